This is an optimization exercise on Yosys and OpenROAD, whose aim is small area, a short achievable clock period and few clock cycles per item, not a production implementation. At most, simulation tests tie the RTL to the original design; equivalence was not proved. Order is by start time. A run may have started before the one above it ended, and the first run may already hold edits. Some runs may be left out. An edit can pass the tests and still lose a function that they never use. Only the layout flow was run in runs 3, 6, 7, 10, 13, 16, 17 and 27 to 30; the RTL was not checked for function there.

==> design/flow/design.v <==
`default_nettype none
module mod_vector_seq #(
  parameter int N   = 8,
  parameter int W   = 16,
  parameter int WW  = 2 * 16,
  parameter int P   = 4,
  parameter int BPC = 4
) (
  input  logic            clk,
  input  logic            rst,
  input  logic            in_valid,
  output logic            in_ready,
  input  logic [N*WW-1:0] in_vec,
  input  logic [W-1:0]    q_in,
  input  logic            signed_mode,
  output logic            out_valid,
  input  logic            out_ready,
  output logic [N*W-1:0]  out_vec,
  output logic            err
);
  localparam int WWP    = WW + 1;
  localparam int STEPS  = (WWP + BPC - 1) / BPC;
  localparam int CHUNKS = N / P;
  localparam int CW     = (CHUNKS > 1) ? $clog2(CHUNKS) : 1;
  localparam int SW     = (STEPS > 1) ? $clog2(STEPS) : 1;
  typedef enum logic [1:0] {
    IDLE = 2'd0,
    BUSY = 2'd1,
    DONE = 2'd2
  } state_t;
  state_t           state;
  logic [CW-1:0]    chunk_r;
  logic [SW-1:0]    step_r;
  logic [N*WW-1:0]  vec_r;
  logic [W-1:0]     q_r;
  logic             smode_r;
  logic [WWP-1:0]   t_r   [P];
  logic             neg_r [P];
  logic [WWP:0]     lane_prep [P];
  logic [WWP-1:0]   t_cur     [P];
  logic             neg_cur   [P];
  logic [WWP-1:0]   t_next    [P];
  logic [W-1:0]     r_lane    [P];
  logic [W-1:0]     res       [P];
  function automatic logic [WWP:0] prep(input logic [WW-1:0] lane,
                                        input logic sm);
    logic [WWP-1:0] ext;
    ext = sm ? {lane[WW-1], lane} : {1'b0, lane};
    prep = {ext[WWP-1], (ext[WWP-1] ? -ext : ext)};
  endfunction
  function automatic logic [WWP-1:0] reduce(input logic [WWP-1:0] t,
                                            input logic [W-1:0]   q,
                                            input int             kt);
    logic [WWP+W-1:0] acc;
    logic [WWP+W-1:0] sub;
    acc = {{W{1'b0}}, t};
    for (int j = 0; j < BPC; j++) begin
      if (kt - j >= 0) begin
        sub = {{WWP{1'b0}}, q} << (kt - j);
        if (acc >= sub) acc = acc - sub;
      end
    end
    reduce = acc[WWP-1:0];
  endfunction
  always_comb begin
    for (int p = 0; p < P; p++) begin
      lane_prep[p] = prep(vec_r[(int'(chunk_r) * P + p) * WW +: WW], smode_r);
      neg_cur[p]   = (step_r == '0) ? lane_prep[p][WWP] : neg_r[p];
      t_cur[p]     = (step_r == '0) ? lane_prep[p][WWP-1:0] : t_r[p];
      t_next[p]    = reduce(t_cur[p], q_r, WWP - 1 - int'(step_r) * BPC);
      r_lane[p]    = t_next[p][W-1:0];
      res[p]       = (neg_cur[p] && (r_lane[p] != '0)) ? (q_r - r_lane[p])
                                                       : r_lane[p];
    end
  end
  always_ff @(posedge clk or posedge rst) begin
    if (rst) begin
      state     <= IDLE;
      in_ready  <= 1'b1;
      out_valid <= 1'b0;
      err       <= 1'b0;
      out_vec   <= '0;
      chunk_r   <= '0;
      step_r    <= '0;
      vec_r     <= '0;
      q_r       <= '0;
      smode_r   <= 1'b0;
      for (int p = 0; p < P; p++) begin
        t_r[p]   <= '0;
        neg_r[p] <= 1'b0;
      end
    end else begin
      case (state)
        IDLE: begin
          if (in_valid) begin
            vec_r    <= in_vec;
            q_r      <= q_in;
            smode_r  <= signed_mode;
            out_vec  <= '0;
            chunk_r  <= '0;
            step_r   <= '0;
            in_ready <= 1'b0;
            if (q_in == '0) begin
              state     <= DONE;
              err       <= 1'b1;
              out_valid <= 1'b1;
            end else begin
              state <= BUSY;
              err   <= 1'b0;
            end
          end
        end
        BUSY: begin
          for (int p = 0; p < P; p++) begin
            t_r[p]   <= t_next[p];
            neg_r[p] <= neg_cur[p];
          end
          if (step_r == SW'(STEPS - 1)) begin
            for (int p = 0; p < P; p++) begin
              out_vec[(int'(chunk_r) * P + p) * W +: W] <= res[p];
            end
            step_r <= '0;
            if (chunk_r == CW'(CHUNKS - 1)) begin
              state     <= DONE;
              out_valid <= 1'b1;
            end else begin
              chunk_r <= chunk_r + 1'b1;
            end
          end else begin
            step_r <= step_r + 1'b1;
          end
        end
        DONE: begin
          if (out_ready) begin
            state     <= IDLE;
            out_valid <= 1'b0;
            in_ready  <= 1'b1;
          end
        end
        default: begin
          state     <= IDLE;
          in_ready  <= 1'b1;
          out_valid <= 1'b0;
        end
      endcase
    end
  end
endmodule
`default_nettype wire
==> design/flow/run.sh <==
#!/bin/bash
# synth_recipe.tcl (not shown) runs the flow's synth.tcl, then flattens the netlist and writes it again
# the make line also repeats each setting of config.mk as NAME=value (left out here)
make -C /OpenROAD-flow-scripts/flow DESIGN_CONFIG=/design/flow/config.mk WORK_HOME=/design/flow/orfs CLKGATE_MAP_FILE= SYNTH_SCRIPT=/design/flow/synth_recipe.tcl finish
==> design/flow/config.mk <==
export PLATFORM = sky130hd
export DESIGN_NAME = mod_vector_seq
export DESIGN_NICKNAME = mod_vector_seq
export VERILOG_FILES = /design/flow/design.v
export SDC_FILE = /design/flow/constraint.sdc
export NUM_CORES = 4
export LEC_CHECK = 0
export CAP_MARGIN = 20
export CORE_MARGIN = 2
export CORE_UTILIZATION = 40
export SLEW_MARGIN = 20
==> design/flow/constraint.sdc <==
create_clock -name core_clock -period 22.0 [get_ports {clk}]
set_input_delay 4.4000 -clock core_clock [delete_from_list [all_inputs] [get_ports {clk}]]
set_output_delay 4.4000 -clock core_clock [all_outputs]
set_load 0.01 [all_outputs]
==> flow_summary_export.csv, run 1 <==
group,metric,value,unit
synth,syn_avg_cell_area,7.26,µm²
synth,synth-edff-count,0,
critical_path,crit_slowest_cell,"dfrtp_4",
timing,fin_crit,20.81,ns
layout,layout_commonest_cell,"nand2_1",
floorplan,coreArea,173000,µm²
placement,dp_hpwl,251000,µm
synth,seq_area_frac_synth,19.7,%
critical_path,critPathLaunchType,"register",
cts,cts_sinks,547,
detailed_routing,vias_per_cell,6.09,
critical_path,critical_path_arrival,21.36,ns
timing,slew_headroom,10.5,%
cts,cts_tree,"done",
timing,setup_viol_count_final,0,
global_routing,grt_pass1_wl,456000,µm
critical_path,crit_top_cell,"a21oi_1",
critical_path,cp.required,22.55,ns
job,cap_violations,0,
detailed_routing,avgRoutedWirePerCell,25.5,µm
floorplan,pin_count,408,
detailed_routing,drt-pass1-iter-count,6,
cts,htree_levels,3,
synth,synth_cells,9578,
cts,root_buffer,"clkbuf_16",
cts,cts.path.max_buffers,3,
cts,clk_pin_slew_worst_paths,0.06,ns
synth,async_flop_share,100,%
detailed_routing,drt_iter0_drc,7980,
layout,fin_nets,10938,
global_routing,grt_overflow,0,
floorplan,rows,153,
layout,drive_above_1_share,5.79,%
layout,area_growth,14.4,%
timing,finalMaxSlewViolations,0,
critical_path,cp_max_fo,41,
timing,fmaxAchievable,0.0481,GHz
global_routing,grt_usage,34.0,%
layout,layout_common_cells,"1,774 x nand2_1, 816 x a21oi_1, 806 x o21ai_0",
floorplan,dieArea,177000,µm²
worst_hold_path,hold_class,"reg2reg",
detailed_routing,wl,315000,µm
timing,setup_tns,0,ns
timing,rsz0062_at_grt,"false",
timing,hold_viol_final,0,
timing,clock_skew,0.0468,ns
global_routing,antenna_found_initial,18,
cts,cts-hold-fix-buffers,0,
floorplan,dieHeight,421,µm
synth,synthFlopType,"dfrtp_1",
placement,gp_congestion,1.06,
critical_path,cp-end-kind,"register",
detailed_routing,post-route-drc-count,0,
global_routing,grt_max_degree,211,
timing,finalCritPeriodShare,94.6,%
synth,ys_ff_latch,547,
detailed_routing,vias,74969,
floorplan,dieWidth,421,µm
cts,numCtsBuffers,70,
placement,port_buffers,407,
synth,mappedNetlistArea,69500,µm²
synth,synth.distinct_cells,102,
floorplan,start_util,40.1,%
outcome,status,"timing/DRC/antenna clean",
critical_path,critical_path_class,"reg2reg",
synth,synth_warnings,9,
detailed_routing,postRouteAntennaNets,0,
cts,insertion_delay,0.73,ns
critical_path,slowest_delay,0.67,ns
global_routing,grt_pass1_vias,69451,
timing,worst_slew_pin_slew,1.33,ns
==> layout make-up <==
| class | count | area [µm²] |
|---|---|---|
| clock buffer | 98 | 1980 |
| inverter | 264 | 998 |
| multi-input combinational | 8396 | 53600 |
| clock inverter | 25 | 398 |
| tap | 2325 | 2910 |
| timing repair buffer | 646 | 5930 |
| antenna | 11 | 27.5 |
| sequential | 547 | 13700 |
| fill | 17527 | 93700 |
==> flip-flops by register name, indices dropped and copies added (netlist names) <==
signal,flops
state,2
chunk_r,1
err,1
out_valid,1
vec_r,256
out_vec,128
neg_r,4
smode_r,1
q_r,16
in_ready,1
t_r,132
step_r,4
==> routing by layer <==
metal | track usage [%] | up-vias | wire (µm) | part of all wire [%]
li1 | - | 35108 | - | -
met1 | 45.2 | 35567 | 133000 | 42
met2 | 50.3 | 3497 | 130000 | 41
met3 | 7.33 | 783 | 29800 | 9.5
met4 | 20.0 | 14 | 21900 | 7.0
met5 | 0.430 | - | 192 | 0.061
==> Yosys cell counts, types with 74 or more instances <==
master	n	area [µm²]
a211oi_1	92	691
a21o_1	306	2300
a21oi_1	823	4120
a31oi_1	110	688
and2_1	74	463
and3_1	89	557
clkbuf_1	310	1160
dfrtp_1	546	13700
ha_1	732	9160
inv_1	260	976
mux2_2	92	1040
mux2i_1	189	1890
nand2_1	1776	6670
nand2b_1	91	569
nand3_1	158	791
nand4_1	89	557
nor2_1	792	2970
nor2b_1	93	582
nor3_1	228	1140
o21a_1	165	1240
o21ai_0	811	4060
o31ai_1	114	856
xnor2_1	406	3560
xor2_1	275	2410
==> kinds of logic (layout without fill, tap and decap cells) <==
| family | after synthesis | in the layout | synth area share [%] |
|---|---|---|---|
| fa+ha+maj | 758 | 758 | 13.6 |
| flops | 547 | 547 | 19.7 |
| xor+xnor | 681 | 681 | 8.58 |
| simple gates | 3616 | 3616 | 22.9 |
| mux | 282 | 282 | 4.23 |
| compound gates | 3023 | 3023 | 27.3 |
| other cells | 1 | 47 | 0.00539 |
| buf+inv | 670 | 1033 | 3.73 |
==> metrics by stage <==
stage / std cells / instance area, µm² / hold WS, ns / setup slack [ns] / utilization, %
final: 12312 / 79500 / 0.471 / 1.19 / 45.9
after global routing: 12305 / 79500 / 0.485 / 0.00996 / 45.9
after CTS: 12299 / 79500 / 0.472 / 0.871 / 45.9
after detailed placement: 12176 / 77100 / 0.459 / 0.942 / 44.5
after global placement: 12176 / 77100 / 0.456 / 1.22 / 44.5
after floorplan: 9613 / 69700 / 0.439 / 2.31 / -
==> critical path, delay by kind of cell, from the launching register on <==
family / cells / cell delay, ns
compound gates: 39 / 10.63
xor+xnor: 4 / 0.86
fa+ha+maj: 8 / 2.58
buf+inv: 4 / 0.98
flops: 1 / 0.67
mux: 1 / 0.43
simple gates: 20 / 4.41
==> worst paths after layout <==
path,start,endpoint,slack [ns],depth (start not counted)
max,chunk_r,out_vec[94],1.19,76
min,vec_r[127],vec_r[127],0.47,2
max reg2reg,chunk_r,out_vec[94],1.19,76
min reg2reg,vec_r[127],vec_r[127],0.47,2
max in group asynchronous,rst,t_r[1][16],14.65,5
min in group asynchronous,rst,vec_r[109],4.23,2
==> what timing repair did <==
item / in CTS / in global routing
setup buffers: 0 / 1
setup endpoints to repair: 0 / 32
gates resized for setup: 0 / 5
Testbench counts, summed over its fixed seeds: cycles 40,960, items 2,048.
Power of run 1 is left out: the tool's default activity adds up to more than one toggle a clock period on the data nets, which glitch-free logic cannot reach.
==> run 2: changes to the inputs <==
==> design/flow/design.v (replaced) <==
`default_nettype none
module mod_vector_seq #(
  parameter int N  = 8,
  parameter int W  = 16,
  parameter int WW = 32,
  parameter int K  = 4
) (
  input  logic            clk,
  input  logic            rst,
  input  logic            in_valid,
  output logic            in_ready,
  input  logic [N*WW-1:0] in_vec,
  input  logic [W-1:0]    q_in,
  input  logic            signed_mode,
  output logic            out_valid,
  input  logic            out_ready,
  output logic [N*W-1:0]  out_vec,
  output logic            err
);
  localparam int G  = WW / K;            
  localparam int GW = $clog2(G);
  logic [GW-1:0]  ld_cnt;                
  logic           bb_valid;              
  logic           bb_first;              
  logic           bb_last;               
  logic [K-1:0]   bb    [N];             
  logic [W-1:0]   qm1_r;                 
  logic           qz_r;                  
  logic           sm_r;                  
  logic [W-1:0]   r     [N];             
  logic [W-1:0]   r_nx  [N];
  logic stall;
  assign stall = out_valid & ~out_ready;
  assign in_ready = (ld_cnt == GW'(G - 1));
  function automatic logic [W-1:0] step(input logic [W-1:0] rr,
                                        input logic         b,
                                        input logic [W-1:0] qm1);
    logic [W:0] t;
    t = {rr, b};
    step = (t > {1'b0, qm1}) ? W'(t - {1'b0, qm1} - 1'b1) : t[W-1:0];
  endfunction
  always_comb begin
    for (int i = 0; i < N; i++) begin
      logic [K-1:0] bits;
      logic [W-1:0] a;
      bits = bb[i] & {K{~qz_r}};
      if (bb_first)
        a = (sm_r & bits[K-1]) ? qm1_r : {{(W-1){1'b0}}, bits[K-1] & (qm1_r != '0)};
      else
        a = step(r[i], bits[K-1], qm1_r);
      for (int j = K - 2; j >= 0; j--)
        a = step(a, bits[j], qm1_r);
      r_nx[i] = a;
    end
  end
  always_ff @(posedge clk) begin
    if (!stall) begin
      for (int i = 0; i < N; i++) begin
        r[i]  <= r_nx[i];
        bb[i] <= in_vec[i*WW + WW - 1 - int'(ld_cnt) * K -: K];
      end
      bb_first <= (ld_cnt == '0);
      bb_last  <= (ld_cnt == GW'(G - 1));
      if (ld_cnt == '0) begin
        qm1_r <= q_in - 1'b1;
        qz_r  <= (q_in == '0);
        sm_r  <= signed_mode;
      end
    end
  end
  always_ff @(posedge clk or posedge rst) begin
    if (rst) begin
      ld_cnt    <= '0;
      out_valid <= 1'b0;
      err       <= 1'b0;
    end else begin
      if (!stall && in_valid)
        ld_cnt <= (ld_cnt == GW'(G - 1)) ? '0 : ld_cnt + 1'b1;
      if (out_valid && out_ready)
        out_valid <= 1'b0;
      if (bb_valid && bb_last && !stall) begin
        out_valid <= 1'b1;
        err       <= qz_r;
      end
    end
  end
  always_ff @(posedge clk or posedge rst) begin
    if (rst)         bb_valid <= 1'b0;
    else if (!stall) bb_valid <= in_valid;
  end
  always_comb
    for (int i = 0; i < N; i++)
      out_vec[i*W +: W] = r[i];
endmodule
`default_nettype wire
==> run 2 against run 1 <==
Still clean on timing, DRC and antenna; synthesized cell count fell by 49%; global-route usage fell by 1.9 points; flip-flop and latch count fell by 361; critical path depth fell by 35; design area fell by 42%; count of clock-buffer cells in the layout fell by 79; highest routed layer unchanged.
==> flow_summary_export.csv, run 2 <==
group,metric,value,unit
layout,drive_above_1_share,9.10,%
detailed_routing,vias_per_cell,6.27,
cts,ctsResizeCount,0,
synth,mappedNetlistArea,40200,µm²
detailed_routing,post-route-drc-count,0,
timing,finalMaxSlewViolations,0,
synth,synthAdderAreaFrac,18.7,%
timing,worst_slew_pin_slew,1.05,ns
layout,layout_common_cells,"547 x ha_1, 507 x a21oi_1, 407 x clkdlybuf4s50_1",
synth,synth_area_leaders,"ha_1 17%, edfxtp_1 13%, mux2_2 6.3%",
detailed_routing,drt_iter0_drc,4170,
layout,final_core_util,46.5,%
timing,fin_crit,13.08,ns
layout,nFillCells,9853,
layout,area_growth,15.6,%
synth,synth_compound_area_share,25.6,%
synth,synth.distinct_cells,100,
timing,fmaxAchievable,0.0764,GHz
global_routing,grt_pass1_vias,39015,
critical_path,critical_path_class,"reg2reg",
floorplan,pin_count,408,
critical_path,critPathBufInv,4,
detailed_routing,met2RoutedLength,75600,µm
cts,cts.path.max_buffers,2,
critical_path,cp.required,22.31,ns
floorplan,dieWidth,321,µm
global_routing,grt_overflow,0,
synth,synth_top_cell_by_area,"ha_1",
critical_path,cp-end-kind,"register",
global_routing,grt_pass1_wl,247000,µm
detailed_routing,drt-pass1-iter-count,8,
placement,dp.cells,6529,
detailed_routing,top_layer,"met5",
synth,synthFlopType,"edfxtp_1",
detailed_routing,postRouteAntennaNets,0,
timing,slew_headroom,30.2,%
critical_path,cp_top_family,"compound AO/OA/AOI/OAI gates",
floorplan,rows,116,
detailed_routing,wl_met1,70400,µm
placement,dp_hpwl,134000,µm
cts,cts_sinks,186,
timing,finalCritPeriodShare,59.5,%
critical_path,critPathLaunchType,"register",
layout,layout_commonest_cell,"ha_1",
cts,insertion_delay,0.55,ns
synth,synth-edff-count,180,
synth,synthXorXnorAreaFrac,9.05,%
outcome,status,"timing/DRC/antenna clean",
critical_path,cp_max_fo,29,
layout,largest_register_ffs,128,
critical_path,critical_path_arrival,13.39,ns
timing,setup_tns,0,ns
layout,top_register,"r",
synth,seq_area_frac_synth,13.8,%
job,cap_violations,0,
cts,cts_setup_buffers,0,
detailed_routing,routed-wl-met3,16600,µm
cts,cts_tree,"done",
global_routing,grt_usage,32.1,%
synth,yosysTopAreaCellShare,17.1,%
synth,yosys.area_share.simple,15.6,%
detailed_routing,vias,41126,
cts,numCtsBuffers,17,
global_routing,antenna_found_initial,10,
floorplan,dieHeight,321,µm
cts,cts-hold-fix-buffers,0,
cts,htree_levels,4,
detailed_routing,wl,171000,µm
synth,synthTopCellsByCount,"549 x ha_1, 507 x a21oi_1, 382 x nor2_1",
synth,syn_avg_cell_area,8.20,µm²
synth,synth_comb_area_leader,"compound AO/OA/AOI/OAI gates",
worst_hold_path,hold_class,"reg2reg",
placement,port_buffers,407,
synth,synth_warnings,4,
timing,clock_skew,0.0301,ns
layout,stdcell_count,6563,
timing,setup_viol_count_final,0,
synth,synthMuxAreaShare,13.3,%
synth,synth_cells,4896,
cts,clk_pin_slew_worst_paths,0.09,ns
critical_path,crit_slowest_cell,"edfxtp_1",
floorplan,dieArea,103000,µm²
synth,synth.most_common_cell,"ha_1",
timing,rsz0062_at_grt,"false",
layout,fin_nets,6108,
floorplan,coreArea,99900,µm²
critical_path,slowest_delay,0.75,ns
synth,async_flop_share,3.23,%
floorplan,start_util,40.2,%
global_routing,grt_max_degree,64,
timing,hold_viol_final,0,
cts,root_buffer,"clkbuf_16",
layout,biggestRegsByFlops,"r x128, bb x32, qm1_r x16",
placement,gp_congestion,1.01,
detailed_routing,avgRoutedWirePerCell,26.0,µm
synth,ys_ff_latch,186,
==> run 2: cell types whose count changed after synthesis, sizes merged, moves of 183 or more <==
cell	previous run	this run
nand2	1776	301
o21ai	834	288
dfrtp	546	6
nor2	793	383
a21oi	823	508
clkbuf	311	99
ha	732	549
==> run 2: area by class of cell <==
type	instances	area [µm²]	share of cell area, %
Sequential cell	186	5560	12.0
Clock inverter	13	109	0.235
Clock buffer	19	433	0.933
Inverter	257	967	2.08
Antenna cell	2	5.00	0.0108
Multi-Input combinational cell	4311	33100	71.3
Tap cell	1298	1620	3.50
Timing Repair Buffer	477	4600	9.91
==> run 2: per-stage QoR <==
stage / hold slack [ns] / cell area, µm² / setup slack [ns]
2_1_floorplan: 0.448 / 40200 / 10.11
3_3_place_gp: 0.487 / 45800 / 9.40
3_5_place_dp: 0.498 / 45800 / 9.45
4_1_cts: 0.519 / 46400 / 9.40
5_1_grt: 0.542 / 46400 / 8.51
6_report: 0.518 / 46400 / 8.92
==> run 2: cell families (layout without fill, tap and decap cells) <==
group / count (synthesis) / in the layout
adders and majority gates: 581 / 581
AOI/OAI and AO/OA: 1601 / 1601
buffers and inverters: 399 / 766
xor gates and xnor gates: 415 / 415
DFF: 186 / 186
and+or+nand+nor: 1286 / 1286
muxes: 428 / 428
other: 0 / 2
==> run 2: per-layer routing <==
layer	GRT usage, %	vias up
met4	14.4	10
li1	-	19308
met2	51.1	1879
met3	7.11	352
met1	41.4	19577
met5	0	-
==> run 2: worst paths after layout <==
path | slack [ns] | start | depth (start not counted) | end
max | 8.92 | qm1_r[7] | 41 | r[2][0]
min | 0.52 | err | 1 | err
max reg2reg | 8.92 | qm1_r[7] | 41 | r[2][0]
min reg2reg | 0.52 | err | 1 | err
max in group asynchronous | 17.63 | rst | 2 | ld_cnt[0]
min in group asynchronous | 4.11 | rst | 2 | out_valid
Testbench counts for the RTL of run 2, summed over its fixed seeds: cycles 16,400, items 2,048.
Power of run 2 is left out for the same reason.
==> run 3: changes to the inputs <==
==> design/flow/design.v (replaced) <==
`default_nettype none
module mod_vector_seq #(
  parameter int N  = 8,
  parameter int W  = 16,
  parameter int WW = 32,
  parameter int K  = 2
) (
  input  logic            clk,
  input  logic            rst,
  input  logic            in_valid,
  output logic            in_ready,
  input  logic [N*WW-1:0] in_vec,
  input  logic [W-1:0]    q_in,
  input  logic            signed_mode,
  output logic            out_valid,
  input  logic            out_ready,
  output logic [N*W-1:0]  out_vec,
  output logic            err
);
  localparam int G  = WW / K;            
  localparam int GL = (WW - W) / K;      
  localparam int GW = $clog2(G);
  logic [GW-1:0]  ld_cnt;                
  logic           act;                   
  logic           bb_v;                  
  logic           bb_last;               
  logic [K-1:0]   bb    [N];             
  logic [W-1:0]   q_r;                   
  logic           qz_r;                  
  logic [W-1:0]   r     [N];             
  logic [W-1:0]   r0    [N];             
  logic [W-1:0]   rs    [N];             
  logic idle, stall, start, qlong, qzero;
  logic [GW-1:0] g0, ld_sel;
  assign stall  = out_valid & ~out_ready;
  assign idle   = ~act & ~bb_v;
  assign start  = idle & in_valid & ~stall;
  assign qlong  = q_in[W-1];
  assign qzero  = (q_in == '0);
  assign g0     = qlong ? GW'(GL) : '0;
  assign ld_sel = idle ? g0 : ld_cnt;
  assign in_ready = act & (ld_cnt == GW'(G - 1));
  function automatic logic [W-1:0] step(input logic [W-1:0] rr,
                                        input logic         b,
                                        input logic [W-1:0] q);
    logic [W:0]   t;
    logic [W+1:0] s;
    t = {rr, b};
    s = {1'b0, t} + {2'b01, ~q} + 1'b1;
    step = s[W+1] ? s[W-1:0] : t[W-1:0];
  endfunction
  logic [W-1:0] qa;
  assign qa = idle ? q_in : q_r;
  always_comb begin
    for (int i = 0; i < N; i++) begin
      logic [WW-1:0] x;
      logic          sneg, add;
      logic [W-1:0]  h, a;
      logic [W:0]    t;
      logic [W+1:0]  s;
      x    = in_vec[i*WW +: WW];
      sneg = signed_mode & x[WW-1];
      h    = qlong ? x[WW-1 -: W] : {W{sneg}};
      add  = idle & sneg;
      a    = r[i];
      for (int j = K - 1; j >= 1; j--)
        a = step(a, bb[i][j] & ~qz_r, q_r);
      t    = idle ? {1'b0, h} : {a, bb[i][0] & ~qz_r};
      s    = {1'b0, t} + (add ? {2'b00, qa} : {2'b01, ~qa}) + {{(W+1){1'b0}}, ~add};
      rs[i] = (s[W+1] | add) ? s[W-1:0] : t[W-1:0];
      r0[i] = rs[i] & {W{~qzero}};
    end
  end
  always_ff @(posedge clk) begin
    for (int i = 0; i < N; i++) begin
      bb[i] <= in_vec[i*WW + WW - 1 - int'(ld_sel) * K -: K];
      if (!stall)
        r[i] <= idle ? r0[i] : rs[i];
    end
    if (idle) begin
      q_r  <= q_in;
      qz_r <= qzero;
    end
  end
  always_ff @(posedge clk or posedge rst) begin
    if (rst) begin
      act       <= 1'b0;
      bb_v      <= 1'b0;
      bb_last   <= 1'b0;
      ld_cnt    <= '0;
      out_valid <= 1'b0;
      err       <= 1'b0;
    end else begin
      bb_v    <= start | act;
      bb_last <= act & (ld_cnt == GW'(G - 1));
      if (start) begin
        act    <= 1'b1;
        ld_cnt <= g0 + 1'b1;
      end else if (act) begin
        ld_cnt <= ld_cnt + 1'b1;
        if (ld_cnt == GW'(G - 1))
          act <= 1'b0;
      end
      if (out_valid && out_ready)
        out_valid <= 1'b0;
      if (bb_v && bb_last) begin
        out_valid <= 1'b1;
        err       <= qz_r;
      end
    end
  end
  always_comb
    for (int i = 0; i < N; i++)
      out_vec[i*W +: W] = r[i];
endmodule
`default_nettype wire
==> run 3 against run 2 <==
Still clean on timing, DRC and antenna; fmax rose by 36%; synthesized area fell by 38%; synthesized cell count is 40% lower; via count is 38% lower.
==> flow_summary_export.csv, run 3 <==
group,metric,value,unit
cts,cts_setup_buffers,0,
global_routing,antenna_found_initial,9,
global_routing,grt_pass1_wl,157000,µm
detailed_routing,routed-wl-met3,9430,µm
floorplan,dieHeight,254,µm
synth,synth_cells,2926,
global_routing,grt_overflow,0,
cts,cts_sinks,170,
timing,setup_tns,0,ns
placement,dp_hpwl,81300,µm
layout,final_core_util,49.5,%
cts,htree_levels,4,
detailed_routing,drt_iter0_drc,2709,
synth,synth_warnings,5,
critical_path,cp.required,22.31,ns
global_routing,grt_max_degree,83,
detailed_routing,top_layer,"met5",
critical_path,cp_max_fo,22,
timing,finalCritPeriodShare,43.8,%
detailed_routing,postRouteAntennaNets,0,
layout,biggestRegsByFlops,"r x128, bb x16, q_r x16",
detailed_routing,vias_per_cell,6.23,
critical_path,cp-end-kind,"register",
floorplan,dieWidth,254,µm
floorplan,dieArea,64300,µm²
synth,synthTopCellsByCount,"355 x a21oi_1, 259 x ha_1, 242 x nor2_1",
global_routing,grt_usage,33.0,%
layout,fin_nets,3824,
detailed_routing,vias,25696,
worst_hold_path,hold_class,"reg2reg",
timing,worst_slew_pin_slew,1.36,ns
floorplan,rows,91,
timing,finalMaxSlewViolations,0,
cts,insertion_delay,0.51,ns
synth,seq_area_frac_synth,19.0,%
layout,drive_above_1_share,7.91,%
cts,cts_tree,"done",
synth,async_flop_share,5.29,%
floorplan,start_util,40.5,%
cts,cts.path.max_buffers,2,
detailed_routing,post-route-drc-count,0,
placement,gp_congestion,0.987,
critical_path,critical_path_arrival,9.95,ns
cts,clk_pin_slew_worst_paths,0.08,ns
layout,top_register,"r",
placement,port_buffers,407,
floorplan,coreArea,61600,µm²
cts,root_buffer,"clkbuf_16",
job,cap_violations,0,
detailed_routing,met2RoutedLength,47200,µm
timing,fmaxAchievable,0.104,GHz
timing,setup_viol_count_final,0,
cts,cts-hold-fix-buffers,0,
detailed_routing,wl_met1,45700,µm
detailed_routing,drt-pass1-iter-count,6,
synth,synth.distinct_cells,100,
layout,layout_common_cells,"406 x clkdlybuf4s50_1, 355 x a21oi_1, 257 x ha_1",
detailed_routing,wl,108000,µm
cts,ctsResizeCount,0,
synth,synthFlopType,"edfxtp_1",
floorplan,pin_count,408,
global_routing,grt_pass1_vias,24604,
layout,diodes,0,
layout,largest_register_ffs,128,
timing,fin_crit,9.64,ns
outcome,status,"timing/DRC/antenna clean",
critical_path,critPathLaunchType,"input pin",
synth,ys_ff_latch,170,
layout,layout_commonest_cell,"clkdlybuf4s50_1",
synth,yosysTopAreaCellShare,15.5,%
synth,mappedNetlistArea,24900,µm²
timing,rsz0062_at_grt,"false",
synth,synth_area_leaders,"edfxtp_1 16%, ha_1 13%, xnor2_1 8.4%",
synth,synth.most_common_cell,"a21oi_1",
timing,clock_skew,0.0169,ns
detailed_routing,avgRoutedWirePerCell,26.1,µm
layout,area_growth,22.5,%
synth,synth-edff-count,129,
critical_path,critical_path_class,"in2reg",
synth,syn_avg_cell_area,8.52,µm²
timing,slew_headroom,8.65,%
cts,numCtsBuffers,17,
timing,hold_viol_final,0,
synth,synth_top_cell_by_area,"edfxtp_1",
[run 3: changes by cell type in the layout (fill, tap and decap cells not counted), moves of 41 or more]
cell and change:
a21oi_1 -152, nand4_1 -73, ha_1 -290, o21bai_1 -42
nand2_1 -61, o21ai_0 -138, nor2_1 -141, edfxtp_1 -51
mux2_2 -214, o22ai_1 -101, inv_1 -131, nand3_1 -41
xor2_1 -86, a21o_1 -144
[run 3: final timing paths]
kind,start,slack (ns),end,depth (start not counted)
hold reg to reg,err,0.49,err,2
setup reg to reg,qz_r,14.51,r[1][2],23
min in group asynchronous,rst,4.21,err,2
hold / removal,err,0.49,err,2
max in group asynchronous,rst,17.44,ld_cnt[1],2
setup / recovery,signed_mode,12.36,r[7][2],18
[run 3: layout make-up]
cell class | instances | area, µm²
fill | 5881 | 31100
timing repair buffer | 457 | 4450
sequential | 170 | 4740
multi-input combinational | 2508 | 19300
clock inverter | 13 | 109
clock buffer | 19 | 453
tap | 837 | 1050
inverter | 118 | 444
[run 3: through the flow]
step	cells	hold slack, ns	worst slack, ns	instance area [µm²]
2_1_floorplan	2926	0.458	12.92	24900
6_report	4122	0.490	12.36	30500
4_1_cts	4122	0.497	12.57	30500
3_5_place_dp	4090	0.478	12.05	29900
5_1_grt	4122	0.536	12.11	30500
3_3_place_gp	4090	0.466	12.19	29900
[run 3: cells by family (layout without fill, tap and decap cells)]
| logic type | Yosys count | count (layout) | share of synthesized area, % |
|---|---|---|---|
| AOI/OAI and AO/OA | 902 | 902 | 23.6 |
| xor gates and xnor gates | 294 | 294 | 10.3 |
| adders and majority gates | 275 | 275 | 14.3 |
| buffers and inverters | 248 | 607 | 4.26 |
| DFF | 170 | 170 | 19.0 |
| muxes | 237 | 237 | 13.4 |
| and+or+nand+nor | 800 | 800 | 15.1 |
[run 3: per-layer routing]
metal  vias up  track usage [%]
met1     12509             45.0
met3       219             5.08
met2      1314             50.9
met4         4             15.7
met5         -                0
li1      11650                -
[run 3: critical path: stages]
cell and delay, ns:
clkdlybuf4s50_1 0.45, buf_4 0.29, nor2b_1 0.81, nand2_1 0.12
nand2_1 0.43, a21oi_1 0.08, a21oi_1 0.20, ha_1 0.31
a21oi_1 0.17, o21ai_0 0.19, o311ai_0 0.50, a21oi_2 0.10
a311oi_2 0.38, a21oi_2 0.14, a31oi_4 0.61, and2_1 0.55
nand2_1 0.12, o41ai_1 0.08
Power of run 3 is left out for the same reason.
==> run 4: changes to the inputs <==
--- a/design/flow/design.v
+++ b/design/flow/design.v
@@ -5,3 +5,3 @@
   parameter int WW = 32,
-  parameter int K  = 2
+  parameter int K  = 4
 ) (
--- a/design/flow/config.mk
+++ b/design/flow/config.mk
@@ -7,5 +7,7 @@
 export LEC_CHECK = 0
+export ABC_AREA = 1
 export CAP_MARGIN = 20
 export CORE_MARGIN = 2
-export CORE_UTILIZATION = 40
+export CORE_UTILIZATION = 70
+export PLACE_DENSITY = 0.85
 export SLEW_MARGIN = 20
==> run 4 against run 3 <==
Still clean; flip-flop and latch count grew 15; first-iteration DRC count grew to 2.5 times the previous value; non-clock buffer count shrank 1; fmax shrank 10%; via count grew 100%; count of clock-buffer cells in the layout grew 1; routed wire length grew 61%; synthesized cell count grew 140%; worst hold slack gained 0.0034 ns; critical endpoint is now r[5][2]; largest cell class unchanged; highest routed layer unchanged.
==> flow_summary_export.csv, run 4 <==
group,metric,value,unit
placement,pre_cts_ws,11.89,ns
synth,synth_top_cell_by_area,"nand2_1",
detailed_routing,met2RoutedLength,68700,µm
critical_path,slowest_delay,0.80,ns
floorplan,rows,90,
layout,biggestRegsByFlops,"r x128, bb x32, q_r x16",
cts,numCtsBuffers,17,
cts,cts_tree,"done",
detailed_routing,drt_iter0_drc,6866,
placement,gp_congestion,1.09,
critical_path,crit_top_cell,"nand2_1",
cts,insertion_delay,0.50,ns
cts,cts-hold-fix-buffers,0,
detailed_routing,postRouteAntennaNets,0,
critical_path,critical_path_class,"reg2reg",
detailed_routing,avgRoutedWirePerCell,21.7,µm
synth,synth_area_leaders,"nand2_1 16%, ha_1 15%, edfxtp_1 9.1%",
timing,slew_headroom,15.3,%
global_routing,grt_overflow,0,
synth,yosysTopAreaCellShare,16.3,%
synth,syn_avg_cell_area,6.17,µm²
timing,worst_slew_pin_slew,1.27,ns
critical_path,worstReg2RegEnd,"r[5][2]",
synth,synthTopCellsByCount,"1,857 x nand2_1, 770 x inv_1, 652 x a21oi_1",
synth,mappedNetlistArea,42700,µm²
detailed_routing,wl_met1,58800,µm
timing,fin_crit,10.73,ns
synth,synth.distinct_cells,65,
critical_path,cp.required,22.22,ns
synth,synth_warnings,5,
critical_path,critical_path_arrival,10.95,ns
critical_path,crit_path_end,"r[5][2]",
floorplan,coreArea,60400,µm²
cts,cts_setup_buffers,0,
worst_hold_path,worstHoldPathCells,2,
critical_path,critPathLaunchType,"register",
global_routing,grt_pass1_wl,259000,µm
placement,port_buffers,407,
job,cap_violations,0,
floorplan,pin_count,408,
timing,setup_viol_count_final,0,
cts,cts_sinks,185,
timing,hold_viol_final,0,
detailed_routing,post-route-drc-count,0,
detailed_routing,vias_per_cell,6.47,
floorplan,dieArea,63100,µm²
global_routing,grt_pass1_vias,46789,
timing,fmaxAchievable,0.0932,GHz
detailed_routing,vias,51646,
synth,synth_cells,6929,
detailed_routing,wl,173000,µm
synth,ys_ff_latch,185,
timing,clock_skew,0.0183,ns
timing,setup_tns,0,ns
cts,htree_levels,4,
detailed_routing,top_layer,"met5",
global_routing,grt_usage,52.7,%
synth,synth.most_common_cell,"nand2_1",
layout,layout_commonest_cell,"nand2_1",
global_routing,grt_max_degree,152,
critical_path,rr_worst_depth,47,
layout,largest_register_ffs,128,
detailed_routing,drt-pass1-iter-count,10,
layout,area_growth,11.6,%
synth,seq_area_frac_synth,11.8,%
synth,synthFlopType,"edfxtp_1",
critical_path,cp-end-kind,"register",
placement,dp_hpwl,131000,µm
timing,finalCritPeriodShare,48.8,%
floorplan,dieWidth,251,µm
critical_path,reg2reg_slack,11.27,ns
timing,finalWorstSetupSlack,11.27,ns
placement,place_area,47000,µm²
critical_path,crit_slowest_cell,"nand3_1",
cts,root_buffer,"clkbuf_16",
layout,fin_nets,8005,
floorplan,dieHeight,251,µm
worst_hold_path,hold_class,"reg2reg",
layout,top_register,"r",
timing,whs,0.493,ns
global_routing,antenna_found_initial,10,
layout,layout_common_cells,"1,855 x nand2_1, 753 x inv_1, 652 x a21oi_1",
outcome,status,"timing/DRC/antenna clean",
timing,finalMaxSlewViolations,0,
synth,async_flop_share,4.32,%
layout,final_area,47700,µm²
cts,cts.path.max_buffers,2,
critical_path,startpoint,"q_r[10]",
detailed_routing,routed-wl-met3,27500,µm
floorplan,start_util,70.8,%
timing,rsz0062_at_grt,"false",
cts,clk_pin_slew_worst_paths,0.07,ns
layout,nFillCells,4760,
synth,synth-edff-count,129,
cts,ctsResizeCount,0,
critical_path,r2r_start,"q_r[10]",
layout,drive_above_1_share,4.57,%
critical_path,cp_max_fo,30,
-- run 4: cell count changes in the layout (fill, tap and decap cells not counted), moves of 133 or more --
cell	before	now
a21oi_1	355	652
ha_1	257	512
inv_1	108	753
mux2i_1	135	2
nand2_1	240	1855
nand3_1	46	459
nor2_1	241	424
o21ai_0	145	579
xor2_1	55	301
-- run 4: how the worst min path moves through the flow --
stage	slack, ns	from	end
finish	0.49	bb_last	out_valid
global route	0.53	bb_last	out_valid
CTS	0.50	bb_last	out_valid
floorplan	0.46	bb_last	out_valid
global placement	0.47	err	err
detailed placement	0.49	bb_last	out_valid
-- run 4: layer usage --
layer  GRT usage, %  up-vias
li1               -    23731
met1           62.0    22852
met2           77.1     3910
met3           17.8     1141
met4           44.9       12
met5              0        -
-- run 4: area by class of cell --
type / instances / area [µm²] / share of cell area (%)
antenna: 6 / 15.0 / 0.0315
clock buffer: 20 / 472 / 0.989
clock inverter: 12 / 133 / 0.278
inverter: 806 / 3030 / 6.36
multi-input combinational: 5716 / 33600 / 70.4
sequential: 185 / 5040 / 10.6
tap: 782 / 978 / 2.05
timing repair buffer: 456 / 4440 / 9.32
-- run 4: worst max-delay path: cells and delay by family, from the launching register on --
family / cells / cell delay, ns
AND/OR/NAND/NOR: 26 / 4.21
AO/OA/AOI/OAI: 12 / 3.02
buffers and inverters: 5 / 1.48
adder cells (fa/ha/maj): 4 / 1.40
flip-flops: 1 / 0.31
-- run 4: logic make-up (layout without fill, tap and decap cells) --
logic type | count (synthesis) | in the layout | share of synthesized area (%)
compound gates | 1647 | 1647 | 21.5
fa+ha+maj | 546 | 546 | 16.5
flops | 185 | 185 | 11.8
mux | 2 | 2 | 0.0468
simple gates | 3035 | 3035 | 30.3
other cells | 0 | 6 | 0
xor+xnor | 486 | 486 | 9.96
buf+inv | 1028 | 1294 | 9.92
-- run 4: per-stage QoR --
step           instances  utilization [%]
2_1_floorplan       6929                -
3_5_place_dp        7943             77.9
5_1_grt             7977             79.0
3_3_place_gp        7943             77.9
6_report            7983             79.0
4_1_cts             7975             78.9
Testbench counts for the RTL of run 4, summed over its fixed seeds: cycles 10,248, items 2,048.
Power of run 4 is left out for the same reason.
==> run 5: changes to the inputs <==
==> design/flow/flow/run.sh (new file) <==
#!/bin/bash
set -euo pipefail
bash standard.sh SETUP_SLACK_MARGIN=14.5 finish > standard_flow.log 2>&1
==> design/flow/standard.sh (new file) <==
#!/bin/bash
# synth_recipe.tcl (not shown) runs the flow's synth.tcl, then flattens the netlist and writes it again
# the make line also repeats each setting of config.mk as NAME=value (left out here)
make -C /OpenROAD-flow-scripts/flow DESIGN_CONFIG=/design/flow/config.mk WORK_HOME=/design/flow/orfs CLKGATE_MAP_FILE= SYNTH_SCRIPT=/design/flow/synth_recipe.tcl "${@:-finish}"
--- a/design/flow/config.mk
+++ b/design/flow/config.mk
@@ -10,4 +10,3 @@
 export CORE_MARGIN = 2
-export CORE_UTILIZATION = 70
-export PLACE_DENSITY = 0.85
+export CORE_UTILIZATION = 40
 export SLEW_MARGIN = 20
removed: design/flow/run.sh
==> run 5 against run 4 <==
Still clean; critical path depth grew 8; non-clock buffer count grew 850; die area grew 74%; sequential share of layout area shrank 3.0 points; synthesized area is the same; synthesized cell count is the same.
==> flow_summary_export.csv, run 5 <==
group,metric,value,unit
layout,area_growth,55.8,%
job,cap_violations,0,
synth,mappedNetlistArea,42700,µm²
cts,root_buffer,"clkbuf_16",
synth,seq_area_frac_synth,11.8,%
layout,layout_common_cells,"1,437 x nand2_1, 696 x buf_4, 653 x inv_1",
detailed_routing,wl,230000,µm
critical_path,startpoint,"q_r[14]",
detailed_routing,avgRoutedWirePerCell,24.2,µm
floorplan,pin_count,408,
layout,drive_above_1_share,33.7,%
detailed_routing,vias,56232,
layout,biggestRegsByFlops,"r x128, bb x32, q_r x16",
timing,setup_tns,0,ns
floorplan,dieHeight,331,µm
synth,synth-edff-count,129,
critical_path,crit_slowest_cell,"ha_2",
timing,worst_slew_pin_slew,1.23,ns
synth,synth_top_cell_by_area,"nand2_1",
global_routing,grt_pass1_vias,49232,
synth,synth_warnings,5,
cts,cts-hold-fix-buffers,0,
floorplan,dieArea,109000,µm²
timing,setup_viol_count_final,0,
synth,synthTopCellsByCount,"1,857 x nand2_1, 770 x inv_1, 652 x a21oi_1",
synth,yosysTopAreaCellShare,16.3,%
synth,syn_avg_cell_area,6.17,µm²
critical_path,slowest_delay,0.38,ns
detailed_routing,vias_per_cell,5.92,
critical_path,cp_max_fo,6,
synth,synthFlopType,"edfxtp_1",
critical_path,cp_top_family,"buffers and inverters",
critical_path,critPathLaunchType,"register",
critical_path,cp-end-kind,"register",
synth,synth.distinct_cells,65,
timing,clock_skew,0.0172,ns
timing,rsz0062_at_grt,"true",
floorplan,start_util,40.4,%
floorplan,dieWidth,331,µm
layout,top_register,"r",
timing,slew_headroom,17.2,%
synth,synth_area_leaders,"nand2_1 16%, ha_1 15%, edfxtp_1 9.1%",
timing,hold_viol_final,0,
critical_path,critPathBufInv,26,
timing,finalMaxSlewViolations,0,
cts,cts_tree,"done",
cts,insertion_delay,0.55,ns
synth,ys_ff_latch,185,
synth,synth.most_common_cell,"nand2_1",
worst_hold_path,hold_class,"reg2reg",
floorplan,rows,119,
cts,clk_pin_slew_worst_paths,0.08,ns
worst_hold_path,hp-start,"bb_last",
detailed_routing,drt_iter0_drc,5956,
placement,dp_hpwl,153000,µm
cts,htree_levels,4,
cts,numCtsBuffers,17,
timing,fin_crit,7.86,ns
global_routing,grt_pass1_wl,310000,µm
global_routing,grt_overflow,0,
detailed_routing,drt-pass1-iter-count,8,
critical_path,critical_path_class,"reg2reg",
layout,largest_register_ffs,128,
global_routing,antenna_found_initial,11,
outcome,status,"timing/DRC/antenna clean",
synth,synth_cells,6929,
timing,finalCritPeriodShare,35.7,%
placement,port_buffers,407,
synth,async_flop_share,4.32,%
floorplan,coreArea,106000,µm²
timing,fmaxAchievable,0.127,GHz
placement,gp_congestion,1.01,
cts,cts_sinks,185,
layout,fin_nets,8919,
global_routing,grt_max_degree,95,
layout,layout_commonest_cell,"nand2_1",
critical_path,cp.required,22.40,ns
critical_path,critical_path_arrival,8.26,ns
global_routing,grt_usage,37.8,%
detailed_routing,post-route-drc-count,0,
detailed_routing,postRouteAntennaNets,0,
critical_path,crit_top_cell,"buf_4",
critical_path,r2r_start,"q_r[14]",
cts,cts.path.max_buffers,2,
run 5: stage by stage:
step	instances	instance area [µm²]	util [%]	hold WS, ns	worst slack (ns)
final	9504	66600	63.0	0.574	14.14
after global routing	9502	66600	63.0	0.571	13.95
after CTS	9084	57300	54.2	0.559	14.44
after detailed placement	8568	48000	45.4	0.535	11.41
after global placement	8568	48000	45.4	0.531	11.46
after floorplan	6929	42800	-	0.458	14.20
run 5: cell families (layout without fill, tap and decap cells):
logic type | after synthesis | count (layout) | synth area share [%]
xor+xnor | 486 | 486 | 9.96
simple gates | 3035 | 3076 | 30.3
compound gates | 1647 | 1647 | 21.5
buf+inv | 1028 | 2167 | 9.92
mux | 2 | 2 | 0.0468
flops | 185 | 185 | 11.8
other cells | 0 | 4 | 0
fa+ha+maj | 546 | 546 | 16.5
run 5: final timing paths:
path	endpoint	slack (ns)	cells past startpoint
setup reg to reg	r[0][2]	14.14	55
max in group asynchronous	ld_cnt[0]	17.58	2
setup / recovery	r[0][2]	14.14	55
min in group asynchronous	act	4.13	2
hold / removal	out_valid	0.57	2
hold reg to reg	out_valid	0.57	2
run 5: area by class of cell:
cell class,count,area (µm²)
Antenna cell,4,10.0
Timing Repair inverter,23,220
Inverter,806,3250
Fill cell,9378,39100
Clock buffer,19,475
Timing Repair Buffer,1306,12400
Multi-Input combinational cell,5757,43300
Clock inverter,13,120
Sequential cell,185,5060
Tap cell,1391,1740
run 5: tightest hold or removal path, stage by stage (launching register included):
cell and delay (ns):
dfrtp_1 0.33, nand2_1 0.11, nand2_1 0.10
run 5: routing by layer:
layer	up-vias	track usage, %	part of all wire (%)
li1	25677	-	-
met4	14	20.5	7.0
met3	772	7.40	11
met5	-	0	0.066
met2	3308	57.6	43
met1	26461	50.0	39
run 5: timing repair:
item | in CTS | in global routing
gates resized for setup | 991 | 1348
pin swaps | 257 | 536
setup buffers | 429 | 398
setup endpoints to repair | 147 | 134
cloned | 55 | 18
Power of run 5 is left out for the same reason.
==> run 6: changes to the inputs <==
--- a/design/flow/design.v
+++ b/design/flow/design.v
@@ -27,3 +27,4 @@
   logic [K-1:0]   bb    [N];             
-  logic [W-1:0]   q_r;                   
+  logic [W-1:0]   q1_r;                  
+  logic [W-1:0]   nq_r;                  
   logic           qz_r;                  
@@ -44,3 +45,3 @@
                                         input logic         b,
-                                        input logic [W-1:0] q);
+                                        input logic [W-1:0] nq);
     logic [W:0]   t;
@@ -48,7 +49,5 @@
     t = {rr, b};
-    s = {1'b0, t} + {2'b01, ~q} + 1'b1;
+    s = {1'b0, t} + {2'b01, nq} + 1'b1;
     step = s[W+1] ? s[W-1:0] : t[W-1:0];
   endfunction
-  logic [W-1:0] qa;
-  assign qa = idle ? q_in : q_r;
   always_comb begin
@@ -66,5 +65,6 @@
       for (int j = K - 1; j >= 1; j--)
-        a = step(a, bb[i][j] & ~qz_r, q_r);
+        a = step(a, bb[i][j] & ~qz_r, (j == K - 1) ? ~q1_r : nq_r);
       t    = idle ? {1'b0, h} : {a, bb[i][0] & ~qz_r};
-      s    = {1'b0, t} + (add ? {2'b00, qa} : {2'b01, ~qa}) + {{(W+1){1'b0}}, ~add};
+      s    = {1'b0, t} + (!idle ? {2'b01, nq_r} : add ? {2'b00, q_in} : {2'b01, ~q_in})
+           + {{(W+1){1'b0}}, ~add};
       rs[i] = (s[W+1] | add) ? s[W-1:0] : t[W-1:0];
@@ -80,3 +80,4 @@
     if (idle) begin
-      q_r  <= q_in;
+      q1_r <= q_in;
+      nq_r <= ~q_in;
       qz_r <= qzero;
==> design/flow/flow/run.sh (replaced) <==
#!/bin/bash
set -euo pipefail
bash standard.sh SETUP_SLACK_MARGIN=14 MATCH_CELL_FOOTPRINT=0 finish > standard_flow.log 2>&1
==> run 6 against run 5 <==
Still clean; design area shrank 8.8%; sequential share of layout area grew 1.7 points; non-clock buffer count shrank 362; critical path type is now in2reg.
==> flow_summary_export.csv, run 6 <==
group,metric,value,unit
detailed_routing,drt-pass1-iter-count,6,
worst_hold_path,hold_class,"reg2reg",
synth,synth_compound_area_share,22.6,%
layout,nFillCells,10741,
timing,fmaxAchievable,0.125,GHz
global_routing,grt_pass1_wl,336000,µm
layout,largest_register_ffs,128,
synth,synthMuxAreaShare,0.0459,%
global_routing,grt_overflow,0,
synth,ys_ff_latch,201,
global_routing,grt_pass1_vias,49624,
synth,mappedNetlistArea,43600,µm²
floorplan,coreArea,109000,µm²
critical_path,cp-end-kind,"register",
placement,dp_hpwl,179000,µm
timing,rsz0062_at_grt,"true",
critical_path,critical_path_arrival,8.44,ns
critical_path,crit_path_end,"r[0][15]",
synth,synth-edff-count,161,
timing,slew_headroom,10.9,%
layout,ff_latch_area,5680,µm²
timing,worst_slew_pin_slew,1.32,ns
placement,port_buffers,407,
floorplan,dieHeight,334,µm
cts,cts-hold-fix-buffers,0,
synth,synth_warnings,5,
synth,synth_comb_area_leader,"simple AND/OR/NAND/NOR gates",
cts,cts.path.max_buffers,3,
floorplan,rows,121,
global_routing,grt_max_degree,131,
floorplan,start_util,40.2,%
detailed_routing,routed-wl-met3,26600,µm
cts,cts_tree,"done",
layout,fin_nets,8764,
timing,hold_viol_final,0,
cts,clk_pin_slew_worst_paths,0.07,ns
synth,synth_top_cell_by_area,"nand2_1",
outcome,status,"timing/DRC/antenna clean",
synth,synthTopCellsByCount,"1,854 x nand2_1, 829 x inv_1, 801 x a21oi_1",
detailed_routing,postRouteAntennaNets,0,
layout,area_growth,39.2,%
cts,numCtsBuffers,30,
synth,async_flop_share,3.98,%
cts,insertion_delay,0.64,ns
cts,root_buffer,"clkbuf_16",
synth,synth_area_leaders,"nand2_1 16%, ha_1 15%, edfxtp_1 11%",
layout,biggestRegsByFlops,"r x128, bb x32",
floorplan,dieArea,112000,µm²
detailed_routing,top_layer,"met5",
synth,synthAdderAreaFrac,16.8,%
detailed_routing,drt_iter0_drc,6951,
placement,gp_congestion,1.02,
detailed_routing,vias_per_cell,5.99,
timing,whs,0.502,ns
detailed_routing,avgRoutedWirePerCell,26.3,µm
synth,syn_avg_cell_area,6.10,µm²
timing,finalCritPeriodShare,36.5,%
synth,synth.most_common_cell,"nand2_1",
layout,drive_above_1_share,21.8,%
cts,htree_levels,1,
floorplan,pin_count,408,
timing,fin_crit,8.03,ns
timing,setup_tns,0,ns
layout,layout_common_cells,"1,617 x nand2_1, 766 x inv_1, 604 x a21oi_1",
global_routing,grt_usage,40.7,%
layout,layout_commonest_cell,"nand2_1",
critical_path,cp.required,22.41,ns
cts,cts_sinks,201,
job,cap_violations,0,
critical_path,startpoint,"q_in[15]",
synth,synth_cells,7155,
synth,seq_area_frac_synth,13.0,%
layout,multi_input_area,39700,µm²
floorplan,dieWidth,334,µm
detailed_routing,wl,247000,µm
critical_path,reg2reg_slack,14.14,ns
layout,top_register,"r",
timing,finalMaxSlewViolations,0,
synth,yosys.area_share.simple,29.4,%
detailed_routing,vias,56146,
timing,setup_viol_count_final,0,
synth,synthFlopType,"edfxtp_1",
critical_path,r2r_start,"q1_r[1]",
detailed_routing,post-route-drc-count,0,
critical_path,worstReg2RegEnd,"r[6][5]",
timing,clock_skew,0.0504,ns
synth,yosysTopAreaCellShare,15.9,%
synth,synthXorXnorAreaFrac,8.09,%
global_routing,antenna_found_initial,22,
critical_path,critical_path_class,"in2reg",
synth,synth.distinct_cells,59,
critical_path,critPathLaunchType,"input pin",
critical_path,rr_worst_depth,57,
detailed_routing,met2RoutedLength,104000,µm
critical_path,cp_max_fo,30,
detailed_routing,wl_met1,102000,µm
run 6: per-stage QoR:
stage | worst slack, ns | instance area, µm² | utilization, % | std cells
after global placement | 10.86 | 49100 | 45.2 | 8817
final | 13.97 | 60700 | 55.9 | 9369
after CTS | 13.94 | 53600 | 49.4 | 9111
after global routing | 13.74 | 60700 | 55.9 | 9363
after floorplan | 14.03 | 43600 | - | 7155
after detailed placement | 10.45 | 49100 | 45.2 | 8817
run 6: worst min-delay path by stage:
stage	from	to	slack, ns	cells after the start
4_1_cts	bb_last	out_valid	0.51	2
2_1_floorplan	bb_last	out_valid	0.46	2
6_report	bb_last	out_valid	0.50	2
5_1_grt	bb_last	out_valid	0.53	2
3_5_place_dp	err	err	0.49	2
3_3_place_gp	bb_last	out_valid	0.49	2
run 6: cell type report:
cell class	instances	share of cell area, %
multi-input combinational	5856	65.3
timing repair buffer	944	14.7
sequential	201	9.35
inverter	864	5.59
tap	1414	2.91
clock buffer	37	1.36
clock inverter	19	0.375
timing repair inverter	28	0.369
antenna	6	0.0247
run 6: metal layers:
metal  track usage [%]  up-vias
met5                 0        -
met4              19.6       14
met3              6.92      629
met2              61.4     3239
met1              55.9    26544
li1                  -    25720
run 6: repair_timing:
action                                  in CTS  in global routing
pin swaps                                   81                344
setup buffers                              203                234
resized for setup                          441               1071
endpoints found under the setup margin     141                132
cloned                                      35                 18
run 6: cell families after synthesis:
family | Yosys count
AND/OR/NAND/NOR | 3068
AO/OA/AOI/OAI | 1802
buffers and inverters | 1117
adder cells (fa/ha/maj) | 562
XOR/XNOR | 403
flip-flops | 201
multiplexers | 2
run 6: critical path, stage by stage:
cell and delay, ns:
clkbuf_4 0.33, inv_6 0.20, nor2_4 0.18, buf_8 0.26
clkinvlp_4 0.24, buf_4 0.23, nand2_2 0.25, o21ai_0 0.25
nand2_1 0.17, inv_1 0.07, ha_1 0.33, inv_2 0.09
o21bai_2 0.09, a21oi_1 0.12, nand2_1 0.11, nand2_1 0.09
nand2_1 0.07, a21oi_2 0.18, o21ai_2 0.09, nand2_1 0.09
nor2_1 0.04, nor2_1 0.12, xor2_1 0.15, a21oi_1 0.08
nand2_1 0.09, inv_1 0.04
Power of run 6 is left out for the same reason.
==> run 7: changes to the inputs <==
==> design/flow/flow/run.sh (replaced) <==
#!/bin/bash
set -euo pipefail
bash standard.sh SETUP_SLACK_MARGIN=12 finish > standard_flow.log 2>&1
--- a/design/flow/config.mk
+++ b/design/flow/config.mk
@@ -7,3 +7,2 @@
 export LEC_CHECK = 0
-export ABC_AREA = 1
 export CAP_MARGIN = 20
==> run 7 against run 6 <==
Still clean; design area shrank 15%; core utilization down 4.0 points; die area shrank 7.7%; count of clock-buffer cells in the layout grew 2; final cell count down 26%; synthesized area fell by 7.8%; non-clock buffer count fell by 192; worst hold slack better by 0.068 ns; register-to-register slack worse by 2.1 ns; critical path type is now reg2reg; critical endpoint is now r[0][7].
==> flow_summary_export.csv, run 7 <==
group,metric,value,unit
layout,stdcell_count,6896,
placement,dp.cells,6579,
floorplan,coreArea,99900,µm²
layout,drive_above_1_share,19.0,%
floorplan,rows,116,
layout,largest_register_ffs,128,
synth,synth.most_common_cell,"ha_1",
layout,layout_commonest_cell,"ha_1",
synth,ys_ff_latch,201,
timing,clock_skew,0.0395,ns
synth,yosysTopAreaCellShare,16.2,%
synth,synthFlopType,"edfxtp_1",
synth,mappedNetlistArea,40200,µm²
global_routing,grt_pass1_wl,264000,µm
synth,async_flop_share,3.98,%
job,cap_violations,0,
timing,setup_viol_count_final,0,
synth,seq_area_frac_synth,14.1,%
floorplan,pin_count,408,
detailed_routing,drt_iter0_drc,5081,
synth,synth_top_cell_by_area,"ha_1",
timing,fmaxAchievable,0.101,GHz
critical_path,critPathLaunchType,"register",
detailed_routing,vias,43878,
timing,slew_headroom,19.5,%
timing,setup_tns,0,ns
critical_path,crit_slowest_cell,"a2111o_1",
critical_path,cp.required,22.39,ns
global_routing,grt_pass1_vias,40025,
synth,synthTopCellsByCount,"522 x ha_1, 428 x a21oi_1, 420 x nor2_1",
layout,top_register,"r",
cts,root_buffer,"clkbuf_16",
placement,gp_congestion,0.979,
layout,biggestRegsByFlops,"r x128, bb x32",
detailed_routing,wl,191000,µm
synth,synth_cells,5002,
timing,hold_viol_final,0,
cts,cts_sinks,201,
worst_hold_path,hold_class,"reg2reg",
cts,cts.path.max_buffers,3,
global_routing,grt_max_degree,109,
cts,clk_pin_slew_worst_paths,0.07,ns
cts,cts-hold-fix-buffers,0,
critical_path,slowest_delay,0.42,ns
critical_path,crit_top_cell,"buf_6",
floorplan,start_util,40.3,%
detailed_routing,postRouteAntennaNets,0,
synth,synth.distinct_cells,92,
critical_path,cp_max_fo,8,
timing,finalCritPeriodShare,45.0,%
global_routing,grt_usage,34.6,%
synth,synth_warnings,5,
timing,fin_crit,9.91,ns
detailed_routing,drt-pass1-iter-count,6,
detailed_routing,post-route-drc-count,0,
synth,synth-edff-count,161,
layout,layout_common_cells,"475 x ha_1, 406 x clkdlybuf4s50_1, 405 x nor2_1",
timing,finalMaxSlewViolations,0,
detailed_routing,avgRoutedWirePerCell,27.8,µm
layout,nFillCells,9456,
timing,worst_slew_pin_slew,1.21,ns
layout,area_growth,29.0,%
outcome,status,"timing/DRC/antenna clean",
critical_path,critical_path_arrival,10.30,ns
critical_path,critical_path_class,"reg2reg",
placement,port_buffers,407,
global_routing,grt_overflow,0,
synth,syn_avg_cell_area,8.04,µm²
cts,cts_tree,"done",
floorplan,dieArea,103000,µm²
synth,synth_area_leaders,"ha_1 16%, edfxtp_1 12%, xnor2_1 7.7%",
layout,fin_nets,6412,
cts,htree_levels,1,
cts,numCtsBuffers,28,
cts,insertion_delay,0.64,ns
detailed_routing,vias_per_cell,6.36,
global_routing,antenna_found_initial,9,
timing,rsz0062_at_grt,"true",
critical_path,cp-end-kind,"register",
placement,dp_hpwl,143000,µm
floorplan,dieWidth,321,µm
floorplan,dieHeight,321,µm
-- run 7: layout make-up --
class                           instances  area (µm²)  area share, %
Clock buffer                           39         890           1.71
Antenna cell                            3        7.51         0.0145
Timing Repair Buffer                  752        7120           13.7
Sequential cell                       201        5680           10.9
Multi-Input combinational cell       4392       35600           68.7
Clock inverter                         13         114          0.219
Inverter                              198         815           1.57
Tap cell                             1298        1620           3.13
-- run 7: metal layers --
metal,global-route usage [%],share of wire (%),vias to the layer above
met2,52.7,43,2479
met4,19.8,6.9,21
met1,44.9,39,20995
li1,-,-,19855
met3,7.68,11,528
met5,0,0.084,-
-- run 7: what timing repair did --
item,in CTS,in global routing
setup buffers,98,138
hold endpoints to repair,0,0
gates cloned,13,13
resized for setup,223,373
pin swaps,56,207
setup endpoints to repair,128,128
-- run 7: worst max-delay path: cells and delay by family (launching register included) --
| family | cells | cell delay [ns] |
|---|---|---|
| AOI/OAI and AO/OA | 25 | 5.72 |
| adders and majority gates | 4 | 1.01 |
| buffers and inverters | 9 | 1.10 |
| DFF | 1 | 0.38 |
| muxes | 3 | 0.77 |
| and+or+nand+nor | 5 | 0.65 |
-- run 7: cell families after synthesis --
family          Yosys count  share of synthesized area, %
compound gates         1569                          25.1
fa+ha+maj               562                          18.2
xor+xnor                496                          10.8
flops                   201                          14.1
mux                     355                          11.2
buf+inv                 416                          3.98
simple gates           1403                          16.6
-- run 7: final timing paths --
| kind | from | end | slack, ns | depth (start not counted) |
|---|---|---|---|---|
| min in group asynchronous | rst | out_valid | 4.04 | 2 |
| setup / recovery | q1_r[6] | r[0][7] | 12.09 | 46 |
| hold reg to reg | bb_last | out_valid | 0.57 | 2 |
| max in group asynchronous | rst | ld_cnt[2] | 17.70 | 2 |
| hold / removal | bb_last | out_valid | 0.57 | 2 |
| setup reg to reg | q1_r[6] | r[0][7] | 12.09 | 46 |
-- run 7: stage by stage --
stage / setup WS (ns) / cell area, µm² / hold WS, ns / util (%)
after floorplan: 12.00 / 40300 / 0.452 / -
after global placement: 10.05 / 45900 / 0.557 / 46.0
after detailed placement: 9.81 / 45900 / 0.533 / 46.0
after CTS: 11.99 / 48800 / 0.561 / 48.9
after global routing: 11.79 / 51900 / 0.612 / 51.9
final: 12.09 / 51900 / 0.570 / 51.9
Power of run 7 is left out for the same reason.
==> run 8: changes to the inputs <==
--- a/design/flow/design.v
+++ b/design/flow/design.v
@@ -27,4 +27,3 @@
   logic [K-1:0]   bb    [N];             
-  logic [W-1:0]   q1_r;                  
-  logic [W-1:0]   nq_r;                  
+  logic [W-1:0]   q_r;                   
   logic           qz_r;                  
@@ -45,3 +44,3 @@
                                         input logic         b,
-                                        input logic [W-1:0] nq);
+                                        input logic [W-1:0] q);
     logic [W:0]   t;
@@ -49,5 +48,7 @@
     t = {rr, b};
-    s = {1'b0, t} + {2'b01, nq} + 1'b1;
+    s = {1'b0, t} + {2'b01, ~q} + 1'b1;
     step = s[W+1] ? s[W-1:0] : t[W-1:0];
   endfunction
+  logic [W-1:0] qa;
+  assign qa = idle ? q_in : q_r;
   always_comb begin
@@ -65,6 +66,5 @@
       for (int j = K - 1; j >= 1; j--)
-        a = step(a, bb[i][j] & ~qz_r, (j == K - 1) ? ~q1_r : nq_r);
+        a = step(a, bb[i][j] & ~qz_r, q_r);
       t    = idle ? {1'b0, h} : {a, bb[i][0] & ~qz_r};
-      s    = {1'b0, t} + (!idle ? {2'b01, nq_r} : add ? {2'b00, q_in} : {2'b01, ~q_in})
-           + {{(W+1){1'b0}}, ~add};
+      s    = {1'b0, t} + (add ? {2'b00, qa} : {2'b01, ~qa}) + {{(W+1){1'b0}}, ~add};
       rs[i] = (s[W+1] | add) ? s[W-1:0] : t[W-1:0];
@@ -80,4 +80,3 @@
     if (idle) begin
-      q1_r <= q_in;
-      nq_r <= ~q_in;
+      q_r  <= q_in;
       qz_r <= qzero;
--- a/design/flow/config.mk
+++ b/design/flow/config.mk
@@ -7,2 +7,3 @@
 export LEC_CHECK = 0
+export ABC_AREA = 1
 export CAP_MARGIN = 20
==> run 8 against run 7 <==
Still clean; design area is 5.8% lower; non-clock buffer count down 276; worst hold slack worse by 0.038 ns; worst setup slack improved by 0.40 ns; final cell count grew 25%; sequential share of layout area fell by 0.63 points; first-iteration DRC count grew 4.9%; routed wire length is 5.4% higher; register-to-register slack better by 0.40 ns; largest cell class unchanged.
==> flow_summary_export.csv, run 8 <==
group,metric,value,unit
synth,synth_compound_area_share,21.5,%
timing,setup_viol_count_final,0,
timing,fin_crit,9.51,ns
floorplan,coreArea,106000,µm²
timing,slew_headroom,12.9,%
layout,nFillCells,11481,
synth,synth.most_common_cell,"nand2_1",
synth,yosysTopAreaCellShare,16.3,%
timing,rsz0062_at_grt,"false",
timing,hold_viol_final,0,
synth,synthTopCellsByCount,"1,857 x nand2_1, 770 x inv_1, 652 x a21oi_1",
global_routing,grt_max_degree,111,
global_routing,antenna_found_initial,12,
cts,insertion_delay,0.54,ns
worst_hold_path,worstHoldPathCells,2,
timing,finalMaxSlewViolations,0,
synth,synth_top_cell_by_area,"nand2_1",
critical_path,r2r_start,"qz_r",
critical_path,startpoint,"qz_r",
floorplan,pin_count,408,
timing,clock_skew,0.0178,ns
critical_path,cp_top_family,"compound AO/OA/AOI/OAI gates",
critical_path,slowest_delay,0.45,ns
cts,root_buffer,"clkbuf_16",
cts,numCtsBuffers,17,
floorplan,dieHeight,331,µm
critical_path,critical_path_arrival,9.84,ns
placement,gp_congestion,0.992,
synth,synth.distinct_cells,65,
layout,largest_register_ffs,128,
worst_hold_path,whs_endpoint,"out_valid",
floorplan,dieArea,109000,µm²
synth,synthFlopType,"edfxtp_1",
synth,synth_comb_area_leader,"simple AND/OR/NAND/NOR gates",
detailed_routing,drt-pass1-iter-count,6,
global_routing,grt_pass1_vias,45519,
synth,ys_ff_latch,185,
synth,synthAdderAreaFrac,16.5,%
synth,synth_warnings,5,
critical_path,critPathBufInv,5,
synth,seq_area_frac_synth,11.8,%
worst_hold_path,hp-start,"bb_last",
cts,cts_tree,"done",
synth,async_flop_share,4.32,%
timing,finalCritPeriodShare,43.2,%
global_routing,grt_usage,35.6,%
detailed_routing,wl,202000,µm
cts,cts.path.max_buffers,2,
timing,fmaxAchievable,0.105,GHz
critical_path,critical_path_class,"reg2reg",
detailed_routing,vias_per_cell,5.77,
timing,worst_slew_pin_slew,1.29,ns
synth,synth_area_leaders,"nand2_1 16%, ha_1 15%, edfxtp_1 9.1%",
global_routing,grt_pass1_wl,291000,µm
critical_path,cp-end-kind,"register",
synth,synthXorXnorAreaFrac,9.96,%
placement,dp_hpwl,157000,µm
placement,dp.cells,8566,
global_routing,grt_overflow,0,
placement,port_buffers,407,
layout,top_register,"r",
critical_path,reg2reg_slack,12.49,ns
detailed_routing,post-route-drc-count,0,
critical_path,cp.required,22.33,ns
synth,synth-edff-count,129,
layout,biggestRegsByFlops,"r x128, bb x32, q_r x16",
timing,setup_tns,0,ns
detailed_routing,vias,49705,
layout,layout_common_cells,"1,853 x nand2_1, 749 x inv_1, 650 x a21oi_1",
synth,synthMuxAreaShare,0.0468,%
cts,clk_pin_slew_worst_paths,0.10,ns
floorplan,rows,119,
critical_path,rr_worst_depth,49,
synth,syn_avg_cell_area,6.17,µm²
critical_path,critPathLaunchType,"register",
critical_path,cp_max_fo,27,
synth,yosys.area_share.simple,30.3,%
critical_path,crit_slowest_cell,"ha_1",
detailed_routing,avgRoutedWirePerCell,23.4,µm
layout,fin_nets,8031,
cts,htree_levels,4,
detailed_routing,postRouteAntennaNets,0,
detailed_routing,drt_iter0_drc,5330,
timing,whs,0.531,ns
layout,layout_commonest_cell,"nand2_1",
cts,cts_sinks,185,
outcome,status,"timing/DRC/antenna clean",
layout,drive_above_1_share,5.11,%
cts,cts-hold-fix-buffers,0,
critical_path,worstReg2RegEnd,"r[0][1]",
layout,stdcell_count,8616,
worst_hold_path,hold_class,"reg2reg",
layout,area_growth,14.3,%
synth,synth_cells,6929,
floorplan,start_util,40.4,%
critical_path,crit_top_cell,"nand2_1",
floorplan,dieWidth,331,µm
synth,mappedNetlistArea,42700,µm²
job,cap_violations,0,
run 8: changes by cell type after synthesis, sizes merged, moves of 99 or more:
cell   change
o21ai    +304
nand3    +329
mux2     -156
mux2i    -137
xnor2    -167
nand2   +1571
inv      +607
xor2     +157
a21oi    +252
buf       +99
run 8: worst max-delay path by stage:
stage | endpoint | slack, ns | depth (start not counted)
3_3_place_gp | r[6][5] | 11.51 | 49
6_report | r[0][1] | 12.49 | 49
2_1_floorplan | ld_cnt[2] | 13.38 | 8
3_5_place_dp | r[6][14] | 11.47 | 50
4_1_cts | r[1][12] | 12.01 | 49
5_1_grt | r[4][4] | 11.98 | 48
run 8: metrics by stage:
step	worst slack [ns]	utilization (%)	area [µm²]
2_1_floorplan	13.38	-	42700
3_3_place_gp	11.51	45.3	47900
3_5_place_dp	11.47	45.4	48000
4_1_cts	12.01	46.0	48600
5_1_grt	11.98	46.2	48800
6_report	12.49	46.2	48900
run 8: final cells by class:
type	instances	area, µm²	share of cell area (%)
multi-input combinational	5719	33700	69.0
sequential	185	5040	10.3
timing repair buffer	476	4680	9.59
inverter	806	3070	6.28
tap	1391	1740	3.56
clock buffer	17	425	0.871
clock inverter	15	151	0.310
timing repair inverter	3	20.0	0.0410
antenna	4	10.0	0.0205
run 8: tightest hold or removal path, cell delays in order (launching register included):
cell and delay, ns:
dfrtp_1 0.33, nand2_1 0.09, nand2_1 0.08
run 8: what timing repair did:
item,in CTS,in global routing
endpoints found under the setup margin,47,128
pin swaps,1,5
setup buffers,0,8
cloned,1,5
resized for setup,14,61
run 8: kinds of logic after synthesis:
family / Yosys count
AO/OA/AOI/OAI: 1647
XOR/XNOR: 486
adder cells (fa/ha/maj): 546
buffers and inverters: 1028
flip-flops: 185
multiplexers: 2
AND/OR/NAND/NOR: 3035
run 8: layer usage:
metal | GRT usage [%] | wire [µm] | up-vias
met5 | 0 | 49 | -
met1 | 48.0 | 87000 | 23165
li1 | - | - | 23776
met4 | 15.8 | 9790 | 8
met3 | 6.61 | 18500 | 411
met2 | 55.1 | 86500 | 2345
Testbench counts for the RTL of run 8, summed over its fixed seeds: cycles 10,248, items 2,048.
Power of run 8 is left out for the same reason.
==> run 9: changes to the inputs <==
==> design/flow/run.sh (new file) <==
#!/bin/bash
# synth_recipe.tcl (not shown) runs the flow's synth.tcl, then flattens the netlist and writes it again
# the make line also repeats each setting of config.mk as NAME=value (left out here)
make -C /OpenROAD-flow-scripts/flow DESIGN_CONFIG=/design/flow/config.mk WORK_HOME=/design/flow/orfs CLKGATE_MAP_FILE= SYNTH_SCRIPT=/design/flow/synth_recipe.tcl finish
removed: design/flow/flow/run.sh
removed: design/flow/standard.sh
==> run 9 against run 8 <==
Still clean on timing, DRC and antenna; register-to-register slack worse by 1.2 ns; count of clock-buffer cells in the layout unchanged; highest routed layer unchanged; worst hold slack lost 0.0068 ns.
==> flow_summary_export.csv, run 9 <==
group,metric,value,unit
synth,syn_avg_cell_area,6.17,µm²
critical_path,slowest_delay,0.69,ns
synth,synthFlopType,"edfxtp_1",
synth,async_flop_share,4.32,%
layout,area_growth,13.6,%
synth,synthXorXnorAreaFrac,9.96,%
critical_path,crit_slowest_cell,"a21oi_2",
global_routing,grt_max_degree,111,
synth,synth_compound_area_share,21.5,%
cts,insertion_delay,0.53,ns
layout,fin_nets,8017,
placement,port_buffers,407,
critical_path,critical_path_class,"reg2reg",
global_routing,grt_pass1_wl,291000,µm
detailed_routing,post-route-drc-count,0,
synth,synth_area_leaders,"nand2_1 16%, ha_1 15%, edfxtp_1 9.1%",
layout,top_register,"r",
worst_hold_path,hold_class,"reg2reg",
cts,cts.path.max_buffers,2,
placement,gp_congestion,0.992,
critical_path,critPathBufInv,7,
detailed_routing,drt-pass1-iter-count,8,
layout,layout_common_cells,"1,855 x nand2_1, 753 x inv_1, 651 x a21oi_1",
floorplan,rows,119,
global_routing,grt_pass1_vias,45524,
synth,ys_ff_latch,185,
detailed_routing,avgRoutedWirePerCell,23.4,µm
synth,synth_warnings,5,
timing,rsz0062_at_grt,"false",
synth,synth_top_cell_by_area,"nand2_1",
critical_path,cp-end-kind,"register",
synth,synth_comb_area_leader,"simple AND/OR/NAND/NOR gates",
timing,worst_slew_pin_slew,1.22,ns
layout,final_core_util,45.9,%
floorplan,dieArea,109000,µm²
placement,dp_hpwl,157000,µm
critical_path,cp_top_family,"simple AND/OR/NAND/NOR gates",
synth,synth.most_common_cell,"nand2_1",
critical_path,cp.required,22.25,ns
critical_path,critPathLaunchType,"register",
floorplan,coreArea,106000,µm²
detailed_routing,wl,201000,µm
timing,finalMaxSlewViolations,0,
layout,layout_commonest_cell,"nand2_1",
cts,htree_levels,4,
synth,synth-edff-count,129,
floorplan,dieWidth,331,µm
synth,synth_cells,6929,
cts,cts-hold-fix-buffers,0,
synth,yosys.area_share.simple,30.3,%
synth,synthMuxAreaShare,0.0468,%
synth,seq_area_frac_synth,11.8,%
synth,synthAdderAreaFrac,16.5,%
synth,mappedNetlistArea,42700,µm²
floorplan,dieHeight,331,µm
timing,fmaxAchievable,0.0931,GHz
timing,setup_tns,0,ns
cts,clk_pin_slew_worst_paths,0.09,ns
detailed_routing,postRouteAntennaNets,0,
critical_path,critical_path_arrival,10.98,ns
synth,synth.distinct_cells,65,
layout,nFillCells,11487,
detailed_routing,vias_per_cell,5.77,
cts,ctsResizeCount,0,
timing,setup_viol_count_final,0,
cts,numCtsBuffers,17,
synth,synthTopCellsByCount,"1,857 x nand2_1, 770 x inv_1, 652 x a21oi_1",
layout,biggestRegsByFlops,"r x128, bb x32, q_r x16",
layout,drive_above_1_share,4.73,%
cts,cts_tree,"done",
global_routing,grt_overflow,0,
global_routing,grt_usage,35.6,%
timing,finalCritPeriodShare,48.8,%
job,cap_violations,0,
layout,largest_register_ffs,128,
detailed_routing,drt_iter0_drc,5354,
synth,yosysTopAreaCellShare,16.3,%
floorplan,start_util,40.4,%
global_routing,antenna_found_initial,13,
timing,hold_viol_final,0,
timing,clock_skew,0.0199,ns
outcome,status,"timing/DRC/antenna clean",
cts,cts_sinks,185,
cts,root_buffer,"clkbuf_16",
timing,fin_crit,10.74,ns
critical_path,crit_top_cell,"nand2_1",
floorplan,pin_count,408,
cts,cts_setup_buffers,0,
timing,slew_headroom,17.9,%
detailed_routing,vias,49651,
critical_path,cp_max_fo,27,
-- run 9: area by class of cell --
class	count	area [µm²]	area share [%]
multi-input combinational	5716	33600	69.2
sequential	185	5040	10.4
timing repair buffer	468	4550	9.37
inverter	806	3030	6.25
tap	1391	1740	3.58
clock buffer	17	425	0.876
clock inverter	15	151	0.312
antenna	4	10.0	0.0206
-- run 9: kinds of logic (layout without fill, tap and decap cells) --
kind of cell,Yosys count,in the layout
AOI/OAI and AO/OA,1647,1647
xor gates and xnor gates,486,486
adders and majority gates,546,546
buffers and inverters,1028,1306
DFF,185,185
muxes,2,2
other,0,4
and+or+nand+nor,3035,3035
-- run 9: path summary, 6_finish.rpt --
| check | start | endpoint | slack [ns] | depth (start not counted) |
|---|---|---|---|---|
| worst max-delay path | q_r[13] | r[3][0] | 11.26 | 52 |
| worst min-delay path | bb_last | out_valid | 0.52 | 2 |
| worst max register to register | q_r[13] | r[3][0] | 11.26 | 52 |
| worst min register to register | bb_last | out_valid | 0.52 | 2 |
| max in group asynchronous | rst | ld_cnt[2] | 17.55 | 2 |
| min in group asynchronous | rst | out_valid | 4.16 | 2 |
-- run 9: tightest hold or removal path, cell delays in order, from the launching register on --
cell	delay [ns]
dfrtp_1	0.33
nand2_1	0.09
nand2_1	0.08
-- run 9: through the flow --
step / area (µm²) / std cells / hold WS [ns] / worst slack, ns
after floorplan: 42700 / 6929 / 0.458 / 13.38
after CTS: 48500 / 8598 / 0.532 / 11.47
after global routing: 48500 / 8598 / 0.563 / 10.31
after global placement: 47900 / 8565 / 0.494 / 11.51
final: 48500 / 8602 / 0.525 / 11.26
after detailed placement: 48000 / 8566 / 0.501 / 11.47
-- run 9: layer usage --
metal / up-vias / GRT usage [%] / wire length (µm)
li1: 23750 / - / -
met1: 23090 / 47.7 / 86000
met2: 2382 / 55.3 / 86300
met3: 421 / 6.85 / 19100
met4: 8 / 15.6 / 9680
met5: - / 0 / 49
Power of run 9 is left out for the same reason.
==> run 10: changes to the inputs <==
--- a/design/flow/design.v
+++ b/design/flow/design.v
@@ -5,3 +5,3 @@
   parameter int WW = 32,
-  parameter int K  = 4
+  parameter int K  = 2
 ) (
@@ -27,3 +27,4 @@
   logic [K-1:0]   bb    [N];             
-  logic [W-1:0]   q_r;                   
+  logic [W-1:0]   q1_r;                  
+  logic [W-1:0]   nq_r;                  
   logic           qz_r;                  
@@ -44,3 +45,3 @@
                                         input logic         b,
-                                        input logic [W-1:0] q);
+                                        input logic [W-1:0] nq);
     logic [W:0]   t;
@@ -48,7 +49,5 @@
     t = {rr, b};
-    s = {1'b0, t} + {2'b01, ~q} + 1'b1;
+    s = {1'b0, t} + {2'b01, nq} + 1'b1;
     step = s[W+1] ? s[W-1:0] : t[W-1:0];
   endfunction
-  logic [W-1:0] qa;
-  assign qa = idle ? q_in : q_r;
   always_comb begin
@@ -66,5 +65,6 @@
       for (int j = K - 1; j >= 1; j--)
-        a = step(a, bb[i][j] & ~qz_r, q_r);
+        a = step(a, bb[i][j] & ~qz_r, (j == K - 1) ? ~q1_r : nq_r);
       t    = idle ? {1'b0, h} : {a, bb[i][0] & ~qz_r};
-      s    = {1'b0, t} + (add ? {2'b00, qa} : {2'b01, ~qa}) + {{(W+1){1'b0}}, ~add};
+      s    = {1'b0, t} + (!idle ? {2'b01, nq_r} : add ? {2'b00, q_in} : {2'b01, ~q_in})
+           + {{(W+1){1'b0}}, ~add};
       rs[i] = (s[W+1] | add) ? s[W-1:0] : t[W-1:0];
@@ -80,3 +80,4 @@
     if (idle) begin
-      q_r  <= q_in;
+      q1_r <= q_in;
+      nq_r <= ~q_in;
       qz_r <= qzero;
==> design/flow/flow/run.sh (new file) <==
#!/bin/bash
set -euo pipefail
bash standard.sh SETUP_SLACK_MARGIN=14.5 finish > standard_flow.log 2>&1
==> design/flow/standard.sh (new file) <==
#!/bin/bash
# synth_recipe.tcl (not shown) runs the flow's synth.tcl, then flattens the netlist and writes it again
# the make line also repeats each setting of config.mk as NAME=value (left out here)
make -C /OpenROAD-flow-scripts/flow DESIGN_CONFIG=/design/flow/config.mk WORK_HOME=/design/flow/orfs CLKGATE_MAP_FILE= SYNTH_SCRIPT=/design/flow/synth_recipe.tcl "${@:-finish}"
--- a/design/flow/config.mk
+++ b/design/flow/config.mk
@@ -8,5 +8,5 @@
 export ABC_AREA = 1
-export CAP_MARGIN = 20
+export CAP_MARGIN = 30
 export CORE_MARGIN = 2
 export CORE_UTILIZATION = 40
-export SLEW_MARGIN = 20
+export SLEW_MARGIN = 30
removed: design/flow/run.sh
==> run 10 against run 9 <==
Still clean on timing, DRC and antenna; via count decreased by 28%; global-route usage down 0.52 points; clock skew about the same; flip-flop and latch count increased by 1; worst setup slack improved by 3.3 ns; non-clock buffer count is 32 higher; sequential share of layout area grew 4.5 points; core utilization is 3.4 points higher; synthesized area fell by 30%; design area fell by 26%; fmax up 45%; count of clock-buffer cells in the layout unchanged.
==> flow_summary_export.csv, run 10 <==
group,metric,value,unit
outcome,status,"timing/DRC/antenna clean",
cts,htree_levels,4,
floorplan,dieArea,76600,µm²
critical_path,startpoint,"q_in[11]",
timing,slew_headroom,27.9,%
detailed_routing,vias_per_cell,5.65,
layout,largest_register_ffs,128,
global_routing,grt_overflow,0,
synth,async_flop_share,4.84,%
critical_path,r2r_start,"q1_r[4]",
layout,drive_above_1_share,5.43,%
synth,synthMuxAreaShare,0.0379,%
cts,numCtsBuffers,17,
synth,synthAdderAreaFrac,12.5,%
layout,nFillCells,7794,
worst_hold_path,whs_endpoint,"out_valid",
timing,setup_tns,0,ns
detailed_routing,vias,35529,
cts,cts_tree,"done",
synth,mappedNetlistArea,29700,µm²
synth,yosys.area_share.simple,36.7,%
synth,synth_compound_area_share,16.2,%
floorplan,rows,99,
cts,cts_sinks,186,
detailed_routing,post-route-drc-count,0,
placement,gp_congestion,0.971,
synth,syn_avg_cell_area,5.99,µm²
critical_path,critical_path_arrival,7.69,ns
floorplan,dieHeight,277,µm
detailed_routing,avgRoutedWirePerCell,22.3,µm
detailed_routing,drt-pass1-iter-count,6,
critical_path,rr_worst_depth,24,
placement,dp_hpwl,105000,µm
synth,synth-edff-count,161,
synth,synth.most_common_cell,"nand2_1",
critical_path,reg2reg_slack,16.24,ns
detailed_routing,drt_iter0_drc,4395,
critical_path,critical_path_class,"in2reg",
layout,layout_common_cells,"1,393 x nand2_1, 702 x inv_1, 669 x nand3_1",
global_routing,grt_max_degree,127,
synth,synthXorXnorAreaFrac,4.21,%
cts,cts.path.max_buffers,2,
layout,multi_input_area,21200,µm²
timing,setup_viol_count_final,0,
critical_path,cp_max_fo,14,
synth,seq_area_frac_synth,18.1,%
synth,synth.distinct_cells,49,
layout,layout_commonest_cell,"nand2_1",
detailed_routing,wl,140000,µm
timing,worst_slew_pin_slew,1.08,ns
critical_path,crit_path_cell_trace,"clkdlybuf4s50_1, inv_1, o21ai_0, a21oi_1, ha_1, nand2_2, nor4_4, nand3_2, nand4_4, inv_8, buf_4, o21ai_0, nor2_1",
worst_hold_path,hold_class,"reg2reg",
floorplan,dieWidth,277,µm
synth,synthTopCellsByCount,"1,414 x nand2_1, 711 x inv_1, 670 x nand3_1",
cts,insertion_delay,0.52,ns
synth,yosysTopAreaCellShare,17.8,%
synth,synth_cells,4965,
global_routing,grt_pass1_wl,203000,µm
synth,ys_ff_latch,186,
placement,pre_cts_ws,12.36,ns
global_routing,antenna_found_initial,13,
synth,synthFlopType,"edfxtp_1",
layout,fin_nets,5873,
timing,finalMaxSlewViolations,0,
timing,fin_crit,7.42,ns
critical_path,cp.required,22.26,ns
critical_path,slowest_delay,0.95,ns
critical_path,critPathLaunchType,"input pin",
critical_path,crit_slowest_cell,"clkdlybuf4s50_1",
worst_hold_path,hp-start,"bb_last",
critical_path,cp-end-kind,"register",
critical_path,crit_top_cell,"o21ai_0",
placement,port_buffers,407,
floorplan,start_util,40.6,%
job,cap_violations,0,
layout,top_register,"r",
synth,synth_comb_area_leader,"simple AND/OR/NAND/NOR gates",
critical_path,worstReg2RegEnd,"r[6][15]",
synth,synth_top_cell_by_area,"nand2_1",
floorplan,pin_count,408,
timing,finalWorstSetupSlack,14.58,ns
global_routing,grt_pass1_vias,32053,
layout,area_growth,21.6,%
detailed_routing,postRouteAntennaNets,0,
timing,finalCritPeriodShare,33.7,%
cts,root_buffer,"clkbuf_16",
synth,synth_warnings,5,
timing,clock_skew,0.0197,ns
synth,synth_area_leaders,"nand2_1 18%, edfxtp_1 16%, nand3_1 11%",
layout,ff_latch_area,5380,µm²
timing,rsz0062_at_grt,"false",
cts,clk_pin_slew_worst_paths,0.08,ns
timing,hold_viol_final,0,
floorplan,coreArea,73300,µm²
timing,fmaxAchievable,0.135,GHz
global_routing,grt_usage,35.0,%
worst_hold_path,worstHoldPathCells,2,
==> run 10: cell types whose count changed in the layout (fill, tap and decap cells not counted), moves of 51 or more <==
cell / change
ha_1: -254
o21ai_0: -206
a21oi_1: -243
xnor2_1: -153
nor2_1: -200
o21ai_1: -67
nand3_1: +210
inv_1: -51
nand2_1: -462
xor2_1: -190
==> run 10: worst max-delay path by stage <==
stage,end,slack (ns),cells past startpoint
2_1_floorplan,ld_cnt[1],14.51,7
3_3_place_gp,r[3][6],12.06,15
3_5_place_dp,r[3][6],12.36,14
4_1_cts,r[6][12],14.39,20
5_1_grt,r[1][14],14.46,19
6_report,r[7][0],14.58,13
==> run 10: logic make-up (layout without fill, tap and decap cells) <==
| kind of cell | Yosys count | count (layout) |
|---|---|---|
| AO/OA/AOI/OAI | 920 | 921 |
| XOR/XNOR | 143 | 143 |
| adder cells (fa/ha/maj) | 283 | 283 |
| buffers and inverters | 911 | 1268 |
| flip-flops | 186 | 186 |
| multiplexers | 1 | 1 |
| other | 0 | 8 |
| AND/OR/NAND/NOR | 2521 | 2524 |
==> run 10: area by class of cell <==
class / count / area share [%]
Clock buffer: 17 / 1.18
Clock inverter: 15 / 0.478
Timing Repair Buffer: 500 / 13.6
Tap cell: 959 / 3.32
Sequential cell: 186 / 14.9
Multi-Input combinational cell: 3872 / 58.7
Inverter: 734 / 7.81
Antenna cell: 8 / 0.0554
Timing Repair inverter: 2 / 0.0346
==> run 10: per-stage QoR <==
step | util [%] | area [µm²] | hold slack [ns] | instances
2_1_floorplan | - | 29800 | 0.458 | 4965
3_3_place_gp | 47.0 | 34400 | 0.488 | 6188
3_5_place_dp | 47.0 | 34500 | 0.479 | 6188
4_1_cts | 48.3 | 35500 | 0.508 | 6240
5_1_grt | 49.3 | 36100 | 0.551 | 6287
6_report | 49.3 | 36200 | 0.504 | 6293
==> run 10: critical path, delay by kind of cell <==
kind / cells / cell delay (ns)
buffers and inverters: 4 / 1.49
AO/OA/AOI/OAI: 3 / 0.52
adder cells (fa/ha/maj): 1 / 0.41
AND/OR/NAND/NOR: 5 / 0.85
==> run 10: layer usage <==
metal	part of all wire, %	track usage (%)
met1	42	47.5
met2	42	53.7
met3	10	7.13
met4	4.8	15.2
met5	0.021	0
==> run 10: repair_timing <==
item / 4_1_cts / 5_1_grt
endpoints found under the hold margin: 0 / 0
resized for setup: 69 / 103
pin swaps: 11 / 17
hold buffers: 0 / 0
setup buffers: 19 / 39
gates cloned: 1 / 6
endpoints found under the setup margin: 143 / 128
Power of run 10 is left out for the same reason.
==> run 11: changes to the inputs <==
--- a/design/flow/design.v
+++ b/design/flow/design.v
@@ -5,3 +5,3 @@
   parameter int WW = 32,
-  parameter int K  = 2
+  parameter int K  = 4
 ) (
@@ -26,3 +26,5 @@
   logic           bb_last;               
+  logic           prim;                  
   logic [K-1:0]   bb    [N];             
+  logic [W-1:0]   h_r   [N];             
   logic [W-1:0]   q1_r;                  
@@ -31,3 +33,3 @@
   logic [W-1:0]   r     [N];             
-  logic [W-1:0]   r0    [N];             
+  logic [W-1:0]   h0    [N];             
   logic [W-1:0]   rs    [N];             
@@ -37,3 +39,3 @@
   assign idle   = ~act & ~bb_v;
-  assign start  = idle & in_valid & ~stall;
+  assign start  = idle & prim & in_valid & ~stall;
   assign qlong  = q_in[W-1];
@@ -41,3 +43,3 @@
   assign g0     = qlong ? GW'(GL) : '0;
-  assign ld_sel = idle ? g0 : ld_cnt;
+  assign ld_sel = act ? ld_cnt : start ? g0 + 1'b1 : g0;
   assign in_ready = act & (ld_cnt == GW'(G - 1));
@@ -55,18 +57,14 @@
       logic [WW-1:0] x;
-      logic          sneg, add;
+      logic          sneg;
       logic [W-1:0]  h, a;
-      logic [W:0]    t;
-      logic [W+1:0]  s;
+      logic [W:0]    s;
       x    = in_vec[i*WW +: WW];
-      sneg = signed_mode & x[WW-1];
+      sneg = signed_mode & x[WW-1] & ~qzero;
       h    = qlong ? x[WW-1 -: W] : {W{sneg}};
-      add  = idle & sneg;
-      a    = r[i];
-      for (int j = K - 1; j >= 1; j--)
+      s    = {1'b0, h} + {1'b0, sneg ? q_in : ~q_in} + {{W{1'b0}}, ~sneg};
+      h0[i] = (sneg | s[W]) ? s[W-1:0] : h;
+      a = idle ? h_r[i] : r[i];
+      for (int j = K - 1; j >= 0; j--)
         a = step(a, bb[i][j] & ~qz_r, (j == K - 1) ? ~q1_r : nq_r);
-      t    = idle ? {1'b0, h} : {a, bb[i][0] & ~qz_r};
-      s    = {1'b0, t} + (!idle ? {2'b01, nq_r} : add ? {2'b00, q_in} : {2'b01, ~q_in})
-           + {{(W+1){1'b0}}, ~add};
-      rs[i] = (s[W+1] | add) ? s[W-1:0] : t[W-1:0];
-      r0[i] = rs[i] & {W{~qzero}};
+      rs[i] = a;
     end
@@ -75,7 +73,8 @@
     for (int i = 0; i < N; i++) begin
-      bb[i] <= in_vec[i*WW + WW - 1 - int'(ld_sel) * K -: K];
+      bb[i]  <= in_vec[i*WW + WW - 1 - int'(ld_sel) * K -: K];
+      h_r[i] <= h0[i];
       if (!stall)
-        r[i] <= idle ? r0[i] : rs[i];
+        r[i] <= rs[i];
     end
-    if (idle) begin
+    if (!act) begin
       q1_r <= q_in;
@@ -90,2 +89,3 @@
       bb_last   <= 1'b0;
+      prim      <= 1'b0;
       ld_cnt    <= '0;
@@ -94,2 +94,3 @@
     end else begin
+      prim    <= in_valid;
       bb_v    <= start | act;
@@ -98,3 +99,3 @@
         act    <= 1'b1;
-        ld_cnt <= g0 + 1'b1;
+        ld_cnt <= g0 + 2'd2;
       end else if (act) begin
==> design/flow/run.sh (new file) <==
#!/bin/bash
# synth_recipe.tcl (not shown) runs the flow's synth.tcl, then flattens the netlist and writes it again
# the make line also repeats each setting of config.mk as NAME=value (left out here)
make -C /OpenROAD-flow-scripts/flow DESIGN_CONFIG=/design/flow/config.mk WORK_HOME=/design/flow/orfs CLKGATE_MAP_FILE= SYNTH_SCRIPT=/design/flow/synth_recipe.tcl finish
--- a/design/flow/config.mk
+++ b/design/flow/config.mk
@@ -8,5 +8,5 @@
 export ABC_AREA = 1
-export CAP_MARGIN = 30
+export CAP_MARGIN = 20
 export CORE_MARGIN = 2
 export CORE_UTILIZATION = 40
-export SLEW_MARGIN = 30
+export SLEW_MARGIN = 20
removed: design/flow/flow/run.sh
removed: design/flow/standard.sh
==> run 11 against run 10 <==
Non-clock buffer count is 1 lower; first-iteration DRC count is 50% higher; critical path depth is 37 higher; design area is 65% higher; die area is 74% higher; critical path type is now reg2reg; largest cell class unchanged.
==> flow_summary_export.csv, run 11 <==
group,metric,value,unit
cts,cts_setup_buffers,0,
placement,dp_hpwl,192000,µm
critical_path,cp-end-kind,"register",
layout,stdcell_count,10338,
critical_path,crit_slowest_cell,"nand4_1",
cts,clk_pin_slew_worst_paths,0.06,ns
cts,root_buffer,"clkbuf_16",
global_routing,grt_pass1_wl,346000,µm
floorplan,coreArea,129000,µm²
synth,synth_cells,8235,
timing,rsz0062_at_grt,"false",
placement,gp_congestion,1.03,
floorplan,rows,132,
job,cap_violations,0,
global_routing,grt_max_degree,72,
critical_path,critical_path_class,"reg2reg",
synth,synth.most_common_cell,"nand2_1",
layout,layout_common_cells,"2,870 x nand2_1, 756 x a21oi_1, 643 x ha_1",
cts,cts-hold-fix-buffers,0,
synth,yosysTopAreaCellShare,20.7,%
critical_path,reg2reg_slack,9.55,ns
critical_path,crit_top_cell,"nand2_1",
critical_path,cp_max_fo,66,
global_routing,grt_usage,35.0,%
outcome,status,"timing/DRC/antenna clean",
synth,synth_area_leaders,"nand2_1 21%, ha_1 15%, edfxtp_1 9.3%",
detailed_routing,vias_per_cell,5.68,
cts,cts_tree,"done",
global_routing,grt_pass1_vias,54119,
layout,biggestRegsByFlops,"h_r x128, r x128, bb x32",
synth,syn_avg_cell_area,6.32,µm²
detailed_routing,avgRoutedWirePerCell,23.4,µm
global_routing,grt_overflow,0,
timing,slew_headroom,18.2,%
timing,worst_slew_pin_slew,1.23,ns
floorplan,dieArea,133000,µm²
cts,ctsResizeCount,0,
timing,fin_crit,12.45,ns
detailed_routing,postRouteAntennaNets,0,
placement,port_buffers,407,
floorplan,dieWidth,365,µm
timing,finalCritPeriodShare,56.6,%
layout,area_growth,14.3,%
layout,fin_nets,9513,
cts,insertion_delay,0.67,ns
placement,dp.cells,10245,
timing,fmaxAchievable,0.0803,GHz
critical_path,slowest_delay,0.82,ns
timing,hold_viol_final,0,
synth,ys_ff_latch,330,
synth,synth-edff-count,161,
worst_hold_path,hold_class,"reg2reg",
timing,setup_tns,0,ns
timing,finalMaxSlewViolations,0,
timing,setup_viol_count_final,0,
critical_path,critical_path_arrival,12.82,ns
floorplan,start_util,40.3,%
detailed_routing,drt_iter0_drc,6589,
detailed_routing,vias,58765,
synth,mappedNetlistArea,52100,µm²
cts,htree_levels,2,
floorplan,dieHeight,365,µm
detailed_routing,drt-pass1-iter-count,6,
critical_path,critPathLaunchType,"register",
synth,synth.distinct_cells,61,
synth,synthFlopType,"edfxtp_1",
timing,clock_skew,0.0579,ns
synth,async_flop_share,2.73,%
detailed_routing,wl,242000,µm
global_routing,antenna_found_initial,20,
critical_path,cp.required,22.37,ns
floorplan,pin_count,408,
synth,synth_top_cell_by_area,"nand2_1",
synth,seq_area_frac_synth,15.9,%
layout,drive_above_1_share,4.19,%
cts,cts.path.max_buffers,3,
layout,layout_commonest_cell,"nand2_1",
cts,numCtsBuffers,47,
detailed_routing,post-route-drc-count,0,
synth,synth_warnings,6,
synth,synthTopCellsByCount,"2,871 x nand2_1, 756 x a21oi_1, 644 x ha_1",
cts,cts_sinks,330,
[run 11: changes by cell type after synthesis, moves of 29 or more]
cell,before,now
a21boi_0,0,29
a21oi_1,433,756
and2_1,39,7
dfxtp_1,16,160
ha_1,259,644
inv_1,711,606
nand2_1,1414,2871
nand3_1,670,503
nor2_1,237,392
o2111ai_1,0,32
o21ai_0,394,585
o21ai_1,3,58
xnor2_1,32,218
xor2_1,111,365
[run 11: cell type report]
cell class	count	area, µm²
clock inverters	29	256
clock buffers	58	1360
well taps	1742	2180
flip-flops and latches	330	8260
fillers	13676	69800
diodes	6	15.0
multi-input cells	7036	40300
inverters	638	2400
repair buffers	499	4770
[run 11: stage by stage]
stage	utilization (%)	setup slack [ns]	hold WS, ns	area (µm²)
global route	46.0	8.28	0.539	59500
detailed placement	44.8	9.87	0.486	57900
finish	46.0	9.55	0.507	59500
global placement	44.8	10.07	0.497	57900
floorplan	-	11.99	0.458	52100
CTS	46.0	9.84	0.505	59500
[run 11: layer usage]
metal	track usage, %	part of all wire (%)
met1	49.0	44
met2	51.5	41
met3	7.92	11
met4	13.7	4.3
met5	0	0.064
[run 11: worst paths after layout]
path | from | endpoint | depth (start not counted)
worst min register to register | bb_last | out_valid | 2
worst min-delay path | bb_last | out_valid | 2
worst max register to register | act | r[0][13] | 50
min in group asynchronous | rst | ld_cnt[0] | 2
max in group asynchronous | rst | ld_cnt[1] | 2
worst max-delay path | act | r[0][13] | 50
[run 11: worst max-delay path, delay by kind of cell, from the launching register on]
family,cells,cell delay (ns)
compound gates,12,3.05
buf+inv,4,1.48
flops,1,0.51
simple gates,30,5.69
fa+ha+maj,4,1.28
[run 11: cells by family after synthesis]
logic type                 Yosys count  share of synthesized area, %
adders and majority gates          684                          17.0
buffers and inverters              869                          6.83
xor gates and xnor gates           583                          9.80
muxes                                2                        0.0384
and+or+nand+nor                   4073                          32.7
DFF                                330                          15.9
AOI/OAI and AO/OA                 1694                          17.8
Testbench counts for the RTL of run 11, summed over its fixed seeds: cycles 8,208, items 2,048.
Power of run 11 is left out for the same reason.
==> run 12: changes to the inputs <==
==> design/flow/flow/run.sh (new file) <==
#!/bin/bash
set -euo pipefail
bash standard.sh SETUP_SLACK_MARGIN=12.5 finish > standard_flow.log 2>&1
==> design/flow/standard.sh (new file) <==
#!/bin/bash
# synth_recipe.tcl (not shown) runs the flow's synth.tcl, then flattens the netlist and writes it again
# the make line also repeats each setting of config.mk as NAME=value (left out here)
make -C /OpenROAD-flow-scripts/flow DESIGN_CONFIG=/design/flow/config.mk WORK_HOME=/design/flow/orfs CLKGATE_MAP_FILE= SYNTH_SCRIPT=/design/flow/synth_recipe.tcl "${@:-finish}"
--- a/design/flow/config.mk
+++ b/design/flow/config.mk
@@ -8,5 +8,5 @@
 export ABC_AREA = 1
-export CAP_MARGIN = 20
+export CAP_MARGIN = 30
 export CORE_MARGIN = 2
 export CORE_UTILIZATION = 40
-export SLEW_MARGIN = 20
+export SLEW_MARGIN = 30
removed: design/flow/run.sh
==> run 12 against run 11 <==
Critical path type is now in2reg; worst setup slack better by 3.1 ns; still clean; die area unchanged; final cell count rose by 0.89%; sequential share of layout area is 0.33 points lower; global-route usage fell by 0.54 points; largest cell class unchanged.
==> flow_summary_export.csv, run 12 <==
group,metric,value,unit
outcome,status,"timing/DRC/antenna clean",
synth,async_flop_share,2.73,%
floorplan,coreArea,129000,µm²
detailed_routing,vias,59696,
global_routing,grt_max_degree,85,
critical_path,slowest_delay,0.68,ns
timing,worst_slew_pin_slew,1.05,ns
detailed_routing,drt_iter0_drc,6336,
timing,whs,0.489,ns
detailed_routing,drt-pass1-iter-count,8,
cts,insertion_delay,0.66,ns
critical_path,crit_slowest_cell,"ha_2",
synth,seq_area_frac_synth,15.9,%
floorplan,start_util,40.3,%
cts,numCtsBuffers,46,
timing,fin_crit,9.35,ns
layout,biggestRegsByFlops,"h_r x128, r x128, bb x32",
critical_path,critical_path_arrival,9.84,ns
placement,dp_hpwl,186000,µm
cts,cts.path.max_buffers,3,
critical_path,worstReg2RegEnd,"r[7][12]",
global_routing,antenna_found_initial,15,
critical_path,reg2reg_slack,12.93,ns
synth,yosysTopAreaCellShare,20.7,%
timing,clock_skew,0.0389,ns
timing,setup_tns,0,ns
timing,setup_viol_count_final,0,
cts,clk_pin_slew_worst_paths,0.08,ns
placement,gp_congestion,1.02,
floorplan,dieHeight,365,µm
placement,port_buffers,407,
detailed_routing,vias_per_cell,5.72,
global_routing,grt_usage,34.4,%
floorplan,dieWidth,365,µm
layout,fin_nets,9604,
layout,area_growth,17.1,%
synth,synth_cells,8235,
timing,finalMaxSlewViolations,0,
synth,synth-edff-count,161,
worst_hold_path,worstHoldPathCells,2,
critical_path,crit_path_end,"bb[1][1]",
synth,synth_top_cell_by_area,"nand2_1",
timing,rsz0062_at_grt,"true",
critical_path,crit_path_cell_trace,"clkdlybuf4s50_1, inv_1, nand2_8, nand4_2, nand2_4, inv_2, ha_2, inv_1, buf_4, a21oi_1, o21ai_0, nand3_1, o21ai_0, or2_2, a31oi_1",
global_routing,grt_pass1_wl,341000,µm
cts,cts_sinks,330,
synth,synth.most_common_cell,"nand2_1",
critical_path,critPathLaunchType,"input pin",
synth,synth_area_leaders,"nand2_1 21%, ha_1 15%, edfxtp_1 9.3%",
cts,htree_levels,2,
cts,cts-hold-fix-buffers,0,
floorplan,pin_count,408,
synth,synth.distinct_cells,61,
layout,layout_commonest_cell,"nand2_1",
detailed_routing,wl,241000,µm
timing,hold_viol_final,0,
synth,syn_avg_cell_area,6.32,µm²
critical_path,critical_path_class,"in2reg",
synth,synth_warnings,6,
timing,slew_headroom,30.0,%
synth,ys_ff_latch,330,
critical_path,cp_max_fo,42,
critical_path,rr_worst_depth,49,
critical_path,r2r_start,"act",
cts,root_buffer,"clkbuf_16",
critical_path,cp-end-kind,"register",
layout,layout_common_cells,"2,856 x nand2_1, 733 x a21oi_1, 643 x ha_1",
floorplan,dieArea,133000,µm²
critical_path,startpoint,"out_ready",
detailed_routing,avgRoutedWirePerCell,23.1,µm
synth,synthTopCellsByCount,"2,871 x nand2_1, 756 x a21oi_1, 644 x ha_1",
layout,drive_above_1_share,6.11,%
synth,synthFlopType,"edfxtp_1",
detailed_routing,postRouteAntennaNets,0,
worst_hold_path,hold_class,"reg2reg",
synth,mappedNetlistArea,52100,µm²
timing,fmaxAchievable,0.107,GHz
global_routing,grt_overflow,0,
critical_path,cp.required,22.49,ns
timing,finalCritPeriodShare,42.5,%
detailed_routing,post-route-drc-count,0,
job,cap_violations,0,
floorplan,rows,132,
cts,cts_tree,"done",
global_routing,grt_pass1_vias,53746,
run 12: cell types whose count changed in the layout (fill, tap and decap cells not counted), moves of 9 or more:
cell	previous run	this run
o21ai_0	585	530
buf_4	92	143
o21ai_1	58	94
a21oi_1	756	733
a21oi_2	2	22
o21ai_2	9	28
nand2_1	2870	2856
buf_12	0	11
nand3_1	501	490
nand2_4	7	17
a21boi_0	29	20
nand3_4	3	12
run 12: cell type report:
| type | instances | area, µm² |
|---|---|---|
| timing repair inverter | 10 | 67.6 |
| antenna | 7 | 17.5 |
| fill | 13634 | 68300 |
| tap | 1742 | 2180 |
| timing repair buffer | 568 | 5510 |
| multi-input combinational | 7049 | 40900 |
| clock buffer | 64 | 1430 |
| sequential | 330 | 8270 |
| clock inverter | 22 | 155 |
| inverter | 638 | 2490 |
run 12: worst max-delay path: cells and delay by family:
kind | cells | cell delay (ns)
simple gates | 5 | 1.55
fa+ha+maj | 1 | 0.68
buf+inv | 5 | 1.51
compound gates | 4 | 1.63
run 12: worst min-delay path by stage:
stage          startpoint         to  slack, ns
4_1_cts               err        err       0.50
3_5_place_dp          err        err       0.48
3_3_place_gp          err        err       0.48
6_report              err        err       0.49
2_1_floorplan     bb_last  out_valid       0.46
5_1_grt               err        err       0.57
run 12: logic make-up (layout without fill, tap and decap cells):
kind of cell | Yosys count | in the layout | share of synthesized area [%]
and+or+nand+nor | 4073 | 4086 | 32.7
buffers and inverters | 869 | 1302 | 6.83
xor gates and xnor gates | 583 | 583 | 9.80
other | 0 | 7 | 0
DFF | 330 | 330 | 15.9
adders and majority gates | 684 | 684 | 17.0
AOI/OAI and AO/OA | 1694 | 1694 | 17.8
muxes | 2 | 2 | 0.0384
run 12: metrics by stage:
stage                     utilization [%]  setup slack (ns)  cells  cell area, µm²
after floorplan                         -             13.35   8235           52100
after global placement               44.7              9.96  10229           57800
after detailed placement             44.7              9.89  10229           57800
after CTS                            46.3             12.46  10342           59900
after global routing                 47.2             12.43  10425           61000
final                                47.2             12.65  10430           61000
run 12: timing repair:
action                                  in CTS  in global routing
resized for setup                           87                128
endpoints found under the setup margin     149                230
setup buffers                               16                 66
pin swaps                                   10                 30
gates cloned                                11                 13
run 12: per-layer routing:
layer,GRT usage (%),wire [µm],up-vias
met5,0,57,-
met2,50.6,98000,2989
met3,7.81,27400,442
li1,-,-,28529
met1,47.9,104000,27728
met4,14.5,11500,8
Power of run 12 is left out for the same reason.
==> run 13: changes to the inputs <==
--- a/design/flow/design.v
+++ b/design/flow/design.v
@@ -27,2 +27,3 @@
   logic           prim;                  
+  logic           idle;                  
   logic [K-1:0]   bb    [N];             
@@ -35,6 +36,5 @@
   logic [W-1:0]   rs    [N];             
-  logic idle, stall, start, qlong, qzero;
+  logic stall, start, qlong, qzero, act_nx, bb_v_nx;
   logic [GW-1:0] g0, ld_sel;
   assign stall  = out_valid & ~out_ready;
-  assign idle   = ~act & ~bb_v;
   assign start  = idle & prim & in_valid & ~stall;
@@ -45,2 +45,4 @@
   assign in_ready = act & (ld_cnt == GW'(G - 1));
+  assign bb_v_nx  = start | act;
+  assign act_nx   = start | (act & (ld_cnt != GW'(G - 1)));
   function automatic logic [W-1:0] step(input logic [W-1:0] rr,
@@ -88,2 +90,3 @@
       bb_v      <= 1'b0;
+      idle      <= 1'b1;
       bb_last   <= 1'b0;
@@ -95,3 +98,4 @@
       prim    <= in_valid;
-      bb_v    <= start | act;
+      bb_v    <= bb_v_nx;
+      idle    <= ~act_nx & ~bb_v_nx;
       bb_last <= act & (ld_cnt == GW'(G - 1));
==> run 13 against run 12 <==
Still clean on timing, DRC and antenna; clock skew up 0.010 ns; first-iteration DRC count rose by 16%; final cell count increased by 4.1%; global-route usage rose by 1.2 points; flip-flop and latch count is 1 higher; synthesized area rose by 3.7%.
==> flow_summary_export.csv, run 13 <==
group,metric,value,unit
critical_path,cp_top_family,"simple AND/OR/NAND/NOR gates",
detailed_routing,postRouteAntennaNets,0,
synth,yosysTopAreaCellShare,19.0,%
synth,syn_avg_cell_area,6.25,µm²
placement,place_area,59900,µm²
placement,dp_hpwl,201000,µm
timing,worst_slew_pin_slew,1.09,ns
floorplan,dieArea,138000,µm²
timing,finalCritPeriodShare,43.1,%
global_routing,grt_usage,35.6,%
synth,synth-edff-count,161,
critical_path,critPathLaunchType,"input pin",
critical_path,critPathBufInv,6,
synth,synth_warnings,6,
detailed_routing,vias_per_cell,5.75,
synth,synth.distinct_cells,60,
critical_path,cp.required,22.48,ns
detailed_routing,vias,62447,
floorplan,pin_count,408,
detailed_routing,avgRoutedWirePerCell,23.9,µm
layout,layout_common_cells,"2,715 x nand2_1, 946 x inv_1, 633 x ha_1",
critical_path,crit_path_cell_trace,"clkdlybuf4s50_1, inv_1, nand2_8, nand4_1, nand2_1, nand2_4, ha_2, inv_1, buf_4, nand2_1, clkinv_2, buf_4, nand2_2, nand4_1, nand3_1, nand2_1, nor2_1, a31oi_1",
placement,port_buffers,407,
critical_path,crit_top_cell,"nand2_1",
critical_path,rr_worst_depth,50,
global_routing,grt_pass1_wl,366000,µm
timing,finalWorstSetupSlack,12.53,ns
layout,final_area,63300,µm²
worst_hold_path,whs_endpoint,"err",
timing,rsz0062_at_grt,"true",
detailed_routing,wl,260000,µm
detailed_routing,drt_iter0_drc,7366,
cts,cts_sinks,331,
synth,mappedNetlistArea,54000,µm²
layout,area_growth,17.1,%
timing,setup_tns,0,ns
floorplan,start_util,40.4,%
floorplan,rows,134,
critical_path,worstReg2RegEnd,"r[6][14]",
layout,layout_commonest_cell,"nand2_1",
synth,synthTopCellsByCount,"2,730 x nand2_1, 958 x inv_1, 683 x a21oi_1",
cts,cts_tree,"done",
timing,setup_viol_count_final,0,
layout,fin_nets,10010,
cts,root_buffer,"clkbuf_16",
placement,pre_cts_ws,10.55,ns
layout,nFillCells,14049,
worst_hold_path,hp-start,"err",
synth,synth_cells,8643,
critical_path,cp_max_fo,40,
timing,slew_headroom,27.1,%
synth,synthFlopType,"edfxtp_1",
global_routing,grt_max_degree,83,
critical_path,slowest_delay,0.60,ns
critical_path,cp-end-kind,"register",
timing,clock_skew,0.0491,ns
synth,synth_top_cell_by_area,"nand2_1",
timing,fin_crit,9.47,ns
floorplan,dieWidth,372,µm
global_routing,grt_overflow,0,
timing,finalMaxSlewViolations,0,
cts,numCtsBuffers,43,
outcome,status,"timing/DRC/antenna clean",
critical_path,reg2reg_slack,12.90,ns
synth,seq_area_frac_synth,15.3,%
detailed_routing,drt-pass1-iter-count,7,
critical_path,startpoint,"out_ready",
synth,synth.most_common_cell,"nand2_1",
job,cap_violations,0,
critical_path,r2r_start,"idle",
timing,fmaxAchievable,0.106,GHz
cts,htree_levels,2,
cts,cts.path.max_buffers,3,
floorplan,dieHeight,372,µm
cts,insertion_delay,0.67,ns
layout,drive_above_1_share,7.36,%
detailed_routing,post-route-drc-count,0,
cts,clk_pin_slew_worst_paths,0.06,ns
global_routing,antenna_found_initial,31,
floorplan,coreArea,134000,µm²
synth,async_flop_share,3.02,%
placement,gp_congestion,1.03,
critical_path,critical_path_arrival,9.95,ns
worst_hold_path,worstHoldPathCells,2,
timing,hold_viol_final,0,
global_routing,grt_pass1_vias,56362,
synth,synth_area_leaders,"nand2_1 19%, ha_1 15%, edfxtp_1 8.9%",
critical_path,critical_path_class,"in2reg",
layout,biggestRegsByFlops,"h_r x128, r x128, bb x32",
synth,ys_ff_latch,331,
critical_path,crit_slowest_cell,"a31oi_1",
worst_hold_path,hold_class,"reg2reg",
## run 13: changes by cell type after synthesis, sizes merged, moves of 10 or more
cell and change:
xnor2 +16, xor2 -39, nor2 +10, nand3 +116
o21a +10, nand2 -136, inv +344, nand4 +79
a21oi -65, a31oi -13, o211ai +18, o21ai -24
or2 +88, a31o -12
## run 13: logic make-up (layout without fill, tap and decap cells)
kind of cell	Yosys count	after routing	share of synthesized area, %
other	0	8	0
AND/OR/NAND/NOR	4233	4253	33.6
adder cells (fa/ha/maj)	684	684	16.4
buffers and inverters	1213	1634	8.90
multiplexers	7	7	0.130
AO/OA/AOI/OAI	1615	1615	16.5
XOR/XNOR	560	560	9.08
flip-flops	331	331	15.3
## run 13: layout make-up
| type | count | area, µm² | area share (%) |
|---|---|---|---|
| diodes | 8 | 20.0 | 0.0316 |
| clock inverters | 28 | 275 | 0.435 |
| well taps | 1768 | 2210 | 3.50 |
| repair inverters | 4 | 27.5 | 0.0435 |
| flip-flops and latches | 331 | 8290 | 13.1 |
| inverters | 983 | 3740 | 5.91 |
| repair buffers | 567 | 5390 | 8.52 |
| clock buffers | 52 | 1210 | 1.92 |
| multi-input cells | 7119 | 42100 | 66.5 |
## run 13: metal layers
layer	vias to the layer above	share of wire (%)	global-route usage [%]
met1	29121	42	47.9
met5	-	0.038	0
met4	14	5.0	15.6
li1	29637	-	-
met2	3138	41	53.3
met3	537	12	9.26
## run 13: timing repair
item | 4_1_cts | 5_1_grt
gates cloned | 4 | 21
hold buffers | 0 | 0
setup buffers | 21 | 52
endpoints found under the setup margin | 185 | 252
pin swaps | 14 | 37
resized for setup | 111 | 200
## run 13: worst register-to-register path: cells and delay by family, from the launching register on
family / cells / cell delay (ns)
simple gates: 24 / 3.29
compound gates: 13 / 2.50
buf+inv: 9 / 1.29
fa+ha+maj: 4 / 1.20
flops: 1 / 0.70
## run 13: per-stage QoR
step / hold slack [ns] / util (%) / cells
after floorplan: 0.454 / - / 8643
after global placement: 0.481 / 44.8 / 10673
after detailed placement: 0.490 / 44.8 / 10674
after CTS: 0.508 / 46.3 / 10779
after global routing: 0.549 / 47.3 / 10854
final: 0.506 / 47.3 / 10860
## run 13: how the worst max path moves through the flow
| stage | endpoint | depth (start not counted) |
|---|---|---|
| final | bb[1][1] | 18 |
| after global routing | bb[1][1] | 18 |
| after CTS | h_r[2][14] | 21 |
| after detailed placement | r[3][2] | 51 |
| after global placement | r[3][14] | 51 |
| after floorplan | bb[7][3] | 20 |
Power of run 13 is left out for the same reason.
==> run 14: changes to the inputs <==
--- a/design/flow/design.v
+++ b/design/flow/design.v
@@ -27,3 +27,2 @@
   logic           prim;                  
-  logic           idle;                  
   logic [K-1:0]   bb    [N];             
@@ -36,5 +35,6 @@
   logic [W-1:0]   rs    [N];             
-  logic stall, start, qlong, qzero, act_nx, bb_v_nx;
+  logic idle, stall, start, qlong, qzero;
   logic [GW-1:0] g0, ld_sel;
   assign stall  = out_valid & ~out_ready;
+  assign idle   = ~act & ~bb_v;
   assign start  = idle & prim & in_valid & ~stall;
@@ -45,4 +45,2 @@
   assign in_ready = act & (ld_cnt == GW'(G - 1));
-  assign bb_v_nx  = start | act;
-  assign act_nx   = start | (act & (ld_cnt != GW'(G - 1)));
   function automatic logic [W-1:0] step(input logic [W-1:0] rr,
@@ -90,3 +88,2 @@
       bb_v      <= 1'b0;
-      idle      <= 1'b1;
       bb_last   <= 1'b0;
@@ -98,4 +95,3 @@
       prim    <= in_valid;
-      bb_v    <= bb_v_nx;
-      idle    <= ~act_nx & ~bb_v_nx;
+      bb_v    <= start | act;
       bb_last <= act & (ld_cnt == GW'(G - 1));
==> design/flow/flow/run.sh (replaced) <==
#!/bin/bash
set -euo pipefail
bash standard.sh SETUP_SLACK_MARGIN=13.5 finish > standard_flow.log 2>&1
==> run 14 against run 13 <==
Fmax is 12% higher; final cell count down 2.0%; critical endpoint is now bb[1][2]; via count shrank 1.1%; clock skew decreased by 0.013 ns; non-clock buffer count rose by 191; largest cell class unchanged; flip-flop and latch count fell by 1; core utilization grew 3.5 points.
==> flow_summary_export.csv, run 14 <==
group,metric,value,unit
cts,htree_levels,2,
timing,rsz0062_at_grt,"true",
detailed_routing,drt-pass1-iter-count,6,
job,cap_violations,0,
synth,synth.most_common_cell,"nand2_1",
timing,clock_skew,0.0362,ns
synth,synthTopCellsByCount,"2,871 x nand2_1, 756 x a21oi_1, 644 x ha_1",
critical_path,critical_path_class,"in2reg",
cts,clk_pin_slew_worst_paths,0.06,ns
global_routing,antenna_found_initial,21,
layout,drive_above_1_share,12.9,%
floorplan,dieHeight,365,µm
placement,port_buffers,407,
global_routing,grt_max_degree,81,
global_routing,grt_pass1_vias,55612,
worst_hold_path,whs_endpoint,"err",
layout,final_core_util,50.8,%
critical_path,cp-end-kind,"register",
floorplan,start_util,40.3,%
detailed_routing,drt_iter0_drc,6982,
placement,dp.cells,10238,
synth,synth_warnings,6,
layout,area_growth,26.3,%
global_routing,grt_usage,35.8,%
placement,pre_cts_ws,10.02,ns
critical_path,r2r_start,"act",
placement,gp_congestion,1.02,
critical_path,reg2reg_slack,13.75,ns
cts,cts-hold-fix-buffers,0,
global_routing,grt_overflow,0,
floorplan,coreArea,129000,µm²
detailed_routing,vias,61735,
layout,layout_common_cells,"2,796 x nand2_1, 652 x a21oi_1, 588 x inv_1",
global_routing,grt_pass1_wl,355000,µm
floorplan,rows,132,
synth,yosysTopAreaCellShare,20.7,%
cts,cts_sinks,330,
timing,finalCritPeriodShare,38.5,%
layout,biggestRegsByFlops,"h_r x128, r x128, bb x32",
critical_path,critical_path_arrival,8.97,ns
timing,fin_crit,8.46,ns
timing,hold_viol_final,0,
timing,finalWorstSetupSlack,13.54,ns
timing,finalMaxSlewViolations,0,
synth,syn_avg_cell_area,6.32,µm²
critical_path,worstReg2RegEnd,"r[2][3]",
synth,seq_area_frac_synth,15.9,%
critical_path,cp.required,22.50,ns
floorplan,dieArea,133000,µm²
synth,synth.distinct_cells,61,
timing,fmaxAchievable,0.118,GHz
layout,fin_nets,9822,
worst_hold_path,hp-start,"err",
timing,setup_tns,0,ns
layout,nFillCells,13148,
detailed_routing,wl,254000,µm
detailed_routing,postRouteAntennaNets,0,
cts,insertion_delay,0.67,ns
worst_hold_path,hold_class,"reg2reg",
cts,numCtsBuffers,48,
detailed_routing,vias_per_cell,5.80,
synth,mappedNetlistArea,52100,µm²
detailed_routing,post-route-drc-count,0,
critical_path,cp_max_fo,37,
synth,synth_area_leaders,"nand2_1 21%, ha_1 15%, edfxtp_1 9.3%",
synth,ys_ff_latch,330,
synth,synthFlopType,"edfxtp_1",
synth,synth-edff-count,161,
cts,cts.path.max_buffers,3,
critical_path,rr_worst_depth,53,
floorplan,dieWidth,365,µm
outcome,status,"timing/DRC/antenna clean",
critical_path,critPathLaunchType,"input pin",
timing,setup_viol_count_final,0,
layout,stdcell_count,10647,
cts,cts_tree,"done",
synth,async_flop_share,2.73,%
cts,root_buffer,"clkbuf_16",
synth,synth_top_cell_by_area,"nand2_1",
layout,layout_commonest_cell,"nand2_1",
worst_hold_path,worstHoldPathCells,2,
placement,dp_hpwl,189000,µm
floorplan,pin_count,408,
detailed_routing,avgRoutedWirePerCell,23.9,µm
synth,synth_cells,8235,
timing,slew_headroom,19.4,%
timing,worst_slew_pin_slew,1.20,ns
## run 14: layout make-up
class	count	area, µm²	share of cell area (%)
antenna	6	15.0	0.0228
clock buffer	53	1290	1.97
clock inverter	35	319	0.485
inverter	638	2560	3.89
multi-input combinational	7062	43700	66.4
sequential	330	8270	12.6
tap	1742	2180	3.31
timing repair buffer	758	7280	11.1
timing repair inverter	23	189	0.287
## run 14: cell families after synthesis
family | Yosys count | share of synthesized area [%]
AO/OA/AOI/OAI | 1694 | 17.8
XOR/XNOR | 583 | 9.80
adder cells (fa/ha/maj) | 684 | 17.0
buffers and inverters | 869 | 6.83
flip-flops | 330 | 15.9
multiplexers | 2 | 0.0384
AND/OR/NAND/NOR | 4073 | 32.7
## run 14: critical path, cell delays in order
cell             delay [ns]
clkdlybuf4s50_1        0.51
clkinvlp_4             0.32
nand2_8                0.20
nand4_4                0.21
nand2_4                0.28
inv_4                  0.17
ha_2                   0.46
buf_4                  0.38
buf_6                  0.35
o21ai_0                0.16
o21ai_0                0.24
o21ai_0                0.31
o21ai_0                0.29
nor2_1                 0.10
a31oi_2                0.49
## run 14: worst max path at each step
stage | start | endpoint | slack (ns) | cells after the start
detailed placement | act | r[0][12] | 10.02 | 47
finish | out_ready | bb[1][2] | 13.54 | 15
global route | act | r[2][13] | 13.30 | 52
floorplan | act | r[0][7] | 13.61 | 62
CTS | act | r[5][14] | 13.41 | 53
global placement | act | r[0][12] | 10.11 | 47
## run 14: metal layers
layer	track usage (%)	part of all wire [%]
met5	0	0.037
met4	16.5	5.5
met3	8.10	11
met2	53.4	41
met1	48.6	42
## run 14: repair_timing
| action | in CTS | in global routing |
|---|---|---|
| gates cloned | 38 | 21 |
| gates resized for setup | 307 | 567 |
| setup buffers | 107 | 149 |
| pin swaps | 65 | 146 |
| setup endpoints to repair | 274 | 242 |
| hold endpoints to repair | 0 | 0 |
## run 14: metrics by stage
step	area, µm²	hold slack [ns]
3_3_place_gp	57800	0.476
3_5_place_dp	57900	0.501
5_1_grt	65800	0.556
2_1_floorplan	52100	0.458
6_report	65800	0.519
4_1_cts	61700	0.532
Testbench counts for the RTL of run 14, summed over its fixed seeds: cycles 8,208, items 2,048.
Power of run 14 is left out for the same reason.
==> run 15: changes to the inputs <==
==> design/flow/flow/run.sh (replaced) <==
#!/bin/bash
set -euo pipefail
bash standard.sh SETUP_SLACK_MARGIN=14.5 finish > standard_flow.log 2>&1
==> run 15 against run 14 <==
Still clean; design area rose by 18%; final cell count rose by 4.6%; via count rose by 6.8%; worst hold slack improved by 0.039 ns; first-iteration DRC count rose by 7.0%; critical path type is now reg2reg.
==> flow_summary_export.csv, run 15 <==
group,metric,value,unit
worst_hold_path,hold_class,"reg2reg",
detailed_routing,post-route-drc-count,0,
cts,clk_pin_slew_worst_paths,0.07,ns
timing,finalMaxSlewViolations,0,
synth,ys_ff_latch,330,
layout,fin_nets,10314,
synth,async_flop_share,2.73,%
layout,layout_commonest_cell,"nand2_1",
cts,htree_levels,2,
global_routing,grt_pass1_wl,391000,µm
layout,area_growth,49.3,%
critical_path,cp-end-kind,"register",
floorplan,rows,132,
timing,setup_tns,0,ns
timing,finalCritPeriodShare,36.1,%
critical_path,cp_max_fo,7,
synth,synthTopCellsByCount,"2,871 x nand2_1, 756 x a21oi_1, 644 x ha_1",
floorplan,pin_count,408,
layout,biggestRegsByFlops,"h_r x128, r x128, bb x32",
detailed_routing,top_layer,"met4",
synth,synthFlopType,"edfxtp_1",
critical_path,reg2reg_slack,14.06,ns
timing,slew_headroom,20.9,%
placement,dp_hpwl,195000,µm
detailed_routing,vias,65911,
synth,synth.most_common_cell,"nand2_1",
global_routing,antenna_found_initial,13,
critical_path,crit_top_cell,"nand2_2",
placement,port_buffers,407,
outcome,status,"timing/DRC/antenna clean",
synth,syn_avg_cell_area,6.32,µm²
synth,mappedNetlistArea,52100,µm²
global_routing,grt_overflow,0,
detailed_routing,drt_iter0_drc,7473,
global_routing,grt_usage,39.5,%
timing,hold_viol_final,0,
cts,cts_sinks,330,
layout,layout_common_cells,"2,335 x nand2_1, 663 x buf_4, 547 x inv_1",
global_routing,grt_pass1_vias,60401,
cts,insertion_delay,0.67,ns
detailed_routing,drt-pass1-iter-count,7,
floorplan,coreArea,129000,µm²
synth,synth_top_cell_by_area,"nand2_1",
floorplan,dieWidth,365,µm
detailed_routing,vias_per_cell,5.92,
timing,fmaxAchievable,0.126,GHz
timing,clock_skew,0.0321,ns
layout,drive_above_1_share,28.9,%
detailed_routing,wl,283000,µm
detailed_routing,met2RoutedLength,119000,µm
floorplan,dieHeight,365,µm
synth,seq_area_frac_synth,15.9,%
cts,numCtsBuffers,47,
synth,synth_cells,8235,
detailed_routing,postRouteAntennaNets,0,
job,cap_violations,0,
cts,root_buffer,"clkbuf_16",
detailed_routing,routed-wl-met3,31300,µm
synth,synth.distinct_cells,61,
detailed_routing,wl_met1,114000,µm
worst_hold_path,hp-start,"ld_cnt[2]",
critical_path,startpoint,"act",
placement,gp_congestion,1.01,
floorplan,start_util,40.3,%
floorplan,dieArea,133000,µm²
critical_path,critical_path_arrival,8.46,ns
critical_path,slowest_delay,0.53,ns
timing,setup_viol_count_final,0,
critical_path,critPathLaunchType,"register",
critical_path,critical_path_class,"reg2reg",
critical_path,r2r_start,"act",
detailed_routing,avgRoutedWirePerCell,25.4,µm
synth,synth_area_leaders,"nand2_1 21%, ha_1 15%, edfxtp_1 9.3%",
synth,synth_warnings,6,
timing,rsz0062_at_grt,"true",
synth,synth-edff-count,161,
cts,cts.path.max_buffers,3,
cts,cts_tree,"done",
timing,worst_slew_pin_slew,1.17,ns
synth,yosysTopAreaCellShare,20.7,%
global_routing,grt_max_degree,57,
cts,cts-hold-fix-buffers,0,
critical_path,crit_slowest_cell,"dfrtp_4",
critical_path,cp.required,22.52,ns
timing,fin_crit,7.94,ns
-- run 15: cell counts after synthesis --
Identical to the previous run, type by type.
-- run 15: per-stage QoR --
stage          setup slack, ns  utilization (%)  hold WS [ns]  std cells  cell area [µm²]
5_1_grt                  13.80             60.1         0.593      11137            77700
2_1_floorplan            14.50                -         0.458       8235            53700
3_3_place_gp             11.02             45.7         0.533      10220            59000
3_5_place_dp             10.91             45.7         0.533      10220            59100
6_report                 14.06             60.1         0.558      11141            77700
4_1_cts                  14.36             54.4         0.550      10796            70400
-- run 15: worst max-delay path: cells and delay by family (launching register included) --
| kind | cells | cell delay, ns |
|---|---|---|
| simple gates | 29 | 2.92 |
| flops | 1 | 0.53 |
| buf+inv | 11 | 1.50 |
| compound gates | 11 | 1.68 |
| fa+ha+maj | 4 | 1.13 |
-- run 15: final timing paths --
kind,to,cells past startpoint
min in group asynchronous,prim,2
max in group asynchronous,act,2
max reg2reg,r[1][8],55
min reg2reg,ld_cnt[2],2
max,r[1][8],55
min,ld_cnt[2],2
-- run 15: what timing repair did --
| action | 4_1_cts | 5_1_grt |
|---|---|---|
| setup endpoints to repair | 288 | 257 |
| pin swaps | 364 | 365 |
| setup buffers | 406 | 324 |
| gates cloned | 84 | 12 |
| resized for setup | 1178 | 1059 |
-- run 15: metal layers --
layer / vias up / track usage [%]
met4: 0 / 21.1
met5: - / 0
met2: 3687 / 60.0
met3: 750 / 8.27
li1: 30081 / -
met1: 31393 / 52.1
-- run 15: logic make-up after synthesis --
group	Yosys count	synth area share (%)
simple gates	4073	32.7
fa+ha+maj	684	17.0
buf+inv	869	6.83
compound gates	1694	17.8
xor+xnor	583	9.80
flops	330	15.9
mux	2	0.0384
-- run 15: cell type report --
cell class / count / area (µm²)
diodes: 9 / 22.5
clock buffers: 59 / 1370
clock inverters: 27 / 273
fillers: 11754 / 51600
inverters: 638 / 2750
multi-input cells: 7078 / 50900
flip-flops and latches: 330 / 8270
well taps: 1742 / 2180
repair buffers: 1223 / 11600
repair inverters: 35 / 387
Power of run 15 is left out for the same reason.
==> run 16: changes to the inputs <==
--- a/design/flow/design.v
+++ b/design/flow/design.v
@@ -27,2 +27,3 @@
   logic           prim;                  
+  logic           idle;                  
   logic [K-1:0]   bb    [N];             
@@ -35,7 +36,6 @@
   logic [W-1:0]   rs    [N];             
-  logic idle, stall, start, qlong, qzero;
-  logic [GW-1:0] g0, ld_sel;
+  logic stall, start, qlong, qzero, act_nx, bb_v_nx;
+  logic [GW-1:0] g0;
   assign stall  = out_valid & ~out_ready;
-  assign idle   = ~act & ~bb_v;
-  assign start  = idle & prim & in_valid & ~stall;
+  assign start  = idle & prim & ~stall;    
   assign qlong  = q_in[W-1];
@@ -43,4 +43,5 @@
   assign g0     = qlong ? GW'(GL) : '0;
-  assign ld_sel = act ? ld_cnt : start ? g0 + 1'b1 : g0;
   assign in_ready = act & (ld_cnt == GW'(G - 1));
+  assign bb_v_nx  = start | act;
+  assign act_nx   = start | (act & (ld_cnt != GW'(G - 1)));
   function automatic logic [W-1:0] step(input logic [W-1:0] rr,
@@ -73,3 +74,10 @@
     for (int i = 0; i < N; i++) begin
-      bb[i]  <= in_vec[i*WW + WW - 1 - int'(ld_sel) * K -: K];
+      logic [WW-1:0] x;
+      x = in_vec[i*WW +: WW];
+      if (act)
+        bb[i] <= x[WW - 1 - int'(ld_cnt) * K -: K];
+      else if (start)
+        bb[i] <= qlong ? x[WW - 1 - (GL + 1) * K -: K] : x[WW - 1 - K -: K];
+      else
+        bb[i] <= qlong ? x[WW - 1 - GL * K -: K] : x[WW - 1 -: K];
       h_r[i] <= h0[i];
@@ -88,2 +96,3 @@
       bb_v      <= 1'b0;
+      idle      <= 1'b1;
       bb_last   <= 1'b0;
@@ -95,3 +104,4 @@
       prim    <= in_valid;
-      bb_v    <= start | act;
+      bb_v    <= bb_v_nx;
+      idle    <= ~act_nx & ~bb_v_nx;
       bb_last <= act & (ld_cnt == GW'(G - 1));
==> design/flow/flow/run.sh (replaced) <==
#!/bin/bash
set -euo pipefail
bash standard.sh SETUP_SLACK_MARGIN=13.5 finish > standard_flow.log 2>&1
==> run 16 against run 15 <==
Worst setup slack lost 0.50 ns; global-route usage decreased by 3.0 points; first-iteration DRC count is 8.9% lower; count of clock-buffer cells in the layout unchanged; final cell count shrank 0.13%; register-to-register slack lost 0.50 ns; core utilization shrank 8.7 points; via count shrank 2.4%; synthesized area up 3.8%; fmax down 5.9%; clock skew rose by 0.0097 ns; critical path type unchanged; highest routed layer is now met5.
==> flow_summary_export.csv, run 16 <==
group,metric,value,unit
outcome,status,"timing/DRC/antenna clean",
global_routing,busiest_layer,"met2",
layout,biggestRegsByFlops,"h_r x128, r x128, bb x32",
global_routing,global_route.usage.met2,56.5,%
critical_path,reg2reg_slack,13.56,ns
floorplan,rows,134,
timing,rsz0062_at_grt,"true",
timing,clock_skew,0.0418,ns
timing,worst_slew_pin_slew,1.05,ns
global_routing,grt_pass1_wl,378000,µm
global_routing,use_met3,7.16,%
layout,stdcell_count,11127,
cts,cts_tree,"done",
synth,synth_area_leaders,"nand2_1 17%, ha_1 15%, edfxtp_1 8.9%",
detailed_routing,avgRoutedWirePerCell,24.2,µm
global_routing,grt_util_met1,48.2,%
detailed_routing,drt_iter0_drc,6811,
synth,mappedNetlistArea,54000,µm²
placement,dp_hpwl,194000,µm
synth,synth.most_common_cell,"nand2_1",
synth,yosysTopAreaCellShare,17.5,%
layout,layout_common_cells,"2,428 x nand2_1, 1,020 x inv_1, 597 x o21ai_0",
detailed_routing,vias_per_cell,5.78,
critical_path,slowest_delay,0.67,ns
layout,area_growth,27.3,%
global_routing,grt_usage,36.5,%
synth,synth_cells,8653,
critical_path,worstReg2RegEnd,"r[1][14]",
critical_path,crit_top_cell,"nand2_1",
critical_path,critPathLaunchType,"register",
layout,layout_commonest_cell,"nand2_1",
timing,fmaxAchievable,0.118,GHz
timing,fin_crit,8.44,ns
placement,gp_congestion,1.02,
placement,port_buffers,407,
critical_path,critical_path_arrival,8.83,ns
critical_path,cp.required,22.39,ns
synth,synthFlopType,"edfxtp_1",
global_routing,grt_pass1_vias,59278,
cts,numCtsBuffers,46,
detailed_routing,vias,64338,
cts,cts.path.max_buffers,3,
worst_hold_path,hold_class,"reg2reg",
critical_path,rr_worst_depth,49,
synth,synth-edff-count,161,
detailed_routing,postRouteAntennaNets,0,
synth,synth.distinct_cells,66,
critical_path,cp-end-kind,"register",
placement,dp.cells,10705,
critical_path,r2r_start,"idle",
floorplan,coreArea,134000,µm²
floorplan,pin_count,408,
synth,seq_area_frac_synth,15.3,%
cts,clk_pin_slew_worst_paths,0.07,ns
global_routing,grt_max_degree,66,
detailed_routing,drt-pass1-iter-count,7,
timing,setup_viol_count_final,0,
timing,slew_headroom,29.7,%
timing,finalMaxSlewViolations,0,
floorplan,dieHeight,372,µm
critical_path,cp_max_fo,12,
cts,insertion_delay,0.69,ns
critical_path,critical_path_class,"reg2reg",
layout,drive_above_1_share,13.6,%
detailed_routing,wl,270000,µm
critical_path,crit_slowest_cell,"dfstp_4",
detailed_routing,post-route-drc-count,0,
synth,syn_avg_cell_area,6.25,µm²
cts,root_buffer,"clkbuf_16",
cts,cts_sinks,331,
synth,ys_ff_latch,331,
timing,finalCritPeriodShare,38.4,%
global_routing,grt_overflow,0,
synth,synthTopCellsByCount,"2,515 x nand2_1, 1,046 x inv_1, 778 x o21ai_0",
worst_hold_path,worstHoldPathCells,2,
synth,async_flop_share,3.02,%
synth,synth_warnings,6,
worst_hold_path,hp-start,"err",
global_routing,antenna_found_initial,12,
timing,hold_viol_final,0,
timing,setup_tns,0,ns
worst_hold_path,whs_endpoint,"err",
job,cap_violations,0,
synth,synth_top_cell_by_area,"nand2_1",
floorplan,dieArea,138000,µm²
cts,htree_levels,2,
floorplan,start_util,40.4,%
floorplan,dieWidth,372,µm
layout,fin_nets,10272,
[run 16: changes by cell type after synthesis, sizes merged, moves of 31 or more]
cell and delta:
buf -40, inv +438, nor2 +89, xor2 -33
o21ai +175, a22o +45, nand2 -375, a211oi +31
or2 +60, o22ai +47, clkbuf +35, a21oi -97
[run 16: repair_timing]
item	in CTS	in global routing
setup buffers	103	165
cloned	32	27
endpoints found under the setup margin	256	255
hold buffers	0	0
pin swaps	68	143
hold endpoints to repair	0	0
resized for setup	382	608
[run 16: worst max path at each step]
stage,start,to,depth (start not counted),slack [ns]
finish,idle,r[1][14],49,13.56
CTS,idle,r[3][13],51,13.50
detailed placement,idle,r[1][15],47,10.25
floorplan,idle,r[7][7],55,13.51
global route,idle,r[0][12],54,13.20
global placement,idle,r[1][15],46,9.96
[run 16: final cells by class]
type                            count  area, µm²
Fill cell                       13610      65000
Multi-Input combinational cell   7052      44600
Sequential cell                   331       8300
Timing Repair Buffer              790       7700
Inverter                         1076       4170
Tap cell                         1768       2210
Clock buffer                       59       1340
Clock inverter                     27        314
Timing Repair inverter             15        121
Antenna cell                        9       22.5
[run 16: worst max-delay path, delay by kind of cell, from the launching register on]
| kind | cells | cell delay (ns) |
|---|---|---|
| buffers and inverters | 11 | 1.46 |
| flip-flops | 1 | 0.67 |
| AND/OR/NAND/NOR | 21 | 2.29 |
| AO/OA/AOI/OAI | 12 | 2.26 |
| multiplexers | 1 | 0.19 |
| adder cells (fa/ha/maj) | 4 | 1.23 |
[run 16: metal layers]
metal,vias to the layer above,part of all wire [%]
li1,30256,-
met4,2,5.8
met5,-,0.0033
met3,668,10
met2,3258,43
met1,30154,42
[run 16: metrics by stage]
stage	hold slack, ns	instance area [µm²]	util [%]	setup slack, ns
after CTS	0.522	64500	48.2	13.50
after global routing	0.577	68800	51.4	13.20
after global placement	0.474	60200	45.0	9.96
after floorplan	0.454	54100	-	13.51
after detailed placement	0.497	60200	45.0	10.25
final	0.512	68800	51.4	13.56
[run 16: cell families after synthesis]
group | share of synthesized area, %
mux | 0.185
fa+ha+maj | 16.4
compound gates | 19.6
xor+xnor | 9.19
flops | 15.3
simple gates | 30.0
buf+inv | 9.35
Power of run 16 is left out for the same reason.
==> run 17: changes to the inputs <==
==> design/flow/run.sh (new file) <==
#!/bin/bash
# synth_recipe.tcl (not shown) runs the flow's synth.tcl, then flattens the netlist and writes it again
# the make line also repeats each setting of config.mk as NAME=value (left out here)
make -C /OpenROAD-flow-scripts/flow DESIGN_CONFIG=/design/flow/config.mk WORK_HOME=/design/flow/orfs CLKGATE_MAP_FILE= SYNTH_SCRIPT=/design/flow/synth_recipe.tcl finish
--- a/design/flow/config.mk
+++ b/design/flow/config.mk
@@ -8,5 +8,5 @@
 export ABC_AREA = 1
-export CAP_MARGIN = 30
+export CAP_MARGIN = 20
 export CORE_MARGIN = 2
 export CORE_UTILIZATION = 40
-export SLEW_MARGIN = 30
+export SLEW_MARGIN = 20
removed: design/flow/flow/run.sh
removed: design/flow/standard.sh
==> run 17 against run 16 <==
Still clean on timing, DRC and antenna; non-clock buffer count decreased by 282; routed wire length down 8.3%; worst hold slack gained 0.064 ns; register-to-register slack got worse by 3.6 ns; critical path depth rose by 1; via count down 5.5%; die area did not move.
==> flow_summary_export.csv, run 17 <==
group,metric,value,unit
critical_path,crit_slowest_cell,"dfstp_4",
global_routing,grt_pass1_wl,356000,µm
worst_hold_path,hold_class,"reg2reg",
placement,gp_congestion,1.01,
detailed_routing,vias,60773,
detailed_routing,postRouteAntennaNets,0,
detailed_routing,drt-pass1-iter-count,8,
cts,cts-hold-fix-buffers,0,
synth,ys_ff_latch,331,
synth,synth_cells,8653,
floorplan,pin_count,408,
synth,synth.distinct_cells,66,
global_routing,antenna_found_initial,20,
detailed_routing,wl,247000,µm
floorplan,coreArea,134000,µm²
detailed_routing,drt_iter0_drc,6061,
synth,mappedNetlistArea,54000,µm²
timing,rsz0062_at_grt,"false",
layout,fin_nets,9945,
synth,seq_area_frac_synth,15.3,%
cts,insertion_delay,0.68,ns
layout,layout_common_cells,"2,514 x nand2_1, 1,041 x inv_1, 777 x o21ai_0",
cts,htree_levels,2,
critical_path,crit_top_cell,"nand2_1",
layout,stdcell_count,10796,
critical_path,slowest_delay,0.98,ns
synth,yosysTopAreaCellShare,17.5,%
cts,cts_setup_buffers,0,
synth,synth_area_leaders,"nand2_1 17%, ha_1 15%, edfxtp_1 8.9%",
cts,ctsResizeCount,0,
layout,ff_latch_area,8300,µm²
synth,synth.most_common_cell,"nand2_1",
cts,numCtsBuffers,48,
cts,root_buffer,"clkbuf_16",
job,cap_violations,0,
layout,layout_commonest_cell,"nand2_1",
critical_path,critical_path_arrival,12.56,ns
timing,hold_viol_final,0,
synth,synthFlopType,"edfxtp_1",
placement,dp_hpwl,189000,µm
outcome,status,"timing/DRC/antenna clean",
detailed_routing,post-route-drc-count,0,
global_routing,grt_usage,34.4,%
synth,synth_top_cell_by_area,"nand2_1",
critical_path,critical_path_class,"reg2reg",
timing,setup_tns,0,ns
placement,dp.cells,10703,
synth,synth_warnings,6,
detailed_routing,vias_per_cell,5.63,
layout,multi_input_area,40800,µm²
layout,area_growth,14.5,%
synth,syn_avg_cell_area,6.25,µm²
cts,cts_tree,"done",
floorplan,dieHeight,372,µm
global_routing,grt_max_degree,83,
cts,cts.path.max_buffers,3,
timing,clock_skew,0.0430,ns
timing,setup_viol_count_final,0,
critical_path,cp_max_fo,65,
cts,cts_sinks,331,
placement,port_buffers,407,
global_routing,grt_overflow,0,
floorplan,dieArea,138000,µm²
critical_path,cp.required,22.53,ns
timing,fin_crit,12.03,ns
layout,biggestRegsByFlops,"h_r x128, r x128, bb x32",
global_routing,grt_pass1_vias,56111,
timing,fmaxAchievable,0.0831,GHz
floorplan,start_util,40.4,%
synth,synth-edff-count,161,
critical_path,critPathLaunchType,"register",
layout,drive_above_1_share,4.51,%
critical_path,cp-end-kind,"register",
synth,synthTopCellsByCount,"2,515 x nand2_1, 1,046 x inv_1, 778 x o21ai_0",
floorplan,dieWidth,372,µm
floorplan,rows,134,
synth,async_flop_share,3.02,%
cts,clk_pin_slew_worst_paths,0.06,ns
timing,finalMaxSlewViolations,0,
timing,worst_slew_pin_slew,1.15,ns
detailed_routing,avgRoutedWirePerCell,22.9,µm
timing,slew_headroom,22.9,%
layout,nFillCells,14135,
timing,finalCritPeriodShare,54.7,%
## run 17: cell counts after synthesis
No cell type changed its count.
## run 17: final timing paths
path,startpoint,to,slack [ns],cells past startpoint
worst max-delay path,idle,r[3][9],9.97,50
worst min-delay path,err,err,0.58,2
worst max register to register,idle,r[3][9],9.97,50
worst min register to register,err,err,0.58,2
max in group asynchronous,rst,ld_cnt[0],17.39,2
min in group asynchronous,rst,out_valid,4.12,2
## run 17: logic make-up (layout without fill, tap and decap cells)
logic type | Yosys count | in the layout | share of synthesized area, %
simple gates | 3869 | 3869 | 30.0
xor+xnor | 567 | 567 | 9.19
flops | 331 | 331 | 15.3
buf+inv | 1302 | 1673 | 9.35
mux | 10 | 10 | 0.185
other cells | 0 | 4 | 0
fa+ha+maj | 683 | 683 | 16.4
compound gates | 1891 | 1891 | 19.6
## run 17: cell type report
class | instances | share of cell area (%)
multi-input cells | 7020 | 65.9
flip-flops and latches | 331 | 13.4
repair buffers | 508 | 7.81
inverters | 1076 | 6.55
well taps | 1768 | 3.58
clock buffers | 61 | 2.26
clock inverters | 28 | 0.449
diodes | 4 | 0.0162
## run 17: critical path: cells and delay by family (launching register included)
kind | cells | cell delay, ns
AO/OA/AOI/OAI | 11 | 2.75
flip-flops | 1 | 0.98
AND/OR/NAND/NOR | 26 | 3.99
adder cells (fa/ha/maj) | 4 | 1.43
buffers and inverters | 9 | 2.49
## run 17: through the flow
step,setup slack [ns],utilization [%],hold WS [ns],cell area [µm²]
floorplan,13.29,-,0.454,54000
detailed placement,10.15,45.0,0.531,60200
finish,9.97,46.2,0.576,61900
CTS,10.05,46.2,0.562,61800
global route,8.94,46.2,0.583,61900
global placement,10.11,45.0,0.556,60200
## run 17: metal layers
metal  track usage, %  wire length (µm)
met2             53.2            104000
met5                0                 7
met4             15.7             13000
met3             8.30             25400
met1             45.0            104000
Power of run 17 is left out for the same reason.
==> run 18: changes to the inputs <==
--- a/design/flow/design.v
+++ b/design/flow/design.v
@@ -27,3 +27,2 @@
   logic           prim;                  
-  logic           idle;                  
   logic [K-1:0]   bb    [N];             
@@ -36,6 +35,7 @@
   logic [W-1:0]   rs    [N];             
-  logic stall, start, qlong, qzero, act_nx, bb_v_nx;
-  logic [GW-1:0] g0;
+  logic idle, stall, start, qlong, qzero;
+  logic [GW-1:0] g0, ld_sel;
   assign stall  = out_valid & ~out_ready;
-  assign start  = idle & prim & ~stall;    
+  assign idle   = ~act & ~bb_v;
+  assign start  = idle & prim & in_valid & ~stall;
   assign qlong  = q_in[W-1];
@@ -43,5 +43,4 @@
   assign g0     = qlong ? GW'(GL) : '0;
+  assign ld_sel = act ? ld_cnt : start ? g0 + 1'b1 : g0;
   assign in_ready = act & (ld_cnt == GW'(G - 1));
-  assign bb_v_nx  = start | act;
-  assign act_nx   = start | (act & (ld_cnt != GW'(G - 1)));
   function automatic logic [W-1:0] step(input logic [W-1:0] rr,
@@ -74,10 +73,3 @@
     for (int i = 0; i < N; i++) begin
-      logic [WW-1:0] x;
-      x = in_vec[i*WW +: WW];
-      if (act)
-        bb[i] <= x[WW - 1 - int'(ld_cnt) * K -: K];
-      else if (start)
-        bb[i] <= qlong ? x[WW - 1 - (GL + 1) * K -: K] : x[WW - 1 - K -: K];
-      else
-        bb[i] <= qlong ? x[WW - 1 - GL * K -: K] : x[WW - 1 -: K];
+      bb[i]  <= in_vec[i*WW + WW - 1 - int'(ld_sel) * K -: K];
       h_r[i] <= h0[i];
@@ -96,3 +88,2 @@
       bb_v      <= 1'b0;
-      idle      <= 1'b1;
       bb_last   <= 1'b0;
@@ -104,4 +95,3 @@
       prim    <= in_valid;
-      bb_v    <= bb_v_nx;
-      idle    <= ~act_nx & ~bb_v_nx;
+      bb_v    <= start | act;
       bb_last <= act & (ld_cnt == GW'(G - 1));
==> design/flow/flow/run.sh (new file) <==
#!/bin/bash
set -euo pipefail
bash standard.sh SETUP_SLACK_MARGIN=13.5 MATCH_CELL_FOOTPRINT=0 finish > standard_flow.log 2>&1
==> design/flow/standard.sh (new file) <==
#!/bin/bash
# synth_recipe.tcl (not shown) runs the flow's synth.tcl, then flattens the netlist and writes it again
# the make line also repeats each setting of config.mk as NAME=value (left out here)
make -C /OpenROAD-flow-scripts/flow DESIGN_CONFIG=/design/flow/config.mk WORK_HOME=/design/flow/orfs CLKGATE_MAP_FILE= SYNTH_SCRIPT=/design/flow/synth_recipe.tcl "${@:-finish}"
--- a/design/flow/config.mk
+++ b/design/flow/config.mk
@@ -8,5 +8,5 @@
 export ABC_AREA = 1
-export CAP_MARGIN = 20
+export CAP_MARGIN = 30
 export CORE_MARGIN = 2
 export CORE_UTILIZATION = 40
-export SLEW_MARGIN = 20
+export SLEW_MARGIN = 30
removed: design/flow/run.sh
==> run 18 against run 17 <==
Still clean on timing, DRC and antenna; first-iteration DRC count grew 8.7%; synthesized area fell by 3.6%; sequential share of layout area is 0.80 points lower; final cell count fell by 1.5%; register-to-register slack improved by 3.8 ns; flip-flop and latch count down 1; critical path depth is 34 lower; global-route usage increased by 1.4 points; die area fell by 3.6%.
==> flow_summary_export.csv, run 18 <==
group,metric,value,unit
critical_path,critical_path_arrival,9.01,ns
cts,insertion_delay,0.67,ns
synth,syn_avg_cell_area,6.32,µm²
layout,drive_above_1_share,12.6,%
cts,root_buffer,"clkbuf_16",
synth,async_flop_share,2.73,%
global_routing,grt_usage,35.8,%
synth,synth_comb_area_leader,"simple AND/OR/NAND/NOR gates",
placement,dp_hpwl,189000,µm
timing,finalCritPeriodShare,38.2,%
detailed_routing,vias_per_cell,5.78,
synth,synth_top_cell_by_area,"nand2_1",
job,cap_violations,0,
synth,synthMuxAreaShare,0.0384,%
floorplan,pin_count,408,
synth,synthXorXnorAreaFrac,9.80,%
synth,synth-edff-count,161,
cts,cts-hold-fix-buffers,0,
worst_hold_path,hold_class,"reg2reg",
synth,synthFlopType,"edfxtp_1",
synth,synth_compound_area_share,17.8,%
critical_path,cp_max_fo,37,
timing,finalMaxSlewViolations,0,
timing,fmaxAchievable,0.119,GHz
synth,synth_warnings,6,
synth,synth.most_common_cell,"nand2_1",
outcome,status,"timing/DRC/antenna clean",
layout,layout_common_cells,"2,801 x nand2_1, 654 x a21oi_1, 590 x inv_1",
layout,area_growth,25.8,%
synth,synthAdderAreaFrac,17.0,%
floorplan,coreArea,129000,µm²
floorplan,rows,132,
floorplan,dieArea,133000,µm²
global_routing,grt_pass1_wl,356000,µm
timing,hold_viol_final,0,
synth,synth_area_leaders,"nand2_1 21%, ha_1 15%, edfxtp_1 9.3%",
synth,mappedNetlistArea,52100,µm²
critical_path,crit_top_cell,"buf_4",
detailed_routing,avgRoutedWirePerCell,23.9,µm
global_routing,grt_overflow,0,
detailed_routing,drt_iter0_drc,6588,
detailed_routing,wl,254000,µm
floorplan,dieHeight,365,µm
timing,setup_tns,0,ns
critical_path,crit_slowest_cell,"o21ai_0",
synth,ys_ff_latch,330,
cts,htree_levels,2,
placement,dp.cells,10238,
timing,clock_skew,0.0331,ns
detailed_routing,vias,61461,
layout,layout_commonest_cell,"nand2_1",
cts,cts.path.max_buffers,3,
timing,rsz0062_at_grt,"true",
layout,final_core_util,50.7,%
timing,fin_crit,8.40,ns
cts,clk_pin_slew_worst_paths,0.06,ns
critical_path,crit_path_cell_trace,"clkdlybuf4s50_1, clkinvlp_4, nand2_8, nand4_4, nand2_4, inv_4, ha_2, buf_4, buf_4, o21ai_0, nor2_2, o22ai_1, buf_4, o21ai_0, nand2_1, nand2_1",
timing,setup_viol_count_final,0,
layout,biggestRegsByFlops,"h_r x128, r x128, bb x32",
synth,synth_cells,8235,
detailed_routing,post-route-drc-count,0,
cts,cts_sinks,330,
synth,synth.distinct_cells,61,
placement,port_buffers,407,
synth,yosysTopAreaCellShare,20.7,%
placement,gp_congestion,1.02,
critical_path,slowest_delay,0.54,ns
timing,slew_headroom,23.7,%
critical_path,critical_path_class,"in2reg",
detailed_routing,postRouteAntennaNets,0,
synth,seq_area_frac_synth,15.9,%
global_routing,antenna_found_initial,22,
floorplan,start_util,40.3,%
global_routing,grt_max_degree,81,
detailed_routing,drt-pass1-iter-count,7,
synth,synthTopCellsByCount,"2,871 x nand2_1, 756 x a21oi_1, 644 x ha_1",
layout,stdcell_count,10635,
floorplan,dieWidth,365,µm
critical_path,rr_worst_depth,47,
synth,yosys.area_share.simple,32.7,%
critical_path,cp.required,22.60,ns
timing,worst_slew_pin_slew,1.13,ns
worst_hold_path,worstHoldPathCells,2,
layout,fin_nets,9807,
cts,cts_tree,"done",
critical_path,cp-end-kind,"register",
global_routing,grt_pass1_vias,55609,
critical_path,critPathLaunchType,"input pin",
cts,numCtsBuffers,48,
run 18: cell types whose count changed in the layout (fill, tap and decap cells not counted), sizes merged, moves of 23 or more:
| cell | before | now |
|---|---|---|
| buf | 102 | 331 |
| a211oi | 33 | 2 |
| nor2 | 504 | 421 |
| a21oi | 661 | 758 |
| nand4 | 64 | 88 |
| clkinvlp | 3 | 29 |
| o21ai | 827 | 652 |
| inv | 1081 | 640 |
| or2 | 95 | 35 |
| nand2 | 2531 | 2912 |
| xor2 | 332 | 365 |
| o21a | 37 | 14 |
| a22o | 45 | 0 |
| o22ai | 53 | 6 |
run 18: what timing repair did:
| item | in CTS | in global routing |
|---|---|---|
| gates cloned | 37 | 22 |
| setup buffers | 98 | 143 |
| pin swaps | 54 | 121 |
| endpoints found under the setup margin | 274 | 245 |
| resized for setup | 316 | 537 |
run 18: layout make-up:
type / instances / area (µm²)
Clock buffer: 53 / 1290
Timing Repair inverter: 23 / 189
Multi-Input combinational cell: 7063 / 43600
Clock inverter: 35 / 319
Sequential cell: 330 / 8270
Timing Repair Buffer: 742 / 7080
Tap cell: 1742 / 2180
Antenna cell: 9 / 22.5
Inverter: 638 / 2580
Fill cell: 13173 / 63800
run 18: logic make-up after synthesis:
family,after synthesis
AND/OR/NAND/NOR,4073
AO/OA/AOI/OAI,1694
buffers and inverters,869
adder cells (fa/ha/maj),684
XOR/XNOR,583
flip-flops,330
multiplexers,2
run 18: layer usage:
metal  routed length [µm]  up-vias  global-route usage (%)
met5                  109        -                       0
met4                13200        9                    16.3
met3                28900      604                    8.71
met2               106000     3161                    53.8
met1               106000    28682                    48.1
li1                     -    29005                       -
run 18: critical path: cells and delay by family:
family,cells,cell delay [ns]
buffers and inverters,6,1.89
and+or+nand+nor,6,1.29
AOI/OAI and AO/OA,3,0.93
adders and majority gates,1,0.46
run 18: worst paths after layout:
path	to	from	slack [ns]
min in group asynchronous	out_valid	rst	4.15
setup / recovery	bb[5][0]	out_ready	13.60
hold / removal	err	err	0.53
setup reg to reg	r[7][3]	act	13.81
max in group asynchronous	act	rst	17.31
hold reg to reg	err	err	0.53
run 18: metrics by stage:
step / hold slack [ns] / setup WS, ns / instance area (µm²)
after global routing: 0.556 / 13.36 / 65500
final: 0.526 / 13.60 / 65500
after global placement: 0.476 / 10.11 / 57800
after detailed placement: 0.501 / 10.02 / 57900
after CTS: 0.532 / 13.41 / 61600
after floorplan: 0.458 / 13.61 / 52100
Testbench counts for the RTL of run 18, summed over its fixed seeds: cycles 8,208, items 2,048.
Power of run 18 is left out for the same reason.
==> run 19: changes to the inputs <==
==> design/flow/flow/run.sh (replaced) <==
#!/bin/bash
# Standard synthesis and layout, with these changes to how the layout is made:
# - port buffers use the plain buf_1 cell (every input and output port is
#   still buffered);
set -euo pipefail
export BUFFER_PORTS_ARGS="-buffer_cell sky130_fd_sc_hd__buf_1"
bash standard.sh SETUP_SLACK_MARGIN=13.5 MATCH_CELL_FOOTPRINT=0 \
  "BUFFER_PORTS_ARGS=-buffer_cell sky130_fd_sc_hd__buf_1" finish > standard_flow.log 2>&1
==> run 19 against run 18 <==
First-iteration DRC count fell by 1.5%; synthesized cell count did not move; routed wire length fell by 0.29%; worst setup slack got worse by 0.15 ns; synthesized area did not move; non-clock buffer count fell by 7; die area did not move; fmax fell by 1.8%; via count fell by 0.21%; worst hold slack got worse by 0.0020 ns; clock skew rose by 0.012 ns; flip-flop and latch count did not move; critical endpoint is now bb[5][2].
==> flow_summary_export.csv, run 19 <==
group,metric,value,unit
critical_path,cp_max_fo,37,
synth,synth_top_cell_by_area,"nand2_1",
synth,synth_cells,8235,
layout,ff_latch_area,8270,µm²
critical_path,critPathBufInv,7,
placement,port_buffers,407,
synth,yosysTopAreaCellShare,20.7,%
floorplan,dieHeight,365,µm
cts,root_buffer,"clkbuf_16",
detailed_routing,wl,254000,µm
worst_hold_path,hold_class,"reg2reg",
timing,fmaxAchievable,0.117,GHz
layout,area_growth,21.9,%
critical_path,cp_top_family,"simple AND/OR/NAND/NOR gates",
timing,setup_viol_count_final,0,
synth,synth.most_common_cell,"nand2_1",
synth,synthTopCellsByCount,"2,871 x nand2_1, 756 x a21oi_1, 644 x ha_1",
floorplan,dieArea,133000,µm²
synth,synth_warnings,6,
cts,cts.path.max_buffers,3,
layout,nFillCells,13480,
floorplan,coreArea,129000,µm²
critical_path,cp.required,22.57,ns
timing,rsz0062_at_grt,"true",
floorplan,rows,132,
layout,layout_commonest_cell,"nand2_1",
synth,ys_ff_latch,330,
placement,gp_congestion,1.04,
synth,synth_area_leaders,"nand2_1 21%, ha_1 15%, edfxtp_1 9.3%",
cts,cts_sinks,330,
cts,htree_levels,2,
synth,mappedNetlistArea,52100,µm²
layout,biggestRegsByFlops,"h_r x128, r x128, bb x32",
timing,finalCritPeriodShare,38.9,%
global_routing,grt_pass1_vias,55466,
layout,layout_common_cells,"2,783 x nand2_1, 646 x a21oi_1, 593 x inv_1",
global_routing,grt_usage,35.6,%
global_routing,grt_overflow,0,
global_routing,grt_pass1_wl,353000,µm
synth,async_flop_share,2.73,%
layout,multi_input_area,44200,µm²
timing,setup_tns,0,ns
timing,fin_crit,8.56,ns
critical_path,crit_path_cell_trace,"buf_1, inv_1, nand2_8, nand4_4, nand2_8, inv_4, ha_2, inv_1, buf_4, nand2_1, inv_4, buf_6, a22oi_1, o21ai_0, o21a_1, nand2_1, nand2_1, nor2_1, a31oi_1",
critical_path,slowest_delay,0.41,ns
synth,synth-edff-count,161,
cts,cts_tree,"done",
floorplan,start_util,40.3,%
critical_path,critical_path_arrival,9.13,ns
cts,cts-hold-fix-buffers,0,
detailed_routing,drt-pass1-iter-count,6,
floorplan,dieWidth,365,µm
placement,dp_hpwl,189000,µm
detailed_routing,vias_per_cell,5.77,
critical_path,critical_path_class,"in2reg",
critical_path,critPathLaunchType,"input pin",
timing,slew_headroom,20.8,%
synth,seq_area_frac_synth,15.9,%
layout,drive_above_1_share,13.1,%
detailed_routing,drt_iter0_drc,6487,
synth,syn_avg_cell_area,6.32,µm²
critical_path,crit_slowest_cell,"ha_2",
cts,clk_pin_slew_worst_paths,0.06,ns
detailed_routing,postRouteAntennaNets,0,
floorplan,pin_count,408,
global_routing,grt_max_degree,61,
timing,finalMaxSlewViolations,0,
critical_path,cp-end-kind,"register",
detailed_routing,vias,61335,
detailed_routing,post-route-drc-count,0,
outcome,status,"timing/DRC/antenna clean",
synth,synthFlopType,"edfxtp_1",
timing,worst_slew_pin_slew,1.18,ns
timing,hold_viol_final,0,
synth,synth.distinct_cells,61,
layout,fin_nets,9794,
detailed_routing,avgRoutedWirePerCell,23.9,µm
job,cap_violations,0,
global_routing,antenna_found_initial,22,
cts,numCtsBuffers,48,
cts,insertion_delay,0.68,ns
critical_path,crit_top_cell,"nand2_1",
timing,clock_skew,0.0450,ns
## run 19: cell counts after synthesis
No cell type changed its count.
## run 19: cells by family (layout without fill, tap and decap cells)
family,count (synthesis),after routing,share of synthesized area [%]
buffers and inverters,869,1488,6.83
AND/OR/NAND/NOR,4073,4092,32.7
XOR/XNOR,583,583,9.80
adder cells (fa/ha/maj),684,684,17.0
other,0,8,0
multiplexers,2,2,0.0384
AO/OA/AOI/OAI,1694,1694,17.8
flip-flops,330,330,15.9
## run 19: layer usage
metal	up-vias	part of all wire, %	global-route usage [%]	routed length (µm)
met1	28612	42	48.6	108000
met3	612	11	8.66	28700
li1	28977	-	-	-
met5	-	0.031	0	79
met4	10	5.5	16.2	13900
met2	3124	41	52.6	103000
## run 19: final timing paths
kind	start	endpoint	slack (ns)	cells after the start
worst max register to register	bb_v	r[0][14]	13.66	46
max in group asynchronous	rst	act	17.64	2
worst min register to register	err	err	0.52	2
worst max-delay path	out_ready	bb[5][2]	13.44	19
min in group asynchronous	rst	bb_last	3.84	2
worst min-delay path	err	err	0.52	2
## run 19: what timing repair did
action                     4_1_cts  5_1_grt
cloned                          25       30
setup buffers                   88      130
setup endpoints to repair      275      177
pin swaps                       55      132
gates resized for setup        284      652
## run 19: stage by stage
step | setup slack (ns) | hold slack (ns) | cell area, µm² | cells | utilization, %
after global placement | 10.61 | 0.471 | 55400 | 10249 | 42.8
final | 13.44 | 0.524 | 63500 | 10623 | 49.1
after CTS | 13.19 | 0.516 | 58900 | 10454 | 45.5
after global routing | 13.25 | 0.541 | 63500 | 10621 | 49.1
after floorplan | 13.61 | 0.458 | 52100 | 8235 | -
after detailed placement | 10.55 | 0.488 | 55400 | 10251 | 42.9
## run 19: final cells by class
| class | instances | share of cell area [%] |
|---|---|---|
| antenna | 8 | 0.0315 |
| clock buffer | 58 | 2.06 |
| clock inverter | 32 | 0.479 |
| inverter | 638 | 4.00 |
| multi-input combinational | 7055 | 69.6 |
| sequential | 330 | 13.0 |
| tap | 1742 | 3.43 |
| timing repair buffer | 735 | 7.06 |
| timing repair inverter | 25 | 0.313 |
## run 19: worst min-delay path, cell delays in order (launching register included)
cell and delay [ns]:
dfrtp_1 0.35, nand2_1 0.05, o21ai_0 0.08
Power of run 19 is left out for the same reason.
==> run 20: changes to the inputs <==
--- a/design/flow/flow/run.sh
+++ b/design/flow/flow/run.sh
@@ -6,3 +6,3 @@
 export BUFFER_PORTS_ARGS="-buffer_cell sky130_fd_sc_hd__buf_1"
-bash standard.sh SETUP_SLACK_MARGIN=13.5 MATCH_CELL_FOOTPRINT=0 \
+bash standard.sh SETUP_SLACK_MARGIN=14 MATCH_CELL_FOOTPRINT=0 \
   "BUFFER_PORTS_ARGS=-buffer_cell sky130_fd_sc_hd__buf_1" finish > standard_flow.log 2>&1
==> run 20 against run 19 <==
Flip-flop and latch count stayed put; routed wire length is 5.0% higher; count of clock-buffer cells in the layout is 1 lower; critical path type is now reg2reg; core utilization grew 4.7 points; final cell count grew 2.2%; synthesized cell count unchanged; design area increased by 9.5%; critical endpoint is now r[1][7]; global-route usage grew 0.88 points.
==> flow_summary_export.csv, run 20 <==
group,metric,value,unit
outcome,status,"timing/DRC/antenna clean",
cts,insertion_delay,0.67,ns
cts,root_buffer,"clkbuf_16",
synth,mappedNetlistArea,52100,µm²
critical_path,startpoint,"bb_v",
detailed_routing,top_layer,"met5",
layout,layout_common_cells,"2,545 x nand2_1, 576 x a21oi_1, 569 x inv_1",
timing,rsz0062_at_grt,"true",
critical_path,reg2reg_slack,14.00,ns
critical_path,cp-end-kind,"register",
worst_hold_path,hold_class,"reg2reg",
timing,setup_tns,0,ns
detailed_routing,routed-wl-met3,33000,µm
layout,drive_above_1_share,22.1,%
synth,synth.most_common_cell,"nand2_1",
layout,biggestRegsByFlops,"h_r x128, r x128, bb x32",
timing,finalCritPeriodShare,36.4,%
detailed_routing,wl,266000,µm
floorplan,coreArea,129000,µm²
synth,synth_warnings,6,
placement,gp_congestion,1.04,
critical_path,rr_worst_depth,60,
critical_path,critical_path_class,"reg2reg",
layout,layout_commonest_cell,"nand2_1",
cts,htree_levels,2,
timing,slew_headroom,3.89,%
global_routing,grt_usage,36.5,%
critical_path,cp_max_fo,8,
critical_path,r2r_start,"bb_v",
cts,numCtsBuffers,46,
timing,fin_crit,8.00,ns
timing,finalMaxSlewViolations,0,
critical_path,critPathLaunchType,"register",
critical_path,critical_path_arrival,8.52,ns
floorplan,pin_count,408,
floorplan,dieArea,133000,µm²
cts,cts.path.max_buffers,3,
critical_path,crit_slowest_cell,"dfrtp_2",
placement,dp_hpwl,184000,µm
timing,setup_viol_count_final,0,
synth,synth_cells,8235,
synth,synth_area_leaders,"nand2_1 21%, ha_1 15%, edfxtp_1 9.3%",
synth,synth_top_cell_by_area,"nand2_1",
detailed_routing,postRouteAntennaNets,0,
cts,cts_sinks,330,
layout,nFillCells,12666,
detailed_routing,vias,63503,
detailed_routing,met2RoutedLength,109000,µm
synth,synthFlopType,"edfxtp_1",
critical_path,crit_top_cell,"nand2_2",
synth,seq_area_frac_synth,15.9,%
timing,hold_viol_final,0,
floorplan,dieWidth,365,µm
global_routing,grt_max_degree,68,
placement,port_buffers,407,
job,cap_violations,0,
critical_path,cp.required,22.51,ns
synth,syn_avg_cell_area,6.32,µm²
synth,ys_ff_latch,330,
cts,cts_tree,"done",
detailed_routing,wl_met1,108000,µm
synth,yosysTopAreaCellShare,20.7,%
timing,clock_skew,0.0473,ns
cts,clk_pin_slew_worst_paths,0.06,ns
layout,area_growth,33.5,%
floorplan,rows,132,
global_routing,grt_pass1_vias,56402,
detailed_routing,drt-pass1-iter-count,7,
timing,worst_slew_pin_slew,1.44,ns
detailed_routing,vias_per_cell,5.85,
timing,fmaxAchievable,0.125,GHz
global_routing,grt_pass1_wl,362000,µm
synth,synthTopCellsByCount,"2,871 x nand2_1, 756 x a21oi_1, 644 x ha_1",
cts,cts-hold-fix-buffers,0,
detailed_routing,drt_iter0_drc,7075,
synth,async_flop_share,2.73,%
critical_path,worstReg2RegEnd,"r[1][7]",
critical_path,crit_path_end,"r[1][7]",
global_routing,antenna_found_initial,20,
global_routing,grt_overflow,0,
synth,synth-edff-count,161,
detailed_routing,avgRoutedWirePerCell,24.5,µm
synth,synth.distinct_cells,61,
floorplan,dieHeight,365,µm
critical_path,slowest_delay,0.44,ns
detailed_routing,post-route-drc-count,0,
layout,fin_nets,10032,
floorplan,start_util,40.3,%
==> run 20: how the worst min path moves through the flow <==
| stage | start | endpoint | cells after the start |
|---|---|---|---|
| 5_1_grt | ld_cnt[2] | ld_cnt[2] | 2 |
| 4_1_cts | err | err | 2 |
| 3_5_place_dp | ld_cnt[0] | ld_cnt[0] | 2 |
| 3_3_place_gp | ld_cnt[0] | ld_cnt[0] | 2 |
| 6_report | err | err | 2 |
| 2_1_floorplan | bb_last | out_valid | 2 |
==> run 20: kinds of logic after synthesis <==
| logic type | after synthesis | synth area share [%] |
|---|---|---|
| AOI/OAI and AO/OA | 1694 | 17.8 |
| adders and majority gates | 684 | 17.0 |
| DFF | 330 | 15.9 |
| xor gates and xnor gates | 583 | 9.80 |
| buffers and inverters | 869 | 6.83 |
| and+or+nand+nor | 4073 | 32.7 |
| muxes | 2 | 0.0384 |
==> run 20: per-layer routing <==
metal	global-route usage (%)	vias up
met2	54.2	3562
li1	-	29459
met1	49.3	29709
met4	16.6	10
met5	0	-
met3	9.34	763
==> run 20: critical path: cells and delay by family, from the launching register on <==
family                     cells  cell delay, ns
AOI/OAI and AO/OA             12            1.52
adders and majority gates      4            1.17
buffers and inverters         12            1.37
DFF                            1            0.44
and+or+nand+nor               32            3.29
==> run 20: cell type report <==
cell class              count  area (µm²)  share of cell area, %
repair buffers            971        6760                   9.72
multi-input cells        7054       47900                   68.9
well taps                1742        2180                   3.13
clock buffers              57        1300                   1.86
inverters                 638        2580                   3.72
flip-flops and latches    330        8270                   11.9
clock inverters            28         238                  0.342
diodes                      8        20.0                 0.0288
repair inverters           30         274                  0.394
==> run 20: timing repair <==
item	CTS	global route
gates resized for setup	567	1198
setup buffers	163	289
cloned	45	28
setup endpoints to repair	288	249
pin swaps	116	371
==> run 20: per-stage QoR <==
step | hold WS, ns | cell area [µm²] | std cells | worst slack, ns | util, %
floorplan | 0.458 | 52200 | 8235 | 14.00 | -
global placement | 0.530 | 55400 | 10237 | 10.06 | 42.8
detailed placement | 0.539 | 55400 | 10239 | 10.08 | 42.9
CTS | 0.556 | 61200 | 10532 | 13.91 | 47.3
global route | 0.581 | 69500 | 10854 | 13.72 | 53.8
finish | 0.561 | 69500 | 10858 | 14.00 | 53.8
Power of run 20 is left out for the same reason.
==> run 21: changes to the inputs <==
==> design/flow/design.v: back to that of run 4 <==
--- a/design/flow/flow/run.sh
+++ b/design/flow/flow/run.sh
@@ -6,3 +6,3 @@
 export BUFFER_PORTS_ARGS="-buffer_cell sky130_fd_sc_hd__buf_1"
-bash standard.sh SETUP_SLACK_MARGIN=14 MATCH_CELL_FOOTPRINT=0 \
+bash standard.sh SETUP_SLACK_MARGIN=12.5 MATCH_CELL_FOOTPRINT=0 \
   "BUFFER_PORTS_ARGS=-buffer_cell sky130_fd_sc_hd__buf_1" finish > standard_flow.log 2>&1
==> run 21 against run 20 <==
Count of clock-buffer cells in the layout decreased by 39; die area down 18%; first-iteration DRC count fell by 27%.
==> flow_summary_export.csv, run 21 <==
group,metric,value,unit
timing,setup_tns,0,ns
cts,cts_tree,"done",
floorplan,pin_count,408,
critical_path,worstReg2RegEnd,"r[5][3]",
synth,syn_avg_cell_area,6.17,µm²
synth,yosysTopAreaCellShare,16.3,%
outcome,status,"timing/DRC/antenna clean",
floorplan,dieWidth,331,µm
critical_path,cp.required,22.26,ns
worst_hold_path,whs_endpoint,"err",
synth,synth_area_leaders,"nand2_1 16%, ha_1 15%, edfxtp_1 9.1%",
detailed_routing,drt_iter0_drc,5182,
timing,rsz0062_at_grt,"true",
synth,synthTopCellsByCount,"1,857 x nand2_1, 770 x inv_1, 652 x a21oi_1",
timing,worst_slew_pin_slew,1.24,ns
timing,finalCritPeriodShare,40.6,%
critical_path,critical_path_arrival,9.19,ns
cts,clk_pin_slew_worst_paths,0.10,ns
worst_hold_path,hold_class,"reg2reg",
synth,synth_warnings,5,
synth,synthFlopType,"edfxtp_1",
layout,top_register,"r",
layout,layout_commonest_cell,"nand2_1",
critical_path,critPathBufInv,7,
job,cap_violations,0,
synth,ys_ff_latch,185,
synth,synth.most_common_cell,"nand2_1",
detailed_routing,vias,49555,
cts,cts.path.max_buffers,2,
cts,numCtsBuffers,17,
timing,hold_viol_final,0,
timing,fin_crit,8.93,ns
global_routing,grt_usage,34.5,%
timing,setup_viol_count_final,0,
critical_path,critPathLaunchType,"register",
detailed_routing,avgRoutedWirePerCell,22.7,µm
floorplan,dieArea,109000,µm²
global_routing,antenna_found_initial,12,
detailed_routing,postRouteAntennaNets,0,
global_routing,grt_max_degree,95,
synth,synth-edff-count,129,
detailed_routing,post-route-drc-count,0,
synth,mappedNetlistArea,42700,µm²
detailed_routing,vias_per_cell,5.72,
floorplan,coreArea,106000,µm²
global_routing,grt_pass1_vias,44903,
layout,biggestRegsByFlops,"r x128, bb x32, q_r x16",
critical_path,crit_top_cell,"nand2_1",
placement,port_buffers,407,
synth,async_flop_share,4.32,%
detailed_routing,drt-pass1-iter-count,6,
synth,seq_area_frac_synth,11.8,%
layout,largest_register_ffs,128,
timing,finalMaxSlewViolations,0,
critical_path,reg2reg_slack,13.07,ns
timing,fmaxAchievable,0.112,GHz
floorplan,dieHeight,331,µm
critical_path,cp-end-kind,"register",
synth,synth.distinct_cells,65,
critical_path,cp_top_family,"simple AND/OR/NAND/NOR gates",
critical_path,crit_slowest_cell,"a21oi_4",
timing,clock_skew,0.0213,ns
global_routing,grt_overflow,0,
layout,fin_nets,8071,
critical_path,slowest_delay,0.43,ns
detailed_routing,wl,197000,µm
critical_path,rr_worst_depth,49,
worst_hold_path,hp-start,"err",
critical_path,crit_cells,49,
global_routing,grt_pass1_wl,281000,µm
worst_hold_path,worstHoldPathCells,2,
cts,insertion_delay,0.54,ns
layout,drive_above_1_share,5.77,%
critical_path,cp_max_fo,24,
layout,layout_common_cells,"1,853 x nand2_1, 748 x inv_1, 646 x a21oi_1",
synth,synth_top_cell_by_area,"nand2_1",
timing,slew_headroom,16.5,%
cts,htree_levels,4,
critical_path,startpoint,"q_r[10]",
critical_path,r2r_start,"q_r[10]",
floorplan,start_util,40.4,%
placement,gp_congestion,1.03,
placement,dp_hpwl,154000,µm
cts,root_buffer,"clkbuf_16",
floorplan,rows,119,
synth,synth_cells,6929,
layout,area_growth,9.66,%
cts,cts_sinks,185,
critical_path,critical_path_class,"reg2reg",
==> run 21: cell count changes in the layout (fill, tap and decap cells not counted), moves of 69 or more <==
cell | before | now
o21ai_2 | 125 | 35
a21oi_1 | 576 | 646
a21oi_2 | 147 | 32
nand2_1 | 2545 | 1853
o21ai_0 | 374 | 556
dfxtp_1 | 160 | 46
ha_4 | 257 | 2
ha_1 | 364 | 512
nor2_1 | 356 | 425
nand2_2 | 288 | 29
buf_4 | 456 | 81
inv_1 | 569 | 748
==> run 21: worst min-delay path, cell delays in order (launching register included) <==
cell,delay (ns)
dfrtp_1,0.36
nand2_1,0.05
o21ai_0,0.07
==> run 21: cell type report <==
class                   count  area [µm²]
clock inverters            14         134
clock buffers              18         439
multi-input cells        5722       33800
fillers                 11602       58800
repair inverters            5        32.5
inverters                 806        3130
repair buffers            511        2500
diodes                      4        10.0
flip-flops and latches    185        5040
well taps                1391        1740
==> run 21: worst max-delay path by stage <==
stage	endpoint	slack (ns)
after global placement	r[5][14]	11.79
after global routing	r[5][2]	12.45
after CTS	r[5][3]	12.51
final	r[5][3]	13.07
after detailed placement	r[5][14]	11.76
after floorplan	ld_cnt[2]	13.38
==> run 21: what timing repair did <==
action / in CTS / in global routing
gates cloned: 5 / 6
gates resized for setup: 34 / 116
pin swaps: 4 / 11
setup buffers: 1 / 32
setup endpoints to repair: 87 / 128
hold buffers: 0 / 0
==> run 21: per-stage QoR <==
step	hold slack (ns)	std cells	cell area, µm²	util, %	worst slack [ns]
floorplan	0.458	6929	42700	-	13.38
detailed placement	0.485	8574	45500	43.1	11.76
finish	0.512	8656	46900	44.3	13.07
CTS	0.514	8612	46200	43.7	12.51
global route	0.543	8653	46900	44.3	12.45
global placement	0.476	8572	45400	43.0	11.79
==> run 21: cell families after synthesis <==
logic type,share of synthesized area (%)
adders and majority gates,16.5
buffers and inverters,9.92
and+or+nand+nor,30.3
DFF,11.8
muxes,0.0468
xor gates and xnor gates,9.96
AOI/OAI and AO/OA,21.5
==> run 21: per-layer routing <==
metal | vias up | share of wire, % | track usage [%]
met3 | 414 | 9.1 | 5.38
met2 | 2361 | 43 | 53.9
met1 | 22919 | 43 | 46.6
met5 | - | 0.017 | 0
li1 | 23857 | - | -
met4 | 4 | 5.0 | 15.6
Testbench counts for the RTL of run 21, summed over its fixed seeds: cycles 10,248, items 2,048.
Power of run 21 is left out for the same reason.
==> run 22: changes to the inputs <==
--- a/design/flow/flow/run.sh
+++ b/design/flow/flow/run.sh
@@ -6,3 +6,3 @@
 export BUFFER_PORTS_ARGS="-buffer_cell sky130_fd_sc_hd__buf_1"
-bash standard.sh SETUP_SLACK_MARGIN=12.5 MATCH_CELL_FOOTPRINT=0 \
+bash standard.sh SETUP_SLACK_MARGIN=13.5 MATCH_CELL_FOOTPRINT=0 \
   "BUFFER_PORTS_ARGS=-buffer_cell sky130_fd_sc_hd__buf_1" finish > standard_flow.log 2>&1
==> run 22 against run 21 <==
Non-clock buffer count up 200; sequential share of layout area is 0.78 points lower; global-route usage increased by 0.54 points; still clean; synthesized cell count stayed put; critical path depth is 3 higher; critical path type unchanged.
==> flow_summary_export.csv, run 22 <==
group,metric,value,unit
outcome,status,"timing/DRC/antenna clean",
synth,yosysTopAreaCellShare,16.3,%
layout,drive_above_1_share,12.1,%
cts,cts-hold-fix-buffers,0,
timing,setup_tns,0,ns
synth,synth_cells,6929,
global_routing,grt_pass1_wl,286000,µm
critical_path,rr_worst_depth,52,
layout,top_register,"r",
floorplan,start_util,40.4,%
floorplan,pin_count,408,
floorplan,dieWidth,331,µm
critical_path,cp-end-kind,"register",
layout,area_growth,18.3,%
synth,synth_warnings,5,
detailed_routing,avgRoutedWirePerCell,23.0,µm
synth,synth.distinct_cells,65,
synth,synth_area_leaders,"nand2_1 16%, ha_1 15%, edfxtp_1 9.1%",
global_routing,grt_max_degree,110,
critical_path,crit_slowest_cell,"ha_1",
timing,clock_skew,0.0205,ns
floorplan,rows,119,
synth,ys_ff_latch,185,
layout,biggestRegsByFlops,"r x128, bb x32, q_r x16",
synth,seq_area_frac_synth,11.8,%
synth,async_flop_share,4.32,%
detailed_routing,drt-pass1-iter-count,7,
detailed_routing,postRouteAntennaNets,0,
global_routing,grt_overflow,0,
critical_path,slowest_delay,0.38,ns
detailed_routing,post-route-drc-count,0,
timing,hold_viol_final,0,
detailed_routing,met2RoutedLength,88800,µm
cts,cts.path.max_buffers,2,
synth,synthTopCellsByCount,"1,857 x nand2_1, 770 x inv_1, 652 x a21oi_1",
cts,numCtsBuffers,17,
detailed_routing,wl_met1,84700,µm
detailed_routing,vias_per_cell,5.77,
critical_path,cp.required,22.41,ns
placement,dp_hpwl,153000,µm
layout,layout_commonest_cell,"nand2_1",
critical_path,crit_top_cell,"nand2_1",
timing,finalMaxSlewViolations,0,
synth,synth.most_common_cell,"nand2_1",
timing,fmaxAchievable,0.121,GHz
timing,rsz0062_at_grt,"true",
synth,syn_avg_cell_area,6.17,µm²
detailed_routing,wl,204000,µm
global_routing,antenna_found_initial,13,
critical_path,critical_path_arrival,8.70,ns
detailed_routing,drt_iter0_drc,5027,
cts,insertion_delay,0.55,ns
placement,port_buffers,407,
timing,fin_crit,8.29,ns
cts,cts_sinks,185,
global_routing,grt_usage,35.0,%
critical_path,cp_max_fo,13,
layout,layout_common_cells,"1,810 x nand2_1, 745 x inv_1, 576 x a21oi_1",
floorplan,dieHeight,331,µm
cts,root_buffer,"clkbuf_16",
synth,synthFlopType,"edfxtp_1",
worst_hold_path,worstHoldPathCells,2,
detailed_routing,vias,51229,
cts,cts_tree,"done",
cts,clk_pin_slew_worst_paths,0.08,ns
worst_hold_path,hold_class,"reg2reg",
layout,ff_latch_area,5040,µm²
layout,largest_register_ffs,128,
detailed_routing,top_layer,"met5",
cts,htree_levels,4,
timing,worst_slew_pin_slew,1.14,ns
synth,synth_top_cell_by_area,"nand2_1",
floorplan,coreArea,106000,µm²
timing,slew_headroom,23.4,%
layout,nFillCells,11233,
synth,mappedNetlistArea,42700,µm²
job,cap_violations,0,
synth,synth-edff-count,129,
global_routing,grt_pass1_vias,45574,
detailed_routing,routed-wl-met3,20200,µm
timing,finalCritPeriodShare,37.7,%
layout,multi_input_area,35600,µm²
timing,setup_viol_count_final,0,
floorplan,dieArea,109000,µm²
layout,fin_nets,8289,
critical_path,critPathLaunchType,"register",
critical_path,critical_path_class,"reg2reg",
placement,gp_congestion,1.04,
run 22: cell counts after synthesis:
No cell type changed its count.
run 22: layout make-up:
cell class              instances  share of cell area [%]
multi-input cells            5738                    70.4
flip-flops and latches        185                    9.97
repair buffers                711                    8.69
inverters                     806                    6.32
well taps                    1391                    3.44
clock buffers                  20                   0.863
clock inverters                12                   0.230
repair inverters                7                  0.0990
diodes                          2                 0.00990
run 22: worst paths after layout:
kind | start | end | slack, ns
hold reg to reg | bb_last | out_valid | 0.53
min in group asynchronous | rst | err | 3.79
setup reg to reg | q_r[13] | r[3][14] | 13.71
hold / removal | bb_last | out_valid | 0.53
setup / recovery | q_r[13] | r[3][14] | 13.71
max in group asynchronous | rst | ld_cnt[0] | 17.93
run 22: kinds of logic after synthesis:
family | share of synthesized area [%]
buffers and inverters | 9.92
adder cells (fa/ha/maj) | 16.5
AO/OA/AOI/OAI | 21.5
multiplexers | 0.0468
XOR/XNOR | 9.96
AND/OR/NAND/NOR | 30.3
flip-flops | 11.8
run 22: critical path, delay by kind of cell (launching register included):
family	cells	cell delay (ns)
AO/OA/AOI/OAI	7	1.39
adder cells (fa/ha/maj)	4	1.41
buffers and inverters	12	1.51
flip-flops	1	0.34
AND/OR/NAND/NOR	29	3.45
run 22: stage by stage:
step	std cells	cell area, µm²	utilization (%)	hold slack, ns	worst slack [ns]
finish	8872	50600	47.8	0.533	13.71
global route	8870	50600	47.8	0.566	13.37
CTS	8671	47300	44.8	0.529	13.47
detailed placement	8564	45400	43.0	0.501	11.34
global placement	8562	45400	42.9	0.494	11.38
floorplan	6929	42800	-	0.458	13.83
run 22: repair_timing:
action | CTS | global route
pin swaps | 21 | 95
setup buffers | 60 | 182
endpoints found under the hold margin | 0 | 0
gates cloned | 15 | 16
gates resized for setup | 208 | 399
endpoints found under the setup margin | 128 | 128
run 22: routing by layer:
metal / GRT usage, % / up-vias
li1: - / 24357
met1: 46.7 / 23817
met2: 55.1 / 2569
met3: 6.17 / 480
met4: 15.7 / 6
met5: 0 / -
Power of run 22 is left out for the same reason.
==> run 23: changes to the inputs <==
--- a/design/flow/flow/run.sh
+++ b/design/flow/flow/run.sh
@@ -6,3 +6,3 @@
 export BUFFER_PORTS_ARGS="-buffer_cell sky130_fd_sc_hd__buf_1"
-bash standard.sh SETUP_SLACK_MARGIN=13.5 MATCH_CELL_FOOTPRINT=0 \
+bash standard.sh SETUP_SLACK_MARGIN=13 MATCH_CELL_FOOTPRINT=0 \
   "BUFFER_PORTS_ARGS=-buffer_cell sky130_fd_sc_hd__buf_1" finish > standard_flow.log 2>&1
==> run 23 against run 22 <==
Still clean on timing, DRC and antenna; fmax fell by 3.2%; critical path depth rose by 1; final cell count fell by 1.5%; synthesized area did not move; worst setup slack got worse by 0.27 ns; highest routed layer unchanged.
==> flow_summary_export.csv, run 23 <==
group,metric,value,unit
timing,setup_tns,0,ns
timing,rsz0062_at_grt,"false",
cts,root_buffer,"clkbuf_16",
critical_path,crit_slowest_cell,"ha_1",
layout,biggestRegsByFlops,"r x128, bb x32, q_r x16",
synth,synth.distinct_cells,65,
critical_path,slowest_delay,0.36,ns
cts,clk_pin_slew_worst_paths,0.10,ns
timing,finalCritPeriodShare,38.9,%
synth,syn_avg_cell_area,6.17,µm²
timing,hold_viol_final,0,
synth,synth_area_leaders,"nand2_1 16%, ha_1 15%, edfxtp_1 9.1%",
detailed_routing,post-route-drc-count,0,
global_routing,antenna_found_initial,12,
timing,clock_skew,0.0250,ns
floorplan,rows,119,
global_routing,grt_pass1_vias,44944,
layout,layout_common_cells,"1,848 x nand2_1, 748 x inv_1, 624 x a21oi_1",
synth,mappedNetlistArea,42700,µm²
synth,synthFlopType,"edfxtp_1",
critical_path,worstReg2RegEnd,"r[3][0]",
synth,synth.most_common_cell,"nand2_1",
cts,insertion_delay,0.54,ns
detailed_routing,avgRoutedWirePerCell,22.9,µm
floorplan,dieArea,109000,µm²
layout,area_growth,12.3,%
placement,port_buffers,407,
cts,cts_tree,"done",
timing,whs,0.513,ns
floorplan,dieWidth,331,µm
critical_path,cp.required,22.28,ns
detailed_routing,wl,200000,µm
placement,dp.cells,8574,
floorplan,pin_count,408,
timing,fmaxAchievable,0.117,GHz
critical_path,reg2reg_slack,13.44,ns
global_routing,grt_max_degree,95,
synth,synth_top_cell_by_area,"nand2_1",
critical_path,crit_top_cell,"nand2_1",
synth,ys_ff_latch,185,
placement,dp_hpwl,154000,µm
critical_path,crit_cells,53,
global_routing,grt_usage,34.5,%
critical_path,cp_max_fo,15,
layout,largest_register_ffs,128,
synth,seq_area_frac_synth,11.8,%
placement,pre_cts_ws,11.76,ns
synth,yosysTopAreaCellShare,16.3,%
layout,drive_above_1_share,7.56,%
critical_path,cp_top_family,"simple AND/OR/NAND/NOR gates",
timing,worst_slew_pin_slew,1.16,ns
critical_path,critPathLaunchType,"register",
cts,numCtsBuffers,17,
job,cap_violations,0,
critical_path,crit_path_end,"r[3][0]",
layout,top_register,"r",
detailed_routing,drt_iter0_drc,5141,
critical_path,critPathBufInv,11,
cts,htree_levels,4,
critical_path,critical_path_arrival,8.83,ns
timing,setup_viol_count_final,0,
floorplan,dieHeight,331,µm
critical_path,rr_worst_depth,53,
critical_path,critical_path_class,"reg2reg",
global_routing,grt_pass1_wl,282000,µm
layout,nFillCells,11531,
synth,synthTopCellsByCount,"1,857 x nand2_1, 770 x inv_1, 652 x a21oi_1",
synth,synth_warnings,5,
critical_path,r2r_start,"q_r[12]",
worst_hold_path,hold_class,"reg2reg",
detailed_routing,postRouteAntennaNets,0,
cts,cts_sinks,185,
layout,layout_commonest_cell,"nand2_1",
cts,cts.path.max_buffers,2,
detailed_routing,vias,50244,
synth,synth_cells,6929,
synth,synth-edff-count,129,
timing,finalWorstSetupSlack,13.44,ns
timing,fin_crit,8.56,ns
synth,async_flop_share,4.32,%
timing,slew_headroom,21.7,%
placement,gp_congestion,1.03,
detailed_routing,drt-pass1-iter-count,6,
floorplan,coreArea,106000,µm²
critical_path,cp-end-kind,"register",
floorplan,start_util,40.4,%
timing,finalMaxSlewViolations,0,
critical_path,startpoint,"q_r[12]",
layout,fin_nets,8150,
detailed_routing,vias_per_cell,5.75,
outcome,status,"timing/DRC/antenna clean",
global_routing,grt_overflow,0,
layout,stdcell_count,8736,
==> run 23: worst min path at each step <==
stage	startpoint	endpoint	cells after the start
after floorplan	bb_last	out_valid	2
after global placement	err	err	2
after detailed placement	err	err	2
after CTS	err	err	2
after global routing	err	err	2
final	err	err	2
==> run 23: cell families after synthesis <==
kind of cell	Yosys count	share of synthesized area, %
adder cells (fa/ha/maj)	546	16.5
buffers and inverters	1028	9.92
AO/OA/AOI/OAI	1647	21.5
XOR/XNOR	486	9.96
multiplexers	2	0.0468
AND/OR/NAND/NOR	3035	30.3
flip-flops	185	11.8
==> run 23: worst register-to-register path: cells and delay by family (launching register included) <==
kind / cells / cell delay [ns]
xor+xnor: 1 / 0.13
buf+inv: 11 / 1.60
fa+ha+maj: 4 / 1.37
compound gates: 10 / 1.71
flops: 1 / 0.35
simple gates: 27 / 3.13
==> run 23: final cells by class <==
class / count / area, µm² / area share, %
flip-flops and latches: 185 / 5040 / 10.5
inverters: 806 / 3190 / 6.65
multi-input cells: 5730 / 34300 / 71.4
repair inverters: 8 / 56.3 / 0.117
repair buffers: 579 / 3120 / 6.50
clock buffers: 18 / 439 / 0.915
clock inverters: 14 / 134 / 0.279
well taps: 1391 / 1740 / 3.63
diodes: 5 / 12.5 / 0.0261
==> run 23: stage by stage <==
stage | area, µm² | util, %
global route | 48000 | 45.4
CTS | 46400 | 43.9
detailed placement | 45500 | 43.1
global placement | 45400 | 43.0
finish | 48000 | 45.4
floorplan | 42700 | -
==> run 23: metal layers <==
metal	GRT usage, %	share of wire, %	up-vias	wire [µm]
li1	-	-	24057	-
met1	46.7	42	23336	84700
met2	53.9	43	2392	85800
met3	5.36	9.2	451	18500
met4	15.6	5.3	8	10600
met5	0	0.045	-	90
==> run 23: timing repair <==
action / in CTS / in global routing
cloned: 5 / 18
setup buffers: 9 / 91
setup endpoints to repair: 128 / 128
pin swaps: 8 / 40
endpoints found under the hold margin: 0 / 0
resized for setup: 94 / 186
hold buffers: 0 / 0
Power of run 23 is left out for the same reason.
==> run 24: changes to the inputs <==
--- a/design/flow/config.mk
+++ b/design/flow/config.mk
@@ -8,5 +8,5 @@
 export ABC_AREA = 1
-export CAP_MARGIN = 30
+export CAP_MARGIN = 20
 export CORE_MARGIN = 2
 export CORE_UTILIZATION = 40
-export SLEW_MARGIN = 30
+export SLEW_MARGIN = 20
==> run 24 against run 23 <==
Via count up 0.21%; die area unchanged; non-clock buffer count up 2; worst setup slack worse by 0.00080 ns; worst hold slack worse by 0.0052 ns; critical path depth unchanged; highest routed layer unchanged; synthesized area unchanged.
==> flow_summary_export.csv, run 24 <==
group,metric,value,unit
global_routing,grt_pass1_wl,282000,µm
synth,synthTopCellsByCount,"1,857 x nand2_1, 770 x inv_1, 652 x a21oi_1",
timing,finalMaxSlewViolations,0,
floorplan,coreArea,106000,µm²
detailed_routing,wl,200000,µm
cts,numCtsBuffers,17,
synth,ys_ff_latch,185,
layout,layout_commonest_cell,"nand2_1",
global_routing,grt_overflow,0,
synth,mappedNetlistArea,42700,µm²
timing,fmaxAchievable,0.117,GHz
cts,root_buffer,"clkbuf_16",
cts,cts_tree,"done",
detailed_routing,postRouteAntennaNets,0,
placement,port_buffers,407,
global_routing,global_route.usage.met2,54.5,%
critical_path,cp.required,22.35,ns
timing,hold_viol_final,0,
detailed_routing,post-route-drc-count,0,
job,cap_violations,0,
synth,seq_area_frac_synth,11.8,%
timing,clock_skew,0.0210,ns
layout,layout_common_cells,"1,849 x nand2_1, 748 x inv_1, 620 x a21oi_1",
synth,synth-edff-count,129,
timing,whs,0.508,ns
detailed_routing,vias,50352,
layout,fin_nets,8153,
critical_path,crit_top_cell,"nand2_1",
outcome,status,"timing/DRC/antenna clean",
layout,drive_above_1_share,7.56,%
floorplan,dieWidth,331,µm
timing,slew_headroom,18.0,%
timing,finalCritPeriodShare,38.9,%
cts,clk_pin_slew_worst_paths,0.08,ns
global_routing,grt_util_met1,47.1,%
synth,synth.most_common_cell,"nand2_1",
detailed_routing,avgRoutedWirePerCell,22.9,µm
detailed_routing,vias_per_cell,5.76,
layout,nFillCells,11470,
global_routing,use_met3,4.59,%
detailed_routing,drt_iter0_drc,5541,
critical_path,critical_path_class,"reg2reg",
synth,yosysTopAreaCellShare,16.3,%
floorplan,pin_count,408,
critical_path,critPathLaunchType,"register",
detailed_routing,drt-pass1-iter-count,7,
critical_path,critical_path_arrival,8.91,ns
worst_hold_path,hold_class,"reg2reg",
layout,biggestRegsByFlops,"r x128, bb x32, q_r x16",
critical_path,cp_max_fo,13,
synth,synth_cells,6929,
synth,synthFlopType,"edfxtp_1",
synth,synth_area_leaders,"nand2_1 16%, ha_1 15%, edfxtp_1 9.1%",
cts,insertion_delay,0.54,ns
synth,async_flop_share,4.32,%
floorplan,dieHeight,331,µm
global_routing,busiest_layer,"met2",
layout,area_growth,12.4,%
layout,top_register,"r",
floorplan,rows,119,
floorplan,start_util,40.4,%
cts,cts.path.max_buffers,2,
placement,dp_hpwl,154000,µm
synth,synth_top_cell_by_area,"nand2_1",
timing,rsz0062_at_grt,"true",
timing,setup_tns,0,ns
cts,htree_levels,4,
critical_path,cp-end-kind,"register",
critical_path,crit_slowest_cell,"edfxtp_1",
global_routing,grt_usage,34.6,%
layout,largest_register_ffs,128,
synth,syn_avg_cell_area,6.17,µm²
cts,cts_sinks,185,
synth,synth_warnings,5,
timing,fin_crit,8.56,ns
global_routing,antenna_found_initial,15,
global_routing,grt_pass1_vias,44982,
floorplan,dieArea,109000,µm²
global_routing,grt_max_degree,95,
synth,synth.distinct_cells,65,
critical_path,slowest_delay,0.44,ns
timing,worst_slew_pin_slew,1.22,ns
timing,setup_viol_count_final,0,
placement,gp_congestion,1.03,
## run 24: cell counts after synthesis
No cell type changed its count.
## run 24: area by class of cell
| type | instances | area (µm²) | share of cell area, % |
|---|---|---|---|
| antenna | 3 | 7.51 | 0.0156 |
| clock buffer | 19 | 464 | 0.966 |
| clock inverter | 13 | 125 | 0.260 |
| inverter | 806 | 3200 | 6.66 |
| multi-input combinational | 5731 | 34300 | 71.4 |
| sequential | 185 | 5040 | 10.5 |
| tap | 1391 | 1740 | 3.62 |
| timing repair buffer | 581 | 3130 | 6.52 |
| timing repair inverter | 8 | 53.8 | 0.112 |
## run 24: metrics by stage
stage,setup slack [ns],utilization (%),cells,instance area [µm²]
after floorplan,13.38,-,6929,42700
after global routing,12.92,45.4,8734,48000
final,13.44,45.4,8737,48000
after global placement,11.79,43.0,8572,45400
after CTS,13.00,43.9,8617,46400
after detailed placement,11.68,43.0,8572,45400
## run 24: what timing repair did
action,CTS,global route
setup buffers,8,98
gates resized for setup,96,194
hold buffers,0,0
pin swaps,8,37
endpoints found under the setup margin,128,128
gates cloned,5,19
## run 24: logic make-up (layout without fill, tap and decap cells)
group / count (synthesis) / count (layout) / synth area share [%]
flops: 185 / 185 / 11.8
xor+xnor: 486 / 486 / 9.96
buf+inv: 1028 / 1427 / 9.92
compound gates: 1647 / 1647 / 21.5
simple gates: 3035 / 3050 / 30.3
fa+ha+maj: 546 / 546 / 16.5
other cells: 0 / 3 / 0
mux: 2 / 2 / 0.0468
## run 24: critical path: cells and delay by family (launching register included)
family          cells  cell delay, ns
compound gates     15            2.38
fa+ha+maj           5            1.58
buf+inv             9            1.14
flops               1            0.44
simple gates       24            2.78
## run 24: metal layers
| layer | up-vias | part of all wire, % |
|---|---|---|
| met3 | 436 | 9.2 |
| met4 | 4 | 5.1 |
| met2 | 2480 | 43 |
| li1 | 24080 | - |
| met1 | 23352 | 43 |
| met5 | - | 0.017 |
## run 24: final timing paths
kind	from	endpoint	slack, ns	cells past startpoint
hold reg to reg	bb_last	out_valid	0.51	2
setup reg to reg	qz_r	r[4][12]	13.44	53
setup / recovery	qz_r	r[4][12]	13.44	53
hold / removal	bb_last	out_valid	0.51	2
min in group asynchronous	rst	bb_v	3.79	2
max in group asynchronous	rst	ld_cnt[0]	17.97	2
Power of run 24 is left out for the same reason.
==> run 25: changes to the inputs <==
--- a/design/flow/design.v
+++ b/design/flow/design.v
@@ -20,3 +20,3 @@
   localparam int G  = WW / K;            
-  localparam int GL = (WW - W) / K;      
+  localparam int GM = W / K;             
   localparam int GW = $clog2(G);
@@ -32,3 +32,3 @@
   logic [W-1:0]   rs    [N];             
-  logic idle, stall, start, qlong, qzero;
+  logic idle, stall, start, qzero;
   logic [GW-1:0] g0, ld_sel;
@@ -37,5 +37,9 @@
   assign start  = idle & in_valid & ~stall;
-  assign qlong  = q_in[W-1];
   assign qzero  = (q_in == '0);
-  assign g0     = qlong ? GW'(GL) : '0;
+  always_comb begin
+    g0 = '0;
+    for (int g = 1; g <= GM; g++)
+      if ((q_in >> (g * K - 1)) != '0)
+        g0 = GW'(g);
+  end
   assign ld_sel = idle ? g0 : ld_cnt;
@@ -62,3 +66,7 @@
       sneg = signed_mode & x[WW-1];
-      h    = qlong ? x[WW-1 -: W] : {W{sneg}};
+      h    = {W{sneg}};
+      for (int g = 1; g <= GM; g++)
+        if (g0 == GW'(g))
+          for (int j = 0; j < g * K; j++)
+            h[j] = x[WW - g * K + j];
       add  = idle & sneg;
--- a/design/flow/config.mk
+++ b/design/flow/config.mk
@@ -8,5 +8,5 @@
 export ABC_AREA = 1
-export CAP_MARGIN = 20
+export CAP_MARGIN = 30
 export CORE_MARGIN = 2
 export CORE_UTILIZATION = 40
-export SLEW_MARGIN = 20
+export SLEW_MARGIN = 30
==> run 25 against run 24 <==
Die area rose by 5.7%; flip-flop and latch count unchanged; register-to-register slack worse by 0.03 ns; via count up 10%; worst hold slack improved by 0.015 ns.
==> flow_summary_export.csv, run 25 <==
group,metric,value,unit
critical_path,cp_max_fo,120,
global_routing,busiest_layer,"met2",
synth,ys_ff_latch,185,
floorplan,rows,123,
timing,setup_tns,0,ns
job,cap_violations,0,
synth,mappedNetlistArea,45200,µm²
placement,gp_congestion,1.03,
timing,slew_headroom,29.7,%
detailed_routing,post-route-drc-count,0,
global_routing,grt_usage,37.6,%
detailed_routing,vias,55528,
timing,clock_skew,0.0253,ns
floorplan,dieWidth,340,µm
cts,clk_pin_slew_worst_paths,0.09,ns
floorplan,coreArea,112000,µm²
critical_path,critical_path_arrival,9.34,ns
floorplan,start_util,40.2,%
timing,finalCritPeriodShare,40.5,%
synth,synth_area_leaders,"nand2_1 17%, ha_1 14%, edfxtp_1 8.6%",
timing,setup_viol_count_final,0,
global_routing,global_route.usage.met2,53.4,%
layout,fin_nets,8667,
floorplan,dieArea,116000,µm²
layout,largest_register_ffs,128,
synth,synth_cells,7441,
cts,cts.path.max_buffers,2,
cts,cts_tree,"done",
synth,syn_avg_cell_area,6.07,µm²
detailed_routing,drt_iter0_drc,6840,
global_routing,use_met3,13.0,%
synth,seq_area_frac_synth,11.1,%
cts,htree_levels,4,
synth,synth_warnings,5,
cts,cts-hold-fix-buffers,0,
synth,synth.distinct_cells,68,
detailed_routing,drt-pass1-iter-count,7,
detailed_routing,vias_per_cell,5.90,
detailed_routing,wl,233000,µm
layout,top_register,"r",
critical_path,critPathLaunchType,"input pin",
synth,async_flop_share,4.32,%
critical_path,critical_path_class,"in2reg",
layout,layout_commonest_cell,"nand2_1",
timing,finalMaxSlewViolations,0,
outcome,status,"timing/DRC/antenna clean",
layout,area_growth,13.5,%
synth,synthFlopType,"edfxtp_1",
synth,synth-edff-count,129,
placement,pre_cts_ws,11.41,ns
critical_path,cp-end-kind,"register",
cts,insertion_delay,0.54,ns
detailed_routing,avgRoutedWirePerCell,24.8,µm
cts,cts_sinks,185,
placement,dp_hpwl,175000,µm
floorplan,pin_count,408,
synth,synth_top_cell_by_area,"nand2_1",
timing,hold_viol_final,0,
synth,synthTopCellsByCount,"2,077 x nand2_1, 820 x inv_1, 648 x nor2_1",
critical_path,cp.required,22.43,ns
floorplan,dieHeight,340,µm
global_routing,grt_pass1_vias,49846,
layout,biggestRegsByFlops,"r x128, bb x32, q_r x16",
timing,fin_crit,8.90,ns
critical_path,reg2reg_slack,13.41,ns
cts,numCtsBuffers,17,
worst_hold_path,hold_class,"reg2reg",
global_routing,grt_util_met1,50.1,%
synth,synth.most_common_cell,"nand2_1",
global_routing,antenna_found_initial,87,
cts,root_buffer,"clkbuf_16",
global_routing,grt_max_degree,121,
global_routing,grt_overflow,0,
placement,port_buffers,407,
timing,rsz0062_at_grt,"false",
layout,drive_above_1_share,8.44,%
layout,layout_common_cells,"2,056 x nand2_1, 788 x inv_1, 634 x nor2_1",
timing,fmaxAchievable,0.112,GHz
detailed_routing,postRouteAntennaNets,0,
timing,worst_slew_pin_slew,1.05,ns
synth,yosysTopAreaCellShare,17.2,%
timing,finalWorstSetupSlack,13.10,ns
global_routing,grt_pass1_wl,325000,µm
run 25: cell types whose count changed in the layout (fill, tap and decap cells not counted), moves of 112 or more:
cell / before / now
nor2_1: 420 / 634
nand2_1: 1849 / 2056
o21ai_0: 538 / 391
xnor2_1: 184 / 328
xor2_1: 301 / 166
a21oi_1: 620 / 508
run 25: path summary, 6_finish.rpt:
| path | from | endpoint | depth (start not counted) |
|---|---|---|---|
| max in group asynchronous | rst | ld_cnt[2] | 2 |
| min in group asynchronous | rst | out_valid | 2 |
| worst min register to register | bb_last | out_valid | 2 |
| worst max-delay path | q_in[15] | bb[7][3] | 20 |
| worst min-delay path | bb_last | out_valid | 2 |
| worst max register to register | q_r[6] | r[7][8] | 50 |
run 25: kinds of logic (layout without fill, tap and decap cells):
group	Yosys count	count (layout)	synth area share, %
AO/OA/AOI/OAI	1562	1562	20.0
AND/OR/NAND/NOR	3548	3585	33.5
multiplexers	4	4	0.0886
XOR/XNOR	494	494	9.57
other	0	45	0
adder cells (fa/ha/maj)	539	539	15.5
flip-flops	185	185	11.1
buffers and inverters	1109	1495	10.2
run 25: timing repair:
item	CTS	global route
setup endpoints to repair	160	134
cloned	13	27
pin swaps	12	44
gates resized for setup	125	237
setup buffers	38	85
run 25: area by class of cell:
type | count | area [µm²]
well taps | 1500 | 1880
clock inverters | 14 | 146
fillers | 12266 | 61000
flip-flops and latches | 185 | 5040
multi-input cells | 6184 | 36900
inverters | 859 | 3390
repair buffers | 602 | 3390
clock buffers | 18 | 450
diodes | 45 | 113
repair inverters | 2 | 15.0
run 25: worst max-delay path: stages:
cell,delay [ns]
clkbuf_2,0.08
buf_4,0.28
nor2_8,0.18
buf_6,0.39
nand3_4,0.41
nand2_2,0.17
nand2_2,0.09
o21ai_4,0.06
buf_6,0.38
bufinv_8,0.49
ha_4,0.70
clkinv_8,0.36
o21ai_0,0.22
a21oi_1,0.12
o21ai_0,0.25
o21ai_1,0.18
nand2_1,0.14
nand3_1,0.08
nand2_1,0.14
nand2_1,0.06
run 25: through the flow:
| stage | utilization, % | area, µm² | cells | hold WS [ns] |
|---|---|---|---|---|
| 2_1_floorplan | - | 45200 | 7441 | 0.458 |
| 3_3_place_gp | 42.6 | 47900 | 9168 | 0.496 |
| 3_5_place_dp | 42.7 | 48000 | 9169 | 0.494 |
| 4_1_cts | 44.0 | 49500 | 9252 | 0.517 |
| 5_1_grt | 45.6 | 51300 | 9391 | 0.531 |
| 6_report | 45.7 | 51300 | 9409 | 0.523 |
run 25: layer usage:
layer,vias up,routed length (µm)
met3,701,32500
li1,25791,-
met5,-,526
met4,86,14200
met1,25635,93600
met2,3315,92300
Testbench counts for the RTL of run 25, summed over its fixed seeds: cycles 10,248, items 2,048.
Power of run 25 is left out for the same reason.
==> run 26: changes to the inputs <==
--- a/design/flow/design.v
+++ b/design/flow/design.v
@@ -20,3 +20,3 @@
   localparam int G  = WW / K;            
-  localparam int GM = W / K;             
+  localparam int GL = (WW - W) / K;      
   localparam int GW = $clog2(G);
@@ -32,3 +32,3 @@
   logic [W-1:0]   rs    [N];             
-  logic idle, stall, start, qzero;
+  logic idle, stall, start, qlong, qzero;
   logic [GW-1:0] g0, ld_sel;
@@ -37,9 +37,5 @@
   assign start  = idle & in_valid & ~stall;
+  assign qlong  = q_in[W-1];
   assign qzero  = (q_in == '0);
-  always_comb begin
-    g0 = '0;
-    for (int g = 1; g <= GM; g++)
-      if ((q_in >> (g * K - 1)) != '0)
-        g0 = GW'(g);
-  end
+  assign g0     = qlong ? GW'(GL) : '0;
   assign ld_sel = idle ? g0 : ld_cnt;
@@ -66,7 +62,3 @@
       sneg = signed_mode & x[WW-1];
-      h    = {W{sneg}};
-      for (int g = 1; g <= GM; g++)
-        if (g0 == GW'(g))
-          for (int j = 0; j < g * K; j++)
-            h[j] = x[WW - g * K + j];
+      h    = qlong ? x[WW-1 -: W] : {W{sneg}};
       add  = idle & sneg;
--- a/design/flow/config.mk
+++ b/design/flow/config.mk
@@ -10,3 +10,3 @@
 export CORE_MARGIN = 2
-export CORE_UTILIZATION = 40
+export CORE_UTILIZATION = 60
 export SLEW_MARGIN = 30
==> run 26 against run 25 <==
Still clean; design area decreased by 7.2%; worst hold slack got worse by 0.010 ns; core utilization increased by 22 points; synthesized cell count decreased by 6.9%; die area decreased by 37%; critical path depth increased by 26; first-iteration DRC count decreased by 0.77%; global-route usage increased by 9.5 points; flip-flop and latch count unchanged; worst setup slack improved by 0.28 ns; synthesized area decreased by 5.4%; register-to-register slack got worse by 0.03 ns; critical endpoint is now r[6][15].
==> flow_summary_export.csv, run 26 <==
group,metric,value,unit
outcome,status,"timing/DRC/antenna clean",
critical_path,cp_max_fo,24,
global_routing,grt_pass1_vias,46160,
global_routing,global_route.usage.met2,71.3,%
floorplan,rows,97,
timing,finalCritPeriodShare,39.2,%
detailed_routing,wl,185000,µm
layout,largest_register_ffs,128,
detailed_routing,avgRoutedWirePerCell,22.3,µm
critical_path,critPathLaunchType,"register",
synth,synthAdderAreaFrac,16.5,%
detailed_routing,drt_iter0_drc,6787,
global_routing,grt_util_met1,57.8,%
synth,ys_ff_latch,185,
layout,fin_nets,8151,
timing,finalMaxSlewViolations,0,
cts,cts_sinks,185,
global_routing,use_met3,11.3,%
timing,rsz0062_at_grt,"false",
layout,multi_input_area,34400,µm²
worst_hold_path,hold_class,"reg2reg",
layout,biggestRegsByFlops,"r x128, bb x32, q_r x16",
cts,insertion_delay,0.54,ns
detailed_routing,postRouteAntennaNets,0,
synth,synth_top_cell_by_area,"nand2_1",
critical_path,cp.required,22.29,ns
layout,ff_latch_area,5040,µm²
layout,drive_above_1_share,7.83,%
cts,root_buffer,"clkbuf_16",
synth,synth_area_leaders,"nand2_1 16%, ha_1 15%, edfxtp_1 9.1%",
synth,yosys.area_share.simple,30.3,%
synth,synth_comb_area_leader,"simple AND/OR/NAND/NOR gates",
synth,synth_compound_area_share,21.5,%
layout,nFillCells,6559,
critical_path,critical_path_class,"reg2reg",
job,cap_violations,0,
synth,yosysTopAreaCellShare,16.3,%
floorplan,dieHeight,271,µm
cts,numCtsBuffers,17,
cts,cts-hold-fix-buffers,0,
cts,clk_pin_slew_worst_paths,0.08,ns
synth,seq_area_frac_synth,11.8,%
timing,slew_headroom,27.1,%
layout,top_register,"r",
critical_path,crit_top_cell,"nand2_1",
detailed_routing,vias,51468,
global_routing,grt_max_degree,98,
global_routing,grt_overflow,0,
timing,hold_viol_final,0,
placement,gp_congestion,1.08,
critical_path,crit_slowest_cell,"fa_1",
floorplan,start_util,60.8,%
global_routing,busiest_layer,"met2",
detailed_routing,drt-pass1-iter-count,6,
synth,synth-edff-count,129,
synth,synth_cells,6929,
synth,synthFlopType,"edfxtp_1",
layout,area_growth,11.3,%
synth,synth_warnings,5,
synth,synth.distinct_cells,65,
critical_path,cp-end-kind,"register",
cts,htree_levels,4,
cts,cts.path.max_buffers,2,
global_routing,grt_pass1_wl,267000,µm
synth,synthMuxAreaShare,0.0468,%
synth,synthTopCellsByCount,"1,857 x nand2_1, 770 x inv_1, 652 x a21oi_1",
synth,async_flop_share,4.32,%
global_routing,grt_usage,47.1,%
timing,setup_tns,0,ns
floorplan,coreArea,70300,µm²
timing,clock_skew,0.0240,ns
floorplan,dieArea,73400,µm²
cts,cts_tree,"done",
floorplan,pin_count,408,
global_routing,antenna_found_initial,8,
synth,synthXorXnorAreaFrac,9.96,%
timing,worst_slew_pin_slew,1.08,ns
critical_path,slowest_delay,0.44,ns
critical_path,critical_path_arrival,8.91,ns
layout,layout_commonest_cell,"nand2_1",
timing,fin_crit,8.62,ns
placement,dp_hpwl,139000,µm
detailed_routing,vias_per_cell,6.21,
synth,synth.most_common_cell,"nand2_1",
layout,layout_common_cells,"1,847 x nand2_1, 748 x inv_1, 615 x a21oi_1",
synth,mappedNetlistArea,42700,µm²
floorplan,dieWidth,271,µm
synth,syn_avg_cell_area,6.17,µm²
placement,port_buffers,407,
timing,fmaxAchievable,0.116,GHz
detailed_routing,post-route-drc-count,0,
timing,setup_viol_count_final,0,
==> run 26: timing repair <==
| item | in CTS | in global routing |
|---|---|---|
| setup buffers | 6 | 111 |
| gates cloned | 5 | 14 |
| endpoints found under the hold margin | 0 | 0 |
| resized for setup | 90 | 214 |
| pin swaps | 6 | 29 |
| endpoints found under the setup margin | 128 | 128 |
==> run 26: cell type report <==
class                           instances  share of cell area (%)
Tap cell                              940                    2.47
Timing Repair Buffer                  584                    6.79
Timing Repair inverter                  4                  0.0578
Clock buffer                           21                    1.03
Multi-Input combinational cell       5730                    72.2
Clock inverter                         11                   0.210
Sequential cell                       185                    10.6
Inverter                              806                    6.65
Antenna cell                            2                  0.0105
==> run 26: metrics by stage <==
step / hold slack (ns) / utilization (%) / std cells / area (µm²) / worst slack [ns]
floorplan: 0.458 / - / 6929 / 42700 / 13.38
global placement: 0.481 / 63.7 / 8113 / 44800 / 12.06
detailed placement: 0.482 / 63.8 / 8113 / 44800 / 11.88
CTS: 0.509 / 65.1 / 8156 / 45700 / 13.01
global route: 0.535 / 67.7 / 8282 / 47600 / 12.89
finish: 0.513 / 67.7 / 8283 / 47600 / 13.38
==> run 26: kinds of logic (layout without fill, tap and decap cells) <==
kind of cell | count (synthesis) | in the layout
and+or+nand+nor | 3035 | 3049
AOI/OAI and AO/OA | 1647 | 1647
buffers and inverters | 1028 | 1426
adders and majority gates | 546 | 546
xor gates and xnor gates | 486 | 486
DFF | 185 | 185
muxes | 2 | 2
other | 0 | 2
==> run 26: worst paths after layout <==
path	slack (ns)	startpoint	endpoint	depth (start not counted)
setup / recovery	13.38	qz_r	r[6][15]	46
hold / removal	0.51	bb_last	out_valid	2
setup reg to reg	13.38	qz_r	r[6][15]	46
hold reg to reg	0.51	bb_last	out_valid	2
max in group asynchronous	17.93	rst	ld_cnt[0]	2
min in group asynchronous	3.81	rst	act	2
==> run 26: metal layers <==
layer	part of all wire [%]	routed length (µm)	vias to the layer above
met5	0.021	38	-
met4	9.5	17500	6
met3	13	23400	862
met2	41	76500	3402
met1	36	67400	23144
li1	-	-	24054
==> run 26: worst max-delay path, delay by kind of cell (launching register included) <==
| family | cells | cell delay, ns |
|---|---|---|
| xor+xnor | 1 | 0.17 |
| compound gates | 11 | 2.15 |
| fa+ha+maj | 5 | 1.79 |
| flops | 1 | 0.42 |
| simple gates | 20 | 2.39 |
| buf+inv | 9 | 1.41 |
Testbench counts for the RTL of run 26, summed over its fixed seeds: cycles 10,248, items 2,048.
Power of run 26 is left out for the same reason.
==> run 27: changes to the inputs <==
--- a/design/flow/design.v
+++ b/design/flow/design.v
@@ -29,2 +29,4 @@
   logic           qz_r;                  
+  logic           sm_r;                  
+  logic           prim;                  
   logic [W-1:0]   r     [N];             
@@ -36,4 +38,4 @@
   assign idle   = ~act & ~bb_v;
-  assign start  = idle & in_valid & ~stall;
-  assign qlong  = q_in[W-1];
+  assign start  = idle & prim & ~stall;    
+  assign qlong  = q_r[W-1];
   assign qzero  = (q_in == '0);
@@ -51,4 +53,2 @@
   endfunction
-  logic [W-1:0] qa;
-  assign qa = idle ? q_in : q_r;
   always_comb begin
@@ -61,3 +61,3 @@
       x    = in_vec[i*WW +: WW];
-      sneg = signed_mode & x[WW-1];
+      sneg = sm_r & x[WW-1];
       h    = qlong ? x[WW-1 -: W] : {W{sneg}};
@@ -68,5 +68,5 @@
       t    = idle ? {1'b0, h} : {a, bb[i][0] & ~qz_r};
-      s    = {1'b0, t} + (add ? {2'b00, qa} : {2'b01, ~qa}) + {{(W+1){1'b0}}, ~add};
+      s    = {1'b0, t} + (add ? {2'b00, q_r} : {2'b01, ~q_r}) + {{(W+1){1'b0}}, ~add};
       rs[i] = (s[W+1] | add) ? s[W-1:0] : t[W-1:0];
-      r0[i] = rs[i] & {W{~qzero}};
+      r0[i] = rs[i] & {W{~qz_r}};
     end
@@ -79,6 +79,5 @@
     end
-    if (idle) begin
-      q_r  <= q_in;
-      qz_r <= qzero;
-    end
+    q_r  <= q_in;
+    qz_r <= qzero;
+    sm_r <= signed_mode;
   end
@@ -89,2 +88,3 @@
       bb_last   <= 1'b0;
+      prim      <= 1'b0;
       ld_cnt    <= '0;
@@ -93,2 +93,3 @@
     end else begin
+      prim    <= in_valid;
       bb_v    <= start | act;
--- a/design/flow/config.mk
+++ b/design/flow/config.mk
@@ -10,3 +10,3 @@
 export CORE_MARGIN = 2
-export CORE_UTILIZATION = 60
+export CORE_UTILIZATION = 40
 export SLEW_MARGIN = 30
==> run 27 against run 26 <==
Design area up 1.6%; flip-flop and latch count up 2; first-iteration DRC count down 23%; critical endpoint is now r[4][7]; sequential share of layout area about the same; count of clock-buffer cells in the layout down 3; highest routed layer unchanged; via count down 3.2%.
==> flow_summary_export.csv, run 27 <==
group,metric,value,unit
outcome,status,"timing/DRC/antenna clean",
floorplan,dieArea,109000,µm²
detailed_routing,vias_per_cell,5.71,
synth,synthTopCellsByCount,"1,901 x nand2_1, 809 x inv_1, 681 x a21oi_1",
critical_path,critical_path_arrival,9.02,ns
synth,synth_top_cell_by_area,"nand2_1",
cts,cts.path.max_buffers,2,
critical_path,cp_top_family,"simple AND/OR/NAND/NOR gates",
cts,htree_levels,4,
synth,synth.most_common_cell,"nand2_1",
synth,synth_area_leaders,"nand2_1 17%, ha_1 15%, edfxtp_1 9.0%",
global_routing,grt_overflow,0,
placement,gp_congestion,1.00,
cts,clk_pin_slew_worst_paths,0.09,ns
detailed_routing,vias,49802,
layout,drive_above_1_share,8.01,%
critical_path,cp-end-kind,"register",
timing,setup_tns,0,ns
synth,async_flop_share,4.81,%
detailed_routing,postRouteAntennaNets,0,
critical_path,critPathLaunchType,"register",
synth,synthFlopType,"edfxtp_1",
cts,cts_sinks,187,
synth,synth_warnings,5,
timing,fmaxAchievable,0.116,GHz
floorplan,pin_count,408,
detailed_routing,wl,194000,µm
placement,dp.cells,8528,
critical_path,slowest_delay,0.48,ns
timing,fin_crit,8.65,ns
timing,clock_skew,0.0170,ns
timing,setup_viol_count_final,0,
synth,synth.distinct_cells,64,
layout,largest_register_ffs,128,
timing,worst_slew_pin_slew,1.01,ns
detailed_routing,avgRoutedWirePerCell,22.2,µm
layout,layout_commonest_cell,"nand2_1",
worst_hold_path,hold_class,"reg2reg",
global_routing,grt_max_degree,79,
floorplan,dieWidth,330,µm
global_routing,grt_pass1_wl,274000,µm
detailed_routing,post-route-drc-count,0,
cts,cts_tree,"done",
timing,finalWorstSetupSlack,13.35,ns
floorplan,coreArea,105000,µm²
synth,ys_ff_latch,187,
worst_hold_path,worstHoldPathCells,2,
global_routing,grt_usage,33.4,%
timing,slew_headroom,32.7,%
detailed_routing,drt_iter0_drc,5219,
layout,fin_nets,8137,
synth,mappedNetlistArea,42500,µm²
critical_path,crit_top_cell,"nand2_1",
job,cap_violations,0,
timing,rsz0062_at_grt,"true",
critical_path,cp.required,22.37,ns
synth,synth_cells,6864,
critical_path,cp_max_fo,32,
layout,stdcell_count,8720,
floorplan,dieHeight,330,µm
global_routing,grt_pass1_vias,44535,
cts,numCtsBuffers,17,
synth,syn_avg_cell_area,6.19,µm²
placement,port_buffers,407,
placement,dp_hpwl,147000,µm
detailed_routing,drt-pass1-iter-count,7,
critical_path,crit_cells,51,
timing,finalCritPeriodShare,39.3,%
cts,insertion_delay,0.54,ns
synth,yosysTopAreaCellShare,16.8,%
critical_path,critPathBufInv,10,
critical_path,critical_path_class,"reg2reg",
cts,root_buffer,"clkbuf_16",
layout,layout_common_cells,"1,896 x nand2_1, 802 x inv_1, 643 x a21oi_1",
synth,seq_area_frac_synth,11.9,%
floorplan,rows,119,
placement,pre_cts_ws,11.16,ns
layout,area_growth,13.9,%
cts,cts-hold-fix-buffers,0,
global_routing,antenna_found_initial,7,
critical_path,rr_worst_depth,51,
floorplan,start_util,40.4,%
timing,finalMaxSlewViolations,0,
layout,final_core_util,45.9,%
synth,synth-edff-count,128,
critical_path,crit_slowest_cell,"dfxtp_4",
layout,top_register,"r",
timing,hold_viol_final,0,
layout,biggestRegsByFlops,"r x128, bb x32, q_r x16",
## run 27: path summary, 6_finish.rpt
kind	startpoint	end	slack, ns
min	err	err	0.51
max reg2reg	q_r[15]	r[4][7]	13.35
max in group asynchronous	rst	ld_cnt[0]	17.83
min in group asynchronous	rst	ld_cnt[1]	3.84
max	q_r[15]	r[4][7]	13.35
min reg2reg	err	err	0.51
## run 27: cell families (layout without fill, tap and decap cells)
group | after synthesis | after routing | share of synthesized area, %
multiplexers | 1 | 1 | 0.0236
adder cells (fa/ha/maj) | 546 | 546 | 16.6
other | 0 | 2 | 0
buffers and inverters | 1049 | 1499 | 10.2
XOR/XNOR | 463 | 463 | 9.54
flip-flops | 187 | 187 | 11.9
AO/OA/AOI/OAI | 1603 | 1605 | 21.1
AND/OR/NAND/NOR | 3015 | 3026 | 30.5
## run 27: final cells by class
cell class              instances  area [µm²]
repair buffers                600        3530
diodes                          2        5.00
repair inverters                9        62.6
flip-flops and latches        187        5100
well taps                    1391        1740
inverters                     858        3410
clock buffers                  18         429
fillers                     11282       56900
clock inverters                14         166
multi-input cells            5641       33900
## run 27: tightest hold or removal path: stages, from the launching register on
cell and delay (ns):
dfrtp_1 0.35, nand2_1 0.05, o21ai_0 0.07
## run 27: per-layer routing
layer	GRT usage (%)	wire [µm]	up-vias
met4	12.3	7330	6
met1	45.4	82000	23138
met5	0	36	-
li1	-	-	23960
met2	52.4	84300	2325
met3	6.23	19900	373
## run 27: through the flow
stage | instance area (µm²) | hold slack (ns)
floorplan | 42500 | 0.458
global placement | 45100 | 0.473
detailed placement | 45100 | 0.485
CTS | 46300 | 0.521
global route | 48400 | 0.558
finish | 48400 | 0.512
## run 27: what timing repair did
item,4_1_cts,5_1_grt
pin swaps,8,40
resized for setup,133,248
setup endpoints to repair,128,128
gates cloned,6,20
setup buffers,19,111
Power of run 27 is left out for the same reason.
==> run 28: changes to the inputs <==
--- a/design/flow/flow/run.sh
+++ b/design/flow/flow/run.sh
@@ -6,3 +6,3 @@
 export BUFFER_PORTS_ARGS="-buffer_cell sky130_fd_sc_hd__buf_1"
-bash standard.sh SETUP_SLACK_MARGIN=13 MATCH_CELL_FOOTPRINT=0 \
+bash standard.sh SETUP_SLACK_MARGIN=14 MATCH_CELL_FOOTPRINT=0 \
   "BUFFER_PORTS_ARGS=-buffer_cell sky130_fd_sc_hd__buf_1" finish > standard_flow.log 2>&1
==> run 28 against run 27 <==
Sequential share of layout area fell by 1.4 points; worst setup slack improved by 0.78 ns; design area up 15%; core utilization up 7.1 points; critical endpoint is now r[4][13]; non-clock buffer count increased by 297; fmax up 9.9%; highest routed layer unchanged; critical path type unchanged.
==> flow_summary_export.csv, run 28 <==
group,metric,value,unit
floorplan,start_util,40.4,%
detailed_routing,vias,52769,
layout,nFillCells,10538,
critical_path,cp.required,22.39,ns
timing,rsz0062_at_grt,"false",
synth,async_flop_share,4.81,%
synth,synthTopCellsByCount,"1,901 x nand2_1, 809 x inv_1, 681 x a21oi_1",
synth,ys_ff_latch,187,
global_routing,grt_overflow,0,
detailed_routing,wl,211000,µm
timing,setup_viol_count_final,0,
global_routing,grt_usage,35.1,%
detailed_routing,drt-pass1-iter-count,10,
floorplan,pin_count,408,
floorplan,coreArea,105000,µm²
synth,synth.distinct_cells,64,
worst_hold_path,hold_class,"reg2reg",
synth,synth_cells,6864,
detailed_routing,drt_iter0_drc,5696,
cts,cts-hold-fix-buffers,0,
critical_path,cp-end-kind,"register",
critical_path,crit_slowest_cell,"dfxtp_4",
outcome,status,"timing/DRC/antenna clean",
floorplan,rows,119,
critical_path,critical_path_class,"reg2reg",
synth,synth_warnings,5,
timing,setup_tns,0,ns
timing,fin_crit,7.87,ns
synth,mappedNetlistArea,42500,µm²
cts,cts.path.max_buffers,2,
critical_path,reg2reg_slack,14.13,ns
cts,root_buffer,"clkbuf_16",
timing,worst_slew_pin_slew,1.07,ns
critical_path,critical_path_arrival,8.26,ns
placement,gp_congestion,1.01,
global_routing,grt_max_degree,61,
layout,biggestRegsByFlops,"r x128, bb x32, q_r x16",
cts,insertion_delay,0.56,ns
cts,clk_pin_slew_worst_paths,0.10,ns
job,cap_violations,0,
global_routing,antenna_found_initial,16,
timing,slew_headroom,28.1,%
synth,yosysTopAreaCellShare,16.8,%
synth,synth_area_leaders,"nand2_1 17%, ha_1 15%, edfxtp_1 9.0%",
cts,htree_levels,4,
floorplan,dieHeight,330,µm
synth,synth.most_common_cell,"nand2_1",
layout,top_register,"r",
placement,port_buffers,407,
detailed_routing,post-route-drc-count,0,
detailed_routing,avgRoutedWirePerCell,23.3,µm
layout,fin_nets,8456,
synth,synth_top_cell_by_area,"nand2_1",
global_routing,grt_pass1_wl,286000,µm
layout,layout_common_cells,"1,740 x nand2_1, 777 x inv_1, 537 x a21oi_1",
synth,syn_avg_cell_area,6.19,µm²
floorplan,dieArea,109000,µm²
synth,synth-edff-count,128,
timing,finalMaxSlewViolations,0,
placement,dp_hpwl,150000,µm
layout,drive_above_1_share,20.4,%
timing,hold_viol_final,0,
global_routing,grt_pass1_vias,46278,
detailed_routing,postRouteAntennaNets,0,
floorplan,dieWidth,330,µm
cts,numCtsBuffers,17,
layout,area_growth,31.4,%
timing,finalCritPeriodShare,35.8,%
detailed_routing,vias_per_cell,5.84,
synth,synthFlopType,"edfxtp_1",
critical_path,slowest_delay,0.38,ns
cts,cts_tree,"done",
timing,fmaxAchievable,0.127,GHz
timing,clock_skew,0.0252,ns
layout,largest_register_ffs,128,
synth,seq_area_frac_synth,11.9,%
cts,cts_sinks,187,
critical_path,critPathLaunchType,"register",
layout,layout_commonest_cell,"nand2_1",
critical_path,cp_max_fo,17,
-- run 28: per-stage QoR --
stage / setup slack (ns) / cell area [µm²] / hold WS (ns) / util [%] / cells
2_1_floorplan: 14.01 / 42500 / 0.458 / - / 6864
3_3_place_gp: 11.52 / 45100 / 0.489 / 42.9 / 8527
3_5_place_dp: 11.55 / 45200 / 0.490 / 42.9 / 8529
4_1_cts: 14.00 / 49100 / 0.513 / 46.7 / 8750
5_1_grt: 13.83 / 55800 / 0.524 / 53.0 / 9037
6_report: 14.13 / 55800 / 0.510 / 53.0 / 9041
-- run 28: final timing paths --
kind	startpoint	end	depth (start not counted)
worst min-delay path	err	err	2
worst min register to register	err	err	2
min in group asynchronous	rst	out_valid	2
worst max-delay path	q_r[9]	r[4][13]	52
worst max register to register	q_r[9]	r[4][13]	52
max in group asynchronous	rst	prim	2
-- run 28: layout make-up --
class	count	area, µm²	area share, %
Timing Repair inverter	17	133	0.238
Tap cell	1391	1740	3.12
Inverter	858	3490	6.25
Clock buffer	18	429	0.769
Multi-Input combinational cell	5655	38300	68.6
Antenna cell	4	10.0	0.0179
Timing Repair Buffer	897	6390	11.4
Clock inverter	14	205	0.368
Sequential cell	187	5120	9.18
-- run 28: logic make-up after synthesis --
group | synth area share, %
simple gates | 30.5
compound gates | 21.1
buf+inv | 10.2
fa+ha+maj | 16.6
xor+xnor | 9.54
flops | 11.9
mux | 0.0236
-- run 28: routing by layer --
layer	up-vias	wire, µm	global-route usage (%)
li1	24651	-	-
met2	2968	91400	55.0
met1	24584	84500	46.5
met3	554	23300	6.65
met4	12	11500	16.0
met5	-	95	0
-- run 28: repair_timing --
action / CTS / global route
setup buffers: 167 / 253
setup endpoints to repair: 128 / 128
pin swaps: 72 / 264
gates cloned: 22 / 33
resized for setup: 442 / 872
-- run 28: critical path: cells and delay by family (launching register included) --
kind / cells / cell delay, ns
AOI/OAI and AO/OA: 10 / 1.37
adders and majority gates: 4 / 1.19
buffers and inverters: 13 / 1.77
DFF: 1 / 0.38
and+or+nand+nor: 25 / 2.92
Power of run 28 is left out for the same reason.
==> run 29: changes to the inputs <==
--- a/design/flow/flow/run.sh
+++ b/design/flow/flow/run.sh
@@ -6,3 +6,3 @@
 export BUFFER_PORTS_ARGS="-buffer_cell sky130_fd_sc_hd__buf_1"
-bash standard.sh SETUP_SLACK_MARGIN=14 MATCH_CELL_FOOTPRINT=0 \
+bash standard.sh SETUP_SLACK_MARGIN=13.5 MATCH_CELL_FOOTPRINT=0 \
   "BUFFER_PORTS_ARGS=-buffer_cell sky130_fd_sc_hd__buf_1" finish > standard_flow.log 2>&1
==> run 29 against run 28 <==
Still clean on timing, DRC and antenna; worst setup slack worse by 0.37 ns; sequential share of layout area is 0.90 points higher; routed wire length is 2.2% lower; critical path depth stayed put; flip-flop and latch count stayed put; critical path type unchanged; critical endpoint is now r[0][11].
==> flow_summary_export.csv, run 29 <==
group,metric,value,unit
outcome,status,"timing/DRC/antenna clean",
layout,layout_common_cells,"1,854 x nand2_1, 800 x inv_1, 607 x a21oi_1",
detailed_routing,avgRoutedWirePerCell,23.3,µm
critical_path,crit_top_cell,"nand2_1",
cts,insertion_delay,0.55,ns
synth,yosysTopAreaCellShare,16.8,%
detailed_routing,wl,206000,µm
synth,synthTopCellsByCount,"1,901 x nand2_1, 809 x inv_1, 681 x a21oi_1",
layout,multi_input_area,35200,µm²
detailed_routing,vias_per_cell,5.78,
critical_path,cp_max_fo,17,
detailed_routing,vias,51095,
cts,cts_tree,"done",
synth,mappedNetlistArea,42500,µm²
timing,fin_crit,8.24,ns
critical_path,slowest_delay,0.40,ns
detailed_routing,drt-pass1-iter-count,8,
timing,finalMaxSlewViolations,0,
timing,setup_tns,0,ns
synth,syn_avg_cell_area,6.19,µm²
global_routing,grt_pass1_wl,287000,µm
global_routing,global_route.usage.met2,55.5,%
timing,worst_slew_pin_slew,1.00,ns
floorplan,start_util,40.4,%
placement,dp_hpwl,154000,µm
layout,fin_nets,8260,
placement,gp_congestion,1.00,
cts,cts-hold-fix-buffers,0,
worst_hold_path,hold_class,"reg2reg",
timing,slew_headroom,32.5,%
layout,area_growth,19.8,%
detailed_routing,post-route-drc-count,0,
detailed_routing,drt_iter0_drc,5658,
layout,top_register,"r",
synth,synthFlopType,"edfxtp_1",
timing,rsz0062_at_grt,"true",
floorplan,coreArea,105000,µm²
timing,fmaxAchievable,0.121,GHz
placement,port_buffers,407,
synth,synth.most_common_cell,"nand2_1",
global_routing,grt_util_met1,47.5,%
layout,drive_above_1_share,12.2,%
global_routing,antenna_found_initial,12,
synth,async_flop_share,4.81,%
global_routing,busiest_layer,"met2",
synth,synth_area_leaders,"nand2_1 17%, ha_1 15%, edfxtp_1 9.0%",
layout,largest_register_ffs,128,
floorplan,dieHeight,330,µm
critical_path,critPathLaunchType,"register",
synth,synth_cells,6864,
synth,ys_ff_latch,187,
cts,cts.path.max_buffers,2,
timing,clock_skew,0.0216,ns
job,cap_violations,0,
synth,synth_warnings,5,
layout,nFillCells,11175,
critical_path,cp-end-kind,"register",
timing,hold_viol_final,0,
synth,synth.distinct_cells,64,
layout,biggestRegsByFlops,"r x128, bb x32, q_r x16",
global_routing,use_met3,5.28,%
cts,root_buffer,"clkbuf_16",
global_routing,grt_max_degree,90,
detailed_routing,postRouteAntennaNets,0,
floorplan,pin_count,408,
cts,htree_levels,4,
cts,numCtsBuffers,17,
layout,layout_commonest_cell,"nand2_1",
cts,clk_pin_slew_worst_paths,0.09,ns
synth,synth_top_cell_by_area,"nand2_1",
floorplan,rows,119,
timing,finalCritPeriodShare,37.5,%
critical_path,cp.required,22.30,ns
floorplan,dieWidth,330,µm
synth,synth-edff-count,128,
critical_path,critical_path_class,"reg2reg",
layout,ff_latch_area,5130,µm²
global_routing,grt_pass1_vias,45754,
global_routing,grt_usage,35.1,%
cts,cts_sinks,187,
synth,seq_area_frac_synth,11.9,%
global_routing,grt_overflow,0,
critical_path,critical_path_arrival,8.55,ns
floorplan,dieArea,109000,µm²
critical_path,crit_slowest_cell,"dfxtp_4",
timing,setup_viol_count_final,0,
run 29: cell types whose count changed in the layout (fill, tap and decap cells not counted), sizes merged:
cell	before	now
bufinv	4	1
nand3	505	500
inv	855	856
nand2	1941	1938
clkinv	17	11
clkbuf	31	27
buf	884	709
nor2	368	369
clkinvlp	13	11
run 29: kinds of logic after synthesis:
group	count (synthesis)	share of synthesized area (%)
multiplexers	1	0.0236
AO/OA/AOI/OAI	1603	21.1
buffers and inverters	1049	10.2
adder cells (fa/ha/maj)	546	16.6
XOR/XNOR	463	9.54
AND/OR/NAND/NOR	3015	30.5
flip-flops	187	11.9
run 29: final timing paths:
path,depth (start not counted),startpoint,slack (ns),endpoint
setup / recovery,52,q_r[13],13.76,r[0][11]
hold / removal,2,bb_last,0.51,out_valid
setup reg to reg,52,q_r[13],13.76,r[0][11]
hold reg to reg,2,bb_last,0.51,out_valid
max in group asynchronous,2,rst,17.85,prim
min in group asynchronous,2,rst,3.83,ld_cnt[0]
run 29: worst max-delay path, delay by kind of cell (launching register included):
family,cells,cell delay [ns]
buffers and inverters,8,1.08
flip-flops,1,0.40
AND/OR/NAND/NOR,31,3.75
AO/OA/AOI/OAI,9,1.39
adder cells (fa/ha/maj),4,1.36
run 29: stage by stage:
step                      hold slack [ns]  cells  setup WS, ns  util (%)  area (µm²)
after floorplan                     0.458   6864         13.51         -       42500
after global placement              0.474   8526         11.66      42.8       45100
after detailed placement            0.484   8527         11.54      42.8       45100
after CTS                           0.512   8642         13.50      44.7       47100
after global routing                0.524   8842         13.35      48.3       50900
final                               0.512   8845         13.76      48.3       50900
run 29: metal layers:
metal / share of wire, % / up-vias
li1: - / 24254
met1: 42 / 23738
met2: 43 / 2610
met3: 9.6 / 491
met4: 5.2 / 2
met5: 0.0058 / -
run 29: layout make-up:
cell class / instances / share of cell area, %
timing repair inverter: 7 / 0.0934
tap: 1391 / 3.42
timing repair buffer: 718 / 9.22
clock buffer: 18 / 0.843
sequential: 187 / 10.1
antenna: 4 / 0.0197
inverter: 858 / 6.81
clock inverter: 14 / 0.297
multi-input combinational: 5648 / 69.2
run 29: timing repair:
item / in CTS / in global routing
setup buffers: 74 / 170
endpoints found under the setup margin: 128 / 128
gates resized for setup: 231 / 472
pin swaps: 27 / 108
gates cloned: 9 / 28
endpoints found under the hold margin: 0 / 0
Power of run 29 is left out for the same reason.
==> run 30: changes to the inputs <==
--- a/design/flow/design.v
+++ b/design/flow/design.v
@@ -32,3 +32,2 @@
   logic [W-1:0]   r     [N];             
-  logic [W-1:0]   r0    [N];             
   logic [W-1:0]   rs    [N];             
@@ -61,3 +60,3 @@
       x    = in_vec[i*WW +: WW];
-      sneg = sm_r & x[WW-1];
+      sneg = sm_r & x[WW-1] & ~qz_r;       
       h    = qlong ? x[WW-1 -: W] : {W{sneg}};
@@ -70,3 +69,2 @@
       rs[i] = (s[W+1] | add) ? s[W-1:0] : t[W-1:0];
-      r0[i] = rs[i] & {W{~qz_r}};
     end
@@ -77,3 +75,3 @@
       if (!stall)
-        r[i] <= idle ? r0[i] : rs[i];
+        r[i] <= rs[i];
     end
--- a/design/flow/flow/run.sh
+++ b/design/flow/flow/run.sh
@@ -6,3 +6,3 @@
 export BUFFER_PORTS_ARGS="-buffer_cell sky130_fd_sc_hd__buf_1"
-bash standard.sh SETUP_SLACK_MARGIN=13.5 MATCH_CELL_FOOTPRINT=0 \
+bash standard.sh SETUP_SLACK_MARGIN=13 MATCH_CELL_FOOTPRINT=0 \
   "BUFFER_PORTS_ARGS=-buffer_cell sky130_fd_sc_hd__buf_1" finish > standard_flow.log 2>&1
==> run 30 against run 29 <==
Still clean on timing, DRC and antenna; non-clock buffer count down 135; routed wire length up 2.5%; design area down 3.3%; critical endpoint is now r[4][12]; largest cell class unchanged.
==> flow_summary_export.csv, run 30 <==
group,metric,value,unit
outcome,status,"timing/DRC/antenna clean",
cts,numCtsBuffers,17,
synth,mappedNetlistArea,43900,µm²
synth,syn_avg_cell_area,5.98,µm²
floorplan,dieWidth,335,µm
critical_path,cp_top_family,"simple AND/OR/NAND/NOR gates",
layout,area_growth,12.1,%
detailed_routing,routed-wl-met3,19700,µm
detailed_routing,top_layer,"met5",
cts,cts_tree,"done",
global_routing,grt_pass1_wl,299000,µm
synth,synth_warnings,4,
synth,seq_area_frac_synth,11.5,%
timing,rsz0062_at_grt,"true",
cts,cts-hold-fix-buffers,0,
synth,synth_cells,7347,
floorplan,coreArea,109000,µm²
detailed_routing,met2RoutedLength,90600,µm
timing,setup_tns,0,ns
synth,ys_ff_latch,187,
synth,synth.distinct_cells,65,
cts,htree_levels,4,
cts,cts_sinks,187,
timing,finalMaxSlewViolations,0,
cts,cts.path.max_buffers,2,
detailed_routing,wl_met1,91100,µm
layout,layout_common_cells,"2,267 x nand2_1, 876 x inv_1, 630 x nand3_1",
floorplan,start_util,40.3,%
critical_path,cp-end-kind,"register",
layout,fin_nets,8590,
cts,insertion_delay,0.54,ns
synth,synth_top_cell_by_area,"nand2_1",
timing,fmaxAchievable,0.116,GHz
synth,synth_area_leaders,"nand2_1 19%, ha_1 15%, edfxtp_1 8.8%",
critical_path,critPathLaunchType,"register",
detailed_routing,wl,211000,µm
detailed_routing,postRouteAntennaNets,0,
timing,clock_skew,0.0245,ns
critical_path,slowest_delay,0.39,ns
detailed_routing,vias,52132,
layout,drive_above_1_share,6.44,%
floorplan,pin_count,408,
detailed_routing,avgRoutedWirePerCell,23.0,µm
timing,fin_crit,8.65,ns
timing,hold_viol_final,0,
timing,setup_viol_count_final,0,
placement,port_buffers,407,
floorplan,dieHeight,335,µm
critical_path,r2r_start,"q_r[7]",
detailed_routing,drt_iter0_drc,5240,
critical_path,crit_slowest_cell,"ha_1",
synth,synth.most_common_cell,"nand2_1",
worst_hold_path,whs_endpoint,"err",
timing,slew_headroom,25.8,%
floorplan,rows,121,
timing,finalCritPeriodShare,39.3,%
global_routing,grt_usage,35.6,%
synth,synthFlopType,"edfxtp_1",
detailed_routing,post-route-drc-count,0,
layout,top_register,"r",
layout,layout_commonest_cell,"nand2_1",
timing,worst_slew_pin_slew,1.10,ns
cts,clk_pin_slew_worst_paths,0.10,ns
placement,dp_hpwl,166000,µm
global_routing,grt_overflow,0,
critical_path,cp.required,22.30,ns
critical_path,rr_worst_depth,47,
critical_path,critical_path_arrival,8.95,ns
critical_path,critical_path_class,"reg2reg",
synth,async_flop_share,4.81,%
critical_path,worstReg2RegEnd,"r[4][12]",
global_routing,antenna_found_initial,10,
global_routing,grt_pass1_vias,46881,
floorplan,dieArea,112000,µm²
cts,root_buffer,"clkbuf_16",
layout,final_core_util,45.2,%
detailed_routing,vias_per_cell,5.67,
synth,synthTopCellsByCount,"2,270 x nand2_1, 896 x inv_1, 636 x nand3_1",
worst_hold_path,worstHoldPathCells,2,
critical_path,crit_top_cell,"nand2_1",
layout,biggestRegsByFlops,"r x128, bb x32, q_r x16",
critical_path,critPathBufInv,9,
job,cap_violations,0,
detailed_routing,drt-pass1-iter-count,7,
synth,yosysTopAreaCellShare,19.4,%
synth,synth-edff-count,128,
critical_path,cp_max_fo,19,
worst_hold_path,hold_class,"reg2reg",
critical_path,reg2reg_slack,13.35,ns
worst_hold_path,hp-start,"err",
placement,gp_congestion,1.01,
layout,largest_register_ffs,128,
global_routing,grt_max_degree,84,
run 30: worst max-delay path by stage:
stage | startpoint | to | slack [ns] | cells past startpoint
2_1_floorplan | out_ready | ld_cnt[2] | 13.69 | 8
3_3_place_gp | q_r[8] | r[0][12] | 11.36 | 47
3_5_place_dp | q_r[11] | r[1][0] | 11.72 | 48
4_1_cts | q_r[15] | r[2][1] | 13.01 | 48
5_1_grt | q_r[12] | r[1][1] | 12.97 | 48
6_report | q_r[7] | r[4][12] | 13.35 | 47
run 30: area by class of cell:
class,instances,area [µm²]
Fill cell,11937,59600
Clock inverter,15,189
Sequential cell,187,5100
Antenna cell,1,2.50
Inverter,939,3640
Multi-Input combinational cell,6036,34900
Tap cell,1414,1770
Timing Repair Buffer,583,3200
Clock buffer,17,425
Timing Repair inverter,2,15.0
run 30: repair_timing:
item / 4_1_cts / 5_1_grt
cloned: 5 / 9
setup buffers: 10 / 97
endpoints found under the hold margin: 0 / 0
pin swaps: 7 / 26
endpoints found under the setup margin: 128 / 128
gates resized for setup: 101 / 150
run 30: cells by family (layout without fill, tap and decap cells):
| kind of cell | Yosys count | after routing | share of synthesized area [%] |
|---|---|---|---|
| and+or+nand+nor | 3688 | 3700 | 35.7 |
| AOI/OAI and AO/OA | 1318 | 1318 | 16.9 |
| buffers and inverters | 1136 | 1556 | 10.4 |
| adders and majority gates | 547 | 547 | 16.1 |
| xor gates and xnor gates | 471 | 471 | 9.39 |
| DFF | 187 | 187 | 11.5 |
| other | 0 | 1 | 0 |
run 30: through the flow:
step | area (µm²) | hold slack [ns] | std cells | worst slack (ns)
final | 49200 | 0.501 | 9194 | 13.35
after global routing | 49200 | 0.543 | 9194 | 12.97
after CTS | 47800 | 0.506 | 9085 | 13.01
after detailed placement | 46700 | 0.483 | 9038 | 11.72
after global placement | 46700 | 0.470 | 9037 | 11.36
after floorplan | 43900 | 0.458 | 7347 | 13.69
run 30: layer usage:
layer	global-route usage, %	vias up
li1	-	25091
met1	48.7	24055
met2	55.7	2561
met3	5.58	417
met4	14.4	8
met5	0	-
run 30: tightest hold or removal path, delay by kind of cell (launching register included):
family / cells / cell delay (ns)
AOI/OAI and AO/OA: 1 / 0.06
DFF: 1 / 0.36
and+or+nand+nor: 1 / 0.05
Power of run 30 is left out for the same reason.
==> run 31: changes to the inputs <==
--- a/design/flow/design.v
+++ b/design/flow/design.v
@@ -28,2 +28,3 @@
   logic [W-1:0]   q_r;                   
+  logic [W-1:0]   nq1_r;                 
   logic           qz_r;                  
@@ -52,2 +53,11 @@
   endfunction
+  function automatic logic [W-1:0] step_n(input logic [W-1:0] rr,
+                                          input logic         b,
+                                          input logic [W-1:0] nq);
+    logic [W:0]   t;
+    logic [W+1:0] s;
+    t = {rr, b};
+    s = {1'b0, t} + {2'b01, nq} + 1'b1;
+    step_n = s[W+1] ? s[W-1:0] : t[W-1:0];
+  endfunction
   always_comb begin
@@ -64,3 +74,4 @@
       a    = r[i];
-      for (int j = K - 1; j >= 1; j--)
+      a = step_n(a, bb[i][K-1] & ~qz_r, nq1_r);
+      for (int j = K - 2; j >= 1; j--)
         a = step(a, bb[i][j] & ~qz_r, q_r);
@@ -78,2 +89,3 @@
     q_r  <= q_in;
+    nq1_r <= ~q_in;
     qz_r <= qzero;
==> run 31 against run 30 <==
Still clean; register-to-register slack improved by 0.15 ns; design area about the same; flip-flop and latch count up 16; non-clock buffer count is 51 lower; sequential share of layout area rose by 0.63 points; first-iteration DRC count increased by 3.1%; routed wire length is 5.3% higher; critical path depth grew 1; critical path type unchanged.
==> flow_summary_export.csv, run 31 <==
group,metric,value,unit
outcome,status,"timing/DRC/antenna clean",
detailed_routing,wl,223000,µm
synth,synthXorXnorAreaFrac,9.22,%
global_routing,grt_pass1_wl,312000,µm
timing,finalCritPeriodShare,38.7,%
cts,numCtsBuffers,31,
critical_path,rr_worst_depth,48,
timing,setup_tns,0,ns
synth,syn_avg_cell_area,5.96,µm²
timing,finalMaxSlewViolations,0,
synth,synth_cells,7423,
detailed_routing,vias_per_cell,5.67,
worst_hold_path,worstHoldPathCells,2,
synth,synth.most_common_cell,"nand2_1",
synth,async_flop_share,4.43,%
layout,nFillCells,12261,
floorplan,pin_count,408,
detailed_routing,avgRoutedWirePerCell,23.9,µm
global_routing,grt_usage,37.3,%
synth,synthFlopType,"edfxtp_1",
layout,drive_above_1_share,5.30,%
critical_path,cp-end-kind,"register",
floorplan,dieWidth,337,µm
critical_path,r2r_start,"nq1_r[10]",
synth,synth_area_leaders,"nand2_1 20%, ha_1 15%, edfxtp_1 8.7%",
cts,htree_levels,1,
timing,fmaxAchievable,0.118,GHz
timing,worst_slew_pin_slew,1.18,ns
cts,cts.path.max_buffers,3,
critical_path,reg2reg_slack,13.50,ns
floorplan,dieArea,113000,µm²
global_routing,antenna_found_initial,13,
synth,synth.distinct_cells,63,
synth,synthMuxAreaShare,0.0226,%
synth,synth_top_cell_by_area,"nand2_1",
synth,mappedNetlistArea,44300,µm²
timing,hold_viol_final,0,
critical_path,cp.required,22.38,ns
cts,cts_sinks,203,
worst_hold_path,whs_endpoint,"out_valid",
critical_path,worstReg2RegEnd,"r[1][12]",
synth,synth_warnings,4,
timing,rsz0062_at_grt,"false",
critical_path,critical_path_arrival,8.89,ns
synth,synth_comb_area_leader,"simple AND/OR/NAND/NOR gates",
layout,final_core_util,44.6,%
synth,ys_ff_latch,203,
layout,biggestRegsByFlops,"r x128, bb x32",
cts,insertion_delay,0.69,ns
timing,clock_skew,0.0563,ns
critical_path,cp_max_fo,17,
floorplan,coreArea,110000,µm²
job,cap_violations,0,
cts,clk_pin_slew_worst_paths,0.06,ns
timing,setup_viol_count_final,0,
layout,area_growth,11.2,%
cts,root_buffer,"clkbuf_16",
synth,seq_area_frac_synth,12.2,%
layout,layout_common_cells,"2,304 x nand2_1, 871 x inv_1, 628 x nand3_1",
timing,slew_headroom,21.4,%
critical_path,critical_path_class,"reg2reg",
detailed_routing,vias,52733,
worst_hold_path,hold_class,"reg2reg",
critical_path,crit_top_cell,"nand2_1",
placement,gp_congestion,1.01,
synth,synth_compound_area_share,16.3,%
floorplan,rows,122,
placement,dp_hpwl,175000,µm
synth,synthAdderAreaFrac,16.0,%
timing,fin_crit,8.50,ns
placement,port_buffers,407,
detailed_routing,postRouteAntennaNets,0,
synth,yosys.area_share.simple,36.1,%
layout,fin_nets,8613,
detailed_routing,drt-pass1-iter-count,7,
floorplan,dieHeight,337,µm
synth,yosysTopAreaCellShare,19.6,%
global_routing,grt_max_degree,130,
cts,cts_tree,"done",
layout,largest_register_ffs,128,
detailed_routing,post-route-drc-count,0,
synth,synth-edff-count,128,
floorplan,start_util,40.2,%
layout,layout_commonest_cell,"nand2_1",
detailed_routing,drt_iter0_drc,5403,
global_routing,grt_pass1_vias,47476,
global_routing,grt_overflow,0,
critical_path,slowest_delay,0.47,ns
critical_path,critPathLaunchType,"register",
layout,top_register,"r",
worst_hold_path,hp-start,"bb_last",
critical_path,crit_slowest_cell,"dfxtp_1",
synth,synthTopCellsByCount,"2,310 x nand2_1, 874 x inv_1, 634 x nand3_1",
==> run 31: cell types whose count changed after synthesis, moves of 16 or more <==
cell       delta
a221oi_1     -19
dfxtp_1      +16
inv_1        -22
nand2_1      +40
nand4_1      +24
nor2_1       +57
o2111ai_1    -18
o21ai_0      +74
o21ai_1      -56
o22ai_1      +34
==> run 31: area by class of cell <==
class | count | area [µm²] | area share (%)
antenna | 3 | 7.51 | 0.0153
clock buffer | 43 | 913 | 1.86
clock inverter | 15 | 153 | 0.310
inverter | 906 | 3450 | 7.01
multi-input combinational | 6113 | 34800 | 70.7
sequential | 203 | 5410 | 11.0
tap | 1488 | 1860 | 3.78
timing repair buffer | 532 | 2580 | 5.25
timing repair inverter | 2 | 15.0 | 0.0305
==> run 31: through the flow <==
stage	cell area, µm²	setup WS (ns)	hold slack (ns)	instances
final	49200	13.50	0.498	9305
after floorplan	44300	13.40	0.454	7423
after global routing	49200	12.97	0.523	9302
after global placement	47200	11.36	0.478	9186
after CTS	48600	13.03	0.500	9267
after detailed placement	47200	11.26	0.484	9186
==> run 31: timing repair <==
| action | 4_1_cts | 5_1_grt |
|---|---|---|
| pin swaps | 8 | 12 |
| endpoints found under the setup margin | 128 | 128 |
| hold buffers | 0 | 0 |
| setup buffers | 21 | 27 |
| gates cloned | 2 | 6 |
| gates resized for setup | 46 | 110 |
==> run 31: worst max-delay path by stage <==
stage | from | end | slack, ns | cells past startpoint
after global placement | nq1_r[6] | r[2][8] | 11.36 | 47
after CTS | nq1_r[2] | r[2][12] | 13.03 | 51
after global routing | r[4][11] | r[4][0] | 12.97 | 44
final | nq1_r[10] | r[1][12] | 13.50 | 48
after detailed placement | nq1_r[12] | r[7][11] | 11.26 | 42
after floorplan | out_ready | ld_cnt[2] | 13.40 | 8
==> run 31: logic make-up (layout without fill, tap and decap cells) <==
logic type | count (synthesis) | after routing
simple gates | 3787 | 3793
compound gates | 1306 | 1306
buf+inv | 1113 | 1498
fa+ha+maj | 547 | 547
xor+xnor | 466 | 466
flops | 203 | 203
mux | 1 | 1
other cells | 0 | 3
==> run 31: worst max-delay path: cells and delay by family (launching register included) <==
kind | cells | cell delay [ns]
flip-flops | 1 | 0.47
AND/OR/NAND/NOR | 28 | 3.26
buffers and inverters | 5 | 0.97
AO/OA/AOI/OAI | 11 | 2.09
adder cells (fa/ha/maj) | 4 | 1.35
==> run 31: layer usage <==
layer	part of all wire [%]	track usage [%]
met1	42	49.5
met2	42	57.9
met3	10	7.19
met4	5.7	18.1
met5	0.040	0
Testbench counts for the RTL of run 31, summed over its fixed seeds: cycles 10,256, items 2,048.
Power of run 31 is left out for the same reason.
==> run 32: changes to the inputs <==
--- a/design/flow/design.v
+++ b/design/flow/design.v
@@ -28,7 +28,5 @@
   logic [W-1:0]   q_r;                   
-  logic [W-1:0]   nq1_r;                 
   logic           qz_r;                  
-  logic           sm_r;                  
-  logic           prim;                  
   logic [W-1:0]   r     [N];             
+  logic [W-1:0]   r0    [N];             
   logic [W-1:0]   rs    [N];             
@@ -38,4 +36,4 @@
   assign idle   = ~act & ~bb_v;
-  assign start  = idle & prim & ~stall;    
-  assign qlong  = q_r[W-1];
+  assign start  = idle & in_valid & ~stall;
+  assign qlong  = q_in[W-1];
   assign qzero  = (q_in == '0);
@@ -53,11 +51,4 @@
   endfunction
-  function automatic logic [W-1:0] step_n(input logic [W-1:0] rr,
-                                          input logic         b,
-                                          input logic [W-1:0] nq);
-    logic [W:0]   t;
-    logic [W+1:0] s;
-    t = {rr, b};
-    s = {1'b0, t} + {2'b01, nq} + 1'b1;
-    step_n = s[W+1] ? s[W-1:0] : t[W-1:0];
-  endfunction
+  logic [W-1:0] qa;
+  assign qa = idle ? q_in : q_r;
   always_comb begin
@@ -70,3 +61,3 @@
       x    = in_vec[i*WW +: WW];
-      sneg = sm_r & x[WW-1] & ~qz_r;       
+      sneg = signed_mode & x[WW-1];
       h    = qlong ? x[WW-1 -: W] : {W{sneg}};
@@ -74,8 +65,8 @@
       a    = r[i];
-      a = step_n(a, bb[i][K-1] & ~qz_r, nq1_r);
-      for (int j = K - 2; j >= 1; j--)
+      for (int j = K - 1; j >= 1; j--)
         a = step(a, bb[i][j] & ~qz_r, q_r);
       t    = idle ? {1'b0, h} : {a, bb[i][0] & ~qz_r};
-      s    = {1'b0, t} + (add ? {2'b00, q_r} : {2'b01, ~q_r}) + {{(W+1){1'b0}}, ~add};
+      s    = {1'b0, t} + (add ? {2'b00, qa} : {2'b01, ~qa}) + {{(W+1){1'b0}}, ~add};
       rs[i] = (s[W+1] | add) ? s[W-1:0] : t[W-1:0];
+      r0[i] = rs[i] & {W{~qzero}};
     end
@@ -86,8 +77,8 @@
       if (!stall)
-        r[i] <= rs[i];
+        r[i] <= idle ? r0[i] : rs[i];
     end
-    q_r  <= q_in;
-    nq1_r <= ~q_in;
-    qz_r <= qzero;
-    sm_r <= signed_mode;
+    if (idle) begin
+      q_r  <= q_in;
+      qz_r <= qzero;
+    end
   end
@@ -98,3 +89,2 @@
       bb_last   <= 1'b0;
-      prim      <= 1'b0;
       ld_cnt    <= '0;
@@ -103,3 +93,2 @@
     end else begin
-      prim    <= in_valid;
       bb_v    <= start | act;
--- a/design/flow/flow/run.sh
+++ b/design/flow/flow/run.sh
@@ -6,3 +6,3 @@
 export BUFFER_PORTS_ARGS="-buffer_cell sky130_fd_sc_hd__buf_1"
-bash standard.sh SETUP_SLACK_MARGIN=13 MATCH_CELL_FOOTPRINT=0 \
+bash standard.sh SETUP_SLACK_MARGIN=13.5 MATCH_CELL_FOOTPRINT=0 \
   "BUFFER_PORTS_ARGS=-buffer_cell sky130_fd_sc_hd__buf_1" finish > standard_flow.log 2>&1
--- a/design/flow/config.mk
+++ b/design/flow/config.mk
@@ -12 +12,2 @@
 export SLEW_MARGIN = 30
+export TNS_END_PERCENT = 5
==> run 32 against run 31 <==
Die area is 3.4% lower; via count shrank 3.0%; critical path depth grew 4; synthesized cell count is 6.7% lower; largest cell class unchanged; synthesized area is 3.4% lower; clock skew decreased by 0.022 ns; flip-flop and latch count down 18; sequential share of layout area is 1.1 points lower; worst hold slack better by 0.054 ns; global-route usage shrank 2.5 points.
==> flow_summary_export.csv, run 32 <==
group,metric,value,unit
critical_path,crit_slowest_cell,"edfxtp_1",
synth,ys_ff_latch,185,
detailed_routing,post-route-drc-count,0,
cts,clk_pin_slew_worst_paths,0.11,ns
cts,numCtsBuffers,17,
critical_path,crit_top_cell,"nand2_1",
global_routing,use_met3,5.87,%
layout,layout_commonest_cell,"nand2_1",
critical_path,slowest_delay,0.58,ns
detailed_routing,drt_iter0_drc,5523,
critical_path,cp-end-kind,"register",
critical_path,critPathLaunchType,"register",
layout,area_growth,19.1,%
synth,synthTopCellsByCount,"1,857 x nand2_1, 770 x inv_1, 652 x a21oi_1",
global_routing,grt_pass1_vias,45204,
timing,finalWorstSetupSlack,13.67,ns
floorplan,coreArea,106000,µm²
detailed_routing,drt-pass1-iter-count,8,
timing,clock_skew,0.0342,ns
layout,layout_common_cells,"1,807 x nand2_1, 747 x inv_1, 584 x a21oi_1",
layout,largest_register_ffs,128,
global_routing,antenna_found_initial,4,
detailed_routing,wl,203000,µm
cts,htree_levels,4,
synth,synth.most_common_cell,"nand2_1",
detailed_routing,avgRoutedWirePerCell,22.9,µm
timing,finalMaxSlewViolations,0,
synth,synth.distinct_cells,65,
synth,synth_cells,6929,
timing,slew_headroom,32.2,%
worst_hold_path,hold_class,"reg2reg",
timing,worst_slew_pin_slew,1.02,ns
critical_path,reg2reg_slack,13.67,ns
cts,cts-hold-fix-buffers,0,
job,cap_violations,0,
cts,root_buffer,"clkbuf_16",
floorplan,dieHeight,331,µm
timing,rsz0062_at_grt,"true",
synth,yosysTopAreaCellShare,16.3,%
timing,setup_viol_count_final,0,
cts,cts.path.max_buffers,2,
cts,cts_sinks,185,
floorplan,pin_count,408,
timing,setup_tns,0,ns
global_routing,grt_pass1_wl,283000,µm
synth,synth-edff-count,129,
synth,syn_avg_cell_area,6.17,µm²
detailed_routing,vias_per_cell,5.75,
synth,mappedNetlistArea,42700,µm²
detailed_routing,vias,51140,
synth,async_flop_share,4.32,%
placement,dp_hpwl,153000,µm
layout,biggestRegsByFlops,"r x128, bb x32, q_r x16",
floorplan,rows,119,
critical_path,cp.required,22.32,ns
placement,port_buffers,407,
placement,pre_cts_ws,11.67,ns
layout,top_register,"r",
timing,hold_viol_final,0,
critical_path,critical_path_class,"reg2reg",
global_routing,grt_util_met1,46.6,%
global_routing,grt_usage,34.8,%
synth,synth_area_leaders,"nand2_1 16%, ha_1 15%, edfxtp_1 9.1%",
layout,final_core_util,48.2,%
outcome,status,"timing/DRC/antenna clean",
layout,fin_nets,8314,
floorplan,dieWidth,331,µm
floorplan,start_util,40.4,%
detailed_routing,postRouteAntennaNets,0,
timing,fmaxAchievable,0.120,GHz
critical_path,critical_path_arrival,8.65,ns
cts,cts_tree,"done",
timing,finalCritPeriodShare,37.9,%
global_routing,global_route.usage.met2,54.3,%
cts,insertion_delay,0.57,ns
global_routing,busiest_layer,"met2",
critical_path,cp_max_fo,12,
synth,synthFlopType,"edfxtp_1",
placement,gp_congestion,1.00,
layout,drive_above_1_share,12.4,%
global_routing,grt_max_degree,106,
floorplan,dieArea,109000,µm²
global_routing,grt_overflow,0,
synth,seq_area_frac_synth,11.8,%
synth,synth_top_cell_by_area,"nand2_1",
timing,fin_crit,8.33,ns
synth,synth_warnings,5,
[run 32: cell types whose count changed in the layout (fill, tap and decap cells not counted), moves of 40 or more]
cell	change
a21oi_1	+114
a21oi_2	+68
buf_4	+173
ha_1	-72
ha_4	+52
inv_1	-124
nand2_1	-497
nand2_2	+64
nand3_1	-180
nor2_1	-142
o21ai_1	+40
[run 32: repair_timing]
item	CTS	global route
setup buffers	59	203
cloned	13	20
pin swaps	21	104
setup endpoints to repair	128	128
resized for setup	193	429
[run 32: metal layers]
layer	part of all wire (%)	vias to the layer above
met4	5.5	4
met2	43	2445
met5	0.012	-
li1	-	24417
met1	42	23789
met3	9.4	485
[run 32: path summary, 6_finish.rpt]
check                      startpoint         to  cells after the start
setup / recovery             r[1][12]    r[1][7]                     52
setup reg to reg             r[1][12]    r[1][7]                     52
max in group asynchronous         rst  ld_cnt[1]                      2
min in group asynchronous         rst  ld_cnt[2]                      2
hold / removal                bb_last  out_valid                      2
hold reg to reg               bb_last  out_valid                      2
[run 32: kinds of logic (layout without fill, tap and decap cells)]
| kind of cell | count (synthesis) | count (layout) | share of synthesized area (%) |
|---|---|---|---|
| AOI/OAI and AO/OA | 1647 | 1647 | 21.5 |
| xor gates and xnor gates | 486 | 486 | 9.96 |
| adders and majority gates | 546 | 546 | 16.5 |
| buffers and inverters | 1028 | 1582 | 9.92 |
| DFF | 185 | 185 | 11.8 |
| muxes | 2 | 2 | 0.0468 |
| other | 0 | 3 | 0 |
| and+or+nand+nor | 3035 | 3056 | 30.3 |
[run 32: final cells by class]
cell class	instances	area, µm²
multi-input cells	5737	35700
clock buffers	17	425
fillers	11259	54800
diodes	3	7.51
well taps	1391	1740
repair inverters	9	70.1
flip-flops and latches	185	5050
repair buffers	735	4550
clock inverters	15	155
inverters	806	3230
[run 32: critical path: cells and delay by family, from the launching register on]
kind / cells / cell delay [ns]
fa+ha+maj: 4 / 1.29
flops: 1 / 0.58
simple gates: 27 / 3.25
buf+inv: 9 / 1.39
compound gates: 12 / 1.51
[run 32: through the flow]
stage / std cells / area, µm² / hold slack [ns]
after global routing: 8895 / 50900 / 0.560
after detailed placement: 8567 / 45500 / 0.511
after floorplan: 6929 / 42700 / 0.458
after global placement: 8563 / 45400 / 0.506
after CTS: 8671 / 47200 / 0.533
final: 8898 / 50900 / 0.552
Testbench counts for the RTL of run 32, summed over its fixed seeds: cycles 10,248, items 2,048.
Power of run 32 is left out for the same reason.
==> run 33: changes to the inputs <==
--- a/design/flow/flow/run.sh
+++ b/design/flow/flow/run.sh
@@ -6,3 +6,3 @@
 export BUFFER_PORTS_ARGS="-buffer_cell sky130_fd_sc_hd__buf_1"
-bash standard.sh SETUP_SLACK_MARGIN=13.5 MATCH_CELL_FOOTPRINT=0 \
+bash standard.sh SETUP_SLACK_MARGIN=13 MATCH_CELL_FOOTPRINT=0 \
   "BUFFER_PORTS_ARGS=-buffer_cell sky130_fd_sc_hd__buf_1" finish > standard_flow.log 2>&1
==> run 33 against run 32 <==
Critical path depth shrank 1; flip-flop and latch count is the same; routed wire length shrank 2.4%; global-route usage shrank 0.29 points; synthesized cell count is the same; fmax shrank 3.2%; count of clock-buffer cells in the layout grew 1.
==> flow_summary_export.csv, run 33 <==
group,metric,value,unit
outcome,status,"timing/DRC/antenna clean",
cts,insertion_delay,0.54,ns
critical_path,cp-end-kind,"register",
layout,layout_common_cells,"1,848 x nand2_1, 748 x inv_1, 627 x a21oi_1",
critical_path,crit_top_cell,"nand2_1",
layout,drive_above_1_share,7.29,%
synth,mappedNetlistArea,42700,µm²
timing,setup_tns,0,ns
synth,synthFlopType,"edfxtp_1",
synth,synth-edff-count,129,
worst_hold_path,hold_class,"reg2reg",
synth,synth_warnings,5,
placement,dp_hpwl,154000,µm
synth,synth.distinct_cells,65,
floorplan,start_util,40.4,%
critical_path,critical_path_arrival,8.87,ns
timing,finalMaxSlewViolations,0,
layout,top_register,"r",
cts,numCtsBuffers,17,
detailed_routing,postRouteAntennaNets,0,
global_routing,grt_max_degree,95,
cts,cts_tree,"done",
critical_path,critPathLaunchType,"register",
timing,rsz0062_at_grt,"true",
detailed_routing,vias,49972,
worst_hold_path,worstHoldPathCells,2,
timing,finalWorstSetupSlack,13.39,ns
floorplan,rows,119,
detailed_routing,drt_iter0_drc,5295,
detailed_routing,avgRoutedWirePerCell,22.8,µm
global_routing,antenna_found_initial,12,
detailed_routing,wl,199000,µm
timing,clock_skew,0.0208,ns
floorplan,dieHeight,331,µm
synth,synth_area_leaders,"nand2_1 16%, ha_1 15%, edfxtp_1 9.1%",
placement,gp_congestion,1.03,
synth,async_flop_share,4.32,%
global_routing,grt_pass1_vias,44923,
floorplan,pin_count,408,
cts,root_buffer,"clkbuf_16",
worst_hold_path,whs_endpoint,"out_valid",
synth,synthTopCellsByCount,"1,857 x nand2_1, 770 x inv_1, 652 x a21oi_1",
synth,seq_area_frac_synth,11.8,%
job,cap_violations,0,
layout,final_area,47800,µm²
placement,place_area,45500,µm²
timing,fmaxAchievable,0.116,GHz
timing,fin_crit,8.61,ns
critical_path,slowest_delay,0.37,ns
global_routing,grt_overflow,0,
detailed_routing,post-route-drc-count,0,
critical_path,cp_max_fo,15,
synth,ys_ff_latch,185,
layout,biggestRegsByFlops,"r x128, bb x32, q_r x16",
layout,fin_nets,8139,
cts,clk_pin_slew_worst_paths,0.09,ns
critical_path,reg2reg_slack,13.39,ns
layout,area_growth,11.8,%
timing,hold_viol_final,0,
synth,synth_top_cell_by_area,"nand2_1",
critical_path,critical_path_class,"reg2reg",
floorplan,coreArea,106000,µm²
critical_path,r2r_start,"q_r[15]",
detailed_routing,vias_per_cell,5.73,
synth,syn_avg_cell_area,6.17,µm²
layout,layout_commonest_cell,"nand2_1",
cts,cts.path.max_buffers,2,
timing,whs,0.517,ns
critical_path,worstReg2RegEnd,"r[1][0]",
timing,worst_slew_pin_slew,1.12,ns
floorplan,dieArea,109000,µm²
detailed_routing,drt-pass1-iter-count,6,
worst_hold_path,hp-start,"bb_last",
critical_path,crit_slowest_cell,"clkinvlp_2",
synth,synth_cells,6929,
layout,largest_register_ffs,128,
global_routing,grt_pass1_wl,282000,µm
critical_path,rr_worst_depth,51,
placement,pre_cts_ws,11.76,ns
cts,cts_sinks,185,
synth,synth.most_common_cell,"nand2_1",
placement,port_buffers,407,
cts,cts-hold-fix-buffers,0,
timing,slew_headroom,24.4,%
critical_path,cp.required,22.26,ns
timing,setup_viol_count_final,0,
cts,htree_levels,4,
timing,finalCritPeriodShare,39.1,%
floorplan,dieWidth,331,µm
global_routing,grt_usage,34.5,%
synth,yosysTopAreaCellShare,16.3,%
## run 33: cell counts after synthesis
No cell type changed its count.
## run 33: metrics by stage
step | utilization, % | std cells
6_report | 45.2 | 8722
5_1_grt | 45.2 | 8721
4_1_cts | 43.9 | 8616
3_5_place_dp | 43.1 | 8574
3_3_place_gp | 43.0 | 8572
2_1_floorplan | - | 6929
## run 33: worst max-delay path by stage
stage | depth (start not counted) | to | slack, ns | startpoint
finish | 51 | r[1][0] | 13.39 | q_r[15]
global route | 50 | r[1][0] | 12.88 | q_r[13]
CTS | 47 | r[2][2] | 12.92 | q_r[9]
detailed placement | 50 | r[5][14] | 11.76 | q_r[4]
global placement | 50 | r[5][14] | 11.79 | q_r[4]
floorplan | 8 | ld_cnt[2] | 13.38 | out_ready
## run 33: cell type report
cell class / count / area, µm²
antenna: 2 / 5.00
clock buffer: 18 / 439
clock inverter: 14 / 134
fill: 11539 / 57900
inverter: 806 / 3190
multi-input combinational: 5729 / 34200
sequential: 185 / 5040
tap: 1391 / 1740
timing repair buffer: 571 / 3020
timing repair inverter: 6 / 40.0
## run 33: logic make-up after synthesis
group                      Yosys count  synth area share (%)
AOI/OAI and AO/OA                 1647                  21.5
xor gates and xnor gates           486                  9.96
adders and majority gates          546                  16.5
buffers and inverters             1028                  9.92
DFF                                185                  11.8
muxes                                2                0.0468
and+or+nand+nor                   3035                  30.3
## run 33: worst max-delay path, delay by kind of cell, from the launching register on
| family | cells | cell delay (ns) |
|---|---|---|
| AOI/OAI and AO/OA | 11 | 1.83 |
| adders and majority gates | 4 | 1.25 |
| buffers and inverters | 10 | 1.62 |
| DFF | 1 | 0.34 |
| and+or+nand+nor | 26 | 3.27 |
## run 33: metal layers
layer / share of wire (%) / GRT usage (%)
met5: 0.048 / 0
met4: 5.3 / 15.5
met3: 9.4 / 5.38
met2: 43 / 54.0
met1: 42 / 46.7
## run 33: timing repair
item                                    CTS  global route
setup buffers                             5            88
gates resized for setup                  80           178
endpoints found under the setup margin  128           128
pin swaps                                 7            33
gates cloned                              5            14
Power of run 33 is left out for the same reason.
==> run 34: changes to the inputs <==
--- a/design/flow/design.v
+++ b/design/flow/design.v
@@ -20,3 +20,3 @@
   localparam int G  = WW / K;            
-  localparam int GL = (WW - W) / K;      
+  localparam int GM = W / K;             
   localparam int GW = $clog2(G);
@@ -32,3 +32,3 @@
   logic [W-1:0]   rs    [N];             
-  logic idle, stall, start, qlong, qzero;
+  logic idle, stall, start, qzero;
   logic [GW-1:0] g0, ld_sel;
@@ -37,5 +37,9 @@
   assign start  = idle & in_valid & ~stall;
-  assign qlong  = q_in[W-1];
   assign qzero  = (q_in == '0);
-  assign g0     = qlong ? GW'(GL) : '0;
+  always_comb begin
+    g0 = '0;
+    for (int g = 1; g <= GM; g++)
+      if ((q_in >> (g * K - 1)) != '0)
+        g0 = GW'(g);
+  end
   assign ld_sel = idle ? g0 : ld_cnt;
@@ -62,3 +66,7 @@
       sneg = signed_mode & x[WW-1];
-      h    = qlong ? x[WW-1 -: W] : {W{sneg}};
+      h    = {W{sneg}};
+      for (int g = 1; g <= GM; g++)
+        if (g0 == GW'(g))
+          for (int j = 0; j < g * K; j++)
+            h[j] = x[WW - g * K + j];
       add  = idle & sneg;
==> design/flow/run.sh (new file) <==
#!/bin/bash
# synth_recipe.tcl (not shown) runs the flow's synth.tcl, then flattens the netlist and writes it again
# the make line also repeats each setting of config.mk as NAME=value (left out here)
make -C /OpenROAD-flow-scripts/flow DESIGN_CONFIG=/design/flow/config.mk WORK_HOME=/design/flow/orfs CLKGATE_MAP_FILE= SYNTH_SCRIPT=/design/flow/synth_recipe.tcl finish
--- a/design/flow/config.mk
+++ b/design/flow/config.mk
@@ -8,6 +8,5 @@
 export ABC_AREA = 1
-export CAP_MARGIN = 30
+export CAP_MARGIN = 20
 export CORE_MARGIN = 2
 export CORE_UTILIZATION = 40
-export SLEW_MARGIN = 30
-export TNS_END_PERCENT = 5
+export SLEW_MARGIN = 20
removed: design/flow/flow/run.sh
removed: design/flow/standard.sh
==> run 34 against run 33 <==
Still clean; clock skew rose by 0.0094 ns; via count rose by 7.5%; core utilization rose by 0.33 points; worst setup slack got worse by 1.9 ns; worst hold slack got worse by 0.030 ns; non-clock buffer count fell by 86; final cell count rose by 5.9%; routed wire length rose by 13%; synthesized cell count rose by 7.4%.
==> flow_summary_export.csv, run 34 <==
group,metric,value,unit
timing,finalMaxSlewViolations,0,
synth,synthFlopType,"edfxtp_1",
placement,dp_hpwl,177000,µm
synth,synth.distinct_cells,68,
critical_path,critical_path_class,"reg2reg",
worst_hold_path,worstHoldPathCells,2,
layout,layout_commonest_cell,"nand2_1",
detailed_routing,post-route-drc-count,0,
cts,ctsResizeCount,0,
cts,cts.path.max_buffers,2,
synth,yosysTopAreaCellShare,17.2,%
critical_path,rr_worst_depth,51,
timing,setup_tns,0,ns
cts,cts_setup_buffers,0,
critical_path,cp_max_fo,28,
global_routing,grt_usage,37.3,%
global_routing,grt_overflow,0,
layout,drive_above_1_share,5.07,%
synth,seq_area_frac_synth,11.1,%
timing,rsz0062_at_grt,"false",
timing,finalWorstSetupSlack,11.45,ns
critical_path,cp_top_family,"simple AND/OR/NAND/NOR gates",
critical_path,crit_top_cell,"nand2_1",
timing,setup_viol_count_final,0,
synth,synth.most_common_cell,"nand2_1",
floorplan,dieArea,116000,µm²
outcome,status,"timing/DRC/antenna clean",
critical_path,critPathLaunchType,"register",
global_routing,grt_pass1_wl,321000,µm
timing,fin_crit,10.55,ns
placement,pre_cts_ws,11.23,ns
layout,fin_nets,8511,
cts,numCtsBuffers,17,
cts,clk_pin_slew_worst_paths,0.10,ns
detailed_routing,drt-pass1-iter-count,8,
global_routing,antenna_found_initial,31,
cts,insertion_delay,0.55,ns
synth,synth-edff-count,129,
timing,slew_headroom,16.6,%
critical_path,cp.required,22.31,ns
cts,cts_tree,"done",
detailed_routing,drt_iter0_drc,6348,
floorplan,coreArea,112000,µm²
floorplan,rows,123,
detailed_routing,vias,53739,
synth,synthTopCellsByCount,"2,077 x nand2_1, 820 x inv_1, 648 x nor2_1",
synth,ys_ff_latch,185,
timing,fmaxAchievable,0.0948,GHz
critical_path,critical_path_arrival,10.86,ns
layout,top_register,"r",
global_routing,grt_max_degree,123,
floorplan,dieWidth,340,µm
floorplan,start_util,40.2,%
layout,layout_common_cells,"2,076 x nand2_1, 802 x inv_1, 642 x nor2_1",
cts,cts_sinks,185,
cts,cts-hold-fix-buffers,0,
timing,clock_skew,0.0302,ns
cts,root_buffer,"clkbuf_16",
synth,synth_warnings,5,
placement,gp_congestion,1.04,
detailed_routing,wl,225000,µm
detailed_routing,avgRoutedWirePerCell,24.4,µm
timing,hold_viol_final,0,
synth,syn_avg_cell_area,6.07,µm²
layout,area_growth,13.2,%
detailed_routing,postRouteAntennaNets,0,
critical_path,cp-end-kind,"register",
timing,finalCritPeriodShare,48.0,%
critical_path,slowest_delay,0.50,ns
synth,mappedNetlistArea,45200,µm²
worst_hold_path,hold_class,"reg2reg",
critical_path,crit_cells,51,
layout,biggestRegsByFlops,"r x128, bb x32, q_r x16",
synth,synth_cells,7441,
synth,synth_area_leaders,"nand2_1 17%, ha_1 14%, edfxtp_1 8.6%",
timing,worst_slew_pin_slew,1.25,ns
placement,port_buffers,407,
synth,async_flop_share,4.32,%
critical_path,crit_slowest_cell,"inv_1",
layout,largest_register_ffs,128,
floorplan,dieHeight,340,µm
critical_path,critPathBufInv,8,
floorplan,pin_count,408,
synth,synth_top_cell_by_area,"nand2_1",
cts,htree_levels,4,
global_routing,grt_pass1_vias,48640,
layout,nFillCells,12071,
detailed_routing,vias_per_cell,5.82,
job,cap_violations,0,
==> run 34: cell types whose count changed after synthesis, moves of 31 or more <==
cell | before | now
o221ai_1 | 11 | 50
o22ai_1 | 17 | 54
xnor2_1 | 185 | 328
a21oi_1 | 652 | 521
inv_1 | 770 | 820
nand2_1 | 1857 | 2077
o21ai_1 | 80 | 118
xor2_1 | 301 | 166
o21ai_0 | 593 | 461
o211ai_1 | 36 | 113
or2_2 | 31 | 62
nor2_1 | 425 | 648
==> run 34: cells by family after synthesis <==
logic type,synth area share (%)
simple gates,33.5
xor+xnor,9.57
compound gates,20.0
mux,0.0886
fa+ha+maj,15.5
buf+inv,10.2
flops,11.1
==> run 34: layout make-up <==
class,instances,area (µm²),area share (%)
antenna,26,65.1,0.127
clock buffer,18,430,0.841
clock inverter,14,148,0.288
inverter,859,3240,6.33
multi-input combinational,6147,35700,69.8
sequential,185,5040,9.84
tap,1500,1880,3.67
timing repair buffer,485,4680,9.14
==> run 34: worst reg2reg max path, delay by kind of cell (launching register included) <==
family                   cells  cell delay (ns)
XOR/XNOR                     1             0.16
flip-flops                   1             0.31
AO/OA/AOI/OAI               13             2.96
buffers and inverters        8             2.30
adder cells (fa/ha/maj)      4             1.28
AND/OR/NAND/NOR             25             3.32
==> run 34: worst paths after layout <==
path                       slack, ns     from        end
max in group asynchronous      17.49      rst  ld_cnt[2]
setup / recovery               11.45   q_r[5]   r[5][14]
hold reg to reg                 0.49  bb_last  out_valid
min in group asynchronous       4.16      rst  out_valid
setup reg to reg               11.45   q_r[5]   r[5][14]
hold / removal                  0.49  bb_last  out_valid
==> run 34: stage by stage <==
step                      hold WS, ns  util [%]  std cells  cell area, µm²
after CTS                       0.488      45.5       9208           51100
after global routing            0.512      45.5       9224           51200
final                           0.487      45.6       9234           51200
after floorplan                 0.458         -       7441           45200
after detailed placement        0.490      45.0       9176           50500
after global placement          0.482      45.0       9176           50500
==> run 34: routing by layer <==
metal	share of wire [%]	vias to the layer above	routed length (µm)	track usage, %
li1	-	25373	-	-
met1	42	24857	95400	51.4
met2	40	2917	89900	53.3
met3	12	578	26700	9.10
met4	5.8	14	13000	19.5
met5	0.039	-	88	0
Testbench counts for the RTL of run 34, summed over its fixed seeds: cycles 10,248, items 2,048.
Power of run 34 is left out for the same reason.
==> run 35: changes to the inputs <==
==> design/flow/design.v: back to that of run 31 <==
==> design/flow/flow/run.sh (new file) <==
#!/bin/bash
# Standard synthesis and layout, with these changes to how the layout is made:
# - port buffers use the plain buf_1 cell (every input and output port is
#   still buffered);
set -euo pipefail
export BUFFER_PORTS_ARGS="-buffer_cell sky130_fd_sc_hd__buf_1"
bash standard.sh SETUP_SLACK_MARGIN=13.5 MATCH_CELL_FOOTPRINT=0 \
  "BUFFER_PORTS_ARGS=-buffer_cell sky130_fd_sc_hd__buf_1" finish > standard_flow.log 2>&1
==> design/flow/standard.sh (new file) <==
#!/bin/bash
# synth_recipe.tcl (not shown) runs the flow's synth.tcl, then flattens the netlist and writes it again
# the make line also repeats each setting of config.mk as NAME=value (left out here)
make -C /OpenROAD-flow-scripts/flow DESIGN_CONFIG=/design/flow/config.mk WORK_HOME=/design/flow/orfs CLKGATE_MAP_FILE= SYNTH_SCRIPT=/design/flow/synth_recipe.tcl "${@:-finish}"
--- a/design/flow/config.mk
+++ b/design/flow/config.mk
@@ -8,5 +8,6 @@
 export ABC_AREA = 1
-export CAP_MARGIN = 20
+export CAP_MARGIN = 30
 export CORE_MARGIN = 2
 export CORE_UTILIZATION = 40
-export SLEW_MARGIN = 20
+export SLEW_MARGIN = 30
+export TNS_END_PERCENT = 5
removed: design/flow/run.sh
==> run 35 against run 34 <==
Global-route usage decreased by 1.1 points; first-iteration DRC count decreased by 15%; routed wire length down 4.1%; largest cell class unchanged.
==> flow_summary_export.csv, run 35 <==
group,metric,value,unit
global_routing,grt_usage,36.1,%
critical_path,critical_path_class,"reg2reg",
timing,fmaxAchievable,0.121,GHz
detailed_routing,postRouteAntennaNets,0,
detailed_routing,vias,52669,
timing,finalMaxSlewViolations,0,
layout,top_register,"r",
cts,insertion_delay,0.67,ns
critical_path,critPathBufInv,7,
detailed_routing,drt_iter0_drc,5416,
layout,nFillCells,12039,
placement,pre_cts_ws,11.18,ns
synth,syn_avg_cell_area,5.96,µm²
synth,synth.most_common_cell,"nand2_1",
floorplan,dieArea,113000,µm²
synth,synthTopCellsByCount,"2,310 x nand2_1, 874 x inv_1, 634 x nand3_1",
critical_path,crit_top_cell,"nand2_1",
cts,cts-hold-fix-buffers,0,
synth,synth_cells,7423,
layout,drive_above_1_share,6.29,%
detailed_routing,drt-pass1-iter-count,6,
cts,root_buffer,"clkbuf_16",
floorplan,rows,122,
critical_path,cp-end-kind,"register",
timing,fin_crit,8.28,ns
cts,cts_sinks,203,
global_routing,grt_overflow,0,
critical_path,crit_slowest_cell,"dfxtp_4",
synth,synth_top_cell_by_area,"nand2_1",
layout,area_growth,12.2,%
timing,setup_viol_count_final,0,
timing,finalWorstSetupSlack,13.72,ns
layout,final_area,49700,µm²
critical_path,cp_top_family,"simple AND/OR/NAND/NOR gates",
synth,seq_area_frac_synth,12.2,%
global_routing,grt_pass1_wl,304000,µm
timing,finalCritPeriodShare,37.6,%
synth,synthFlopType,"edfxtp_1",
layout,biggestRegsByFlops,"r x128, bb x32",
detailed_routing,wl,216000,µm
critical_path,critical_path_arrival,8.67,ns
timing,slew_headroom,30.8,%
synth,mappedNetlistArea,44300,µm²
cts,cts_tree,"done",
placement,place_area,47200,µm²
outcome,status,"timing/DRC/antenna clean",
critical_path,critPathLaunchType,"register",
layout,layout_common_cells,"2,302 x nand2_1, 869 x inv_1, 627 x nand3_1",
cts,clk_pin_slew_worst_paths,0.07,ns
global_routing,grt_max_degree,76,
synth,synth_area_leaders,"nand2_1 20%, ha_1 15%, edfxtp_1 8.7%",
timing,whs,0.507,ns
layout,layout_commonest_cell,"nand2_1",
critical_path,slowest_delay,0.50,ns
timing,rsz0062_at_grt,"true",
floorplan,dieHeight,337,µm
floorplan,dieWidth,337,µm
synth,synth-edff-count,128,
worst_hold_path,hold_class,"reg2reg",
floorplan,coreArea,110000,µm²
layout,largest_register_ffs,128,
synth,async_flop_share,4.43,%
synth,synth.distinct_cells,63,
timing,setup_tns,0,ns
timing,hold_viol_final,0,
synth,synth_warnings,4,
detailed_routing,avgRoutedWirePerCell,23.1,µm
global_routing,antenna_found_initial,8,
layout,fin_nets,8636,
synth,yosysTopAreaCellShare,19.6,%
placement,dp_hpwl,171000,µm
placement,port_buffers,407,
critical_path,cp.required,22.39,ns
cts,numCtsBuffers,31,
global_routing,grt_pass1_vias,47409,
synth,ys_ff_latch,203,
detailed_routing,vias_per_cell,5.65,
cts,cts.path.max_buffers,3,
job,cap_violations,0,
timing,clock_skew,0.0553,ns
floorplan,pin_count,408,
critical_path,cp_max_fo,17,
detailed_routing,post-route-drc-count,0,
floorplan,start_util,40.2,%
placement,gp_congestion,1.03,
timing,worst_slew_pin_slew,1.03,ns
cts,htree_levels,1,
[run 35: cell count changes in the layout (fill, tap and decap cells not counted), moves of 100 or more]
cell and delta:
nand3_1 +139, buf_1 +407, nand2_1 +226, xnor2_1 -174, clkdlybuf4s50_1 -406, nor2_1 -100, xor2_1 +146
[run 35: path summary, 6_finish.rpt]
path / from / end / slack, ns / cells past startpoint
setup / recovery: nq1_r[11] / r[1][0] / 13.72 / 45
hold / removal: bb_last / out_valid / 0.51 / 2
setup reg to reg: nq1_r[11] / r[1][0] / 13.72 / 45
hold reg to reg: bb_last / out_valid / 0.51 / 2
max in group asynchronous: rst / ld_cnt[1] / 17.99 / 2
min in group asynchronous: rst / prim / 3.70 / 2
[run 35: stage by stage]
step | utilization (%) | instances
2_1_floorplan | - | 7423
3_3_place_gp | 42.8 | 9179
3_5_place_dp | 42.8 | 9179
4_1_cts | 44.1 | 9259
5_1_grt | 45.1 | 9325
6_report | 45.1 | 9329
[run 35: final cells by class]
type / instances / area [µm²] / area share [%]
timing repair buffer: 553 / 2750 / 5.54
sequential: 203 / 5440 / 11.0
clock inverter: 12 / 150 / 0.302
inverter: 906 / 3470 / 6.98
multi-input combinational: 6115 / 35100 / 70.6
timing repair inverter: 2 / 15.0 / 0.0302
antenna: 4 / 10.0 / 0.0202
tap: 1488 / 1860 / 3.75
clock buffer: 46 / 916 / 1.84
[run 35: layer usage]
layer  routed length [µm]  global-route usage (%)
met1                91700                    48.8
met2                90800                    55.8
met4                13300                    18.5
met3                20100                    5.38
met5                   13                       0
[run 35: cells by family after synthesis]
kind of cell,after synthesis,synth area share (%)
AO/OA/AOI/OAI,1306,16.3
buffers and inverters,1113,10.1
multiplexers,1,0.0226
AND/OR/NAND/NOR,3787,36.1
XOR/XNOR,466,9.22
flip-flops,203,12.2
adder cells (fa/ha/maj),547,16.0
[run 35: worst register-to-register path: cells and delay by family (launching register included)]
| kind | cells | cell delay, ns |
|---|---|---|
| simple gates | 20 | 2.57 |
| compound gates | 13 | 2.29 |
| fa+ha+maj | 4 | 1.33 |
| buf+inv | 7 | 1.16 |
| flops | 1 | 0.50 |
| xor+xnor | 1 | 0.17 |
[run 35: repair_timing]
item,in CTS,in global routing
hold endpoints to repair,0,0
setup buffers,20,57
cloned,2,9
resized for setup,81,171
pin swaps,10,28
endpoints found under the setup margin,128,128
Testbench counts for the RTL of run 35, summed over its fixed seeds: cycles 10,256, items 2,048.
Power of run 35 is left out for the same reason.
==> run 36: changes to the inputs <==
--- a/design/flow/config.mk
+++ b/design/flow/config.mk
@@ -12,2 +12 @@
 export SLEW_MARGIN = 30
-export TNS_END_PERCENT = 5
==> run 36 against run 35 <==
Critical path depth down 3; non-clock buffer count up 8; register-to-register slack better by 0.03 ns; final cell count about the same; sequential share of layout area about the same; core utilization up 0.070 points; flip-flop and latch count unchanged; first-iteration DRC count up 6.0%; global-route usage about the same; via count up 0.48%; critical endpoint is now r[1][13].
==> flow_summary_export.csv, run 36 <==
group,metric,value,unit
synth,async_flop_share,4.43,%
synth,synthMuxAreaShare,0.0226,%
layout,top_register,"r",
timing,worst_slew_pin_slew,1.01,ns
synth,synth_compound_area_share,16.3,%
cts,clk_pin_slew_worst_paths,0.06,ns
cts,cts-hold-fix-buffers,0,
layout,biggestRegsByFlops,"r x128, bb x32",
synth,synthAdderAreaFrac,16.0,%
critical_path,critical_path_arrival,8.59,ns
timing,slew_headroom,31.9,%
detailed_routing,drt_iter0_drc,5740,
synth,synth_comb_area_leader,"simple AND/OR/NAND/NOR gates",
critical_path,cp.required,22.34,ns
floorplan,dieHeight,337,µm
placement,port_buffers,407,
critical_path,critical_path_class,"reg2reg",
layout,multi_input_area,35100,µm²
floorplan,rows,122,
floorplan,dieWidth,337,µm
cts,cts.path.max_buffers,3,
synth,yosys.area_share.simple,36.1,%
critical_path,cp-end-kind,"register",
layout,area_growth,12.4,%
detailed_routing,drt-pass1-iter-count,6,
critical_path,r2r_start,"nq1_r[13]",
synth,syn_avg_cell_area,5.96,µm²
layout,layout_commonest_cell,"nand2_1",
timing,clock_skew,0.0564,ns
synth,synth.distinct_cells,63,
critical_path,cp_max_fo,17,
layout,nFillCells,12035,
synth,mappedNetlistArea,44300,µm²
timing,setup_viol_count_final,0,
layout,layout_common_cells,"2,301 x nand2_1, 869 x inv_1, 627 x nand3_1",
timing,fmaxAchievable,0.121,GHz
synth,synth-edff-count,128,
layout,largest_register_ffs,128,
layout,ff_latch_area,5440,µm²
global_routing,grt_pass1_vias,47434,
worst_hold_path,worstHoldPathCells,2,
detailed_routing,wl,216000,µm
global_routing,grt_pass1_wl,304000,µm
critical_path,critPathLaunchType,"register",
outcome,status,"timing/DRC/antenna clean",
cts,cts_tree,"done",
floorplan,pin_count,408,
critical_path,worstReg2RegEnd,"r[1][13]",
layout,drive_above_1_share,6.54,%
global_routing,grt_max_degree,76,
critical_path,crit_slowest_cell,"ha_2",
synth,ys_ff_latch,203,
worst_hold_path,whs_endpoint,"out_valid",
timing,fin_crit,8.25,ns
critical_path,rr_worst_depth,42,
cts,insertion_delay,0.67,ns
timing,finalCritPeriodShare,37.5,%
detailed_routing,vias,52921,
timing,hold_viol_final,0,
detailed_routing,vias_per_cell,5.67,
floorplan,start_util,40.2,%
cts,numCtsBuffers,31,
worst_hold_path,hp-start,"bb_last",
job,cap_violations,0,
cts,htree_levels,1,
global_routing,grt_overflow,0,
detailed_routing,avgRoutedWirePerCell,23.1,µm
critical_path,slowest_delay,0.43,ns
timing,finalMaxSlewViolations,0,
synth,synthFlopType,"edfxtp_1",
critical_path,crit_top_cell,"nand2_1",
synth,synth_cells,7423,
timing,rsz0062_at_grt,"false",
cts,cts_sinks,203,
synth,synth.most_common_cell,"nand2_1",
detailed_routing,post-route-drc-count,0,
synth,synthTopCellsByCount,"2,310 x nand2_1, 874 x inv_1, 634 x nand3_1",
synth,synthXorXnorAreaFrac,9.22,%
synth,yosysTopAreaCellShare,19.6,%
synth,synth_warnings,4,
global_routing,antenna_found_initial,8,
floorplan,dieArea,113000,µm²
cts,root_buffer,"clkbuf_16",
worst_hold_path,hold_class,"reg2reg",
layout,fin_nets,8646,
synth,synth_area_leaders,"nand2_1 20%, ha_1 15%, edfxtp_1 8.7%",
placement,gp_congestion,1.03,
critical_path,reg2reg_slack,13.75,ns
placement,dp_hpwl,171000,µm
timing,setup_tns,0,ns
floorplan,coreArea,110000,µm²
detailed_routing,postRouteAntennaNets,0,
synth,synth_top_cell_by_area,"nand2_1",
global_routing,grt_usage,36.2,%
synth,seq_area_frac_synth,12.2,%
-- run 36: area by class of cell --
cell class	count	share of cell area, %
Timing Repair Buffer	561	5.60
Clock inverter	12	0.302
Timing Repair inverter	2	0.0302
Antenna cell	2	0.0101
Sequential cell	203	10.9
Tap cell	1488	3.74
Inverter	906	6.98
Clock buffer	46	1.84
Multi-Input combinational cell	6117	70.6
-- run 36: per-stage QoR --
step / setup WS (ns) / hold slack (ns) / area (µm²) / std cells / util (%)
CTS: 13.44 / 0.497 / 48700 / 9261 / 44.2
finish: 13.75 / 0.505 / 49800 / 9337 / 45.1
floorplan: 14.44 / 0.454 / 44300 / 7423 / -
detailed placement: 11.18 / 0.491 / 47200 / 9179 / 42.8
global placement: 11.12 / 0.484 / 47200 / 9179 / 42.8
global route: 13.45 / 0.530 / 49700 / 9335 / 45.1
-- run 36: cells by family after synthesis --
logic type / after synthesis
simple gates: 3787
compound gates: 1306
buf+inv: 1113
fa+ha+maj: 547
xor+xnor: 466
flops: 203
mux: 1
-- run 36: metal layers --
metal / GRT usage [%] / part of all wire, % / vias to the layer above / routed length (µm)
met5: 0 / 0.0060 / - / 13
met4: 18.0 / 6.0 / 2 / 12900
met3: 5.14 / 9.2 / 449 / 19900
met2: 56.0 / 42 / 2660 / 91400
met1: 49.0 / 43 / 24541 / 91900
li1: - / - / 25269 / -
-- run 36: critical path, delay by kind of cell (launching register included) --
family	cells	cell delay, ns
and+or+nand+nor	18	2.66
AOI/OAI and AO/OA	13	2.37
adders and majority gates	4	1.47
buffers and inverters	7	0.99
DFF	1	0.42
-- run 36: worst max-delay path by stage --
stage                     startpoint  endpoint  cells after the start
after floorplan                 qz_r  r[0][12]                     50
after global placement     nq1_r[10]  r[7][12]                     40
after detailed placement    nq1_r[4]  r[7][12]                     40
after CTS                   nq1_r[9]  r[7][12]                     47
after global routing            qz_r  r[1][13]                     45
final                      nq1_r[13]  r[1][13]                     42
-- run 36: what timing repair did --
action                     CTS  global route
gates resized for setup     96           168
setup endpoints to repair  128           128
setup buffers               22            64
pin swaps                   11            33
gates cloned                 2            10
Power of run 36 is left out for the same reason.

[re-timing with driven ports]
The results above use ideal ports. As a check the final layouts listed here were re-extracted and re-timed, cells and wires unchanged.
Step 1, drivers: a clkbuf_16 drives clk and a buf_2 each remaining input, both assumed.
Step 2, shift: input delay + t, output delay - t, t = (earliest + latest rising clock arrival at the registers) / 2. This alone moves slack from input paths to output paths.
Three values: ideal ports, drivers, drivers and shift; two values: the first two.
run | shift t [ns] | setup slack, ns | worst register clock-pin slew, ns
run 1 | 0.796 | 1.191 / 1.191 / 1.191 | 0.07 / 0.07
run 2 | 0.614 | 8.917 / 8.917 / 8.917 | 0.10 / 0.10
run 3 | 0.560 | 12.361 / 12.385 / 11.825 | 0.08 / 0.08
run 4 | 0.547 | 11.268 / 11.268 / 11.268 | 0.09 / 0.09
run 5 | 0.605 | 14.141 / 14.141 / 13.826 | 0.09 / 0.09
run 6 | 0.700 | 13.973 / 14.029 / 13.330 | 0.07 / 0.07
run 7 | 0.700 | 12.090 / 12.090 / 11.897 | 0.07 / 0.07
run 8 | 0.595 | 12.493 / 12.493 / 12.493 | 0.10 / 0.10
run 9 | 0.593 | 11.264 / 11.264 / 11.264 | 0.10 / 0.10
run 10 | 0.573 | 14.577 / 14.533 / 13.960 | 0.09 / 0.09
run 11 | 0.728 | 9.546 / 9.546 / 9.546 | 0.07 / 0.07
run 12 | 0.729 | 12.648 / 12.670 / 11.941 | 0.08 / 0.08
run 13 | 0.721 | 12.526 / 12.583 / 11.862 | 0.08 / 0.08
run 14 | 0.734 | 13.535 / 13.589 / 12.854 | 0.07 / 0.07
run 15 | 0.721 | 14.057 / 14.057 / 13.740 | 0.07 / 0.07
run 16 | 0.743 | 13.557 / 13.557 / 12.894 | 0.08 / 0.08
run 17 | 0.731 | 9.970 / 9.970 / 9.970 | 0.07 / 0.07
run 18 | 0.731 | 13.596 / 13.648 / 12.917 | 0.07 / 0.07
run 19 | 0.740 | 13.442 / 13.495 / 12.754 | 0.07 / 0.07
run 20 | 0.724 | 13.996 / 13.996 / 13.335 | 0.08 / 0.08
run 21 | 0.597 | 13.067 / 13.067 / 12.901 | 0.10 / 0.10
run 22 | 0.607 | 13.715 / 13.715 / 13.211 | 0.09 / 0.09
run 23 | 0.596 | 13.441 / 13.441 / 12.951 | 0.10 / 0.10
run 24 | 0.605 | 13.440 / 13.440 / 12.965 | 0.09 / 0.09
run 25 | 0.594 | 13.096 / 13.143 / 12.549 | 0.10 / 0.10
run 26 | 0.597 | 13.379 / 13.379 / 12.928 | 0.09 / 0.09
run 27 | 0.600 | 13.352 / 13.352 / 13.352 | 0.09 / 0.09
run 28 | 0.609 | 14.132 / 14.132 / 13.883 | 0.10 / 0.10
run 29 | 0.603 | 13.759 / 13.759 / 13.641 | 0.09 / 0.09
run 30 | 0.590 | 13.345 / 13.345 / 13.345 | 0.10 / 0.10
run 31 | 0.732 | 13.495 / 13.495 / 13.408 | 0.07 / 0.07
run 32 | 0.621 | 13.669 / 13.669 / 13.167 | 0.11 / 0.11
run 33 | 0.599 | 13.395 / 13.395 / 12.954 | 0.10 / 0.10
run 34 | 0.603 | 11.449 / 11.449 / 10.961 | 0.10 / 0.10
run 35 | 0.715 | 13.718 / 13.718 / 13.548 | 0.07 / 0.07
run 36 | 0.721 | 13.751 / 13.751 / 13.507 | 0.07 / 0.07
After both steps setup and hold are still met in every run listed. For run 12, which loses most, drivers alone change the setup slack by +0.022 ns; drivers and shift together by -0.707 ns.
